Source: an optimization exercise on an open RTL-to-GDS flow (aim: small area, a short achievable clock period and few clock cycles per item). Production flows keep margins and buffers that such runs may drop. At most, simulation tests tie the RTL to the original design; equivalence was not proved. Runs are listed by start time; runs that overlapped did not see each other's results, and the first one shown may already differ from the original design. The series may have gaps, and a smaller design here may also do less where the tests do not look. Only the layout flow was run in runs 2 to 8, 15 to 19, 33 and 34; the RTL was not checked for function there. Power figures rest on the tool's default switching activity, not on a simulated workload.

==> flow/design.v <==
package sbs_pkg;
  localparam int MaxSigLen  = 48;
  localparam int WinDepth   = MaxSigLen - 1;
  localparam int SigRegs    = 6;
  localparam int SigRegW    = 64;
  localparam int LenBits    = 6;
  localparam int OffsetBits = 32;
  localparam int CfgIdxW    = 3;
  typedef enum logic [CfgIdxW-1:0] {
    CfgSig0  = 3'd0,
    CfgSig1  = 3'd1,
    CfgSig2  = 3'd2,
    CfgSig3  = 3'd3,
    CfgSig4  = 3'd4,
    CfgSig5  = 3'd5,
    CfgWild  = 3'd6,
    CfgLen   = 3'd7
  } cfg_idx_e;
  typedef struct packed {
    logic [MaxSigLen-1:0][7:0] sig;
    logic [MaxSigLen-1:0]      care;
    logic [LenBits-1:0]        len;
  } sbs_cfg_t;
  typedef struct packed {
    logic                  produced;
    logic                  found;
    logic [OffsetBits-1:0] offset;
  } sbs_hit_t;
endpackage
import sbs_pkg::*;
module sbs_cfg (
  input  logic                 clk_i,
  input  logic                 rst_ni,
  input  logic                 cfg_we_i,
  input  logic [sbs_pkg::CfgIdxW-1:0]   cfg_index_i,
  input  logic [sbs_pkg::SigRegW-1:0]   cfg_data_i,
  output sbs_pkg::sbs_cfg_t             cfg_o
);
  logic [SigRegs-1:0][SigRegW-1:0] sig_q;
  logic [MaxSigLen-1:0]            wild_q;
  logic [LenBits-1:0]              len_q;
  logic [LenBits-1:0]              len_eff;
  sbs_pkg::sbs_cfg_t                        cfg_d, cfg_q;
  logic [MaxSigLen-1:0][7:0]       sig_bytes;
  assign sig_bytes = sig_q;
  always_ff @(posedge clk_i or negedge rst_ni) begin
    if (!rst_ni) begin
      sig_q  <= '0;
      wild_q <= '0;
      len_q  <= LenBits'(1);
    end else if (cfg_we_i) begin
      case (cfg_index_i)
        CfgSig0, CfgSig1, CfgSig2, CfgSig3, CfgSig4, CfgSig5: begin
          sig_q[cfg_index_i] <= cfg_data_i;
        end
        CfgWild: wild_q <= cfg_data_i[MaxSigLen-1:0];
        CfgLen:  len_q  <= cfg_data_i[LenBits-1:0];
        default: ;
      endcase
    end
  end
  always_comb begin
    len_eff = len_q;
    if (len_q == '0) begin
      len_eff = LenBits'(1);
    end else if (len_q > LenBits'(MaxSigLen)) begin
      len_eff = LenBits'(MaxSigLen);
    end
  end
  always_comb begin
    logic [LenBits-1:0] src;
    cfg_d     = '0;
    cfg_d.len = len_eff;
    for (int j = 0; j < MaxSigLen; j++) begin
      src = len_eff - LenBits'(j) - LenBits'(1);
      if (LenBits'(j) < len_eff) begin
        cfg_d.sig[j]  = sig_bytes[src];
        cfg_d.care[j] = !wild_q[src];
      end
    end
  end
  always_ff @(posedge clk_i or negedge rst_ni) begin
    if (!rst_ni) begin
      cfg_q      <= '0;
      cfg_q.care <= MaxSigLen'(1);
      cfg_q.len  <= LenBits'(1);
    end else begin
      cfg_q <= cfg_d;
    end
  end
  assign cfg_o = cfg_q;
endmodule
import sbs_pkg::*;
module sbs_match (
  input  logic       clk_i,
  input  logic       rst_ni,
  input  logic       fire_i,
  input  logic [7:0] byte_i,
  input  logic       last_i,
  input  sbs_pkg::sbs_cfg_t   cfg_i,
  output sbs_pkg::sbs_hit_t   hit_o
);
  logic [WinDepth-1:0][7:0] window_q, window_d;
  logic [OffsetBits-1:0]    seen_q, seen_n;
  logic                     reported_q;
  logic [OffsetBits-1:0]    len_ext;
  logic                     all_ok;
  logic                     enough;
  logic                     hit;
  assign seen_n  = (seen_q != '1) ? seen_q + OffsetBits'(1) : seen_q;
  assign len_ext = OffsetBits'(cfg_i.len);
  assign enough  = (seen_n >= len_ext);
  always_comb begin
    all_ok = !cfg_i.care[0] || (byte_i == cfg_i.sig[0]);
    for (int j = 1; j < MaxSigLen; j++) begin
      if (cfg_i.care[j] && (window_q[j-1] != cfg_i.sig[j])) begin
        all_ok = 1'b0;
      end
    end
  end
  assign hit = !reported_q && enough && all_ok;
  always_comb begin
    hit_o          = '0;
    hit_o.produced = hit || (!reported_q && last_i);
    hit_o.found    = hit;
    if (hit) begin
      hit_o.offset = seen_n - len_ext;
    end
  end
  always_comb begin
    window_d[0] = byte_i;
    for (int k = 1; k < WinDepth; k++) begin
      window_d[k] = window_q[k-1];
    end
  end
  always_ff @(posedge clk_i or negedge rst_ni) begin
    if (!rst_ni) begin
      window_q   <= '0;
      seen_q     <= '0;
      reported_q <= 1'b0;
    end else if (fire_i) begin
      if (last_i) begin
        window_q   <= '0;
        seen_q     <= '0;
        reported_q <= 1'b0;
      end else begin
        window_q   <= window_d;
        seen_q     <= seen_n;
        reported_q <= reported_q || hit;
      end
    end
  end
endmodule
import sbs_pkg::*;
module wildcard_byte_signature_scanner (
  input  logic                  clk_i,
  input  logic                  rst_ni,
  input  logic                  cfg_we_i,
  input  logic [sbs_pkg::CfgIdxW-1:0]    cfg_index_i,
  input  logic [sbs_pkg::SigRegW-1:0]    cfg_data_i,
  input  logic                  in_valid_i,
  output logic                  in_stall_o,
  input  logic [7:0]            data_byte_i,
  input  logic                  region_last_i,
  output logic                  out_valid_o,
  input  logic                  out_stall_i,
  output logic                  found_o,
  output logic [sbs_pkg::OffsetBits-1:0] match_offset_o
);
  sbs_pkg::sbs_cfg_t              cfg;
  sbs_pkg::sbs_hit_t              hit;
  logic                  in_valid_q;
  logic [7:0]            byte_q;
  logic                  last_q;
  logic                  out_valid_q;
  logic                  found_q;
  logic [OffsetBits-1:0] offset_q;
  logic                  advance;
  logic                  accept;
  assign advance    = in_valid_q && (!out_valid_q || !out_stall_i);
  assign in_stall_o = in_valid_q && !advance;
  assign accept     = in_valid_i && !in_stall_o;
  sbs_cfg u_cfg (
    .clk_i       (clk_i),
    .rst_ni      (rst_ni),
    .cfg_we_i    (cfg_we_i),
    .cfg_index_i (cfg_index_i),
    .cfg_data_i  (cfg_data_i),
    .cfg_o       (cfg)
  );
  sbs_match u_match (
    .clk_i  (clk_i),
    .rst_ni (rst_ni),
    .fire_i (advance),
    .byte_i (byte_q),
    .last_i (last_q),
    .cfg_i  (cfg),
    .hit_o  (hit)
  );
  always_ff @(posedge clk_i or negedge rst_ni) begin
    if (!rst_ni) begin
      in_valid_q <= 1'b0;
    end else if (accept) begin
      in_valid_q <= 1'b1;
    end else if (advance) begin
      in_valid_q <= 1'b0;
    end
  end
  always_ff @(posedge clk_i) begin
    if (accept) begin
      byte_q <= data_byte_i;
      last_q <= region_last_i;
    end
  end
  always_ff @(posedge clk_i or negedge rst_ni) begin
    if (!rst_ni) begin
      out_valid_q <= 1'b0;
    end else if (advance && hit.produced) begin
      out_valid_q <= 1'b1;
    end else if (!out_stall_i) begin
      out_valid_q <= 1'b0;
    end
  end
  always_ff @(posedge clk_i) begin
    if (advance && hit.produced) begin
      found_q  <= hit.found;
      offset_q <= hit.offset;
    end
  end
  assign out_valid_o    = out_valid_q;
  assign found_o        = found_q;
  assign match_offset_o = offset_q;
endmodule
==> flow/run.sh <==
#!/bin/bash
# synth_recipe.tcl (not shown) runs the flow's synth.tcl, then flattens the netlist and writes it again
# the make line also repeats each setting of config.mk as NAME=value (left out here)
make -C /OpenROAD-flow-scripts/flow DESIGN_CONFIG=/design/flow/config.mk WORK_HOME=/design/flow/orfs CLKGATE_MAP_FILE= SYNTH_SCRIPT=/design/flow/synth_recipe.tcl finish
==> flow/config.mk <==
export PLATFORM = sky130hd
export DESIGN_NAME = wildcard_byte_signature_scanner
export DESIGN_NICKNAME = wildcard_byte_signature_scanner
export VERILOG_FILES = /design/flow/design.v
export SDC_FILE = /design/flow/constraint.sdc
export NUM_CORES = 4
export LEC_CHECK = 0
export CAP_MARGIN = 30
export CORE_MARGIN = 2
export CORE_UTILIZATION = 40
export SLEW_MARGIN = 25
==> flow/constraint.sdc <==
create_clock -name core_clock -period 5.5 [get_ports {clk_i}]
set_input_delay 1.1000 -clock core_clock [delete_from_list [all_inputs] [get_ports {clk_i}]]
set_output_delay 1.1000 -clock core_clock [all_outputs]
set_load 0.01 [all_outputs]
==> impl_metrics.yaml, run 1 <==
synth:
  netlist-cell-type-count: 85
  synth_ff_type: "sky130_fd_sc_hd__dfrtp_1"
  synthTopCellsByArea: "sky130_fd_sc_hd__dfrtp_1 (38%), sky130_fd_sc_hd__mux2i_1 (16%), sky130_fd_sc_hd__nand2_1 (11%), sky130_fd_sc_hd__xnor2_1 (4.8%), sky130_fd_sc_hd__a22o_1 (3.5%)"
  yosysWarnings: 3
  netlist_area_sq_um: 85400
  netlist.top_cell.by_area: "sky130_fd_sc_hd__dfrtp_1"
  synth-async-reset-ratio_pct: 96.8
  synth_seq_cells: 1329
  synth_fp_nets: 9678
  postSynthCellCount: 9559
  post_synth.cell_area_avg_sq_um: 8.94
  synth_edf_count: 42
  synth_top_area_share_pct: 37.6
  ys_seq_area_share_pct: 39.2
finish:
  fraction_of_final_layout_cells_sized_beyond_drive_strength_1_pct: 10.4
  fill_cells: 20400
  seqCellArea_sq_um: 33500
  multi_input_comb_area_sq_um: 49400
  area_overhead_of_the_layout_relative_to_synthesis_pct: 14.2
  design.final.nets: 9758
worst_hold_path:
  min-delay-path-class: "primary input to asynchronous set/reset pin"
power_and_ir_drop:
  max-vdd-ir-drop_uv: 476
  static-leakage-power_uw: 0.0452
  power.density_nw_per_um2: 695
drt:
  wl_per_cell_um: 34.5
  first_iter_violations: 12200
  antenna_left: 0
  via_count_of_the_routed_design: 79900
  route.detailed.vias_per_inst: 6.35
  post_detailed_routing_wire_length_um: 434000
  drt_pass1_iterations: 8
  detail_route.drc_violations: 0
die:
  die-height_um: 466
  die_area_sq_um: 217000
  core_footprint_sq_um: 212000
  floorplan.die.width_um: 466
  initial_core_utilization_pct: 40.2
  rows: 169
  ios: 116
cts:
  max-clock-path-buffers: 3
  cts_hold_buf: 0
  post_cts.resized_instances: 0
  cts_inserted_buffers: 154
  cts_setup_buffers: 0
  clk-insertion-delay-late_ns: 0.87
  number_of_levels_in_the_clock_h_tree: 4
  clk_pin_slew_ns: 0.06
  cts.sinks: 1329
  clockRootBuffer: "sky130_fd_sc_hd__clkbuf_16"
  tritoncts: "built"
grt:
  antenna_found_initial: 16
  first_global_vias: 71600
  global_route.usage.total_pct: 38.9
  grt_overflow_total: 0
  wire_length_of_the_first_global_routing_pass_um: 592000
  maximum_number_of_pins_on_one_net_before_global_route_repair: 215
sta:
  report.final.setup_viol: 0
  tightest_pin_transition_ns: 1.29
  fin_crit_ns: 4.90
  timing_hold_violations_final: 0
  worst_max_slew_margin_expressed_relative_to_the_limit_pct: 13.9
  max_clock_freq_mhz: 204
  skew_ns: 0.0513
  layout_setup_ws_ns: 0.595
  fin_tns_setup_ns: 0
  period_share_pct: 89.2
  timing_max_transition_violations_final: 0
  unrepaired_setup_endpoints_after_global_routing: "false"
worst_setup_path:
  arrival_time_worst_endpoint_ns: 5.46
  start_kind: "register"
  cp_max_fo: 33
  timing.setup.critical_path_class: "register to register"
  crit_path_required_time_ns: 6.06
  cp-end-kind: "register"
flow_run:
  maxcap_viol_count: 0
placed_design:
  routabilityCongestion: 1.16
  dpl.hpwl_um: 340000
  input_output_buffers: 115
  pre_cts_ws_ns: 0.630
status:
  outcome: "finished clean"
[power breakdown]
part           internal, uW  leakage, uW  switching (uW)
sequential            11900       0.0175            2340
clock                  6110      0.00252            4590
combinational         13400       0.0252           29500
[cell usage after synthesis, types with 24 or more instances]
library cell / count
sky130_fd_sc_hd__a211oi_1: 50
sky130_fd_sc_hd__a21oi_1: 282
sky130_fd_sc_hd__a22o_1: 338
sky130_fd_sc_hd__a22oi_1: 153
sky130_fd_sc_hd__a311oi_1: 85
sky130_fd_sc_hd__a31oi_1: 264
sky130_fd_sc_hd__a32o_1: 60
sky130_fd_sc_hd__and2_1: 27
sky130_fd_sc_hd__and3_1: 316
sky130_fd_sc_hd__buf_1: 101
sky130_fd_sc_hd__buf_2: 123
sky130_fd_sc_hd__clkbuf_1: 465
sky130_fd_sc_hd__dfrtp_1: 1284
sky130_fd_sc_hd__edfxtp_1: 42
sky130_fd_sc_hd__ha_1: 37
sky130_fd_sc_hd__inv_1: 30
sky130_fd_sc_hd__mux2_2: 89
sky130_fd_sc_hd__mux2i_1: 1347
sky130_fd_sc_hd__nand2_1: 2564
sky130_fd_sc_hd__nand3_1: 148
sky130_fd_sc_hd__nand3b_1: 378
sky130_fd_sc_hd__nand4_1: 128
sky130_fd_sc_hd__nor2_1: 241
sky130_fd_sc_hd__nor2b_1: 32
sky130_fd_sc_hd__nor3_1: 24
sky130_fd_sc_hd__o21ai_0: 200
sky130_fd_sc_hd__o22ai_1: 27
sky130_fd_sc_hd__xnor2_1: 465
sky130_fd_sc_hd__xor2_1: 30
[kinds of logic (layout without fill, tap and decap cells)]
group           after synthesis  count (layout)  synth area share [%]
other cells                   0              12                     0
fa+ha+maj                    38              38                 0.565
mux                        1459            1459                  17.6
flops                      1329            1329                  39.2
simple gates               3943            3943                  21.2
compound gates             1535            1535                  12.6
xor+xnor                    507             507                  5.30
buf+inv                     748             949                  3.56
[routing by layer]
layer	track usage [%]	vias to the layer above	routed length, um
met2	53.5	4860	173000
li1	-	34100	-
met5	0	-	23
met4	25.3	4	34100
met1	52.9	40200	178000
met3	11.1	832	48400
[placed cells by master, fill, tap and decap left out, types with 114 or more instances in the layout]
master,instances
sky130_fd_sc_hd__and3_1,316
sky130_fd_sc_hd__buf_4,456
sky130_fd_sc_hd__nand3_1,147
sky130_fd_sc_hd__nand3b_1,378
sky130_fd_sc_hd__nor2_1,237
sky130_fd_sc_hd__a21oi_1,281
sky130_fd_sc_hd__xnor2_1,451
sky130_fd_sc_hd__a22o_1,337
sky130_fd_sc_hd__nand2_1,2555
sky130_fd_sc_hd__nand4_1,128
sky130_fd_sc_hd__o21ai_0,194
sky130_fd_sc_hd__a22oi_1,153
sky130_fd_sc_hd__mux2i_1,1330
sky130_fd_sc_hd__clkbuf_16,154
sky130_fd_sc_hd__a31oi_1,263
sky130_fd_sc_hd__dfrtp_1,1284
sky130_fd_sc_hd__clkdlybuf4s50_1,114
[final cells by class]
type	count	share of cell area, %
clock inverters	69	0.904
inverters	40	0.172
multi-input cells	7482	50.6
diodes	12	0.0308
repair buffers	632	5.88
flip-flops and latches	1329	34.3
well taps	2821	3.62
clock buffers	208	4.44
[stage by stage]
stage	hold slack (ns)	util (%)	total power [uW]	cells	area, sq um
after floorplan	0.458	-	34400	9559	85400
after CTS	0.232	45.9	65600	12600	97500
after global placement	0.469	43.4	54400	12300	92100
after global routing	0.270	45.9	68900	12600	97500
final	0.235	46.0	67800	12600	97600
after detailed placement	0.476	43.5	54800	12300	92300
[final timing paths]
kind                                        from                    end  slack, ns  cells after the start
max                           u_match.seen_q[18]           offset_q[21]       0.60                     17
min                                       rst_ni     u_match.seen_q[20]       0.24                      1
max reg2reg                   u_match.seen_q[18]           offset_q[21]       0.60                     17
min reg2reg                u_match.window_q[371]  u_match.window_q[371]       0.48                      2
max in group asynchronous                 rst_ni  u_match.window_q[199]       3.86                      2
min in group core_clock    u_match.window_q[371]  u_match.window_q[371]       0.48                      2
[state kept, by name (all words and copies together), names as in the netlist]
register,count
byte_q,8
u_match.reported_q,1
offset_q,32
u_match.window_q,376
u_cfg.len_q,6
u_match.seen_q,32
found_q,1
u_cfg.sig_q,384
last_q,1
in_valid_q,1
out_valid_q,1
u_cfg.cfg_q,438
u_cfg.wild_q,48
[worst max-delay path, cell delays in order, from the launching register on]
cell                       delay [ns]
sky130_fd_sc_hd__dfrtp_1         0.51
sky130_fd_sc_hd__nand4_4         0.25
sky130_fd_sc_hd__nor4_1          0.41
sky130_fd_sc_hd__nand3_2         0.26
sky130_fd_sc_hd__xnor2_1         0.20
sky130_fd_sc_hd__ha_1            0.19
sky130_fd_sc_hd__inv_1           0.07
sky130_fd_sc_hd__fa_1            0.44
sky130_fd_sc_hd__a21o_1          0.17
sky130_fd_sc_hd__a21oi_1         0.24
sky130_fd_sc_hd__o21ai_0         0.25
sky130_fd_sc_hd__nor4_2          0.39
sky130_fd_sc_hd__nand4b_1        0.25
sky130_fd_sc_hd__nor3_4          0.31
sky130_fd_sc_hd__a41o_4          0.24
sky130_fd_sc_hd__inv_2           0.05
sky130_fd_sc_hd__a21oi_2         0.18
sky130_fd_sc_hd__nor2_4          0.19
Testbench counts, summed over its fixed seeds: cycles 52,017, bytes 52,011.
==> run 2: changes to the inputs <==
==> flow/design.v (replaced) <==
package sbs_pkg;
  localparam int MaxSigLen  = 48;
  localparam int SigRegs    = 6;
  localparam int SigRegW    = 64;
  localparam int LenBits    = 6;
  localparam int OffsetBits = 32;
  localparam int CfgIdxW    = 3;
endpackage
import sbs_pkg::*;
module sbs_cfg (
  input  logic                                clk_i,
  input  logic                                rst_ni,
  input  logic                                cfg_we_i,
  input  logic [sbs_pkg::CfgIdxW-1:0]         cfg_index_i,
  input  logic [sbs_pkg::SigRegW-1:0]         cfg_data_i,
  output logic [sbs_pkg::MaxSigLen-1:0][7:0]  sig_o,      
  output logic [sbs_pkg::SigRegs-1:0]         sig_wr_o,   
  output logic [sbs_pkg::MaxSigLen-1:0]       wild_o,     
  output logic [sbs_pkg::LenBits-1:0]         lm1_o       
);
  logic [SigRegs-1:0][SigRegW-1:0] sig_q;
  logic [SigRegs-1:0]              sig_wr_q;
  logic [MaxSigLen-1:0]            wild_q;
  logic                            wild_wr_q;
  logic [LenBits-1:0]              lm1_q;
  logic [LenBits-1:0]              lm1_d;
  always_comb begin
    if (cfg_data_i[LenBits-1:0] == '0) begin
      lm1_d = '0;
    end else if (cfg_data_i[LenBits-1:0] > 6'd48) begin
      lm1_d = 6'd47;
    end else begin
      lm1_d = cfg_data_i[LenBits-1:0] - 6'd1;
    end
  end
  always_ff @(posedge clk_i) begin
    for (int r = 0; r < SigRegs; r++) begin
      if (cfg_we_i && cfg_index_i == 3'(r)) sig_q[r] <= cfg_data_i;
    end
    if (cfg_we_i && cfg_index_i == 3'd6) wild_q <= cfg_data_i[MaxSigLen-1:0];
  end
  always_ff @(posedge clk_i or negedge rst_ni) begin
    if (!rst_ni) begin
      sig_wr_q  <= '0;
      wild_wr_q <= 1'b0;
      lm1_q     <= '0;
    end else if (cfg_we_i) begin
      for (int r = 0; r < SigRegs; r++) begin
        if (cfg_index_i == 3'(r)) sig_wr_q[r] <= 1'b1;
      end
      if (cfg_index_i == 3'd6) wild_wr_q <= 1'b1;
      if (cfg_index_i == 3'd7) lm1_q     <= lm1_d;
    end
  end
  assign sig_o    = sig_q;
  assign sig_wr_o = sig_wr_q;
  assign wild_o   = wild_q & {MaxSigLen{wild_wr_q}};
  assign lm1_o    = lm1_q;
endmodule
import sbs_pkg::*;
module sbs_match (
  input  logic                                clk_i,
  input  logic                                rst_ni,
  input  logic                                fire_i,      
  input  logic [7:0]                          byte_i,
  input  logic                                last_i,
  input  logic [sbs_pkg::MaxSigLen-1:0][7:0]  sig_i,
  input  logic [sbs_pkg::SigRegs-1:0]         sig_wr_i,
  input  logic [sbs_pkg::MaxSigLen-1:0]       wild_i,
  input  logic [sbs_pkg::LenBits-1:0]         lm1_i,
  output logic                                hit_o,       
  output logic                                produce_o,   
  output logic [sbs_pkg::OffsetBits-1:0]      offset_o     
);
  logic [MaxSigLen-1:0]  st_q, st_d, pos_ok, sel;
  logic                  first_q;       
  logic                  reported_q;    
  logic                  reported;
  logic [OffsetBits-1:0] ofs_q, ofs_d;
  logic                  zero_byte;
  logic                  sat;
  logic [LenBits-1:0]    lenv;
  assign zero_byte = (byte_i == 8'h00);
  always_comb begin
    for (int j = 0; j < MaxSigLen; j++) begin
      pos_ok[j] = wild_i[j] || (sig_wr_i[j/8] ? (byte_i == sig_i[j]) : zero_byte);
      sel[j]    = (lm1_i == 6'(j));
    end
    st_d[0] = pos_ok[0];
    for (int j = 1; j < MaxSigLen; j++) begin
      st_d[j] = pos_ok[j] && st_q[j-1] && !first_q;
    end
  end
  assign reported  = reported_q && !first_q;
  assign hit_o     = |(st_d & sel) && !reported;
  assign produce_o = hit_o || (last_i && !reported);
  assign lenv = lm1_i + 6'd1;
  assign sat  = (ofs_q == {26'h3ffffff, ~lenv});
  always_comb begin
    if (last_i && !hit_o) begin
      ofs_d = '0;
    end else if (first_q) begin
      ofs_d = 32'd0 - {26'd0, lm1_i};
    end else if (sat) begin
      ofs_d = ofs_q;
    end else begin
      ofs_d = ofs_q + 32'd1;
    end
  end
  always_ff @(posedge clk_i) begin
    if (fire_i) begin
      st_q  <= st_d;
      ofs_q <= ofs_d;
    end
  end
  always_ff @(posedge clk_i or negedge rst_ni) begin
    if (!rst_ni) begin
      first_q    <= 1'b1;
      reported_q <= 1'b0;
    end else if (fire_i) begin
      first_q    <= last_i;
      reported_q <= reported || hit_o;
    end
  end
  assign offset_o = ofs_q;
endmodule
module wildcard_byte_signature_scanner (
  input  logic                           clk_i,
  input  logic                           rst_ni,
  input  logic                           cfg_we_i,
  input  logic [sbs_pkg::CfgIdxW-1:0]    cfg_index_i,
  input  logic [sbs_pkg::SigRegW-1:0]    cfg_data_i,
  input  logic                           in_valid_i,
  output logic                           in_stall_o,
  input  logic [7:0]                     data_byte_i,
  input  logic                           region_last_i,
  output logic                           out_valid_o,
  input  logic                           out_stall_i,
  output logic                           found_o,
  output logic [sbs_pkg::OffsetBits-1:0] match_offset_o
);
  logic [sbs_pkg::MaxSigLen-1:0][7:0] sig;
  logic [sbs_pkg::SigRegs-1:0]        sig_wr;
  logic [sbs_pkg::MaxSigLen-1:0]      wild;
  logic [sbs_pkg::LenBits-1:0]        lm1;
  logic       in_valid_q;
  logic [7:0] byte_q;
  logic       last_q;
  logic       out_valid_q;
  logic       found_q;
  logic       advance;
  logic       accept;
  logic       hit;
  logic       produce;
  assign advance    = in_valid_q && !(out_valid_q && out_stall_i);
  assign in_stall_o = in_valid_q && out_valid_q;
  assign accept     = in_valid_i && !in_stall_o;
  sbs_cfg u_cfg (
    .clk_i       (clk_i),
    .rst_ni      (rst_ni),
    .cfg_we_i    (cfg_we_i),
    .cfg_index_i (cfg_index_i),
    .cfg_data_i  (cfg_data_i),
    .sig_o       (sig),
    .sig_wr_o    (sig_wr),
    .wild_o      (wild),
    .lm1_o       (lm1)
  );
  sbs_match u_match (
    .clk_i     (clk_i),
    .rst_ni    (rst_ni),
    .fire_i    (advance),
    .byte_i    (byte_q),
    .last_i    (last_q),
    .sig_i     (sig),
    .sig_wr_i  (sig_wr),
    .wild_i    (wild),
    .lm1_i     (lm1),
    .hit_o     (hit),
    .produce_o (produce),
    .offset_o  (match_offset_o)
  );
  always_ff @(posedge clk_i or negedge rst_ni) begin
    if (!rst_ni) begin
      in_valid_q <= 1'b0;
    end else if (accept) begin
      in_valid_q <= 1'b1;
    end else if (advance) begin
      in_valid_q <= 1'b0;
    end
  end
  always_ff @(posedge clk_i) begin
    if (accept) begin
      byte_q <= data_byte_i;
      last_q <= region_last_i;
    end
  end
  always_ff @(posedge clk_i or negedge rst_ni) begin
    if (!rst_ni) begin
      out_valid_q <= 1'b0;
    end else if (advance) begin
      out_valid_q <= produce;
    end else if (!out_stall_i) begin
      out_valid_q <= 1'b0;
    end
  end
  always_ff @(posedge clk_i) begin
    if (advance) begin
      found_q <= hit;
    end
  end
  assign out_valid_o = out_valid_q;
  assign found_o     = found_q;
endmodule
==> impl_metrics.yaml, run 2 <==
status:
  outcome: "finished clean"
finish:
  largest-register: "u_cfg.sig_q"
  fill_cells: 5386
  multi_input_comb_area_sq_um: 8050
  layout.cells.most_common_list: "sky130_fd_sc_hd__edfxtp_1 (521), sky130_fd_sc_hd__xnor2_1 (234), sky130_fd_sc_hd__xor2_1 (192), sky130_fd_sc_hd__nand2_1 (128), sky130_fd_sc_hd__clkdlybuf4s50_1 (115)"
  largest_reg_flops: 384
  area_overhead_of_the_layout_relative_to_synthesis_pct: 16.2
  layout.cells.most_common: "sky130_fd_sc_hd__edfxtp_1"
  fraction_of_final_layout_cells_sized_beyond_drive_strength_1_pct: 9.15
  num_antenna_cells: 0
  design.final.nets: 2010
  top_regs: "u_cfg.sig_q x384, u_cfg.wild_q x48, u_match.st_q x47"
  seqCellArea_sq_um: 16100
drt:
  post_detailed_routing_wire_length_um: 72400
  route.detailed.vias_per_inst: 5.57
  antenna_left: 0
  wl_per_cell_um: 26.2
  first_iter_violations: 1255
  via_count_of_the_routed_design: 15400
  drt_pass1_iterations: 7
  detail_route.drc_violations: 0
synth:
  yosysMostFrequentCell: "sky130_fd_sc_hd__edfxtp_1"
  yosysWarnings: 3
  postSynthCellCount: 1801
  synth-async-reset-ratio_pct: 3.16
  synth_edf_count: 521
  post_synth_most_frequent_cells: "sky130_fd_sc_hd__edfxtp_1 (521), sky130_fd_sc_hd__xnor2_1 (234), sky130_fd_sc_hd__xor2_1 (192), sky130_fd_sc_hd__nand2_1 (129), sky130_fd_sc_hd__nand4_1 (73)"
  netlist_area_sq_um: 24700
  netlist-cell-type-count: 76
  synth_ff_type: "sky130_fd_sc_hd__edfxtp_1"
  synth_fp_nets: 1889
  ys_seq_area_share_pct: 65.1
  synth_seq_cells: 538
  synth_top_area_share_pct: 63.4
  post_synth.cell_area_avg_sq_um: 13.7
  netlist.top_cell.by_area: "sky130_fd_sc_hd__edfxtp_1"
  synthTopCellsByArea: "sky130_fd_sc_hd__edfxtp_1 (63%), sky130_fd_sc_hd__xnor2_1 (8.3%), sky130_fd_sc_hd__xor2_1 (6.8%), sky130_fd_sc_hd__nand2_1 (2.0%), sky130_fd_sc_hd__nand4_1 (1.9%)"
sta:
  fin_tns_setup_ns: 0
  max_clock_freq_mhz: 226
  period_share_pct: 80.3
  timing_hold_violations_final: 0
  skew_ns: 0.0117
  fin_crit_ns: 4.42
  worst_max_slew_margin_expressed_relative_to_the_limit_pct: 34.8
  timing_max_transition_violations_final: 0
  report.final.setup_viol: 0
  unrepaired_setup_endpoints_after_global_routing: "false"
  timing.hold.ws_ns: 0.599
  tightest_pin_transition_ns: 0.978
placed_design:
  dpl.hpwl_um: 47100
  input_output_buffers: 115
  routabilityCongestion: 0.989
cts:
  post_cts.resized_instances: 0
  clockRootBuffer: "sky130_fd_sc_hd__clkbuf_16"
  cts.sinks: 538
  tritoncts: "built"
  cts_inserted_buffers: 57
  clk-insertion-delay-late_ns: 0.61
  number_of_levels_in_the_clock_h_tree: 2
  max-clock-path-buffers: 3
  cts_hold_buf: 0
  cts_setup_buffers: 0
  clk_pin_slew_ns: 0.06
worst_setup_path:
  timing.critical_path.slowest_cell_delay_ns: 0.75
  rrSetupSlack_ns: 1.08
  critical-path-top-delay-family: "simple AND/OR/NAND/NOR gates"
  cpMaxStageDelayCell: "sky130_fd_sc_hd__or4_1"
  crit_path_required_time_ns: 5.82
  cp-end-kind: "register"
  crit_start: "byte_q[4]"
  cp_max_fo: 32
  rr_startpoint: "byte_q[4]"
  r2r_cells: 11
  timing.setup.critical_path_class: "register to register"
  critical_path.most_common_cell: "sky130_fd_sc_hd__buf_4"
  critical_path.reg2reg.endpoint: "u_match.ofs_q[6]"
  worstSetupPathDepth: 11
  crit_chain: "or4_1 -> nor3_2 -> a21oi_1 -> o22ai_1 -> a32oi_1 -> a41oi_1 -> buf_4 -> nor3_1 -> clkbuf_2 -> a41o_1 -> buf_4"
  arrival_time_worst_endpoint_ns: 4.73
  start_kind: "register"
  critical_path.endpoint: "u_match.ofs_q[6]"
  critical_path.n_buffers_inverters: 3
power_and_ir_drop:
  max-vdd-ir-drop_uv: 275
  p_seq_share_pct: 46.6
  static-leakage-power_uw: 0.00950
  power.density_nw_per_um2: 404
  clockPowerShare_pct: 33.0
  p_switching_uw: 3380
  power_frac_comb_pct: 20.4
  swShare_pct: 29.2
  intPower_uw: 8200
flow_run:
  maxcap_viol_count: 0
die:
  initial_core_utilization_pct: 40.2
  rows: 91
  die-height_um: 252
  floorplan.die.width_um: 252
  die_area_sq_um: 63700
  core_footprint_sq_um: 61400
  ios: 116
grt:
  wire_length_of_the_first_global_routing_pass_um: 104000
  grt_overflow_total: 0
  maximum_number_of_pins_on_one_net_before_global_route_repair: 66
  global_route.usage.total_pct: 22.6
  antenna_found_initial: 0
  first_global_vias: 14900
worst_hold_path:
  min-delay-path-class: "register to register"
  holdCritStartpoint: "u_cfg.lm1_q[1]"
run 2: cell types whose count changed after synthesis, sizes merged, moves of 248 or more:
cell | previous run | this run
nand2 | 2565 | 129
edfxtp | 42 | 521
mux2i | 1347 | 2
and3 | 317 | 29
dfrtp | 1284 | 16
a22o | 338 | 1
a21oi | 284 | 36
nand3b | 378 | 2
clkbuf | 466 | 35
run 2: worst min path at each step:
stage,to,slack [ns],cells past startpoint
after floorplan,u_match.first_q,0.52,2
after global routing,u_match.reported_q,0.61,2
after global placement,u_match.reported_q,0.55,2
after detailed placement,u_match.reported_q,0.59,2
after CTS,u_match.reported_q,0.60,2
final,u_cfg.lm1_q[1],0.60,2
run 2: power by group through the flow:
stage / Sequential (uW) / Clock [uW] / Combinational, uW
detailed placement: 5470 / 0 / 2350
CTS: 5380 / 3890 / 2360
global route: 5430 / 4060 / 2550
finish: 5400 / 3830 / 2360
global placement: 5460 / 0 / 2330
floorplan: 5380 / 0 / 1450
run 2: layer usage:
| layer | up-vias | share of wire [%] | track usage (%) |
|---|---|---|---|
| met5 | - | 0 | 0 |
| met4 | 0 | 3.1 | 6.64 |
| met3 | 120 | 5.5 | 3.43 |
| met2 | 530 | 48 | 37.4 |
| met1 | 7813 | 44 | 30.8 |
| li1 | 6893 | - | - |
run 2: cells by family (layout without fill, tap and decap cells):
kind of cell,after synthesis,after routing,share of synthesized area [%]
multiplexers,2,2,0.0811
buffers and inverters,117,284,2.54
flip-flops,538,538,65.1
AO/OA/AOI/OAI,171,171,5.36
XOR/XNOR,426,426,15.1
AND/OR/NAND/NOR,540,540,11.4
adder cells (fa/ha/maj),7,7,0.355
run 2: metrics by stage:
step / setup WS, ns / power, uW / utilization, % / area, sq um / instances
floorplan: 1.00 / 6820 / - / 24700 / 1801
global placement: 1.10 / 7780 / 43.6 / 26700 / 2646
detailed placement: 0.972 / 7820 / 43.7 / 26800 / 2649
CTS: 0.950 / 11600 / 46.6 / 28600 / 2754
global route: 0.842 / 12000 / 46.7 / 28700 / 2758
finish: 1.08 / 11600 / 46.7 / 28700 / 2758
run 2: layout make-up:
type	count	area share, %
multi-input combinational	1146	28.1
timing repair buffer	163	5.80
tap	790	3.45
clock buffer	66	5.09
inverter	16	0.209
clock inverter	39	1.31
sequential	538	56.1
run 2: worst reg2reg max path, stage by stage (launching register included):
cell	delay, ns
sky130_fd_sc_hd__edfxtp_1	0.42
sky130_fd_sc_hd__or4_1	0.75
sky130_fd_sc_hd__nor3_2	0.70
sky130_fd_sc_hd__a21oi_1	0.28
sky130_fd_sc_hd__o22ai_1	0.42
sky130_fd_sc_hd__a32oi_1	0.12
sky130_fd_sc_hd__a41oi_1	0.37
sky130_fd_sc_hd__buf_4	0.21
sky130_fd_sc_hd__nor3_1	0.09
sky130_fd_sc_hd__clkbuf_2	0.21
sky130_fd_sc_hd__a41o_1	0.27
sky130_fd_sc_hd__buf_4	0.27
==> run 3: changes to the inputs <==
--- a/flow/config.mk
+++ b/flow/config.mk
@@ -6,6 +6,8 @@
 export NUM_CORES = 4
 export LEC_CHECK = 0
+export ABC_CLOCK_PERIOD_IN_PS = 3000
 export CAP_MARGIN = 30
 export CORE_MARGIN = 2
 export CORE_UTILIZATION = 40
+export SETUP_SLACK_MARGIN = 2.5
 export SLEW_MARGIN = 25
==> impl_metrics.yaml, run 3 <==
status:
  outcome: "finished clean"
worst_setup_path:
  cp_max_fo: 7
  rrSetupSlack_ns: 2.12
  arrival_time_worst_endpoint_ns: 3.69
  crit_chain: "inv_2 -> ha_4 -> buf_4 -> nor2b_2 -> nand4_1 -> buf_4 -> o22ai_1 -> nor4_1 -> nand4_1 -> or4_4 -> o21ai_4 -> buf_6 -> buf_12 -> a31oi_2"
  critical-path-top-delay-family: "simple AND/OR/NAND/NOR gates"
  critical_path.endpoint: "u_match.ofs_q[25]"
  worstSetupPathDepth: 14
  start_kind: "register"
  cp-end-kind: "register"
  critical_path.reg2reg.endpoint: "u_match.ofs_q[25]"
  crit_start: "u_cfg.lm1_q[1]"
  cpMaxStageDelayCell: "sky130_fd_sc_hd__or4_4"
  crit_path_required_time_ns: 5.81
  critical_path.n_buffers_inverters: 5
  rr_startpoint: "u_cfg.lm1_q[1]"
  timing.setup.critical_path_class: "register to register"
  r2r_cells: 14
  timing.critical_path.slowest_cell_delay_ns: 0.62
cts:
  number_of_levels_in_the_clock_h_tree: 2
  clockRootBuffer: "sky130_fd_sc_hd__clkbuf_16"
  cts.sinks: 538
  tritoncts: "built"
  cts_inserted_buffers: 57
  clk-insertion-delay-late_ns: 0.62
  cts_hold_buf: 0
  clk_pin_slew_ns: 0.06
  max-clock-path-buffers: 3
flow_run:
  maxcap_viol_count: 0
finish:
  area_overhead_of_the_layout_relative_to_synthesis_pct: 21.7
  num_antenna_cells: 0
  design.final.nets: 2076
  largest_reg_flops: 384
  layout.cells.most_common: "sky130_fd_sc_hd__edfxtp_1"
  fraction_of_final_layout_cells_sized_beyond_drive_strength_1_pct: 15.5
  seqCellArea_sq_um: 16100
  post-route-cell-area_sq_um: 30000
  layout.cells.most_common_list: "sky130_fd_sc_hd__edfxtp_1 (521), sky130_fd_sc_hd__xnor2_1 (234), sky130_fd_sc_hd__xor2_1 (192), sky130_fd_sc_hd__nand2_1 (127), sky130_fd_sc_hd__clkdlybuf4s50_1 (115)"
  largest-register: "u_cfg.sig_q"
  multi_input_comb_area_sq_um: 8490
  top_regs: "u_cfg.sig_q x384, u_cfg.wild_q x48, u_match.st_q x47"
  fill_cells: 5275
drt:
  post_detailed_routing_wire_length_um: 79400
  route.detailed.vias_per_inst: 5.71
  wl_per_cell_um: 28.1
  first_iter_violations: 1741
  antenna_left: 0
  drt_pass1_iterations: 6
  detail_route.drc_violations: 0
  via_count_of_the_routed_design: 16100
sta:
  max_clock_freq_mhz: 296
  fin_tns_setup_ns: 0
  fin_crit_ns: 3.38
  timing_max_transition_violations_final: 0
  timing.hold.ws_ns: 0.573
  tightest_pin_transition_ns: 0.904
  worst_max_slew_margin_expressed_relative_to_the_limit_pct: 39.6
  timing_hold_violations_final: 0
  period_share_pct: 61.5
  skew_ns: 0.0235
  unrepaired_setup_endpoints_after_global_routing: "true"
  report.final.setup_viol: 0
synth:
  synth_top_area_share_pct: 63.4
  yosysWarnings: 3
  ys_seq_area_share_pct: 65.1
  post_synth.cell_area_avg_sq_um: 13.7
  post_synth_most_frequent_cells: "sky130_fd_sc_hd__edfxtp_1 (521), sky130_fd_sc_hd__xnor2_1 (234), sky130_fd_sc_hd__xor2_1 (192), sky130_fd_sc_hd__nand2_1 (129), sky130_fd_sc_hd__nand4_1 (73)"
  synth_ff_type: "sky130_fd_sc_hd__edfxtp_1"
  synth_seq_cells: 538
  netlist_area_sq_um: 24700
  synth_fp_nets: 1889
  synthTopCellsByArea: "sky130_fd_sc_hd__edfxtp_1 (63%), sky130_fd_sc_hd__xnor2_1 (8.3%), sky130_fd_sc_hd__xor2_1 (6.8%), sky130_fd_sc_hd__nand2_1 (2.0%), sky130_fd_sc_hd__nand4_1 (1.9%)"
  netlist.top_cell.by_area: "sky130_fd_sc_hd__edfxtp_1"
  synth-async-reset-ratio_pct: 3.16
  postSynthCellCount: 1801
  synth_edf_count: 521
  yosysMostFrequentCell: "sky130_fd_sc_hd__edfxtp_1"
  netlist-cell-type-count: 76
grt:
  global_route.usage.total_pct: 24.9
  first_global_vias: 15600
  maximum_number_of_pins_on_one_net_before_global_route_repair: 66
  wire_length_of_the_first_global_routing_pass_um: 114000
  antenna_found_initial: 0
  grt_overflow_total: 0
power_and_ir_drop:
  max-vdd-ir-drop_uv: 221
  total_power_uw: 12200
  power.density_nw_per_um2: 407
  static-leakage-power_uw: 0.0101
placed_design:
  input_output_buffers: 115
  routabilityCongestion: 0.996
  place_area_sq_um: 26800
  dpl.hpwl_um: 47500
worst_hold_path:
  min-delay-path-class: "register to register"
die:
  ios: 116
  die_area_sq_um: 63700
  die-height_um: 252
  floorplan.die.width_um: 252
  core_footprint_sq_um: 61400
  rows: 91
  initial_core_utilization_pct: 40.2
[run 3: timing repair]
item / 4_1_cts / 5_1_grt
cloned: 13 / 0
pin swaps: 29 / 18
resized for setup: 83 / 29
setup endpoints to repair: 73 / 93
setup buffers: 51 / 6
[run 3: metal layers]
layer	track usage (%)	part of all wire, %	up-vias
met5	0	0	-
met4	8.72	3.8	0
met3	3.42	6.3	146
met2	40.4	47	698
met1	34.3	43	8253
li1	-	-	7045
[run 3: final cells by class]
type	instances	area share (%)
Clock buffer	75	5.22
Tap cell	790	3.29
Timing Repair Buffer	224	8.12
Clock inverter	32	1.23
Timing Repair inverter	1	0.0167
Multi-Input combinational cell	1150	28.3
Inverter	16	0.213
Sequential cell	538	53.6
[run 3: through the flow]
step / instances / worst slack [ns] / util (%)
floorplan: 1801 / 2.21 / -
global placement: 2644 / 1.35 / 43.6
detailed placement: 2647 / 1.33 / 43.7
CTS: 2818 / 2.02 / 48.6
global route: 2826 / 2.04 / 48.9
finish: 2826 / 2.12 / 48.9
[run 3: worst register-to-register path, delay by kind of cell (launching register included)]
| family | cells | cell delay (ns) |
|---|---|---|
| fa+ha+maj | 1 | 0.21 |
| buf+inv | 5 | 0.65 |
| flops | 1 | 0.41 |
| compound gates | 3 | 0.43 |
| simple gates | 5 | 1.38 |
[run 3: worst min-delay path by stage]
| stage | slack (ns) | depth (start not counted) | startpoint | end |
|---|---|---|---|---|
| 4_1_cts | 0.58 | 2 | u_cfg.lm1_q[1] | u_cfg.lm1_q[1] |
| 2_1_floorplan | 0.53 | 2 | u_match.reported_q | u_match.reported_q |
| 3_5_place_dp | 0.56 | 1 | u_match.st_q[19] | u_match.st_q[20] |
| 6_report | 0.57 | 2 | u_cfg.lm1_q[1] | u_cfg.lm1_q[1] |
| 5_1_grt | 0.60 | 2 | u_cfg.lm1_q[1] | u_cfg.lm1_q[1] |
| 3_3_place_gp | 0.56 | 2 | u_cfg.lm1_q[1] | u_cfg.lm1_q[1] |
[run 3: cell families after synthesis]
logic type / after synthesis / share of synthesized area (%)
AND/OR/NAND/NOR: 540 / 11.4
flip-flops: 538 / 65.1
XOR/XNOR: 426 / 15.1
AO/OA/AOI/OAI: 171 / 5.36
buffers and inverters: 117 / 2.54
adder cells (fa/ha/maj): 7 / 0.355
multiplexers: 2 / 0.0811
[run 3: power breakdown]
group	switching (uW)	internal, uW	total (uW)
Combinational	1620	1220	2850
Sequential	370	5010	5380
Clock	1610	2380	3990
==> run 4: changes to the inputs <==
--- a/flow/config.mk
+++ b/flow/config.mk
@@ -6,8 +6,8 @@
 export NUM_CORES = 4
 export LEC_CHECK = 0
-export ABC_CLOCK_PERIOD_IN_PS = 3000
+export ABC_CLOCK_PERIOD_IN_PS = 2500
 export CAP_MARGIN = 30
 export CORE_MARGIN = 2
 export CORE_UTILIZATION = 40
-export SETUP_SLACK_MARGIN = 2.5
+export SETUP_SLACK_MARGIN = 3.0
 export SLEW_MARGIN = 25
==> impl_metrics.yaml, run 4 <==
status:
  outcome: "finished clean"
cts:
  cts_inserted_buffers: 58
  number_of_levels_in_the_clock_h_tree: 2
  cts.sinks: 538
  clk_pin_slew_ns: 0.06
  cts_hold_buf: 0
  clockRootBuffer: "sky130_fd_sc_hd__clkbuf_16"
  max-clock-path-buffers: 3
  tritoncts: "built"
  clk-insertion-delay-late_ns: 0.64
finish:
  layout.cells.most_common: "sky130_fd_sc_hd__edfxtp_1"
  fraction_of_final_layout_cells_sized_beyond_drive_strength_1_pct: 18.0
  top_regs: "u_cfg.sig_q x384, u_cfg.wild_q x48, u_match.st_q x47"
  design.final.nets: 2150
  multi_input_comb_area_sq_um: 8650
  num_antenna_cells: 0
  area_overhead_of_the_layout_relative_to_synthesis_pct: 24.1
  fill_cells: 5224
  layout.cells.most_common_list: "sky130_fd_sc_hd__edfxtp_1 (521), sky130_fd_sc_hd__xnor2_1 (234), sky130_fd_sc_hd__xor2_1 (191), sky130_fd_sc_hd__nand2_1 (128), sky130_fd_sc_hd__buf_4 (127)"
  largest_reg_flops: 384
  largest-register: "u_cfg.sig_q"
  instances_no_fill: 2899
  seqCellArea_sq_um: 16100
worst_setup_path:
  critical-path-top-delay-family: "simple AND/OR/NAND/NOR gates"
  timing.critical_path.slowest_cell_delay_ns: 0.58
  rrSetupSlack_ns: 1.94
  cp_max_fo: 11
  timing.setup.critical_path_class: "register to register"
  arrival_time_worst_endpoint_ns: 3.93
  critical_path.n_buffers_inverters: 4
  start_kind: "register"
  crit_chain: "buf_4 -> or4_4 -> or3_4 -> a32oi_4 -> or4_4 -> a2111o_1 -> or4_4 -> buf_4 -> buf_6 -> nor3_4 -> buf_4 -> a21oi_1"
  crit_path_required_time_ns: 5.87
  cpMaxStageDelayCell: "sky130_fd_sc_hd__or4_4"
  cp-end-kind: "register"
power_and_ir_drop:
  max-vdd-ir-drop_uv: 254
  static-leakage-power_uw: 0.0105
  power.density_nw_per_um2: 402
die:
  initial_core_utilization_pct: 40.2
  rows: 91
  ios: 116
  die_area_sq_um: 63700
  core_footprint_sq_um: 61400
  die-height_um: 252
  floorplan.die.width_um: 252
synth:
  netlist_area_sq_um: 24700
  postSynthCellCount: 1801
  synth_ff_type: "sky130_fd_sc_hd__edfxtp_1"
  netlist.top_cell.by_area: "sky130_fd_sc_hd__edfxtp_1"
  yosysMostFrequentCell: "sky130_fd_sc_hd__edfxtp_1"
  synth_edf_count: 521
  synth-async-reset-ratio_pct: 3.16
  synth_fp_nets: 1889
  netlist-cell-type-count: 76
  ys_seq_area_share_pct: 65.1
  yosysWarnings: 3
  synth_seq_cells: 538
  synthTopCellsByArea: "sky130_fd_sc_hd__edfxtp_1 (63%), sky130_fd_sc_hd__xnor2_1 (8.3%), sky130_fd_sc_hd__xor2_1 (6.8%), sky130_fd_sc_hd__nand2_1 (2.0%), sky130_fd_sc_hd__nand4_1 (1.9%)"
  post_synth_most_frequent_cells: "sky130_fd_sc_hd__edfxtp_1 (521), sky130_fd_sc_hd__xnor2_1 (234), sky130_fd_sc_hd__xor2_1 (192), sky130_fd_sc_hd__nand2_1 (129), sky130_fd_sc_hd__nand4_1 (73)"
  synth_top_area_share_pct: 63.4
  post_synth.cell_area_avg_sq_um: 13.7
sta:
  fin_tns_setup_ns: 0
  max_clock_freq_mhz: 281
  fin_crit_ns: 3.56
  unrepaired_setup_endpoints_after_global_routing: "true"
  timing_hold_violations_final: 0
  timing_max_transition_violations_final: 0
  tightest_pin_transition_ns: 1.05
  report.final.setup_viol: 0
  worst_max_slew_margin_expressed_relative_to_the_limit_pct: 29.5
  period_share_pct: 64.8
  skew_ns: 0.0344
grt:
  first_global_vias: 16000
  antenna_found_initial: 1
  grt_overflow_total: 0
  global_route.usage.total_pct: 25.1
  wire_length_of_the_first_global_routing_pass_um: 115000
  maximum_number_of_pins_on_one_net_before_global_route_repair: 52
drt:
  drt_pass1_iterations: 6
  route.detailed.vias_per_inst: 5.65
  detail_route.drc_violations: 0
  first_iter_violations: 1703
  post_detailed_routing_wire_length_um: 81000
  antenna_left: 0
  wl_per_cell_um: 27.9
  via_count_of_the_routed_design: 16400
placed_design:
  post-place-cells: 2658
  routabilityCongestion: 0.945
  dpl.hpwl_um: 49000
  input_output_buffers: 115
worst_hold_path:
  min-delay-path-class: "register to register"
flow_run:
  maxcap_viol_count: 0
-- run 4: worst paths after layout --
check | start | to | cells past startpoint
worst max register to register | byte_q[5] | u_match.ofs_q[3] | 12
worst min-delay path | u_match.reported_q | u_match.reported_q | 2
worst max-delay path | byte_q[5] | u_match.ofs_q[3] | 12
worst min register to register | u_match.reported_q | u_match.reported_q | 2
max in group asynchronous | rst_ni | u_match.first_q | 2
min in group asynchronous | rst_ni | in_valid_q | 2
-- run 4: cell type report --
| class | instances | area share (%) |
|---|---|---|
| sequential | 538 | 52.5 |
| timing repair buffer | 296 | 9.80 |
| tap | 790 | 3.23 |
| inverter | 16 | 0.217 |
| multi-input combinational | 1152 | 28.2 |
| clock inverter | 27 | 0.911 |
| clock buffer | 80 | 5.08 |
-- run 4: metal layers --
layer / vias up / GRT usage (%) / wire [um]
li1: 7207 / - / -
met1: 8344 / 33.8 / 33900
met2: 675 / 41.3 / 38300
met3: 160 / 3.48 / 5180
met4: 2 / 9.60 / 3580
met5: - / 0 / 15
-- run 4: report_power, final --
part,total [uW],internal (uW),switching (uW)
registers,5310,5010,299
clock network,3830,2210,1620
logic,3170,1370,1800
total,12300,8580,3720
-- run 4: logic make-up (layout without fill, tap and decap cells) --
group	Yosys count	after routing	share of synthesized area, %
adder cells (fa/ha/maj)	7	7	0.355
flip-flops	538	538	65.1
multiplexers	2	2	0.0811
XOR/XNOR	426	426	15.1
buffers and inverters	117	419	2.54
AND/OR/NAND/NOR	540	543	11.4
AO/OA/AOI/OAI	171	174	5.36
-- run 4: per-stage QoR --
stage                     instance area, sq um  worst slack, ns  hold WS [ns]  power, uW  util (%)
after floorplan                          24900             2.21         0.526       6840         -
final                                    30600             1.94         0.574      12300      49.9
after CTS                                30100             2.01         0.567      12100      49.0
after global placement                   26800             1.34         0.563       7840      43.7
after detailed placement                 26900             1.29         0.563       7860      43.8
after global routing                     30600             1.90         0.619      12700      49.9
-- run 4: worst register-to-register path, cell delays in order (launching register included) --
cell and delay (ns):
sky130_fd_sc_hd__edfxtp_1 0.47, sky130_fd_sc_hd__buf_4 0.20, sky130_fd_sc_hd__or4_4 0.23, sky130_fd_sc_hd__or3_4 0.30, sky130_fd_sc_hd__a32oi_4 0.12, sky130_fd_sc_hd__or4_4 0.45
sky130_fd_sc_hd__a2111o_1 0.31, sky130_fd_sc_hd__or4_4 0.58, sky130_fd_sc_hd__buf_4 0.17, sky130_fd_sc_hd__buf_6 0.11, sky130_fd_sc_hd__nor3_4 0.18, sky130_fd_sc_hd__buf_4 0.16
sky130_fd_sc_hd__a21oi_1 0.05
-- run 4: timing repair --
action | CTS | global route
cloned | 12 | 1
gates resized for setup | 133 | 58
setup endpoints to repair | 304 | 209
pin swaps | 18 | 23
setup buffers | 90 | 31
==> run 5: changes to the inputs <==
==> flow/design.v (replaced) <==
package sbs_pkg;
  localparam int MaxSigLen  = 48;
  localparam int SigRegs    = 6;
  localparam int SigRegW    = 64;
  localparam int LenBits    = 6;
  localparam int OffsetBits = 32;
  localparam int CfgIdxW    = 3;
endpackage
import sbs_pkg::*;
module sbs_cfg (
  input  logic                                clk_i,
  input  logic                                rst_ni,
  input  logic                                cfg_we_i,
  input  logic [sbs_pkg::CfgIdxW-1:0]         cfg_index_i,
  input  logic [sbs_pkg::SigRegW-1:0]         cfg_data_i,
  output logic [sbs_pkg::MaxSigLen-1:0][7:0]  sig_o,      
  output logic [sbs_pkg::SigRegs-1:0]         sig_wr_o,   
  output logic [sbs_pkg::MaxSigLen-1:0]       wild_o,     
  output logic [sbs_pkg::LenBits-1:0]         len_o       
);
  logic [SigRegs-1:0][SigRegW-1:0] sig_q;
  logic [SigRegs-1:0]              sig_wr_q;
  logic [MaxSigLen-1:0]            wild_q;
  logic                            wild_wr_q;
  logic [LenBits-1:0]              len_q;
  logic [LenBits-1:0]              len_d;
  always_comb begin
    if (cfg_data_i[LenBits-1:0] == '0) begin
      len_d = 6'd1;
    end else if (cfg_data_i[LenBits-1:0] > 6'd48) begin
      len_d = 6'd48;
    end else begin
      len_d = cfg_data_i[LenBits-1:0];
    end
  end
  always_ff @(posedge clk_i) begin
    for (int r = 0; r < SigRegs; r++) begin
      if (cfg_we_i && cfg_index_i == 3'(r)) sig_q[r] <= cfg_data_i;
    end
    if (cfg_we_i && cfg_index_i == 3'd6) wild_q <= cfg_data_i[MaxSigLen-1:0];
  end
  always_ff @(posedge clk_i or negedge rst_ni) begin
    if (!rst_ni) begin
      sig_wr_q  <= '0;
      wild_wr_q <= 1'b0;
      len_q     <= 6'd1;
    end else if (cfg_we_i) begin
      for (int r = 0; r < SigRegs; r++) begin
        if (cfg_index_i == 3'(r)) sig_wr_q[r] <= 1'b1;
      end
      if (cfg_index_i == 3'd6) wild_wr_q <= 1'b1;
      if (cfg_index_i == 3'd7) len_q     <= len_d;
    end
  end
  assign sig_o    = sig_q;
  assign sig_wr_o = sig_wr_q;
  assign wild_o   = wild_q & {MaxSigLen{wild_wr_q}};
  assign len_o    = len_q;
endmodule
import sbs_pkg::*;
module sbs_match (
  input  logic                                clk_i,
  input  logic                                rst_ni,
  input  logic                                take_i,      
  input  logic [7:0]                          byte_i,
  input  logic                                last_i,
  input  logic [sbs_pkg::MaxSigLen-1:0][7:0]  sig_i,
  input  logic [sbs_pkg::SigRegs-1:0]         sig_wr_i,
  input  logic [sbs_pkg::MaxSigLen-1:0]       wild_i,
  input  logic [sbs_pkg::LenBits-1:0]         len_i,
  output logic                                end_o,       
  output logic [sbs_pkg::OffsetBits-1:0]      offset_o     
);
  logic [MaxSigLen-1:0]  st_q, st_d, pos_ok, sel;
  logic                  first_q;       
  logic [OffsetBits-1:0] ofs_q, ofs_d;
  logic                  sat_q, sat_d;  
  logic                  zero_byte;
  logic [OffsetBits-1:0] ofs_init;      
  logic [OffsetBits-1:0] ofs_last;      
  assign zero_byte = (byte_i == 8'h00);
  always_comb begin
    for (int j = 0; j < MaxSigLen; j++) begin
      pos_ok[j] = wild_i[j] || (sig_wr_i[j/8] ? (byte_i == sig_i[j]) : zero_byte);
      sel[j]    = (len_i == 6'(j + 1));
    end
    st_d[0] = pos_ok[0];
    for (int j = 1; j < MaxSigLen; j++) begin
      st_d[j] = pos_ok[j] && st_q[j-1] && !first_q;
    end
  end
  assign ofs_init = {26'h3ffffff, ~len_i} + 32'd2;
  assign ofs_last = {26'h3ffffff, ~(len_i + 6'd1)};
  always_comb begin
    if (first_q) begin
      ofs_d = ofs_init;
      sat_d = 1'b0;
    end else if (sat_q) begin
      ofs_d = ofs_q;
      sat_d = 1'b1;
    end else begin
      ofs_d = ofs_q + 32'd1;
      sat_d = (ofs_q == ofs_last);
    end
  end
  always_ff @(posedge clk_i) begin
    if (take_i) begin
      st_q  <= st_d;
      ofs_q <= ofs_d;
      sat_q <= sat_d;
    end
  end
  always_ff @(posedge clk_i or negedge rst_ni) begin
    if (!rst_ni) begin
      first_q <= 1'b1;
    end else if (take_i) begin
      first_q <= last_i;
    end
  end
  assign end_o    = |(st_q & sel);
  assign offset_o = ofs_q;
endmodule
module wildcard_byte_signature_scanner (
  input  logic                           clk_i,
  input  logic                           rst_ni,
  input  logic                           cfg_we_i,
  input  logic [sbs_pkg::CfgIdxW-1:0]    cfg_index_i,
  input  logic [sbs_pkg::SigRegW-1:0]    cfg_data_i,
  input  logic                           in_valid_i,
  output logic                           in_stall_o,
  input  logic [7:0]                     data_byte_i,
  input  logic                           region_last_i,
  output logic                           out_valid_o,
  input  logic                           out_stall_i,
  output logic                           found_o,
  output logic [sbs_pkg::OffsetBits-1:0] match_offset_o
);
  logic [sbs_pkg::MaxSigLen-1:0][7:0] sig;
  logic [sbs_pkg::SigRegs-1:0]        sig_wr;
  logic [sbs_pkg::MaxSigLen-1:0]      wild;
  logic [sbs_pkg::LenBits-1:0]        len;
  logic        take;           
  logic        held_q;         
  logic        last_q;         
  logic        reported_q;     
  logic        eval;           
  logic        match_end;
  logic        hit;
  logic        produce;
  logic [31:0] ofs;
  logic        stall_q;
  logic        held_d;
  logic        out_valid_d;
  logic        out_valid_q;
  logic        found_q;
  logic [31:0] offset_q;
  assign take = in_valid_i && !stall_q;
  assign eval = held_q && !(out_valid_q && out_stall_i);
  sbs_cfg u_cfg (
    .clk_i       (clk_i),
    .rst_ni      (rst_ni),
    .cfg_we_i    (cfg_we_i),
    .cfg_index_i (cfg_index_i),
    .cfg_data_i  (cfg_data_i),
    .sig_o       (sig),
    .sig_wr_o    (sig_wr),
    .wild_o      (wild),
    .len_o       (len)
  );
  sbs_match u_match (
    .clk_i    (clk_i),
    .rst_ni   (rst_ni),
    .take_i   (take),
    .byte_i   (data_byte_i),
    .last_i   (region_last_i),
    .sig_i    (sig),
    .sig_wr_i (sig_wr),
    .wild_i   (wild),
    .len_i    (len),
    .end_o    (match_end),
    .offset_o (ofs)
  );
  assign hit         = match_end && !reported_q;
  assign produce     = hit || (last_q && !reported_q);
  assign held_d      = take || (held_q && !eval);
  assign out_valid_d = eval ? produce : (out_valid_q && out_stall_i);
  always_ff @(posedge clk_i or negedge rst_ni) begin
    if (!rst_ni) begin
      held_q      <= 1'b0;
      reported_q  <= 1'b0;
      out_valid_q <= 1'b0;
      stall_q     <= 1'b0;
    end else begin
      held_q      <= held_d;
      out_valid_q <= out_valid_d;
      stall_q     <= held_d && out_valid_d;
      if (eval) begin
        reported_q <= !last_q && (reported_q || hit);
      end
    end
  end
  always_ff @(posedge clk_i) begin
    if (take) begin
      last_q <= region_last_i;
    end
    if (eval) begin
      found_q  <= hit;
      offset_q <= hit ? ofs : 32'd0;
    end
  end
  assign in_stall_o     = stall_q;
  assign out_valid_o    = out_valid_q;
  assign found_o        = found_q;
  assign match_offset_o = offset_q;
endmodule
--- a/flow/config.mk
+++ b/flow/config.mk
@@ -6,8 +6,8 @@
 export NUM_CORES = 4
 export LEC_CHECK = 0
-export ABC_CLOCK_PERIOD_IN_PS = 2500
+export ABC_CLOCK_PERIOD_IN_PS = 2200
 export CAP_MARGIN = 30
 export CORE_MARGIN = 2
 export CORE_UTILIZATION = 40
-export SETUP_SLACK_MARGIN = 3.0
+export SETUP_SLACK_MARGIN = 3.3
 export SLEW_MARGIN = 25
==> impl_metrics.yaml, run 5 <==
worst_setup_path:
  critical_path.reg2reg.endpoint: "offset_q[9]"
  cp-end-kind: "register"
  cp_max_fo: 8
  critical_path.most_common_cell: "sky130_fd_sc_hd__buf_6"
  arrival_time_worst_endpoint_ns: 3.02
  r2r_cells: 11
  rr_startpoint: "u_cfg.len_q[0]"
  cpMaxStageDelayCell: "sky130_fd_sc_hd__dfstp_2"
  crit_chain: "buf_6 -> ha_4 -> buf_6 -> a21oi_2 -> nand2_1 -> a31oi_1 -> a311o_2 -> a31oi_4 -> buf_6 -> buf_16 -> and2_1"
  worstSetupPathDepth: 11
  timing.setup.critical_path_class: "register to register"
  start_kind: "register"
  crit_start: "u_cfg.len_q[0]"
  critical_path.n_buffers_inverters: 4
  critical-path-top-delay-family: "compound AO/OA/AOI/OAI gates"
  crit_path_required_time_ns: 6.00
  rrSetupSlack_ns: 2.98
  timing.critical_path.slowest_cell_delay_ns: 0.61
  critical_path.endpoint: "offset_q[9]"
sta:
  tightest_pin_transition_ns: 0.929
  timing.hold.ws_ns: 0.540
  max_clock_freq_mhz: 396
  report.final.setup_viol: 0
  timing_hold_violations_final: 0
  fin_tns_setup_ns: 0
  skew_ns: 0.0325
  worst_max_slew_margin_expressed_relative_to_the_limit_pct: 38.1
  timing_max_transition_violations_final: 0
  fin_crit_ns: 2.52
  unrepaired_setup_endpoints_after_global_routing: "true"
  period_share_pct: 45.9
power_and_ir_drop:
  power.density_nw_per_um2: 362
  power_frac_comb_pct: 16.9
  p_switching_uw: 3100
  clockPowerShare_pct: 36.1
  p_seq_share_pct: 47.1
  static-leakage-power_uw: 0.0110
  swShare_pct: 26.4
  total_power_uw: 11700
  max-vdd-ir-drop_uv: 380
  intPower_uw: 8630
placed_design:
  post-place-cells: 2447
  input_output_buffers: 115
  dpl.hpwl_um: 39300
  routabilityCongestion: 0.837
  place_area_sq_um: 26600
cts:
  cts_hold_buf: 0
  clk_pin_slew_ns: 0.06
  clk-insertion-delay-late_ns: 0.65
  cts_inserted_buffers: 58
  number_of_levels_in_the_clock_h_tree: 2
  max-clock-path-buffers: 3
  clockRootBuffer: "sky130_fd_sc_hd__clkbuf_16"
  cts.sinks: 565
  tritoncts: "built"
drt:
  post_detailed_routing_wire_length_um: 74900
  via_count_of_the_routed_design: 15100
  wl_per_cell_um: 27.4
  detail_route.drc_violations: 0
  drt_pass1_iterations: 5
  route.detailed.vias_per_inst: 5.53
  antenna_left: 0
  first_iter_violations: 1268
finish:
  top_regs: "u_cfg.sig_q x384, u_cfg.wild_q x48, u_match.st_q x48"
  post-route-cell-area_sq_um: 32400
  area_overhead_of_the_layout_relative_to_synthesis_pct: 33.5
  largest_reg_flops: 384
  seqCellArea_sq_um: 16900
  layout.cells.most_common: "sky130_fd_sc_hd__edfxtp_1"
  num_antenna_cells: 0
  fraction_of_final_layout_cells_sized_beyond_drive_strength_1_pct: 28.5
  layout.cells.most_common_list: "sky130_fd_sc_hd__edfxtp_1 (547), sky130_fd_sc_hd__xor2_1 (344), sky130_fd_sc_hd__buf_4 (102), sky130_fd_sc_hd__clkdlybuf4s50_1 (68), sky130_fd_sc_hd__xnor2_1 (67)"
  multi_input_comb_area_sq_um: 8550
  design.final.nets: 1984
  fill_cells: 4753
  instances_no_fill: 2728
  largest-register: "u_cfg.sig_q"
die:
  ios: 116
  core_footprint_sq_um: 60200
  rows: 90
  floorplan.die.width_um: 250
  die-height_um: 250
  initial_core_utilization_pct: 40.3
  die_area_sq_um: 62700
synth:
  yosysWarnings: 3
  netlist.top_cell.by_area: "sky130_fd_sc_hd__edfxtp_1"
  synth_edf_count: 547
  netlist-cell-type-count: 57
  yosysMostFrequentCell: "sky130_fd_sc_hd__edfxtp_1"
  synth_seq_cells: 565
  post_synth_most_frequent_cells: "sky130_fd_sc_hd__edfxtp_1 (547), sky130_fd_sc_hd__xor2_1 (356), sky130_fd_sc_hd__nor4_1 (99), sky130_fd_sc_hd__xnor2_1 (67), sky130_fd_sc_hd__nand3_1 (65)"
  post_synth.cell_area_avg_sq_um: 15.2
  postSynthCellCount: 1598
  synth_fp_nets: 1686
  synth-async-reset-ratio_pct: 3.19
  synth_top_area_share_pct: 67.6
  netlist_area_sq_um: 24300
  synthTopCellsByArea: "sky130_fd_sc_hd__edfxtp_1 (68%), sky130_fd_sc_hd__xor2_1 (13%), sky130_fd_sc_hd__nor4_1 (2.5%), sky130_fd_sc_hd__xnor2_1 (2.4%), sky130_fd_sc_hd__dfrtp_1 (1.6%)"
  ys_seq_area_share_pct: 69.5
  synth_ff_type: "sky130_fd_sc_hd__edfxtp_1"
grt:
  wire_length_of_the_first_global_routing_pass_um: 106000
  antenna_found_initial: 0
  use_met3_pct: 3.25
  grt_use_met1_pct: 30.4
  global_route.usage.met2_pct: 39.5
  first_global_vias: 14800
  globalRoute.busiestLayer: "met2"
  grt_overflow_total: 0
  global_route.usage.total_pct: 23.4
  maximum_number_of_pins_on_one_net_before_global_route_repair: 88
flow_run:
  maxcap_viol_count: 0
worst_hold_path:
  min-delay-path-class: "register to register"
  holdCritStartpoint: "last_q"
status:
  outcome: "finished clean"
[run 5: cell types whose count changed after synthesis, sizes merged, moves of 44 or more]
cell / change
xnor2: -167
xor2: +164
nand4: -67
nand2: -86
nor3: -44
a211oi: +44
nor4: +63
[run 5: how the worst min path moves through the flow]
stage / cells after the start / end / slack (ns)
6_report: 3 / reported_q / 0.54
5_1_grt: 1 / offset_q[18] / 0.59
4_1_cts: 3 / reported_q / 0.55
3_5_place_dp: 3 / reported_q / 0.53
3_3_place_gp: 3 / reported_q / 0.53
2_1_floorplan: 3 / reported_q / 0.50
[run 5: logic make-up (layout without fill, tap and decap cells)]
kind of cell | after synthesis | in the layout | share of synthesized area (%)
buf+inv | 94 | 440 | 1.86
compound gates | 132 | 133 | 3.67
simple gates | 366 | 367 | 8.87
mux | 11 | 11 | 0.541
fa+ha+maj | 7 | 7 | 0.360
flops | 565 | 565 | 69.5
xor+xnor | 423 | 423 | 15.2
[run 5: worst min-delay path, cell delays in order (launching register included)]
cell,delay [ns]
sky130_fd_sc_hd__edfxtp_1,0.34
sky130_fd_sc_hd__nand2_1,0.05
sky130_fd_sc_hd__o21ai_0,0.07
sky130_fd_sc_hd__a31oi_1,0.05
[run 5: timing repair]
| action | in CTS | in global routing |
|---|---|---|
| pin swaps | 121 | 118 |
| gates cloned | 23 | 2 |
| resized for setup | 399 | 127 |
| setup buffers | 104 | 42 |
| endpoints found under the setup margin | 593 | 238 |
| endpoints found under the hold margin | 0 | 0 |
[run 5: metal layers]
metal / wire (um) / vias to the layer above
met5: 0 / -
met4: 3620 / 0
met3: 4570 / 158
met2: 36800 / 619
met1: 29900 / 7760
li1: - / 6537
[run 5: power by group through the flow]
stage,clock network (uW),registers (uW),logic (uW)
finish,4230,5520,1980
global route,4430,5560,2110
CTS,4280,5510,1860
detailed placement,0,5600,1470
global placement,0,5600,1430
floorplan,0,5520,898
[run 5: cell type report]
class / instances / area share (%)
flip-flops and latches: 565 / 52.1
inverters: 9 / 0.112
repair buffers: 321 / 12.2
clock buffers: 77 / 4.79
multi-input cells: 941 / 26.4
clock inverters: 33 / 1.50
well taps: 782 / 3.02
[run 5: per-stage QoR]
stage / setup WS, ns / util (%)
floorplan: 2.21 / -
CTS: 3.07 / 52.0
global route: 2.89 / 53.8
detailed placement: 1.45 / 44.1
finish: 2.98 / 53.8
global placement: 1.34 / 43.9
==> run 6: changes to the inputs <==
--- a/flow/config.mk
+++ b/flow/config.mk
@@ -6,8 +6,8 @@
 export NUM_CORES = 4
 export LEC_CHECK = 0
-export ABC_CLOCK_PERIOD_IN_PS = 2200
+export ABC_CLOCK_PERIOD_IN_PS = 2500
 export CAP_MARGIN = 30
 export CORE_MARGIN = 2
 export CORE_UTILIZATION = 40
-export SETUP_SLACK_MARGIN = 3.3
+export SETUP_SLACK_MARGIN = 3.0
 export SLEW_MARGIN = 25
==> impl_metrics.yaml, run 6 <==
placed_design:
  routabilityCongestion: 0.851
  input_output_buffers: 115
  dpl.hpwl_um: 38700
  pre_cts_ws_ns: 1.74
cts:
  clockRootBuffer: "sky130_fd_sc_hd__clkbuf_16"
  cts_hold_buf: 0
  cts_inserted_buffers: 58
  clk-insertion-delay-late_ns: 0.64
  max-clock-path-buffers: 3
  cts.sinks: 565
  clk_pin_slew_ns: 0.06
  tritoncts: "built"
  number_of_levels_in_the_clock_h_tree: 2
finish:
  fill_cells: 5053
  largest_reg_flops: 384
  design.final.nets: 1866
  area_overhead_of_the_layout_relative_to_synthesis_pct: 22.0
  fraction_of_final_layout_cells_sized_beyond_drive_strength_1_pct: 16.0
  top_regs: "u_cfg.sig_q x384, u_cfg.wild_q x48, u_match.st_q x48"
  num_antenna_cells: 0
  largest-register: "u_cfg.sig_q"
  layout.cells.most_common: "sky130_fd_sc_hd__edfxtp_1"
  layout.cells.most_common_list: "sky130_fd_sc_hd__edfxtp_1 (547), sky130_fd_sc_hd__xor2_1 (356), sky130_fd_sc_hd__clkdlybuf4s50_1 (71), sky130_fd_sc_hd__xnor2_1 (67), sky130_fd_sc_hd__nand3_1 (65)"
drt:
  first_iter_violations: 1256
  post_detailed_routing_wire_length_um: 68300
  via_count_of_the_routed_design: 14300
  drt_pass1_iterations: 5
  antenna_left: 0
  detail_route.drc_violations: 0
  wl_per_cell_um: 26.2
  route.detailed.vias_per_inst: 5.47
synth:
  yosysWarnings: 3
  yosysMostFrequentCell: "sky130_fd_sc_hd__edfxtp_1"
  netlist-cell-type-count: 57
  synth_edf_count: 547
  post_synth_most_frequent_cells: "sky130_fd_sc_hd__edfxtp_1 (547), sky130_fd_sc_hd__xor2_1 (356), sky130_fd_sc_hd__nor4_1 (99), sky130_fd_sc_hd__xnor2_1 (67), sky130_fd_sc_hd__nand3_1 (65)"
  synthTopCellsByArea: "sky130_fd_sc_hd__edfxtp_1 (68%), sky130_fd_sc_hd__xor2_1 (13%), sky130_fd_sc_hd__nor4_1 (2.5%), sky130_fd_sc_hd__xnor2_1 (2.4%), sky130_fd_sc_hd__dfrtp_1 (1.6%)"
  synth-async-reset-ratio_pct: 3.19
  netlist_area_sq_um: 24300
  synth_top_area_share_pct: 67.6
  synth_fp_nets: 1686
  netlist.top_cell.by_area: "sky130_fd_sc_hd__edfxtp_1"
  post_synth.cell_area_avg_sq_um: 15.2
  synth_seq_cells: 565
  synth_ff_type: "sky130_fd_sc_hd__edfxtp_1"
  ys_seq_area_share_pct: 69.5
  postSynthCellCount: 1598
worst_setup_path:
  worstSetupPathDepth: 8
  crit_chain: "clkbuf_4 -> bufbuf_16 -> xor2_1 -> nor4_1 -> nand3_1 -> nor4_4 -> a211oi_2 -> nor3b_2"
  cp_max_fo: 12
  critical_path.endpoint: "u_match.st_q[29]"
  crit_start: "data_byte_i[2]"
  rr_startpoint: "u_cfg.len_q[0]"
  critical-path-top-delay-family: "simple AND/OR/NAND/NOR gates"
  critical_path.n_buffers_inverters: 2
  critical_path.reg2reg.endpoint: "offset_q[4]"
  rrSetupSlack_ns: 3.01
  arrival_time_worst_endpoint_ns: 3.01
  crit_path_required_time_ns: 5.98
  start_kind: "primary input"
  cpMaxStageDelayCell: "sky130_fd_sc_hd__nor4_4"
  r2r_cells: 10
  timing.critical_path.slowest_cell_delay_ns: 0.42
  cp-end-kind: "register"
  timing.setup.critical_path_class: "primary input to register"
sta:
  worst_max_slew_margin_expressed_relative_to_the_limit_pct: 25.2
  report.final.setup_viol: 0
  skew_ns: 0.0314
  fin_crit_ns: 2.54
  unrepaired_setup_endpoints_after_global_routing: "true"
  max_clock_freq_mhz: 394
  fin_tns_setup_ns: 0
  tightest_pin_transition_ns: 1.12
  timing_hold_violations_final: 0
  period_share_pct: 46.1
  timing_max_transition_violations_final: 0
  layout_setup_ws_ns: 2.96
status:
  outcome: "finished clean"
grt:
  grt_overflow_total: 0
  maximum_number_of_pins_on_one_net_before_global_route_repair: 88
  global_route.usage.total_pct: 21.4
  wire_length_of_the_first_global_routing_pass_um: 97500
  antenna_found_initial: 0
  first_global_vias: 14200
die:
  initial_core_utilization_pct: 40.3
  rows: 90
  floorplan.die.width_um: 250
  ios: 116
  die_area_sq_um: 62700
  core_footprint_sq_um: 60200
  die-height_um: 250
power_and_ir_drop:
  power.density_nw_per_um2: 368
  static-leakage-power_uw: 0.00981
  max-vdd-ir-drop_uv: 303
worst_hold_path:
  min-delay-path-class: "primary input to asynchronous set/reset pin"
flow_run:
  maxcap_viol_count: 0
[run 6: repair_timing]
action                                 4_1_cts  5_1_grt
setup endpoints to repair                  437      163
endpoints found under the hold margin        0        0
pin swaps                                   17       25
cloned                                       8        3
setup buffers                               28       12
resized for setup                          105       62
[run 6: kinds of logic after synthesis]
kind of cell,share of synthesized area (%)
compound gates,3.67
xor+xnor,15.2
fa+ha+maj,0.360
buf+inv,1.86
flops,69.5
mux,0.541
simple gates,8.87
[run 6: power breakdown]
part           switching, uW  total, uW  internal [uW]
Sequential               284       5510           5220
Combinational            963       1700            736
Clock                   1690       3710           2020
Total                   2940      10900           7980
[run 6: final cells by class]
class                   instances  area, sq um  share of cell area [%]
flip-flops and latches        565        16900                    56.9
clock inverters                37          250                   0.844
multi-input cells             942         7700                    26.0
inverters                       9         33.8                   0.114
clock buffers                  70         1530                    5.15
repair buffers                202         2290                    7.72
well taps                     782          978                    3.30
[run 6: worst min-delay path by stage]
stage               cells after the start               to  slack [ns]
detailed placement                      3       reported_q        0.54
finish                                  1   u_cfg.len_q[5]        0.44
global route                            1  u_cfg.wild_wr_q        0.45
CTS                                     2   u_cfg.len_q[0]        0.56
global placement                        2           held_q        0.54
floorplan                               3       reported_q        0.50
[run 6: worst register-to-register path: stages (launching register included)]
cell and delay, ns:
sky130_fd_sc_hd__dfstp_2 0.57, sky130_fd_sc_hd__buf_6 0.12, sky130_fd_sc_hd__ha_4 0.21, sky130_fd_sc_hd__buf_12 0.13, sky130_fd_sc_hd__nand2b_4 0.09, sky130_fd_sc_hd__o221ai_2 0.18, sky130_fd_sc_hd__a211oi_1 0.07, sky130_fd_sc_hd__or3_4 0.45
sky130_fd_sc_hd__a31oi_4 0.27, sky130_fd_sc_hd__buf_6 0.15, sky130_fd_sc_hd__and2_4 0.13
[run 6: per-stage QoR]
step	total power [uW]	instance area [sq um]	hold WS [ns]	utilization (%)	std cells
floorplan	6410	24500	0.501	-	1598
CTS	10900	29100	0.557	48.3	2590
finish	10900	29700	0.443	49.2	2607
global placement	7020	26500	0.541	43.9	2444
detailed placement	7070	26500	0.543	44.0	2447
global route	11300	29700	0.448	49.2	2607
[run 6: routing by layer]
layer,wire length [um],global-route usage (%)
met5,0,0
met4,2530,8.64
met3,3550,3.27
met2,33600,35.7
met1,28600,28.1
==> run 7: changes to the inputs <==
--- a/flow/design.v
+++ b/flow/design.v
@@ -17,5 +17,5 @@
   output logic [sbs_pkg::SigRegs-1:0]         sig_wr_o,   
   output logic [sbs_pkg::MaxSigLen-1:0]       wild_o,     
-  output logic [sbs_pkg::LenBits-1:0]         len_o       
+  output logic [sbs_pkg::LenBits-1:0]         lm1_o       
 );
   logic [SigRegs-1:0][SigRegW-1:0] sig_q;
@@ -23,13 +23,13 @@
   logic [MaxSigLen-1:0]            wild_q;
   logic                            wild_wr_q;
-  logic [LenBits-1:0]              len_q;
-  logic [LenBits-1:0]              len_d;
+  logic [LenBits-1:0]              lm1_q;
+  logic [LenBits-1:0]              lm1_d;
   always_comb begin
     if (cfg_data_i[LenBits-1:0] == '0) begin
-      len_d = 6'd1;
+      lm1_d = 6'd0;
     end else if (cfg_data_i[LenBits-1:0] > 6'd48) begin
-      len_d = 6'd48;
+      lm1_d = 6'd47;
     end else begin
-      len_d = cfg_data_i[LenBits-1:0];
+      lm1_d = cfg_data_i[LenBits-1:0] - 6'd1;
     end
   end
@@ -44,5 +44,5 @@
       sig_wr_q  <= '0;
       wild_wr_q <= 1'b0;
-      len_q     <= 6'd1;
+      lm1_q     <= 6'd0;
     end else if (cfg_we_i) begin
       for (int r = 0; r < SigRegs; r++) begin
@@ -50,5 +50,5 @@
       end
       if (cfg_index_i == 3'd6) wild_wr_q <= 1'b1;
-      if (cfg_index_i == 3'd7) len_q     <= len_d;
+      if (cfg_index_i == 3'd7) lm1_q     <= lm1_d;
     end
   end
@@ -56,5 +56,5 @@
   assign sig_wr_o = sig_wr_q;
   assign wild_o   = wild_q & {MaxSigLen{wild_wr_q}};
-  assign len_o    = len_q;
+  assign lm1_o    = lm1_q;
 endmodule
 import sbs_pkg::*;
@@ -62,5 +62,5 @@
   input  logic                                clk_i,
   input  logic                                rst_ni,
-  input  logic                                take_i,      
+  input  logic                                step_i,      
   input  logic [7:0]                          byte_i,
   input  logic                                last_i,
@@ -68,5 +68,5 @@
   input  logic [sbs_pkg::SigRegs-1:0]         sig_wr_i,
   input  logic [sbs_pkg::MaxSigLen-1:0]       wild_i,
-  input  logic [sbs_pkg::LenBits-1:0]         len_i,
+  input  logic [sbs_pkg::LenBits-1:0]         lm1_i,
   output logic                                end_o,       
   output logic [sbs_pkg::OffsetBits-1:0]      offset_o     
@@ -79,9 +79,10 @@
   logic [OffsetBits-1:0] ofs_init;      
   logic [OffsetBits-1:0] ofs_last;      
+  logic [LenBits-1:0]    lp1;
   assign zero_byte = (byte_i == 8'h00);
   always_comb begin
     for (int j = 0; j < MaxSigLen; j++) begin
       pos_ok[j] = wild_i[j] || (sig_wr_i[j/8] ? (byte_i == sig_i[j]) : zero_byte);
-      sel[j]    = (len_i == 6'(j + 1));
+      sel[j]    = (lm1_i == 6'(j));
     end
     st_d[0] = pos_ok[0];
@@ -90,6 +91,7 @@
     end
   end
-  assign ofs_init = {26'h3ffffff, ~len_i} + 32'd2;
-  assign ofs_last = {26'h3ffffff, ~(len_i + 6'd1)};
+  assign lp1      = lm1_i + 6'd2;
+  assign ofs_init = 32'd0 - {26'd0, lm1_i};
+  assign ofs_last = {26'h3ffffff, ~lp1};
   always_comb begin
     if (first_q) begin
@@ -105,5 +107,5 @@
   end
   always_ff @(posedge clk_i) begin
-    if (take_i) begin
+    if (step_i) begin
       st_q  <= st_d;
       ofs_q <= ofs_d;
@@ -114,5 +116,5 @@
     if (!rst_ni) begin
       first_q <= 1'b1;
-    end else if (take_i) begin
+    end else if (step_i) begin
       first_q <= last_i;
     end
@@ -139,6 +141,10 @@
   logic [sbs_pkg::SigRegs-1:0]        sig_wr;
   logic [sbs_pkg::MaxSigLen-1:0]      wild;
-  logic [sbs_pkg::LenBits-1:0]        len;
+  logic [sbs_pkg::LenBits-1:0]        lm1;
   logic        take;           
+  logic        in_valid_q;     
+  logic [7:0]  byte_q;
+  logic        last_a_q;
+  logic        step;           
   logic        held_q;         
   logic        last_q;         
@@ -150,4 +156,5 @@
   logic [31:0] ofs;
   logic        stall_q;
+  logic        in_valid_d;
   logic        held_d;
   logic        out_valid_d;
@@ -157,4 +164,5 @@
   assign take = in_valid_i && !stall_q;
   assign eval = held_q && !(out_valid_q && out_stall_i);
+  assign step = in_valid_q && (!held_q || eval);
   sbs_cfg u_cfg (
     .clk_i       (clk_i),
@@ -166,16 +174,16 @@
     .sig_wr_o    (sig_wr),
     .wild_o      (wild),
-    .len_o       (len)
+    .lm1_o       (lm1)
   );
   sbs_match u_match (
     .clk_i    (clk_i),
     .rst_ni   (rst_ni),
-    .take_i   (take),
-    .byte_i   (data_byte_i),
-    .last_i   (region_last_i),
+    .step_i   (step),
+    .byte_i   (byte_q),
+    .last_i   (last_a_q),
     .sig_i    (sig),
     .sig_wr_i (sig_wr),
     .wild_i   (wild),
-    .len_i    (len),
+    .lm1_i    (lm1),
     .end_o    (match_end),
     .offset_o (ofs)
@@ -183,8 +191,10 @@
   assign hit         = match_end && !reported_q;
   assign produce     = hit || (last_q && !reported_q);
-  assign held_d      = take || (held_q && !eval);
+  assign in_valid_d  = take || (in_valid_q && !step);
+  assign held_d      = step || (held_q && !eval);
   assign out_valid_d = eval ? produce : (out_valid_q && out_stall_i);
   always_ff @(posedge clk_i or negedge rst_ni) begin
     if (!rst_ni) begin
+      in_valid_q  <= 1'b0;
       held_q      <= 1'b0;
       reported_q  <= 1'b0;
@@ -192,7 +202,8 @@
       stall_q     <= 1'b0;
     end else begin
+      in_valid_q  <= in_valid_d;
       held_q      <= held_d;
       out_valid_q <= out_valid_d;
-      stall_q     <= held_d && out_valid_d;
+      stall_q     <= in_valid_d && held_d && out_valid_d;
       if (eval) begin
         reported_q <= !last_q && (reported_q || hit);
@@ -201,6 +212,10 @@
   end
   always_ff @(posedge clk_i) begin
-    if (take) begin
-      last_q <= region_last_i;
+    if (!stall_q) begin
+      byte_q   <= data_byte_i;
+      last_a_q <= region_last_i;
+    end
+    if (step) begin
+      last_q <= last_a_q;
     end
     if (eval) begin
--- a/flow/config.mk
+++ b/flow/config.mk
@@ -9,5 +9,5 @@
 export CAP_MARGIN = 30
 export CORE_MARGIN = 2
-export CORE_UTILIZATION = 40
-export SETUP_SLACK_MARGIN = 3.0
+export CORE_UTILIZATION = 60
+export SETUP_SLACK_MARGIN = 3.2
 export SLEW_MARGIN = 25
==> impl_metrics.yaml, run 7 <==
finish:
  instances_no_fill: 2450
  area_overhead_of_the_layout_relative_to_synthesis_pct: 18.4
  design.final.nets: 1963
  largest_reg_flops: 384
  seqCellArea_sq_um: 17200
  num_antenna_cells: 0
  multi_input_comb_area_sq_um: 7520
  layout.cells.most_common: "sky130_fd_sc_hd__edfxtp_1"
  fill_cells: 2748
  top_regs: "u_cfg.sig_q x384, u_cfg.wild_q x48, u_match.st_q x48"
  layout.cells.most_common_list: "sky130_fd_sc_hd__edfxtp_1 (556), sky130_fd_sc_hd__xor2_1 (216), sky130_fd_sc_hd__xnor2_1 (210), sky130_fd_sc_hd__nand3_1 (110), sky130_fd_sc_hd__clkdlybuf4s50_1 (72)"
  fraction_of_final_layout_cells_sized_beyond_drive_strength_1_pct: 16.9
  largest-register: "u_cfg.sig_q"
drt:
  drt_pass1_iterations: 5
  route.detailed.vias_per_inst: 6.10
  wl_per_cell_um: 27.3
  post_detailed_routing_wire_length_um: 66800
  first_iter_violations: 1670
  antenna_left: 0
  via_count_of_the_routed_design: 14900
  detail_route.drc_violations: 0
grt:
  first_global_vias: 14500
  global_route.usage.total_pct: 30.2
  antenna_found_initial: 0
  wire_length_of_the_first_global_routing_pass_um: 95400
  maximum_number_of_pins_on_one_net_before_global_route_repair: 66
  grt_overflow_total: 0
placed_design:
  routabilityCongestion: 0.879
  input_output_buffers: 115
  post-place-cells: 2276
  dpl.hpwl_um: 39900
cts:
  number_of_levels_in_the_clock_h_tree: 2
  cts.sinks: 575
  clockRootBuffer: "sky130_fd_sc_hd__clkbuf_16"
  tritoncts: "built"
  clk-insertion-delay-late_ns: 0.63
  max-clock-path-buffers: 3
  cts_inserted_buffers: 58
  clk_pin_slew_ns: 0.06
synth:
  post_synth_most_frequent_cells: "sky130_fd_sc_hd__edfxtp_1 (556), sky130_fd_sc_hd__xor2_1 (216), sky130_fd_sc_hd__xnor2_1 (210), sky130_fd_sc_hd__nand3_1 (111), sky130_fd_sc_hd__o21ai_0 (81)"
  synth_seq_cells: 575
  synth_fp_nets: 1776
  netlist-cell-type-count: 64
  netlist_area_sq_um: 24900
  postSynthCellCount: 1686
  yosysMostFrequentCell: "sky130_fd_sc_hd__edfxtp_1"
  synth_top_area_share_pct: 67.1
  ys_seq_area_share_pct: 69.0
  synth_edf_count: 556
  synthTopCellsByArea: "sky130_fd_sc_hd__edfxtp_1 (67%), sky130_fd_sc_hd__xor2_1 (7.6%), sky130_fd_sc_hd__xnor2_1 (7.4%), sky130_fd_sc_hd__nand3_1 (2.2%), sky130_fd_sc_hd__dfrtp_1 (1.8%)"
  post_synth.cell_area_avg_sq_um: 14.8
  netlist.top_cell.by_area: "sky130_fd_sc_hd__edfxtp_1"
  yosysWarnings: 3
  synth-async-reset-ratio_pct: 3.30
  synth_ff_type: "sky130_fd_sc_hd__edfxtp_1"
power_and_ir_drop:
  static-leakage-power_uw: 0.0101
  swShare_pct: 29.3
  p_seq_share_pct: 47.0
  max-vdd-ir-drop_uv: 378
  clockPowerShare_pct: 30.0
  power_frac_comb_pct: 23.0
  p_switching_uw: 3700
  power.density_nw_per_um2: 429
  intPower_uw: 8920
die:
  initial_core_utilization_pct: 60.8
  core_footprint_sq_um: 40900
  die_area_sq_um: 43100
  floorplan.die.width_um: 208
  rows: 74
  die-height_um: 208
  ios: 116
sta:
  fin_tns_setup_ns: 0
  fin_crit_ns: 2.45
  unrepaired_setup_endpoints_after_global_routing: "true"
  report.final.setup_viol: 0
  worst_max_slew_margin_expressed_relative_to_the_limit_pct: 42.3
  timing_max_transition_violations_final: 0
  timing_hold_violations_final: 0
  tightest_pin_transition_ns: 0.866
  period_share_pct: 44.6
  max_clock_freq_mhz: 408
  skew_ns: 0.0229
worst_setup_path:
  cp_max_fo: 7
  timing.setup.critical_path_class: "register to register"
  critical_path.endpoint: "offset_q[18]"
  rr_startpoint: "u_cfg.lm1_q[1]"
  start_kind: "register"
  arrival_time_worst_endpoint_ns: 2.82
  rrSetupSlack_ns: 3.05
  crit_start: "u_cfg.lm1_q[1]"
  cp-end-kind: "register"
  crit_path_required_time_ns: 5.87
  r2r_cells: 11
  critical_path.reg2reg.endpoint: "offset_q[18]"
flow_run:
  maxcap_viol_count: 0
status:
  outcome: "finished clean"
worst_hold_path:
  min-delay-path-class: "register to register"
[run 7: changes by cell type in the layout (fill, tap and decap cells not counted), sizes merged, moves of 9 or more]
| cell | delta |
|---|---|
| edfxtp | +9 |
| buf | +37 |
| and3 | +50 |
| dlygate4sd2 | -33 |
| xnor2 | +143 |
| nor3b | -48 |
| nand3 | +47 |
| nor4 | -48 |
| o21ai | +53 |
| a211oi | -46 |
| a21oi | +47 |
| xor2 | -140 |
[run 7: what timing repair did]
item                                   CTS  global route
endpoints found under the hold margin    0             0
pin swaps                               14             9
cloned                                   5             6
gates resized for setup                203            45
setup buffers                           45            13
hold buffers                             0             0
setup endpoints to repair              508           400
[run 7: layout make-up]
cell class                      instances  area share, %
Timing Repair inverter                  1         0.0170
Sequential cell                       575           58.4
Clock inverter                         37          0.999
Clock buffer                           68           5.12
Timing Repair Buffer                  213           7.47
Multi-Input combinational cell       1008           25.5
Inverter                               16          0.225
Tap cell                              532           2.26
[run 7: worst min-delay path by stage]
| stage | start | depth (start not counted) | to | slack (ns) |
|---|---|---|---|---|
| floorplan | last_a_q | 0 | last_q | 0.43 |
| global placement | last_a_q | 0 | last_q | 0.50 |
| detailed placement | last_a_q | 0 | last_q | 0.48 |
| CTS | last_a_q | 0 | last_q | 0.51 |
| global route | last_a_q | 0 | last_q | 0.52 |
| finish | last_a_q | 0 | last_q | 0.50 |
[run 7: kinds of logic (layout without fill, tap and decap cells)]
logic type	Yosys count	after routing	synth area share [%]
buffers and inverters	104	335	2.09
multiplexers	7	7	0.287
flip-flops	575	575	69.0
XOR/XNOR	426	426	15.0
adder cells (fa/ha/maj)	9	9	0.453
AND/OR/NAND/NOR	377	377	8.77
AO/OA/AOI/OAI	188	189	4.38
[run 7: worst max-delay path, cell delays in order (launching register included)]
cell,delay (ns)
sky130_fd_sc_hd__dfrtp_2,0.43
sky130_fd_sc_hd__inv_4,0.07
sky130_fd_sc_hd__ha_4,0.20
sky130_fd_sc_hd__buf_6,0.12
sky130_fd_sc_hd__a222oi_1,0.33
sky130_fd_sc_hd__mux2i_1,0.15
sky130_fd_sc_hd__o211ai_2,0.15
sky130_fd_sc_hd__and4_4,0.28
sky130_fd_sc_hd__buf_12,0.12
sky130_fd_sc_hd__a21oi_4,0.06
sky130_fd_sc_hd__buf_6,0.15
sky130_fd_sc_hd__and2_4,0.14
[run 7: layer usage]
| layer | track usage, % | part of all wire, % | routed length (um) | vias to the layer above |
|---|---|---|---|---|
| li1 | - | - | - | 6550 |
| met5 | 0 | 0 | 0 | - |
| met4 | 10.1 | 3.8 | 2540 | 0 |
| met3 | 4.74 | 8.2 | 5510 | 138 |
| met2 | 50.0 | 48 | 32300 | 736 |
| met1 | 41.3 | 40 | 26500 | 7523 |
[run 7: power by group through the flow]
stage,Sequential (uW),Clock (uW),Combinational (uW)
2_1_floorplan,5860,0,1740
3_3_place_gp,6020,0,2440
3_5_place_dp,6030,0,2520
4_1_cts,5920,3820,2760
5_1_grt,5980,3970,3120
6_report,5930,3790,2900
[run 7: stage by stage]
step	setup slack (ns)	hold WS (ns)	utilization, %	area [sq um]	power (uW)
after floorplan	2.21	0.426	-	25000	7600
after global placement	1.89	0.496	65.1	26600	8460
after detailed placement	2.13	0.476	65.4	26700	8550
after CTS	3.08	0.507	71.1	29100	12500
after global routing	2.93	0.517	72.0	29400	13100
final	3.05	0.496	72.0	29400	12600
==> run 8: changes to the inputs <==
--- a/flow/config.mk
+++ b/flow/config.mk
@@ -9,5 +9,5 @@
 export CAP_MARGIN = 30
 export CORE_MARGIN = 2
-export CORE_UTILIZATION = 60
+export CORE_UTILIZATION = 40
 export SETUP_SLACK_MARGIN = 3.2
 export SLEW_MARGIN = 25
==> impl_metrics.yaml, run 8 <==
placed_design:
  dpl.hpwl_um: 40500
  place_area_sq_um: 27100
  routabilityCongestion: 0.858
  input_output_buffers: 115
drt:
  route.detailed.vias_per_inst: 5.30
  via_count_of_the_routed_design: 14500
  post_detailed_routing_wire_length_um: 66800
  first_iter_violations: 1224
  drt_pass1_iterations: 5
  antenna_left: 0
  wl_per_cell_um: 24.3
  detail_route.drc_violations: 0
synth:
  synth-async-reset-ratio_pct: 3.30
  netlist.top_cell.by_area: "sky130_fd_sc_hd__edfxtp_1"
  synth_edf_count: 556
  yosysMostFrequentCell: "sky130_fd_sc_hd__edfxtp_1"
  netlist_area_sq_um: 24900
  synth_fp_nets: 1776
  post_synth.cell_area_avg_sq_um: 14.8
  synth_top_area_share_pct: 67.1
  netlist-cell-type-count: 64
  post_synth_most_frequent_cells: "sky130_fd_sc_hd__edfxtp_1 (556), sky130_fd_sc_hd__xor2_1 (216), sky130_fd_sc_hd__xnor2_1 (210), sky130_fd_sc_hd__nand3_1 (111), sky130_fd_sc_hd__o21ai_0 (81)"
  postSynthCellCount: 1686
  synthTopCellsByArea: "sky130_fd_sc_hd__edfxtp_1 (67%), sky130_fd_sc_hd__xor2_1 (7.6%), sky130_fd_sc_hd__xnor2_1 (7.4%), sky130_fd_sc_hd__nand3_1 (2.2%), sky130_fd_sc_hd__dfrtp_1 (1.8%)"
  synth_seq_cells: 575
  ys_seq_area_share_pct: 69.0
  yosysWarnings: 3
  synth_ff_type: "sky130_fd_sc_hd__edfxtp_1"
worst_setup_path:
  cp_max_fo: 16
  r2r_cells: 9
  start_kind: "register"
  rr_startpoint: "u_cfg.lm1_q[0]"
  rrSetupSlack_ns: 3.01
  timing.setup.critical_path_class: "register to register"
  cp-end-kind: "register"
  arrival_time_worst_endpoint_ns: 2.87
  critical_path.reg2reg.endpoint: "offset_q[0]"
  crit_path_required_time_ns: 5.88
sta:
  skew_ns: 0.0345
  timing_max_transition_violations_final: 0
  unrepaired_setup_endpoints_after_global_routing: "true"
  fin_crit_ns: 2.49
  report.final.setup_viol: 0
  worst_max_slew_margin_expressed_relative_to_the_limit_pct: 42.2
  timing.hold.ws_ns: 0.468
  fin_tns_setup_ns: 0
  timing_hold_violations_final: 0
  period_share_pct: 45.3
  tightest_pin_transition_ns: 0.867
  max_clock_freq_mhz: 401
cts:
  tritoncts: "built"
  number_of_levels_in_the_clock_h_tree: 2
  max-clock-path-buffers: 3
  clockRootBuffer: "sky130_fd_sc_hd__clkbuf_16"
  clk-insertion-delay-late_ns: 0.63
  cts_inserted_buffers: 60
  cts.sinks: 575
  clk_pin_slew_ns: 0.06
die:
  initial_core_utilization_pct: 40.4
  rows: 91
  core_footprint_sq_um: 61600
  floorplan.die.width_um: 253
  ios: 116
  die_area_sq_um: 64200
  die-height_um: 253
finish:
  finish.utilization_pct: 48.4
  area_overhead_of_the_layout_relative_to_synthesis_pct: 19.9
  design.final.nets: 1951
  post-route-cell-area_sq_um: 29800
  layout.cells.most_common: "sky130_fd_sc_hd__edfxtp_1"
  largest_reg_flops: 384
  top_regs: "u_cfg.sig_q x384, u_cfg.wild_q x48, u_match.st_q x48"
  layout.cells.most_common_list: "sky130_fd_sc_hd__edfxtp_1 (556), sky130_fd_sc_hd__xor2_1 (216), sky130_fd_sc_hd__xnor2_1 (210), sky130_fd_sc_hd__nand3_1 (110), sky130_fd_sc_hd__clkdlybuf4s50_1 (72)"
  fraction_of_final_layout_cells_sized_beyond_drive_strength_1_pct: 17.2
  num_antenna_cells: 0
  largest-register: "u_cfg.sig_q"
worst_hold_path:
  min-delay-path-class: "register to register"
  holdCritStartpoint: "last_a_q"
  hold_end: "last_q"
  worst_hold_path.num_cells: 0
power_and_ir_drop:
  static-leakage-power_uw: 0.00997
  swShare_pct: 29.0
  p_switching_uw: 3690
  power.density_nw_per_um2: 427
  power_frac_comb_pct: 22.0
  max-vdd-ir-drop_uv: 273
  intPower_uw: 9040
  p_seq_share_pct: 46.6
  clockPowerShare_pct: 31.3
flow_run:
  maxcap_viol_count: 0
grt:
  wire_length_of_the_first_global_routing_pass_um: 96300
  grt_overflow_total: 0
  antenna_found_initial: 0
  global_route.usage.total_pct: 20.6
  first_global_vias: 14300
  maximum_number_of_pins_on_one_net_before_global_route_repair: 66
status:
  outcome: "finished clean"
## run 8: cell type report
type                            count  area, sq um
Fill cell                        5366        31800
Tap cell                          837         1050
Timing Repair Buffer              199         1950
Inverter                           16         68.8
Clock inverter                     35          355
Sequential cell                   575        17200
Clock buffer                       75         1560
Multi-Input combinational cell   1009         7660
## run 8: logic make-up after synthesis
| kind of cell | count (synthesis) | synth area share (%) |
|---|---|---|
| muxes | 7 | 0.287 |
| xor gates and xnor gates | 426 | 15.0 |
| DFF | 575 | 69.0 |
| adders and majority gates | 9 | 0.453 |
| AOI/OAI and AO/OA | 188 | 4.38 |
| buffers and inverters | 104 | 2.09 |
| and+or+nand+nor | 377 | 8.77 |
## run 8: routing by layer
layer | global-route usage, % | vias to the layer above | wire (um)
met5 | 0 | - | 0
met4 | 6.07 | 0 | 1710
met3 | 2.88 | 87 | 3130
met2 | 35.4 | 470 | 33600
met1 | 27.2 | 7447 | 28400
li1 | - | 6538 | -
## run 8: worst max path at each step
stage	slack [ns]	end	startpoint	cells past startpoint
2_1_floorplan	2.21	u_cfg.sig_q[0]	cfg_index_i[0]	2
3_3_place_gp	2.05	u_cfg.wild_q[27]	cfg_index_i[2]	4
3_5_place_dp	2.00	u_cfg.wild_q[27]	cfg_index_i[2]	4
4_1_cts	3.03	offset_q[0]	u_cfg.lm1_q[1]	10
5_1_grt	2.97	offset_q[0]	u_cfg.lm1_q[1]	10
6_report	3.01	offset_q[0]	u_cfg.lm1_q[0]	9
## run 8: power groups by stage
stage / clock [uW] / combinational [uW] / sequential (uW)
floorplan: 0 / 1740 / 5860
global placement: 0 / 2460 / 6030
detailed placement: 0 / 2550 / 6040
CTS: 4060 / 2700 / 5930
global route: 4230 / 3020 / 5990
finish: 3990 / 2800 / 5940
## run 8: repair_timing
item / CTS / global route
pin swaps: 11 / 9
gates resized for setup: 213 / 60
gates cloned: 4 / 2
endpoints found under the hold margin: 0 / 0
setup buffers: 36 / 14
setup endpoints to repair: 563 / 318
hold buffers: 0 / 0
## run 8: worst max-delay path, stage by stage, from the launching register on
cell and delay [ns]:
sky130_fd_sc_hd__dfrtp_2 0.48, sky130_fd_sc_hd__ha_4 0.23, sky130_fd_sc_hd__buf_6 0.14, sky130_fd_sc_hd__a222oi_1 0.33, sky130_fd_sc_hd__mux2i_1 0.15, sky130_fd_sc_hd__o211ai_2 0.16
sky130_fd_sc_hd__and4_4 0.31, sky130_fd_sc_hd__a21oi_4 0.08, sky130_fd_sc_hd__buf_12 0.16, sky130_fd_sc_hd__and2_2 0.18
## run 8: through the flow
step,total power [uW],instances,setup slack [ns]
6_report,12700,2746,3.01
5_1_grt,13200,2746,2.97
4_1_cts,12700,2730,3.03
3_5_place_dp,8590,2580,2.00
3_3_place_gp,8490,2577,2.05
2_1_floorplan,7600,1686,2.21
==> run 9: changes to the inputs <==
--- a/flow/design.v
+++ b/flow/design.v
@@ -17,5 +17,6 @@
   output logic [sbs_pkg::SigRegs-1:0]         sig_wr_o,   
   output logic [sbs_pkg::MaxSigLen-1:0]       wild_o,     
-  output logic [sbs_pkg::LenBits-1:0]         lm1_o       
+  output logic [5:0]                          lm1_hi_o,   
+  output logic [7:0]                          lm1_lo_o    
 );
   logic [SigRegs-1:0][SigRegW-1:0] sig_q;
@@ -23,5 +24,6 @@
   logic [MaxSigLen-1:0]            wild_q;
   logic                            wild_wr_q;
-  logic [LenBits-1:0]              lm1_q;
+  logic [5:0]                      lm1_hi_q;
+  logic [7:0]                      lm1_lo_q;
   logic [LenBits-1:0]              lm1_d;
   always_comb begin
@@ -44,5 +46,6 @@
       sig_wr_q  <= '0;
       wild_wr_q <= 1'b0;
-      lm1_q     <= 6'd0;
+      lm1_hi_q  <= 6'b000001;
+      lm1_lo_q  <= 8'b00000001;
     end else if (cfg_we_i) begin
       for (int r = 0; r < SigRegs; r++) begin
@@ -50,5 +53,8 @@
       end
       if (cfg_index_i == 3'd6) wild_wr_q <= 1'b1;
-      if (cfg_index_i == 3'd7) lm1_q     <= lm1_d;
+      if (cfg_index_i == 3'd7) begin
+        lm1_hi_q <= 6'b000001 << lm1_d[5:3];
+        lm1_lo_q <= 8'b00000001 << lm1_d[2:0];
+      end
     end
   end
@@ -56,5 +62,6 @@
   assign sig_wr_o = sig_wr_q;
   assign wild_o   = wild_q & {MaxSigLen{wild_wr_q}};
-  assign lm1_o    = lm1_q;
+  assign lm1_hi_o = lm1_hi_q;
+  assign lm1_lo_o = lm1_lo_q;
 endmodule
 import sbs_pkg::*;
@@ -68,9 +75,12 @@
   input  logic [sbs_pkg::SigRegs-1:0]         sig_wr_i,
   input  logic [sbs_pkg::MaxSigLen-1:0]       wild_i,
-  input  logic [sbs_pkg::LenBits-1:0]         lm1_i,
+  input  logic [5:0]                          lm1_hi_i,    
+  input  logic [7:0]                          lm1_lo_i,    
   output logic                                end_o,       
   output logic [sbs_pkg::OffsetBits-1:0]      offset_o     
 );
-  logic [MaxSigLen-1:0]  st_q, st_d, pos_ok, sel;
+  logic [MaxSigLen-1:0]  st_q, st_d, pos_ok;
+  logic [5:0]            grp_end;       
+  logic [LenBits-1:0]    lm1;
   logic                  first_q;       
   logic [OffsetBits-1:0] ofs_q, ofs_d;
@@ -84,5 +94,4 @@
     for (int j = 0; j < MaxSigLen; j++) begin
       pos_ok[j] = wild_i[j] || (sig_wr_i[j/8] ? (byte_i == sig_i[j]) : zero_byte);
-      sel[j]    = (lm1_i == 6'(j));
     end
     st_d[0] = pos_ok[0];
@@ -91,6 +100,11 @@
     end
   end
-  assign lp1      = lm1_i + 6'd2;
-  assign ofs_init = 32'd0 - {26'd0, lm1_i};
+  always_comb begin
+    lm1 = '0;
+    for (int h = 0; h < 6; h++) if (lm1_hi_i[h]) lm1[5:3] = lm1[5:3] | 3'(h);
+    for (int l = 0; l < 8; l++) if (lm1_lo_i[l]) lm1[2:0] = lm1[2:0] | 3'(l);
+  end
+  assign lp1      = lm1 + 6'd2;
+  assign ofs_init = 32'd0 - {26'd0, lm1};
   assign ofs_last = {26'h3ffffff, ~lp1};
   always_comb begin
@@ -120,5 +134,10 @@
     end
   end
-  assign end_o    = |(st_q & sel);
+  always_comb begin
+    for (int h = 0; h < 6; h++) begin
+      grp_end[h] = lm1_hi_i[h] && |(st_q[8*h +: 8] & lm1_lo_i);
+    end
+  end
+  assign end_o    = |grp_end;
   assign offset_o = ofs_q;
 endmodule
@@ -141,5 +160,6 @@
   logic [sbs_pkg::SigRegs-1:0]        sig_wr;
   logic [sbs_pkg::MaxSigLen-1:0]      wild;
-  logic [sbs_pkg::LenBits-1:0]        lm1;
+  logic [5:0]                         lm1_hi;
+  logic [7:0]                         lm1_lo;
   logic        take;           
   logic        in_valid_q;     
@@ -163,5 +183,5 @@
   logic [31:0] offset_q;
   assign take = in_valid_i && !stall_q;
-  assign eval = held_q && !(out_valid_q && out_stall_i);
+  assign eval = held_q && !out_valid_q;
   assign step = in_valid_q && (!held_q || eval);
   sbs_cfg u_cfg (
@@ -174,5 +194,6 @@
     .sig_wr_o    (sig_wr),
     .wild_o      (wild),
-    .lm1_o       (lm1)
+    .lm1_hi_o    (lm1_hi),
+    .lm1_lo_o    (lm1_lo)
   );
   sbs_match u_match (
@@ -185,5 +206,6 @@
     .sig_wr_i (sig_wr),
     .wild_i   (wild),
-    .lm1_i    (lm1),
+    .lm1_hi_i (lm1_hi),
+    .lm1_lo_i (lm1_lo),
     .end_o    (match_end),
     .offset_o (ofs)
--- a/flow/config.mk
+++ b/flow/config.mk
@@ -9,5 +9,7 @@
 export CAP_MARGIN = 30
 export CORE_MARGIN = 2
-export CORE_UTILIZATION = 40
-export SETUP_SLACK_MARGIN = 3.2
+export CORE_UTILIZATION = 60
+export CTS_BUF_LIST = sky130_fd_sc_hd__clkbuf_8
+export CTS_CLUSTER_SIZE = 25
+export SETUP_SLACK_MARGIN = 3.3
 export SLEW_MARGIN = 25
==> impl_metrics.yaml, run 9 <==
cts:
  number_of_levels_in_the_clock_h_tree: 3
  cts_inserted_buffers: 94
  max-clock-path-buffers: 3
  cts.sinks: 583
  clk-insertion-delay-late_ns: 0.69
  clk_pin_slew_ns: 0.06
  clockRootBuffer: "sky130_fd_sc_hd__clkbuf_8"
  tritoncts: "built"
sta:
  tightest_pin_transition_ns: 1.08
  skew_ns: 0.0265
  timing_hold_violations_final: 0
  max_clock_freq_mhz: 433
  report.final.setup_viol: 0
  fin_tns_setup_ns: 0
  timing_max_transition_violations_final: 0
  period_share_pct: 42.0
  unrepaired_setup_endpoints_after_global_routing: "true"
  worst_max_slew_margin_expressed_relative_to_the_limit_pct: 27.9
  fin_crit_ns: 2.31
status:
  outcome: "finished clean"
finish:
  largest_reg_flops: 384
  num_antenna_cells: 0
  area_overhead_of_the_layout_relative_to_synthesis_pct: 16.9
  layout.cells.most_common_list: "sky130_fd_sc_hd__edfxtp_1 (556), sky130_fd_sc_hd__xor2_1 (351), sky130_fd_sc_hd__a21oi_1 (97), sky130_fd_sc_hd__clkbuf_8 (96), sky130_fd_sc_hd__nand2_1 (83)"
  layout.cells.most_common: "sky130_fd_sc_hd__edfxtp_1"
  largest-register: "u_cfg.sig_q"
  fraction_of_final_layout_cells_sized_beyond_drive_strength_1_pct: 16.9
  top_regs: "u_cfg.sig_q x384, u_cfg.wild_q x48, u_match.st_q x48"
  design.final.nets: 1988
die:
  initial_core_utilization_pct: 61.2
  die_area_sq_um: 43500
  ios: 116
  core_footprint_sq_um: 41000
  floorplan.die.width_um: 209
  die-height_um: 209
  rows: 74
synth:
  post_synth_most_frequent_cells: "sky130_fd_sc_hd__edfxtp_1 (556), sky130_fd_sc_hd__xor2_1 (351), sky130_fd_sc_hd__a21oi_1 (102), sky130_fd_sc_hd__nand2_1 (86), sky130_fd_sc_hd__xnor2_1 (76)"
  synth-async-reset-ratio_pct: 4.63
  synth_top_area_share_pct: 66.5
  synth_edf_count: 556
  synth_fp_nets: 1788
  yosysMostFrequentCell: "sky130_fd_sc_hd__edfxtp_1"
  synthTopCellsByArea: "sky130_fd_sc_hd__edfxtp_1 (67%), sky130_fd_sc_hd__xor2_1 (12%), sky130_fd_sc_hd__xnor2_1 (2.7%), sky130_fd_sc_hd__dfrtp_1 (2.4%), sky130_fd_sc_hd__a21oi_1 (2.0%)"
  netlist.top_cell.by_area: "sky130_fd_sc_hd__edfxtp_1"
  yosysWarnings: 3
  netlist-cell-type-count: 66
  ys_seq_area_share_pct: 69.2
  synth_seq_cells: 583
  post_synth.cell_area_avg_sq_um: 14.8
  netlist_area_sq_um: 25100
  postSynthCellCount: 1701
  synth_ff_type: "sky130_fd_sc_hd__edfxtp_1"
worst_setup_path:
  timing.setup.critical_path_class: "register to primary output"
  critical-path-top-delay-family: "flip-flops"
  rr_startpoint: "u_cfg.lm1_lo_q[7]"
  arrival_time_worst_endpoint_ns: 1.21
  r2r_cells: 8
  critical_path.reg2reg.endpoint: "u_match.sat_q"
  cpMaxStageDelayCell: "sky130_fd_sc_hd__dfrtp_2"
  cp_max_fo: 2
  timing.critical_path.slowest_cell_delay_ns: 0.41
  critical_path.n_buffers_inverters: 1
  start_kind: "register"
  crit_path_required_time_ns: 4.40
  crit_chain: "buf_6"
  rrSetupSlack_ns: 3.29
  cp-end-kind: "primary output"
grt:
  first_global_vias: 14600
  wire_length_of_the_first_global_routing_pass_um: 90500
  maximum_number_of_pins_on_one_net_before_global_route_repair: 81
  antenna_found_initial: 0
  global_route.usage.total_pct: 28.5
  grt_overflow_total: 0
worst_hold_path:
  hold_end: "u_cfg.lm1_hi_q[0]"
  min-delay-path-class: "register to register"
  worst_hold_path.num_cells: 2
  holdCritStartpoint: "u_cfg.lm1_hi_q[0]"
drt:
  antenna_left: 0
  detail_route.drc_violations: 0
  wl_per_cell_um: 24.6
  via_count_of_the_routed_design: 14800
  route.detailed.vias_per_inst: 5.90
  first_iter_violations: 1400
  drt_pass1_iterations: 7
  post_detailed_routing_wire_length_um: 61600
flow_run:
  maxcap_viol_count: 0
placed_design:
  routabilityCongestion: 0.838
  dpl.hpwl_um: 35700
  input_output_buffers: 115
power_and_ir_drop:
  power.density_nw_per_um2: 422
  total_power_uw: 12400
  static-leakage-power_uw: 0.0101
  max-vdd-ir-drop_uv: 289
run 9: cell count changes in the layout (fill, tap and decap cells not counted), sizes merged, moves of 15 or more:
cell    change
xor2      +135
xnor2     -134
nand3      -92
o21ai      -79
and3       -52
nand4      +49
nor3       +46
a21oi      +43
nand2      +42
inv        +33
a21boi     +26
clkbuf     +24
a22oi      +15
run 9: worst max path at each step:
stage	cells after the start	slack (ns)	to	from
after global routing	1	3.14	out_valid_o	out_valid_q
final	1	3.19	out_valid_o	out_valid_q
after detailed placement	4	1.98	u_cfg.wild_q[40]	cfg_index_i[1]
after CTS	1	3.14	found_o	found_q
after floorplan	2	2.21	u_cfg.sig_q[0]	cfg_index_i[0]
after global placement	8	2.06	u_cfg.lm1_hi_q[0]	cfg_data_i[0]
run 9: stage by stage:
step	std cells	area [sq um]	hold slack, ns	worst slack, ns	utilization [%]
after floorplan	1701	25300	0.426	2.21	-
after global placement	2287	26900	0.463	2.06	65.6
after detailed placement	2290	27000	0.473	1.98	65.7
after CTS	2487	28800	0.480	3.14	70.3
after global routing	2505	29300	0.493	3.14	71.5
final	2505	29300	0.481	3.19	71.5
run 9: logic make-up after synthesis:
family,after synthesis,synth area share [%]
compound gates,205,5.16
xor+xnor,427,14.9
fa+ha+maj,6,0.299
buf+inv,107,1.90
flops,583,69.2
mux,2,0.0848
simple gates,371,8.43
run 9: cell type report:
cell class,instances,area [sq um]
clock inverters,73,349
fillers,2713,11700
well taps,532,666
clock buffers,95,1310
repair buffers,189,1840
multi-input cells,1016,7730
inverters,17,71.3
flip-flops and latches,583,17400
run 9: what timing repair did:
action,4_1_cts,5_1_grt
setup buffers,26,13
gates resized for setup,193,73
endpoints found under the hold margin,0,0
cloned,3,4
pin swaps,9,19
hold buffers,0,0
endpoints found under the setup margin,574,236
run 9: layer usage:
| metal | up-vias | wire length, um | track usage, % | share of wire, % |
|---|---|---|---|---|
| met5 | - | 0 | 0 | 0 |
| met4 | 0 | 2300 | 10.9 | 3.7 |
| met3 | 129 | 4560 | 6.85 | 7.4 |
| met2 | 557 | 29500 | 45.4 | 48 |
| met1 | 7398 | 25200 | 38.3 | 41 |
| li1 | 6694 | - | - | - |
run 9: report_power, final:
group | switching (uW) | internal, uW
logic | 1770 | 1170
registers | 449 | 5660
clock network | 1690 | 1660
Testbench counts for the RTL of run 9, summed over its fixed seeds: cycles 52,290, bytes 52,011.
==> run 10: changes to the inputs <==
--- a/flow/config.mk
+++ b/flow/config.mk
@@ -10,6 +10,6 @@
 export CORE_MARGIN = 2
 export CORE_UTILIZATION = 60
-export CTS_BUF_LIST = sky130_fd_sc_hd__clkbuf_8
-export CTS_CLUSTER_SIZE = 25
+export CTS_CLUSTER_DIAMETER = 80
+export CTS_CLUSTER_SIZE = 30
 export SETUP_SLACK_MARGIN = 3.3
 export SLEW_MARGIN = 25
==> impl_metrics.yaml, run 10 <==
worst_setup_path:
  start_kind: "register"
  timing.critical_path.slowest_cell_delay_ns: 0.40
  cp_max_fo: 1
  crit_path_required_time_ns: 4.40
  arrival_time_worst_endpoint_ns: 1.16
  cpMaxStageDelayCell: "sky130_fd_sc_hd__edfxtp_1"
  rr_startpoint: "u_cfg.lm1_hi_q[5]"
  timing.setup.critical_path_class: "register to primary output"
  crit_start: "offset_q[29]"
  critical_path.reg2reg.endpoint: "u_match.sat_q"
  rrSetupSlack_ns: 3.31
  critical-path-top-delay-family: "flip-flops"
  r2r_cells: 5
  cp-end-kind: "primary output"
  crit_chain: "buf_2"
  critical_path.n_buffers_inverters: 1
die:
  die_area_sq_um: 43500
  rows: 74
  die-height_um: 209
  floorplan.die.width_um: 209
  initial_core_utilization_pct: 61.2
  ios: 116
  core_footprint_sq_um: 41000
worst_hold_path:
  holdCritStartpoint: "u_cfg.lm1_hi_q[0]"
  worst_hold_path.num_cells: 2
  hold_end: "u_cfg.lm1_hi_q[0]"
  min-delay-path-class: "register to register"
power_and_ir_drop:
  p_switching_uw: 3660
  swShare_pct: 31.8
  max-vdd-ir-drop_uv: 299
  power.density_nw_per_um2: 402
  clockPowerShare_pct: 22.2
  static-leakage-power_uw: 0.00962
  intPower_uw: 7850
  power_frac_comb_pct: 24.9
  p_seq_share_pct: 52.9
grt:
  maximum_number_of_pins_on_one_net_before_global_route_repair: 81
  grt_overflow_total: 0
  first_global_vias: 14100
  global_route.usage.total_pct: 27.7
  wire_length_of_the_first_global_routing_pass_um: 88800
  antenna_found_initial: 0
finish:
  num_antenna_cells: 0
  area_overhead_of_the_layout_relative_to_synthesis_pct: 14.1
  layout.cells.most_common: "sky130_fd_sc_hd__edfxtp_1"
  layout.cells.most_common_list: "sky130_fd_sc_hd__edfxtp_1 (556), sky130_fd_sc_hd__xor2_1 (351), sky130_fd_sc_hd__a21oi_1 (98), sky130_fd_sc_hd__nand2_1 (84), sky130_fd_sc_hd__xnor2_1 (76)"
  largest_reg_flops: 384
  post-route-cell-area_sq_um: 28600
  fraction_of_final_layout_cells_sized_beyond_drive_strength_1_pct: 14.1
  finish.utilization_pct: 69.8
  instances_no_fill: 2389
  fill_cells: 2790
  top_regs: "u_cfg.sig_q x384, u_cfg.wild_q x48, u_match.st_q x48"
  design.final.nets: 1923
  largest-register: "u_cfg.sig_q"
sta:
  timing_hold_violations_final: 0
  fin_crit_ns: 2.26
  skew_ns: 0.0257
  timing_max_transition_violations_final: 0
  fin_tns_setup_ns: 0
  tightest_pin_transition_ns: 1.04
  worst_max_slew_margin_expressed_relative_to_the_limit_pct: 30.6
  unrepaired_setup_endpoints_after_global_routing: "true"
  max_clock_freq_mhz: 443
  report.final.setup_viol: 0
  period_share_pct: 41.0
synth:
  postSynthCellCount: 1701
  synthTopCellsByArea: "sky130_fd_sc_hd__edfxtp_1 (67%), sky130_fd_sc_hd__xor2_1 (12%), sky130_fd_sc_hd__xnor2_1 (2.7%), sky130_fd_sc_hd__dfrtp_1 (2.4%), sky130_fd_sc_hd__a21oi_1 (2.0%)"
  yosysWarnings: 3
  ys_seq_area_share_pct: 69.2
  netlist.top_cell.by_area: "sky130_fd_sc_hd__edfxtp_1"
  yosysMostFrequentCell: "sky130_fd_sc_hd__edfxtp_1"
  netlist-cell-type-count: 66
  post_synth.cell_area_avg_sq_um: 14.8
  netlist_area_sq_um: 25100
  synth_ff_type: "sky130_fd_sc_hd__edfxtp_1"
  synth_top_area_share_pct: 66.5
  synth_fp_nets: 1788
  synth_edf_count: 556
  post_synth_most_frequent_cells: "sky130_fd_sc_hd__edfxtp_1 (556), sky130_fd_sc_hd__xor2_1 (351), sky130_fd_sc_hd__a21oi_1 (102), sky130_fd_sc_hd__nand2_1 (86), sky130_fd_sc_hd__xnor2_1 (76)"
  synth-async-reset-ratio_pct: 4.63
  synth_seq_cells: 583
placed_design:
  place_area_sq_um: 27000
  post-place-cells: 2290
  dpl.hpwl_um: 35700
  routabilityCongestion: 0.838
  input_output_buffers: 115
status:
  outcome: "finished clean"
drt:
  first_iter_violations: 1514
  route.detailed.vias_per_inst: 6.06
  via_count_of_the_routed_design: 14500
  post_detailed_routing_wire_length_um: 61100
  drt_pass1_iterations: 6
  wl_per_cell_um: 25.6
  antenna_left: 0
  detail_route.drc_violations: 0
flow_run:
  maxcap_viol_count: 0
cts:
  number_of_levels_in_the_clock_h_tree: 1
  max-clock-path-buffers: 3
  clockRootBuffer: "sky130_fd_sc_hd__clkbuf_16"
  cts_inserted_buffers: 28
  clk_pin_slew_ns: 0.11
  tritoncts: "built"
  clk-insertion-delay-late_ns: 0.61
  cts_hold_buf: 0
  cts.sinks: 583
run 10: how the worst max path moves through the flow:
stage,to,slack [ns],depth (start not counted)
2_1_floorplan,u_cfg.sig_q[0],2.21,2
3_3_place_gp,u_cfg.lm1_hi_q[0],2.06,8
3_5_place_dp,u_cfg.wild_q[40],1.98,4
4_1_cts,u_match.st_q[40],3.17,7
5_1_grt,match_offset_o[27],3.20,1
6_report,match_offset_o[29],3.24,1
run 10: cell families after synthesis:
group	count (synthesis)	synth area share (%)
buffers and inverters	107	1.90
AND/OR/NAND/NOR	371	8.43
adder cells (fa/ha/maj)	6	0.299
XOR/XNOR	427	14.9
flip-flops	583	69.2
AO/OA/AOI/OAI	205	5.16
multiplexers	2	0.0848
run 10: per-layer routing:
metal / global-route usage [%] / part of all wire [%]
met4: 7.91 / 2.9
met1: 38.2 / 41
met5: 0 / 0
met3: 5.12 / 6.5
met2: 45.7 / 49
run 10: timing repair:
item                                    CTS  global route
pin swaps                                 8            14
setup buffers                            25            14
endpoints found under the setup margin  598           206
gates cloned                              3             5
resized for setup                       207            51
run 10: stage by stage:
step           power [uW]  worst slack, ns  hold slack [ns]
2_1_floorplan        7860             2.21            0.426
3_3_place_gp         8800             2.06            0.463
3_5_place_dp         8890             1.98            0.473
4_1_cts             11400             3.17            0.487
5_1_grt             12000             3.20            0.506
6_report            11500             3.24            0.495
run 10: cell type report:
type | instances | area (sq um) | share of cell area [%]
flip-flops and latches | 583 | 17400 | 60.7
repair buffers | 189 | 1860 | 6.49
clock inverters | 19 | 236 | 0.826
inverters | 17 | 71.3 | 0.249
clock buffers | 32 | 737 | 2.57
well taps | 532 | 666 | 2.32
multi-input cells | 1017 | 7680 | 26.8
run 10: power by group through the flow:
stage	sequential (uW)	combinational, uW	clock [uW]
6_report	6090	2870	2550
5_1_grt	6160	3110	2730
2_1_floorplan	6060	1800	0
4_1_cts	6070	2730	2590
3_3_place_gp	6180	2620	0
3_5_place_dp	6190	2710	0
==> run 11: changes to the inputs <==
--- a/flow/config.mk
+++ b/flow/config.mk
@@ -10,6 +10,4 @@
 export CORE_MARGIN = 2
 export CORE_UTILIZATION = 60
-export CTS_CLUSTER_DIAMETER = 80
-export CTS_CLUSTER_SIZE = 30
 export SETUP_SLACK_MARGIN = 3.3
 export SLEW_MARGIN = 25
==> impl_metrics.yaml, run 11 <==
worst_setup_path:
  crit_chain: "buf_6"
  critical_path.n_buffers_inverters: 1
  rrSetupSlack_ns: 3.30
  worstSetupPathDepth: 1
  critical-path-top-delay-family: "flip-flops"
  critical_path.reg2reg.endpoint: "u_match.sat_q"
  crit_path_required_time_ns: 4.40
  cp-end-kind: "primary output"
  cp_max_fo: 2
  timing.setup.critical_path_class: "register to primary output"
  start_kind: "register"
  arrival_time_worst_endpoint_ns: 1.15
  cpMaxStageDelayCell: "sky130_fd_sc_hd__dfrtp_2"
  crit_start: "out_valid_q"
  critical_path.endpoint: "out_valid_o"
  rr_startpoint: "u_cfg.lm1_hi_q[5]"
  r2r_cells: 5
  timing.critical_path.slowest_cell_delay_ns: 0.42
worst_hold_path:
  holdCritStartpoint: "u_cfg.lm1_hi_q[0]"
  min-delay-path-class: "register to register"
die:
  rows: 74
  floorplan.die.width_um: 209
  die_area_sq_um: 43500
  die-height_um: 209
  initial_core_utilization_pct: 61.2
  ios: 116
  core_footprint_sq_um: 41000
finish:
  top_regs: "u_cfg.sig_q x384, u_cfg.wild_q x48, u_match.st_q x48"
  finish.utilization_pct: 71.7
  layout.cells.most_common_list: "sky130_fd_sc_hd__edfxtp_1 (556), sky130_fd_sc_hd__xor2_1 (351), sky130_fd_sc_hd__a21oi_1 (95), sky130_fd_sc_hd__nand2_1 (84), sky130_fd_sc_hd__xnor2_1 (76)"
  design.final.nets: 1944
  largest_reg_flops: 384
  post-route-cell-area_sq_um: 29400
  area_overhead_of_the_layout_relative_to_synthesis_pct: 17.2
  instances_no_fill: 2438
  largest-register: "u_cfg.sig_q"
  fraction_of_final_layout_cells_sized_beyond_drive_strength_1_pct: 15.3
  num_antenna_cells: 0
  layout.cells.most_common: "sky130_fd_sc_hd__edfxtp_1"
drt:
  drt_pass1_iterations: 6
  route.detailed.vias_per_inst: 6.03
  wl_per_cell_um: 25.1
  first_iter_violations: 1382
  antenna_left: 0
  post_detailed_routing_wire_length_um: 61200
  via_count_of_the_routed_design: 14700
  detail_route.drc_violations: 0
cts:
  cts.sinks: 583
  number_of_levels_in_the_clock_h_tree: 2
  max-clock-path-buffers: 3
  clk-insertion-delay-late_ns: 0.62
  tritoncts: "built"
  clockRootBuffer: "sky130_fd_sc_hd__clkbuf_16"
  cts_hold_buf: 0
  cts_inserted_buffers: 58
  clk_pin_slew_ns: 0.06
sta:
  timing_max_transition_violations_final: 0
  max_clock_freq_mhz: 445
  report.final.setup_viol: 0
  fin_tns_setup_ns: 0
  period_share_pct: 40.8
  tightest_pin_transition_ns: 1.05
  worst_max_slew_margin_expressed_relative_to_the_limit_pct: 29.7
  fin_crit_ns: 2.25
  layout_setup_ws_ns: 3.25
  skew_ns: 0.0151
  unrepaired_setup_endpoints_after_global_routing: "true"
  timing_hold_violations_final: 0
synth:
  netlist_area_sq_um: 25100
  netlist-cell-type-count: 66
  synth-async-reset-ratio_pct: 4.63
  synth_fp_nets: 1788
  postSynthCellCount: 1701
  synth_edf_count: 556
  yosysWarnings: 3
  post_synth_most_frequent_cells: "sky130_fd_sc_hd__edfxtp_1 (556), sky130_fd_sc_hd__xor2_1 (351), sky130_fd_sc_hd__a21oi_1 (102), sky130_fd_sc_hd__nand2_1 (86), sky130_fd_sc_hd__xnor2_1 (76)"
  yosysMostFrequentCell: "sky130_fd_sc_hd__edfxtp_1"
  synth_top_area_share_pct: 66.5
  ys_seq_area_share_pct: 69.2
  synthTopCellsByArea: "sky130_fd_sc_hd__edfxtp_1 (67%), sky130_fd_sc_hd__xor2_1 (12%), sky130_fd_sc_hd__xnor2_1 (2.7%), sky130_fd_sc_hd__dfrtp_1 (2.4%), sky130_fd_sc_hd__a21oi_1 (2.0%)"
  post_synth.cell_area_avg_sq_um: 14.8
  synth_ff_type: "sky130_fd_sc_hd__edfxtp_1"
  synth_seq_cells: 583
  netlist.top_cell.by_area: "sky130_fd_sc_hd__edfxtp_1"
power_and_ir_drop:
  static-leakage-power_uw: 0.0100
  power.density_nw_per_um2: 434
  max-vdd-ir-drop_uv: 298
status:
  outcome: "finished clean"
grt:
  maximum_number_of_pins_on_one_net_before_global_route_repair: 81
  wire_length_of_the_first_global_routing_pass_um: 90400
  first_global_vias: 14400
  antenna_found_initial: 0
  global_route.usage.total_pct: 28.2
  grt_overflow_total: 0
placed_design:
  post-place-cells: 2290
  routabilityCongestion: 0.838
  place_area_sq_um: 27000
  input_output_buffers: 115
  dpl.hpwl_um: 35700
  pre_cts_ws_ns: 1.98
flow_run:
  maxcap_viol_count: 0
## run 11: cell counts after synthesis
Identical to the previous run, type by type.
## run 11: metal layers
metal | track usage [%] | up-vias | routed length (um)
li1 | - | 6594 | -
met4 | 8.19 | 0 | 1590
met5 | 0 | - | 0
met3 | 5.21 | 97 | 4200
met2 | 46.0 | 532 | 29800
met1 | 39.3 | 7476 | 25600
## run 11: area by class of cell
class                      instances  area (sq um)
multi-input combinational       1016          7720
clock buffer                      82          1590
sequential                       583         17400
clock inverter                    27           200
inverter                          17          71.3
timing repair buffer             181          1770
tap                              532           666
fill                            2699         11600
## run 11: logic make-up (layout without fill, tap and decap cells)
group | count (synthesis) | count (layout) | share of synthesized area [%]
xor gates and xnor gates | 427 | 427 | 14.9
adders and majority gates | 6 | 6 | 0.299
and+or+nand+nor | 371 | 375 | 8.43
buffers and inverters | 107 | 307 | 1.90
muxes | 2 | 2 | 0.0848
DFF | 583 | 583 | 69.2
AOI/OAI and AO/OA | 205 | 206 | 5.16
## run 11: worst min-delay path by stage
stage               cells after the start                 to  slack (ns)
detailed placement                      2  u_cfg.lm1_hi_q[0]        0.47
CTS                                     2  u_cfg.lm1_hi_q[0]        0.48
global route                            2  u_cfg.lm1_hi_q[0]        0.50
global placement                        2  u_cfg.lm1_hi_q[0]        0.46
floorplan                               0             last_q        0.43
finish                                  2  u_cfg.lm1_hi_q[0]        0.49
## run 11: repair_timing
item,CTS,global route
setup buffers,25,8
cloned,3,2
hold endpoints to repair,0,0
pin swaps,7,18
endpoints found under the setup margin,590,394
resized for setup,207,66
## run 11: power by group
part	switching (uW)	total, uW	internal, uW
Combinational	1760	2900	1150
Sequential	449	6110	5660
Clock	1640	3750	2110
## run 11: stage by stage
stage | hold slack [ns] | power (uW)
finish | 0.491 | 12800
global route | 0.499 | 13300
CTS | 0.480 | 12700
detailed placement | 0.473 | 8890
global placement | 0.463 | 8800
floorplan | 0.426 | 7860
==> run 12: changes to the inputs <==
==> flow/flow/run.sh (new file) <==
#!/bin/bash
set -euo pipefail
export BUFFER_PORTS_ARGS="-buffer_cell sky130_fd_sc_hd__buf_4"
bash standard.sh > standard_flow.log 2>&1
==> flow/standard.sh (new file) <==
#!/bin/bash
# synth_recipe.tcl (not shown) runs the flow's synth.tcl, then flattens the netlist and writes it again
# the make line also repeats each setting of config.mk as NAME=value (left out here)
make -C /OpenROAD-flow-scripts/flow DESIGN_CONFIG=/design/flow/config.mk WORK_HOME=/design/flow/orfs CLKGATE_MAP_FILE= SYNTH_SCRIPT=/design/flow/synth_recipe.tcl "${@:-finish}"
--- a/flow/config.mk
+++ b/flow/config.mk
@@ -10,4 +10,6 @@
 export CORE_MARGIN = 2
 export CORE_UTILIZATION = 60
+export CTS_CLUSTER_DIAMETER = 80
+export CTS_CLUSTER_SIZE = 30
 export SETUP_SLACK_MARGIN = 3.3
 export SLEW_MARGIN = 25
removed: flow/run.sh
==> impl_metrics.yaml, run 12 <==
synth:
  post_synth_most_frequent_cells: "sky130_fd_sc_hd__edfxtp_1 (556), sky130_fd_sc_hd__xor2_1 (351), sky130_fd_sc_hd__a21oi_1 (102), sky130_fd_sc_hd__nand2_1 (86), sky130_fd_sc_hd__xnor2_1 (76)"
  synth_ff_type: "sky130_fd_sc_hd__edfxtp_1"
  yosysMostFrequentCell: "sky130_fd_sc_hd__edfxtp_1"
  ys_seq_area_share_pct: 69.2
  netlist-cell-type-count: 66
  synth_seq_cells: 583
  synth_top_area_share_pct: 66.5
  synth_edf_count: 556
  netlist_area_sq_um: 25100
  synthTopCellsByArea: "sky130_fd_sc_hd__edfxtp_1 (67%), sky130_fd_sc_hd__xor2_1 (12%), sky130_fd_sc_hd__xnor2_1 (2.7%), sky130_fd_sc_hd__dfrtp_1 (2.4%), sky130_fd_sc_hd__a21oi_1 (2.0%)"
  synth-async-reset-ratio_pct: 4.63
  netlist.top_cell.by_area: "sky130_fd_sc_hd__edfxtp_1"
  post_synth.cell_area_avg_sq_um: 14.8
  synth_fp_nets: 1788
  postSynthCellCount: 1701
  yosysWarnings: 3
worst_setup_path:
  crit_start: "u_cfg.lm1_lo_q[6]"
  timing.critical_path.slowest_cell_delay_ns: 0.48
  arrival_time_worst_endpoint_ns: 2.65
  crit_chain: "buf_4 -> a22oi_1 -> a41oi_2 -> a2111oi_4 -> buf_6 -> buf_4 -> a21oi_4 -> and2_1"
  crit_path_required_time_ns: 5.86
  critical_path.reg2reg.endpoint: "offset_q[31]"
  critical-path-top-delay-family: "compound AO/OA/AOI/OAI gates"
  timing.setup.critical_path_class: "register to register"
  rr_startpoint: "u_cfg.lm1_lo_q[6]"
  start_kind: "register"
  cpMaxStageDelayCell: "sky130_fd_sc_hd__dfrtp_2"
  cp-end-kind: "register"
  cp_max_fo: 9
  r2r_cells: 8
  rrSetupSlack_ns: 3.22
  critical_path.most_common_cell: "sky130_fd_sc_hd__buf_4"
  critical_path.n_buffers_inverters: 3
cts:
  number_of_levels_in_the_clock_h_tree: 1
  max-clock-path-buffers: 3
  clk_pin_slew_ns: 0.12
  clk-insertion-delay-late_ns: 0.61
  tritoncts: "built"
  clockRootBuffer: "sky130_fd_sc_hd__clkbuf_16"
  cts_inserted_buffers: 28
  cts.sinks: 583
  cts_hold_buf: 0
finish:
  layout.cells.most_common_list: "sky130_fd_sc_hd__edfxtp_1 (556), sky130_fd_sc_hd__xor2_1 (351), sky130_fd_sc_hd__buf_4 (134), sky130_fd_sc_hd__a21oi_1 (100), sky130_fd_sc_hd__nand2_1 (84)"
  instances_no_fill: 2392
  finish.utilization_pct: 69.6
  largest-register: "u_cfg.sig_q"
  area_overhead_of_the_layout_relative_to_synthesis_pct: 13.8
  design.final.nets: 1925
  layout.cells.most_common: "sky130_fd_sc_hd__edfxtp_1"
  num_antenna_cells: 0
  fraction_of_final_layout_cells_sized_beyond_drive_strength_1_pct: 17.8
  fill_cells: 2800
  largest_reg_flops: 384
  top_regs: "u_cfg.sig_q x384, u_cfg.wild_q x48, u_match.st_q x48"
placed_design:
  input_output_buffers: 115
  routabilityCongestion: 0.836
  post-place-cells: 2285
  dpl.hpwl_um: 36000
die:
  floorplan.die.width_um: 209
  ios: 116
  core_footprint_sq_um: 41000
  initial_core_utilization_pct: 61.2
  rows: 74
  die_area_sq_um: 43500
  die-height_um: 209
grt:
  first_global_vias: 13900
  global_route.usage.total_pct: 28.4
  grt_overflow_total: 0
  wire_length_of_the_first_global_routing_pass_um: 91000
  maximum_number_of_pins_on_one_net_before_global_route_repair: 81
  antenna_found_initial: 0
worst_hold_path:
  min-delay-path-class: "primary input to asynchronous set/reset pin"
power_and_ir_drop:
  intPower_uw: 8020
  static-leakage-power_uw: 0.00976
  max-vdd-ir-drop_uv: 298
  p_seq_share_pct: 52.1
  power_frac_comb_pct: 25.8
  p_switching_uw: 3730
  power.density_nw_per_um2: 411
  clockPowerShare_pct: 22.1
  swShare_pct: 31.7
drt:
  via_count_of_the_routed_design: 14600
  wl_per_cell_um: 26.0
  route.detailed.vias_per_inst: 6.10
  post_detailed_routing_wire_length_um: 62100
  first_iter_violations: 1278
  antenna_left: 0
  drt_pass1_iterations: 6
  detail_route.drc_violations: 0
sta:
  period_share_pct: 41.5
  timing_hold_violations_final: 0
  report.final.setup_viol: 0
  skew_ns: 0.0260
  fin_crit_ns: 2.28
  worst_max_slew_margin_expressed_relative_to_the_limit_pct: 38.8
  unrepaired_setup_endpoints_after_global_routing: "true"
  timing_max_transition_violations_final: 0
  max_clock_freq_mhz: 438
  fin_tns_setup_ns: 0
  tightest_pin_transition_ns: 0.916
flow_run:
  maxcap_viol_count: 0
status:
  outcome: "finished clean"
-- run 12: cell counts after synthesis --
No cell type changed its count.
-- run 12: cell families (layout without fill, tap and decap cells) --
kind of cell / count (synthesis) / after routing / share of synthesized area (%)
flip-flops: 583 / 583 / 69.2
XOR/XNOR: 427 / 427 / 14.9
AND/OR/NAND/NOR: 371 / 376 / 8.43
AO/OA/AOI/OAI: 205 / 208 / 5.16
buffers and inverters: 107 / 258 / 1.90
adder cells (fa/ha/maj): 6 / 6 / 0.299
multiplexers: 2 / 2 / 0.0848
-- run 12: metal layers --
layer  vias up  wire length, um  track usage, %
li1       6529                -               -
met1      7434            26100            40.5
met2       533            30700            47.9
met3        85             3900            3.17
met4         0             1390            5.73
met5         -                0               0
-- run 12: cell type report --
class	instances	area (sq um)	share of cell area (%)
clock inverter	18	224	0.784
inverter	17	71.3	0.250
tap	532	666	2.33
clock buffer	34	764	2.68
sequential	583	17400	60.9
timing repair buffer	189	1810	6.34
multi-input combinational	1019	7640	26.7
-- run 12: worst max-delay path by stage --
stage / endpoint / slack [ns] / cells past startpoint
3_5_place_dp: u_cfg.sig_q[135] / 2.30 / 4
6_report: offset_q[31] / 3.22 / 8
3_3_place_gp: u_cfg.sig_q[132] / 2.34 / 4
4_1_cts: u_match.sat_q / 3.18 / 8
5_1_grt: u_match.sat_q / 3.14 / 9
2_1_floorplan: u_cfg.sig_q[0] / 2.21 / 2
-- run 12: power by group through the flow --
stage	sequential (uW)	clock, uW	combinational (uW)
2_1_floorplan	6060	0	1800
3_3_place_gp	6180	0	2550
3_5_place_dp	6190	0	2650
4_1_cts	6110	2630	2930
5_1_grt	6180	2770	3260
6_report	6120	2590	3030
-- run 12: timing repair --
action,CTS,global route
resized for setup,72,31
endpoints found under the setup margin,282,299
cloned,9,1
pin swaps,12,12
setup buffers,24,19
-- run 12: through the flow --
stage	hold slack [ns]	setup slack [ns]	power (uW)	instance area (sq um)
after CTS	0.384	3.18	11700	28200
final	0.399	3.22	11700	28600
after floorplan	0.426	2.21	7860	25300
after global placement	0.464	2.34	8740	26600
after global routing	0.402	3.14	12200	28600
after detailed placement	0.474	2.30	8840	26600
==> run 13: changes to the inputs <==
==> flow/flow/run.sh (replaced) <==
#!/bin/bash
set -euo pipefail
export BUFFER_PORTS_ARGS="-buffer_cell sky130_fd_sc_hd__buf_2"
bash standard.sh > standard_flow.log 2>&1
==> impl_metrics.yaml, run 13 <==
status:
  outcome: "finished clean"
power_and_ir_drop:
  max-vdd-ir-drop_uv: 417
  swShare_pct: 31.9
  p_seq_share_pct: 52.7
  power.density_nw_per_um2: 410
  intPower_uw: 7860
  static-leakage-power_uw: 0.00957
  clockPowerShare_pct: 22.7
  power_frac_comb_pct: 24.6
  p_switching_uw: 3680
drt:
  first_iter_violations: 1339
  drt_pass1_iterations: 5
  antenna_left: 0
  via_count_of_the_routed_design: 14300
  post_detailed_routing_wire_length_um: 60700
  wl_per_cell_um: 25.5
  route.detailed.vias_per_inst: 6.03
  detail_route.drc_violations: 0
worst_setup_path:
  crit_start: "offset_q[25]"
  cpMaxStageDelayCell: "sky130_fd_sc_hd__edfxtp_1"
  arrival_time_worst_endpoint_ns: 1.16
  rrSetupSlack_ns: 3.33
  rr_startpoint: "u_cfg.lm1_lo_q[7]"
  critical_path.reg2reg.endpoint: "u_match.ofs_q[8]"
  critical_path.n_buffers_inverters: 1
  timing.critical_path.slowest_cell_delay_ns: 0.40
  crit_chain: "buf_2"
  start_kind: "register"
  timing.setup.critical_path_class: "register to primary output"
  crit_path_required_time_ns: 4.40
  cp-end-kind: "primary output"
  r2r_cells: 6
  critical-path-top-delay-family: "flip-flops"
  cp_max_fo: 1
synth:
  netlist.top_cell.by_area: "sky130_fd_sc_hd__edfxtp_1"
  synth_top_area_share_pct: 66.5
  synth-simple-area-share_pct: 8.43
  synth_compound_area_share_pct: 5.16
  post_synth.cell_area_avg_sq_um: 14.8
  yosysMostFrequentCell: "sky130_fd_sc_hd__edfxtp_1"
  netlist_area_sq_um: 25100
  synthTopCellsByArea: "sky130_fd_sc_hd__edfxtp_1 (67%), sky130_fd_sc_hd__xor2_1 (12%), sky130_fd_sc_hd__xnor2_1 (2.7%), sky130_fd_sc_hd__dfrtp_1 (2.4%), sky130_fd_sc_hd__a21oi_1 (2.0%)"
  synth_fp_nets: 1788
  post_synth_most_frequent_cells: "sky130_fd_sc_hd__edfxtp_1 (556), sky130_fd_sc_hd__xor2_1 (351), sky130_fd_sc_hd__a21oi_1 (102), sky130_fd_sc_hd__nand2_1 (86), sky130_fd_sc_hd__xnor2_1 (76)"
  ys_seq_area_share_pct: 69.2
  synth-xor-area-share_pct: 14.9
  synth_edf_count: 556
  synth_ff_type: "sky130_fd_sc_hd__edfxtp_1"
  yosysWarnings: 3
  combinational_family_with_the_most_area_after_synthesis: "XOR/XNOR gates"
  postSynthCellCount: 1701
  synth_seq_cells: 583
  post_synth_fa_ha_maj_area_fraction_pct: 0.299
  synthMuxAreaShare_pct: 0.0848
  netlist-cell-type-count: 66
  synth-async-reset-ratio_pct: 4.63
placed_design:
  pre_cts_ws_ns: 2.29
  input_output_buffers: 115
  dpl.hpwl_um: 36000
  routabilityCongestion: 0.828
cts:
  cts_hold_buf: 0
  tritoncts: "built"
  clockRootBuffer: "sky130_fd_sc_hd__clkbuf_16"
  clk-insertion-delay-late_ns: 0.62
  number_of_levels_in_the_clock_h_tree: 1
  max-clock-path-buffers: 3
  cts_inserted_buffers: 29
  cts.sinks: 583
  clk_pin_slew_ns: 0.11
die:
  ios: 116
  floorplan.die.width_um: 209
  die-height_um: 209
  core_footprint_sq_um: 41000
  rows: 74
  initial_core_utilization_pct: 61.2
  die_area_sq_um: 43500
finish:
  layout.cells.most_common_list: "sky130_fd_sc_hd__edfxtp_1 (556), sky130_fd_sc_hd__xor2_1 (351), sky130_fd_sc_hd__buf_2 (113), sky130_fd_sc_hd__a21oi_1 (99), sky130_fd_sc_hd__nand2_1 (84)"
  finish.utilization_pct: 68.7
  fill_cells: 2875
  seqCellArea_sq_um: 17400
  fraction_of_final_layout_cells_sized_beyond_drive_strength_1_pct: 17.8
  top_regs: "u_cfg.sig_q x384, u_cfg.wild_q x48, u_match.st_q x48"
  multi_input_comb_area_sq_um: 7700
  design.final.nets: 1910
  num_antenna_cells: 0
  largest_reg_flops: 384
  layout.cells.most_common: "sky130_fd_sc_hd__edfxtp_1"
  largest-register: "u_cfg.sig_q"
  area_overhead_of_the_layout_relative_to_synthesis_pct: 12.2
grt:
  global_route.usage.total_pct: 27.5
  wire_length_of_the_first_global_routing_pass_um: 88700
  first_global_vias: 14000
  grt_overflow_total: 0
  maximum_number_of_pins_on_one_net_before_global_route_repair: 81
  antenna_found_initial: 1
sta:
  worst_max_slew_margin_expressed_relative_to_the_limit_pct: 30.1
  timing_max_transition_violations_final: 0
  fin_tns_setup_ns: 0
  unrepaired_setup_endpoints_after_global_routing: "true"
  fin_crit_ns: 2.26
  layout_setup_ws_ns: 3.24
  max_clock_freq_mhz: 442
  timing.hold.ws_ns: 0.508
  tightest_pin_transition_ns: 1.05
  timing_hold_violations_final: 0
  report.final.setup_viol: 0
  period_share_pct: 41.1
  skew_ns: 0.0259
worst_hold_path:
  min-delay-path-class: "register to register"
  hold_end: "u_cfg.lm1_hi_q[0]"
  holdCritStartpoint: "u_cfg.lm1_hi_q[0]"
  worst_hold_path.num_cells: 2
flow_run:
  maxcap_viol_count: 0
==> run 13: layout make-up <==
class / instances / area share [%]
clock inverter: 19 / 0.924
tap: 532 / 2.36
timing repair buffer: 175 / 4.71
inverter: 17 / 0.253
multi-input combinational: 1017 / 27.3
clock buffer: 34 / 2.68
sequential: 583 / 61.7
==> run 13: logic make-up after synthesis <==
group	after synthesis
AND/OR/NAND/NOR	371
buffers and inverters	107
adder cells (fa/ha/maj)	6
flip-flops	583
AO/OA/AOI/OAI	205
multiplexers	2
XOR/XNOR	427
==> run 13: how the worst max path moves through the flow <==
stage	to	depth (start not counted)
finish	match_offset_o[25]	1
global route	u_match.sat_q	9
CTS	match_offset_o[25]	1
detailed placement	u_cfg.sig_q[306]	4
global placement	u_cfg.sig_q[305]	4
floorplan	u_cfg.sig_q[0]	2
==> run 13: routing by layer <==
metal	GRT usage (%)	up-vias	wire, um
li1	-	6489	-
met1	38.0	7198	25000
met2	44.5	536	28900
met3	4.92	111	4410
met4	9.77	0	2310
met5	0	-	0
==> run 13: metrics by stage <==
step	instances	instance area (sq um)	power (uW)
after detailed placement	2288	26400	8750
after global routing	2377	28200	12000
after CTS	2363	27800	11400
final	2377	28200	11500
after global placement	2284	26300	8640
after floorplan	1701	25300	7860
==> run 13: power by group through the flow <==
stage	clock network [uW]	registers [uW]	logic, uW
2_1_floorplan	0	6060	1800
3_3_place_gp	0	6160	2480
3_5_place_dp	0	6170	2580
4_1_cts	2660	6070	2720
5_1_grt	2800	6140	3090
6_report	2620	6080	2840
==> run 13: timing repair <==
| action | 4_1_cts | 5_1_grt |
|---|---|---|
| resized for setup | 50 | 31 |
| endpoints found under the setup margin | 390 | 221 |
| gates cloned | 4 | 4 |
| setup buffers | 18 | 9 |
| pin swaps | 10 | 17 |
==> run 14: changes to the inputs <==
--- a/flow/config.mk
+++ b/flow/config.mk
@@ -6,4 +6,5 @@
 export NUM_CORES = 4
 export LEC_CHECK = 0
+export ABC_AREA = 1
 export ABC_CLOCK_PERIOD_IN_PS = 2500
 export CAP_MARGIN = 30
==> impl_metrics.yaml, run 14 <==
status:
  outcome: "finished clean"
worst_setup_path:
  critical-path-top-delay-family: "flip-flops"
  rrSetupSlack_ns: 3.29
  r2r_cells: 5
  timing.setup.critical_path_class: "register to primary output"
  cp_max_fo: 1
  crit_path_required_time_ns: 4.40
  rr_startpoint: "byte_q[2]"
  cpMaxStageDelayCell: "sky130_fd_sc_hd__edfxtp_1"
  crit_chain: "buf_2"
  worstSetupPathDepth: 1
  start_kind: "register"
  timing.critical_path.slowest_cell_delay_ns: 0.38
  cp-end-kind: "primary output"
  arrival_time_worst_endpoint_ns: 1.14
  critical_path.n_buffers_inverters: 1
  crit_start: "offset_q[13]"
cts:
  cts.sinks: 583
  number_of_levels_in_the_clock_h_tree: 1
  clk-insertion-delay-late_ns: 0.62
  clk_pin_slew_ns: 0.11
  max-clock-path-buffers: 3
  clockRootBuffer: "sky130_fd_sc_hd__clkbuf_16"
  cts_inserted_buffers: 28
  tritoncts: "built"
sta:
  timing_max_transition_violations_final: 0
  timing_hold_violations_final: 0
  unrepaired_setup_endpoints_after_global_routing: "true"
  skew_ns: 0.0178
  tightest_pin_transition_ns: 0.895
  fin_crit_ns: 2.24
  fin_tns_setup_ns: 0
  report.final.setup_viol: 0
  period_share_pct: 40.7
  timing.hold.ws_ns: 0.447
  worst_max_slew_margin_expressed_relative_to_the_limit_pct: 40.3
  max_clock_freq_mhz: 447
die:
  initial_core_utilization_pct: 60.9
  ios: 116
  core_footprint_sq_um: 41900
  die_area_sq_um: 44200
  rows: 75
  floorplan.die.width_um: 210
  die-height_um: 210
finish:
  largest_reg_flops: 384
  area_overhead_of_the_layout_relative_to_synthesis_pct: 12.4
  largest-register: "u_cfg.sig_q"
  top_regs: "u_cfg.sig_q x384, u_cfg.wild_q x48, u_match.st_q x48"
  multi_input_comb_area_sq_um: 7660
  layout.cells.most_common_list: "sky130_fd_sc_hd__edfxtp_1 (556), sky130_fd_sc_hd__nand2_1 (388), sky130_fd_sc_hd__xor2_1 (150), sky130_fd_sc_hd__inv_1 (115), sky130_fd_sc_hd__buf_2 (114)"
  finish.utilization_pct: 68.4
  design.final.nets: 2316
  post-route-cell-area_sq_um: 28700
  layout.cells.most_common: "sky130_fd_sc_hd__edfxtp_1"
  fraction_of_final_layout_cells_sized_beyond_drive_strength_1_pct: 17.5
  seqCellArea_sq_um: 17400
  fill_cells: 3111
placed_design:
  place_area_sq_um: 26800
  dpl.hpwl_um: 48800
  routabilityCongestion: 0.926
  input_output_buffers: 115
synth:
  synth-async-reset-ratio_pct: 4.63
  synth_ff_type: "sky130_fd_sc_hd__edfxtp_1"
  netlist.top_cell.by_area: "sky130_fd_sc_hd__edfxtp_1"
  netlist-cell-type-count: 45
  synth_top_area_share_pct: 65.4
  yosysWarnings: 3
  yosysMostFrequentCell: "sky130_fd_sc_hd__edfxtp_1"
  ys_seq_area_share_pct: 68.1
  synth_seq_cells: 583
  post_synth_most_frequent_cells: "sky130_fd_sc_hd__edfxtp_1 (556), sky130_fd_sc_hd__nand2_1 (392), sky130_fd_sc_hd__xor2_1 (150), sky130_fd_sc_hd__inv_1 (135), sky130_fd_sc_hd__nor2_1 (110)"
  synth_edf_count: 556
  post_synth.cell_area_avg_sq_um: 12.3
  synthTopCellsByArea: "sky130_fd_sc_hd__edfxtp_1 (65%), sky130_fd_sc_hd__nand2_1 (5.8%), sky130_fd_sc_hd__xor2_1 (5.1%), sky130_fd_sc_hd__xnor2_1 (3.0%), sky130_fd_sc_hd__dfrtp_1 (2.4%)"
  postSynthCellCount: 2082
  netlist_area_sq_um: 25500
  synth_fp_nets: 2169
power_and_ir_drop:
  power.density_nw_per_um2: 412
  max-vdd-ir-drop_uv: 346
  static-leakage-power_uw: 0.0106
  total_power_uw: 11800
drt:
  post_detailed_routing_wire_length_um: 76300
  first_iter_violations: 2373
  drt_pass1_iterations: 6
  wl_per_cell_um: 27.3
  via_count_of_the_routed_design: 17400
  detail_route.drc_violations: 0
  antenna_left: 0
  route.detailed.vias_per_inst: 6.22
worst_hold_path:
  holdCritStartpoint: "last_q"
  min-delay-path-class: "register to register"
  worst_hold_path.num_cells: 1
flow_run:
  maxcap_viol_count: 0
grt:
  maximum_number_of_pins_on_one_net_before_global_route_repair: 71
  grt_overflow_total: 0
  wire_length_of_the_first_global_routing_pass_um: 109000
  antenna_found_initial: 2
  global_route.usage.total_pct: 34.4
  first_global_vias: 16500
==> run 14: changes by cell type after synthesis, moves of 30 or more <==
| cell | change |
|---|---|
| sky130_fd_sc_hd__or2_2 | +37 |
| sky130_fd_sc_hd__o22ai_1 | +30 |
| sky130_fd_sc_hd__inv_1 | +119 |
| sky130_fd_sc_hd__nand2_1 | +306 |
| sky130_fd_sc_hd__xor2_1 | -201 |
| sky130_fd_sc_hd__and2_1 | -33 |
| sky130_fd_sc_hd__nor2_1 | +88 |
| sky130_fd_sc_hd__o21ai_0 | +65 |
==> run 14: final cells by class <==
type	instances	area share [%]
Sequential cell	583	60.6
Multi-Input combinational cell	1285	26.7
Timing Repair Buffer	189	4.71
Clock buffer	35	2.61
Tap cell	539	2.35
Inverter	139	2.15
Clock inverter	17	0.763
Timing Repair inverter	3	0.0916
Antenna cell	2	0.0174
==> run 14: worst paths after layout <==
kind,to
max in group asynchronous,u_cfg.lm1_lo_q[7]
worst min register to register,reported_q
worst max register to register,u_match.st_q[33]
worst min-delay path,reported_q
worst max-delay path,match_offset_o[13]
min in group asynchronous,u_cfg.lm1_hi_q[1]
==> run 14: power by group <==
group          leakage [uW]  internal [uW]  switching, uW
clock              0.000465           1050           1510
sequential          0.00546           5650            399
combinational       0.00468           1040           2170
total                0.0106           7740           4080
==> run 14: metal layers <==
metal | vias to the layer above | track usage [%] | wire length [um]
li1 | 7636 | - | -
met1 | 8617 | 45.2 | 28600
met2 | 935 | 57.8 | 37000
met3 | 174 | 5.10 | 6930
met4 | 2 | 14.4 | 3760
met5 | - | 0 | 15
==> run 14: what timing repair did <==
action	4_1_cts	5_1_grt
setup buffers	14	24
hold buffers	0	0
endpoints found under the setup margin	364	334
gates cloned	10	3
gates resized for setup	60	40
pin swaps	13	15
hold endpoints to repair	0	0
==> run 14: metrics by stage <==
stage / std cells / setup slack, ns
floorplan: 2082 / 2.82
global placement: 2686 / 2.36
detailed placement: 2686 / 2.34
CTS: 2762 / 3.21
global route: 2791 / 3.22
finish: 2792 / 3.26
==> run 14: kinds of logic (layout without fill, tap and decap cells) <==
group           count (synthesis)  after routing  synth area share [%]
xor+xnor                      237            237                  8.13
compound gates                290            291                  6.71
flops                         583            583                  68.1
buf+inv                       222            383                  3.65
fa+ha+maj                       6              6                 0.294
simple gates                  744            751                  13.1
other cells                     0              2                     0
==> run 15: changes to the inputs <==
--- a/flow/design.v
+++ b/flow/design.v
@@ -77,17 +77,10 @@
   input  logic [5:0]                          lm1_hi_i,    
   input  logic [7:0]                          lm1_lo_i,    
-  output logic                                end_o,       
-  output logic [sbs_pkg::OffsetBits-1:0]      offset_o     
+  output logic                                end_o        
 );
   logic [MaxSigLen-1:0]  st_q, st_d, pos_ok;
   logic [5:0]            grp_end;       
-  logic [LenBits-1:0]    lm1;
   logic                  first_q;       
-  logic [OffsetBits-1:0] ofs_q, ofs_d;
-  logic                  sat_q, sat_d;  
   logic                  zero_byte;
-  logic [OffsetBits-1:0] ofs_init;      
-  logic [OffsetBits-1:0] ofs_last;      
-  logic [LenBits-1:0]    lp1;
   assign zero_byte = (byte_i == 8'h00);
   always_comb begin
@@ -100,29 +93,7 @@
     end
   end
-  always_comb begin
-    lm1 = '0;
-    for (int h = 0; h < 6; h++) if (lm1_hi_i[h]) lm1[5:3] = lm1[5:3] | 3'(h);
-    for (int l = 0; l < 8; l++) if (lm1_lo_i[l]) lm1[2:0] = lm1[2:0] | 3'(l);
-  end
-  assign lp1      = lm1 + 6'd2;
-  assign ofs_init = 32'd0 - {26'd0, lm1};
-  assign ofs_last = {26'h3ffffff, ~lp1};
-  always_comb begin
-    if (first_q) begin
-      ofs_d = ofs_init;
-      sat_d = 1'b0;
-    end else if (sat_q) begin
-      ofs_d = ofs_q;
-      sat_d = 1'b1;
-    end else begin
-      ofs_d = ofs_q + 32'd1;
-      sat_d = (ofs_q == ofs_last);
-    end
-  end
   always_ff @(posedge clk_i) begin
     if (step_i) begin
-      st_q  <= st_d;
-      ofs_q <= ofs_d;
-      sat_q <= sat_d;
+      st_q <= st_d;
     end
   end
@@ -139,6 +110,5 @@
     end
   end
-  assign end_o    = |grp_end;
-  assign offset_o = ofs_q;
+  assign end_o = |grp_end;
 endmodule
 module wildcard_byte_signature_scanner (
@@ -174,5 +144,4 @@
   logic        hit;
   logic        produce;
-  logic [31:0] ofs;
   logic        stall_q;
   logic        in_valid_d;
@@ -181,5 +150,4 @@
   logic        out_valid_q;
   logic        found_q;
-  logic [31:0] offset_q;
   assign take = in_valid_i && !stall_q;
   assign eval = held_q && !out_valid_q;
@@ -208,7 +176,33 @@
     .lm1_hi_i (lm1_hi),
     .lm1_lo_i (lm1_lo),
-    .end_o    (match_end),
-    .offset_o (ofs)
+    .end_o    (match_end)
   );
+  logic [5:0]  lm1;            
+  logic [5:0]  lp1;
+  logic [31:0] ofs_init;       
+  logic [31:0] ofs_last;       
+  logic        first_c_q;      
+  logic        sat_q;          
+  logic [31:0] ofs_q;
+  always_comb begin
+    lm1 = '0;
+    for (int h = 0; h < 6; h++) if (lm1_hi[h]) lm1[5:3] = lm1[5:3] | 3'(h);
+    for (int l = 0; l < 8; l++) if (lm1_lo[l]) lm1[2:0] = lm1[2:0] | 3'(l);
+  end
+  assign lp1      = lm1 + 6'd2;
+  assign ofs_init = 32'd0 - {26'd0, lm1};
+  assign ofs_last = {26'h3ffffff, ~lp1};
+  always_ff @(posedge clk_i) begin
+    if (eval) begin
+      if (last_q && !hit) begin
+        ofs_q <= 32'd0;
+      end else if (first_c_q) begin
+        ofs_q <= ofs_init;
+      end else if (!sat_q) begin
+        ofs_q <= ofs_q + 32'd1;
+      end
+      sat_q <= !first_c_q && (sat_q || (ofs_q == ofs_last));
+    end
+  end
   assign hit         = match_end && !reported_q;
   assign produce     = hit || (last_q && !reported_q);
@@ -220,4 +214,5 @@
       in_valid_q  <= 1'b0;
       held_q      <= 1'b0;
+      first_c_q   <= 1'b1;
       reported_q  <= 1'b0;
       out_valid_q <= 1'b0;
@@ -229,4 +224,5 @@
       stall_q     <= in_valid_d && held_d && out_valid_d;
       if (eval) begin
+        first_c_q  <= last_q;
         reported_q <= !last_q && (reported_q || hit);
       end
@@ -242,6 +238,5 @@
     end
     if (eval) begin
-      found_q  <= hit;
-      offset_q <= hit ? ofs : 32'd0;
+      found_q <= hit;
     end
   end
@@ -249,4 +244,4 @@
   assign out_valid_o    = out_valid_q;
   assign found_o        = found_q;
-  assign match_offset_o = offset_q;
+  assign match_offset_o = ofs_q;
 endmodule
--- a/flow/config.mk
+++ b/flow/config.mk
@@ -6,5 +6,4 @@
 export NUM_CORES = 4
 export LEC_CHECK = 0
-export ABC_AREA = 1
 export ABC_CLOCK_PERIOD_IN_PS = 2500
 export CAP_MARGIN = 30
==> impl_metrics.yaml, run 15 <==
status:
  outcome: "finished clean"
grt:
  antenna_found_initial: 1
  global_route.usage.total_pct: 29.0
  maximum_number_of_pins_on_one_net_before_global_route_repair: 66
  wire_length_of_the_first_global_routing_pass_um: 88600
  first_global_vias: 14000
  grt_overflow_total: 0
synth:
  post_synth.cell_area_avg_sq_um: 14.4
  ys_seq_area_share_pct: 68.0
  yosysWarnings: 3
  netlist_area_sq_um: 24200
  synth_fp_nets: 1768
  synth_seq_cells: 552
  synthTopCellsByArea: "sky130_fd_sc_hd__edfxtp_1 (65%), sky130_fd_sc_hd__xor2_1 (12%), sky130_fd_sc_hd__xnor2_1 (2.5%), sky130_fd_sc_hd__dfrtp_1 (2.5%), sky130_fd_sc_hd__a21oi_1 (2.4%)"
  netlist-cell-type-count: 60
  postSynthCellCount: 1681
  post_synth_most_frequent_cells: "sky130_fd_sc_hd__edfxtp_1 (524), sky130_fd_sc_hd__xor2_1 (339), sky130_fd_sc_hd__a21oi_1 (118), sky130_fd_sc_hd__xnor2_1 (69)"
  netlist.top_cell.by_area: "sky130_fd_sc_hd__edfxtp_1"
  yosysMostFrequentCell: "sky130_fd_sc_hd__edfxtp_1"
  synth-async-reset-ratio_pct: 5.07
  synth_ff_type: "sky130_fd_sc_hd__edfxtp_1"
  synth_edf_count: 524
  synth_top_area_share_pct: 65.1
sta:
  timing_max_transition_violations_final: 0
  period_share_pct: 42.4
  timing_hold_violations_final: 0
  fin_crit_ns: 2.33
  unrepaired_setup_endpoints_after_global_routing: "true"
  fin_tns_setup_ns: 0
  max_clock_freq_mhz: 429
  timing.hold.ws_ns: 0.525
  tightest_pin_transition_ns: 1.07
  report.final.setup_viol: 0
  worst_max_slew_margin_expressed_relative_to_the_limit_pct: 28.8
  skew_ns: 0.0349
worst_setup_path:
  worstSetupPathDepth: 1
  cp_max_fo: 4
  crit_chain: "buf_2"
  critical_path.reg2reg.endpoint: "ofs_q[1]"
  critical_path.endpoint: "match_offset_o[24]"
  rrSetupSlack_ns: 3.17
  critical_path.n_buffers_inverters: 1
  arrival_time_worst_endpoint_ns: 1.23
  timing.critical_path.slowest_cell_delay_ns: 0.46
  critical-path-top-delay-family: "flip-flops"
  start_kind: "register"
  cpMaxStageDelayCell: "sky130_fd_sc_hd__edfxtp_1"
  cp-end-kind: "primary output"
  rr_startpoint: "u_cfg.lm1_lo_q[7]"
  crit_start: "ofs_q[24]"
  r2r_cells: 6
  crit_path_required_time_ns: 4.40
  timing.setup.critical_path_class: "register to primary output"
finish:
  largest-register: "u_cfg.sig_q"
  layout.cells.most_common: "sky130_fd_sc_hd__edfxtp_1"
  design.final.nets: 1951
  multi_input_comb_area_sq_um: 7740
  largest_reg_flops: 384
  layout.cells.most_common_list: "sky130_fd_sc_hd__edfxtp_1 (524), sky130_fd_sc_hd__xor2_1 (338), sky130_fd_sc_hd__buf_2 (115), sky130_fd_sc_hd__a21oi_1 (114), sky130_fd_sc_hd__buf_4 (96)"
  num_antenna_cells: 0
  top_regs: "u_cfg.sig_q x384, u_cfg.wild_q x48, u_match.st_q x48"
  seqCellArea_sq_um: 16500
  fraction_of_final_layout_cells_sized_beyond_drive_strength_1_pct: 20.5
  fill_cells: 2751
  area_overhead_of_the_layout_relative_to_synthesis_pct: 14.4
cts:
  clk-insertion-delay-late_ns: 0.61
  clk_pin_slew_ns: 0.11
  cts.sinks: 552
  max-clock-path-buffers: 3
  tritoncts: "built"
  number_of_levels_in_the_clock_h_tree: 1
  cts_hold_buf: 0
  cts_inserted_buffers: 27
  clockRootBuffer: "sky130_fd_sc_hd__clkbuf_16"
power_and_ir_drop:
  intPower_uw: 7680
  max-vdd-ir-drop_uv: 364
  swShare_pct: 32.8
  static-leakage-power_uw: 0.00945
  p_seq_share_pct: 49.2
  power_frac_comb_pct: 29.4
  clockPowerShare_pct: 21.4
  power.density_nw_per_um2: 413
  p_switching_uw: 3740
drt:
  drt_pass1_iterations: 5
  wl_per_cell_um: 25.7
  via_count_of_the_routed_design: 14800
  route.detailed.vias_per_inst: 6.13
  detail_route.drc_violations: 0
  first_iter_violations: 1387
  antenna_left: 0
  post_detailed_routing_wire_length_um: 61800
die:
  die_area_sq_um: 41900
  rows: 73
  initial_core_utilization_pct: 60.8
  floorplan.die.width_um: 205
  ios: 116
  die-height_um: 205
  core_footprint_sq_um: 39700
flow_run:
  maxcap_viol_count: 0
placed_design:
  input_output_buffers: 115
  routabilityCongestion: 0.887
  dpl.hpwl_um: 36400
worst_hold_path:
  min-delay-path-class: "register to register"
  holdCritStartpoint: "last_a_q"
run 15: layout make-up:
| type | count | share of cell area (%) |
|---|---|---|
| clock buffer | 29 | 2.47 |
| clock inverter | 17 | 0.887 |
| inverter | 18 | 0.344 |
| multi-input combinational | 1026 | 28.0 |
| sequential | 552 | 59.5 |
| tap | 525 | 2.38 |
| timing repair buffer | 239 | 6.41 |
run 15: power by group through the flow:
stage               registers [uW]  clock network [uW]  logic (uW)
global placement              5830                   0        2480
detailed placement            5830                   0        2530
CTS                           5600                2470        3120
floorplan                     5640                   0        1880
global route                  5660                2590        3620
finish                        5620                2440        3360
run 15: logic make-up (layout without fill, tap and decap cells):
| logic type | Yosys count | after routing | synth area share, % |
|---|---|---|---|
| AOI/OAI and AO/OA | 237 | 243 | 6.04 |
| buffers and inverters | 111 | 303 | 2.06 |
| xor gates and xnor gates | 408 | 408 | 14.8 |
| DFF | 552 | 552 | 68.0 |
| adders and majority gates | 7 | 7 | 0.352 |
| and+or+nand+nor | 363 | 365 | 8.59 |
| muxes | 3 | 3 | 0.129 |
run 15: through the flow:
step	setup slack (ns)	cell area [sq um]	instances	util, %	total power, uW
3_5_place_dp	2.33	25400	2256	64.0	8370
5_1_grt	3.14	27600	2406	69.6	11900
6_report	3.17	27600	2406	69.6	11400
3_3_place_gp	2.35	25400	2253	63.9	8310
4_1_cts	3.11	27100	2361	68.2	11200
2_1_floorplan	2.21	24400	1681	-	7520
run 15: what timing repair did:
action | in CTS | in global routing
setup endpoints to repair | 233 | 208
pin swaps | 15 | 29
gates cloned | 8 | 2
gates resized for setup | 62 | 39
setup buffers | 51 | 42
run 15: worst min path at each step:
stage                        end  slack [ns]  cells past startpoint
after global routing      last_q        0.51                      0
after global placement    last_q        0.51                      0
final                     last_q        0.53                      0
after detailed placement  last_q        0.49                      0
after floorplan           last_q        0.42                      0
after CTS                 last_q        0.51                      0
run 15: per-layer routing:
| metal | wire (um) | share of wire, % | global-route usage, % |
|---|---|---|---|
| met1 | 25900 | 42 | 41.4 |
| met2 | 29100 | 47 | 47.3 |
| met3 | 4800 | 7.8 | 3.99 |
| met4 | 1970 | 3.2 | 7.97 |
| met5 | 13 | 0.021 | 0 |
==> run 16: changes to the inputs <==
--- a/flow/design.v
+++ b/flow/design.v
@@ -199,6 +199,6 @@
       end else if (first_c_q) begin
         ofs_q <= ofs_init;
-      end else if (!sat_q) begin
-        ofs_q <= ofs_q + 32'd1;
+      end else begin
+        ofs_q <= ofs_q + {31'd0, !sat_q};
       end
       sat_q <= !first_c_q && (sat_q || (ofs_q == ofs_last));
==> impl_metrics.yaml, run 16 <==
drt:
  first_iter_violations: 1293
  wl_per_cell_um: 26.0
  via_count_of_the_routed_design: 14700
  drt_pass1_iterations: 7
  route.detailed.vias_per_inst: 6.13
  antenna_left: 0
  detail_route.drc_violations: 0
  post_detailed_routing_wire_length_um: 62300
worst_setup_path:
  crit_path_required_time_ns: 5.99
  start_kind: "register"
  cpMaxStageDelayCell: "sky130_fd_sc_hd__dfrtp_2"
  timing.critical_path.slowest_cell_delay_ns: 0.47
  cp_max_fo: 4
  arrival_time_worst_endpoint_ns: 2.96
  crit_chain: "nor4_4 -> inv_1 -> ha_4 -> xor2_2 -> nand3_1 -> or4_1 -> nor4_1 -> o21a_1"
  critical_path.n_buffers_inverters: 1
  timing.setup.critical_path_class: "register to register"
  cp-end-kind: "register"
  critical-path-top-delay-family: "simple AND/OR/NAND/NOR gates"
cts:
  clk-insertion-delay-late_ns: 0.63
  clockRootBuffer: "sky130_fd_sc_hd__clkbuf_16"
  number_of_levels_in_the_clock_h_tree: 1
  cts_hold_buf: 0
  cts.sinks: 552
  tritoncts: "built"
  cts_inserted_buffers: 29
  clk_pin_slew_ns: 0.11
  max-clock-path-buffers: 3
finish:
  num_antenna_cells: 0
  area_overhead_of_the_layout_relative_to_synthesis_pct: 14.7
  largest-register: "u_cfg.sig_q"
  fraction_of_final_layout_cells_sized_beyond_drive_strength_1_pct: 20.5
  design.final.nets: 1937
  instances_no_fill: 2396
  layout.cells.most_common_list: "sky130_fd_sc_hd__edfxtp_1 (524), sky130_fd_sc_hd__xor2_1 (342), sky130_fd_sc_hd__a21oi_1 (113), sky130_fd_sc_hd__buf_2 (111), sky130_fd_sc_hd__buf_4 (94)"
  finish.utilization_pct: 69.7
  layout.cells.most_common: "sky130_fd_sc_hd__edfxtp_1"
  fill_cells: 2789
  top_regs: "u_cfg.sig_q x384, u_cfg.wild_q x48, u_match.st_q x48"
  largest_reg_flops: 384
  post-route-cell-area_sq_um: 27600
power_and_ir_drop:
  static-leakage-power_uw: 0.00942
  max-vdd-ir-drop_uv: 303
  power.density_nw_per_um2: 414
grt:
  global_route.usage.total_pct: 29.8
  first_global_vias: 14100
  antenna_found_initial: 1
  maximum_number_of_pins_on_one_net_before_global_route_repair: 66
  wire_length_of_the_first_global_routing_pass_um: 90200
  grt_overflow_total: 0
synth:
  synth_edf_count: 524
  netlist_area_sq_um: 24100
  synth_ff_type: "sky130_fd_sc_hd__edfxtp_1"
  post_synth_most_frequent_cells: "sky130_fd_sc_hd__edfxtp_1 (524), sky130_fd_sc_hd__xor2_1 (343), sky130_fd_sc_hd__a21oi_1 (115), sky130_fd_sc_hd__xnor2_1 (64), sky130_fd_sc_hd__nor4_1 (59)"
  netlist-cell-type-count: 58
  synthTopCellsByArea: "sky130_fd_sc_hd__edfxtp_1 (65%), sky130_fd_sc_hd__xor2_1 (12%), sky130_fd_sc_hd__dfrtp_1 (2.5%), sky130_fd_sc_hd__a21oi_1 (2.4%), sky130_fd_sc_hd__xnor2_1 (2.3%)"
  post_synth.cell_area_avg_sq_um: 14.4
  netlist.top_cell.by_area: "sky130_fd_sc_hd__edfxtp_1"
  ys_seq_area_share_pct: 68.3
  yosysMostFrequentCell: "sky130_fd_sc_hd__edfxtp_1"
  yosysWarnings: 3
  synth_top_area_share_pct: 65.3
  synth-async-reset-ratio_pct: 5.07
  synth_fp_nets: 1760
  synth_seq_cells: 552
  postSynthCellCount: 1672
status:
  outcome: "finished clean"
placed_design:
  routabilityCongestion: 0.830
  dpl.hpwl_um: 35400
  post-place-cells: 2249
  input_output_buffers: 115
  place_area_sq_um: 25400
sta:
  fin_tns_setup_ns: 0
  timing_max_transition_violations_final: 0
  tightest_pin_transition_ns: 0.973
  period_share_pct: 45.0
  max_clock_freq_mhz: 404
  worst_max_slew_margin_expressed_relative_to_the_limit_pct: 35.2
  fin_crit_ns: 2.47
  report.final.setup_viol: 0
  skew_ns: 0.0251
  unrepaired_setup_endpoints_after_global_routing: "true"
  timing_hold_violations_final: 0
flow_run:
  maxcap_viol_count: 0
die:
  die-height_um: 204
  ios: 116
  die_area_sq_um: 41800
  initial_core_utilization_pct: 60.8
  floorplan.die.width_um: 204
  rows: 73
  core_footprint_sq_um: 39600
worst_hold_path:
  min-delay-path-class: "primary input to asynchronous set/reset pin"
## run 16: layer usage
metal,part of all wire [%],track usage (%),vias to the layer above
met4,2.6,7.43,2
met2,49,49.9,554
li1,-,-,6557
met5,0.021,0,-
met1,42,42.1,7482
met3,6.7,3.65,98
## run 16: logic make-up (layout without fill, tap and decap cells)
group | Yosys count | in the layout | share of synthesized area [%]
AO/OA/AOI/OAI | 233 | 237 | 5.89
adder cells (fa/ha/maj) | 8 | 8 | 0.405
flip-flops | 552 | 552 | 68.3
XOR/XNOR | 407 | 407 | 14.8
multiplexers | 4 | 4 | 0.177
buffers and inverters | 111 | 303 | 1.88
AND/OR/NAND/NOR | 357 | 360 | 8.59
## run 16: path summary, 6_finish.rpt
path | from | to | slack, ns | depth (start not counted)
worst max-delay path | u_cfg.lm1_lo_q[6] | sat_q | 3.03 | 8
worst min-delay path | rst_ni | u_cfg.sig_wr_q[3] | 0.50 | 1
worst max register to register | u_cfg.lm1_lo_q[6] | sat_q | 3.03 | 8
worst min register to register | last_a_q | last_q | 0.52 | 0
max in group asynchronous | rst_ni | out_valid_q | 4.52 | 1
min in group core_clock | last_a_q | last_q | 0.52 | 0
## run 16: final cells by class
class / instances / area (sq um) / share of cell area, %
flip-flops and latches: 552 / 16400 / 59.6
clock inverters: 22 / 304 / 1.10
well taps: 525 / 657 / 2.38
inverters: 23 / 93.8 / 0.340
repair buffers: 227 / 1640 / 5.94
clock buffers: 31 / 733 / 2.65
multi-input cells: 1016 / 7740 / 28.0
## run 16: stage by stage
step | setup WS (ns) | total power (uW) | hold WS [ns]
6_report | 3.03 | 11400 | 0.505
2_1_floorplan | 2.21 | 7430 | 0.420
3_3_place_gp | 2.37 | 8240 | 0.485
5_1_grt | 2.98 | 11900 | 0.517
3_5_place_dp | 2.31 | 8310 | 0.475
4_1_cts | 3.10 | 11300 | 0.504
## run 16: report_power, final
group	leakage [uW]	switching, uW	internal (uW)
Clock	0.000498	1510	1080
Sequential	0.00517	388	5230
Combinational	0.00376	1870	1350
Total	0.00942	3770	7660
## run 16: what timing repair did
| action | in CTS | in global routing |
|---|---|---|
| setup buffers | 65 | 20 |
| gates resized for setup | 56 | 32 |
| setup endpoints to repair | 235 | 130 |
| gates cloned | 7 | 1 |
| pin swaps | 17 | 12 |
==> run 17: changes to the inputs <==
==> flow/flow/run.sh (replaced) <==
#!/bin/bash
set -euo pipefail
export BUFFER_PORTS_ARGS="-buffer_cell sky130_fd_sc_hd__buf_2"
export CTS_ARGS="-sink_clustering_enable -repair_clock_nets -dont_use_dummy_load -sink_clustering_size 30 -sink_clustering_max_diameter 80"
bash standard.sh > standard_flow.log 2>&1
==> impl_metrics.yaml, run 17 <==
synth:
  synth_top_area_share_pct: 65.3
  netlist_area_sq_um: 24100
  synth-async-reset-ratio_pct: 5.07
  synth_ff_type: "sky130_fd_sc_hd__edfxtp_1"
  synth_seq_cells: 552
  synth_edf_count: 524
  synth_fp_nets: 1760
  post_synth_most_frequent_cells: "sky130_fd_sc_hd__edfxtp_1 (524), sky130_fd_sc_hd__xor2_1 (343), sky130_fd_sc_hd__a21oi_1 (115), sky130_fd_sc_hd__xnor2_1 (64), sky130_fd_sc_hd__nor4_1 (59)"
  synthTopCellsByArea: "sky130_fd_sc_hd__edfxtp_1 (65%), sky130_fd_sc_hd__xor2_1 (12%), sky130_fd_sc_hd__dfrtp_1 (2.5%), sky130_fd_sc_hd__a21oi_1 (2.4%), sky130_fd_sc_hd__xnor2_1 (2.3%)"
  ys_seq_area_share_pct: 68.3
  post_synth.cell_area_avg_sq_um: 14.4
  postSynthCellCount: 1672
  netlist-cell-type-count: 58
  netlist.top_cell.by_area: "sky130_fd_sc_hd__edfxtp_1"
  yosysMostFrequentCell: "sky130_fd_sc_hd__edfxtp_1"
  yosysWarnings: 3
grt:
  maximum_number_of_pins_on_one_net_before_global_route_repair: 66
  wire_length_of_the_first_global_routing_pass_um: 90100
  antenna_found_initial: 0
  global_route.usage.total_pct: 29.8
  grt_overflow_total: 0
  first_global_vias: 14100
finish:
  layout.cells.most_common: "sky130_fd_sc_hd__edfxtp_1"
  fill_cells: 2824
  design.final.nets: 1931
  largest-register: "u_cfg.sig_q"
  fraction_of_final_layout_cells_sized_beyond_drive_strength_1_pct: 19.1
  area_overhead_of_the_layout_relative_to_synthesis_pct: 13.1
  largest_reg_flops: 384
  layout.cells.most_common_list: "sky130_fd_sc_hd__edfxtp_1 (524), sky130_fd_sc_hd__xor2_1 (343), sky130_fd_sc_hd__a21oi_1 (112), sky130_fd_sc_hd__buf_2 (111), sky130_fd_sc_hd__buf_4 (85)"
  num_antenna_cells: 0
  post-route-cell-area_sq_um: 27200
  top_regs: "u_cfg.sig_q x384, u_cfg.wild_q x48, u_match.st_q x48"
worst_setup_path:
  crit_chain: "nor4_4 -> inv_1 -> ha_2 -> xor2_1 -> nand3_1 -> or4_1 -> nor4_1 -> o21a_1"
  cpMaxStageDelayCell: "sky130_fd_sc_hd__dfrtp_2"
  critical-path-top-delay-family: "simple AND/OR/NAND/NOR gates"
  arrival_time_worst_endpoint_ns: 2.87
  start_kind: "register"
  critical_path.n_buffers_inverters: 1
  cp-end-kind: "register"
  timing.setup.critical_path_class: "register to register"
  cp_max_fo: 4
  timing.critical_path.slowest_cell_delay_ns: 0.47
  crit_path_required_time_ns: 5.92
power_and_ir_drop:
  static-leakage-power_uw: 0.00925
  power.density_nw_per_um2: 403
  total_power_uw: 11000
  max-vdd-ir-drop_uv: 270
sta:
  fin_tns_setup_ns: 0
  worst_max_slew_margin_expressed_relative_to_the_limit_pct: 32.3
  skew_ns: 0.0865
  max_clock_freq_mhz: 408
  timing.hold.ws_ns: 0.515
  report.final.setup_viol: 0
  unrepaired_setup_endpoints_after_global_routing: "true"
  tightest_pin_transition_ns: 1.02
  fin_crit_ns: 2.45
  period_share_pct: 44.5
  timing_hold_violations_final: 0
  timing_max_transition_violations_final: 0
status:
  outcome: "finished clean"
die:
  rows: 73
  ios: 116
  core_footprint_sq_um: 39600
  initial_core_utilization_pct: 60.8
  die_area_sq_um: 41800
  die-height_um: 204
  floorplan.die.width_um: 204
drt:
  post_detailed_routing_wire_length_um: 62400
  wl_per_cell_um: 26.4
  via_count_of_the_routed_design: 14600
  first_iter_violations: 1246
  detail_route.drc_violations: 0
  antenna_left: 0
  drt_pass1_iterations: 8
  route.detailed.vias_per_inst: 6.18
cts:
  cts_hold_buf: 0
  clk_pin_slew_ns: 0.11
  cts_inserted_buffers: 29
  clk-insertion-delay-late_ns: 0.63
  max-clock-path-buffers: 3
  cts.sinks: 552
  number_of_levels_in_the_clock_h_tree: 1
  clockRootBuffer: "sky130_fd_sc_hd__clkbuf_16"
  tritoncts: "built"
placed_design:
  input_output_buffers: 115
  routabilityCongestion: 0.830
  dpl.hpwl_um: 35400
  place_area_sq_um: 25400
worst_hold_path:
  min-delay-path-class: "register to register"
flow_run:
  maxcap_viol_count: 0
run 17: repair_timing:
| action | 4_1_cts | 5_1_grt |
|---|---|---|
| setup buffers | 61 | 18 |
| gates cloned | 8 | 1 |
| pin swaps | 17 | 18 |
| setup endpoints to repair | 238 | 167 |
| gates resized for setup | 53 | 31 |
run 17: cells by family (layout without fill, tap and decap cells):
family                   after synthesis  count (layout)  synth area share (%)
adder cells (fa/ha/maj)                8               8                 0.405
AND/OR/NAND/NOR                      357             360                  8.59
XOR/XNOR                             407             407                  14.8
multiplexers                           4               4                 0.177
buffers and inverters                111             273                  1.88
flip-flops                           552             552                  68.3
AO/OA/AOI/OAI                        233             237                  5.89
run 17: layer usage:
metal / vias to the layer above / share of wire (%) / track usage, %
met4: 0 / 2.4 / 6.96
met5: - / 0 / 0
met3: 95 / 6.9 / 3.43
li1: 6505 / - / -
met1: 7408 / 42 / 42.2
met2: 614 / 48 / 50.0
run 17: stage by stage:
stage               setup slack, ns  std cells  utilization (%)
floorplan                      2.21       1672                -
global placement               2.37       2249             64.1
CTS                            3.06       2347             67.9
global route                   2.91       2366             68.7
detailed placement             2.31       2249             64.1
finish                         3.05       2366             68.7
run 17: worst paths after layout:
check / startpoint / to / slack, ns / cells after the start
worst min-delay path: last_a_q / last_q / 0.52 / 0
worst max register to register: u_cfg.lm1_lo_q[6] / sat_q / 3.05 / 8
min in group asynchronous: rst_ni / u_cfg.sig_wr_q[3] / 0.54 / 1
max in group asynchronous: rst_ni / out_valid_q / 4.46 / 1
worst min register to register: last_a_q / last_q / 0.52 / 0
worst max-delay path: u_cfg.lm1_lo_q[6] / sat_q / 3.05 / 8
run 17: layout make-up:
cell class | instances | area (sq um) | area share (%)
repair buffers | 221 | 1620 | 5.95
flip-flops and latches | 552 | 16400 | 60.4
clock buffers | 29 | 726 | 2.66
inverters | 23 | 93.8 | 0.345
well taps | 525 | 657 | 2.41
multi-input cells | 1016 | 7690 | 28.2
run 17: report_power, final:
group / leakage [uW] / switching (uW) / total (uW) / internal (uW)
Clock: 0.000357 / 1240 / 2180 / 935
Combinational: 0.00373 / 1860 / 3190 / 1330
Sequential: 0.00517 / 388 / 5620 / 5230
run 17: worst reg2reg max path: stages, from the launching register on:
cell                      delay [ns]
sky130_fd_sc_hd__dfrtp_2        0.47
sky130_fd_sc_hd__nor4_4         0.33
sky130_fd_sc_hd__inv_1          0.08
sky130_fd_sc_hd__ha_2           0.33
sky130_fd_sc_hd__xor2_1         0.16
sky130_fd_sc_hd__nand3_1        0.10
sky130_fd_sc_hd__or4_1          0.40
sky130_fd_sc_hd__nor4_1         0.27
sky130_fd_sc_hd__o21a_1         0.14
==> run 18: changes to the inputs <==
--- a/flow/design.v
+++ b/flow/design.v
@@ -178,19 +178,27 @@
     .end_o    (match_end)
   );
-  logic [5:0]  lm1;            
-  logic [5:0]  lp1;
   logic [31:0] ofs_init;       
-  logic [31:0] ofs_last;       
+  logic        sat_next;       
   logic        first_c_q;      
   logic        sat_q;          
   logic [31:0] ofs_q;
-  always_comb begin
-    lm1 = '0;
-    for (int h = 0; h < 6; h++) if (lm1_hi[h]) lm1[5:3] = lm1[5:3] | 3'(h);
-    for (int l = 0; l < 8; l++) if (lm1_lo[l]) lm1[2:0] = lm1[2:0] | 3'(l);
-  end
-  assign lp1      = lm1 + 6'd2;
-  assign ofs_init = 32'd0 - {26'd0, lm1};
-  assign ofs_last = {26'h3ffffff, ~lp1};
+  logic        lo_ok, hi_ok;
+  always_comb begin
+    ofs_init = '0;
+    for (int l = 1; l < 8; l++) if (lm1_lo[l]) ofs_init[2:0] = ofs_init[2:0] | 3'(8 - l);
+    for (int h = 0; h < 6; h++) begin
+      if (lm1_hi[h]) ofs_init[5:3] = ofs_init[5:3] | (lm1_lo[0] ? 3'((8 - h) % 8) : 3'(7 - h));
+    end
+    ofs_init[31:6] = {26{!(lm1_hi[0] && lm1_lo[0])}};
+    lo_ok = 1'b0;
+    for (int l = 0; l < 8; l++) begin
+      if (lm1_lo[l] && ofs_q[2:0] == 3'((13 - l) % 8)) lo_ok = 1'b1;
+    end
+    hi_ok = 1'b0;
+    for (int h = 0; h < 6; h++) begin
+      if (lm1_hi[h] && ofs_q[5:3] == ((lm1_lo[6] || lm1_lo[7]) ? 3'(6 - h) : 3'(7 - h))) hi_ok = 1'b1;
+    end
+    sat_next = (&ofs_q[31:6]) && lo_ok && hi_ok;
+  end
   always_ff @(posedge clk_i) begin
     if (eval) begin
@@ -202,5 +210,5 @@
         ofs_q <= ofs_q + {31'd0, !sat_q};
       end
-      sat_q <= !first_c_q && (sat_q || (ofs_q == ofs_last));
+      sat_q <= !first_c_q && (sat_q || sat_next);
     end
   end
==> impl_metrics.yaml, run 18 <==
grt:
  first_global_vias: 14000
  maximum_number_of_pins_on_one_net_before_global_route_repair: 66
  global_route.usage.total_pct: 29.5
  wire_length_of_the_first_global_routing_pass_um: 90300
  antenna_found_initial: 0
  grt_overflow_total: 0
worst_setup_path:
  crit_path_required_time_ns: 5.90
  critical_path.reg2reg.endpoint: "ofs_q[26]"
  critical_path.n_buffers_inverters: 0
  critical_path.most_common_cell: "sky130_fd_sc_hd__or4_4"
  timing.critical_path.slowest_cell_delay_ns: 0.56
  cp_max_fo: 5
  arrival_time_worst_endpoint_ns: 2.72
  rr_startpoint: "ofs_q[13]"
  worstSetupPathDepth: 5
  cp-end-kind: "register"
  start_kind: "register"
  critical-path-top-delay-family: "simple AND/OR/NAND/NOR gates"
  crit_chain: "nand4_2 -> or4_4 -> or4_4 -> or3_1 -> a31oi_1"
  rrSetupSlack_ns: 3.18
  crit_start: "ofs_q[13]"
  cpMaxStageDelayCell: "sky130_fd_sc_hd__or4_4"
  r2r_cells: 5
  timing.setup.critical_path_class: "register to register"
cts:
  clk-insertion-delay-late_ns: 0.59
  tritoncts: "built"
  cts.sinks: 552
  cts_inserted_buffers: 27
  cts_hold_buf: 0
  number_of_levels_in_the_clock_h_tree: 1
  max-clock-path-buffers: 3
  clk_pin_slew_ns: 0.11
  clockRootBuffer: "sky130_fd_sc_hd__clkbuf_16"
worst_hold_path:
  min-delay-path-class: "register to register"
  holdCritStartpoint: "last_a_q"
  hold_end: "last_q"
  worst_hold_path.num_cells: 0
synth:
  netlist_area_sq_um: 24000
  synthTopCellsByArea: "sky130_fd_sc_hd__edfxtp_1 (65%), sky130_fd_sc_hd__xor2_1 (12%), sky130_fd_sc_hd__dfrtp_1 (2.5%), sky130_fd_sc_hd__a21oi_1 (2.3%), sky130_fd_sc_hd__xnor2_1 (2.0%)"
  ys_seq_area_share_pct: 68.4
  synth_fp_nets: 1763
  synth_top_area_share_pct: 65.5
  yosysWarnings: 3
  synth_seq_cells: 552
  synth_edf_count: 524
  post_synth_most_frequent_cells: "sky130_fd_sc_hd__edfxtp_1 (524), sky130_fd_sc_hd__xor2_1 (342), sky130_fd_sc_hd__a21oi_1 (112), sky130_fd_sc_hd__nor4_1 (66), sky130_fd_sc_hd__nor3_1 (65)"
  netlist-cell-type-count: 61
  post_synth.cell_area_avg_sq_um: 14.3
  postSynthCellCount: 1678
  synth_ff_type: "sky130_fd_sc_hd__edfxtp_1"
  netlist.top_cell.by_area: "sky130_fd_sc_hd__edfxtp_1"
  yosysMostFrequentCell: "sky130_fd_sc_hd__edfxtp_1"
  synth-async-reset-ratio_pct: 5.07
die:
  ios: 116
  initial_core_utilization_pct: 60.6
  die_area_sq_um: 41700
  core_footprint_sq_um: 39600
  die-height_um: 204
  floorplan.die.width_um: 204
  rows: 73
drt:
  route.detailed.vias_per_inst: 6.17
  detail_route.drc_violations: 0
  via_count_of_the_routed_design: 14600
  post_detailed_routing_wire_length_um: 61400
  drt_pass1_iterations: 5
  first_iter_violations: 1350
  wl_per_cell_um: 26.0
  antenna_left: 0
power_and_ir_drop:
  static-leakage-power_uw: 0.00925
  total_power_uw: 10800
  max-vdd-ir-drop_uv: 282
  power.density_nw_per_um2: 397
finish:
  num_antenna_cells: 0
  largest-register: "u_cfg.sig_q"
  design.final.nets: 1923
  post-route-cell-area_sq_um: 27200
  fraction_of_final_layout_cells_sized_beyond_drive_strength_1_pct: 18.7
  area_overhead_of_the_layout_relative_to_synthesis_pct: 13.2
  layout.cells.most_common_list: "sky130_fd_sc_hd__edfxtp_1 (524), sky130_fd_sc_hd__xor2_1 (342), sky130_fd_sc_hd__a21oi_1 (110), sky130_fd_sc_hd__buf_2 (110), sky130_fd_sc_hd__buf_4 (78)"
  top_regs: "u_cfg.sig_q x384, u_cfg.wild_q x48, u_match.st_q x48"
  largest_reg_flops: 384
  layout.cells.most_common: "sky130_fd_sc_hd__edfxtp_1"
placed_design:
  dpl.hpwl_um: 36200
  place_area_sq_um: 25400
  input_output_buffers: 115
  pre_cts_ws_ns: 2.27
  routabilityCongestion: 0.860
status:
  outcome: "finished clean"
flow_run:
  maxcap_viol_count: 0
sta:
  timing_max_transition_violations_final: 0
  max_clock_freq_mhz: 431
  period_share_pct: 42.2
  timing_hold_violations_final: 0
  skew_ns: 0.0488
  worst_max_slew_margin_expressed_relative_to_the_limit_pct: 28.6
  report.final.setup_viol: 0
  unrepaired_setup_endpoints_after_global_routing: "true"
  fin_tns_setup_ns: 0
  tightest_pin_transition_ns: 1.07
  layout_setup_ws_ns: 3.18
  fin_crit_ns: 2.32
-- run 18: routing by layer --
layer,track usage [%],share of wire [%],vias up
li1,-,-,6524
met5,0,0,-
met4,6.21,2.3,0
met3,3.25,6.6,88
met2,47.3,48,569
met1,44.3,44,7396
-- run 18: stage by stage --
| step | hold WS, ns | cells | util (%) |
|---|---|---|---|
| 2_1_floorplan | 0.420 | 1678 | - |
| 3_3_place_gp | 0.498 | 2247 | 64.0 |
| 3_5_place_dp | 0.485 | 2249 | 64.1 |
| 4_1_cts | 0.524 | 2337 | 67.6 |
| 5_1_grt | 0.540 | 2361 | 68.6 |
| 6_report | 0.519 | 2361 | 68.6 |
-- run 18: timing repair --
action,CTS,global route
resized for setup,63,38
gates cloned,6,1
pin swaps,19,18
endpoints found under the setup margin,277,186
endpoints found under the hold margin,0,0
setup buffers,55,23
-- run 18: cell families (layout without fill, tap and decap cells) --
group | after synthesis | after routing | synth area share (%)
compound gates | 228 | 231 | 5.93
simple gates | 365 | 368 | 8.45
buf+inv | 120 | 272 | 1.94
flops | 552 | 552 | 68.4
mux | 10 | 10 | 0.526
fa+ha+maj | 5 | 5 | 0.250
xor+xnor | 398 | 398 | 14.5
-- run 18: worst max path at each step --
stage,to,slack [ns]
after detailed placement,u_cfg.sig_q[136],2.27
after floorplan,u_cfg.sig_q[0],2.21
after global placement,u_cfg.sig_q[337],2.27
after CTS,ofs_q[26],3.15
after global routing,ofs_q[26],3.10
final,ofs_q[26],3.18
-- run 18: final cells by class --
cell class | instances | area, sq um
clock buffer | 27 | 676
fill | 2727 | 12400
inverter | 24 | 92.6
multi-input combinational | 1012 | 7680
sequential | 552 | 16500
tap | 525 | 657
timing repair buffer | 221 | 1640
-- run 18: report_power, final --
group,total [uW],internal (uW),switching (uW)
Combinational,3080,1290,1800
Clock,2080,875,1210
Sequential,5640,5230,413
==> run 19: changes to the inputs <==
--- a/flow/config.mk
+++ b/flow/config.mk
@@ -9,5 +9,5 @@
 export CAP_MARGIN = 30
 export CORE_MARGIN = 2
-export CORE_UTILIZATION = 60
+export CORE_UTILIZATION = 70
 export CTS_CLUSTER_DIAMETER = 80
 export CTS_CLUSTER_SIZE = 30
==> impl_metrics.yaml, run 19 <==
status:
  outcome: "finished clean"
drt:
  detail_route.drc_violations: 0
  antenna_left: 0
  post_detailed_routing_wire_length_um: 59900
  route.detailed.vias_per_inst: 6.53
  via_count_of_the_routed_design: 14900
  wl_per_cell_um: 26.2
  first_iter_violations: 1662
  drt_pass1_iterations: 7
finish:
  top_regs: "u_cfg.sig_q x384, u_cfg.wild_q x48, u_match.st_q x48"
  layout.cells.most_common: "sky130_fd_sc_hd__edfxtp_1"
  largest-register: "u_cfg.sig_q"
  largest_reg_flops: 384
  finish.utilization_pct: 80.5
  seqCellArea_sq_um: 16500
  instances_no_fill: 2289
  fill_cells: 1884
  multi_input_comb_area_sq_um: 7660
  design.final.nets: 1928
  fraction_of_final_layout_cells_sized_beyond_drive_strength_1_pct: 19.2
  area_overhead_of_the_layout_relative_to_synthesis_pct: 12.9
  num_antenna_cells: 0
  layout.cells.most_common_list: "sky130_fd_sc_hd__edfxtp_1 (524), sky130_fd_sc_hd__xor2_1 (342), sky130_fd_sc_hd__buf_2 (112), sky130_fd_sc_hd__a21oi_1 (108), sky130_fd_sc_hd__buf_4 (88)"
worst_setup_path:
  critical_path.most_common_cell: "sky130_fd_sc_hd__buf_6"
  timing.critical_path.slowest_cell_delay_ns: 0.43
  crit_chain: "buf_6 -> buf_6"
  critical_path.reg2reg.endpoint: "ofs_q[30]"
  r2r_cells: 6
  crit_path_required_time_ns: 4.40
  cp_max_fo: 2
  cp-end-kind: "primary output"
  rrSetupSlack_ns: 3.16
  cpMaxStageDelayCell: "sky130_fd_sc_hd__edfxtp_1"
  arrival_time_worst_endpoint_ns: 1.25
  timing.setup.critical_path_class: "register to primary output"
  start_kind: "register"
  rr_startpoint: "ofs_q[9]"
sta:
  skew_ns: 0.0320
  unrepaired_setup_endpoints_after_global_routing: "true"
  max_clock_freq_mhz: 426
  report.final.setup_viol: 0
  worst_max_slew_margin_expressed_relative_to_the_limit_pct: 34.5
  fin_tns_setup_ns: 0
  tightest_pin_transition_ns: 0.983
  timing_max_transition_violations_final: 0
  timing_hold_violations_final: 0
  period_share_pct: 42.6
  fin_crit_ns: 2.35
grt:
  antenna_found_initial: 0
  wire_length_of_the_first_global_routing_pass_um: 86800
  maximum_number_of_pins_on_one_net_before_global_route_repair: 66
  global_route.usage.total_pct: 32.8
  grt_overflow_total: 0
  first_global_vias: 14000
flow_run:
  maxcap_viol_count: 0
cts:
  max-clock-path-buffers: 3
  cts.sinks: 552
  number_of_levels_in_the_clock_h_tree: 1
  clk-insertion-delay-late_ns: 0.57
  cts_hold_buf: 0
  clk_pin_slew_ns: 0.11
  tritoncts: "built"
  cts_inserted_buffers: 24
  clockRootBuffer: "sky130_fd_sc_hd__clkbuf_16"
synth:
  synth_edf_count: 524
  netlist.top_cell.by_area: "sky130_fd_sc_hd__edfxtp_1"
  synth_top_area_share_pct: 65.5
  synthTopCellsByArea: "sky130_fd_sc_hd__edfxtp_1 (65%), sky130_fd_sc_hd__xor2_1 (12%), sky130_fd_sc_hd__dfrtp_1 (2.5%), sky130_fd_sc_hd__a21oi_1 (2.3%), sky130_fd_sc_hd__xnor2_1 (2.0%)"
  post_synth.cell_area_avg_sq_um: 14.3
  synth_fp_nets: 1763
  yosysWarnings: 3
  synth_ff_type: "sky130_fd_sc_hd__edfxtp_1"
  netlist_area_sq_um: 24000
  postSynthCellCount: 1678
  netlist-cell-type-count: 61
  yosysMostFrequentCell: "sky130_fd_sc_hd__edfxtp_1"
  ys_seq_area_share_pct: 68.4
  post_synth_most_frequent_cells: "sky130_fd_sc_hd__edfxtp_1 (524), sky130_fd_sc_hd__xor2_1 (342), sky130_fd_sc_hd__a21oi_1 (112), sky130_fd_sc_hd__nor4_1 (66), sky130_fd_sc_hd__nor3_1 (65)"
  synth-async-reset-ratio_pct: 5.07
  synth_seq_cells: 552
die:
  core_footprint_sq_um: 33700
  floorplan.die.width_um: 189
  die_area_sq_um: 35800
  initial_core_utilization_pct: 71.3
  ios: 116
  rows: 67
  die-height_um: 189
placed_design:
  input_output_buffers: 115
  post-place-cells: 2173
  dpl.hpwl_um: 35000
  routabilityCongestion: 0.871
worst_hold_path:
  min-delay-path-class: "register to register"
  holdCritStartpoint: "last_a_q"
  worst_hold_path.num_cells: 0
  hold_end: "last_q"
power_and_ir_drop:
  static-leakage-power_uw: 0.00928
  power.density_nw_per_um2: 399
  total_power_uw: 10800
  max-vdd-ir-drop_uv: 478
[run 19: report_power, final]
group	internal, uW	switching (uW)	leakage (uW)	total, uW
registers	5230	431	0.00516	5660
clock network	784	1170	0.000296	1960
logic	1340	1850	0.00382	3190
total	7350	3460	0.00928	10800
[run 19: worst max-delay path by stage]
stage	slack [ns]	from	cells after the start	to
after CTS	3.16	ofs_q[1]	1	match_offset_o[1]
after global placement	2.32	cfg_index_i[1]	4	u_cfg.sig_q[263]
final	3.15	ofs_q[0]	2	match_offset_o[0]
after floorplan	2.21	cfg_index_i[0]	2	u_cfg.sig_q[0]
after global routing	3.11	ofs_q[7]	6	ofs_q[28]
after detailed placement	2.44	cfg_index_i[2]	4	u_cfg.sig_q[233]
[run 19: metal layers]
| layer | vias up | wire length (um) | track usage, % |
|---|---|---|---|
| li1 | 6534 | - | - |
| met1 | 7411 | 23500 | 48.3 |
| met2 | 878 | 28800 | 53.9 |
| met3 | 117 | 5990 | 3.43 |
| met4 | 0 | 1590 | 8.02 |
| met5 | - | 0 | 0 |
[run 19: what timing repair did]
action / CTS / global route
gates cloned: 3 / 3
setup buffers: 53 / 33
endpoints found under the setup margin: 224 / 164
pin swaps: 14 / 27
resized for setup: 59 / 48
[run 19: critical path, delay by kind of cell (launching register included)]
| kind | cells | cell delay [ns] |
|---|---|---|
| flops | 1 | 0.43 |
| buf+inv | 2 | 0.25 |
[run 19: kinds of logic (layout without fill, tap and decap cells)]
kind of cell	after synthesis	after routing	share of synthesized area, %
AOI/OAI and AO/OA	228	231	5.93
xor gates and xnor gates	398	398	14.5
adders and majority gates	5	5	0.250
buffers and inverters	120	279	1.94
DFF	552	552	68.4
muxes	10	10	0.526
and+or+nand+nor	365	366	8.45
[run 19: area by class of cell]
| type | count | area share [%] |
|---|---|---|
| Timing Repair Buffer | 231 | 6.47 |
| Multi-Input combinational cell | 1010 | 28.2 |
| Inverter | 24 | 0.341 |
| Tap cell | 448 | 2.07 |
| Clock buffer | 24 | 2.21 |
| Sequential cell | 552 | 60.7 |
[run 19: through the flow]
step                      hold slack, ns  instance area [sq um]  setup slack [ns]
after floorplan                    0.420                  24400              2.21
after global placement             0.425                  25300              2.32
after detailed placement           0.437                  25300              2.44
after CTS                          0.459                  26600              3.16
after global routing               0.466                  27100              3.11
final                              0.458                  27100              3.15
==> run 20: changes to the inputs <==
--- a/flow/design.v
+++ b/flow/design.v
@@ -15,5 +15,4 @@
   input  logic [sbs_pkg::SigRegW-1:0]         cfg_data_i,
   output logic [sbs_pkg::MaxSigLen-1:0][7:0]  sig_o,      
-  output logic [sbs_pkg::SigRegs-1:0]         sig_wr_o,   
   output logic [sbs_pkg::MaxSigLen-1:0]       wild_o,     
   output logic [5:0]                          lm1_hi_o,   
@@ -21,7 +20,7 @@
 );
   logic [SigRegs-1:0][SigRegW-1:0] sig_q;
-  logic [SigRegs-1:0]              sig_wr_q;
   logic [MaxSigLen-1:0]            wild_q;
-  logic                            wild_wr_q;
+  logic                            init_q;     
+  logic [SigRegW-1:0]              wdata;
   logic [5:0]                      lm1_hi_q;
   logic [7:0]                      lm1_lo_q;
@@ -36,22 +35,19 @@
     end
   end
+  assign wdata = init_q ? '0 : cfg_data_i;
   always_ff @(posedge clk_i) begin
     for (int r = 0; r < SigRegs; r++) begin
-      if (cfg_we_i && cfg_index_i == 3'(r)) sig_q[r] <= cfg_data_i;
-    end
-    if (cfg_we_i && cfg_index_i == 3'd6) wild_q <= cfg_data_i[MaxSigLen-1:0];
+      if (init_q || (cfg_we_i && cfg_index_i == 3'(r))) sig_q[r] <= wdata;
+    end
+    if (init_q || (cfg_we_i && cfg_index_i == 3'd6)) wild_q <= wdata[MaxSigLen-1:0];
   end
   always_ff @(posedge clk_i or negedge rst_ni) begin
     if (!rst_ni) begin
-      sig_wr_q  <= '0;
-      wild_wr_q <= 1'b0;
+      init_q    <= 1'b1;
       lm1_hi_q  <= 6'b000001;
       lm1_lo_q  <= 8'b00000001;
-    end else if (cfg_we_i) begin
-      for (int r = 0; r < SigRegs; r++) begin
-        if (cfg_index_i == 3'(r)) sig_wr_q[r] <= 1'b1;
-      end
-      if (cfg_index_i == 3'd6) wild_wr_q <= 1'b1;
-      if (cfg_index_i == 3'd7) begin
+    end else begin
+      init_q <= 1'b0;
+      if (cfg_we_i && cfg_index_i == 3'd7) begin
         lm1_hi_q <= 6'b000001 << lm1_d[5:3];
         lm1_lo_q <= 8'b00000001 << lm1_d[2:0];
@@ -60,6 +56,5 @@
   end
   assign sig_o    = sig_q;
-  assign sig_wr_o = sig_wr_q;
-  assign wild_o   = wild_q & {MaxSigLen{wild_wr_q}};
+  assign wild_o   = wild_q;
   assign lm1_hi_o = lm1_hi_q;
   assign lm1_lo_o = lm1_lo_q;
@@ -73,5 +68,4 @@
   input  logic                                last_i,
   input  logic [sbs_pkg::MaxSigLen-1:0][7:0]  sig_i,
-  input  logic [sbs_pkg::SigRegs-1:0]         sig_wr_i,
   input  logic [sbs_pkg::MaxSigLen-1:0]       wild_i,
   input  logic [5:0]                          lm1_hi_i,    
@@ -82,9 +76,7 @@
   logic [5:0]            grp_end;       
   logic                  first_q;       
-  logic                  zero_byte;
-  assign zero_byte = (byte_i == 8'h00);
   always_comb begin
     for (int j = 0; j < MaxSigLen; j++) begin
-      pos_ok[j] = wild_i[j] || (sig_wr_i[j/8] ? (byte_i == sig_i[j]) : zero_byte);
+      pos_ok[j] = wild_i[j] || (byte_i == sig_i[j]);
     end
     st_d[0] = pos_ok[0];
@@ -128,5 +120,4 @@
 );
   logic [sbs_pkg::MaxSigLen-1:0][7:0] sig;
-  logic [sbs_pkg::SigRegs-1:0]        sig_wr;
   logic [sbs_pkg::MaxSigLen-1:0]      wild;
   logic [5:0]                         lm1_hi;
@@ -160,5 +151,4 @@
     .cfg_data_i  (cfg_data_i),
     .sig_o       (sig),
-    .sig_wr_o    (sig_wr),
     .wild_o      (wild),
     .lm1_hi_o    (lm1_hi),
@@ -172,5 +162,4 @@
     .last_i   (last_a_q),
     .sig_i    (sig),
-    .sig_wr_i (sig_wr),
     .wild_i   (wild),
     .lm1_hi_i (lm1_hi),
@@ -179,4 +168,5 @@
   );
   logic [31:0] ofs_init;       
+  logic [31:0] ofs_sat;        
   logic        sat_next;       
   logic        first_c_q;      
@@ -191,4 +181,9 @@
     end
     ofs_init[31:6] = {26{!(lm1_hi[0] && lm1_lo[0])}};
+    ofs_sat = {26'h3ffffff, 6'd0};
+    for (int l = 0; l < 8; l++) if (lm1_lo[l]) ofs_sat[2:0] = ofs_sat[2:0] | 3'((14 - l) % 8);
+    for (int h = 0; h < 6; h++) begin
+      if (lm1_hi[h]) ofs_sat[5:3] = ofs_sat[5:3] | (lm1_lo[7] ? 3'(6 - h) : 3'(7 - h));
+    end
     lo_ok = 1'b0;
     for (int l = 0; l < 8; l++) begin
@@ -207,6 +202,8 @@
       end else if (first_c_q) begin
         ofs_q <= ofs_init;
+      end else if (sat_q) begin
+        ofs_q <= ofs_sat;
       end else begin
-        ofs_q <= ofs_q + {31'd0, !sat_q};
+        ofs_q <= ofs_q + 32'd1;
       end
       sat_q <= !first_c_q && (sat_q || sat_next);
--- a/flow/config.mk
+++ b/flow/config.mk
@@ -9,5 +9,5 @@
 export CAP_MARGIN = 30
 export CORE_MARGIN = 2
-export CORE_UTILIZATION = 70
+export CORE_UTILIZATION = 60
 export CTS_CLUSTER_DIAMETER = 80
 export CTS_CLUSTER_SIZE = 30
==> impl_metrics.yaml, run 20 <==
die:
  die_area_sq_um: 41500
  die-height_um: 204
  ios: 116
  initial_core_utilization_pct: 60.5
  floorplan.die.width_um: 204
  rows: 73
  core_footprint_sq_um: 39500
worst_setup_path:
  cp-end-kind: "primary output"
  timing.setup.critical_path_class: "register to primary output"
  critical_path.n_buffers_inverters: 1
  critical-path-top-delay-family: "flip-flops"
  rr_startpoint: "ofs_q[8]"
  crit_chain: "buf_2"
  critical_path.endpoint: "match_offset_o[10]"
  rrSetupSlack_ns: 3.24
  crit_path_required_time_ns: 4.40
  timing.critical_path.slowest_cell_delay_ns: 0.46
  crit_start: "ofs_q[10]"
  critical_path.reg2reg.endpoint: "ofs_q[31]"
  cp_max_fo: 4
  r2r_cells: 6
  start_kind: "register"
  worstSetupPathDepth: 1
  cpMaxStageDelayCell: "sky130_fd_sc_hd__edfxtp_1"
  arrival_time_worst_endpoint_ns: 1.22
grt:
  grt_overflow_total: 0
  first_global_vias: 13400
  wire_length_of_the_first_global_routing_pass_um: 85700
  global_route.usage.total_pct: 28.1
  antenna_found_initial: 0
  maximum_number_of_pins_on_one_net_before_global_route_repair: 65
synth:
  synth_edf_count: 524
  synth_fp_nets: 1720
  post_synth.cell_area_avg_sq_um: 14.7
  synth_ff_type: "sky130_fd_sc_hd__edfxtp_1"
  netlist-cell-type-count: 61
  netlist.top_cell.by_area: "sky130_fd_sc_hd__edfxtp_1"
  yosysWarnings: 3
  post_synth_most_frequent_cells: "sky130_fd_sc_hd__edfxtp_1 (524), sky130_fd_sc_hd__xor2_1 (383), sky130_fd_sc_hd__nor4_1 (106), sky130_fd_sc_hd__a21oi_1 (72), sky130_fd_sc_hd__nor2b_1 (63)"
  postSynthCellCount: 1631
  ys_seq_area_share_pct: 68.1
  yosysMostFrequentCell: "sky130_fd_sc_hd__edfxtp_1"
  synthTopCellsByArea: "sky130_fd_sc_hd__edfxtp_1 (66%), sky130_fd_sc_hd__xor2_1 (14%), sky130_fd_sc_hd__nor4_1 (2.8%), sky130_fd_sc_hd__dfrtp_1 (1.8%), sky130_fd_sc_hd__nor2b_1 (1.6%)"
  synth-async-reset-ratio_pct: 4.03
  synth_top_area_share_pct: 65.8
  synth_seq_cells: 546
  netlist_area_sq_um: 23900
sta:
  timing_hold_violations_final: 0
  fin_crit_ns: 2.32
  report.final.setup_viol: 0
  unrepaired_setup_endpoints_after_global_routing: "true"
  timing_max_transition_violations_final: 0
  skew_ns: 0.0572
  worst_max_slew_margin_expressed_relative_to_the_limit_pct: 30.2
  max_clock_freq_mhz: 431
  fin_tns_setup_ns: 0
  tightest_pin_transition_ns: 1.04
  timing.hold.ws_ns: 0.460
  period_share_pct: 42.2
cts:
  clk-insertion-delay-late_ns: 0.61
  number_of_levels_in_the_clock_h_tree: 1
  cts.sinks: 546
  clk_pin_slew_ns: 0.10
  tritoncts: "built"
  clockRootBuffer: "sky130_fd_sc_hd__clkbuf_16"
  cts_inserted_buffers: 28
  max-clock-path-buffers: 3
  cts_hold_buf: 0
flow_run:
  maxcap_viol_count: 0
placed_design:
  dpl.hpwl_um: 36000
  place_area_sq_um: 25100
  input_output_buffers: 115
  routabilityCongestion: 0.884
finish:
  top_regs: "u_cfg.sig_q x384, u_cfg.wild_q x48, u_match.st_q x48"
  largest_reg_flops: 384
  post-route-cell-area_sq_um: 26700
  num_antenna_cells: 0
  layout.cells.most_common_list: "sky130_fd_sc_hd__edfxtp_1 (524), sky130_fd_sc_hd__xor2_1 (383), sky130_fd_sc_hd__buf_2 (115), sky130_fd_sc_hd__nor4_1 (91), sky130_fd_sc_hd__a21oi_1 (68)"
  area_overhead_of_the_layout_relative_to_synthesis_pct: 11.6
  layout.cells.most_common: "sky130_fd_sc_hd__edfxtp_1"
  design.final.nets: 1862
  fraction_of_final_layout_cells_sized_beyond_drive_strength_1_pct: 16.7
  largest-register: "u_cfg.sig_q"
drt:
  post_detailed_routing_wire_length_um: 60200
  route.detailed.vias_per_inst: 6.10
  antenna_left: 0
  first_iter_violations: 1192
  wl_per_cell_um: 26.2
  drt_pass1_iterations: 5
  via_count_of_the_routed_design: 14000
  detail_route.drc_violations: 0
power_and_ir_drop:
  static-leakage-power_uw: 0.00997
  power.density_nw_per_um2: 411
  total_power_uw: 11000
  max-vdd-ir-drop_uv: 261
status:
  outcome: "finished clean"
worst_hold_path:
  min-delay-path-class: "primary input to asynchronous set/reset pin"
[run 20: repair_timing]
item	in CTS	in global routing
pin swaps	2	6
cloned	1	6
resized for setup	34	35
setup buffers	43	12
endpoints found under the setup margin	476	274
[run 20: worst min path at each step]
stage                  start  endpoint  slack [ns]  cells past startpoint
finish                rst_ni    held_q        0.46                      1
global route          rst_ni    held_q        0.49                      1
CTS                   rst_ni    held_q        0.47                      1
detailed placement  last_a_q    last_q        0.49                      0
global placement    last_a_q    last_q        0.49                      0
floorplan           last_a_q    last_q        0.42                      0
[run 20: power breakdown]
part	internal, uW	switching, uW	leakage, uW	total (uW)
sequential	5300	483	0.00567	5790
clock	905	1230	0.000345	2130
combinational	1230	1810	0.00396	3040
total	7440	3520	0.00997	11000
[run 20: metal layers]
metal	global-route usage, %	wire length, um
met1	40.1	25500
met2	46.3	29400
met3	3.04	3660
met4	7.90	1740
met5	0	0
[run 20: per-stage QoR]
stage               instances  util [%]  setup WS [ns]
detailed placement       2201      63.5           2.71
global route             2296      67.5           3.15
global placement         2194      63.2           2.73
finish                   2296      67.5           3.18
CTS                      2273      66.5           3.17
floorplan                1631         -           2.98
[run 20: layout make-up]
class                      count  area (sq um)
inverter                      23          86.3
multi-input combinational    976          7500
timing repair buffer         198          1440
fill                        2775         12900
tap                          525           657
clock buffer                  28           701
sequential                   546         16300
[run 20: cells by family after synthesis]
logic type	count (synthesis)	synth area share, %
buf+inv	115	2.06
simple gates	372	9.18
fa+ha+maj	9	0.460
flops	546	68.1
mux	19	0.816
xor+xnor	404	14.8
compound gates	165	4.56
other cells	1	0.0157
Testbench counts for the RTL of run 20, summed over its fixed seeds: cycles 52,290, bytes 52,011.
==> run 21: changes to the inputs <==
==> flow/flow/run.sh (replaced) <==
#!/bin/bash
set -euo pipefail
export BUFFER_PORTS_ARGS="-buffer_cell sky130_fd_sc_hd__buf_2"
export CTS_ARGS="-sink_clustering_enable -repair_clock_nets -dont_use_dummy_load -sink_clustering_size 20 -sink_clustering_max_diameter 100"
bash standard.sh > standard_flow.log 2>&1
==> impl_metrics.yaml, run 21 <==
status:
  outcome: "finished clean"
worst_setup_path:
  cp-end-kind: "primary output"
  r2r_cells: 7
  start_kind: "register"
  timing.setup.critical_path_class: "register to primary output"
  timing.critical_path.slowest_cell_delay_ns: 0.45
  arrival_time_worst_endpoint_ns: 1.21
  crit_path_required_time_ns: 4.40
  crit_chain: "buf_2"
  critical_path.n_buffers_inverters: 1
  cpMaxStageDelayCell: "sky130_fd_sc_hd__edfxtp_1"
  cp_max_fo: 4
  critical-path-top-delay-family: "flip-flops"
  worstSetupPathDepth: 1
placed_design:
  input_output_buffers: 115
  routabilityCongestion: 0.884
  dpl.hpwl_um: 36000
  post-place-cells: 2201
synth:
  synth_fp_nets: 1720
  synth_top_area_share_pct: 65.8
  yosysWarnings: 3
  synth_seq_cells: 546
  postSynthCellCount: 1631
  synth_edf_count: 524
  post_synth.cell_area_avg_sq_um: 14.7
  ys_seq_area_share_pct: 68.1
  post_synth_most_frequent_cells: "sky130_fd_sc_hd__edfxtp_1 (524), sky130_fd_sc_hd__xor2_1 (383), sky130_fd_sc_hd__nor4_1 (106), sky130_fd_sc_hd__a21oi_1 (72), sky130_fd_sc_hd__nor2b_1 (63)"
  netlist.top_cell.by_area: "sky130_fd_sc_hd__edfxtp_1"
  netlist-cell-type-count: 61
  synth_ff_type: "sky130_fd_sc_hd__edfxtp_1"
  netlist_area_sq_um: 23900
  yosysMostFrequentCell: "sky130_fd_sc_hd__edfxtp_1"
  synth-async-reset-ratio_pct: 4.03
  synthTopCellsByArea: "sky130_fd_sc_hd__edfxtp_1 (66%), sky130_fd_sc_hd__xor2_1 (14%), sky130_fd_sc_hd__nor4_1 (2.8%), sky130_fd_sc_hd__dfrtp_1 (1.8%), sky130_fd_sc_hd__nor2b_1 (1.6%)"
sta:
  report.final.setup_viol: 0
  fin_tns_setup_ns: 0
  worst_max_slew_margin_expressed_relative_to_the_limit_pct: 33.5
  skew_ns: 0.0226
  fin_crit_ns: 2.31
  unrepaired_setup_endpoints_after_global_routing: "true"
  tightest_pin_transition_ns: 0.996
  max_clock_freq_mhz: 433
  period_share_pct: 42.0
  timing_max_transition_violations_final: 0
  timing_hold_violations_final: 0
power_and_ir_drop:
  max-vdd-ir-drop_uv: 271
  static-leakage-power_uw: 0.0100
  power.density_nw_per_um2: 413
finish:
  finish.utilization_pct: 67.8
  area_overhead_of_the_layout_relative_to_synthesis_pct: 12.1
  design.final.nets: 1865
  layout.cells.most_common_list: "sky130_fd_sc_hd__edfxtp_1 (524), sky130_fd_sc_hd__xor2_1 (383), sky130_fd_sc_hd__buf_2 (114), sky130_fd_sc_hd__nor4_1 (92), sky130_fd_sc_hd__a21oi_1 (68)"
  fraction_of_final_layout_cells_sized_beyond_drive_strength_1_pct: 17.3
  num_antenna_cells: 0
  instances_no_fill: 2299
  top_regs: "u_cfg.sig_q x384, u_cfg.wild_q x48, u_match.st_q x48"
  largest-register: "u_cfg.sig_q"
  largest_reg_flops: 384
  layout.cells.most_common: "sky130_fd_sc_hd__edfxtp_1"
drt:
  antenna_left: 0
  post_detailed_routing_wire_length_um: 59000
  wl_per_cell_um: 25.7
  route.detailed.vias_per_inst: 6.01
  detail_route.drc_violations: 0
  via_count_of_the_routed_design: 13800
  drt_pass1_iterations: 5
  first_iter_violations: 1220
cts:
  clk-insertion-delay-late_ns: 0.58
  max-clock-path-buffers: 3
  cts_hold_buf: 0
  tritoncts: "built"
  cts_inserted_buffers: 31
  cts.sinks: 546
  clk_pin_slew_ns: 0.09
  number_of_levels_in_the_clock_h_tree: 1
  clockRootBuffer: "sky130_fd_sc_hd__clkbuf_16"
worst_hold_path:
  min-delay-path-class: "primary input to asynchronous set/reset pin"
grt:
  maximum_number_of_pins_on_one_net_before_global_route_repair: 65
  grt_overflow_total: 0
  wire_length_of_the_first_global_routing_pass_um: 85700
  antenna_found_initial: 0
  first_global_vias: 13400
  global_route.usage.total_pct: 28.1
die:
  rows: 73
  ios: 116
  core_footprint_sq_um: 39500
  die-height_um: 204
  initial_core_utilization_pct: 60.5
  die_area_sq_um: 41500
  floorplan.die.width_um: 204
flow_run:
  maxcap_viol_count: 0
-- run 21: kinds of logic (layout without fill, tap and decap cells) --
group | count (synthesis) | after routing | share of synthesized area (%)
DFF | 546 | 546 | 68.1
xor gates and xnor gates | 404 | 404 | 14.8
and+or+nand+nor | 372 | 372 | 9.18
AOI/OAI and AO/OA | 165 | 168 | 4.56
buffers and inverters | 115 | 255 | 2.06
muxes | 19 | 19 | 0.816
adders and majority gates | 9 | 9 | 0.460
other | 1 | 1 | 0.0157
-- run 21: power breakdown --
group          total [uW]  internal (uW)  switching [uW]
registers            5780           5300             475
clock network        2230            995            1230
logic                3070           1250            1820
total               11100           7550            3530
-- run 21: layer usage --
layer  global-route usage, %  up-vias  part of all wire [%]
met2                    46.0      505                    49
met4                    8.37        0                   2.8
li1                        -     6264                     -
met5                       0        -                     0
met3                    2.84       84                   6.3
met1                    40.2     6958                    42
-- run 21: layout make-up --
cell class                      instances  area [sq um]
Sequential cell                       546         16300
Fill cell                            2767         12700
Multi-Input combinational cell        973          7510
Timing Repair Buffer                  201          1470
Clock buffer                           31           776
Tap cell                              525           657
Inverter                               23          86.3
-- run 21: what timing repair did --
| action | in CTS | in global routing |
|---|---|---|
| setup endpoints to repair | 533 | 285 |
| setup buffers | 46 | 12 |
| pin swaps | 2 | 3 |
| cloned | 1 | 3 |
| gates resized for setup | 33 | 43 |
-- run 21: stage by stage --
stage	area, sq um	total power (uW)	hold slack, ns	setup WS [ns]
2_1_floorplan	24000	7520	0.420	2.98
3_3_place_gp	25000	8380	0.486	2.73
3_5_place_dp	25100	8460	0.491	2.71
4_1_cts	26400	10900	0.449	3.15
5_1_grt	26800	11600	0.471	3.15
6_report	26800	11100	0.457	3.19
-- run 21: worst paths after layout --
kind	from	endpoint	slack, ns
max reg2reg	ofs_q[15]	ofs_q[31]	3.33
min in group core_clock	last_a_q	last_q	0.52
max in group asynchronous	rst_ni	u_cfg.lm1_lo_q[7]	4.64
max	ofs_q[29]	match_offset_o[29]	3.19
min	rst_ni	stall_q	0.46
min reg2reg	last_a_q	last_q	0.52
==> run 22: changes to the inputs <==
==> flow/flow/run.sh (replaced) <==
#!/bin/bash
set -euo pipefail
export BUFFER_PORTS_ARGS="-buffer_cell sky130_fd_sc_hd__buf_2"
export CTS_ARGS="-sink_clustering_enable -repair_clock_nets -dont_use_dummy_load -sink_clustering_size 40 -sink_clustering_max_diameter 60"
bash standard.sh > standard_flow.log 2>&1
--- a/flow/config.mk
+++ b/flow/config.mk
@@ -12,4 +12,4 @@
 export CTS_CLUSTER_DIAMETER = 80
 export CTS_CLUSTER_SIZE = 30
-export SETUP_SLACK_MARGIN = 3.3
+export SETUP_SLACK_MARGIN = 3.5
 export SLEW_MARGIN = 25
==> impl_metrics.yaml, run 22 <==
status:
  outcome: "finished clean"
grt:
  first_global_vias: 14100
  global_route.usage.total_pct: 31.1
  antenna_found_initial: 0
  wire_length_of_the_first_global_routing_pass_um: 92800
  maximum_number_of_pins_on_one_net_before_global_route_repair: 51
  grt_overflow_total: 0
placed_design:
  pre_cts_ws_ns: 2.56
  dpl.hpwl_um: 35200
  input_output_buffers: 115
  routabilityCongestion: 0.889
synth:
  synth_edf_count: 524
  netlist_area_sq_um: 23900
  synth_seq_cells: 546
  ys_seq_area_share_pct: 68.1
  netlist-cell-type-count: 61
  synth_top_area_share_pct: 65.8
  netlist.top_cell.by_area: "sky130_fd_sc_hd__edfxtp_1"
  synth-async-reset-ratio_pct: 4.03
  synthTopCellsByArea: "sky130_fd_sc_hd__edfxtp_1 (66%), sky130_fd_sc_hd__xor2_1 (14%), sky130_fd_sc_hd__nor4_1 (2.8%), sky130_fd_sc_hd__dfrtp_1 (1.8%), sky130_fd_sc_hd__nor2b_1 (1.6%)"
  synth_ff_type: "sky130_fd_sc_hd__edfxtp_1"
  post_synth.cell_area_avg_sq_um: 14.7
  synth_fp_nets: 1720
  yosysMostFrequentCell: "sky130_fd_sc_hd__edfxtp_1"
  post_synth_most_frequent_cells: "sky130_fd_sc_hd__edfxtp_1 (524), sky130_fd_sc_hd__xor2_1 (383), sky130_fd_sc_hd__nor4_1 (106), sky130_fd_sc_hd__a21oi_1 (72), sky130_fd_sc_hd__nor2b_1 (63)"
  postSynthCellCount: 1631
  yosysWarnings: 3
drt:
  detail_route.drc_violations: 0
  antenna_left: 0
  first_iter_violations: 1740
  via_count_of_the_routed_design: 15000
  route.detailed.vias_per_inst: 6.35
  post_detailed_routing_wire_length_um: 67600
  drt_pass1_iterations: 6
  wl_per_cell_um: 28.5
die:
  die-height_um: 204
  ios: 116
  die_area_sq_um: 41500
  core_footprint_sq_um: 39500
  floorplan.die.width_um: 204
  rows: 73
  initial_core_utilization_pct: 60.5
power_and_ir_drop:
  power.density_nw_per_um2: 417
  static-leakage-power_uw: 0.0106
  max-vdd-ir-drop_uv: 261
sta:
  tightest_pin_transition_ns: 1.14
  timing_max_transition_violations_final: 0
  fin_crit_ns: 2.29
  skew_ns: 0.0448
  max_clock_freq_mhz: 437
  layout_setup_ws_ns: 3.21
  period_share_pct: 41.6
  timing_hold_violations_final: 0
  fin_tns_setup_ns: 0
  worst_max_slew_margin_expressed_relative_to_the_limit_pct: 23.7
  report.final.setup_viol: 0
  unrepaired_setup_endpoints_after_global_routing: "true"
finish:
  top_regs: "u_cfg.sig_q x384, u_cfg.wild_q x48, u_match.st_q x48"
  layout.cells.most_common: "sky130_fd_sc_hd__edfxtp_1"
  design.final.nets: 1932
  largest-register: "u_cfg.sig_q"
  area_overhead_of_the_layout_relative_to_synthesis_pct: 19.5
  layout.cells.most_common_list: "sky130_fd_sc_hd__edfxtp_1 (524), sky130_fd_sc_hd__xor2_1 (383), sky130_fd_sc_hd__buf_2 (107), sky130_fd_sc_hd__buf_4 (88), sky130_fd_sc_hd__nor2b_1 (54)"
  fraction_of_final_layout_cells_sized_beyond_drive_strength_1_pct: 27.6
  largest_reg_flops: 384
  fill_cells: 2592
cts:
  clockRootBuffer: "sky130_fd_sc_hd__clkbuf_16"
  cts.sinks: 546
  clk_pin_slew_ns: 0.07
  max-clock-path-buffers: 3
  tritoncts: "built"
  cts_hold_buf: 0
  number_of_levels_in_the_clock_h_tree: 2
  cts_inserted_buffers: 37
  clk-insertion-delay-late_ns: 0.57
worst_setup_path:
  timing.critical_path.slowest_cell_delay_ns: 0.46
  critical-path-top-delay-family: "flip-flops"
  crit_path_required_time_ns: 4.40
  start_kind: "register"
  cpMaxStageDelayCell: "sky130_fd_sc_hd__edfxtp_1"
  cp-end-kind: "primary output"
  cp_max_fo: 3
  timing.setup.critical_path_class: "register to primary output"
  crit_chain: "buf_2"
  critical_path.n_buffers_inverters: 1
  arrival_time_worst_endpoint_ns: 1.19
worst_hold_path:
  min-delay-path-class: "register to register"
flow_run:
  maxcap_viol_count: 0
## run 22: cell types whose count changed in the layout (fill, tap and decap cells not counted), sizes merged
cell and change:
a41o +5, diode +1, bufbuf +2, a21o +3
clkbuf +8, buf +36, a21bo +1, nand4 +1
a31o +11
## run 22: per-layer routing
metal	track usage, %	part of all wire [%]	routed length [um]
met5	0	0	0
met4	9.80	3.7	2530
met3	4.39	8.7	5900
met2	51.9	49	32900
met1	42.5	39	26300
## run 22: power breakdown
group	total, uW	leakage [uW]	switching (uW)	internal (uW)
registers	5800	0.00567	498	5310
clock network	2490	0.000456	1290	1190
logic	3630	0.00450	2120	1510
total	11900	0.0106	3910	8010
## run 22: cell type report
type	instances	area, sq um	area share [%]
antenna	1	2.50	0.00876
timing repair buffer	241	2030	7.11
clock buffer	37	926	3.24
sequential	546	16300	57.1
inverter	23	106	0.372
tap	525	657	2.30
multi-input combinational	994	8540	29.9
## run 22: final timing paths
kind | startpoint | endpoint | slack, ns | depth (start not counted)
worst max-delay path | ofs_q[12] | match_offset_o[12] | 3.21 | 1
worst min-delay path | last_a_q | last_q | 0.48 | 0
worst max register to register | ofs_q[12] | ofs_q[31] | 3.24 | 6
worst min register to register | last_a_q | last_q | 0.48 | 0
max in group asynchronous | rst_ni | u_cfg.lm1_lo_q[4] | 4.57 | 1
min in group asynchronous | rst_ni | held_q | 0.52 | 1
## run 22: cells by family after synthesis
family / count (synthesis) / share of synthesized area [%]
AOI/OAI and AO/OA: 165 / 4.56
xor gates and xnor gates: 404 / 14.8
adders and majority gates: 9 / 0.460
buffers and inverters: 115 / 2.06
DFF: 546 / 68.1
muxes: 19 / 0.816
other: 1 / 0.0157
and+or+nand+nor: 372 / 9.18
## run 22: what timing repair did
action                                  4_1_cts  5_1_grt
pin swaps                                    17       63
resized for setup                           120      141
cloned                                       20       11
setup buffers                                61       36
endpoints found under the setup margin      790      372
## run 22: metrics by stage
stage / instance area (sq um) / hold WS [ns] / std cells / total power, uW / utilization (%)
global route: 28600 / 0.498 / 2366 / 12300 / 72.2
detailed placement: 25200 / 0.458 / 2201 / 8440 / 63.6
floorplan: 24100 / 0.420 / 1631 / 7540 / -
finish: 28600 / 0.476 / 2367 / 11900 / 72.2
global placement: 25100 / 0.471 / 2199 / 8380 / 63.5
CTS: 27400 / 0.483 / 2319 / 11400 / 69.3
==> run 23: changes to the inputs <==
--- a/flow/config.mk
+++ b/flow/config.mk
@@ -9,7 +9,7 @@
 export CAP_MARGIN = 30
 export CORE_MARGIN = 2
-export CORE_UTILIZATION = 60
+export CORE_UTILIZATION = 50
 export CTS_CLUSTER_DIAMETER = 80
 export CTS_CLUSTER_SIZE = 30
-export SETUP_SLACK_MARGIN = 3.5
+export SETUP_SLACK_MARGIN = 3.3
 export SLEW_MARGIN = 25
==> impl_metrics.yaml, run 23 <==
drt:
  wl_met2_um: 31300
  met3_wirelength_um: 4590
  drt_pass1_iterations: 5
  via_count_of_the_routed_design: 14200
  routed.top_layer: "met4"
  wl_per_cell_um: 26.6
  antenna_left: 0
  detail_route.drc_violations: 0
  post_detailed_routing_wire_length_um: 64400
  detail_route.wirelength.met1_um: 27100
  route.detailed.vias_per_inst: 5.89
  first_iter_violations: 1616
synth:
  synth-async-reset-ratio_pct: 4.03
  synth_top_area_share_pct: 65.8
  netlist.top_cell.by_area: "sky130_fd_sc_hd__edfxtp_1"
  synth_seq_cells: 546
  synth_edf_count: 524
  netlist-cell-type-count: 61
  postSynthCellCount: 1631
  ys_seq_area_share_pct: 68.1
  post_synth.cell_area_avg_sq_um: 14.7
  synth_ff_type: "sky130_fd_sc_hd__edfxtp_1"
  yosysWarnings: 3
  synth_fp_nets: 1720
  netlist_area_sq_um: 23900
  yosysMostFrequentCell: "sky130_fd_sc_hd__edfxtp_1"
  synthTopCellsByArea: "sky130_fd_sc_hd__edfxtp_1 (66%), sky130_fd_sc_hd__xor2_1 (14%), sky130_fd_sc_hd__nor4_1 (2.8%), sky130_fd_sc_hd__dfrtp_1 (1.8%), sky130_fd_sc_hd__nor2b_1 (1.6%)"
  post_synth_most_frequent_cells: "sky130_fd_sc_hd__edfxtp_1 (524), sky130_fd_sc_hd__xor2_1 (383), sky130_fd_sc_hd__nor4_1 (106), sky130_fd_sc_hd__a21oi_1 (72), sky130_fd_sc_hd__nor2b_1 (63)"
worst_setup_path:
  arrival_time_worst_endpoint_ns: 1.17
  crit_path_required_time_ns: 4.40
  rrSetupSlack_ns: 3.29
  cp_max_fo: 5
  start_kind: "register"
  critical_path.n_buffers_inverters: 1
  critical-path-top-delay-family: "flip-flops"
  cp-end-kind: "primary output"
  timing.setup.critical_path_class: "register to primary output"
  crit_chain: "buf_2"
  cpMaxStageDelayCell: "sky130_fd_sc_hd__edfxtp_1"
  timing.critical_path.slowest_cell_delay_ns: 0.45
finish:
  largest-register: "u_cfg.sig_q"
  area_overhead_of_the_layout_relative_to_synthesis_pct: 14.0
  largest_reg_flops: 384
  fraction_of_final_layout_cells_sized_beyond_drive_strength_1_pct: 18.3
  layout.cells.most_common_list: "sky130_fd_sc_hd__edfxtp_1 (524), sky130_fd_sc_hd__xor2_1 (383), sky130_fd_sc_hd__buf_2 (114), sky130_fd_sc_hd__nor4_1 (97), sky130_fd_sc_hd__buf_4 (80)"
  design.final.nets: 1893
  layout.cells.most_common: "sky130_fd_sc_hd__edfxtp_1"
  post-route-cell-area_sq_um: 27300
  top_regs: "u_cfg.sig_q x384, u_cfg.wild_q x48, u_match.st_q x48"
sta:
  fin_tns_setup_ns: 0
  period_share_pct: 41.2
  timing_hold_violations_final: 0
  max_clock_freq_mhz: 441
  worst_max_slew_margin_expressed_relative_to_the_limit_pct: 28.4
  skew_ns: 0.0571
  tightest_pin_transition_ns: 1.07
  timing_max_transition_violations_final: 0
  unrepaired_setup_endpoints_after_global_routing: "true"
  fin_crit_ns: 2.27
  report.final.setup_viol: 0
die:
  core_footprint_sq_um: 47400
  ios: 116
  die-height_um: 223
  initial_core_utilization_pct: 50.4
  die_area_sq_um: 49600
  rows: 80
  floorplan.die.width_um: 223
placed_design:
  place_area_sq_um: 25200
  dpl.hpwl_um: 37200
  routabilityCongestion: 0.845
  input_output_buffers: 115
cts:
  clk-insertion-delay-late_ns: 0.59
  tritoncts: "built"
  cts.sinks: 546
  clockRootBuffer: "sky130_fd_sc_hd__clkbuf_16"
  cts_inserted_buffers: 38
  clk_pin_slew_ns: 0.06
  number_of_levels_in_the_clock_h_tree: 2
  max-clock-path-buffers: 3
power_and_ir_drop:
  power.density_nw_per_um2: 421
  static-leakage-power_uw: 0.0102
  max-vdd-ir-drop_uv: 202
grt:
  grt_overflow_total: 0
  global_route.usage.total_pct: 24.8
  antenna_found_initial: 3
  maximum_number_of_pins_on_one_net_before_global_route_repair: 65
  first_global_vias: 13500
  wire_length_of_the_first_global_routing_pass_um: 89400
worst_hold_path:
  min-delay-path-class: "primary input to asynchronous set/reset pin"
flow_run:
  maxcap_viol_count: 0
status:
  outcome: "finished clean"
==> run 23: cell types whose count changed in the layout (fill, tap and decap cells not counted), moves of 8 or more <==
cell                      delta
sky130_fd_sc_hd__nor4_1     +47
sky130_fd_sc_hd__nor4_2     -45
sky130_fd_sc_hd__a21oi_1    +39
sky130_fd_sc_hd__a21oi_2    -39
sky130_fd_sc_hd__a22oi_1    +12
sky130_fd_sc_hd__a22oi_2    -12
sky130_fd_sc_hd__buf_6      -11
sky130_fd_sc_hd__a31o_4      -9
sky130_fd_sc_hd__nor3b_1     +9
sky130_fd_sc_hd__nor3b_2     -9
sky130_fd_sc_hd__buf_4       -8
sky130_fd_sc_hd__nor3_1      +8
==> run 23: worst paths after layout <==
check                      cells past startpoint              start                 to
setup / recovery                               1           ofs_q[7]  match_offset_o[7]
hold / removal                                 1             rst_ni             held_q
setup reg to reg                               5  u_cfg.lm1_lo_q[3]          ofs_q[26]
hold reg to reg                                0           last_a_q             last_q
max in group asynchronous                      1             rst_ni  u_cfg.lm1_lo_q[7]
min in group core_clock                        0           last_a_q             last_q
==> run 23: power by group <==
part           internal, uW  switching [uW]  total (uW)  leakage (uW)
sequential             5310             458        5770       0.00568
clock                  1230            1310        2540      0.000468
combinational          1270            1920        3190       0.00405
total                  7800            3690       11500        0.0102
==> run 23: area by class of cell <==
cell class                      count  area, sq um
Fill cell                        3783        20200
Sequential cell                   546        16300
Multi-Input combinational cell    980         7590
Timing Repair Buffer              215         1560
Clock buffer                       38          951
Tap cell                          615          769
Inverter                           23         86.3
Antenna cell                        1         2.50
==> run 23: kinds of logic after synthesis <==
family          Yosys count  synth area share (%)
fa+ha+maj                 9                 0.460
buf+inv                 115                  2.06
xor+xnor                404                  14.8
compound gates          165                  4.56
other cells               1                0.0157
simple gates            372                  9.18
flops                   546                  68.1
mux                      19                 0.816
==> run 23: repair_timing <==
action                     in CTS  in global routing
gates resized for setup        41                 39
pin swaps                       4                  9
gates cloned                    3                  8
setup endpoints to repair     765                298
hold endpoints to repair        0                  0
setup buffers                  46                 25
hold buffers                    0                  0
==> run 23: through the flow <==
stage	worst slack [ns]	utilization (%)	std cells	power, uW	hold slack (ns)
6_report	3.23	57.5	2418	11500	0.502
5_1_grt	3.17	57.5	2417	12000	0.506
4_1_cts	3.11	56.3	2379	11300	0.495
3_5_place_dp	2.58	53.1	2292	8490	0.472
3_3_place_gp	2.61	53.0	2289	8450	0.475
2_1_floorplan	2.98	-	1631	7520	0.420
==> run 23: layer usage <==
| metal | GRT usage (%) | up-vias |
|---|---|---|
| met2 | 40.9 | 512 |
| li1 | - | 6352 |
| met5 | 0 | - |
| met1 | 34.2 | 7295 |
| met4 | 6.69 | 0 |
| met3 | 4.44 | 73 |
==> run 24: changes to the inputs <==
--- a/flow/config.mk
+++ b/flow/config.mk
@@ -9,5 +9,5 @@
 export CAP_MARGIN = 30
 export CORE_MARGIN = 2
-export CORE_UTILIZATION = 50
+export CORE_UTILIZATION = 60
 export CTS_CLUSTER_DIAMETER = 80
 export CTS_CLUSTER_SIZE = 30
==> impl_metrics.yaml, run 24 <==
drt:
  wl_per_cell_um: 25.8
  route.detailed.vias_per_inst: 6.07
  via_count_of_the_routed_design: 14100
  post_detailed_routing_wire_length_um: 59700
  antenna_left: 0
  drt_pass1_iterations: 5
  first_iter_violations: 1251
  detail_route.drc_violations: 0
finish:
  instances_no_fill: 2315
  num_antenna_cells: 0
  fill_cells: 2725
  multi_input_comb_area_sq_um: 7580
  largest_reg_flops: 384
  largest-register: "u_cfg.sig_q"
  area_overhead_of_the_layout_relative_to_synthesis_pct: 13.3
  layout.cells.most_common: "sky130_fd_sc_hd__edfxtp_1"
  top_regs: "u_cfg.sig_q x384, u_cfg.wild_q x48, u_match.st_q x48"
  design.final.nets: 1881
  seqCellArea_sq_um: 16300
  layout.cells.most_common_list: "sky130_fd_sc_hd__edfxtp_1 (524), sky130_fd_sc_hd__xor2_1 (383), sky130_fd_sc_hd__buf_2 (115), sky130_fd_sc_hd__nor4_1 (88), sky130_fd_sc_hd__buf_4 (71)"
  fraction_of_final_layout_cells_sized_beyond_drive_strength_1_pct: 18.4
  finish.utilization_pct: 68.5
worst_setup_path:
  critical_path.n_buffers_inverters: 1
  start_kind: "register"
  critical-path-top-delay-family: "flip-flops"
  cp_max_fo: 4
  crit_chain: "buf_2"
  arrival_time_worst_endpoint_ns: 1.17
  timing.setup.critical_path_class: "register to primary output"
  crit_path_required_time_ns: 4.40
  cpMaxStageDelayCell: "sky130_fd_sc_hd__edfxtp_1"
  cp-end-kind: "primary output"
  timing.critical_path.slowest_cell_delay_ns: 0.45
cts:
  clk-insertion-delay-late_ns: 0.59
  clk_pin_slew_ns: 0.06
  clockRootBuffer: "sky130_fd_sc_hd__clkbuf_16"
  max-clock-path-buffers: 3
  number_of_levels_in_the_clock_h_tree: 2
  cts_hold_buf: 0
  tritoncts: "built"
  cts_inserted_buffers: 39
  cts.sinks: 546
die:
  initial_core_utilization_pct: 60.5
  die-height_um: 204
  floorplan.die.width_um: 204
  ios: 116
  rows: 73
  die_area_sq_um: 41500
  core_footprint_sq_um: 39500
worst_hold_path:
  min-delay-path-class: "primary input to asynchronous set/reset pin"
sta:
  period_share_pct: 41.4
  fin_tns_setup_ns: 0
  fin_crit_ns: 2.27
  unrepaired_setup_endpoints_after_global_routing: "true"
  timing_hold_violations_final: 0
  skew_ns: 0.0407
  max_clock_freq_mhz: 440
  report.final.setup_viol: 0
  layout_setup_ws_ns: 3.23
  timing_max_transition_violations_final: 0
  tightest_pin_transition_ns: 1.02
  worst_max_slew_margin_expressed_relative_to_the_limit_pct: 31.5
  timing.hold.ws_ns: 0.509
synth:
  synth-async-reset-ratio_pct: 4.03
  synth_seq_cells: 546
  synth_edf_count: 524
  synthTopCellsByArea: "sky130_fd_sc_hd__edfxtp_1 (66%), sky130_fd_sc_hd__xor2_1 (14%), sky130_fd_sc_hd__nor4_1 (2.8%), sky130_fd_sc_hd__dfrtp_1 (1.8%), sky130_fd_sc_hd__nor2b_1 (1.6%)"
  postSynthCellCount: 1631
  ys_seq_area_share_pct: 68.1
  yosysWarnings: 3
  netlist.top_cell.by_area: "sky130_fd_sc_hd__edfxtp_1"
  post_synth.cell_area_avg_sq_um: 14.7
  synth_ff_type: "sky130_fd_sc_hd__edfxtp_1"
  synth_fp_nets: 1720
  post_synth_most_frequent_cells: "sky130_fd_sc_hd__edfxtp_1 (524), sky130_fd_sc_hd__xor2_1 (383), sky130_fd_sc_hd__nor4_1 (106), sky130_fd_sc_hd__a21oi_1 (72), sky130_fd_sc_hd__nor2b_1 (63)"
  synth_top_area_share_pct: 65.8
  yosysMostFrequentCell: "sky130_fd_sc_hd__edfxtp_1"
  netlist_area_sq_um: 23900
  netlist-cell-type-count: 61
placed_design:
  input_output_buffers: 115
  routabilityCongestion: 0.884
  pre_cts_ws_ns: 2.71
  dpl.hpwl_um: 36000
  post-place-cells: 2201
grt:
  wire_length_of_the_first_global_routing_pass_um: 86700
  first_global_vias: 13600
  global_route.usage.total_pct: 28.6
  maximum_number_of_pins_on_one_net_before_global_route_repair: 65
  use_met3_pct: 3.34
  antenna_found_initial: 0
  grt_use_met1_pct: 40.5
  globalRoute.busiestLayer: "met2"
  grt_overflow_total: 0
  global_route.usage.met2_pct: 46.8
power_and_ir_drop:
  static-leakage-power_uw: 0.0101
  power.density_nw_per_um2: 424
  max-vdd-ir-drop_uv: 243
status:
  outcome: "finished clean"
flow_run:
  maxcap_viol_count: 0
run 24: worst paths after layout:
path                            from            endpoint  slack (ns)  cells after the start
min in group core_clock     last_a_q              last_q        0.53                      0
max in group asynchronous     rst_ni   u_cfg.lm1_lo_q[7]        4.59                      1
max reg2reg                ofs_q[12]           ofs_q[31]        3.30                      6
min reg2reg                 last_a_q              last_q        0.53                      0
max                        ofs_q[12]  match_offset_o[12]        3.23                      1
min                           rst_ni             stall_q        0.51                      1
run 24: metrics by stage:
step	cell area, sq um	power, uW
2_1_floorplan	24000	7520
3_3_place_gp	25000	8380
3_5_place_dp	25100	8460
4_1_cts	26600	11300
5_1_grt	27100	12000
6_report	27100	11500
run 24: kinds of logic (layout without fill, tap and decap cells):
logic type               count (synthesis)  count (layout)  synth area share, %
AO/OA/AOI/OAI                          165             169                 4.56
XOR/XNOR                               404             404                 14.8
adder cells (fa/ha/maj)                  9               9                0.460
buffers and inverters                  115             269                 2.06
flip-flops                             546             546                 68.1
multiplexers                            19              19                0.816
other                                    1               1               0.0157
AND/OR/NAND/NOR                        372             373                 9.18
run 24: what timing repair did:
item	CTS	global route
gates cloned	2	3
setup buffers	44	23
resized for setup	31	54
setup endpoints to repair	524	288
pin swaps	3	8
endpoints found under the hold margin	0	0
run 24: routing by layer:
| layer | part of all wire, % | vias up |
|---|---|---|
| met5 | 0 | - |
| met4 | 3.0 | 0 |
| met3 | 5.8 | 118 |
| met2 | 48 | 483 |
| met1 | 43 | 7160 |
| li1 | - | 6300 |
run 24: worst register-to-register path: stages (launching register included):
cell,delay (ns)
sky130_fd_sc_hd__edfxtp_1,0.42
sky130_fd_sc_hd__buf_4,0.14
sky130_fd_sc_hd__nand3_2,0.11
sky130_fd_sc_hd__or4_4,0.56
sky130_fd_sc_hd__or4_4,0.50
sky130_fd_sc_hd__mux2i_1,0.16
sky130_fd_sc_hd__nor2_1,0.06
run 24: final cells by class:
type	instances	area share, %
timing repair buffer	207	5.47
tap	525	2.42
clock buffer	39	3.60
multi-input combinational	975	28.0
sequential	546	60.2
inverter	23	0.319
run 24: report_power, final:
part           switching [uW]  total, uW  internal (uW)  leakage, uW
clock network            1290       2550           1260     0.000481
logic                    1850       3140           1290      0.00399
registers                 489       5800           5310      0.00567
total                    3630      11500           7850       0.0101
==> run 25: changes to the inputs <==
--- a/flow/config.mk
+++ b/flow/config.mk
@@ -12,4 +12,4 @@
 export CTS_CLUSTER_DIAMETER = 80
 export CTS_CLUSTER_SIZE = 30
-export SETUP_SLACK_MARGIN = 3.3
+export SETUP_SLACK_MARGIN = 3.15
 export SLEW_MARGIN = 25
==> impl_metrics.yaml, run 25 <==
synth:
  post_synth.cell_area_avg_sq_um: 14.7
  yosysMostFrequentCell: "sky130_fd_sc_hd__edfxtp_1"
  netlist-cell-type-count: 61
  ys_seq_area_share_pct: 68.1
  synth_ff_type: "sky130_fd_sc_hd__edfxtp_1"
  post_synth_most_frequent_cells: "sky130_fd_sc_hd__edfxtp_1 (524), sky130_fd_sc_hd__xor2_1 (383), sky130_fd_sc_hd__nor4_1 (106), sky130_fd_sc_hd__a21oi_1 (72), sky130_fd_sc_hd__nor2b_1 (63)"
  netlist.top_cell.by_area: "sky130_fd_sc_hd__edfxtp_1"
  synth-async-reset-ratio_pct: 4.03
  synth_seq_cells: 546
  synth_edf_count: 524
  netlist_area_sq_um: 23900
  synth_top_area_share_pct: 65.8
  yosysWarnings: 3
  postSynthCellCount: 1631
  synthTopCellsByArea: "sky130_fd_sc_hd__edfxtp_1 (66%), sky130_fd_sc_hd__xor2_1 (14%), sky130_fd_sc_hd__nor4_1 (2.8%), sky130_fd_sc_hd__dfrtp_1 (1.8%), sky130_fd_sc_hd__nor2b_1 (1.6%)"
  synth_fp_nets: 1720
cts:
  cts_hold_buf: 0
  clockRootBuffer: "sky130_fd_sc_hd__clkbuf_16"
  cts.sinks: 546
  cts_inserted_buffers: 37
  clk-insertion-delay-late_ns: 0.58
  clk_pin_slew_ns: 0.07
  number_of_levels_in_the_clock_h_tree: 2
  max-clock-path-buffers: 3
  tritoncts: "built"
power_and_ir_drop:
  p_switching_uw: 3480
  swShare_pct: 31.6
  static-leakage-power_uw: 0.00984
  power.density_nw_per_um2: 418
  intPower_uw: 7550
  clockPowerShare_pct: 22.6
  max-vdd-ir-drop_uv: 278
  p_seq_share_pct: 52.8
  power_frac_comb_pct: 24.6
  total_power_uw: 11000
sta:
  fin_crit_ns: 2.35
  report.final.setup_viol: 0
  timing_max_transition_violations_final: 0
  timing_hold_violations_final: 0
  worst_max_slew_margin_expressed_relative_to_the_limit_pct: 29.3
  skew_ns: 0.0499
  period_share_pct: 42.7
  tightest_pin_transition_ns: 1.06
  unrepaired_setup_endpoints_after_global_routing: "true"
  fin_tns_setup_ns: 0
  max_clock_freq_mhz: 425
worst_setup_path:
  arrival_time_worst_endpoint_ns: 2.57
  crit_path_required_time_ns: 5.72
  timing.setup.critical_path_class: "primary input to register"
  cp-end-kind: "register"
  cp_max_fo: 25
  start_kind: "primary input"
drt:
  antenna_left: 0
  post_detailed_routing_wire_length_um: 60400
  first_iter_violations: 1277
  route.detailed.vias_per_inst: 6.18
  detail_route.drc_violations: 0
  via_count_of_the_routed_design: 14000
  wl_per_cell_um: 26.7
  drt_pass1_iterations: 6
die:
  rows: 73
  die-height_um: 204
  die_area_sq_um: 41500
  initial_core_utilization_pct: 60.5
  core_footprint_sq_um: 39500
  ios: 116
  floorplan.die.width_um: 204
finish:
  post-route-cell-area_sq_um: 26400
  top_regs: "u_cfg.sig_q x384, u_cfg.wild_q x48, u_match.st_q x48"
  largest_reg_flops: 384
  fraction_of_final_layout_cells_sized_beyond_drive_strength_1_pct: 14.1
  finish.utilization_pct: 66.8
  instances_no_fill: 2267
  layout.cells.most_common: "sky130_fd_sc_hd__edfxtp_1"
  num_antenna_cells: 0
  design.final.nets: 1833
  largest-register: "u_cfg.sig_q"
  area_overhead_of_the_layout_relative_to_synthesis_pct: 10.5
  layout.cells.most_common_list: "sky130_fd_sc_hd__edfxtp_1 (524), sky130_fd_sc_hd__xor2_1 (383), sky130_fd_sc_hd__buf_2 (115), sky130_fd_sc_hd__nor4_1 (101), sky130_fd_sc_hd__a21oi_1 (72)"
placed_design:
  post-place-cells: 2202
  dpl.hpwl_um: 35600
  place_area_sq_um: 25100
  input_output_buffers: 115
  routabilityCongestion: 0.872
grt:
  maximum_number_of_pins_on_one_net_before_global_route_repair: 51
  antenna_found_initial: 0
  wire_length_of_the_first_global_routing_pass_um: 87900
  grt_overflow_total: 0
  first_global_vias: 13400
  global_route.usage.total_pct: 29.4
worst_hold_path:
  min-delay-path-class: "register to register"
status:
  outcome: "finished clean"
flow_run:
  maxcap_viol_count: 0
## run 25: cell counts after synthesis
Identical to the previous run, type by type.
## run 25: final cells by class
| type | count | area, sq um |
|---|---|---|
| sequential | 546 | 16300 |
| fill | 2817 | 13100 |
| multi-input combinational | 977 | 7410 |
| timing repair buffer | 159 | 1030 |
| clock buffer | 37 | 926 |
| tap | 525 | 657 |
| inverter | 23 | 86.3 |
## run 25: logic make-up after synthesis
logic type	Yosys count	synth area share (%)
flip-flops	546	68.1
XOR/XNOR	404	14.8
AND/OR/NAND/NOR	372	9.18
AO/OA/AOI/OAI	165	4.56
buffers and inverters	115	2.06
multiplexers	19	0.816
adder cells (fa/ha/maj)	9	0.460
other	1	0.0157
## run 25: path summary, 6_finish.rpt
check                                  start  depth (start not counted)  slack, ns                 to
max                           cfg_index_i[0]                          4       3.15   u_cfg.wild_q[37]
min                                 last_a_q                          0       0.50             last_q
max reg2reg                u_cfg.lm1_lo_q[0]                          6       3.16           ofs_q[0]
min reg2reg                         last_a_q                          0       0.50             last_q
max in group asynchronous             rst_ni                          1       4.59  u_cfg.lm1_lo_q[7]
min in group asynchronous             rst_ni                          1       0.51            stall_q
## run 25: what timing repair did
item | in CTS | in global routing
pin swaps | 3 | 1
gates resized for setup | 15 | 23
gates cloned | 6 | 1
setup buffers | 14 | 5
setup endpoints to repair | 436 | 155
## run 25: per-layer routing
metal	track usage [%]	vias to the layer above	part of all wire [%]
met1	41.9	7236	43
met3	4.03	79	6.1
met5	0	-	0
met4	6.39	0	2.0
met2	48.8	485	49
li1	-	6221	-
## run 25: critical path: stages
cell and delay [ns]:
sky130_fd_sc_hd__buf_2 0.21, sky130_fd_sc_hd__inv_1 0.28, sky130_fd_sc_hd__a41o_4 0.54, sky130_fd_sc_hd__buf_4 0.41
## run 25: stage by stage
stage | setup WS (ns) | hold slack [ns]
2_1_floorplan | 2.85 | 0.420
3_3_place_gp | 2.46 | 0.478
3_5_place_dp | 2.38 | 0.487
4_1_cts | 3.06 | 0.499
5_1_grt | 3.09 | 0.523
6_report | 3.15 | 0.504
## run 25: power groups by stage
stage,logic [uW],registers (uW),clock network (uW)
2_1_floorplan,1800,5720,0
3_3_place_gp,2420,5940,0
3_5_place_dp,2470,5950,0
4_1_cts,2650,5820,2520
5_1_grt,2960,5890,2650
6_report,2710,5830,2490
==> run 26: changes to the inputs <==
--- a/flow/config.mk
+++ b/flow/config.mk
@@ -7,9 +7,9 @@
 export LEC_CHECK = 0
 export ABC_CLOCK_PERIOD_IN_PS = 2500
-export CAP_MARGIN = 30
+export CAP_MARGIN = 50
 export CORE_MARGIN = 2
 export CORE_UTILIZATION = 60
 export CTS_CLUSTER_DIAMETER = 80
 export CTS_CLUSTER_SIZE = 30
-export SETUP_SLACK_MARGIN = 3.15
-export SLEW_MARGIN = 25
+export SETUP_SLACK_MARGIN = 3.3
+export SLEW_MARGIN = 50
==> impl_metrics.yaml, run 26 <==
power_and_ir_drop:
  clockPowerShare_pct: 22.1
  p_switching_uw: 3570
  power.density_nw_per_um2: 419
  intPower_uw: 7770
  swShare_pct: 31.5
  max-vdd-ir-drop_uv: 257
  static-leakage-power_uw: 0.0101
  p_seq_share_pct: 51.0
  power_frac_comb_pct: 26.9
cts:
  number_of_levels_in_the_clock_h_tree: 2
  clk_pin_slew_ns: 0.07
  tritoncts: "built"
  clk-insertion-delay-late_ns: 0.58
  max-clock-path-buffers: 3
  cts_inserted_buffers: 38
  clockRootBuffer: "sky130_fd_sc_hd__clkbuf_16"
  cts_hold_buf: 0
  cts.sinks: 546
synth:
  yosysMostFrequentCell: "sky130_fd_sc_hd__edfxtp_1"
  netlist-cell-type-count: 61
  ys_seq_area_share_pct: 68.1
  netlist.top_cell.by_area: "sky130_fd_sc_hd__edfxtp_1"
  post_synth_most_frequent_cells: "sky130_fd_sc_hd__edfxtp_1 (524), sky130_fd_sc_hd__xor2_1 (383), sky130_fd_sc_hd__nor4_1 (106), sky130_fd_sc_hd__a21oi_1 (72), sky130_fd_sc_hd__nor2b_1 (63)"
  postSynthCellCount: 1631
  post_synth.cell_area_avg_sq_um: 14.7
  synth_ff_type: "sky130_fd_sc_hd__edfxtp_1"
  netlist_area_sq_um: 23900
  synth-async-reset-ratio_pct: 4.03
  synthTopCellsByArea: "sky130_fd_sc_hd__edfxtp_1 (66%), sky130_fd_sc_hd__xor2_1 (14%), sky130_fd_sc_hd__nor4_1 (2.8%), sky130_fd_sc_hd__dfrtp_1 (1.8%), sky130_fd_sc_hd__nor2b_1 (1.6%)"
  synth_edf_count: 524
  synth_top_area_share_pct: 65.8
  yosysWarnings: 3
  synth_fp_nets: 1720
  synth_seq_cells: 546
grt:
  first_global_vias: 13600
  global_route.usage.total_pct: 28.7
  grt_overflow_total: 0
  wire_length_of_the_first_global_routing_pass_um: 86800
  antenna_found_initial: 0
  maximum_number_of_pins_on_one_net_before_global_route_repair: 51
sta:
  period_share_pct: 41.2
  timing_max_transition_violations_final: 0
  max_clock_freq_mhz: 442
  layout_setup_ws_ns: 3.24
  skew_ns: 0.0427
  fin_crit_ns: 2.26
  unrepaired_setup_endpoints_after_global_routing: "true"
  timing_hold_violations_final: 0
  report.final.setup_viol: 0
  tightest_pin_transition_ns: 0.772
  worst_max_slew_margin_expressed_relative_to_the_limit_pct: 48.4
  fin_tns_setup_ns: 0
die:
  rows: 73
  die_area_sq_um: 41500
  die-height_um: 204
  initial_core_utilization_pct: 60.5
  core_footprint_sq_um: 39500
  ios: 116
  floorplan.die.width_um: 204
finish:
  largest-register: "u_cfg.sig_q"
  area_overhead_of_the_layout_relative_to_synthesis_pct: 13.2
  design.final.nets: 1869
  layout.cells.most_common: "sky130_fd_sc_hd__edfxtp_1"
  fill_cells: 2728
  layout.cells.most_common_list: "sky130_fd_sc_hd__edfxtp_1 (524), sky130_fd_sc_hd__xor2_1 (383), sky130_fd_sc_hd__buf_2 (113), sky130_fd_sc_hd__nor4_1 (94), sky130_fd_sc_hd__a21oi_1 (69)"
  fraction_of_final_layout_cells_sized_beyond_drive_strength_1_pct: 18.8
  largest_reg_flops: 384
  finish.utilization_pct: 68.5
  top_regs: "u_cfg.sig_q x384, u_cfg.wild_q x48, u_match.st_q x48"
drt:
  via_count_of_the_routed_design: 14000
  route.detailed.vias_per_inst: 6.06
  post_detailed_routing_wire_length_um: 58800
  wl_per_cell_um: 25.5
  antenna_left: 0
  first_iter_violations: 1314
  detail_route.drc_violations: 0
  drt_pass1_iterations: 6
status:
  outcome: "finished clean"
worst_setup_path:
  rr_startpoint: "ofs_q[7]"
  timing.critical_path.slowest_cell_delay_ns: 0.56
  crit_chain: "buf_4 -> nand4_4 -> or4_4 -> or4_1 -> mux2i_1 -> nor2_1"
  cpMaxStageDelayCell: "sky130_fd_sc_hd__or4_4"
  cp_max_fo: 4
  r2r_cells: 6
  critical_path.reg2reg.endpoint: "ofs_q[31]"
  cp-end-kind: "register"
  critical-path-top-delay-family: "simple AND/OR/NAND/NOR gates"
  rrSetupSlack_ns: 3.24
  start_kind: "register"
  critical_path.n_buffers_inverters: 1
  arrival_time_worst_endpoint_ns: 2.56
  crit_path_required_time_ns: 5.79
  timing.setup.critical_path_class: "register to register"
placed_design:
  input_output_buffers: 115
  pre_cts_ws_ns: 2.80
  routabilityCongestion: 0.884
  dpl.hpwl_um: 36900
flow_run:
  maxcap_viol_count: 0
worst_hold_path:
  min-delay-path-class: "primary input to asynchronous set/reset pin"
-- run 26: logic make-up after synthesis --
family | synth area share [%]
simple gates | 9.18
fa+ha+maj | 0.460
flops | 68.1
buf+inv | 2.06
xor+xnor | 14.8
other cells | 0.0157
mux | 0.816
compound gates | 4.56
-- run 26: worst reg2reg max path, cell delays in order (launching register included) --
cell and delay [ns]:
sky130_fd_sc_hd__edfxtp_1 0.40, sky130_fd_sc_hd__buf_4 0.17, sky130_fd_sc_hd__nand4_4 0.13, sky130_fd_sc_hd__or4_4 0.56
sky130_fd_sc_hd__or4_1 0.52, sky130_fd_sc_hd__mux2i_1 0.17, sky130_fd_sc_hd__nor2_1 0.05
-- run 26: how the worst max path moves through the flow --
stage,start,end,slack [ns],cells after the start
floorplan,cfg_data_i[1],u_cfg.lm1_hi_q[1],2.98,5
global placement,cfg_we_i,u_cfg.sig_q[251],2.73,3
detailed placement,cfg_data_i[0],u_cfg.lm1_hi_q[4],2.80,5
CTS,ofs_q[11],match_offset_o[11],3.20,1
global route,ofs_q[7],ofs_q[31],3.18,6
finish,ofs_q[7],ofs_q[31],3.24,6
-- run 26: power by group through the flow --
stage	clock (uW)	sequential, uW	combinational, uW
after floorplan	0	5720	1800
after global placement	0	5980	2400
after detailed placement	0	5990	2500
after CTS	2540	5770	2930
after global routing	2680	5850	3310
final	2510	5790	3050
-- run 26: stage by stage --
step           instances  hold slack, ns  power, uW  cell area, sq um
2_1_floorplan       1631           0.420       7520             24000
3_3_place_gp        2194           0.486       8380             25000
3_5_place_dp        2210           0.497       8490             25400
4_1_cts             2294           0.503      11200             26800
5_1_grt             2303           0.535      11800             27100
6_report            2304           0.519      11300             27100
-- run 26: timing repair --
| action | CTS | global route |
|---|---|---|
| gates resized for setup | 23 | 30 |
| pin swaps | 2 | 3 |
| setup buffers | 45 | 6 |
| cloned | 1 | 2 |
| setup endpoints to repair | 116 | 77 |
-- run 26: routing by layer --
layer / routed length, um / vias to the layer above / track usage (%)
li1: - / 6280 / -
met1: 24800 / 7097 / 39.9
met2: 28800 / 490 / 47.6
met3: 3520 / 98 / 3.77
met4: 1640 / 0 / 9.07
met5: 0 / - / 0
-- run 26: layout make-up --
type                    count  area [sq um]  area share (%)
flip-flops and latches    546         16300            60.2
inverters                  23          86.3           0.319
diodes                      1          2.50         0.00924
repair buffers            198          1540            5.68
multi-input cells         973          7540            27.8
well taps                 525           657            2.43
clock buffers              38           951            3.51
==> run 27: changes to the inputs <==
--- a/flow/config.mk
+++ b/flow/config.mk
@@ -6,5 +6,5 @@
 export NUM_CORES = 4
 export LEC_CHECK = 0
-export ABC_CLOCK_PERIOD_IN_PS = 2500
+export ABC_CLOCK_PERIOD_IN_PS = 2000
 export CAP_MARGIN = 50
 export CORE_MARGIN = 2
==> impl_metrics.yaml, run 27 <==
drt:
  antenna_left: 0
  detail_route.drc_violations: 0
  drt_pass1_iterations: 6
  route.detailed.vias_per_inst: 6.06
  first_iter_violations: 1314
  wl_per_cell_um: 25.5
  post_detailed_routing_wire_length_um: 58800
  via_count_of_the_routed_design: 14000
synth:
  postSynthCellCount: 1631
  synth-async-reset-ratio_pct: 4.03
  synth_ff_type: "sky130_fd_sc_hd__edfxtp_1"
  synthTopCellsByArea: "sky130_fd_sc_hd__edfxtp_1 (66%), sky130_fd_sc_hd__xor2_1 (14%), sky130_fd_sc_hd__nor4_1 (2.8%), sky130_fd_sc_hd__dfrtp_1 (1.8%), sky130_fd_sc_hd__nor2b_1 (1.6%)"
  netlist_area_sq_um: 23900
  synth_seq_cells: 546
  ys_seq_area_share_pct: 68.1
  yosysWarnings: 3
  netlist-cell-type-count: 61
  post_synth.cell_area_avg_sq_um: 14.7
  synth_fp_nets: 1720
  synth_top_area_share_pct: 65.8
  post_synth_most_frequent_cells: "sky130_fd_sc_hd__edfxtp_1 (524), sky130_fd_sc_hd__xor2_1 (383), sky130_fd_sc_hd__nor4_1 (106), sky130_fd_sc_hd__a21oi_1 (72), sky130_fd_sc_hd__nor2b_1 (63)"
  netlist.top_cell.by_area: "sky130_fd_sc_hd__edfxtp_1"
  synth_edf_count: 524
  yosysMostFrequentCell: "sky130_fd_sc_hd__edfxtp_1"
grt:
  global_route.usage.total_pct: 28.7
  grt_overflow_total: 0
  first_global_vias: 13600
  wire_length_of_the_first_global_routing_pass_um: 86800
  antenna_found_initial: 0
  maximum_number_of_pins_on_one_net_before_global_route_repair: 51
finish:
  largest_reg_flops: 384
  design.final.nets: 1869
  layout.cells.most_common_list: "sky130_fd_sc_hd__edfxtp_1 (524), sky130_fd_sc_hd__xor2_1 (383), sky130_fd_sc_hd__buf_2 (113), sky130_fd_sc_hd__nor4_1 (94), sky130_fd_sc_hd__a21oi_1 (69)"
  fraction_of_final_layout_cells_sized_beyond_drive_strength_1_pct: 18.8
  layout.cells.most_common: "sky130_fd_sc_hd__edfxtp_1"
  area_overhead_of_the_layout_relative_to_synthesis_pct: 13.2
  top_regs: "u_cfg.sig_q x384, u_cfg.wild_q x48, u_match.st_q x48"
  largest-register: "u_cfg.sig_q"
die:
  floorplan.die.width_um: 204
  core_footprint_sq_um: 39500
  ios: 116
  die_area_sq_um: 41500
  die-height_um: 204
  initial_core_utilization_pct: 60.5
  rows: 73
worst_setup_path:
  rr_startpoint: "ofs_q[7]"
  crit_chain: "buf_4 -> nand4_4 -> or4_4 -> or4_1 -> mux2i_1 -> nor2_1"
  critical_path.reg2reg.endpoint: "ofs_q[31]"
  cp-end-kind: "register"
  timing.setup.critical_path_class: "register to register"
  critical_path.n_buffers_inverters: 1
  crit_path_required_time_ns: 5.79
  arrival_time_worst_endpoint_ns: 2.56
  timing.critical_path.slowest_cell_delay_ns: 0.56
  r2r_cells: 6
  start_kind: "register"
  cpMaxStageDelayCell: "sky130_fd_sc_hd__or4_4"
  rrSetupSlack_ns: 3.24
  crit_start: "ofs_q[7]"
  critical-path-top-delay-family: "simple AND/OR/NAND/NOR gates"
  cp_max_fo: 4
cts:
  clk_pin_slew_ns: 0.07
  number_of_levels_in_the_clock_h_tree: 2
  cts_hold_buf: 0
  cts_inserted_buffers: 38
  tritoncts: "built"
  clk-insertion-delay-late_ns: 0.58
  cts.sinks: 546
  clockRootBuffer: "sky130_fd_sc_hd__clkbuf_16"
  max-clock-path-buffers: 3
sta:
  report.final.setup_viol: 0
  timing_hold_violations_final: 0
  fin_tns_setup_ns: 0
  worst_max_slew_margin_expressed_relative_to_the_limit_pct: 48.4
  period_share_pct: 41.2
  skew_ns: 0.0427
  layout_setup_ws_ns: 3.24
  max_clock_freq_mhz: 442
  tightest_pin_transition_ns: 0.772
  fin_crit_ns: 2.26
  timing_max_transition_violations_final: 0
  unrepaired_setup_endpoints_after_global_routing: "true"
flow_run:
  maxcap_viol_count: 0
power_and_ir_drop:
  max-vdd-ir-drop_uv: 257
  power.density_nw_per_um2: 419
  static-leakage-power_uw: 0.0101
placed_design:
  dpl.hpwl_um: 36900
  pre_cts_ws_ns: 2.80
  input_output_buffers: 115
  routabilityCongestion: 0.884
worst_hold_path:
  min-delay-path-class: "primary input to asynchronous set/reset pin"
status:
  outcome: "finished clean"
[run 27: cell counts in the layout (fill, tap and decap cells not counted)]
No cell type changed its count.
[run 27: worst max-delay path by stage]
stage                               to  slack, ns  depth (start not counted)
finish                       ofs_q[31]       3.24                          6
floorplan            u_cfg.lm1_hi_q[1]       2.98                          5
detailed placement   u_cfg.lm1_hi_q[4]       2.80                          5
global placement      u_cfg.sig_q[251]       2.73                          3
CTS                 match_offset_o[11]       3.20                          1
global route                 ofs_q[31]       3.18                          6
[run 27: power by group]
group	internal (uW)	switching, uW	leakage (uW)
combinational	1240	1810	0.00400
clock	1230	1280	0.000468
sequential	5310	480	0.00567
[run 27: routing by layer]
metal  up-vias  routed length (um)  global-route usage (%)  part of all wire, %
met2       490               28800                    47.6                   49
met1      7097               24800                    39.9                   42
li1       6280                   -                       -                    -
met4         0                1640                    9.07                  2.8
met3        98                3520                    3.77                  6.0
met5         -                   0                       0                    0
[run 27: kinds of logic after synthesis]
logic type | count (synthesis) | synth area share, %
mux | 19 | 0.816
buf+inv | 115 | 2.06
xor+xnor | 404 | 14.8
simple gates | 372 | 9.18
other cells | 1 | 0.0157
fa+ha+maj | 9 | 0.460
flops | 546 | 68.1
compound gates | 165 | 4.56
[run 27: what timing repair did]
action,4_1_cts,5_1_grt
endpoints found under the setup margin,116,77
setup buffers,45,6
pin swaps,2,3
cloned,1,2
resized for setup,23,30
[run 27: final cells by class]
cell class                 count  area (sq um)
sequential                   546         16300
fill                        2728         12500
multi-input combinational    973          7540
timing repair buffer         198          1540
clock buffer                  38           951
tap                          525           657
inverter                      23          86.3
antenna                        1          2.50
[run 27: metrics by stage]
stage	utilization, %	area, sq um	total power [uW]	hold slack (ns)	cells
floorplan	-	24000	7520	0.420	1631
global placement	63.2	25000	8380	0.486	2194
detailed placement	64.3	25400	8490	0.497	2210
CTS	67.8	26800	11200	0.503	2294
global route	68.5	27100	11800	0.535	2303
finish	68.5	27100	11300	0.519	2304
[run 27: worst register-to-register path: stages (launching register included)]
cell                       delay [ns]
sky130_fd_sc_hd__edfxtp_1        0.40
sky130_fd_sc_hd__buf_4           0.17
sky130_fd_sc_hd__nand4_4         0.13
sky130_fd_sc_hd__or4_4           0.56
sky130_fd_sc_hd__or4_1           0.52
sky130_fd_sc_hd__mux2i_1         0.17
sky130_fd_sc_hd__nor2_1          0.05
==> run 28: changes to the inputs <==
--- a/flow/config.mk
+++ b/flow/config.mk
@@ -6,5 +6,5 @@
 export NUM_CORES = 4
 export LEC_CHECK = 0
-export ABC_CLOCK_PERIOD_IN_PS = 2000
+export ABC_CLOCK_PERIOD_IN_PS = 2200
 export CAP_MARGIN = 50
 export CORE_MARGIN = 2
==> impl_metrics.yaml, run 28 <==
cts:
  cts_inserted_buffers: 38
  cts_hold_buf: 0
  cts.sinks: 546
  clk_pin_slew_ns: 0.07
  clk-insertion-delay-late_ns: 0.58
  max-clock-path-buffers: 3
  tritoncts: "built"
  number_of_levels_in_the_clock_h_tree: 2
  clockRootBuffer: "sky130_fd_sc_hd__clkbuf_16"
synth:
  yosysWarnings: 3
  netlist.top_cell.by_area: "sky130_fd_sc_hd__edfxtp_1"
  ys_seq_area_share_pct: 68.1
  post_synth.cell_area_avg_sq_um: 14.7
  netlist-cell-type-count: 61
  netlist_area_sq_um: 23900
  synth_seq_cells: 546
  synthTopCellsByArea: "sky130_fd_sc_hd__edfxtp_1 (66%), sky130_fd_sc_hd__xor2_1 (14%), sky130_fd_sc_hd__nor4_1 (2.8%), sky130_fd_sc_hd__dfrtp_1 (1.8%), sky130_fd_sc_hd__nor2b_1 (1.6%)"
  yosysMostFrequentCell: "sky130_fd_sc_hd__edfxtp_1"
  synth_edf_count: 524
  postSynthCellCount: 1631
  synth_fp_nets: 1720
  synth-async-reset-ratio_pct: 4.03
  synth_top_area_share_pct: 65.8
  synth_ff_type: "sky130_fd_sc_hd__edfxtp_1"
  post_synth_most_frequent_cells: "sky130_fd_sc_hd__edfxtp_1 (524), sky130_fd_sc_hd__xor2_1 (383), sky130_fd_sc_hd__nor4_1 (106), sky130_fd_sc_hd__a21oi_1 (72), sky130_fd_sc_hd__nor2b_1 (63)"
finish:
  largest-register: "u_cfg.sig_q"
  layout.cells.most_common_list: "sky130_fd_sc_hd__edfxtp_1 (524), sky130_fd_sc_hd__xor2_1 (383), sky130_fd_sc_hd__buf_2 (113), sky130_fd_sc_hd__nor4_1 (94), sky130_fd_sc_hd__a21oi_1 (69)"
  top_regs: "u_cfg.sig_q x384, u_cfg.wild_q x48, u_match.st_q x48"
  design.final.nets: 1869
  largest_reg_flops: 384
  layout.cells.most_common: "sky130_fd_sc_hd__edfxtp_1"
  area_overhead_of_the_layout_relative_to_synthesis_pct: 13.2
  fraction_of_final_layout_cells_sized_beyond_drive_strength_1_pct: 18.8
worst_setup_path:
  timing.setup.critical_path_class: "register to register"
  rrSetupSlack_ns: 3.24
  cp_max_fo: 4
  crit_path_required_time_ns: 5.79
  arrival_time_worst_endpoint_ns: 2.56
  start_kind: "register"
  cp-end-kind: "register"
placed_design:
  dpl.hpwl_um: 36900
  input_output_buffers: 115
  routabilityCongestion: 0.884
  pre_cts_ws_ns: 2.80
die:
  core_footprint_sq_um: 39500
  die_area_sq_um: 41500
  ios: 116
  rows: 73
  floorplan.die.width_um: 204
  die-height_um: 204
  initial_core_utilization_pct: 60.5
grt:
  global_route.usage.total_pct: 28.7
  first_global_vias: 13600
  grt_overflow_total: 0
  wire_length_of_the_first_global_routing_pass_um: 86800
  maximum_number_of_pins_on_one_net_before_global_route_repair: 51
  antenna_found_initial: 0
sta:
  tightest_pin_transition_ns: 0.772
  report.final.setup_viol: 0
  unrepaired_setup_endpoints_after_global_routing: "true"
  skew_ns: 0.0427
  timing_hold_violations_final: 0
  timing_max_transition_violations_final: 0
  period_share_pct: 41.2
  worst_max_slew_margin_expressed_relative_to_the_limit_pct: 48.4
  fin_tns_setup_ns: 0
  layout_setup_ws_ns: 3.24
  max_clock_freq_mhz: 442
  fin_crit_ns: 2.26
drt:
  drt_pass1_iterations: 6
  post_detailed_routing_wire_length_um: 58800
  route.detailed.vias_per_inst: 6.06
  antenna_left: 0
  first_iter_violations: 1314
  detail_route.drc_violations: 0
  via_count_of_the_routed_design: 14000
  wl_per_cell_um: 25.5
flow_run:
  maxcap_viol_count: 0
power_and_ir_drop:
  static-leakage-power_uw: 0.0101
  max-vdd-ir-drop_uv: 257
  power.density_nw_per_um2: 419
  total_power_uw: 11300
worst_hold_path:
  min-delay-path-class: "primary input to asynchronous set/reset pin"
status:
  outcome: "finished clean"
-- run 28: cell counts in the layout (fill, tap and decap cells not counted) --
Identical to the previous run, type by type.
-- run 28: what timing repair did --
| action | CTS | global route |
|---|---|---|
| setup endpoints to repair | 116 | 77 |
| cloned | 1 | 2 |
| resized for setup | 23 | 30 |
| hold endpoints to repair | 0 | 0 |
| setup buffers | 45 | 6 |
| pin swaps | 2 | 3 |
-- run 28: final timing paths --
kind,from,endpoint,cells past startpoint
setup / recovery,ofs_q[7],ofs_q[31],6
hold / removal,rst_ni,stall_q,1
setup reg to reg,ofs_q[7],ofs_q[31],6
hold reg to reg,last_a_q,last_q,0
max in group asynchronous,rst_ni,u_cfg.lm1_lo_q[7],1
min in group core_clock,last_a_q,last_q,0
-- run 28: worst max-delay path, cell delays in order, from the launching register on --
cell and delay [ns]:
sky130_fd_sc_hd__edfxtp_1 0.40, sky130_fd_sc_hd__buf_4 0.17, sky130_fd_sc_hd__nand4_4 0.13, sky130_fd_sc_hd__or4_4 0.56, sky130_fd_sc_hd__or4_1 0.52, sky130_fd_sc_hd__mux2i_1 0.17, sky130_fd_sc_hd__nor2_1 0.05
-- run 28: where the power goes --
group          switching, uW  leakage [uW]  internal (uW)
Clock                   1280      0.000468           1230
Sequential               480       0.00567           5310
Combinational           1810       0.00400           1240
-- run 28: cell type report --
cell class | instances | area (sq um)
Fill cell | 2728 | 12500
Clock buffer | 38 | 951
Timing Repair Buffer | 198 | 1540
Antenna cell | 1 | 2.50
Inverter | 23 | 86.3
Sequential cell | 546 | 16300
Tap cell | 525 | 657
Multi-Input combinational cell | 973 | 7540
-- run 28: cells by family (layout without fill, tap and decap cells) --
group / Yosys count / in the layout / share of synthesized area [%]
flops: 546 / 546 / 68.1
simple gates: 372 / 372 / 9.18
fa+ha+maj: 9 / 9 / 0.460
buf+inv: 115 / 259 / 2.06
xor+xnor: 404 / 404 / 14.8
compound gates: 165 / 168 / 4.56
other cells: 1 / 2 / 0.0157
mux: 19 / 19 / 0.816
-- run 28: metrics by stage --
stage | hold slack [ns] | utilization, % | std cells | cell area, sq um
after floorplan | 0.420 | - | 1631 | 24000
after global routing | 0.535 | 68.5 | 2303 | 27100
final | 0.519 | 68.5 | 2304 | 27100
after detailed placement | 0.497 | 64.3 | 2210 | 25400
after global placement | 0.486 | 63.2 | 2194 | 25000
after CTS | 0.503 | 67.8 | 2294 | 26800
-- run 28: per-layer routing --
layer,track usage [%],share of wire [%],up-vias
met5,0,0,-
met4,9.07,2.8,0
met3,3.77,6.0,98
met2,47.6,49,490
met1,39.9,42,7097
li1,-,-,6280
==> run 29: changes to the inputs <==
==> flow/flow/run.sh (replaced) <==
#!/bin/bash
set -euo pipefail
export BUFFER_PORTS_ARGS="-buffer_cell sky130_fd_sc_hd__buf_2"
export CTS_ARGS="-sink_clustering_enable -repair_clock_nets -dont_use_dummy_load -sink_clustering_size 20 -sink_clustering_max_diameter 100"
bash standard.sh > standard_flow.log 2>&1
--- a/flow/config.mk
+++ b/flow/config.mk
@@ -6,5 +6,5 @@
 export NUM_CORES = 4
 export LEC_CHECK = 0
-export ABC_CLOCK_PERIOD_IN_PS = 2200
+export ABC_CLOCK_PERIOD_IN_PS = 2500
 export CAP_MARGIN = 50
 export CORE_MARGIN = 2
==> impl_metrics.yaml, run 29 <==
status:
  outcome: "finished clean"
finish:
  area_overhead_of_the_layout_relative_to_synthesis_pct: 12.8
  design.final.nets: 1866
  instances_no_fill: 2300
  finish.utilization_pct: 68.2
  top_regs: "u_cfg.sig_q x384, u_cfg.wild_q x48, u_match.st_q x48"
  layout.cells.most_common_list: "sky130_fd_sc_hd__edfxtp_1 (524), sky130_fd_sc_hd__xor2_1 (383), sky130_fd_sc_hd__buf_2 (113), sky130_fd_sc_hd__nor4_1 (92), sky130_fd_sc_hd__a21oi_1 (70)"
  layout.cells.most_common: "sky130_fd_sc_hd__edfxtp_1"
  fraction_of_final_layout_cells_sized_beyond_drive_strength_1_pct: 18.8
  largest_reg_flops: 384
  post-route-cell-area_sq_um: 27000
  largest-register: "u_cfg.sig_q"
  num_antenna_cells: 0
synth:
  ys_seq_area_share_pct: 68.1
  netlist_area_sq_um: 23900
  synth_ff_type: "sky130_fd_sc_hd__edfxtp_1"
  post_synth.cell_area_avg_sq_um: 14.7
  synth_edf_count: 524
  netlist.top_cell.by_area: "sky130_fd_sc_hd__edfxtp_1"
  yosysWarnings: 3
  synthTopCellsByArea: "sky130_fd_sc_hd__edfxtp_1 (66%), sky130_fd_sc_hd__xor2_1 (14%), sky130_fd_sc_hd__nor4_1 (2.8%), sky130_fd_sc_hd__dfrtp_1 (1.8%), sky130_fd_sc_hd__nor2b_1 (1.6%)"
  synth_top_area_share_pct: 65.8
  post_synth_most_frequent_cells: "sky130_fd_sc_hd__edfxtp_1 (524), sky130_fd_sc_hd__xor2_1 (383), sky130_fd_sc_hd__nor4_1 (106), sky130_fd_sc_hd__a21oi_1 (72), sky130_fd_sc_hd__nor2b_1 (63)"
  netlist-cell-type-count: 61
  synth_fp_nets: 1720
  postSynthCellCount: 1631
  synth-async-reset-ratio_pct: 4.03
  synth_seq_cells: 546
  yosysMostFrequentCell: "sky130_fd_sc_hd__edfxtp_1"
power_and_ir_drop:
  p_seq_share_pct: 52.1
  swShare_pct: 31.8
  p_switching_uw: 3530
  intPower_uw: 7560
  power_frac_comb_pct: 27.8
  clockPowerShare_pct: 20.1
  max-vdd-ir-drop_uv: 275
  power.density_nw_per_um2: 411
  static-leakage-power_uw: 0.0101
grt:
  global_route.usage.met2_pct: 47.0
  first_global_vias: 13600
  grt_use_met1_pct: 40.0
  wire_length_of_the_first_global_routing_pass_um: 86500
  maximum_number_of_pins_on_one_net_before_global_route_repair: 51
  global_route.usage.total_pct: 28.3
  grt_overflow_total: 0
  globalRoute.busiestLayer: "met2"
  use_met3_pct: 3.56
  antenna_found_initial: 0
placed_design:
  post-place-cells: 2210
  place_area_sq_um: 25400
  input_output_buffers: 115
  routabilityCongestion: 0.884
  dpl.hpwl_um: 36900
worst_setup_path:
  crit_chain: "buf_2"
  cpMaxStageDelayCell: "sky130_fd_sc_hd__edfxtp_1"
  arrival_time_worst_endpoint_ns: 1.20
  start_kind: "register"
  cp_max_fo: 4
  critical-path-top-delay-family: "flip-flops"
  crit_path_required_time_ns: 4.40
  cp-end-kind: "primary output"
  timing.critical_path.slowest_cell_delay_ns: 0.44
  timing.setup.critical_path_class: "register to primary output"
  critical_path.n_buffers_inverters: 1
cts:
  tritoncts: "built"
  max-clock-path-buffers: 3
  cts.sinks: 546
  clockRootBuffer: "sky130_fd_sc_hd__clkbuf_16"
  clk_pin_slew_ns: 0.08
  cts_inserted_buffers: 31
  cts_hold_buf: 0
  number_of_levels_in_the_clock_h_tree: 1
  clk-insertion-delay-late_ns: 0.61
die:
  die-height_um: 204
  die_area_sq_um: 41500
  floorplan.die.width_um: 204
  core_footprint_sq_um: 39500
  rows: 73
  ios: 116
  initial_core_utilization_pct: 60.5
drt:
  drt_pass1_iterations: 5
  antenna_left: 0
  first_iter_violations: 1198
  route.detailed.vias_per_inst: 6.07
  wl_per_cell_um: 25.5
  via_count_of_the_routed_design: 14000
  detail_route.drc_violations: 0
  post_detailed_routing_wire_length_um: 58500
sta:
  timing_hold_violations_final: 0
  period_share_pct: 41.8
  skew_ns: 0.0270
  report.final.setup_viol: 0
  unrepaired_setup_endpoints_after_global_routing: "true"
  max_clock_freq_mhz: 435
  fin_crit_ns: 2.30
  worst_max_slew_margin_expressed_relative_to_the_limit_pct: 51.4
  fin_tns_setup_ns: 0
  tightest_pin_transition_ns: 0.728
  timing_max_transition_violations_final: 0
worst_hold_path:
  min-delay-path-class: "primary input to asynchronous set/reset pin"
flow_run:
  maxcap_viol_count: 0
run 29: cell families (layout without fill, tap and decap cells):
| family | Yosys count | in the layout | synth area share [%] |
|---|---|---|---|
| xor gates and xnor gates | 404 | 404 | 14.8 |
| AOI/OAI and AO/OA | 165 | 168 | 4.56 |
| buffers and inverters | 115 | 256 | 2.06 |
| other | 1 | 1 | 0.0157 |
| DFF | 546 | 546 | 68.1 |
| muxes | 19 | 19 | 0.816 |
| adders and majority gates | 9 | 9 | 0.460 |
| and+or+nand+nor | 372 | 372 | 9.18 |
run 29: repair_timing:
action | CTS | global route
setup buffers | 43 | 12
endpoints found under the hold margin | 0 | 0
gates cloned | 1 | 2
pin swaps | 2 | 3
gates resized for setup | 28 | 29
setup endpoints to repair | 123 | 76
run 29: power by group through the flow:
stage | combinational (uW) | sequential, uW | clock [uW]
after floorplan | 1800 | 5720 | 0
after global routing | 3340 | 5840 | 2390
after detailed placement | 2500 | 5990 | 0
final | 3080 | 5780 | 2230
after global placement | 2400 | 5980 | 0
after CTS | 2940 | 5770 | 2260
run 29: metrics by stage:
| stage | hold slack (ns) | total power, uW | worst slack, ns |
|---|---|---|---|
| 3_3_place_gp | 0.486 | 8380 | 2.73 |
| 3_5_place_dp | 0.497 | 8490 | 2.80 |
| 6_report | 0.446 | 11100 | 3.20 |
| 5_1_grt | 0.460 | 11600 | 3.16 |
| 4_1_cts | 0.451 | 11000 | 3.18 |
| 2_1_floorplan | 0.420 | 7520 | 2.98 |
run 29: worst paths after layout:
path	from	to	slack [ns]	cells after the start
setup / recovery	ofs_q[11]	match_offset_o[11]	3.20	1
hold / removal	rst_ni	in_valid_q	0.45	1
setup reg to reg	ofs_q[10]	ofs_q[31]	3.27	6
hold reg to reg	last_a_q	last_q	0.51	0
max in group asynchronous	rst_ni	u_cfg.lm1_lo_q[7]	4.65	1
min in group core_clock	last_a_q	last_q	0.51	0
run 29: area by class of cell:
| type | count | area (sq um) |
|---|---|---|
| clock buffers | 31 | 776 |
| fillers | 2734 | 12600 |
| inverters | 23 | 86.3 |
| multi-input cells | 973 | 7560 |
| flip-flops and latches | 546 | 16300 |
| well taps | 525 | 657 |
| repair buffers | 202 | 1580 |
run 29: layer usage:
metal,vias up,share of wire (%),wire [um]
met3,98,6.4,3720
met1,7080,42,24500
met4,0,2.5,1480
met2,509,49,28800
met5,-,0,0
li1,6270,-,-
==> run 30: changes to the inputs <==
==> flow/flow/run.sh (replaced) <==
#!/bin/bash
set -euo pipefail
export BUFFER_PORTS_ARGS="-buffer_cell sky130_fd_sc_hd__buf_2"
export CTS_ARGS="-sink_clustering_enable -repair_clock_nets -dont_use_dummy_load -sink_clustering_size 40 -sink_clustering_max_diameter 60"
bash standard.sh > standard_flow.log 2>&1
--- a/flow/config.mk
+++ b/flow/config.mk
@@ -9,5 +9,5 @@
 export CAP_MARGIN = 50
 export CORE_MARGIN = 2
-export CORE_UTILIZATION = 60
+export CORE_UTILIZATION = 55
 export CTS_CLUSTER_DIAMETER = 80
 export CTS_CLUSTER_SIZE = 30
==> impl_metrics.yaml, run 30 <==
sta:
  timing_max_transition_violations_final: 0
  unrepaired_setup_endpoints_after_global_routing: "true"
  max_clock_freq_mhz: 438
  skew_ns: 0.0478
  fin_tns_setup_ns: 0
  report.final.setup_viol: 0
  tightest_pin_transition_ns: 0.729
  fin_crit_ns: 2.28
  timing_hold_violations_final: 0
  worst_max_slew_margin_expressed_relative_to_the_limit_pct: 51.2
  period_share_pct: 41.5
finish:
  area_overhead_of_the_layout_relative_to_synthesis_pct: 13.5
  largest-register: "u_cfg.sig_q"
  post-route-cell-area_sq_um: 27200
  finish.utilization_pct: 63.2
  layout.cells.most_common_list: "sky130_fd_sc_hd__edfxtp_1 (524), sky130_fd_sc_hd__xor2_1 (383), sky130_fd_sc_hd__buf_2 (114), sky130_fd_sc_hd__nor4_1 (96), sky130_fd_sc_hd__a21oi_1 (70)"
  top_regs: "u_cfg.sig_q x384, u_cfg.wild_q x48, u_match.st_q x48"
  design.final.nets: 1878
  largest_reg_flops: 384
  fraction_of_final_layout_cells_sized_beyond_drive_strength_1_pct: 18.9
  layout.cells.most_common: "sky130_fd_sc_hd__edfxtp_1"
  fill_cells: 3249
  instances_no_fill: 2373
synth:
  synth_top_area_share_pct: 65.8
  synth_ff_type: "sky130_fd_sc_hd__edfxtp_1"
  yosysMostFrequentCell: "sky130_fd_sc_hd__edfxtp_1"
  netlist-cell-type-count: 61
  synth_seq_cells: 546
  postSynthCellCount: 1631
  post_synth.cell_area_avg_sq_um: 14.7
  yosysWarnings: 3
  post_synth_most_frequent_cells: "sky130_fd_sc_hd__edfxtp_1 (524), sky130_fd_sc_hd__xor2_1 (383), sky130_fd_sc_hd__nor4_1 (106), sky130_fd_sc_hd__a21oi_1 (72), sky130_fd_sc_hd__nor2b_1 (63)"
  synth-async-reset-ratio_pct: 4.03
  synth_fp_nets: 1720
  synthTopCellsByArea: "sky130_fd_sc_hd__edfxtp_1 (66%), sky130_fd_sc_hd__xor2_1 (14%), sky130_fd_sc_hd__nor4_1 (2.8%), sky130_fd_sc_hd__dfrtp_1 (1.8%), sky130_fd_sc_hd__nor2b_1 (1.6%)"
  synth_edf_count: 524
  netlist_area_sq_um: 23900
  netlist.top_cell.by_area: "sky130_fd_sc_hd__edfxtp_1"
  ys_seq_area_share_pct: 68.1
worst_setup_path:
  critical_path.n_buffers_inverters: 1
  r2r_cells: 5
  cp-end-kind: "primary output"
  crit_chain: "buf_2"
  crit_path_required_time_ns: 4.40
  cpMaxStageDelayCell: "sky130_fd_sc_hd__edfxtp_1"
  rr_startpoint: "ofs_q[13]"
  cp_max_fo: 4
  critical_path.reg2reg.endpoint: "ofs_q[31]"
  timing.critical_path.slowest_cell_delay_ns: 0.46
  arrival_time_worst_endpoint_ns: 1.18
  critical-path-top-delay-family: "flip-flops"
  start_kind: "register"
  rrSetupSlack_ns: 3.31
  timing.setup.critical_path_class: "register to primary output"
drt:
  detail_route.drc_violations: 0
  first_iter_violations: 1274
  wl_per_cell_um: 25.8
  post_detailed_routing_wire_length_um: 61200
  route.detailed.vias_per_inst: 5.89
  drt_pass1_iterations: 7
  via_count_of_the_routed_design: 14000
  antenna_left: 0
power_and_ir_drop:
  power.density_nw_per_um2: 421
  max-vdd-ir-drop_uv: 352
  static-leakage-power_uw: 0.0102
flow_run:
  maxcap_viol_count: 0
die:
  ios: 116
  die-height_um: 213
  floorplan.die.width_um: 213
  initial_core_utilization_pct: 55.6
  die_area_sq_um: 45200
  rows: 76
  core_footprint_sq_um: 43000
worst_hold_path:
  min-delay-path-class: "register to register"
  holdCritStartpoint: "last_a_q"
  hold_end: "last_q"
  worst_hold_path.num_cells: 0
grt:
  antenna_found_initial: 3
  grt_overflow_total: 0
  global_route.usage.total_pct: 27.1
  maximum_number_of_pins_on_one_net_before_global_route_repair: 51
  first_global_vias: 13700
  wire_length_of_the_first_global_routing_pass_um: 88300
cts:
  number_of_levels_in_the_clock_h_tree: 2
  clk_pin_slew_ns: 0.06
  cts_hold_buf: 0
  clk-insertion-delay-late_ns: 0.58
  cts_inserted_buffers: 39
  clockRootBuffer: "sky130_fd_sc_hd__clkbuf_16"
  tritoncts: "built"
  cts.sinks: 546
  max-clock-path-buffers: 3
placed_design:
  post-place-cells: 2270
  dpl.hpwl_um: 37300
  place_area_sq_um: 25400
  routabilityCongestion: 0.864
  input_output_buffers: 115
status:
  outcome: "finished clean"
## run 30: cell counts after synthesis
Identical to the previous run, type by type.
## run 30: kinds of logic after synthesis
| family | share of synthesized area, % |
|---|---|
| AO/OA/AOI/OAI | 4.56 |
| XOR/XNOR | 14.8 |
| adder cells (fa/ha/maj) | 0.460 |
| buffers and inverters | 2.06 |
| flip-flops | 68.1 |
| multiplexers | 0.816 |
| other | 0.0157 |
| AND/OR/NAND/NOR | 9.18 |
## run 30: metal layers
metal	wire [um]	global-route usage, %	share of wire [%]	vias up
li1	-	-	-	6303
met1	26900	38.7	44	7132
met2	29200	44.1	48	453
met3	3550	3.93	5.8	93
met4	1450	7.23	2.4	0
met5	0	0	0	-
## run 30: repair_timing
| item | 4_1_cts | 5_1_grt |
|---|---|---|
| pin swaps | 3 | 8 |
| setup buffers | 45 | 13 |
| gates resized for setup | 21 | 25 |
| endpoints found under the setup margin | 239 | 150 |
| cloned | 2 | 3 |
## run 30: where the power goes
| group | internal, uW | switching, uW | leakage, uW |
|---|---|---|---|
| Combinational | 1260 | 1830 | 0.00400 |
| Clock | 1260 | 1310 | 0.000481 |
| Sequential | 5310 | 478 | 0.00568 |
| Total | 7820 | 3610 | 0.0102 |
## run 30: worst max-delay path by stage
| stage | startpoint | to | slack [ns] | depth (start not counted) |
|---|---|---|---|---|
| 3_3_place_gp | cfg_we_i | u_cfg.sig_q[237] | 2.66 | 4 |
| 6_report | ofs_q[15] | match_offset_o[15] | 3.22 | 1 |
| 2_1_floorplan | cfg_data_i[1] | u_cfg.lm1_hi_q[1] | 2.98 | 5 |
| 4_1_cts | ofs_q[15] | match_offset_o[15] | 3.19 | 1 |
| 3_5_place_dp | cfg_we_i | u_cfg.sig_q[236] | 2.61 | 4 |
| 5_1_grt | ofs_q[15] | match_offset_o[15] | 3.16 | 1 |
## run 30: cell type report
class	count	area (sq um)	share of cell area, %
Sequential cell	546	16300	60.1
Timing Repair Buffer	204	1490	5.47
Clock buffer	39	976	3.59
Tap cell	585	732	2.70
Inverter	23	86.3	0.318
Multi-Input combinational cell	975	7560	27.8
Antenna cell	1	2.50	0.00921
## run 30: per-stage QoR
stage | setup slack [ns] | hold slack, ns | power [uW]
after floorplan | 2.98 | 0.420 | 7520
after global placement | 2.66 | 0.488 | 8430
after detailed placement | 2.61 | 0.466 | 8520
after CTS | 3.19 | 0.493 | 11300
after global routing | 3.16 | 0.513 | 12000
final | 3.22 | 0.497 | 11400
==> run 31: changes to the inputs <==
--- a/flow/config.mk
+++ b/flow/config.mk
@@ -7,9 +7,9 @@
 export LEC_CHECK = 0
 export ABC_CLOCK_PERIOD_IN_PS = 2500
-export CAP_MARGIN = 50
+export CAP_MARGIN = 30
 export CORE_MARGIN = 2
-export CORE_UTILIZATION = 55
+export CORE_UTILIZATION = 60
 export CTS_CLUSTER_DIAMETER = 80
 export CTS_CLUSTER_SIZE = 30
-export SETUP_SLACK_MARGIN = 3.3
-export SLEW_MARGIN = 50
+export SETUP_SLACK_MARGIN = 3.25
+export SLEW_MARGIN = 25
==> impl_metrics.yaml, run 31 <==
synth:
  netlist.top_cell.by_area: "sky130_fd_sc_hd__edfxtp_1"
  synth_ff_type: "sky130_fd_sc_hd__edfxtp_1"
  synth-async-reset-ratio_pct: 4.03
  post_synth_most_frequent_cells: "sky130_fd_sc_hd__edfxtp_1 (524), sky130_fd_sc_hd__xor2_1 (383), sky130_fd_sc_hd__nor4_1 (106), sky130_fd_sc_hd__a21oi_1 (72), sky130_fd_sc_hd__nor2b_1 (63)"
  synthTopCellsByArea: "sky130_fd_sc_hd__edfxtp_1 (66%), sky130_fd_sc_hd__xor2_1 (14%), sky130_fd_sc_hd__nor4_1 (2.8%), sky130_fd_sc_hd__dfrtp_1 (1.8%), sky130_fd_sc_hd__nor2b_1 (1.6%)"
  synth_fp_nets: 1720
  post_synth.cell_area_avg_sq_um: 14.7
  ys_seq_area_share_pct: 68.1
  yosysMostFrequentCell: "sky130_fd_sc_hd__edfxtp_1"
  postSynthCellCount: 1631
  synth_seq_cells: 546
  yosysWarnings: 3
  synth_top_area_share_pct: 65.8
  netlist-cell-type-count: 61
  synth_edf_count: 524
  netlist_area_sq_um: 23900
sta:
  fin_crit_ns: 2.28
  report.final.setup_viol: 0
  fin_tns_setup_ns: 0
  timing_max_transition_violations_final: 0
  timing_hold_violations_final: 0
  skew_ns: 0.0517
  tightest_pin_transition_ns: 0.987
  max_clock_freq_mhz: 438
  period_share_pct: 41.5
  unrepaired_setup_endpoints_after_global_routing: "true"
  worst_max_slew_margin_expressed_relative_to_the_limit_pct: 34.1
  timing.hold.ws_ns: 0.481
placed_design:
  dpl.hpwl_um: 35300
  input_output_buffers: 115
  post-place-cells: 2201
  routabilityCongestion: 0.852
die:
  core_footprint_sq_um: 39500
  ios: 116
  floorplan.die.width_um: 204
  die_area_sq_um: 41500
  die-height_um: 204
  rows: 73
  initial_core_utilization_pct: 60.5
cts:
  number_of_levels_in_the_clock_h_tree: 2
  max-clock-path-buffers: 3
  clk-insertion-delay-late_ns: 0.58
  clk_pin_slew_ns: 0.07
  cts_inserted_buffers: 38
  tritoncts: "built"
  cts_hold_buf: 0
  cts.sinks: 546
  clockRootBuffer: "sky130_fd_sc_hd__clkbuf_16"
drt:
  route.detailed.vias_per_inst: 6.09
  first_iter_violations: 1431
  drt_pass1_iterations: 9
  wl_per_cell_um: 26.4
  detail_route.drc_violations: 0
  via_count_of_the_routed_design: 14100
  antenna_left: 0
  post_detailed_routing_wire_length_um: 61300
power_and_ir_drop:
  power_frac_comb_pct: 26.8
  static-leakage-power_uw: 0.0101
  max-vdd-ir-drop_uv: 224
  clockPowerShare_pct: 22.2
  intPower_uw: 7760
  p_seq_share_pct: 51.0
  power.density_nw_per_um2: 419
  swShare_pct: 31.3
  p_switching_uw: 3530
grt:
  grt_overflow_total: 0
  antenna_found_initial: 1
  global_route.usage.total_pct: 29.4
  wire_length_of_the_first_global_routing_pass_um: 88200
  maximum_number_of_pins_on_one_net_before_global_route_repair: 51
  first_global_vias: 13600
finish:
  design.final.nets: 1886
  finish.utilization_pct: 68.2
  layout.cells.most_common_list: "sky130_fd_sc_hd__edfxtp_1 (524), sky130_fd_sc_hd__xor2_1 (383), sky130_fd_sc_hd__buf_2 (115), sky130_fd_sc_hd__nor4_1 (99), sky130_fd_sc_hd__buf_4 (74)"
  largest-register: "u_cfg.sig_q"
  fraction_of_final_layout_cells_sized_beyond_drive_strength_1_pct: 17.0
  num_antenna_cells: 0
  area_overhead_of_the_layout_relative_to_synthesis_pct: 12.7
  top_regs: "u_cfg.sig_q x384, u_cfg.wild_q x48, u_match.st_q x48"
  fill_cells: 2781
  largest_reg_flops: 384
  instances_no_fill: 2320
  layout.cells.most_common: "sky130_fd_sc_hd__edfxtp_1"
worst_setup_path:
  timing.setup.critical_path_class: "primary input to register"
  cp-end-kind: "register"
  arrival_time_worst_endpoint_ns: 2.48
  start_kind: "primary input"
  crit_path_required_time_ns: 5.70
  cp_max_fo: 16
flow_run:
  maxcap_viol_count: 0
worst_hold_path:
  min-delay-path-class: "register to register"
status:
  outcome: "finished clean"
run 31: cell types whose count changed in the layout (fill, tap and decap cells not counted), moves of 3 or more:
cell	before	now
sky130_fd_sc_hd__nor2b_2	30	0
sky130_fd_sc_hd__a31o_4	4	7
sky130_fd_sc_hd__buf_4	66	74
sky130_fd_sc_hd__buf_12	15	4
sky130_fd_sc_hd__nor2b_1	32	62
sky130_fd_sc_hd__nor4_1	96	99
run 31: power groups by stage:
stage	combinational (uW)	clock (uW)	sequential, uW
after floorplan	1800	0	5720
after global placement	2370	0	5950
after detailed placement	2430	0	5970
after CTS	2860	2550	5750
after global routing	3280	2680	5820
final	3030	2500	5760
run 31: final timing paths:
path,from,to,slack [ns],cells after the start
worst max-delay path,cfg_we_i,u_cfg.sig_q[238],3.22,3
worst min-delay path,last_a_q,last_q,0.48,0
worst max register to register,u_cfg.lm1_lo_q[0],ofs_q[0],3.31,7
worst min register to register,last_a_q,last_q,0.48,0
max in group asynchronous,rst_ni,u_cfg.lm1_lo_q[7],4.62,1
min in group asynchronous,rst_ni,in_valid_q,0.49,1
run 31: critical path, stage by stage:
cell and delay, ns:
sky130_fd_sc_hd__buf_2 0.25, sky130_fd_sc_hd__nor2b_4 0.47, sky130_fd_sc_hd__a31o_2 0.64
run 31: cell families (layout without fill, tap and decap cells):
family,Yosys count,after routing,synth area share [%]
DFF,546,546,68.1
xor gates and xnor gates,404,404,14.8
and+or+nand+nor,372,372,9.18
AOI/OAI and AO/OA,165,176,4.56
buffers and inverters,115,268,2.06
muxes,19,19,0.816
adders and majority gates,9,9,0.460
other,1,1,0.0157
run 31: per-stage QoR:
step	setup WS [ns]	power, uW	area (sq um)
after global routing	3.19	11800	27000
after floorplan	2.88	7520	24000
after CTS	3.05	11200	26600
final	3.22	11300	27000
after global placement	2.43	8310	25000
after detailed placement	2.35	8400	25000
run 31: per-layer routing:
| metal | up-vias | track usage [%] | routed length [um] |
|---|---|---|---|
| met5 | - | 0 | 11 |
| met2 | 568 | 48.2 | 29900 |
| met1 | 7130 | 41.2 | 25600 |
| met3 | 105 | 3.72 | 4140 |
| li1 | 6330 | - | - |
| met4 | 2 | 9.70 | 1680 |
run 31: layout make-up:
| class | instances | area (sq um) | area share [%] |
|---|---|---|---|
| multi-input combinational | 981 | 7510 | 27.9 |
| sequential | 546 | 16300 | 60.5 |
| inverter | 23 | 86.3 | 0.320 |
| tap | 525 | 657 | 2.44 |
| clock buffer | 38 | 951 | 3.53 |
| timing repair buffer | 207 | 1440 | 5.35 |
run 31: repair_timing:
item / in CTS / in global routing
setup endpoints to repair: 561 / 170
resized for setup: 36 / 23
gates cloned: 7 / 5
setup buffers: 41 / 26
hold endpoints to repair: 0 / 0
pin swaps: 4 / 7
==> run 32: changes to the inputs <==
--- a/flow/config.mk
+++ b/flow/config.mk
@@ -12,4 +12,4 @@
 export CTS_CLUSTER_DIAMETER = 80
 export CTS_CLUSTER_SIZE = 30
-export SETUP_SLACK_MARGIN = 3.25
+export SETUP_SLACK_MARGIN = 3.4
 export SLEW_MARGIN = 25
==> impl_metrics.yaml, run 32 <==
cts:
  clk_pin_slew_ns: 0.07
  cts_inserted_buffers: 39
  tritoncts: "built"
  cts_hold_buf: 0
  number_of_levels_in_the_clock_h_tree: 2
  max-clock-path-buffers: 3
  cts.sinks: 546
  clockRootBuffer: "sky130_fd_sc_hd__clkbuf_16"
  clk-insertion-delay-late_ns: 0.58
die:
  floorplan.die.width_um: 204
  die-height_um: 204
  rows: 73
  ios: 116
  initial_core_utilization_pct: 60.5
  core_footprint_sq_um: 39500
  die_area_sq_um: 41500
sta:
  skew_ns: 0.0584
  fin_crit_ns: 2.25
  max_clock_freq_mhz: 444
  worst_max_slew_margin_expressed_relative_to_the_limit_pct: 33.3
  period_share_pct: 41.0
  report.final.setup_viol: 0
  timing_hold_violations_final: 0
  unrepaired_setup_endpoints_after_global_routing: "true"
  layout_setup_ws_ns: 3.25
  timing_max_transition_violations_final: 0
  tightest_pin_transition_ns: 0.998
  fin_tns_setup_ns: 0
synth:
  synth_top_area_share_pct: 65.8
  synthTopCellsByArea: "sky130_fd_sc_hd__edfxtp_1 (66%), sky130_fd_sc_hd__xor2_1 (14%), sky130_fd_sc_hd__nor4_1 (2.8%), sky130_fd_sc_hd__dfrtp_1 (1.8%), sky130_fd_sc_hd__nor2b_1 (1.6%)"
  synth_fp_nets: 1720
  yosysMostFrequentCell: "sky130_fd_sc_hd__edfxtp_1"
  postSynthCellCount: 1631
  yosysWarnings: 3
  synth_ff_type: "sky130_fd_sc_hd__edfxtp_1"
  post_synth.cell_area_avg_sq_um: 14.7
  netlist-cell-type-count: 61
  synth-async-reset-ratio_pct: 4.03
  netlist_area_sq_um: 23900
  netlist.top_cell.by_area: "sky130_fd_sc_hd__edfxtp_1"
  ys_seq_area_share_pct: 68.1
  synth_edf_count: 524
  synth_seq_cells: 546
  post_synth_most_frequent_cells: "sky130_fd_sc_hd__edfxtp_1 (524), sky130_fd_sc_hd__xor2_1 (383), sky130_fd_sc_hd__nor4_1 (106), sky130_fd_sc_hd__a21oi_1 (72), sky130_fd_sc_hd__nor2b_1 (63)"
finish:
  finish.utilization_pct: 69.7
  design.final.nets: 1896
  largest_reg_flops: 384
  num_antenna_cells: 0
  top_regs: "u_cfg.sig_q x384, u_cfg.wild_q x48, u_match.st_q x48"
  fraction_of_final_layout_cells_sized_beyond_drive_strength_1_pct: 21.7
  layout.cells.most_common_list: "sky130_fd_sc_hd__edfxtp_1 (524), sky130_fd_sc_hd__xor2_1 (383), sky130_fd_sc_hd__buf_2 (110), sky130_fd_sc_hd__buf_4 (80), sky130_fd_sc_hd__nor4_1 (78)"
  largest-register: "u_cfg.sig_q"
  layout.cells.most_common: "sky130_fd_sc_hd__edfxtp_1"
  fill_cells: 2716
  instances_no_fill: 2330
  area_overhead_of_the_layout_relative_to_synthesis_pct: 15.3
power_and_ir_drop:
  max-vdd-ir-drop_uv: 272
  static-leakage-power_uw: 0.0103
  intPower_uw: 7960
  power_frac_comb_pct: 29.1
  p_switching_uw: 3740
  swShare_pct: 32.0
  power.density_nw_per_um2: 424
  p_seq_share_pct: 49.2
  clockPowerShare_pct: 21.7
  total_power_uw: 11700
grt:
  grt_overflow_total: 0
  wire_length_of_the_first_global_routing_pass_um: 85400
  maximum_number_of_pins_on_one_net_before_global_route_repair: 65
  antenna_found_initial: 1
  global_route.usage.total_pct: 28.2
  first_global_vias: 13500
flow_run:
  maxcap_viol_count: 0
worst_setup_path:
  start_kind: "primary input"
  cp-end-kind: "register"
  crit_path_required_time_ns: 5.74
  cp_max_fo: 40
  timing.setup.critical_path_class: "primary input to register"
  rrSetupSlack_ns: 3.33
  arrival_time_worst_endpoint_ns: 2.49
drt:
  drt_pass1_iterations: 5
  detail_route.drc_violations: 0
  post_detailed_routing_wire_length_um: 60100
  wl_per_cell_um: 25.8
  antenna_left: 0
  via_count_of_the_routed_design: 14100
  route.detailed.vias_per_inst: 6.07
  first_iter_violations: 1398
placed_design:
  dpl.hpwl_um: 35600
  post-place-cells: 2202
  routabilityCongestion: 0.879
  pre_cts_ws_ns: 2.61
  input_output_buffers: 115
status:
  outcome: "finished clean"
worst_hold_path:
  min-delay-path-class: "register to register"
run 32: final timing paths:
check	startpoint	end	depth (start not counted)
min in group asynchronous	rst_ni	out_valid_q	1
worst max register to register	u_cfg.lm1_lo_q[0]	ofs_q[2]	7
max in group asynchronous	rst_ni	u_cfg.lm1_lo_q[6]	1
worst min-delay path	last_a_q	last_q	0
worst max-delay path	cfg_we_i	u_cfg.sig_q[111]	4
worst min register to register	last_a_q	last_q	0
run 32: worst max-delay path, cell delays in order:
cell and delay [ns]:
sky130_fd_sc_hd__buf_2 0.23, sky130_fd_sc_hd__nor2b_4 0.33, sky130_fd_sc_hd__a31o_4 0.46, sky130_fd_sc_hd__buf_12 0.27
run 32: final cells by class:
cell class	instances	area, sq um	area share [%]
repair buffers	222	1670	6.05
inverters	23	91.3	0.331
well taps	525	657	2.38
multi-input cells	975	7880	28.6
flip-flops and latches	546	16300	59.1
clock buffers	39	976	3.54
run 32: timing repair:
| action | 4_1_cts | 5_1_grt |
|---|---|---|
| gates cloned | 2 | 4 |
| setup buffers | 56 | 24 |
| pin swaps | 9 | 24 |
| resized for setup | 54 | 104 |
| endpoints found under the setup margin | 762 | 214 |
run 32: stage by stage:
stage / hold slack [ns] / area, sq um
floorplan: 0.420 / 24000
global placement: 0.484 / 25000
detailed placement: 0.466 / 25100
CTS: 0.490 / 26800
global route: 0.505 / 27600
finish: 0.484 / 27600
run 32: logic make-up (layout without fill, tap and decap cells):
| logic type | count (synthesis) | after routing | share of synthesized area (%) |
|---|---|---|---|
| mux | 19 | 19 | 0.816 |
| xor+xnor | 404 | 404 | 14.8 |
| compound gates | 165 | 170 | 4.56 |
| buf+inv | 115 | 284 | 2.06 |
| fa+ha+maj | 9 | 9 | 0.460 |
| other cells | 1 | 1 | 0.0157 |
| simple gates | 372 | 372 | 9.18 |
| flops | 546 | 546 | 68.1 |
run 32: layer usage:
layer | up-vias | global-route usage (%) | routed length (um)
li1 | 6340 | - | -
met5 | - | 0 | 12
met1 | 7177 | 40.4 | 25700
met4 | 2 | 6.31 | 1300
met2 | 537 | 46.6 | 29200
met3 | 78 | 3.61 | 3840
run 32: power by group through the flow:
stage	Combinational, uW	Clock (uW)	Sequential, uW
finish	3400	2540	5760
global route	3650	2710	5810
CTS	2990	2580	5740
detailed placement	2460	0	5970
global placement	2400	0	5960
floorplan	1800	0	5720
==> run 33: changes to the inputs <==
--- a/flow/design.v
+++ b/flow/design.v
@@ -124,8 +124,4 @@
   logic [7:0]                         lm1_lo;
   logic        take;           
-  logic        in_valid_q;     
-  logic [7:0]  byte_q;
-  logic        last_a_q;
-  logic        step;           
   logic        held_q;         
   logic        last_q;         
@@ -136,5 +132,4 @@
   logic        produce;
   logic        stall_q;
-  logic        in_valid_d;
   logic        held_d;
   logic        out_valid_d;
@@ -143,5 +138,4 @@
   assign take = in_valid_i && !stall_q;
   assign eval = held_q && !out_valid_q;
-  assign step = in_valid_q && (!held_q || eval);
   sbs_cfg u_cfg (
     .clk_i       (clk_i),
@@ -158,7 +152,7 @@
     .clk_i    (clk_i),
     .rst_ni   (rst_ni),
-    .step_i   (step),
-    .byte_i   (byte_q),
-    .last_i   (last_a_q),
+    .step_i   (take),
+    .byte_i   (data_byte_i),
+    .last_i   (region_last_i),
     .sig_i    (sig),
     .wild_i   (wild),
@@ -212,10 +206,8 @@
   assign hit         = match_end && !reported_q;
   assign produce     = hit || (last_q && !reported_q);
-  assign in_valid_d  = take || (in_valid_q && !step);
-  assign held_d      = step || (held_q && !eval);
+  assign held_d      = take || (held_q && !eval);
   assign out_valid_d = eval ? produce : (out_valid_q && out_stall_i);
   always_ff @(posedge clk_i or negedge rst_ni) begin
     if (!rst_ni) begin
-      in_valid_q  <= 1'b0;
       held_q      <= 1'b0;
       first_c_q   <= 1'b1;
@@ -224,8 +216,7 @@
       stall_q     <= 1'b0;
     end else begin
-      in_valid_q  <= in_valid_d;
       held_q      <= held_d;
       out_valid_q <= out_valid_d;
-      stall_q     <= in_valid_d && held_d && out_valid_d;
+      stall_q     <= held_d && out_valid_d;
       if (eval) begin
         first_c_q  <= last_q;
@@ -235,10 +226,6 @@
   end
   always_ff @(posedge clk_i) begin
-    if (!stall_q) begin
-      byte_q   <= data_byte_i;
-      last_a_q <= region_last_i;
-    end
-    if (step) begin
-      last_q <= last_a_q;
+    if (take) begin
+      last_q <= region_last_i;
     end
     if (eval) begin
--- a/flow/config.mk
+++ b/flow/config.mk
@@ -7,9 +7,9 @@
 export LEC_CHECK = 0
 export ABC_CLOCK_PERIOD_IN_PS = 2500
-export CAP_MARGIN = 30
+export CAP_MARGIN = 50
 export CORE_MARGIN = 2
 export CORE_UTILIZATION = 60
 export CTS_CLUSTER_DIAMETER = 80
 export CTS_CLUSTER_SIZE = 30
-export SETUP_SLACK_MARGIN = 3.4
-export SLEW_MARGIN = 25
+export SETUP_SLACK_MARGIN = 3.3
+export SLEW_MARGIN = 50
==> impl_metrics.yaml, run 33 <==
worst_setup_path:
  timing.setup.critical_path_class: "register to primary output"
  rr_startpoint: "u_cfg.lm1_lo_q[5]"
  critical_path.n_buffers_inverters: 1
  start_kind: "register"
  cp-end-kind: "primary output"
  crit_chain: "buf_2"
  arrival_time_worst_endpoint_ns: 1.18
  cpMaxStageDelayCell: "sky130_fd_sc_hd__edfxtp_1"
  timing.critical_path.slowest_cell_delay_ns: 0.44
  critical-path-top-delay-family: "flip-flops"
  r2r_cells: 6
  rrSetupSlack_ns: 3.32
  cp_max_fo: 3
  critical_path.reg2reg.endpoint: "ofs_q[12]"
  crit_path_required_time_ns: 4.40
cts:
  cts_inserted_buffers: 37
  clk_pin_slew_ns: 0.07
  number_of_levels_in_the_clock_h_tree: 2
  clk-insertion-delay-late_ns: 0.58
  cts.sinks: 536
  clockRootBuffer: "sky130_fd_sc_hd__clkbuf_16"
  tritoncts: "built"
  max-clock-path-buffers: 3
die:
  floorplan.die.width_um: 202
  rows: 72
  initial_core_utilization_pct: 60.8
  ios: 116
  core_footprint_sq_um: 38700
  die-height_um: 202
  die_area_sq_um: 40900
synth:
  netlist-cell-type-count: 67
  synth_top_area_share_pct: 65.6
  netlist.top_cell.by_area: "sky130_fd_sc_hd__edfxtp_1"
  synthTopCellsByArea: "sky130_fd_sc_hd__edfxtp_1 (66%), sky130_fd_sc_hd__xor2_1 (15%), sky130_fd_sc_hd__nor4_1 (2.8%), sky130_fd_sc_hd__dfrtp_1 (1.7%), sky130_fd_sc_hd__nor2b_1 (1.7%)"
  synth_seq_cells: 536
  synth_ff_type: "sky130_fd_sc_hd__edfxtp_1"
  netlist_area_sq_um: 23600
  synth_edf_count: 515
  yosysMostFrequentCell: "sky130_fd_sc_hd__edfxtp_1"
  ys_seq_area_share_pct: 67.9
  post_synth.cell_area_avg_sq_um: 14.7
  synth_fp_nets: 1688
  postSynthCellCount: 1599
  synth-async-reset-ratio_pct: 3.92
  post_synth_most_frequent_cells: "sky130_fd_sc_hd__edfxtp_1 (515), sky130_fd_sc_hd__xor2_1 (395), sky130_fd_sc_hd__nor4_1 (107), sky130_fd_sc_hd__a21oi_1 (79), sky130_fd_sc_hd__nor2b_1 (64)"
  yosysWarnings: 3
power_and_ir_drop:
  power_frac_comb_pct: 21.2
  static-leakage-power_uw: 0.0102
  clockPowerShare_pct: 24.8
  p_switching_uw: 2880
  power.density_nw_per_um2: 369
  p_seq_share_pct: 54.0
  total_power_uw: 10000
  max-vdd-ir-drop_uv: 284
  intPower_uw: 7150
  swShare_pct: 28.7
finish:
  largest-register: "u_cfg.sig_q"
  seqCellArea_sq_um: 16000
  fill_cells: 2642
  fraction_of_final_layout_cells_sized_beyond_drive_strength_1_pct: 21.8
  area_overhead_of_the_layout_relative_to_synthesis_pct: 15.4
  top_regs: "u_cfg.sig_q x384, u_cfg.wild_q x48, u_match.st_q x48"
  largest_reg_flops: 384
  instances_no_fill: 2301
  layout.cells.most_common_list: "sky130_fd_sc_hd__edfxtp_1 (515), sky130_fd_sc_hd__xor2_1 (395), sky130_fd_sc_hd__buf_2 (107), sky130_fd_sc_hd__buf_4 (82), sky130_fd_sc_hd__nor4_1 (76)"
  finish.utilization_pct: 70.2
  design.final.nets: 1874
  multi_input_comb_area_sq_um: 7660
  layout.cells.most_common: "sky130_fd_sc_hd__edfxtp_1"
  num_antenna_cells: 0
sta:
  worst_max_slew_margin_expressed_relative_to_the_limit_pct: 51.5
  fin_tns_setup_ns: 0
  report.final.setup_viol: 0
  period_share_pct: 41.4
  tightest_pin_transition_ns: 0.726
  timing_hold_violations_final: 0
  layout_setup_ws_ns: 3.22
  max_clock_freq_mhz: 439
  skew_ns: 0.0456
  timing_max_transition_violations_final: 0
  fin_crit_ns: 2.28
  unrepaired_setup_endpoints_after_global_routing: "true"
drt:
  antenna_left: 0
  first_iter_violations: 1383
  via_count_of_the_routed_design: 14100
  drt_pass1_iterations: 6
  wl_per_cell_um: 26.5
  post_detailed_routing_wire_length_um: 60900
  detail_route.drc_violations: 0
  route.detailed.vias_per_inst: 6.11
grt:
  grt_overflow_total: 0
  wire_length_of_the_first_global_routing_pass_um: 88500
  first_global_vias: 13500
  antenna_found_initial: 0
  maximum_number_of_pins_on_one_net_before_global_route_repair: 52
  global_route.usage.total_pct: 29.8
placed_design:
  pre_cts_ws_ns: 1.98
  input_output_buffers: 115
  dpl.hpwl_um: 38200
  post-place-cells: 2174
  routabilityCongestion: 0.840
worst_hold_path:
  worst_hold_path.num_cells: 1
  holdCritStartpoint: "last_q"
  hold_end: "reported_q"
  min-delay-path-class: "register to register"
flow_run:
  maxcap_viol_count: 0
status:
  outcome: "finished clean"
run 33: cell types whose count changed after synthesis, sizes merged, moves of 3 or more:
| cell | delta |
|---|---|
| nand4 | +4 |
| xnor2 | -5 |
| nor2 | -11 |
| buf | -4 |
| nor4 | +4 |
| xor2 | +12 |
| edfxtp | -9 |
| and3 | +3 |
| or4 | -3 |
| a21oi | +10 |
| nand2 | -5 |
| or3 | -9 |
| mux2i | -8 |
run 33: how the worst max path moves through the flow:
stage / start / endpoint / cells after the start
detailed placement: data_byte_i[4] / u_match.st_q[14] / 7
floorplan: cfg_data_i[1] / u_cfg.lm1_hi_q[1] / 5
CTS: ofs_q[13] / match_offset_o[13] / 1
global route: ofs_q[13] / match_offset_o[13] / 1
finish: ofs_q[13] / match_offset_o[13] / 1
global placement: data_byte_i[4] / u_match.st_q[14] / 7
run 33: what timing repair did:
item	4_1_cts	5_1_grt
setup endpoints to repair	175	118
resized for setup	49	71
hold buffers	0	0
cloned	3	3
pin swaps	5	13
setup buffers	40	44
run 33: worst register-to-register path: cells and delay by family, from the launching register on:
kind / cells / cell delay (ns)
AOI/OAI and AO/OA: 4 / 0.98
DFF: 1 / 0.50
and+or+nand+nor: 1 / 0.26
buffers and inverters: 1 / 0.18
run 33: power groups by stage:
stage | registers, uW | logic, uW | clock network, uW
global placement | 5620 | 1480 | 0
finish | 5420 | 2130 | 2490
floorplan | 5440 | 1090 | 0
CTS | 5420 | 1920 | 2520
global route | 5460 | 2310 | 2660
detailed placement | 5630 | 1540 | 0
run 33: cell families after synthesis:
logic type | after synthesis | share of synthesized area (%)
flops | 536 | 67.9
xor+xnor | 411 | 15.3
simple gates | 349 | 9.10
compound gates | 172 | 4.77
buf+inv | 110 | 1.98
mux | 11 | 0.489
fa+ha+maj | 9 | 0.467
other cells | 1 | 0.0159
run 33: metal layers:
metal	global-route usage [%]	wire length [um]
met3	4.63	4430
met2	47.6	29000
met4	8.11	1660
met1	43.1	25800
met5	0	0
run 33: final cells by class:
type | instances | area share [%]
clock buffers | 37 | 3.41
inverters | 21 | 0.290
multi-input cells | 959 | 28.2
flip-flops and latches | 536 | 58.9
well taps | 518 | 2.38
repair buffers | 230 | 6.80
run 33: per-stage QoR:
stage               hold WS [ns]  cell area, sq um
floorplan                  0.436             23900
detailed placement         0.459             25000
global placement           0.460             24700
CTS                        0.465             26500
global route               0.480             27200
finish                     0.475             27200
==> run 34: changes to the inputs <==
--- a/flow/config.mk
+++ b/flow/config.mk
@@ -7,5 +7,5 @@
 export LEC_CHECK = 0
 export ABC_CLOCK_PERIOD_IN_PS = 2500
-export CAP_MARGIN = 50
+export CAP_MARGIN = 30
 export CORE_MARGIN = 2
 export CORE_UTILIZATION = 60
@@ -13,3 +13,3 @@
 export CTS_CLUSTER_SIZE = 30
 export SETUP_SLACK_MARGIN = 3.3
-export SLEW_MARGIN = 50
+export SLEW_MARGIN = 25
==> impl_metrics.yaml, run 34 <==
finish:
  largest-register: "u_cfg.sig_q"
  layout.cells.most_common_list: "sky130_fd_sc_hd__edfxtp_1 (515), sky130_fd_sc_hd__xor2_1 (395), sky130_fd_sc_hd__buf_2 (106), sky130_fd_sc_hd__nor4_1 (77), sky130_fd_sc_hd__buf_4 (73)"
  top_regs: "u_cfg.sig_q x384, u_cfg.wild_q x48, u_match.st_q x48"
  layout.cells.most_common: "sky130_fd_sc_hd__edfxtp_1"
  area_overhead_of_the_layout_relative_to_synthesis_pct: 14.7
  fill_cells: 2663
  largest_reg_flops: 384
  num_antenna_cells: 0
  seqCellArea_sq_um: 16000
  multi_input_comb_area_sq_um: 7650
  design.final.nets: 1863
  fraction_of_final_layout_cells_sized_beyond_drive_strength_1_pct: 20.5
cts:
  cts.sinks: 536
  clk-insertion-delay-late_ns: 0.57
  cts_inserted_buffers: 37
  clk_pin_slew_ns: 0.08
  tritoncts: "built"
  max-clock-path-buffers: 3
  number_of_levels_in_the_clock_h_tree: 2
  clockRootBuffer: "sky130_fd_sc_hd__clkbuf_16"
worst_setup_path:
  cp_max_fo: 34
  cp-end-kind: "register"
  crit_path_required_time_ns: 5.73
  timing.critical_path.slowest_cell_delay_ns: 0.58
  cpMaxStageDelayCell: "sky130_fd_sc_hd__a31o_4"
  arrival_time_worst_endpoint_ns: 2.52
  critical_path.reg2reg.endpoint: "u_cfg.sig_q[279]"
  rr_startpoint: "u_cfg.init_q"
  timing.setup.critical_path_class: "primary input to register"
  crit_chain: "buf_2 -> nor2_4 -> a31o_4 -> buf_12"
  rrSetupSlack_ns: 3.31
  start_kind: "primary input"
  r2r_cells: 2
synth:
  synth_seq_cells: 536
  netlist_area_sq_um: 23600
  postSynthCellCount: 1599
  post_synth.cell_area_avg_sq_um: 14.7
  netlist.top_cell.by_area: "sky130_fd_sc_hd__edfxtp_1"
  synth_edf_count: 515
  netlist-cell-type-count: 67
  ys_seq_area_share_pct: 67.9
  yosysWarnings: 3
  synth_top_area_share_pct: 65.6
  synthTopCellsByArea: "sky130_fd_sc_hd__edfxtp_1 (66%), sky130_fd_sc_hd__xor2_1 (15%), sky130_fd_sc_hd__nor4_1 (2.8%), sky130_fd_sc_hd__dfrtp_1 (1.7%), sky130_fd_sc_hd__nor2b_1 (1.7%)"
  synth_ff_type: "sky130_fd_sc_hd__edfxtp_1"
  synth-async-reset-ratio_pct: 3.92
  yosysMostFrequentCell: "sky130_fd_sc_hd__edfxtp_1"
  synth_fp_nets: 1688
  post_synth_most_frequent_cells: "sky130_fd_sc_hd__edfxtp_1 (515), sky130_fd_sc_hd__xor2_1 (395), sky130_fd_sc_hd__nor4_1 (107), sky130_fd_sc_hd__a21oi_1 (79), sky130_fd_sc_hd__nor2b_1 (64)"
drt:
  first_iter_violations: 1339
  post_detailed_routing_wire_length_um: 60800
  wl_per_cell_um: 26.5
  drt_pass1_iterations: 5
  antenna_left: 0
  route.detailed.vias_per_inst: 6.07
  via_count_of_the_routed_design: 13900
  detail_route.drc_violations: 0
status:
  outcome: "finished clean"
worst_hold_path:
  min-delay-path-class: "primary input to asynchronous set/reset pin"
grt:
  maximum_number_of_pins_on_one_net_before_global_route_repair: 65
  antenna_found_initial: 0
  grt_overflow_total: 0
  wire_length_of_the_first_global_routing_pass_um: 88100
  global_route.usage.total_pct: 29.8
  first_global_vias: 13400
die:
  ios: 116
  die_area_sq_um: 40900
  die-height_um: 202
  core_footprint_sq_um: 38700
  initial_core_utilization_pct: 60.8
  rows: 72
  floorplan.die.width_um: 202
sta:
  max_clock_freq_mhz: 438
  timing_hold_violations_final: 0
  unrepaired_setup_endpoints_after_global_routing: "true"
  worst_max_slew_margin_expressed_relative_to_the_limit_pct: 28.0
  skew_ns: 0.0438
  fin_tns_setup_ns: 0
  timing_max_transition_violations_final: 0
  fin_crit_ns: 2.28
  report.final.setup_viol: 0
  tightest_pin_transition_ns: 1.08
  period_share_pct: 41.5
  timing.hold.ws_ns: 0.492
power_and_ir_drop:
  static-leakage-power_uw: 0.0101
  power.density_nw_per_um2: 371
  max-vdd-ir-drop_uv: 328
placed_design:
  dpl.hpwl_um: 37200
  routabilityCongestion: 0.840
  input_output_buffers: 115
flow_run:
  maxcap_viol_count: 0
==> run 34: stage by stage <==
stage	std cells	cell area (sq um)	setup WS, ns	power, uW	util (%)
2_1_floorplan	1599	23900	2.98	6520	-
3_3_place_gp	2163	24700	1.99	7100	63.6
3_5_place_dp	2168	24800	1.98	7150	63.9
4_1_cts	2249	26300	3.15	9840	68.0
5_1_grt	2290	27000	3.17	10400	69.8
6_report	2290	27000	3.22	10000	69.8
==> run 34: cells by family after synthesis <==
logic type / synth area share [%]
and+or+nand+nor: 9.10
AOI/OAI and AO/OA: 4.77
other: 0.0159
adders and majority gates: 0.467
xor gates and xnor gates: 15.3
DFF: 67.9
muxes: 0.489
buffers and inverters: 1.98
==> run 34: power by group <==
part	internal, uW	switching, uW	total (uW)	leakage (uW)
registers	5060	351	5410	0.00557
clock network	1190	1270	2470	0.000456
logic	902	1250	2150	0.00408
total	7150	2880	10000	0.0101
==> run 34: area by class of cell <==
| class | instances | share of cell area, % |
|---|---|---|
| multi-input combinational | 960 | 28.3 |
| sequential | 536 | 59.3 |
| clock buffer | 37 | 3.43 |
| tap | 518 | 2.40 |
| inverter | 21 | 0.292 |
| timing repair buffer | 218 | 6.31 |
==> run 34: worst max path at each step <==
stage          slack [ns]  cells past startpoint           start                 to
5_1_grt              3.17                      4  cfg_index_i[1]   u_cfg.sig_q[279]
3_3_place_gp         1.99                      7  data_byte_i[4]   u_match.st_q[14]
6_report             3.22                      4  cfg_index_i[1]   u_cfg.sig_q[279]
4_1_cts              3.15                      1        ofs_q[8]  match_offset_o[8]
3_5_place_dp         1.98                      6  data_byte_i[5]    u_match.st_q[7]
2_1_floorplan        2.98                      5   cfg_data_i[1]  u_cfg.lm1_hi_q[1]
==> run 34: metal layers <==
layer / share of wire [%] / global-route usage (%)
met5: 0 / 0
met4: 2.1 / 6.60
met3: 7.8 / 5.87
met2: 48 / 48.0
met1: 42 / 42.5
==> run 34: critical path, delay by kind of cell <==
family	cells	cell delay, ns
buf+inv	2	0.51
compound gates	1	0.58
simple gates	1	0.28
==> run 34: what timing repair did <==
item / CTS / global route
cloned: 5 / 2
pin swaps: 7 / 17
endpoints found under the setup margin: 683 / 401
hold buffers: 0 / 0
gates resized for setup: 68 / 70
setup buffers: 39 / 38

==> afterwards: timing with drivers on the ports <==
The results above use ideal ports. As a check the final layouts listed here were re-extracted and re-timed, cells and wires unchanged. Step 1 (the two cells are an assumption about what drives the block):
set clk [get_ports {clk_i}]
set_driving_cell -lib_cell sky130_fd_sc_hd__clkbuf_16 $clk
set_driving_cell -lib_cell sky130_fd_sc_hd__buf_2 [delete_from_list [all_inputs] $clk]
Step 2 moves the port delays by t, midway between the first and last clock arrival at a register: inputs arrive t later, outputs are due t later. That takes back most of the time a late clock gives input paths. a / b / c = no drivers / after step 1 / after step 2; a / b = the first two.
run	t, ns	slack for setup (ns)	worst hold slack (ns)	worst setup path at the end	worst data-port slew with drivers (ns)
run 1	0.953	0.595 / 0.595 / 0.595	0.235 / 0.221 / 0.483	register to register	0.20
run 2	0.667	1.081 / 1.081 / 1.081	0.599 / 0.599 / 0.599	register to register	0.06
run 3	0.665	2.119 / 2.119 / 1.943	0.573 / 0.573 / 0.573	input to register	0.06
run 4	0.676	1.937 / 1.937 / 1.937	0.574 / 0.574 / 0.574	register to register	0.04
run 5	0.695	2.976 / 2.976 / 2.359	0.540 / 0.540 / 0.540	input to register	0.18
run 6	0.690	2.964 / 2.995 / 2.317	0.443 / 0.403 / 0.560	input to register	0.08
run 7	0.677	3.049 / 3.049 / 2.595	0.496 / 0.496 / 0.496	input to register	0.04
run 8	0.666	3.009 / 3.009 / 2.669	0.468 / 0.468 / 0.468	input to register	0.05
run 9	0.724	3.193 / 3.141 / 2.622	0.481 / 0.481 / 0.481	input to register	0.05
run 10	0.655	3.243 / 3.183 / 2.626	0.495 / 0.495 / 0.495	input to register	0.05
run 11	0.670	3.254 / 3.196 / 2.651	0.491 / 0.491 / 0.491	input to register	0.05
run 12	0.662	3.215 / 3.197 / 2.764	0.399 / 0.365 / 0.510	input to register	0.05
run 13	0.659	3.240 / 3.182 / 2.701	0.508 / 0.482 / 0.508	input to register	0.04
run 14	0.659	3.264 / 3.211 / 2.754	0.447 / 0.447 / 0.447	input to register	0.10
run 15	0.656	3.168 / 3.110 / 2.714	0.525 / 0.507 / 0.525	input to register	0.05
run 16	0.676	3.028 / 2.980 / 2.675	0.505 / 0.473 / 0.517	input to register	0.04
run 17	0.641	3.051 / 3.051 / 2.692	0.515 / 0.511 / 0.515	input to register	0.06
run 18	0.629	3.178 / 3.122 / 2.687	0.519 / 0.519 / 0.519	input to register	0.05
run 19	0.611	3.155 / 3.100 / 2.778	0.458 / 0.458 / 0.458	input to register	0.04
run 20	0.639	3.180 / 3.125 / 2.702	0.460 / 0.431 / 0.505	input to register	0.04
run 21	0.633	3.191 / 3.136 / 2.713	0.457 / 0.427 / 0.518	input to register	0.04
run 22	0.614	3.213 / 3.151 / 2.741	0.476 / 0.476 / 0.476	input to register	0.05
run 23	0.627	3.234 / 3.172 / 2.674	0.502 / 0.466 / 0.502	input to register	0.06
run 24	0.619	3.226 / 3.167 / 2.699	0.509 / 0.474 / 0.533	input to register	0.04
run 25	0.619	3.149 / 3.129 / 2.572	0.504 / 0.477 / 0.504	input to register	0.06
run 26	0.611	3.236 / 3.183 / 2.792	0.519 / 0.486 / 0.534	input to register	0.04
run 27	0.611	3.236 / 3.183 / 2.792	0.519 / 0.486 / 0.534	input to register	0.04
run 28	0.611	3.236 / 3.183 / 2.792	0.519 / 0.486 / 0.534	input to register	0.04
run 29	0.641	3.203 / 3.149 / 2.793	0.446 / 0.416 / 0.507	input to register	0.04
run 30	0.617	3.217 / 3.157 / 2.704	0.497 / 0.476 / 0.497	input to register	0.04
run 31	0.615	3.217 / 3.189 / 2.622	0.481 / 0.456 / 0.481	input to register	0.06
run 32	0.609	3.245 / 3.194 / 2.670	0.484 / 0.464 / 0.484	input to register	0.08
run 33	0.616	3.224 / 3.168 / 2.698	0.475 / 0.459 / 0.475	input to register	0.06
run 34	0.611	3.215 / 3.174 / 2.634	0.492 / 0.456 / 0.492	input to register	0.06
After both steps setup and hold are still met in every run listed. The setup slack of run 6, which loses most, moves by +0.031 ns with the drivers and by -0.647 ns with both steps.
